Context: an optimization exercise on an open-source flow, tuned for small area, a short achievable clock period and few clock cycles. The choices shown serve that exercise and are no tape-out recipe.
RTL that was checked went through simulation tests only; none was proved equivalent to the original.
Runs are listed by start time; runs that overlapped did not see each other's results, and the first one shown may already differ from the original design.
Not every run is shown, and edits may drop behaviour that the tests do not exercise.
Function not checked in runs 4, 6 to 12, 15, 18 to 22, 25, 29, 32, 33, 38 and 39: the RTL went through the layout flow alone.
Power is estimated from default activity; no workload was simulated.

==> flow/design.v <==
package fpfa_pkg;
   localparam int CSR_INDEX_BITS = 1;
   localparam int CSR_DATA_BITS  = 5;
   localparam int POLICY_BITS    = 2;
   localparam int COUNT_BITS     = 5;
   localparam int INDEX_BITS     = 4;
   localparam int FIELD_SIZE_BITS = 16;
   localparam logic [CSR_INDEX_BITS-1:0] CSR_FIT_POLICY       = 1'd0;
   localparam logic [CSR_INDEX_BITS-1:0] CSR_PARTITIONS_IN_USE = 1'd1;
   localparam logic [COUNT_BITS-1:0] COUNT_RESET = 5'd16;
   typedef enum logic [POLICY_BITS-1:0] {
      FIT_FIRST = 2'd0,
      FIT_BEST  = 2'd1,
      FIT_NEXT  = 2'd2,
      FIT_WORST = 2'd3
   } fit_policy_type;
   typedef enum logic [0:0] {
      OP_LOAD    = 1'b0,
      OP_REQUEST = 1'b1
   } opcode_type;
   typedef enum logic [1:0] {
      ST_IDLE,
      ST_SCAN,
      ST_RESULT
   } ctrl_state_type;
   typedef struct packed {
      opcode_type                 opcode;
      logic [INDEX_BITS-1:0]      part_index;
      logic [FIELD_SIZE_BITS-1:0] size_value;
   } req_type;
   typedef struct packed {
      logic                       granted;
      logic [INDEX_BITS-1:0]      granted_index;
      logic [FIELD_SIZE_BITS-1:0] leftover_size;
   } rsp_type;
   typedef struct packed {
      logic valid;
      logic cand_found;
      logic wrap_found;
   } scan_ctl_type;
endpackage
module fpfa_cell #(
   parameter int CELL_ID = 0,
   parameter int IDX_W   = 4,
   parameter int CNT_W   = 5,
   parameter int SIZE_W  = 16
) (
   input  logic                   clock,
   input  logic                   reset,
   input  logic                   wr_en,
   input  logic [IDX_W-1:0]       wr_idx,
   input  logic [SIZE_W-1:0]      wr_size,
   input  logic                   wr_used,
   input  fpfa_pkg::fit_policy_type policy,
   input  logic [SIZE_W-1:0]      want,
   input  logic [IDX_W-1:0]       start,
   input  logic [CNT_W-1:0]       active,
   input  fpfa_pkg::scan_ctl_type ctl_in,
   input  logic [IDX_W-1:0]       cand_idx_in,
   input  logic [SIZE_W-1:0]      cand_size_in,
   input  logic [IDX_W-1:0]       wrap_idx_in,
   input  logic [SIZE_W-1:0]      wrap_size_in,
   output fpfa_pkg::scan_ctl_type ctl_out,
   output logic [IDX_W-1:0]       cand_idx_out,
   output logic [SIZE_W-1:0]      cand_size_out,
   output logic [IDX_W-1:0]       wrap_idx_out,
   output logic [SIZE_W-1:0]      wrap_size_out
);
   localparam logic [IDX_W-1:0] MY_IDX = IDX_W'(CELL_ID);
   localparam logic [CNT_W-1:0] MY_CNT = CNT_W'(CELL_ID);
   logic [SIZE_W-1:0]      size_ff;
   logic                   used_ff;
   fpfa_pkg::scan_ctl_type ctl_ff, ctl_in_next;
   logic [IDX_W-1:0]       cand_idx_ff, wrap_idx_ff;
   logic [SIZE_W-1:0]      cand_size_ff, wrap_size_ff;
   logic hit, better, take, take_wrap;
   always_comb begin
      hit = (MY_CNT < active) && !used_ff && (size_ff >= want);
      better = !ctl_in.cand_found
               || ((policy == fpfa_pkg::FIT_BEST)  && (size_ff < cand_size_in))
               || ((policy == fpfa_pkg::FIT_WORST) && (size_ff > cand_size_in));
      take = hit && better && ((policy != fpfa_pkg::FIT_NEXT) || (MY_IDX >= start));
      take_wrap = hit && !ctl_in.wrap_found;
      ctl_in_next.valid      = ctl_in.valid;
      ctl_in_next.cand_found = ctl_in.cand_found || take;
      ctl_in_next.wrap_found = ctl_in.wrap_found || take_wrap;
   end
   always_ff @(posedge clock) begin
      if (reset) begin
         used_ff <= 1'b0;
         ctl_ff  <= '0;
      end else begin
         if (wr_en && (wr_idx == MY_IDX)) begin
            used_ff <= wr_used;
         end
         ctl_ff <= ctl_in_next;
      end
   end
   always_ff @(posedge clock) begin
      if (wr_en && (wr_idx == MY_IDX)) begin
         size_ff <= wr_size;
      end
      cand_idx_ff  <= take ? MY_IDX : cand_idx_in;
      cand_size_ff <= take ? size_ff : cand_size_in;
      wrap_idx_ff  <= take_wrap ? MY_IDX : wrap_idx_in;
      wrap_size_ff <= take_wrap ? size_ff : wrap_size_in;
   end
   assign ctl_out       = ctl_ff;
   assign cand_idx_out  = cand_idx_ff;
   assign cand_size_out = cand_size_ff;
   assign wrap_idx_out  = wrap_idx_ff;
   assign wrap_size_out = wrap_size_ff;
endmodule
module fpfa_chain #(
   parameter int NUM_CELLS = 16,
   parameter int IDX_W     = 4,
   parameter int CNT_W     = 5,
   parameter int SIZE_W    = 16
) (
   input  logic                   clock,
   input  logic                   reset,
   input  logic                   wr_en,
   input  logic [IDX_W-1:0]       wr_idx,
   input  logic [SIZE_W-1:0]      wr_size,
   input  logic                   wr_used,
   input  fpfa_pkg::fit_policy_type policy,
   input  logic [SIZE_W-1:0]      want,
   input  logic [IDX_W-1:0]       start,
   input  logic [CNT_W-1:0]       active,
   input  logic                   launch,
   output fpfa_pkg::scan_ctl_type tail_ctl,
   output logic [IDX_W-1:0]       tail_cand_idx,
   output logic [SIZE_W-1:0]      tail_cand_size,
   output logic [IDX_W-1:0]       tail_wrap_idx,
   output logic [SIZE_W-1:0]      tail_wrap_size
);
   logic [NUM_CELLS:0][2:0] ctl_link;
   logic [NUM_CELLS:0][IDX_W-1:0]  cand_idx_link;
   logic [NUM_CELLS:0][SIZE_W-1:0] cand_size_link;
   logic [NUM_CELLS:0][IDX_W-1:0]  wrap_idx_link;
   logic [NUM_CELLS:0][SIZE_W-1:0] wrap_size_link;
   assign ctl_link[0]       = {launch, 1'b0, 1'b0};
   assign cand_idx_link[0]  = '0;
   assign cand_size_link[0] = '0;
   assign wrap_idx_link[0]  = '0;
   assign wrap_size_link[0] = '0;
   for (genvar i = 0; i < NUM_CELLS; i++) begin : g_cell
      fpfa_cell #(
         .CELL_ID (i),
         .IDX_W   (IDX_W),
         .CNT_W   (CNT_W),
         .SIZE_W  (SIZE_W)
      ) u_cell (
         .clock         (clock),
         .reset         (reset),
         .wr_en         (wr_en),
         .wr_idx        (wr_idx),
         .wr_size       (wr_size),
         .wr_used       (wr_used),
         .policy        (policy),
         .want          (want),
         .start         (start),
         .active        (active),
         .ctl_in        (fpfa_pkg::scan_ctl_type'(ctl_link[i])),
         .cand_idx_in   (cand_idx_link[i]),
         .cand_size_in  (cand_size_link[i]),
         .wrap_idx_in   (wrap_idx_link[i]),
         .wrap_size_in  (wrap_size_link[i]),
         .ctl_out       (ctl_link[i+1]),
         .cand_idx_out  (cand_idx_link[i+1]),
         .cand_size_out (cand_size_link[i+1]),
         .wrap_idx_out  (wrap_idx_link[i+1]),
         .wrap_size_out (wrap_size_link[i+1])
      );
   end
   assign tail_ctl       = ctl_link[NUM_CELLS];
   assign tail_cand_idx  = cand_idx_link[NUM_CELLS];
   assign tail_cand_size = cand_size_link[NUM_CELLS];
   assign tail_wrap_idx  = wrap_idx_link[NUM_CELLS];
   assign tail_wrap_size = wrap_size_link[NUM_CELLS];
endmodule
module fixed_partition_fit_allocator_unit #(
   parameter int NUM_PARTITIONS = 16,
   parameter int SIZE_BITS      = 16
) (
   input  logic                                clock,
   input  logic                                reset,
   input  logic                                csr_wr_en,
   input  logic [fpfa_pkg::CSR_INDEX_BITS-1:0] csr_index,
   input  logic [fpfa_pkg::CSR_DATA_BITS-1:0]  csr_wdata,
   input  logic                                req_valid,
   output logic                                req_stall,
   input  logic [20:0]                         req_payload,
   output logic                                rsp_valid,
   input  logic                                rsp_stall,
   output logic [20:0]                         rsp_payload
);
   fpfa_pkg::req_type req_item;
   fpfa_pkg::rsp_type rsp_item;
   assign req_item      = req_payload;
   assign rsp_payload = rsp_item;
   localparam int IDX_W  = (NUM_PARTITIONS > 1) ? $clog2(NUM_PARTITIONS) : 1;
   localparam int CNT_W  = $clog2(NUM_PARTITIONS + 1);
   localparam int CMP_W  = (CNT_W > fpfa_pkg::COUNT_BITS) ? CNT_W : fpfa_pkg::COUNT_BITS;
   localparam int IDX_XW = IDX_W + fpfa_pkg::INDEX_BITS;
   localparam int SZ_XW  = SIZE_BITS + fpfa_pkg::FIELD_SIZE_BITS;
   fpfa_pkg::ctrl_state_type state_ff, state_in;
   fpfa_pkg::fit_policy_type policy_ff;
   logic [fpfa_pkg::COUNT_BITS-1:0] count_ff;
   logic [IDX_W-1:0]     pointer_ff, pointer_in;
   logic [SIZE_BITS-1:0] want_ff, want_in;
   logic                 launch_ff, launch_in;
   fpfa_pkg::rsp_type    res_ff, res_in;
   fpfa_pkg::rsp_type    rsp_ff, rsp_in;
   logic                 rsp_valid_ff, rsp_valid_in;
   logic                 wr_en, wr_used;
   logic [IDX_W-1:0]     wr_idx;
   logic [SIZE_BITS-1:0] wr_size;
   logic [CMP_W-1:0]     count_ext, active_cmp;
   logic [CNT_W-1:0]     active;
   logic [IDX_W-1:0]     start;
   logic [SZ_XW-1:0]     req_size_wide, pick_left_wide, load_left_wide;
   logic [SIZE_BITS-1:0] req_want, pick_size, pick_left;
   logic [IDX_W-1:0]     req_idx, pick_idx;
   logic [IDX_XW-1:0]    pick_idx_wide;
   logic                 req_accept, load_in_table, grant;
   fpfa_pkg::scan_ctl_type tail_ctl;
   logic [IDX_W-1:0]       tail_cand_idx, tail_wrap_idx;
   logic [SIZE_BITS-1:0]   tail_cand_size, tail_wrap_size;
   always_comb begin
      count_ext  = CMP_W'(count_ff);
      active_cmp = (count_ext > CMP_W'(NUM_PARTITIONS)) ? CMP_W'(NUM_PARTITIONS) : count_ext;
      active     = CNT_W'(active_cmp);
      start      = (CNT_W'(pointer_ff) < active) ? pointer_ff : '0;
   end
   always_comb begin
      req_size_wide  = SZ_XW'(req_item.size_value);
      req_want       = req_size_wide[SIZE_BITS-1:0];
      load_left_wide = SZ_XW'(req_want);
      req_idx        = IDX_W'(req_item.part_index);
      load_in_table  = (32'(req_item.part_index) < NUM_PARTITIONS);
      req_accept     = req_valid && !req_stall;
   end
   always_comb begin
      grant     = tail_ctl.cand_found
                  || ((policy_ff == fpfa_pkg::FIT_NEXT) && tail_ctl.wrap_found);
      pick_idx  = tail_ctl.cand_found ? tail_cand_idx : tail_wrap_idx;
      pick_size = tail_ctl.cand_found ? tail_cand_size : tail_wrap_size;
      pick_left = pick_size - want_ff;
      pick_idx_wide  = IDX_XW'(pick_idx);
      pick_left_wide = SZ_XW'(pick_left);
   end
   assign req_stall = (state_ff != fpfa_pkg::ST_IDLE);
   always_comb begin
      state_in     = state_ff;
      pointer_in   = pointer_ff;
      want_in      = want_ff;
      launch_in    = 1'b0;
      res_in       = res_ff;
      rsp_in       = rsp_ff;
      rsp_valid_in = rsp_valid_ff;
      wr_en        = 1'b0;
      wr_idx       = req_idx;
      wr_size      = req_want;
      wr_used      = 1'b0;
      if (rsp_valid_ff && !rsp_stall) begin
         rsp_valid_in = 1'b0;
      end
      case (state_ff)
         fpfa_pkg::ST_IDLE: begin
            if (req_accept) begin
               if (req_item.opcode == fpfa_pkg::OP_REQUEST) begin
                  want_in   = req_want;
                  launch_in = 1'b1;
                  state_in  = fpfa_pkg::ST_SCAN;
               end else begin
                  res_in = '0;
                  if (load_in_table) begin
                     wr_en                = 1'b1;
                     res_in.granted       = 1'b1;
                     res_in.granted_index = req_item.part_index;
                     res_in.leftover_size = load_left_wide[fpfa_pkg::FIELD_SIZE_BITS-1:0];
                  end
                  state_in = fpfa_pkg::ST_RESULT;
               end
            end
         end
         fpfa_pkg::ST_SCAN: begin
            if (tail_ctl.valid) begin
               res_in = '0;
               if (grant) begin
                  wr_en   = 1'b1;
                  wr_idx  = pick_idx;
                  wr_size = pick_left;
                  wr_used = 1'b1;
                  if (policy_ff == fpfa_pkg::FIT_NEXT) begin
                     pointer_in = pick_idx;
                  end
                  res_in.granted       = 1'b1;
                  res_in.granted_index = pick_idx_wide[fpfa_pkg::INDEX_BITS-1:0];
                  res_in.leftover_size = pick_left_wide[fpfa_pkg::FIELD_SIZE_BITS-1:0];
               end
               state_in = fpfa_pkg::ST_RESULT;
            end
         end
         fpfa_pkg::ST_RESULT: begin
            if (!rsp_valid_ff || !rsp_stall) begin
               rsp_in       = res_ff;
               rsp_valid_in = 1'b1;
               state_in     = fpfa_pkg::ST_IDLE;
            end
         end
         default: begin
            state_in = fpfa_pkg::ST_IDLE;
         end
      endcase
   end
   always_ff @(posedge clock) begin
      if (reset) begin
         state_ff     <= fpfa_pkg::ST_IDLE;
         pointer_ff   <= '0;
         launch_ff    <= 1'b0;
         rsp_valid_ff <= 1'b0;
      end else begin
         state_ff     <= state_in;
         pointer_ff   <= pointer_in;
         launch_ff    <= launch_in;
         rsp_valid_ff <= rsp_valid_in;
      end
   end
   always_ff @(posedge clock) begin
      want_ff <= want_in;
      res_ff  <= res_in;
      rsp_ff  <= rsp_in;
   end
   always_ff @(posedge clock) begin
      if (reset) begin
         policy_ff <= fpfa_pkg::FIT_FIRST;
         count_ff  <= fpfa_pkg::COUNT_RESET;
      end else if (csr_wr_en) begin
         case (csr_index)
            fpfa_pkg::CSR_FIT_POLICY: begin
               policy_ff <= fpfa_pkg::fit_policy_type'(csr_wdata[fpfa_pkg::POLICY_BITS-1:0]);
            end
            fpfa_pkg::CSR_PARTITIONS_IN_USE: begin
               count_ff <= csr_wdata[fpfa_pkg::COUNT_BITS-1:0];
            end
            default: begin
            end
         endcase
      end
   end
   fpfa_chain #(
      .NUM_CELLS (NUM_PARTITIONS),
      .IDX_W     (IDX_W),
      .CNT_W     (CNT_W),
      .SIZE_W    (SIZE_BITS)
   ) u_chain (
      .clock          (clock),
      .reset          (reset),
      .wr_en          (wr_en),
      .wr_idx         (wr_idx),
      .wr_size        (wr_size),
      .wr_used        (wr_used),
      .policy         (policy_ff),
      .want           (want_ff),
      .start          (start),
      .active         (active),
      .launch         (launch_ff),
      .tail_ctl       (tail_ctl),
      .tail_cand_idx  (tail_cand_idx),
      .tail_cand_size (tail_cand_size),
      .tail_wrap_idx  (tail_wrap_idx),
      .tail_wrap_size (tail_wrap_size)
   );
   assign rsp_valid   = rsp_valid_ff;
   assign rsp_item = rsp_ff;
endmodule
==> flow/run.sh <==
#!/bin/bash
# synth_recipe.tcl (not shown) runs the flow's synth.tcl, then flattens the netlist and writes it again
# the make line also repeats each setting of config.mk as NAME=value (left out here)
make -C /OpenROAD-flow-scripts/flow DESIGN_CONFIG=/design/flow/config.mk WORK_HOME=/design/flow/orfs CLKGATE_MAP_FILE= SYNTH_SCRIPT=/design/flow/synth_recipe.tcl finish
==> flow/config.mk <==
export PLATFORM = sky130hd
export DESIGN_NAME = fixed_partition_fit_allocator_unit
export DESIGN_NICKNAME = fixed_partition_fit_allocator_unit
export VERILOG_FILES = /design/flow/design.v
export SDC_FILE = /design/flow/constraint.sdc
export NUM_CORES = 4
export LEC_CHECK = 0
export CAP_MARGIN = 20
export CORE_MARGIN = 2
export CORE_UTILIZATION = 40
export PLACE_DENSITY = 0.6
export SLEW_MARGIN = 20
==> flow/constraint.sdc <==
create_clock -name core_clock -period 5.0 [get_ports {clock}]
set_input_delay 1.0000 -clock core_clock [delete_from_list [all_inputs] [get_ports {clock}]]
set_output_delay 1.0000 -clock core_clock [all_outputs]
set_load 0.01 [all_outputs]
==> results.sh, run 1 <==
export IMPL_status="complete, no violations"
export IMPL_timing_final_max_slew_violations=0
export IMPL_rsz0062_at_grt="false"
export IMPL_die_area_sq_um=114000
export IMPL_p_per_cell_area_nw_per_um2=415
export IMPL_post_route_util_pct=46.2
export IMPL_gp_congestion=0.867
export IMPL_timing_reg2reg_setup_slack_ns=1.07
export IMPL_finalClockSkew_ns=0.0400
export IMPL_fillCellCount=10119
export IMPL_hold_path_class="flip-flop to flip-flop"
export IMPL_ctsHtreeMaxLevel=3
export IMPL_tritoncts_num_buffers=103
export IMPL_setup_violations=0
export IMPL_synth_area_top_cells="sky130_fd_sc_hd__dfxtp_1 (31%), sky130_fd_sc_hd__edfxtp_1 (21%), sky130_fd_sc_hd__ha_1 (14%), sky130_fd_sc_hd__mux2_2 (11%), sky130_fd_sc_hd__a21oi_1 (2.7%)"
export IMPL_post_route_cells_drive_above_1_share_pct=20.6
export IMPL_finalNonFillerCells=5487
export IMPL_maxSlewHeadroom_pct=25.5
export IMPL_ir_drop_mv=0.251
export IMPL_post_synth_top_count_cell="sky130_fd_sc_hd__dfxtp_1"
export IMPL_grt_overflow_total=0
export IMPL_synth_largest_area_cell="sky130_fd_sc_hd__dfxtp_1"
export IMPL_ys_async_sr_fraction_pct=0
export IMPL_drt_vias_per_instance=5.30
export IMPL_tritoncts="built"
export IMPL_period_needed_ns=3.93
export IMPL_timing_hold_worst_start="u_chain.g_cell[5].u_cell.wrap_idx_ff[1]$_SDFF_PP0_"
export IMPL_num_rows=122
export IMPL_post_synthesis_net_count=4284
export IMPL_worst_endpoint_required_ns=5.34
export IMPL_worstSetupEndpointType="flip-flop"
export IMPL_ys_dominant_reg_cell="sky130_fd_sc_hd__dfxtp_1"
export IMPL_ant_nets=0
export IMPL_worst_hold_path_endpoint="u_chain.g_cell[6].u_cell.wrap_idx_ff[1]$_SDFF_PP1_"
export IMPL_min_path_cells=1
export IMPL_clk_transition_reported_paths_ns=0.07
export IMPL_r2r_end="u_chain.g_cell[6].u_cell.size_ff[15]$_DFFE_PP_"
export IMPL_critPathMaxFanout=17
export IMPL_largest_net_degree_at_the_start_of_global_routing=80
export IMPL_finalNetCount=4456
export IMPL_cts_setup_buffers=0
export IMPL_synth_enable_flop_cells=314
export IMPL_fp_dieH_um=338
export IMPL_syn_mean_instance_area_sq_um=12.0
export IMPL_cts_sinks=1003
export IMPL_crit_type="flip-flop to flip-flop"
export IMPL_routed_via_count=29097
export IMPL_ys_top_cells_by_count="sky130_fd_sc_hd__dfxtp_1 (689), sky130_fd_sc_hd__ha_1 (514), sky130_fd_sc_hd__mux2_2 (435)"
export IMPL_clock_root_buffer="sky130_fd_sc_hd__clkbuf_16"
export IMPL_cap_viol_max_count=0
export IMPL_port_buffer_count=54
export IMPL_post_cts_resized=0
export IMPL_worst_margin_pin_slew_ns=1.12
export IMPL_floorplan_io_pins=55
export IMPL_drc=0
export IMPL_post_synth_instance_area_sq_um=44700
export IMPL_timing_reg2reg_worst_path_depth=9
export IMPL_max_clock_freq_mhz=254
export IMPL_grt_first_pass_wirelength_um=187000
export IMPL_synth_seq_cells=1003
export IMPL_post_place_cells=5292
export IMPL_grt_antenna_before_repair=8
export IMPL_synth_cells=3737
export IMPL_maximum_clock_insertion_buffer_count=3
export IMPL_floorplan_core_area_sq_um=111000
export IMPL_crit_reg2reg_launch="u_chain.g_cell[15].u_cell.ctl_ff[1]$_SDFF_PP0_"
export IMPL_timing_setup_tns_ns=0
export IMPL_ys_warn_count=17
export IMPL_hold_violations=0
export IMPL_drt_wirelength_per_cell_um=23.3
export IMPL_postRouteWirelength_um=128000
export IMPL_vias_in_the_first_global_route=28716
export IMPL_synthToLayoutAreaGrowth_pct=14.5
export IMPL_layout_worst_path_cycle_share_pct=78.7
export IMPL_initial_core_util_pct=40.3
export IMPL_crit_path_start_kind="flip-flop"
export IMPL_clock_insertion_delay_worst_skew_ns=0.69
export IMPL_drt_iter0_markers=2357
export IMPL_first_pass_iters=6
export IMPL_synth_lib_cells_used_distinct=80
export IMPL_grt_total_usage_pct=22.0
export IMPL_dp_hpwl_um=94200
export IMPL_power_leakage_nw=21.4
export IMPL_floorplan_die_width_um=338
export IMPL_hold_buffers=0
export IMPL_synth_sequential_area_ratio_pct=52.0
export IMPL_portion_of_synthesized_cell_area_occupied_by_the_leading_cell_type_pct=30.9
export IMPL_arrival_ns=4.28
==> flip-flops by register name, summed over array words and instances (netlist names), 2 cells and up <==
register / flops
u_chain.g_cell.u_cell.ctl_ff: 48
u_chain.g_cell.u_cell.size_ff: 256
want_ff: 16
u_chain.g_cell.u_cell.used_ff: 16
u_chain.g_cell.u_cell.cand_size_ff: 256
rsp_ff: 21
state_ff: 2
count_ff: 5
pointer_ff: 4
policy_ff: 2
u_chain.g_cell.u_cell.cand_idx_ff: 49
res_ff: 21
u_chain.g_cell.u_cell.wrap_size_ff: 256
u_chain.g_cell.u_cell.wrap_idx_ff: 49
==> cells by family (layout without fill, tap and decap cells) <==
| group | count (synthesis) | in the layout | synth area share, % |
|---|---|---|---|
| AO/OA/AOI/OAI | 636 | 636 | 9.03 |
| XOR/XNOR | 13 | 13 | 0.255 |
| adder cells (fa/ha/maj) | 515 | 515 | 14.4 |
| buffers and inverters | 395 | 655 | 3.69 |
| flip-flops | 1003 | 1003 | 52.0 |
| multiplexers | 514 | 514 | 13.1 |
| other | 0 | 2 | 0 |
| AND/OR/NAND/NOR | 661 | 661 | 7.57 |
==> critical path, stage by stage (launching register included) <==
cell                      delay (ns)
sky130_fd_sc_hd__dfxtp_1        0.62
sky130_fd_sc_hd__buf_4          0.35
sky130_fd_sc_hd__mux2_2         0.38
sky130_fd_sc_hd__ha_1           0.38
sky130_fd_sc_hd__a21o_1         0.18
sky130_fd_sc_hd__a21o_1         0.19
sky130_fd_sc_hd__o31ai_1        0.41
sky130_fd_sc_hd__o21ai_0        0.20
sky130_fd_sc_hd__xnor2_1        0.18
sky130_fd_sc_hd__o21ai_2        0.69
==> worst max path at each step <==
stage                                                        start                                             end  slack (ns)
floorplan           u_chain.g_cell[15].u_cell.ctl_ff[1]$_SDFF_PP0_  u_chain.g_cell[0].u_cell.size_ff[15]$_DFFE_PP_         1.0
global placement    u_chain.g_cell[15].u_cell.ctl_ff[1]$_SDFF_PP0_  u_chain.g_cell[6].u_cell.size_ff[15]$_DFFE_PP_        1.26
detailed placement  u_chain.g_cell[15].u_cell.ctl_ff[1]$_SDFF_PP0_  u_chain.g_cell[7].u_cell.size_ff[15]$_DFFE_PP_        1.16
CTS                 u_chain.g_cell[15].u_cell.ctl_ff[1]$_SDFF_PP0_  u_chain.g_cell[6].u_cell.size_ff[15]$_DFFE_PP_        1.05
global route        u_chain.g_cell[15].u_cell.ctl_ff[1]$_SDFF_PP0_  u_chain.g_cell[6].u_cell.size_ff[15]$_DFFE_PP_        0.82
finish              u_chain.g_cell[15].u_cell.ctl_ff[1]$_SDFF_PP0_  u_chain.g_cell[6].u_cell.size_ff[15]$_DFFE_PP_        1.07
==> final cells by class <==
cell class	instances	area (sq um)	area share, %
repair buffers	158	1380	2.70
flip-flops and latches	1003	23200	45.4
well taps	1488	1860	3.64
diodes	2	5.00	0.00978
inverters	304	1140	2.23
clock buffers	138	2980	5.82
multi-input cells	2339	19900	39.0
clock inverters	55	622	1.22
==> metal layers <==
| metal | vias up | part of all wire, % | GRT usage (%) | routed length, um |
|---|---|---|---|---|
| met2 | 836 | 45 | 34.8 | 57400 |
| met4 | 2 | 4.0 | 8.31 | 5110 |
| met5 | - | 0.010 | 0 | 13 |
| met1 | 14146 | 44 | 29.5 | 56600 |
| met3 | 252 | 6.8 | 4.42 | 8650 |
| li1 | 13861 | - | - | - |
==> power by group <==
group / switching [mW] / internal [mW]
clock network: 3.28 / 4.81
registers: 0.569 / 9.38
logic: 1.69 / 1.49
==> per-stage QoR <==
step	hold slack (ns)	power [mW]	cell area [sq um]	setup slack, ns
4_1_cts	0.412	21.3	51100	1.05
5_1_grt	0.428	22.1	51200	0.823
3_5_place_dp	0.399	13.2	47500	1.16
3_3_place_gp	0.395	13.2	47500	1.26
2_1_floorplan	0.386	12.0	44700	0.996
6_report	0.404	21.2	51200	1.07
==> placed cells by master (no fill, tap or decap), types with 31 or more instances in the layout <==
master / instances
sky130_fd_sc_hd__dfxtp_1: 689
sky130_fd_sc_hd__ha_1: 514
sky130_fd_sc_hd__mux2_2: 435
sky130_fd_sc_hd__edfxtp_1: 314
sky130_fd_sc_hd__inv_1: 304
sky130_fd_sc_hd__a21oi_1: 238
sky130_fd_sc_hd__nand2_1: 177
sky130_fd_sc_hd__o21ai_0: 128
sky130_fd_sc_hd__clkbuf_16: 111
sky130_fd_sc_hd__nor2_1: 109
sky130_fd_sc_hd__buf_4: 100
sky130_fd_sc_hd__nor2b_1: 86
sky130_fd_sc_hd__nand4_1: 79
sky130_fd_sc_hd__a21o_1: 79
sky130_fd_sc_hd__clkdlybuf4s50_1: 53
sky130_fd_sc_hd__nor3_1: 40
sky130_fd_sc_hd__or2_2: 40
sky130_fd_sc_hd__nand2b_1: 39
sky130_fd_sc_hd__mux2_1: 37
sky130_fd_sc_hd__o211ai_1: 34
sky130_fd_sc_hd__nand3_1: 31
Testbench counts, summed over its fixed seeds: cycles 55,352.
==> inputs of run 2 (changes only) <==
==> flow/design.v (replaced) <==
module fixed_partition_fit_allocator_unit (
   input  logic        clock,
   input  logic        reset,
   input  logic        csr_wr_en,
   input  logic [0:0]  csr_index,
   input  logic [4:0]  csr_wdata,
   input  logic        req_valid,
   output logic        req_stall,
   input  logic [20:0] req_payload,
   output logic        rsp_valid,
   input  logic        rsp_stall,
   output logic [20:0] rsp_payload
);
   localparam int N = 16;
   logic [1:0]      policy_q;           
   logic [4:0]      count_q;
   logic [3:0]      ptr_q;              
   logic [N-1:0]    start_q;            
   logic [N-1:0]    used_q;
   logic [15:0]     size_q [N];
   logic            v1_q, op1_q;
   logic [3:0]      idx1_q;
   logic [15:0]     w1_q;
   logic [N-1:0]    ge1_q;              
   logic [N-1:0]    le1_q;              
   logic            v2_q, gr2_q;
   logic [3:0]      idx2_q;
   logic [15:0]     a2_q, b2_q;
   logic            rsp_valid_q;
   logic [20:0]     rsp_q;
   logic freeze, accept;
   assign freeze    = rsp_valid_q & rsp_stall;
   assign req_stall = freeze;
   assign accept    = req_valid & ~freeze & ~reset;
   logic        in_op;
   logic [3:0]  in_idx;
   logic [15:0] in_w;
   assign in_op  = req_payload[20];
   assign in_idx = req_payload[19:16];
   assign in_w   = req_payload[15:0];
   logic pol_first, pol_best, pol_next, pol_worst;
   assign pol_first = (policy_q == 2'd0);
   assign pol_best  = (policy_q == 2'd1);
   assign pol_next  = (policy_q == 2'd2);
   assign pol_worst = (policy_q == 2'd3);
   logic [N-1:0] act;
   always_comb
      for (int i = 0; i < N; i++) act[i] = (count_q > 5'(i));
   logic [N-1:0] ge, le;
   always_comb
      for (int i = 0; i < N; i++) begin
         ge[i] = (size_q[i] >= in_w) & (act[i] | ~in_op);
         le[i] = (size_q[i] <= in_w);
      end
   logic [N-1:0] load_clr;
   always_comb
      for (int i = 0; i < N; i++)
         load_clr[i] = accept & ~in_op & (in_idx == 4'(i));
   always_ff @(posedge clock)
      for (int i = 0; i < N; i++)
         if (load_clr[i]) size_q[i] <= in_w;
   always_ff @(posedge clock) begin
      if (reset) v1_q <= 1'b0;
      else if (!freeze) v1_q <= accept;
   end
   always_ff @(posedge clock)
      if (!freeze) begin
         op1_q  <= in_op;
         idx1_q <= in_idx;
         w1_q   <= in_w;
         ge1_q  <= ge;
         le1_q  <= le;
      end
   logic [N-1:0] le_m [N];
   logic [N-1:0] ge_m [N];
   logic [N-1:0] ld2;
   logic         do_load2, do_req2;
   assign do_load2 = v1_q & ~op1_q & ~freeze;
   assign do_req2  = v1_q &  op1_q & ~freeze;
   always_comb
      for (int i = 0; i < N; i++) ld2[i] = do_load2 & (idx1_q == 4'(i));
   for (genvar i = 0; i < N; i++) begin : g_row
      for (genvar j = i + 1; j < N; j++) begin : g_col
         always_ff @(posedge clock) begin
            if (ld2[i]) begin
               le_m[i][j] <= ge1_q[j];
               ge_m[i][j] <= le1_q[j];
            end else if (ld2[j]) begin
               le_m[i][j] <= le1_q[i];
               ge_m[i][j] <= ge1_q[i];
            end
         end
      end
   end
   logic [N-1:0] fit;
   logic [N-1:0] beats [N];
   logic [N-1:0] win;
   logic         any_fit;
   assign fit     = ge1_q & ~used_q;
   assign any_fit = |fit;
   always_comb begin
      for (int i = 0; i < N; i++) beats[i] = '0;
      for (int i = 0; i < N; i++)
         for (int j = i + 1; j < N; j++) begin
            beats[i][j] = pol_first
                          | (pol_best  & le_m[i][j])
                          | (pol_worst & ge_m[i][j])
                          | (pol_next  & (start_q[i] | ~start_q[j]));
            beats[j][i] = ~beats[i][j];
         end
      for (int i = 0; i < N; i++) begin
         win[i] = fit[i];
         for (int j = 0; j < N; j++)
            if (j != i) win[i] = win[i] & (~fit[j] | beats[i][j]);
      end
   end
   logic [3:0]  win_idx;
   logic [15:0] win_size;
   logic [N-1:0] win_ge;                 
   always_comb begin
      win_idx  = '0;
      win_size = '0;
      for (int i = 0; i < N; i++) begin
         if (win[i]) win_idx = win_idx | 4'(i);
         win_size = win_size | (size_q[i] & {16{win[i]}});
      end
      win_ge[0] = win[0];
      for (int i = 1; i < N; i++) win_ge[i] = win_ge[i-1] | win[i];
   end
   always_ff @(posedge clock) begin
      if (reset) used_q <= '0;
      else used_q <= (used_q | (win & {N{do_req2}})) & ~load_clr;
   end
   logic [N-1:0] start_therm;
   always_comb
      for (int i = 0; i < N; i++) start_therm[i] = (4'(i) >= ptr_q);
   always_ff @(posedge clock) begin
      if (reset) begin
         policy_q <= 2'd0;
         count_q  <= 5'd16;
         ptr_q    <= 4'd0;
         start_q  <= '1;
      end else if (csr_wr_en) begin
         if (csr_index == 1'b0) policy_q <= csr_wdata[1:0];
         else begin
            count_q <= csr_wdata;
            start_q <= ({1'b0, ptr_q} < csr_wdata) ? start_therm : '1;
         end
      end else if (do_req2 && pol_next && any_fit) begin
         ptr_q   <= win_idx;
         start_q <= win_ge;
      end
   end
   always_ff @(posedge clock) begin
      if (reset) v2_q <= 1'b0;
      else if (!freeze) v2_q <= v1_q;
   end
   always_ff @(posedge clock)
      if (!freeze) begin
         gr2_q  <= op1_q ? any_fit : 1'b1;
         idx2_q <= op1_q ? win_idx : idx1_q;
         a2_q   <= op1_q ? win_size : w1_q;
         b2_q   <= op1_q ? w1_q : 16'd0;
      end
   always_ff @(posedge clock) begin
      if (reset) rsp_valid_q <= 1'b0;
      else if (!freeze) rsp_valid_q <= v2_q;
   end
   always_ff @(posedge clock)
      if (!freeze) rsp_q <= gr2_q ? {1'b1, idx2_q, a2_q - b2_q} : 21'd0;
   assign rsp_valid   = rsp_valid_q;
   assign rsp_payload = rsp_q;
endmodule
==> run 2 against run 1 <==
Compared with the run above:
- register-to-register slack worse by 0.61 ns
- synthesized cell count is 3.8% lower
- sequential cell count is 350 lower
- still clean on timing, DRC and antenna
- non-clock buffer count is 124 higher
- die area is 14% lower
- worst setup slack worse by 0.61 ns
- core utilization is 0.13 points lower
- wire length is 28% higher
- synthesized area is 14% lower
- clock power is about 30% lower
- cell area is 15% lower
- total power is 32% lower
==> results.sh, run 2 <==
export IMPL_r2r_end="a2_q[12]$_DFFE_PN_"
export IMPL_ys_dominant_reg_cell="sky130_fd_sc_hd__edfxtp_1"
export IMPL_grt_overflow_total=0
export IMPL_drt_wirelength_per_cell_um=32.5
export IMPL_grt_antenna_before_repair=8
export IMPL_layout_setup_ws_ns=0.453
export IMPL_sequential_cell_area_sq_um=19200
export IMPL_dpl_cell_area_sq_um=41200
export IMPL_crit_reg2reg_launch="policy_q[0]$_SDFFE_PP0P_"
export IMPL_setup_violations=0
export IMPL_max_flop_register="size_q"
export IMPL_synthToLayoutAreaGrowth_pct=14.1
export IMPL_synth_enable_flop_cells=607
export IMPL_ys_async_sr_fraction_pct=0
export IMPL_die_area_sq_um=98200
export IMPL_timing_reg2reg_setup_slack_ns=0.45
export IMPL_ir_drop_mv=0.276
export IMPL_synth_lib_cells_used_distinct=94
export IMPL_critPathCapture="a2_q[12]$_DFFE_PN_"
export IMPL_dp_hpwl_um=117000
export IMPL_final_common_cell="sky130_fd_sc_hd__edfxtp_1"
export IMPL_path_depth=10
export IMPL_routed_via_count=32615
export IMPL_crit_path_start_kind="flip-flop"
export IMPL_ys_top_cells_by_count="sky130_fd_sc_hd__edfxtp_1 (607), sky130_fd_sc_hd__nand2_1 (419), sky130_fd_sc_hd__ha_1 (274)"
export IMPL_clock_insertion_delay_worst_skew_ns=0.68
export IMPL_post_synthesis_net_count=3902
export IMPL_period_needed_ns=4.55
export IMPL_largest_reg_flops=256
export IMPL_clock_root_buffer="sky130_fd_sc_hd__clkbuf_16"
export IMPL_cap_viol_max_count=0
export IMPL_floorplan_io_pins=55
export IMPL_status="complete, no violations"
export IMPL_cts_setup_buffers=0
export IMPL_max_clock_freq_mhz=220
export IMPL_drt_iter0_markers=4419
export IMPL_grt_total_usage_pct=32.5
export IMPL_postRouteWirelength_um=163000
export IMPL_worst_path_max_delay_cell="sky130_fd_sc_hd__nand2b_1"
export IMPL_floorplan_core_area_sq_um=94900
export IMPL_maximum_clock_insertion_buffer_count=3
export IMPL_post_cts_resized=0
export IMPL_power_leakage_nw=17.0
export IMPL_drt_vias_per_instance=6.51
export IMPL_synth_seq_cells=653
export IMPL_first_pass_iters=12
export IMPL_layout_cells_most_common_list="sky130_fd_sc_hd__edfxtp_1 (607), sky130_fd_sc_hd__nand2_1 (418), sky130_fd_sc_hd__ha_1 (274), sky130_fd_sc_hd__a21oi_1 (235), sky130_fd_sc_hd__buf_4 (207)"
export IMPL_p_total_mw=14.5
export IMPL_layout_worst_path_cycle_share_pct=90.9
export IMPL_worstSetupEndpointType="flip-flop"
export IMPL_fillCellCount=8843
export IMPL_ctsHtreeMaxLevel=3
export IMPL_synth_sequential_area_ratio_pct=50.0
export IMPL_hold_buffers=0
export IMPL_maxSlewHeadroom_pct=16.5
export IMPL_arrival_ns=5.02
export IMPL_largest_net_degree_at_the_start_of_global_routing=67
export IMPL_hold_path_class="flip-flop to flip-flop"
export IMPL_initial_core_util_pct=40.3
export IMPL_post_route_cell_area_sq_um=43700
export IMPL_worst_path_largest_cell_delay_ns=0.99
export IMPL_fp_dieH_um=313
export IMPL_post_route_cells_drive_above_1_share_pct=11.4
export IMPL_post_route_util_pct=46.0
export IMPL_multi_input_area_sq_um=17600
export IMPL_synth_area_top_cells="sky130_fd_sc_hd__edfxtp_1 (48%), sky130_fd_sc_hd__ha_1 (9.0%), sky130_fd_sc_hd__nand2_1 (4.1%), sky130_fd_sc_hd__a21o_1 (3.5%), sky130_fd_sc_hd__a21oi_1 (3.1%)"
export IMPL_crit_start="policy_q[0]$_SDFFE_PP0P_"
export IMPL_tritoncts_num_buffers=75
export IMPL_clk_transition_reported_paths_ns=0.06
export IMPL_critical_path_top_delay_family="compound AO/OA/AOI/OAI gates"
export IMPL_timing_setup_tns_ns=0
export IMPL_rsz0062_at_grt="false"
export IMPL_min_path_cells=2
export IMPL_floorplan_die_width_um=313
export IMPL_gp_congestion=1.08
export IMPL_ant_nets=0
export IMPL_worst_endpoint_required_ns=5.47
export IMPL_critPathMaxFanout=40
export IMPL_placement_setup_worst_slack_ns=0.388
export IMPL_tritoncts="built"
export IMPL_portion_of_synthesized_cell_area_occupied_by_the_leading_cell_type_pct=47.6
export IMPL_post_synth_top_count_cell="sky130_fd_sc_hd__edfxtp_1"
export IMPL_crit_type="flip-flop to flip-flop"
export IMPL_drc=0
export IMPL_synth_cells=3595
export IMPL_p_per_cell_area_nw_per_um2=331
export IMPL_cts_sinks=653
export IMPL_vias_in_the_first_global_route=31148
export IMPL_count_of_buffer_and_inverter_cells_on_the_critical_path=1
export IMPL_finalClockSkew_ns=0.0375
export IMPL_worst_margin_pin_slew_ns=1.25
export IMPL_finalNetCount=3991
export IMPL_num_rows=113
export IMPL_syn_mean_instance_area_sq_um=10.6
export IMPL_port_buffer_count=54
export IMPL_largest_registers="size_q x256, ge_m x120, le_m x120"
export IMPL_synth_largest_area_cell="sky130_fd_sc_hd__edfxtp_1"
export IMPL_timing_critical_path_cells="nand2b_1 -> o221a_2 -> nor3_1 -> a2111oi_0 -> o2111ai_1 -> nor3_2 -> buf_12 -> a22o_1 -> nor3_1 -> a31oi_1"
export IMPL_timing_reg2reg_worst_path_depth=10
export IMPL_grt_first_pass_wirelength_um=229000
export IMPL_post_synth_instance_area_sq_um=38300
export IMPL_timing_final_max_slew_violations=0
export IMPL_hold_violations=0
export IMPL_ys_warn_count=5
export IMPL_critical_path_most_common_cell="sky130_fd_sc_hd__nor3_1"
run 2: cells by family after synthesis:
family | count (synthesis) | synth area share, %
simple gates | 1174 | 15.5
flops | 653 | 50.0
mux | 73 | 1.93
compound gates | 1055 | 19.1
buf+inv | 360 | 4.32
fa+ha+maj | 275 | 9.01
xor+xnor | 5 | 0.114
run 2: cell type report:
class	count	share of cell area (%)
clock inverter	45	1.17
inverter	90	0.779
sequential	653	43.9
timing repair buffer	282	5.75
antenna	2	0.0115
clock buffer	88	4.43
tap	1265	3.62
multi-input combinational	2582	40.4
run 2: per-layer routing:
metal  wire length [um]  global-route usage, %  vias to the layer above
met3              16800                   6.39                      576
met2              71000                   49.4                     2184
li1                   -                      -                    13900
met5                  7                      0                        -
met1              61400                   41.7                    15953
met4              13700                   23.2                        2
run 2: worst min path at each step:
stage,startpoint,endpoint
finish,v2_q$_SDFFE_PP0N_,v2_q$_SDFFE_PP0N_
global route,v2_q$_SDFFE_PP0N_,v2_q$_SDFFE_PP0N_
CTS,v2_q$_SDFFE_PP0N_,v2_q$_SDFFE_PP0N_
detailed placement,v2_q$_SDFFE_PP0N_,v2_q$_SDFFE_PP0N_
global placement,v2_q$_SDFFE_PP0N_,v2_q$_SDFFE_PP0N_
floorplan,v2_q$_SDFFE_PP0N_,v2_q$_SDFFE_PP0N_
run 2: power breakdown:
group	internal (mW)	leakage (nW)	switching (mW)
sequential	6.20	6.02	0.173
clock	3.22	1.19	2.43
combinational	0.857	9.84	1.58
total	10.3	17.0	4.18
run 2: metrics by stage:
step / hold slack (ns) / std cells
6_report: 0.459 / 5007
5_1_grt: 0.486 / 5005
4_1_cts: 0.462 / 5005
3_5_place_dp: 0.454 / 4872
3_3_place_gp: 0.445 / 4872
2_1_floorplan: 0.437 / 3595
run 2: worst min-delay path, cell delays in order, from the launching register on:
cell and delay [ns]:
sky130_fd_sc_hd__dfxtp_1 0.31, sky130_fd_sc_hd__nand2_1 0.05, sky130_fd_sc_hd__a21oi_1 0.05
Testbench counts for the RTL of run 2, summed over its fixed seeds: cycles 5,056.
==> inputs of run 3 (changes only) <==
--- a/flow/config.mk
+++ b/flow/config.mk
@@ -10,3 +10,4 @@
 export CORE_UTILIZATION = 40
 export PLACE_DENSITY = 0.6
+export SETUP_SLACK_MARGIN = 2.0
 export SLEW_MARGIN = 20
==> run 3 against run 2 <==
Compared with the run above:
- sequential power hardly changed
- critical path depth stayed put
- sequential cell count unchanged
- via count rose by 5.4%
- clock skew is 0.0092 ns lower
- highest routed layer unchanged
- total power grew 2.8%
- register-to-register slack improved by 1.0 ns
- fmax rose by 28%
- count of clock-buffer cells in the layout is 4 higher
- worst hold slack better by 0.0031 ns
- sequential share of layout area is 4.2 points lower
- clock power shrank 3%
- still clean on timing, DRC and antenna
==> results.sh, run 3 <==
export IMPL_worst_margin_pin_slew_ns=1.20
export IMPL_synth_sequential_area_ratio_pct=50.0
export IMPL_initial_core_util_pct=40.3
export IMPL_total_switching_power_mw=4.37
export IMPL_synth_lib_cells_used_distinct=94
export IMPL_grt_overflow_total=0
export IMPL_cts_sinks=653
export IMPL_crit_type="flip-flop to flip-flop"
export IMPL_drc=0
export IMPL_final_common_cell="sky130_fd_sc_hd__edfxtp_1"
export IMPL_dp_hpwl_um=117000
export IMPL_power_leakage_nw=18.8
export IMPL_ir_drop_mv=0.271
export IMPL_synth_area_top_cells="sky130_fd_sc_hd__edfxtp_1 (48%), sky130_fd_sc_hd__ha_1 (9.0%), sky130_fd_sc_hd__nand2_1 (4.1%), sky130_fd_sc_hd__a21o_1 (3.5%), sky130_fd_sc_hd__a21oi_1 (3.1%)"
export IMPL_p_int_mw=10.5
export IMPL_finalNetCount=4199
export IMPL_ctsHtreeMaxLevel=3
export IMPL_synth_cells=3595
export IMPL_layout_worst_path_cycle_share_pct=70.8
export IMPL_layout_cells_most_common_list="sky130_fd_sc_hd__edfxtp_1 (607), sky130_fd_sc_hd__nand2_1 (408), sky130_fd_sc_hd__buf_4 (295), sky130_fd_sc_hd__ha_1 (272), sky130_fd_sc_hd__a21oi_1 (196)"
export IMPL_rsz0062_at_grt="true"
export IMPL_finalClockSkew_ns=0.0283
export IMPL_portion_of_synthesized_cell_area_occupied_by_the_leading_cell_type_pct=47.6
export IMPL_clock_insertion_delay_worst_skew_ns=0.65
export IMPL_postRouteWirelength_um=174000
export IMPL_hold_violations=0
export IMPL_clk_transition_reported_paths_ns=0.06
export IMPL_largest_reg_flops=256
export IMPL_crit_path_start_kind="flip-flop"
export IMPL_largest_net_degree_at_the_start_of_global_routing=63
export IMPL_ant_nets=0
export IMPL_gp_congestion=1.06
export IMPL_ys_warn_count=5
export IMPL_max_clock_freq_mhz=282
export IMPL_clock_root_buffer="sky130_fd_sc_hd__clkbuf_16"
export IMPL_fp_dieH_um=313
export IMPL_ys_top_cells_by_count="sky130_fd_sc_hd__edfxtp_1 (607), sky130_fd_sc_hd__nand2_1 (419), sky130_fd_sc_hd__ha_1 (274)"
export IMPL_worstSetupEndpointType="flip-flop"
export IMPL_cap_viol_max_count=0
export IMPL_synth_seq_cells=653
export IMPL_ys_async_sr_fraction_pct=0
export IMPL_post_route_cells_drive_above_1_share_pct=23.1
export IMPL_setup_violations=0
export IMPL_floorplan_die_width_um=313
export IMPL_num_rows=113
export IMPL_arrival_ns=3.89
export IMPL_placement_setup_worst_slack_ns=0.544
export IMPL_grt_antenna_before_repair=7
export IMPL_routed_via_count=34381
export IMPL_largest_registers="size_q x256, ge_m x120, le_m x120"
export IMPL_sw_ratio_pct=29.4
export IMPL_grt_total_usage_pct=33.8
export IMPL_post_synthesis_net_count=3902
export IMPL_timing_final_max_slew_violations=0
export IMPL_p_per_cell_area_nw_per_um2=307
export IMPL_finalNonFillerCells=5214
export IMPL_post_synth_top_count_cell="sky130_fd_sc_hd__edfxtp_1"
export IMPL_worst_endpoint_required_ns=5.35
export IMPL_synthToLayoutAreaGrowth_pct=26.2
export IMPL_final_hold_worst_slack_ns=0.462
export IMPL_first_pass_iters=9
export IMPL_layout_setup_ws_ns=1.46
export IMPL_critPathMaxFanout=10
export IMPL_share_clk_of_total_power_pct=36.8
export IMPL_floorplan_core_area_sq_um=94900
export IMPL_maxSlewHeadroom_pct=19.8
export IMPL_maximum_clock_insertion_buffer_count=3
export IMPL_timing_setup_tns_ns=0
export IMPL_vias_in_the_first_global_route=31867
export IMPL_floorplan_io_pins=55
export IMPL_drt_wirelength_per_cell_um=33.4
export IMPL_tritoncts="built"
export IMPL_synth_enable_flop_cells=607
export IMPL_drt_iter0_markers=5217
export IMPL_status="complete, no violations"
export IMPL_grt_first_pass_wirelength_um=238000
export IMPL_tritoncts_num_buffers=75
export IMPL_die_area_sq_um=98200
export IMPL_period_needed_ns=3.54
export IMPL_comb_power_share_pct=20.3
export IMPL_sequentialPowerShare_pct=42.9
export IMPL_synth_largest_area_cell="sky130_fd_sc_hd__edfxtp_1"
export IMPL_hold_path_class="flip-flop to flip-flop"
export IMPL_port_buffer_count=54
export IMPL_syn_mean_instance_area_sq_um=10.6
export IMPL_max_flop_register="size_q"
export IMPL_drt_vias_per_instance=6.59
export IMPL_ys_dominant_reg_cell="sky130_fd_sc_hd__edfxtp_1"
export IMPL_post_synth_instance_area_sq_um=38300
export IMPL_post_place_cells=4855
-- run 3: cell counts after synthesis --
No cell type changed its count.
-- run 3: area by class of cell --
type	instances	area [sq um]
inverters	90	410
well taps	1265	1580
fillers	8414	46500
clock inverters	38	332
flip-flops and latches	653	19200
repair inverters	1	8.76
diodes	4	10.0
multi-input cells	2583	19400
clock buffers	92	2000
repair buffers	488	5380
-- run 3: worst max-delay path: stages, from the launching register on --
cell and delay (ns):
sky130_fd_sc_hd__edfxtp_1 0.52, sky130_fd_sc_hd__nand2b_1 0.46, sky130_fd_sc_hd__a21oi_2 0.50, sky130_fd_sc_hd__nor4_1 0.09, sky130_fd_sc_hd__o22ai_1 0.33, sky130_fd_sc_hd__nor4b_4 0.10
sky130_fd_sc_hd__and2_4 0.22, sky130_fd_sc_hd__or4_1 0.47, sky130_fd_sc_hd__nor4b_2 0.30, sky130_fd_sc_hd__buf_4 0.18, sky130_fd_sc_hd__a21oi_1 0.07
-- run 3: power by group through the flow --
| stage | Clock [mW] | Combinational (mW) | Sequential, mW |
|---|---|---|---|
| 2_1_floorplan | 0 | 1.27 | 6.40 |
| 3_3_place_gp | 0 | 2.33 | 6.49 |
| 3_5_place_dp | 0 | 2.34 | 6.50 |
| 4_1_cts | 5.48 | 2.65 | 6.36 |
| 5_1_grt | 5.69 | 3.10 | 6.37 |
| 6_report | 5.46 | 3.02 | 6.37 |
-- run 3: final timing paths --
check	cells after the start	slack (ns)	start	to
setup / recovery	10	1.46	ge1_q[1]$_DFFE_PN_	idx2_q[0]$_DFFE_PN_
hold / removal	2	0.46	v2_q$_SDFFE_PP0N_	v2_q$_SDFFE_PP0N_
setup reg to reg	10	1.46	ge1_q[1]$_DFFE_PN_	idx2_q[0]$_DFFE_PN_
hold reg to reg	2	0.46	v2_q$_SDFFE_PP0N_	v2_q$_SDFFE_PP0N_
-- run 3: layer usage --
| layer | wire length, um | vias to the layer above | GRT usage [%] | part of all wire, % |
|---|---|---|---|---|
| li1 | - | 14342 | - | - |
| met1 | 63800 | 16702 | 43.2 | 37 |
| met2 | 75400 | 2579 | 52.0 | 43 |
| met3 | 20800 | 748 | 7.95 | 12 |
| met4 | 14100 | 10 | 20.8 | 8.1 |
| met5 | 67 | - | 0 | 0.038 |
-- run 3: logic make-up after synthesis --
group                      after synthesis  synth area share (%)
buffers and inverters                  360                  4.32
muxes                                   73                  1.93
xor gates and xnor gates                 5                 0.114
AOI/OAI and AO/OA                     1055                  19.1
adders and majority gates              275                  9.01
and+or+nand+nor                       1174                  15.5
DFF                                    653                  50.0
-- run 3: metrics by stage --
step | total power, mW | util [%] | area (sq um)
6_report | 14.9 | 50.9 | 48300
5_1_grt | 15.2 | 50.9 | 48300
4_1_cts | 14.5 | 48.7 | 46200
3_5_place_dp | 8.84 | 43.4 | 41200
3_3_place_gp | 8.83 | 43.4 | 41200
2_1_floorplan | 7.67 | - | 38600
-- run 3: what timing repair did --
action,CTS,global route
setup buffers,116,76
gates resized for setup,295,243
hold buffers,0,0
pin swaps,54,87
gates cloned,12,21
endpoints found under the setup margin,463,203
==> inputs of run 4 (changes only) <==
==> flow/design.v (replaced) <==
module fixed_partition_fit_allocator_unit (
   input  logic        clock,
   input  logic        reset,
   input  logic        csr_wr_en,
   input  logic [0:0]  csr_index,
   input  logic [4:0]  csr_wdata,
   input  logic        req_valid,
   output logic        req_stall,
   input  logic [20:0] req_payload,
   output logic        rsp_valid,
   input  logic        rsp_stall,
   output logic [20:0] rsp_payload
);
   localparam int N = 16;
   logic            pol_nf_q;           
   logic            pol_next_q;
   logic            pol_best_q;
   logic            pol_worst_q;
   logic [4:0]      count_q;
   logic [3:0]      ptr_q;              
   logic [N-1:0]    start_q;            
   logic [N-1:0]    used_q;
   logic [15:0]     size_q [N];
   logic            v1_q, op1_q;
   logic [3:0]      idx1_q;
   logic [15:0]     w1_q;
   logic [N-1:0]    ge1_q;              
   logic [N-1:0]    le1_q;              
   logic            v2_q, gr2_q;
   logic [N-1:0]    pick2_q;            
   logic [15:0]     b2_q;               
   logic            rsp_valid_q;
   logic [20:0]     rsp_q;
   logic freeze, accept;
   assign freeze    = rsp_valid_q & rsp_stall;
   assign req_stall = freeze;
   assign accept    = req_valid & ~freeze & ~reset;
   logic        in_op;
   logic [15:0] in_w;
   assign in_op = req_payload[20];
   assign in_w  = req_payload[15:0];
   logic [N-1:0] act;
   always_comb
      for (int i = 0; i < N; i++) act[i] = (count_q > 5'(i));
   logic         ld1;                   
   logic         fge, fle;
   logic [N-1:0] ge, le;
   assign ld1 = v1_q & ~op1_q;
   assign fge = (w1_q >= in_w);
   assign fle = (w1_q <= in_w);
   always_comb
      for (int i = 0; i < N; i++) begin
         if (ld1 && idx1_q == 4'(i)) begin
            ge[i] = fge;
            le[i] = fle;
         end else begin
            ge[i] = (size_q[i] >= in_w);
            le[i] = (size_q[i] <= in_w);
         end
         ge[i] = ge[i] & (act[i] | ~in_op);
      end
   always_ff @(posedge clock) begin
      if (reset) v1_q <= 1'b0;
      else if (!freeze) v1_q <= accept;
   end
   always_ff @(posedge clock)
      if (!freeze) begin
         op1_q  <= in_op;
         idx1_q <= req_payload[19:16];
         w1_q   <= in_w;
         ge1_q  <= ge;
         le1_q  <= le;
      end
   logic [N-1:0] ld2;
   logic         do_req2;
   assign do_req2 = v1_q & op1_q & ~freeze;
   always_comb
      for (int i = 0; i < N; i++) ld2[i] = ld1 & ~freeze & (idx1_q == 4'(i));
   always_ff @(posedge clock)
      for (int i = 0; i < N; i++)
         if (ld2[i]) size_q[i] <= w1_q;
   logic [N-1:0] le_m [N];
   logic [N-1:0] ge_m [N];
   for (genvar i = 0; i < N; i++) begin : g_row
      for (genvar j = i + 1; j < N; j++) begin : g_col
         always_ff @(posedge clock) begin
            if (ld2[i]) begin
               le_m[i][j] <= ge1_q[j];
               ge_m[i][j] <= le1_q[j];
            end else if (ld2[j]) begin
               le_m[i][j] <= le1_q[i];
               ge_m[i][j] <= ge1_q[i];
            end
         end
      end
   end
   logic [N-1:0] fit;
   logic [N-1:0] beats [N];
   logic [N-1:0] win;
   logic         any_fit;
   assign fit     = ge1_q & ~used_q;
   assign any_fit = |fit;
   always_comb begin
      for (int i = 0; i < N; i++) beats[i] = '0;
      for (int i = 0; i < N; i++)
         for (int j = i + 1; j < N; j++) begin
            beats[i][j] = (pol_nf_q    & (start_q[i] | ~start_q[j]))
                        | (pol_best_q  & le_m[i][j])
                        | (pol_worst_q & ge_m[i][j]);
            beats[j][i] = ~beats[i][j];
         end
      for (int i = 0; i < N; i++) begin
         win[i] = fit[i];
         for (int j = 0; j < N; j++)
            if (j != i) win[i] = win[i] & (~fit[j] | beats[i][j]);
      end
   end
   logic [N-1:0] win_ge;                 
   logic [3:0]   win_idx;
   always_comb begin
      win_ge[0] = win[0];
      for (int i = 1; i < N; i++) win_ge[i] = win_ge[i-1] | win[i];
      win_idx = '0;
      for (int i = 0; i < N; i++)
         if (win[i]) win_idx = win_idx | 4'(i);
   end
   always_ff @(posedge clock) begin
      if (reset) used_q <= '0;
      else used_q <= (used_q | (win & {N{do_req2}})) & ~ld2;
   end
   logic [N-1:0] start_therm;
   logic [1:0]   new_pol;
   logic [4:0]   new_count;
   always_comb begin
      for (int i = 0; i < N; i++) start_therm[i] = (4'(i) >= ptr_q);
      new_pol   = (csr_index == 1'b0) ? csr_wdata[1:0]
                : {pol_next_q | pol_worst_q, pol_best_q | pol_worst_q};
      new_count = (csr_index == 1'b1) ? csr_wdata : count_q;
   end
   always_ff @(posedge clock) begin
      if (reset) begin
         pol_nf_q    <= 1'b1;
         pol_next_q  <= 1'b0;
         pol_best_q  <= 1'b0;
         pol_worst_q <= 1'b0;
         count_q     <= 5'd16;
         ptr_q       <= 4'd0;
         start_q     <= '1;
      end else if (csr_wr_en) begin
         pol_nf_q    <= (new_pol == 2'd0) | (new_pol == 2'd2);
         pol_next_q  <= (new_pol == 2'd2);
         pol_best_q  <= (new_pol == 2'd1);
         pol_worst_q <= (new_pol == 2'd3);
         count_q     <= new_count;
         start_q     <= ((new_pol == 2'd2) && ({1'b0, ptr_q} < new_count)) ? start_therm : '1;
      end else if (do_req2 && pol_next_q && any_fit) begin
         ptr_q   <= win_idx;
         start_q <= win_ge;
      end
   end
   always_ff @(posedge clock) begin
      if (reset) v2_q <= 1'b0;
      else if (!freeze) v2_q <= v1_q;
   end
   always_ff @(posedge clock)
      if (!freeze) begin
         gr2_q   <= ~op1_q | any_fit;
         pick2_q <= op1_q ? win : ld2;
         b2_q    <= op1_q ? w1_q : 16'd0;
      end
   logic [3:0]  idx3;
   logic [15:0] size3;
   always_comb begin
      idx3  = '0;
      size3 = '0;
      for (int i = 0; i < N; i++) begin
         if (pick2_q[i]) idx3 = idx3 | 4'(i);
         size3 = size3 | (size_q[i] & {16{pick2_q[i]}});
      end
   end
   always_ff @(posedge clock) begin
      if (reset) rsp_valid_q <= 1'b0;
      else if (!freeze) rsp_valid_q <= v2_q;
   end
   always_ff @(posedge clock)
      if (!freeze) rsp_q <= gr2_q ? {1'b1, idx3, size3 - b2_q} : 21'd0;
   assign rsp_valid   = rsp_valid_q;
   assign rsp_payload = rsp_q;
endmodule
==> run 4 against run 3 <==
Compared with the run above:
- core utilization fell by 1.9 points
- synthesized cell count fell by 12%
- via count is 8.0% lower
- synthesized area decreased by 5.2%
- total power grew 2.8%
- combinational power rose by 6%
- largest cell class is now sequential cells
- largest power group unchanged
- highest routed layer unchanged
==> results.sh, run 4 <==
export IMPL_synth_seq_cells=651
export IMPL_rsz0062_at_grt="true"
export IMPL_timing_reg2reg_worst_path_depth=14
export IMPL_crit_reg2reg_launch="pick2_q[1]$_DFFE_PN_"
export IMPL_hold_buffers=0
export IMPL_floorplan_core_area_sq_um=90000
export IMPL_portion_of_synthesized_cell_area_occupied_by_the_leading_cell_type_pct=49.9
export IMPL_status="complete, no violations"
export IMPL_setup_violations=0
export IMPL_clock_root_buffer="sky130_fd_sc_hd__clkbuf_16"
export IMPL_synth_sequential_area_ratio_pct=52.6
export IMPL_crit_path_start_kind="flip-flop"
export IMPL_dp_hpwl_um=111000
export IMPL_critical_path_top_delay_family="compound AO/OA/AOI/OAI gates"
export IMPL_port_buffer_count=54
export IMPL_drt_wirelength_per_cell_um=34.8
export IMPL_vias_in_the_first_global_route=29433
export IMPL_synth_area_top_cells="sky130_fd_sc_hd__edfxtp_1 (50%), sky130_fd_sc_hd__ha_1 (10%), sky130_fd_sc_hd__a21o_1 (5.6%), sky130_fd_sc_hd__nand2_1 (2.7%), sky130_fd_sc_hd__dfxtp_1 (2.6%)"
export IMPL_post_route_cell_area_sq_um=44200
export IMPL_finalClockSkew_ns=0.0273
export IMPL_postRouteWirelength_um=163000
export IMPL_layout_worst_path_cycle_share_pct=73.9
export IMPL_grt_first_pass_wirelength_um=225000
export IMPL_critPathMaxFanout=5
export IMPL_worst_margin_pin_slew_ns=1.10
export IMPL_post_synthesis_net_count=3479
export IMPL_period_needed_ns=3.69
export IMPL_maxSlewHeadroom_pct=26.4
export IMPL_finalNetCount=3770
export IMPL_r2r_end="rsp_q[15]$_SDFFCE_PN0N_"
export IMPL_min_path_cells=2
export IMPL_floorplan_die_width_um=305
export IMPL_gp_congestion=1.06
export IMPL_synth_cells=3156
export IMPL_timing_critical_path_cells="buf_6 -> buf_6 -> a221oi_4 -> nand4_1 -> ha_4 -> buf_6 -> buf_6 -> o21ai_4 -> a21oi_4 -> o41ai_4 -> o211ai_1 -> a311oi_2 -> xnor2_1 -> and2_1"
export IMPL_synth_enable_flop_cells=603
export IMPL_largest_reg_flops=256
export IMPL_drt_vias_per_instance=6.75
export IMPL_cts_sinks=651
export IMPL_clock_insertion_delay_worst_skew_ns=0.66
export IMPL_post_route_util_pct=49.1
export IMPL_final_common_cell="sky130_fd_sc_hd__edfxtp_1"
export IMPL_worst_path_max_delay_cell="sky130_fd_sc_hd__edfxtp_1"
export IMPL_hold_violations=0
export IMPL_tritoncts_num_buffers=77
export IMPL_ir_drop_mv=0.275
export IMPL_first_pass_iters=9
export IMPL_arrival_ns=4.10
export IMPL_clk_transition_reported_paths_ns=0.06
export IMPL_timing_hold_worst_start="v2_q$_SDFFE_PP0N_"
export IMPL_post_synth_instance_area_sq_um=36300
export IMPL_layout_cells_most_common_list="sky130_fd_sc_hd__edfxtp_1 (603), sky130_fd_sc_hd__buf_4 (301), sky130_fd_sc_hd__ha_1 (277), sky130_fd_sc_hd__a21o_1 (270), sky130_fd_sc_hd__nand2_1 (256)"
export IMPL_grt_total_usage_pct=34.0
export IMPL_drc=0
export IMPL_worst_endpoint_required_ns=5.40
export IMPL_max_clock_freq_mhz=271
export IMPL_worst_path_largest_cell_delay_ns=0.55
export IMPL_timing_setup_tns_ns=0
export IMPL_maximum_clock_insertion_buffer_count=3
export IMPL_power_leakage_nw=18.3
export IMPL_ys_dominant_reg_cell="sky130_fd_sc_hd__edfxtp_1"
export IMPL_ys_warn_count=5
export IMPL_fillCellCount=8034
export IMPL_ys_async_sr_fraction_pct=0
export IMPL_cap_viol_max_count=0
export IMPL_routed_via_count=31620
export IMPL_worst_hold_path_endpoint="v2_q$_SDFFE_PP0N_"
export IMPL_timing_reg2reg_setup_slack_ns=1.31
export IMPL_num_rows=110
export IMPL_largest_registers="size_q x256, ge_m x120, le_m x120"
export IMPL_grt_antenna_before_repair=7
export IMPL_die_area_sq_um=93100
export IMPL_multi_input_area_sq_um=16800
export IMPL_syn_mean_instance_area_sq_um=11.5
export IMPL_hold_path_class="flip-flop to flip-flop"
export IMPL_post_synth_top_count_cell="sky130_fd_sc_hd__edfxtp_1"
export IMPL_grt_overflow_total=0
export IMPL_p_per_cell_area_nw_per_um2=346
export IMPL_max_flop_register="size_q"
export IMPL_crit_type="flip-flop to flip-flop"
export IMPL_ctsHtreeMaxLevel=3
export IMPL_post_route_cells_drive_above_1_share_pct=19.4
export IMPL_count_of_buffer_and_inverter_cells_on_the_critical_path=4
export IMPL_tritoncts="built"
export IMPL_synthToLayoutAreaGrowth_pct=21.7
export IMPL_worstSetupEndpointType="flip-flop"
export IMPL_fp_dieH_um=305
export IMPL_ys_top_cells_by_count="sky130_fd_sc_hd__edfxtp_1 (603), sky130_fd_sc_hd__ha_1 (290), sky130_fd_sc_hd__a21o_1 (270)"
export IMPL_critical_path_most_common_cell="sky130_fd_sc_hd__buf_6"
export IMPL_sequential_cell_area_sq_um=19100
export IMPL_ant_nets=0
export IMPL_drt_iter0_markers=5599
export IMPL_largest_net_degree_at_the_start_of_global_routing=42
export IMPL_dpl_cell_area_sq_um=38600
export IMPL_synth_lib_cells_used_distinct=73
export IMPL_initial_core_util_pct=40.3
export IMPL_synth_largest_area_cell="sky130_fd_sc_hd__edfxtp_1"
export IMPL_timing_final_max_slew_violations=0
export IMPL_floorplan_io_pins=55
-- run 4: cell types whose count changed after synthesis, sizes merged, moves of 44 or more --
cell,before,now
a211oi,11,61
a21o,177,270
a21oi,236,127
a221oi,16,76
a222oi,31,77
a22o,15,105
a22oi,75,31
buf,103,59
mux2i,68,5
nand2,419,263
nand2b,72,133
nor2,158,114
o21a,104,59
o21ai,129,81
-- run 4: area by class of cell --
class,count,share of cell area (%)
diodes,2,0.0113
clock buffers,98,4.80
clock inverters,42,0.858
inverters,86,0.960
multi-input cells,2202,38.0
flip-flops and latches,651,43.3
well taps,1176,3.33
repair buffers,427,8.74
repair inverters,2,0.0227
-- run 4: logic make-up after synthesis --
| family | Yosys count | share of synthesized area (%) |
|---|---|---|
| compound gates | 1037 | 21.3 |
| xor+xnor | 10 | 0.241 |
| fa+ha+maj | 291 | 10.1 |
| buf+inv | 305 | 3.59 |
| flops | 651 | 52.6 |
| mux | 8 | 0.231 |
| simple gates | 854 | 12.0 |
-- run 4: worst max-delay path by stage --
stage | start | endpoint | slack, ns | cells past startpoint
floorplan | req_payload[9] | ge1_q[6]$_DFFE_PN_ | 1.81 | 11
global placement | req_payload[1] | ge1_q[11]$_DFFE_PN_ | 0.69 | 11
detailed placement | req_payload[1] | ge1_q[11]$_DFFE_PN_ | 0.67 | 11
CTS | pick2_q[1]$_DFFE_PN_ | rsp_q[14]$_SDFFCE_PN0N_ | 1.45 | 13
global route | pick2_q[1]$_DFFE_PN_ | rsp_q[14]$_SDFFCE_PN0N_ | 1.26 | 16
finish | pick2_q[1]$_DFFE_PN_ | rsp_q[15]$_SDFFCE_PN0N_ | 1.31 | 14
-- run 4: through the flow --
| stage | instances | power [mW] | setup slack, ns | hold slack [ns] |
|---|---|---|---|---|
| after floorplan | 3156 | 7.84 | 1.81 | 0.432 |
| after global placement | 4324 | 8.92 | 0.687 | 0.447 |
| after detailed placement | 4324 | 8.91 | 0.667 | 0.449 |
| after CTS | 4615 | 14.9 | 1.45 | 0.457 |
| after global routing | 4684 | 15.7 | 1.26 | 0.495 |
| final | 4686 | 15.3 | 1.31 | 0.452 |
-- run 4: power breakdown --
group | leakage (nW) | switching, mW | internal, mW | total [mW]
clock network | 1.22 | 2.40 | 3.31 | 5.71
logic | 11.0 | 1.83 | 1.35 | 3.19
registers | 6.02 | 0.190 | 6.18 | 6.37
total | 18.3 | 4.43 | 10.8 | 15.3
-- run 4: repair_timing --
action / 4_1_cts / 5_1_grt
endpoints found under the setup margin: 339 / 358
gates cloned: 2 / 3
setup buffers: 149 / 63
pin swaps: 74 / 75
endpoints found under the hold margin: 0 / 0
resized for setup: 186 / 119
-- run 4: routing by layer --
layer,share of wire (%),global-route usage [%],routed length (um)
met5,0.014,0,23
met4,5.4,15.4,8760
met3,15,10.1,24400
met2,42,48.9,67800
met1,38,47.1,62100
-- run 4: worst reg2reg max path: stages (launching register included) --
cell and delay (ns):
sky130_fd_sc_hd__edfxtp_1 0.55, sky130_fd_sc_hd__buf_6 0.22, sky130_fd_sc_hd__buf_6 0.12, sky130_fd_sc_hd__a221oi_4 0.29
sky130_fd_sc_hd__nand4_1 0.49, sky130_fd_sc_hd__ha_4 0.44, sky130_fd_sc_hd__buf_6 0.11, sky130_fd_sc_hd__buf_6 0.11
sky130_fd_sc_hd__o21ai_4 0.07, sky130_fd_sc_hd__a21oi_4 0.09, sky130_fd_sc_hd__o41ai_4 0.26, sky130_fd_sc_hd__o211ai_1 0.16
sky130_fd_sc_hd__a311oi_2 0.29, sky130_fd_sc_hd__xnor2_1 0.10, sky130_fd_sc_hd__and2_1 0.15
==> inputs of run 5 (changes only) <==
==> flow/design.v (replaced) <==
module fixed_partition_fit_allocator_unit (
   input  logic        clock,
   input  logic        reset,
   input  logic        csr_wr_en,
   input  logic [0:0]  csr_index,
   input  logic [4:0]  csr_wdata,
   input  logic        req_valid,
   output logic        req_stall,
   input  logic [20:0] req_payload,
   output logic        rsp_valid,
   input  logic        rsp_stall,
   output logic [20:0] rsp_payload
);
   localparam int N = 16;
   function automatic logic [1:0] cmp16(input logic [15:0] a, input logic [15:0] b);
      logic [15:0] g, e;
      g = a & ~b;
      e = ~(a ^ b);
      for (int st = 1; st < 16; st = st * 2)
         for (int k = 0; k < 16; k += 2 * st) begin
            g[k] = g[k+st] | (e[k+st] & g[k]);
            e[k] = e[k+st] & e[k];
         end
      cmp16 = {g[0], e[0]};
   endfunction
   function automatic logic [15:0] sub16(input logic [15:0] a, input logic [15:0] b);
      logic [15:0] p, g, gg, pp, ng, np;
      p  = a ^ ~b;
      g  = a & ~b;
      gg = g;
      pp = p;
      gg[0] = g[0] | p[0];                  
      for (int d = 1; d < 16; d = d * 2) begin
         ng = gg;
         np = pp;
         for (int i = d; i < 16; i++) begin
            ng[i] = gg[i] | (pp[i] & gg[i-d]);
            np[i] = pp[i] & pp[i-d];
         end
         gg = ng;
         pp = np;
      end
      sub16[0] = ~p[0];
      for (int i = 1; i < 16; i++) sub16[i] = p[i] ^ gg[i-1];
   endfunction
   logic            pol_nf_q;           
   logic            pol_next_q;
   logic            pol_bw_q;           
   logic            md_q;               
   logic [4:0]      count_q;
   logic [3:0]      ptr_q;              
   logic [N-1:0]    start_q;            
   logic [N-1:0]    used_q;
   logic [N-1:0]    fresh_q;
   logic [15:0]     size_q [N];
   logic            rf_act_q;
   logic [2:0]      rf_ph_q;
   logic            need_q;
   logic            v1_q, fe1_q, rf1_q, op1_q;
   logic [3:0]      idx1_q;
   logic [15:0]     w1_q;
   logic [N-1:0]    r1_q;               
   logic            v2_q, gr2_q;
   logic [N-1:0]    pick2_q;            
   logic [15:0]     b2_q;               
   logic            v3_q, gr3_q;
   logic [3:0]      idx3_q;
   logic [15:0]     sz3_q, b3_q;
   logic            rsp_valid_q;
   logic [20:0]     rsp_q;
   logic freeze, accept, fe_issue, rf_issue;
   logic        in_op;
   logic [3:0]  in_idx;
   logic [15:0] in_w;
   assign in_op  = req_payload[20];
   assign in_idx = req_payload[19:16];
   assign in_w   = req_payload[15:0];
   assign freeze    = rsp_valid_q & rsp_stall;
   assign req_stall = freeze | rf_act_q | (req_valid & in_op & need_q);
   assign accept    = req_valid & ~req_stall & ~reset;
   logic [N-1:0] act;
   always_comb
      for (int i = 0; i < N; i++) act[i] = (count_q > 5'(i));
   logic         ld1;                   
   logic         s1_op;
   logic [3:0]   s1_idx;
   logic [15:0]  want;
   logic [1:0]   cr [N];
   logic [1:0]   fcr;
   logic [N-1:0] r1;
   assign ld1    = v1_q & ~op1_q;
   assign s1_op  = ~rf_act_q & in_op;
   assign s1_idx = rf_act_q ? ((rf_ph_q == 3'd3) ? idx3_q : lo_idx) : in_idx;
   assign want   = rf_act_q ? sz3_q : in_w;
   assign fcr    = cmp16(w1_q, want);
   always_comb
      for (int i = 0; i < N; i++) begin
         logic ge_i, le_i, hi_i;
         cr[i] = (ld1 && idx1_q == 4'(i)) ? fcr : cmp16(size_q[i], want);
         ge_i  = cr[i][1] | cr[i][0];
         le_i  = ~cr[i][1];
         hi_i  = (4'(i) > s1_idx);
         r1[i] = s1_op ? (ge_i & act[i]) : ((hi_i ^ md_q) ? ge_i : le_i);
      end
   assign fe_issue = rf_act_q & (rf_ph_q == 3'd0) & ~v1_q & ~v2_q & ~v3_q & ~rsp_valid_q & (|stale);
   assign rf_issue = rf_act_q & (rf_ph_q == 3'd3);
   always_ff @(posedge clock) begin
      if (reset) begin
         v1_q  <= 1'b0;
         fe1_q <= 1'b0;
         rf1_q <= 1'b0;
      end else if (!freeze) begin
         v1_q  <= accept;
         fe1_q <= fe_issue;
         rf1_q <= rf_issue;
      end
   end
   always_ff @(posedge clock)
      if (!freeze) begin
         op1_q  <= s1_op;
         idx1_q <= s1_idx;
         w1_q   <= want;
         r1_q   <= r1;
      end
   logic [N-1:0] dec1, upd2, ld2;
   logic         do_req2;
   assign do_req2 = v1_q & op1_q & ~freeze;
   always_comb
      for (int i = 0; i < N; i++) begin
         dec1[i] = (idx1_q == 4'(i));
         upd2[i] = (ld1 | rf1_q) & dec1[i];
         ld2[i]  = ld1 & dec1[i];
      end
   always_ff @(posedge clock)
      for (int i = 0; i < N; i++)
         if (ld2[i] && !freeze) size_q[i] <= w1_q;
   logic [N-1:0] ord [N];
   for (genvar i = 0; i < N; i++) begin : g_row
      for (genvar j = i + 1; j < N; j++) begin : g_col
         always_ff @(posedge clock) begin
            if (upd2[i])      ord[i][j] <= r1_q[j];
            else if (upd2[j]) ord[i][j] <= r1_q[i];
         end
      end
   end
   logic [N-1:0] fit;
   logic [N-1:0] beats [N];
   logic [N-1:0] win;
   logic         any_fit;
   assign fit     = r1_q & ~used_q;
   assign any_fit = |fit;
   logic [N-1:0] nf_a, nf_b, nf_e;
   assign nf_a = {N{pol_nf_q}} & start_q;
   assign nf_b = {N{pol_nf_q}} & ~start_q;
   assign nf_e = {N{~pol_nf_q}} | start_q;
   always_comb begin
      for (int i = 0; i < N; i++) beats[i] = '0;
      for (int i = 0; i < N; i++)
         for (int j = i + 1; j < N; j++) begin
            beats[i][j] = nf_a[i] | nf_b[j] | (ord[i][j] & nf_e[i]);
            beats[j][i] = ~beats[i][j];
         end
      for (int i = 0; i < N; i++) begin
         win[i] = fit[i];
         for (int j = 0; j < N; j++)
            if (j != i) win[i] = win[i] & (~fit[j] | beats[i][j]);
      end
   end
   logic [N-1:0] win_ge;                 
   logic [3:0]   win_idx;
   always_comb begin
      win_ge[0] = win[0];
      for (int i = 1; i < N; i++) win_ge[i] = win_ge[i-1] | win[i];
      win_idx = '0;
      for (int i = 0; i < N; i++)
         if (win[i]) win_idx = win_idx | 4'(i);
   end
   always_ff @(posedge clock) begin
      if (reset) used_q <= '0;
      else used_q <= (used_q | (win & {N{do_req2}})) & ~ld2;
   end
   logic [N-1:0] start_therm;
   logic [1:0]   new_pol;
   logic [4:0]   new_count;
   logic         csr_we;
   logic         nf_upd;
   assign csr_we = csr_wr_en & ~reset;
   assign nf_upd = do_req2 & pol_next_q & any_fit;
   always_comb begin
      for (int i = 0; i < N; i++) start_therm[i] = (4'(i) >= ptr_q);
      new_pol   = (csr_index == 1'b0) ? csr_wdata[1:0]
                : {pol_next_q | (pol_bw_q & md_q), pol_bw_q};
      new_count = (csr_index == 1'b1) ? csr_wdata : count_q;
   end
   always_ff @(posedge clock) begin
      if (reset) begin
         pol_nf_q   <= 1'b1;
         pol_next_q <= 1'b0;
         pol_bw_q   <= 1'b0;
         count_q    <= 5'd16;
      end else if (csr_we) begin
         pol_nf_q   <= ~new_pol[0];
         pol_next_q <= (new_pol == 2'd2);
         pol_bw_q   <= new_pol[0];
         count_q    <= new_count;
      end
   end
   always_ff @(posedge clock) begin
      if (reset) begin
         ptr_q   <= 4'd0;
         start_q <= '1;
      end else if (csr_we) begin
         start_q <= ((new_pol == 2'd2) && ({1'b0, ptr_q} < new_count)) ? start_therm : '1;
      end else if (nf_upd) begin
         ptr_q   <= win_idx;
         start_q <= win_ge;
      end
   end
   always_ff @(posedge clock) begin
      if (reset) begin
         md_q    <= 1'b0;
         fresh_q <= '0;
      end else if (csr_we && new_pol[0] && (new_pol[1] != md_q)) begin
         md_q    <= new_pol[1];
         fresh_q <= '0;
      end else begin
         fresh_q <= fresh_q | upd2;
      end
   end
   logic [N-1:0] stale, stale_lo, s2ref, stale_nx;
   logic         two_nx, below_nx;
   logic         two_stale, below;
   logic [3:0]   lo_idx;
   always_comb begin
      s2ref = (ld1 | rf1_q) ? dec1 : '0;
      stale = ~(fresh_q | s2ref);
      two_stale = 1'b0;
      below     = 1'b0;
      for (int i = 0; i < N; i++) begin
         two_stale   = two_stale | (stale[i] & below);
         stale_lo[i] = stale[i] & ~below;
         below       = below | stale[i];
      end
      stale_nx = ~(fresh_q | upd2);
      two_nx   = 1'b0;
      below_nx = 1'b0;
      for (int i = 0; i < N; i++) begin
         two_nx   = two_nx | (stale_nx[i] & below_nx);
         below_nx = below_nx | stale_nx[i];
      end
      lo_idx = '0;
      for (int i = 0; i < N; i++)
         if (stale_lo[i]) lo_idx = lo_idx | 4'(i);
   end
   always_ff @(posedge clock) begin
      if (reset) begin
         rf_act_q <= 1'b0;
         rf_ph_q  <= 3'd0;
         need_q   <= 1'b0;
      end else begin
         need_q   <= (csr_we ? new_pol[0] : pol_bw_q)
                     & (two_nx | (csr_we & new_pol[0] & (new_pol[1] != md_q)));
         rf_act_q <= req_valid & in_op & need_q;
         if (!rf_act_q || rf_ph_q == 3'd4) rf_ph_q <= 3'd0;
         else if (rf_ph_q != 3'd0 || fe_issue) rf_ph_q <= rf_ph_q + 3'd1;
      end
   end
   always_ff @(posedge clock) begin
      if (reset) v2_q <= 1'b0;
      else if (!freeze) v2_q <= v1_q;
   end
   always_ff @(posedge clock)
      if (!freeze) begin
         gr2_q   <= ~op1_q | any_fit;
         pick2_q <= op1_q ? win : dec1;
         b2_q    <= (op1_q & any_fit) ? w1_q : 16'd0;
      end
   logic [3:0]  idx3;
   logic [15:0] size3;
   always_comb begin
      idx3  = '0;
      size3 = '0;
      for (int i = 0; i < N; i++) begin
         if (pick2_q[i]) idx3 = idx3 | 4'(i);
         size3 = size3 | (size_q[i] & {16{pick2_q[i]}});
      end
   end
   always_ff @(posedge clock) begin
      if (reset) v3_q <= 1'b0;
      else if (!freeze) v3_q <= v2_q;
   end
   always_ff @(posedge clock)
      if (!freeze) begin
         gr3_q  <= gr2_q;
         idx3_q <= idx3;
         sz3_q  <= size3;
         b3_q   <= b2_q;
      end
   always_ff @(posedge clock) begin
      if (reset) rsp_valid_q <= 1'b0;
      else if (!freeze) rsp_valid_q <= v3_q;
   end
   always_ff @(posedge clock)
      if (!freeze) rsp_q <= {gr3_q, idx3_q, sub16(sz3_q, b3_q)};
   assign rsp_valid   = rsp_valid_q;
   assign rsp_payload = rsp_q;
endmodule
--- a/flow/config.mk
+++ b/flow/config.mk
@@ -10,4 +10,4 @@
 export CORE_UTILIZATION = 40
 export PLACE_DENSITY = 0.6
-export SETUP_SLACK_MARGIN = 2.0
+export SETUP_SLACK_MARGIN = 2.5
 export SLEW_MARGIN = 20
==> run 5 against run 4 <==
Compared with the run above:
- fmax up 7.6%
- via count decreased by 1.4%
- worst setup slack gained 0.26 ns
- wire length decreased by 5.9%
- clock power decreased by 13%
- worst hold slack worse by 0.036 ns
- core utilization up 3.6 points
- sequential cell count decreased by 76
- synthesized cell count grew 2.0%
- global-route usage barely moved
- register-to-register slack better by 0.26 ns
==> results.sh, run 5 <==
export IMPL_status="complete, no violations"
export IMPL_crit_start="rf_act_q$_SDFF_PP0_"
export IMPL_postRouteWirelength_um=153000
export IMPL_finalClockSkew_ns=0.0580
export IMPL_crit_path_start_kind="flip-flop"
export IMPL_layout_setup_ws_ns=1.57
export IMPL_maximum_clock_insertion_buffer_count=3
export IMPL_critPathMaxFanout=5
export IMPL_fp_dieH_um=296
export IMPL_tritoncts="built"
export IMPL_synth_seq_cells=575
export IMPL_largest_registers="size_q x256, ord x120, rsp_q x21"
export IMPL_grt_antenna_before_repair=8
export IMPL_final_common_cell="sky130_fd_sc_hd__edfxtp_1"
export IMPL_p_per_cell_area_nw_per_um2=318
export IMPL_first_pass_iters=6
export IMPL_rsz0062_at_grt="true"
export IMPL_hold_violations=0
export IMPL_worst_margin_pin_slew_ns=1.08
export IMPL_clock_insertion_delay_worst_skew_ns=0.65
export IMPL_timing_setup_tns_ns=0
export IMPL_grt_first_pass_wirelength_um=212000
export IMPL_ys_top_cells_by_count="sky130_fd_sc_hd__edfxtp_1 (504), sky130_fd_sc_hd__ha_1 (293), sky130_fd_sc_hd__nand2_1 (260)"
export IMPL_cap_viol_max_count=0
export IMPL_timing_reg2reg_setup_slack_ns=1.57
export IMPL_clock_root_buffer="sky130_fd_sc_hd__clkbuf_16"
export IMPL_layout_cells_most_common_list="sky130_fd_sc_hd__edfxtp_1 (504), sky130_fd_sc_hd__buf_4 (281), sky130_fd_sc_hd__ha_1 (273), sky130_fd_sc_hd__nand2_1 (249), sky130_fd_sc_hd__a21o_1 (198)"
export IMPL_dpl_cell_area_sq_um=37000
export IMPL_post_synthesis_net_count=3544
export IMPL_ant_nets=0
export IMPL_post_synth_top_count_cell="sky130_fd_sc_hd__edfxtp_1"
export IMPL_max_flop_register="size_q"
export IMPL_vias_in_the_first_global_route=29103
export IMPL_gp_congestion=1.05
export IMPL_grt_overflow_total=0
export IMPL_drt_iter0_markers=4422
export IMPL_placement_setup_worst_slack_ns=0.540
export IMPL_grt_total_usage_pct=34.0
export IMPL_syn_mean_instance_area_sq_um=10.6
export IMPL_ys_warn_count=5
export IMPL_drc=0
export IMPL_layout_worst_path_cycle_share_pct=68.7
export IMPL_floorplan_core_area_sq_um=84700
export IMPL_power_leakage_nw=18.3
export IMPL_synth_lib_cells_used_distinct=92
export IMPL_max_clock_freq_mhz=291
export IMPL_worstSetupEndpointType="flip-flop"
export IMPL_synth_enable_flop_cells=504
export IMPL_initial_core_util_pct=40.2
export IMPL_arrival_ns=3.92
export IMPL_critPathCapture="r1_q[1]$_DFFE_PN_"
export IMPL_num_rows=107
export IMPL_globalRoute_busiestLayer="met2"
export IMPL_worst_endpoint_required_ns=5.49
export IMPL_fillCellCount=7408
export IMPL_post_route_cells_drive_above_1_share_pct=28.2
export IMPL_r2r_end="r1_q[1]$_DFFE_PN_"
export IMPL_floorplan_io_pins=55
export IMPL_clk_transition_reported_paths_ns=0.06
export IMPL_synth_largest_area_cell="sky130_fd_sc_hd__edfxtp_1"
export IMPL_crit_type="flip-flop to flip-flop"
export IMPL_synth_compound_area_share_pct=18.3
export IMPL_setup_violations=0
export IMPL_met1_track_demand_over_resource_in_global_routing_pct=44.8
export IMPL_post_synth_and_or_nand_nor_area_fraction_pct=16.9
export IMPL_synth_area_mux_share_pct=1.13
export IMPL_ir_drop_mv=0.220
export IMPL_port_buffer_count=54
export IMPL_grt_util_met2_pct=51.2
export IMPL_synthToLayoutAreaGrowth_pct=31.0
export IMPL_dominant_combinational_cell_family_by_area_after_synthesis="compound AO/OA/AOI/OAI gates"
export IMPL_synth_cells=3218
export IMPL_yosys_area_share_xor_xnor_pct=0.720
export IMPL_hold_path_class="flip-flop to flip-flop"
export IMPL_dp_hpwl_um=104000
export IMPL_floorplan_die_width_um=296
export IMPL_portion_of_synthesized_cell_area_occupied_by_the_leading_cell_type_pct=44.4
export IMPL_drt_vias_per_instance=6.55
export IMPL_drt_wirelength_per_cell_um=32.2
export IMPL_maxSlewHeadroom_pct=28.2
export IMPL_largest_reg_flops=256
export IMPL_synth_sequential_area_ratio_pct=48.6
export IMPL_post_synth_instance_area_sq_um=34100
export IMPL_tritoncts_num_buffers=68
export IMPL_routed_via_count=31177
export IMPL_ys_async_sr_fraction_pct=0
export IMPL_timing_final_max_slew_violations=0
export IMPL_finalNetCount=3889
export IMPL_period_needed_ns=3.43
export IMPL_post_route_cell_area_sq_um=44600
export IMPL_synth_area_top_cells="sky130_fd_sc_hd__edfxtp_1 (44%), sky130_fd_sc_hd__ha_1 (11%), sky130_fd_sc_hd__a21o_1 (4.4%), sky130_fd_sc_hd__dfxtp_1 (4.2%), sky130_fd_sc_hd__nand2_1 (2.9%)"
export IMPL_ctsHtreeMaxLevel=3
export IMPL_cts_sinks=575
export IMPL_global_route_usage_met3_pct=8.85
export IMPL_die_area_sq_um=87500
export IMPL_synth_adder_area_share_pct=10.9
export IMPL_largest_net_degree_at_the_start_of_global_routing=131
export IMPL_timing_reg2reg_worst_path_depth=12
export IMPL_crit_reg2reg_launch="rf_act_q$_SDFF_PP0_"
export IMPL_ys_dominant_reg_cell="sky130_fd_sc_hd__edfxtp_1"
==> run 5: cell count changes after synthesis, moves of 36 or more <==
cell	previous run	this run
sky130_fd_sc_hd__nand3b_1	1	86
sky130_fd_sc_hd__a222oi_1	77	2
sky130_fd_sc_hd__o21a_1	59	12
sky130_fd_sc_hd__or2_2	4	48
sky130_fd_sc_hd__nor2_1	114	182
sky130_fd_sc_hd__a21oi_1	127	188
sky130_fd_sc_hd__edfxtp_1	603	504
sky130_fd_sc_hd__o21ai_0	79	157
sky130_fd_sc_hd__nand3_1	42	93
sky130_fd_sc_hd__a21o_1	270	199
sky130_fd_sc_hd__nand2b_1	133	43
sky130_fd_sc_hd__a22o_1	105	69
==> run 5: worst min path at each step <==
stage | from | end | slack (ns) | depth (start not counted)
after global routing | b2_q[1]$_SDFFCE_PN0N_ | b3_q[1]$_DFFE_PN_ | 0.42 | 0
after detailed placement | b2_q[10]$_SDFFCE_PN0N_ | b3_q[10]$_DFFE_PN_ | 0.40 | 0
after global placement | b2_q[0]$_SDFFCE_PN0N_ | b3_q[0]$_DFFE_PN_ | 0.40 | 0
after floorplan | b2_q[0]$_SDFFCE_PN0N_ | b3_q[0]$_DFFE_PN_ | 0.40 | 0
final | b2_q[9]$_SDFFCE_PN0N_ | b3_q[9]$_DFFE_PN_ | 0.42 | 0
after CTS | b2_q[1]$_SDFFCE_PN0N_ | b3_q[1]$_DFFE_PN_ | 0.42 | 0
==> run 5: logic make-up (layout without fill, tap and decap cells) <==
family,after synthesis,after routing
other,0,3
flip-flops,575,575
XOR/XNOR,28,28
AO/OA/AOI/OAI,913,914
adder cells (fa/ha/maj),297,297
multiplexers,38,38
buffers and inverters,292,685
AND/OR/NAND/NOR,1075,1077
==> run 5: power by group <==
part | switching, mW | internal [mW]
clock network | 2.10 | 2.85
logic | 1.96 | 1.44
registers | 0.300 | 5.54
==> run 5: repair_timing <==
item                       CTS  global route
resized for setup          485           262
pin swaps                  123           139
hold buffers                 0             0
cloned                      19             6
setup buffers              181            71
setup endpoints to repair  454           217
==> run 5: cell type report <==
type	count	area (sq um)	area share, %
inverter	79	309	0.692
clock inverter	29	305	0.684
clock buffer	92	1840	4.13
antenna	3	7.51	0.0168
multi-input combinational	2354	19100	42.9
tap	1144	1430	3.21
timing repair buffer	485	5000	11.2
sequential	575	16600	37.2
==> run 5: routing by layer <==
metal,up-vias,wire (um)
met3,534,18700
li1,13092,-
met5,-,28
met1,15378,59000
met2,2169,65900
met4,4,9850
==> run 5: metrics by stage <==
step	total power, mW	util, %	hold slack, ns	instances
global route	14.6	52.7	0.418	4758
detailed placement	8.48	43.7	0.405	4360
floorplan	7.32	-	0.400	3218
CTS	13.8	50.3	0.417	4681
global placement	8.48	43.7	0.402	4360
finish	14.2	52.7	0.416	4761
==> run 5: critical path, cell delays in order (launching register included) <==
cell and delay [ns]:
sky130_fd_sc_hd__dfxtp_4 0.50, sky130_fd_sc_hd__buf_12 0.15, sky130_fd_sc_hd__buf_8 0.13, sky130_fd_sc_hd__mux2i_4 0.33, sky130_fd_sc_hd__buf_4 0.23, sky130_fd_sc_hd__ha_1 0.16
sky130_fd_sc_hd__nand4_1 0.37, sky130_fd_sc_hd__nor3_2 0.44, sky130_fd_sc_hd__nand4_1 0.31, sky130_fd_sc_hd__nand2_1 0.17, sky130_fd_sc_hd__o22ai_2 0.08, sky130_fd_sc_hd__mux2_4 0.27
sky130_fd_sc_hd__o22ai_1 0.16
Testbench counts for the RTL of run 5, summed over its fixed seeds: cycles 5,120.
==> inputs of run 6 (changes only) <==
--- a/flow/design.v
+++ b/flow/design.v
@@ -24,25 +24,15 @@
       cmp16 = {g[0], e[0]};
    endfunction
-   function automatic logic [15:0] sub16(input logic [15:0] a, input logic [15:0] b);
-      logic [15:0] p, g, gg, pp, ng, np;
-      p  = a ^ ~b;
-      g  = a & ~b;
-      gg = g;
-      pp = p;
-      gg[0] = g[0] | p[0];                  
-      for (int d = 1; d < 16; d = d * 2) begin
-         ng = gg;
-         np = pp;
-         for (int i = d; i < 16; i++) begin
-            ng[i] = gg[i] | (pp[i] & gg[i-d]);
-            np[i] = pp[i] & pp[i-d];
+   function automatic logic two16(input logic [15:0] x);
+      logic [15:0] a, t;
+      a = x;
+      t = '0;
+      for (int st = 1; st < 16; st = st * 2)
+         for (int k = 0; k < 16; k += 2 * st) begin
+            t[k] = t[k] | t[k+st] | (a[k] & a[k+st]);
+            a[k] = a[k] | a[k+st];
          end
-         gg = ng;
-         pp = np;
-      end
-      sub16[0] = ~p[0];
-      for (int i = 1; i < 16; i++) sub16[i] = p[i] ^ gg[i-1];
+      two16 = t[0];
    endfunction
-   logic            pol_nf_q;           
    logic            pol_next_q;
    logic            pol_bw_q;           
@@ -50,5 +40,5 @@
    logic [4:0]      count_q;
    logic [3:0]      ptr_q;              
-   logic [N-1:0]    start_q;            
+   logic [N-1:0]    nf_a_q, nf_b_q, nf_e_q;
    logic [N-1:0]    used_q;
    logic [N-1:0]    fresh_q;
@@ -64,7 +54,7 @@
    logic [N-1:0]    pick2_q;            
    logic [15:0]     b2_q;               
-   logic            v3_q, gr3_q;
+   logic            v3_q, gr3_q, bo3_q;
    logic [3:0]      idx3_q;
-   logic [15:0]     sz3_q, b3_q;
+   logic [7:0]      lo3_q, hi3_q;
    logic            rsp_valid_q;
    logic [20:0]     rsp_q;
@@ -92,5 +82,5 @@
    assign s1_op  = ~rf_act_q & in_op;
    assign s1_idx = rf_act_q ? ((rf_ph_q == 3'd3) ? idx3_q : lo_idx) : in_idx;
-   assign want   = rf_act_q ? sz3_q : in_w;
+   assign want   = rf_act_q ? {hi3_q, lo3_q} : in_w;
    assign fcr    = cmp16(w1_q, want);
    always_comb
@@ -103,5 +93,5 @@
          r1[i] = s1_op ? (ge_i & act[i]) : ((hi_i ^ md_q) ? ge_i : le_i);
       end
-   assign fe_issue = rf_act_q & (rf_ph_q == 3'd0) & ~v1_q & ~v2_q & ~v3_q & ~rsp_valid_q & (|stale);
+   assign fe_issue = rf_act_q & (rf_ph_q == 3'd0) & ~v1_q & ~v2_q & ~v3_q & ~rsp_valid_q & ~(&fresh_q);
    assign rf_issue = rf_act_q & (rf_ph_q == 3'd3);
    always_ff @(posedge clock) begin
@@ -150,13 +140,9 @@
    assign fit     = r1_q & ~used_q;
    assign any_fit = |fit;
-   logic [N-1:0] nf_a, nf_b, nf_e;
-   assign nf_a = {N{pol_nf_q}} & start_q;
-   assign nf_b = {N{pol_nf_q}} & ~start_q;
-   assign nf_e = {N{~pol_nf_q}} | start_q;
    always_comb begin
       for (int i = 0; i < N; i++) beats[i] = '0;
       for (int i = 0; i < N; i++)
          for (int j = i + 1; j < N; j++) begin
-            beats[i][j] = nf_a[i] | nf_b[j] | (ord[i][j] & nf_e[i]);
+            beats[i][j] = nf_a_q[i] | nf_b_q[j] | (ord[i][j] & nf_e_q[i]);
             beats[j][i] = ~beats[i][j];
          end
@@ -195,10 +181,8 @@
    always_ff @(posedge clock) begin
       if (reset) begin
-         pol_nf_q   <= 1'b1;
          pol_next_q <= 1'b0;
          pol_bw_q   <= 1'b0;
          count_q    <= 5'd16;
       end else if (csr_we) begin
-         pol_nf_q   <= ~new_pol[0];
          pol_next_q <= (new_pol == 2'd2);
          pol_bw_q   <= new_pol[0];
@@ -206,13 +190,23 @@
       end
    end
+   logic [N-1:0] s_new;
+   logic         nf_new;
+   assign s_new  = ((new_pol == 2'd2) && ({1'b0, ptr_q} < new_count)) ? start_therm : '1;
+   assign nf_new = ~new_pol[0];
    always_ff @(posedge clock) begin
       if (reset) begin
-         ptr_q   <= 4'd0;
-         start_q <= '1;
+         ptr_q  <= 4'd0;
+         nf_a_q <= '1;
+         nf_b_q <= '0;
+         nf_e_q <= '1;
       end else if (csr_we) begin
-         start_q <= ((new_pol == 2'd2) && ({1'b0, ptr_q} < new_count)) ? start_therm : '1;
+         nf_a_q <= {N{nf_new}} & s_new;
+         nf_b_q <= {N{nf_new}} & ~s_new;
+         nf_e_q <= {N{~nf_new}} | s_new;
       end else if (nf_upd) begin
-         ptr_q   <= win_idx;
-         start_q <= win_ge;
+         ptr_q  <= win_idx;
+         nf_a_q <= win_ge;
+         nf_b_q <= ~win_ge;
+         nf_e_q <= win_ge;
       end
    end
@@ -228,25 +222,15 @@
       end
    end
-   logic [N-1:0] stale, stale_lo, s2ref, stale_nx;
-   logic         two_nx, below_nx;
-   logic         two_stale, below;
+   logic [N-1:0] stale, stale_lo;
+   logic         two_nx, below;
    logic [3:0]   lo_idx;
    always_comb begin
-      s2ref = (ld1 | rf1_q) ? dec1 : '0;
-      stale = ~(fresh_q | s2ref);
-      two_stale = 1'b0;
-      below     = 1'b0;
+      stale = ~fresh_q;
+      below = 1'b0;
       for (int i = 0; i < N; i++) begin
-         two_stale   = two_stale | (stale[i] & below);
          stale_lo[i] = stale[i] & ~below;
          below       = below | stale[i];
       end
-      stale_nx = ~(fresh_q | upd2);
-      two_nx   = 1'b0;
-      below_nx = 1'b0;
-      for (int i = 0; i < N; i++) begin
-         two_nx   = two_nx | (stale_nx[i] & below_nx);
-         below_nx = below_nx | stale_nx[i];
-      end
+      two_nx = two16(~(fresh_q | upd2));
       lo_idx = '0;
       for (int i = 0; i < N; i++)
@@ -290,10 +274,13 @@
       else if (!freeze) v3_q <= v2_q;
    end
+   logic [8:0] lo3;
+   assign lo3 = {1'b0, size3[7:0]} - {1'b0, b2_q[7:0]};
    always_ff @(posedge clock)
       if (!freeze) begin
          gr3_q  <= gr2_q;
          idx3_q <= idx3;
-         sz3_q  <= size3;
-         b3_q   <= b2_q;
+         lo3_q  <= lo3[7:0];
+         bo3_q  <= lo3[8];
+         hi3_q  <= size3[15:8] - b2_q[15:8];
       end
    always_ff @(posedge clock) begin
@@ -302,5 +289,5 @@
    end
    always_ff @(posedge clock)
-      if (!freeze) rsp_q <= {gr3_q, idx3_q, sub16(sz3_q, b3_q)};
+      if (!freeze) rsp_q <= {gr3_q, idx3_q, hi3_q - {7'd0, bo3_q}, lo3_q};
    assign rsp_valid   = rsp_valid_q;
    assign rsp_payload = rsp_q;
==> run 6 against run 5 <==
Compared with the run above:
- total power increased by 0.46%
- largest power group unchanged
- critical path type unchanged
- wire length increased by 0.78%
- die area decreased by 0.73%
- clock power increased by 1%
- synthesized area decreased by 0.73%
- global-route usage increased by 0.68 points
- combinational power decreased by 4%
- sequential power increased by 3%
==> results.sh, run 6 <==
export IMPL_layout_worst_path_cycle_share_pct=66.0
export IMPL_max_clock_freq_mhz=303
export IMPL_maximum_clock_insertion_buffer_count=3
export IMPL_ant_nets=0
export IMPL_dp_hpwl_um=109000
export IMPL_grt_total_usage_pct=34.7
export IMPL_worstSetupEndpointType="flip-flop"
export IMPL_synth_enable_flop_cells=489
export IMPL_routed_via_count=30481
export IMPL_worst_margin_pin_slew_ns=1.02
export IMPL_ys_dominant_reg_cell="sky130_fd_sc_hd__edfxtp_1"
export IMPL_drt_wirelength_per_cell_um=32.8
export IMPL_fp_dieH_um=295
export IMPL_post_synth_instance_area_sq_um=33800
export IMPL_synth_area_top_cells="sky130_fd_sc_hd__edfxtp_1 (43%), sky130_fd_sc_hd__ha_1 (11%), sky130_fd_sc_hd__dfxtp_1 (5.9%), sky130_fd_sc_hd__a21o_1 (4.3%), sky130_fd_sc_hd__nand2_1 (3.4%)"
export IMPL_die_area_sq_um=86900
export IMPL_final_common_cell="sky130_fd_sc_hd__edfxtp_1"
export IMPL_synth_seq_cells=588
export IMPL_cap_viol_max_count=0
export IMPL_synth_lib_cells_used_distinct=97
export IMPL_num_rows=106
export IMPL_grt_first_pass_wirelength_um=213000
export IMPL_setup_violations=0
export IMPL_synth_sequential_area_ratio_pct=49.3
export IMPL_p_per_cell_area_nw_per_um2=325
export IMPL_floorplan_io_pins=55
export IMPL_timing_final_max_slew_violations=0
export IMPL_crit_path_start_kind="flip-flop"
export IMPL_critPathMaxFanout=7
export IMPL_arrival_ns=3.71
export IMPL_clock_root_buffer="sky130_fd_sc_hd__clkbuf_16"
export IMPL_largest_net_degree_at_the_start_of_global_routing=118
export IMPL_layout_cells_most_common_list="sky130_fd_sc_hd__edfxtp_1 (489), sky130_fd_sc_hd__buf_4 (296), sky130_fd_sc_hd__nand2_1 (283), sky130_fd_sc_hd__ha_1 (281), sky130_fd_sc_hd__a21o_1 (196)"
export IMPL_ys_top_cells_by_count="sky130_fd_sc_hd__edfxtp_1 (489), sky130_fd_sc_hd__nand2_1 (306), sky130_fd_sc_hd__ha_1 (295)"
export IMPL_drc=0
export IMPL_finalClockSkew_ns=0.0336
export IMPL_drt_vias_per_instance=6.46
export IMPL_clk_transition_reported_paths_ns=0.06
export IMPL_postRouteWirelength_um=155000
export IMPL_ctsHtreeMaxLevel=3
export IMPL_syn_mean_instance_area_sq_um=10.7
export IMPL_fillCellCount=7387
export IMPL_finalNetCount=3858
export IMPL_largest_reg_flops=256
export IMPL_clock_insertion_delay_worst_skew_ns=0.66
export IMPL_largest_registers="size_q x256, ord x120, rsp_q x21"
export IMPL_ys_warn_count=5
export IMPL_floorplan_die_width_um=295
export IMPL_tritoncts_num_buffers=70
export IMPL_timing_setup_tns_ns=0
export IMPL_period_needed_ns=3.30
export IMPL_crit_type="flip-flop to flip-flop"
export IMPL_post_synth_top_count_cell="sky130_fd_sc_hd__edfxtp_1"
export IMPL_cts_sinks=588
export IMPL_grt_overflow_total=0
export IMPL_power_leakage_nw=17.8
export IMPL_port_buffer_count=54
export IMPL_post_synthesis_net_count=3498
export IMPL_synth_cells=3169
export IMPL_p_total_mw=14.3
export IMPL_gp_congestion=1.07
export IMPL_synth_largest_area_cell="sky130_fd_sc_hd__edfxtp_1"
export IMPL_portion_of_synthesized_cell_area_occupied_by_the_leading_cell_type_pct=43.4
export IMPL_tritoncts="built"
export IMPL_rsz0062_at_grt="true"
export IMPL_hold_violations=0
export IMPL_ir_drop_mv=0.249
export IMPL_vias_in_the_first_global_route=28665
export IMPL_synthToLayoutAreaGrowth_pct=29.7
export IMPL_worst_endpoint_required_ns=5.41
export IMPL_first_pass_iters=5
export IMPL_initial_core_util_pct=40.4
export IMPL_drt_iter0_markers=3825
export IMPL_grt_antenna_before_repair=1
export IMPL_ys_async_sr_fraction_pct=0
export IMPL_max_flop_register="size_q"
export IMPL_hold_path_class="flip-flop to flip-flop"
export IMPL_post_route_cells_drive_above_1_share_pct=26.5
export IMPL_maxSlewHeadroom_pct=31.2
export IMPL_floorplan_core_area_sq_um=83700
export IMPL_status="complete, no violations"
run 6: power breakdown:
group | internal (mW) | leakage [nW] | switching (mW)
Combinational | 1.41 | 11.4 | 1.84
Clock | 2.78 | 1.06 | 2.23
Sequential | 5.66 | 5.43 | 0.332
Total | 9.85 | 17.8 | 4.41
run 6: kinds of logic (layout without fill, tap and decap cells):
logic type | after synthesis | after routing | share of synthesized area (%)
AO/OA/AOI/OAI | 1004 | 1004 | 20.9
XOR/XNOR | 30 | 30 | 0.777
adder cells (fa/ha/maj) | 298 | 298 | 11.1
buffers and inverters | 269 | 680 | 3.13
flip-flops | 588 | 588 | 49.3
multiplexers | 36 | 36 | 1.08
other | 0 | 1 | 0
AND/OR/NAND/NOR | 944 | 946 | 13.8
run 6: repair_timing:
action / CTS / global route
endpoints found under the setup margin: 402 / 210
gates cloned: 4 / 3
pin swaps: 136 / 86
resized for setup: 456 / 181
hold buffers: 0 / 0
setup buffers: 192 / 80
run 6: worst max-delay path: stages, from the launching register on:
cell and delay [ns]:
sky130_fd_sc_hd__dfxtp_4 0.36, sky130_fd_sc_hd__buf_12 0.15, sky130_fd_sc_hd__buf_12 0.16, sky130_fd_sc_hd__mux2i_4 0.28, sky130_fd_sc_hd__ha_4 0.23, sky130_fd_sc_hd__a21o_1 0.15, sky130_fd_sc_hd__a21o_1 0.24, sky130_fd_sc_hd__o221a_4 0.25
sky130_fd_sc_hd__o32a_1 0.32, sky130_fd_sc_hd__buf_12 0.16, sky130_fd_sc_hd__o32a_1 0.17, sky130_fd_sc_hd__a221o_1 0.28, sky130_fd_sc_hd__nand4b_1 0.17, sky130_fd_sc_hd__o211a_1 0.12
run 6: worst paths after layout:
path / start / endpoint / slack, ns / cells past startpoint
max reg2reg: rf_act_q$_SDFF_PP0_ / r1_q[11]$_DFFE_PN_ / 1.70 / 13
max: rf_act_q$_SDFF_PP0_ / r1_q[11]$_DFFE_PN_ / 1.70 / 13
min reg2reg: gr3_q$_DFFE_PN_ / rsp_q[20]$_DFFE_PN_ / 0.42 / 0
min: gr3_q$_DFFE_PN_ / rsp_q[20]$_DFFE_PN_ / 0.42 / 0
run 6: per-layer routing:
metal | up-vias | share of wire [%] | track usage [%]
met1 | 15003 | 38 | 44.0
met3 | 534 | 8.2 | 5.37
met5 | - | 0.0071 | 0
li1 | 13042 | - | -
met2 | 1900 | 45 | 54.5
met4 | 2 | 8.7 | 23.9
run 6: stage by stage:
stage	util [%]	instance area [sq um]	cells	setup slack, ns	hold slack, ns
global placement	43.9	36700	4311	0.801	0.406
floorplan	-	34600	3169	0.891	0.400
detailed placement	43.9	36700	4312	0.776	0.407
finish	52.4	43900	4717	1.70	0.420
CTS	50.7	42400	4633	1.66	0.421
global route	52.4	43900	4716	1.61	0.426
run 6: area by class of cell:
cell class	instances	area [sq um]	area share (%)
multi-input combinational	2314	18700	42.6
sequential	588	16700	38.1
timing repair buffer	478	4600	10.5
clock buffer	80	1810	4.13
tap	1134	1420	3.23
clock inverter	45	373	0.850
inverter	77	297	0.676
antenna	1	2.50	0.00570
==> inputs of run 7 (changes only) <==
==> flow/flow/run.sh (new file) <==
#!/bin/bash
# Layout flow: the standard flow (standard.sh) with two changes:
#  - synthesis leaves adders and comparators to ABC instead of mapping them
#    onto full- and half-adder cells (ADDER_MAP_FILE empty skips extract_fa),
#  - port buffers are buf_4 cells instead of the default delay buffers.
# Everything else, including the registers, is the standard flow's.
set -o pipefail
cp standard.sh standard_sh.txt
export ADDER_MAP_FILE=
export BUFFER_PORTS_ARGS="-buffer_cell sky130_fd_sc_hd__buf_4"
bash standard.sh > standard.log 2>&1
status=$?
echo "standard.sh exit $status"
exit $status
==> flow/standard.sh (new file) <==
#!/bin/bash
# synth_recipe.tcl (not shown) runs the flow's synth.tcl, then flattens the netlist and writes it again
# the make line also repeats each setting of config.mk as NAME=value (left out here)
make -C /OpenROAD-flow-scripts/flow DESIGN_CONFIG=/design/flow/config.mk WORK_HOME=/design/flow/orfs CLKGATE_MAP_FILE= SYNTH_SCRIPT=/design/flow/synth_recipe.tcl "${@:-finish}"
removed: flow/run.sh
==> run 7 against run 6 <==
Compared with the run above:
- first-iteration DRC count is 57% higher
- core utilization is 0.43 points higher
- global-route usage is 1.7 points higher
- critical endpoint is now r1_q[8]$_DFFE_PN_
- combinational power is 25% higher
- via count is 14% higher
- critical path depth is 1 higher
- worst hold slack better by 0.0016 ns
- cell area is 4.0% higher
- still clean
==> results.sh, run 7 <==
export IMPL_ant_nets=0
export IMPL_timing_setup_tns_ns=0
export IMPL_layout_cells_most_common_list="sky130_fd_sc_hd__edfxtp_1 (489), sky130_fd_sc_hd__buf_4 (380), sky130_fd_sc_hd__nand2_1 (360), sky130_fd_sc_hd__nor2_1 (219), sky130_fd_sc_hd__a21oi_1 (204)"
export IMPL_crit_path_start_kind="flip-flop"
export IMPL_finalNetCount=3900
export IMPL_worst_path_max_delay_cell="sky130_fd_sc_hd__mux2_4"
export IMPL_post_route_util_pct=52.8
export IMPL_synth_sequential_area_ratio_pct=48.0
export IMPL_critical_path_most_common_cell="sky130_fd_sc_hd__buf_12"
export IMPL_drt_wirelength_per_cell_um=33.2
export IMPL_ys_dominant_reg_cell="sky130_fd_sc_hd__edfxtp_1"
export IMPL_finalClockSkew_ns=0.0310
export IMPL_largest_reg_flops=256
export IMPL_fillCellCount=7610
export IMPL_synth_enable_flop_cells=489
export IMPL_maxSlewHeadroom_pct=28.7
export IMPL_ir_drop_mv=0.387
export IMPL_tritoncts_num_buffers=69
export IMPL_dp_hpwl_um=115000
export IMPL_worstSetupEndpointType="flip-flop"
export IMPL_port_buffer_count=54
export IMPL_hold_path_class="flip-flop to flip-flop"
export IMPL_grt_overflow_total=0
export IMPL_synth_compound_area_share_pct=23.4
export IMPL_synth_adder_area_share_pct=0.891
export IMPL_floorplan_core_area_sq_um=86300
export IMPL_vias_in_the_first_global_route=32050
export IMPL_post_synth_and_or_nand_nor_area_fraction_pct=15.5
export IMPL_crit_start="rf_act_q$_SDFF_PP0_"
export IMPL_worst_margin_pin_slew_ns=1.07
export IMPL_timing_hold_worst_start="gr3_q$_DFFE_PN_"
export IMPL_cts_sinks=588
export IMPL_largest_registers="size_q x256, ord x120, rsp_q x21"
export IMPL_dominant_combinational_cell_family_by_area_after_synthesis="compound AO/OA/AOI/OAI gates"
export IMPL_floorplan_die_width_um=299
export IMPL_crit_type="flip-flop to flip-flop"
export IMPL_ctsHtreeMaxLevel=3
export IMPL_ys_top_cells_by_count="sky130_fd_sc_hd__edfxtp_1 (489), sky130_fd_sc_hd__nand2_1 (379), sky130_fd_sc_hd__nor2_1 (256)"
export IMPL_ys_async_sr_fraction_pct=0
export IMPL_syn_mean_instance_area_sq_um=9.90
export IMPL_power_leakage_nw=17.1
export IMPL_clock_root_buffer="sky130_fd_sc_hd__clkbuf_16"
export IMPL_placement_setup_worst_slack_ns=0.574
export IMPL_worst_path_largest_cell_delay_ns=0.38
export IMPL_rsz0062_at_grt="true"
export IMPL_worst_endpoint_required_ns=5.47
export IMPL_post_synth_instance_area_sq_um=34700
export IMPL_p_total_mw=15.4
export IMPL_period_needed_ns=3.34
export IMPL_layout_worst_path_cycle_share_pct=66.8
export IMPL_synthToLayoutAreaGrowth_pct=31.5
export IMPL_first_pass_iters=8
export IMPL_crit_reg2reg_launch="rf_act_q$_SDFF_PP0_"
export IMPL_layout_setup_ws_ns=1.66
export IMPL_floorplan_io_pins=55
export IMPL_portion_of_synthesized_cell_area_occupied_by_the_leading_cell_type_pct=42.3
export IMPL_largest_net_degree_at_the_start_of_global_routing=69
export IMPL_yosys_area_share_xor_xnor_pct=5.93
export IMPL_routed_via_count=34783
export IMPL_cap_viol_max_count=0
export IMPL_final_common_cell="sky130_fd_sc_hd__edfxtp_1"
export IMPL_synth_cells=3507
export IMPL_num_rows=108
export IMPL_post_route_cells_drive_above_1_share_pct=29.0
export IMPL_critPathMaxFanout=6
export IMPL_grt_antenna_before_repair=2
export IMPL_synth_seq_cells=588
export IMPL_hold_buffers=0
export IMPL_setup_violations=0
export IMPL_drt_iter0_markers=6002
export IMPL_hold_violations=0
export IMPL_drc=0
export IMPL_ys_warn_count=5
export IMPL_post_synthesis_net_count=3539
export IMPL_post_synth_top_count_cell="sky130_fd_sc_hd__edfxtp_1"
export IMPL_tritoncts="built"
export IMPL_p_per_cell_area_nw_per_um2=337
export IMPL_post_place_cells=4599
export IMPL_grt_first_pass_wirelength_um=235000
export IMPL_grt_total_usage_pct=36.4
export IMPL_timing_final_max_slew_violations=0
export IMPL_synth_area_mux_share_pct=1.68
export IMPL_timing_critical_path_cells="buf_12 -> buf_12 -> buf_8 -> mux2i_4 -> buf_12 -> buf_6 -> a21oi_4 -> a21oi_2 -> maj3_2 -> maj3_2 -> o211ai_1 -> nand4_1 -> mux2_4 -> a221oi_2"
export IMPL_clock_insertion_delay_worst_skew_ns=0.66
export IMPL_postRouteWirelength_um=169000
export IMPL_die_area_sq_um=89100
export IMPL_synth_largest_area_cell="sky130_fd_sc_hd__edfxtp_1"
export IMPL_drt_vias_per_instance=6.85
export IMPL_finalNonFillerCells=5079
export IMPL_max_flop_register="size_q"
export IMPL_clk_transition_reported_paths_ns=0.07
export IMPL_initial_core_util_pct=40.2
export IMPL_max_clock_freq_mhz=300
export IMPL_status="complete, no violations"
export IMPL_arrival_ns=3.81
export IMPL_synth_lib_cells_used_distinct=107
export IMPL_synth_area_top_cells="sky130_fd_sc_hd__edfxtp_1 (42%), sky130_fd_sc_hd__dfxtp_1 (5.7%), sky130_fd_sc_hd__xnor2_1 (5.0%), sky130_fd_sc_hd__nand2_1 (4.1%), sky130_fd_sc_hd__a21oi_1 (3.5%)"
export IMPL_gp_congestion=1.08
export IMPL_fp_dieH_um=299
export IMPL_maximum_clock_insertion_buffer_count=3
## run 7: timing repair
action	CTS	global route
gates resized for setup	496	183
pin swaps	159	132
setup buffers	256	77
endpoints found under the setup margin	338	171
cloned	17	3
## run 7: worst max-delay path, delay by kind of cell, from the launching register on
family | cells | cell delay (ns)
buffers and inverters | 5 | 0.72
AO/OA/AOI/OAI | 4 | 0.57
multiplexers | 2 | 0.59
AND/OR/NAND/NOR | 1 | 0.27
adder cells (fa/ha/maj) | 2 | 0.62
flip-flops | 1 | 0.36
## run 7: final timing paths
| kind | end | depth (start not counted) | slack, ns |
|---|---|---|---|
| setup / recovery | r1_q[8]$_DFFE_PN_ | 14 | 1.66 |
| hold / removal | rsp_q[20]$_DFFE_PN_ | 0 | 0.42 |
| setup reg to reg | r1_q[8]$_DFFE_PN_ | 14 | 1.66 |
| hold reg to reg | rsp_q[20]$_DFFE_PN_ | 0 | 0.42 |
## run 7: where the power goes
| part | leakage [nW] | internal (mW) | switching (mW) |
|---|---|---|---|
| Sequential | 5.43 | 5.70 | 0.450 |
| Combinational | 10.6 | 1.79 | 2.29 |
| Clock | 1.09 | 2.96 | 2.22 |
## run 7: kinds of logic after synthesis
kind of cell	after synthesis
AO/OA/AOI/OAI	1161
AND/OR/NAND/NOR	1103
flip-flops	588
buffers and inverters	348
XOR/XNOR	235
multiplexers	42
adder cells (fa/ha/maj)	30
## run 7: metal layers
| layer | GRT usage (%) | up-vias | wire length (um) |
|---|---|---|---|
| met1 | 47.8 | 17005 | 62700 |
| met4 | 21.1 | 4 | 12600 |
| met2 | 53.9 | 2839 | 71500 |
| met3 | 9.73 | 750 | 22100 |
| li1 | - | 14185 | - |
| met5 | 0 | - | 37 |
## run 7: through the flow
stage	hold slack, ns	instance area, sq um
after floorplan	0.400	35300
after detailed placement	0.406	36900
after CTS	0.421	44100
after global placement	0.409	36900
after global routing	0.426	45600
final	0.421	45600
## run 7: final cells by class
| cell class | count | area, sq um | area share, % |
|---|---|---|---|
| diodes | 2 | 5.00 | 0.0110 |
| clock buffers | 83 | 1800 | 3.94 |
| clock inverters | 42 | 458 | 1.00 |
| inverters | 69 | 284 | 0.623 |
| multi-input cells | 2577 | 19200 | 42.1 |
| flip-flops and latches | 588 | 16700 | 36.6 |
| well taps | 1155 | 1450 | 3.17 |
| repair buffers | 563 | 5730 | 12.6 |
==> inputs of run 8 (changes only) <==
==> flow/run.sh (new file) <==
#!/bin/bash
# synth_recipe.tcl (not shown) runs the flow's synth.tcl, then flattens the netlist and writes it again
# the make line also repeats each setting of config.mk as NAME=value (left out here)
make -C /OpenROAD-flow-scripts/flow DESIGN_CONFIG=/design/flow/config.mk WORK_HOME=/design/flow/orfs CLKGATE_MAP_FILE= SYNTH_SCRIPT=/design/flow/synth_recipe.tcl finish
--- a/flow/config.mk
+++ b/flow/config.mk
@@ -10,4 +10,4 @@
 export CORE_UTILIZATION = 40
 export PLACE_DENSITY = 0.6
-export SETUP_SLACK_MARGIN = 2.5
+export SETUP_SLACK_MARGIN = 3.5
 export SLEW_MARGIN = 20
removed: flow/flow/run.sh
removed: flow/standard.sh
==> run 8 against run 7 <==
Compared with the run above:
- first-iteration DRC count down 7.7%
- synthesized cell count down 9.6%
- worst hold slack better by 0.0057 ns
- register-to-register slack worse by 0.16 ns
- total power down 0.95%
- highest routed layer unchanged
- critical endpoint is now r1_q[13]$_DFFE_PN_
- combinational power down 5.9%
- synthesized area down 2.5%
==> results.sh, run 8 <==
export IMPL_status="complete, no violations"
export IMPL_port_buffer_count=54
export IMPL_final_common_cell="sky130_fd_sc_hd__edfxtp_1"
export IMPL_drt_iter0_markers=5538
export IMPL_post_route_cell_area_sq_um=50900
export IMPL_count_of_buffer_and_inverter_cells_on_the_critical_path=4
export IMPL_yosys_area_share_xor_xnor_pct=0.777
export IMPL_synth_cells=3169
export IMPL_worstSetupEndpointType="flip-flop"
export IMPL_postRouteWirelength_um=178000
export IMPL_synth_lib_cells_used_distinct=97
export IMPL_synth_area_mux_share_pct=1.08
export IMPL_routed_via_count=34453
export IMPL_floorplan_io_pins=55
export IMPL_drt_wirelength_per_cell_um=35.1
export IMPL_largest_registers="size_q x256, ord x120, rsp_q x21"
export IMPL_syn_mean_instance_area_sq_um=10.7
export IMPL_p_int_mw=10.4
export IMPL_synth_compound_area_share_pct=20.9
export IMPL_ir_drop_mv=0.461
export IMPL_clk_transition_reported_paths_ns=0.07
export IMPL_num_rows=106
export IMPL_first_pass_iters=10
export IMPL_setup_violations=0
export IMPL_floorplan_die_width_um=295
export IMPL_max_clock_freq_mhz=286
export IMPL_timing_final_max_slew_violations=0
export IMPL_comb_power_share_pct=25.1
export IMPL_sw_ratio_pct=31.7
export IMPL_critical_path_most_common_cell="sky130_fd_sc_hd__buf_12"
export IMPL_dp_hpwl_um=108000
export IMPL_floorplan_core_area_sq_um=83700
export IMPL_ctsHtreeMaxLevel=3
export IMPL_critPathMaxFanout=8
export IMPL_layout_worst_path_cycle_share_pct=70.0
export IMPL_p_per_cell_area_nw_per_um2=300
export IMPL_clock_root_buffer="sky130_fd_sc_hd__clkbuf_16"
export IMPL_ys_warn_count=5
export IMPL_synth_largest_area_cell="sky130_fd_sc_hd__edfxtp_1"
export IMPL_finalClockSkew_ns=0.0592
export IMPL_hold_path_class="flip-flop to flip-flop"
export IMPL_dominant_combinational_cell_family_by_area_after_synthesis="compound AO/OA/AOI/OAI gates"
export IMPL_grt_first_pass_wirelength_um=238000
export IMPL_period_needed_ns=3.50
export IMPL_tritoncts="built"
export IMPL_worst_path_largest_cell_delay_ns=0.53
export IMPL_grt_total_usage_pct=38.6
export IMPL_cap_viol_max_count=0
export IMPL_worst_margin_pin_slew_ns=1.23
export IMPL_vias_in_the_first_global_route=31656
export IMPL_finalNetCount=4201
export IMPL_dpl_cell_area_sq_um=36700
export IMPL_synth_enable_flop_cells=489
export IMPL_drc=0
export IMPL_ant_nets=0
export IMPL_final_hold_worst_slack_ns=0.427
export IMPL_maxSlewHeadroom_pct=17.0
export IMPL_power_leakage_nw=20.8
export IMPL_timing_critical_path_cells="buf_12 -> buf_6 -> mux2i_4 -> buf_12 -> ha_4 -> nand2_4 -> nor4_4 -> buf_4 -> nand3_1 -> o21ai_0 -> o22ai_1 -> a211oi_1"
export IMPL_synth_adder_area_share_pct=11.1
export IMPL_crit_path_start_kind="flip-flop"
export IMPL_post_synth_instance_area_sq_um=33800
export IMPL_synth_area_top_cells="sky130_fd_sc_hd__edfxtp_1 (43%), sky130_fd_sc_hd__ha_1 (11%), sky130_fd_sc_hd__dfxtp_1 (5.9%), sky130_fd_sc_hd__a21o_1 (4.3%), sky130_fd_sc_hd__nand2_1 (3.4%)"
export IMPL_largest_net_degree_at_the_start_of_global_routing=62
export IMPL_cts_sinks=588
export IMPL_drt_vias_per_instance=6.81
export IMPL_grt_antenna_before_repair=4
export IMPL_critical_path_top_delay_family="compound AO/OA/AOI/OAI gates"
export IMPL_hold_violations=0
export IMPL_die_area_sq_um=86900
export IMPL_post_synthesis_net_count=3498
export IMPL_ys_top_cells_by_count="sky130_fd_sc_hd__edfxtp_1 (489), sky130_fd_sc_hd__nand2_1 (306), sky130_fd_sc_hd__ha_1 (295)"
export IMPL_share_clk_of_total_power_pct=35.1
export IMPL_portion_of_synthesized_cell_area_occupied_by_the_leading_cell_type_pct=43.4
export IMPL_synthToLayoutAreaGrowth_pct=50.4
export IMPL_post_route_cells_drive_above_1_share_pct=40.6
export IMPL_layout_cells_most_common_list="sky130_fd_sc_hd__edfxtp_1 (489), sky130_fd_sc_hd__buf_4 (336), sky130_fd_sc_hd__ha_1 (261), sky130_fd_sc_hd__buf_6 (235), sky130_fd_sc_hd__a21o_1 (196)"
export IMPL_worst_endpoint_required_ns=5.47
export IMPL_post_synth_top_count_cell="sky130_fd_sc_hd__edfxtp_1"
export IMPL_rsz0062_at_grt="true"
export IMPL_synth_sequential_area_ratio_pct=49.3
export IMPL_grt_overflow_total=0
export IMPL_arrival_ns=3.97
export IMPL_max_flop_register="size_q"
export IMPL_synth_seq_cells=588
export IMPL_crit_type="flip-flop to flip-flop"
export IMPL_timing_setup_tns_ns=0
export IMPL_gp_congestion=1.04
export IMPL_ys_dominant_reg_cell="sky130_fd_sc_hd__edfxtp_1"
export IMPL_post_synth_and_or_nand_nor_area_fraction_pct=13.8
export IMPL_fp_dieH_um=295
export IMPL_worst_path_max_delay_cell="sky130_fd_sc_hd__o21ai_0"
export IMPL_initial_core_util_pct=40.4
export IMPL_clock_insertion_delay_worst_skew_ns=0.68
export IMPL_ys_async_sr_fraction_pct=0
export IMPL_sequentialPowerShare_pct=39.7
export IMPL_largest_reg_flops=256
export IMPL_tritoncts_num_buffers=70
export IMPL_maximum_clock_insertion_buffer_count=3
export IMPL_total_switching_power_mw=4.83
[run 8: final cells by class]
| class | count | area, sq um |
|---|---|---|
| well taps | 1134 | 1420 |
| flip-flops and latches | 588 | 16700 |
| repair buffers | 812 | 9540 |
| clock buffers | 97 | 1880 |
| fillers | 6325 | 32800 |
| multi-input cells | 2323 | 20500 |
| diodes | 1 | 2.50 |
| inverters | 77 | 308 |
| clock inverters | 30 | 485 |
[run 8: worst register-to-register path, cell delays in order (launching register included)]
cell and delay, ns:
sky130_fd_sc_hd__dfxtp_4 0.41, sky130_fd_sc_hd__buf_12 0.18, sky130_fd_sc_hd__buf_6 0.13, sky130_fd_sc_hd__mux2i_4 0.18, sky130_fd_sc_hd__buf_12 0.16, sky130_fd_sc_hd__ha_4 0.27
sky130_fd_sc_hd__nand2_4 0.08, sky130_fd_sc_hd__nor4_4 0.32, sky130_fd_sc_hd__buf_4 0.17, sky130_fd_sc_hd__nand3_1 0.35, sky130_fd_sc_hd__o21ai_0 0.54, sky130_fd_sc_hd__o22ai_1 0.18
sky130_fd_sc_hd__a211oi_1 0.34
[run 8: layer usage]
layer	global-route usage, %	vias to the layer above	wire (um)
met4	17.9	6	12800
li1	-	13759	-
met5	0.227	-	90
met1	52.7	16688	66200
met3	14.8	834	28600
met2	53.5	3166	70200
[run 8: cells by family after synthesis]
logic type / Yosys count
mux: 36
compound gates: 1004
fa+ha+maj: 298
xor+xnor: 30
flops: 588
buf+inv: 269
simple gates: 944
[run 8: path summary, 6_finish.rpt]
kind	from	to	slack, ns	cells after the start
worst min-delay path	gr2_q$_DFFE_PN_	gr3_q$_DFFE_PN_	0.43	0
worst min register to register	gr2_q$_DFFE_PN_	gr3_q$_DFFE_PN_	0.43	0
worst max register to register	rf_act_q$_SDFF_PP0_	r1_q[13]$_DFFE_PN_	1.50	12
worst max-delay path	rf_act_q$_SDFF_PP0_	r1_q[13]$_DFFE_PN_	1.50	12
[run 8: power groups by stage]
stage                     sequential [mW]  combinational (mW)  clock [mW]
after floorplan                      5.96                1.48           0
after global placement               6.17                2.34           0
after detailed placement             6.17                2.34           0
after CTS                            6.01                3.30        5.35
after global routing                 6.06                3.95        5.56
final                                6.06                3.83        5.36
[run 8: stage by stage]
| stage | setup slack, ns | utilization, % | total power, mW | std cells |
|---|---|---|---|---|
| finish | 1.50 | 60.8 | 15.2 | 5062 |
| floorplan | 0.891 | - | 7.44 | 3169 |
| detailed placement | 0.586 | 43.8 | 8.51 | 4308 |
| global placement | 0.603 | 43.8 | 8.50 | 4308 |
| global route | 1.51 | 60.8 | 15.6 | 5061 |
| CTS | 1.74 | 57.7 | 14.7 | 4919 |
[run 8: timing repair]
item                       in CTS  in global routing
setup buffers                 434                134
gates resized for setup      1272                296
hold buffers                    0                  0
setup endpoints to repair     821                814
cloned                         50                  8
pin swaps                     286                171
==> inputs of run 9 (changes only) <==
--- a/flow/config.mk
+++ b/flow/config.mk
@@ -10,4 +10,4 @@
 export CORE_UTILIZATION = 40
 export PLACE_DENSITY = 0.6
-export SETUP_SLACK_MARGIN = 3.5
+export SETUP_SLACK_MARGIN = 1.5
 export SLEW_MARGIN = 20
==> run 9 against run 8 <==
Compared with the run above:
- critical path depth down 4
- core utilization shrank 13 points
- synthesized cell count unchanged
- register-to-register slack worse by 0.03 ns
- synthesized area unchanged
- clock skew decreased by 0.021 ns
- fmax shrank 0.84%
- wire length down 13%
- sequential cell count unchanged
- clock power is 3% lower
- combinational power is about 30% lower
- sequential share of layout area is 9.1 points higher
==> results.sh, run 9 <==
export IMPL_status="complete, no violations"
export IMPL_crit_reg2reg_launch="nf_a_q[3]$_SDFFE_PP1P_"
export IMPL_max_clock_freq_mhz=283
export IMPL_synth_seq_cells=588
export IMPL_floorplan_io_pins=55
export IMPL_synth_area_top_cells="sky130_fd_sc_hd__edfxtp_1 (43%), sky130_fd_sc_hd__ha_1 (11%), sky130_fd_sc_hd__dfxtp_1 (5.9%), sky130_fd_sc_hd__a21o_1 (4.3%), sky130_fd_sc_hd__nand2_1 (3.4%)"
export IMPL_hold_buffers=0
export IMPL_floorplan_core_area_sq_um=83700
export IMPL_maximum_clock_insertion_buffer_count=3
export IMPL_crit_type="flip-flop to flip-flop"
export IMPL_num_rows=106
export IMPL_grt_overflow_total=0
export IMPL_share_clk_of_total_power_pct=37.5
export IMPL_ys_async_sr_fraction_pct=0
export IMPL_portion_of_synthesized_cell_area_occupied_by_the_leading_cell_type_pct=43.4
export IMPL_layout_worst_path_cycle_share_pct=70.6
export IMPL_syn_mean_instance_area_sq_um=10.7
export IMPL_drt_iter0_markers=3952
export IMPL_floorplan_die_width_um=295
export IMPL_grt_first_pass_wirelength_um=214000
export IMPL_sw_ratio_pct=30.0
export IMPL_r2r_end="nf_b_q[11]$_SDFFE_PP0P_"
export IMPL_ys_top_cells_by_count="sky130_fd_sc_hd__edfxtp_1 (489), sky130_fd_sc_hd__nand2_1 (306), sky130_fd_sc_hd__ha_1 (295)"
export IMPL_critPathMaxFanout=15
export IMPL_post_synthesis_net_count=3498
export IMPL_layout_cells_most_common_list="sky130_fd_sc_hd__edfxtp_1 (489), sky130_fd_sc_hd__nand2_1 (301), sky130_fd_sc_hd__ha_1 (294), sky130_fd_sc_hd__a21oi_1 (212), sky130_fd_sc_hd__buf_4 (198)"
export IMPL_first_pass_iters=7
export IMPL_tritoncts_num_buffers=69
export IMPL_power_leakage_nw=16.2
export IMPL_timing_reg2reg_setup_slack_ns=1.47
export IMPL_postRouteWirelength_um=154000
export IMPL_max_flop_register="size_q"
export IMPL_gp_congestion=1.08
export IMPL_finalNetCount=3647
export IMPL_final_hold_worst_slack_ns=0.420
export IMPL_ir_drop_mv=0.276
export IMPL_synthToLayoutAreaGrowth_pct=17.3
export IMPL_post_route_cells_drive_above_1_share_pct=13.5
export IMPL_synth_lib_cells_used_distinct=97
export IMPL_timing_setup_tns_ns=0
export IMPL_post_route_util_pct=47.4
export IMPL_drt_vias_per_instance=6.58
export IMPL_timing_final_max_slew_violations=0
export IMPL_fillCellCount=7710
export IMPL_sequentialPowerShare_pct=43.2
export IMPL_synth_largest_area_cell="sky130_fd_sc_hd__edfxtp_1"
export IMPL_synth_cells=3169
export IMPL_timing_hold_worst_start="gr3_q$_DFFE_PN_"
export IMPL_hold_violations=0
export IMPL_largest_reg_flops=256
export IMPL_period_needed_ns=3.53
export IMPL_grt_util_met2_pct=54.7
export IMPL_drt_wirelength_per_cell_um=34.2
export IMPL_tritoncts="built"
export IMPL_clk_transition_reported_paths_ns=0.06
export IMPL_grt_antenna_before_repair=6
export IMPL_finalNonFillerCells=4505
export IMPL_grt_total_usage_pct=35.0
export IMPL_final_common_cell="sky130_fd_sc_hd__edfxtp_1"
export IMPL_p_total_mw=13.9
export IMPL_post_place_cells=4318
export IMPL_ys_dominant_reg_cell="sky130_fd_sc_hd__edfxtp_1"
export IMPL_layout_setup_ws_ns=1.47
export IMPL_initial_core_util_pct=40.4
export IMPL_dp_hpwl_um=115000
export IMPL_worst_margin_pin_slew_ns=1.07
export IMPL_rsz0062_at_grt="true"
export IMPL_finalClockSkew_ns=0.0385
export IMPL_synth_enable_flop_cells=489
export IMPL_worst_hold_path_endpoint="rsp_q[20]$_DFFE_PN_"
export IMPL_ys_warn_count=5
export IMPL_p_int_mw=9.74
export IMPL_fp_dieH_um=295
export IMPL_vias_in_the_first_global_route=28288
export IMPL_hold_path_class="flip-flop to flip-flop"
export IMPL_post_route_cell_area_sq_um=39700
export IMPL_ant_nets=0
export IMPL_arrival_ns=4.01
export IMPL_timing_reg2reg_worst_path_depth=8
export IMPL_globalRoute_busiestLayer="met2"
export IMPL_die_area_sq_um=86900
export IMPL_setup_violations=0
export IMPL_global_route_usage_met3_pct=6.26
export IMPL_synth_sequential_area_ratio_pct=49.3
export IMPL_met1_track_demand_over_resource_in_global_routing_pct=43.4
export IMPL_post_synth_top_count_cell="sky130_fd_sc_hd__edfxtp_1"
export IMPL_crit_path_start_kind="flip-flop"
export IMPL_post_synth_instance_area_sq_um=33800
export IMPL_maxSlewHeadroom_pct=28.1
export IMPL_p_per_cell_area_nw_per_um2=350
export IMPL_worst_endpoint_required_ns=5.48
export IMPL_min_path_cells=0
export IMPL_comb_power_share_pct=19.2
export IMPL_clock_root_buffer="sky130_fd_sc_hd__clkbuf_16"
export IMPL_cap_viol_max_count=0
export IMPL_clock_insertion_delay_worst_skew_ns=0.65
export IMPL_total_switching_power_mw=4.17
export IMPL_drc=0
export IMPL_largest_net_degree_at_the_start_of_global_routing=66
export IMPL_dpl_cell_area_sq_um=36500
export IMPL_worstSetupEndpointType="flip-flop"
export IMPL_largest_registers="size_q x256, ord x120, rsp_q x21"
export IMPL_port_buffer_count=54
export IMPL_routed_via_count=29657
export IMPL_placement_setup_worst_slack_ns=0.270
export IMPL_cts_sinks=588
export IMPL_ctsHtreeMaxLevel=3
[run 9: logic make-up after synthesis]
family | Yosys count | synth area share [%]
AO/OA/AOI/OAI | 1004 | 20.9
AND/OR/NAND/NOR | 944 | 13.8
flip-flops | 588 | 49.3
adder cells (fa/ha/maj) | 298 | 11.1
buffers and inverters | 269 | 3.13
multiplexers | 36 | 1.08
XOR/XNOR | 30 | 0.777
[run 9: cell type report]
| type | count | area, sq um | area share [%] |
|---|---|---|---|
| timing repair buffer | 269 | 2280 | 5.75 |
| sequential | 588 | 16700 | 42.0 |
| tap | 1134 | 1420 | 3.57 |
| antenna | 1 | 2.50 | 0.00630 |
| clock buffer | 84 | 1830 | 4.62 |
| inverter | 77 | 293 | 0.738 |
| clock inverter | 39 | 477 | 1.20 |
| multi-input combinational | 2313 | 16700 | 42.1 |
[run 9: metal layers]
metal | share of wire, % | up-vias
li1 | - | 12601
met2 | 45 | 1912
met1 | 38 | 14585
met3 | 8.8 | 553
met5 | 0.030 | -
met4 | 8.7 | 6
[run 9: repair_timing]
action,CTS,global route
gates cloned,0,1
setup buffers,39,23
endpoints found under the setup margin,54,46
endpoints found under the hold margin,0,0
resized for setup,25,60
pin swaps,4,15
[run 9: power by group through the flow]
stage          sequential (mW)  clock [mW]  combinational, mW
6_report                  6.01        5.22               2.67
5_1_grt                   6.03        5.44               2.80
4_1_cts                   6.00        5.28               2.52
3_5_place_dp              6.13           0               2.40
3_3_place_gp              6.14           0               2.40
2_1_floorplan             5.96           0               1.42
[run 9: critical path: stages, from the launching register on]
cell and delay, ns:
sky130_fd_sc_hd__dfxtp_1 0.87, sky130_fd_sc_hd__a21oi_1 0.31, sky130_fd_sc_hd__a22oi_1 0.26, sky130_fd_sc_hd__nand4_1 0.28
sky130_fd_sc_hd__or4_4 0.68, sky130_fd_sc_hd__o2111ai_4 0.21, sky130_fd_sc_hd__nor4_4 0.12, sky130_fd_sc_hd__a221oi_2 0.54
sky130_fd_sc_hd__a211oi_1 0.09
[run 9: worst max-delay path by stage]
stage / from / endpoint / slack [ns] / depth (start not counted)
floorplan: rsp_stall / nf_e_q[12]$_SDFFE_PP1P_ / 0.89 / 9
global placement: req_payload[13] / r1_q[7]$_DFFE_PN_ / 0.31 / 12
detailed placement: req_payload[13] / r1_q[7]$_DFFE_PN_ / 0.27 / 12
CTS: req_payload[12] / r1_q[5]$_DFFE_PN_ / 1.50 / 12
global route: req_payload[15] / r1_q[11]$_DFFE_PN_ / 1.29 / 11
finish: nf_a_q[3]$_SDFFE_PP1P_ / nf_b_q[11]$_SDFFE_PP0P_ / 1.47 / 8
==> inputs of run 10 (changes only) <==
--- a/flow/design.v
+++ b/flow/design.v
@@ -24,4 +24,24 @@
       cmp16 = {g[0], e[0]};
    endfunction
+   function automatic logic [8:0] sub8(input logic [7:0] a, input logic [7:0] b);
+      logic [7:0] g, t, gg, tt, ng, nt;
+      g  = ~a & b;                          
+      t  = ~a | b;                          
+      gg = g;
+      tt = t;
+      for (int d = 1; d < 8; d = d * 2) begin
+         ng = gg;
+         nt = tt;
+         for (int i = d; i < 8; i++) begin
+            ng[i] = gg[i] | (tt[i] & gg[i-d]);
+            nt[i] = tt[i] & tt[i-d];
+         end
+         gg = ng;
+         tt = nt;
+      end
+      sub8[0] = a[0] ^ b[0];
+      for (int i = 1; i < 8; i++) sub8[i] = a[i] ^ b[i] ^ gg[i-1];
+      sub8[8] = gg[7];
+   endfunction
    function automatic logic two16(input logic [15:0] x);
       logic [15:0] a, t;
@@ -153,9 +173,16 @@
       end
    end
-   logic [N-1:0] win_ge;                 
+   logic [N-1:0] win_ge, fit_at, p_at, p_all;
    logic [3:0]   win_idx;
    always_comb begin
-      win_ge[0] = win[0];
-      for (int i = 1; i < N; i++) win_ge[i] = win_ge[i-1] | win[i];
+      fit_at = fit & nf_a_q;
+      p_at   = fit_at;
+      p_all  = fit;
+      for (int d = 1; d < N; d = d * 2)
+         for (int i = N - 1; i >= d; i--) begin
+            p_at[i]  = p_at[i]  | p_at[i-d];
+            p_all[i] = p_all[i] | p_all[i-d];
+         end
+      win_ge = p_at[N-1] ? p_at : p_all;
       win_idx = '0;
       for (int i = 0; i < N; i++)
@@ -274,6 +301,7 @@
       else if (!freeze) v3_q <= v2_q;
    end
-   logic [8:0] lo3;
-   assign lo3 = {1'b0, size3[7:0]} - {1'b0, b2_q[7:0]};
+   logic [8:0] lo3, hi3;
+   assign lo3 = sub8(size3[7:0], b2_q[7:0]);
+   assign hi3 = sub8(size3[15:8], b2_q[15:8]);
    always_ff @(posedge clock)
       if (!freeze) begin
@@ -282,6 +310,8 @@
          lo3_q  <= lo3[7:0];
          bo3_q  <= lo3[8];
-         hi3_q  <= size3[15:8] - b2_q[15:8];
+         hi3_q  <= hi3[7:0];
       end
+   logic [8:0] hi4;
+   assign hi4 = sub8(hi3_q, {7'd0, bo3_q});
    always_ff @(posedge clock) begin
       if (reset) rsp_valid_q <= 1'b0;
@@ -289,5 +319,5 @@
    end
    always_ff @(posedge clock)
-      if (!freeze) rsp_q <= {gr3_q, idx3_q, hi3_q - {7'd0, bo3_q}, lo3_q};
+      if (!freeze) rsp_q <= {gr3_q, idx3_q, hi4[7:0], lo3_q};
    assign rsp_valid   = rsp_valid_q;
    assign rsp_payload = rsp_q;
==> flow/flow/run.sh (new file) <==
#!/bin/bash
# Layout flow: the standard flow (standard.sh) with two changes:
#  - synthesis leaves adders and comparators to ABC instead of mapping them
#    onto full- and half-adder cells (ADDER_MAP_FILE empty skips extract_fa),
#  - port buffers are buf_4 cells instead of the default delay buffers.
# Everything else, including the registers, is the standard flow's.
set -o pipefail
cp standard.sh standard_sh.txt
export ADDER_MAP_FILE=
export BUFFER_PORTS_ARGS="-buffer_cell sky130_fd_sc_hd__buf_4"
bash standard.sh > standard.log 2>&1
status=$?
echo "standard.sh exit $status"
exit $status
==> flow/standard.sh (new file) <==
#!/bin/bash
# synth_recipe.tcl (not shown) runs the flow's synth.tcl, then flattens the netlist and writes it again
# the make line also repeats each setting of config.mk as NAME=value (left out here)
make -C /OpenROAD-flow-scripts/flow DESIGN_CONFIG=/design/flow/config.mk WORK_HOME=/design/flow/orfs CLKGATE_MAP_FILE= SYNTH_SCRIPT=/design/flow/synth_recipe.tcl "${@:-finish}"
--- a/flow/config.mk
+++ b/flow/config.mk
@@ -10,4 +10,4 @@
 export CORE_UTILIZATION = 40
 export PLACE_DENSITY = 0.6
-export SETUP_SLACK_MARGIN = 1.5
+export SETUP_SLACK_MARGIN = 2.5
 export SLEW_MARGIN = 20
removed: flow/run.sh
==> run 10 against run 9 <==
Compared with the run above:
- clock skew is 0.011 ns higher
- sequential power barely moved
- clock power up 2%
- synthesized cell count rose by 6.2%
- first-iteration DRC count grew 32%
- wire length grew 0.46%
- sequential cell count is 1 higher
- cell count is 6.2% higher
- critical path depth grew 5
- worst setup slack improved by 0.24 ns
- worst hold slack got worse by 0.00074 ns
- largest cell class unchanged
- largest power group unchanged
==> results.sh, run 10 <==
export IMPL_largest_registers="size_q x256, ord x120, rsp_q x21"
export IMPL_gp_congestion=1.11
export IMPL_hold_buffers=0
export IMPL_post_synthesis_net_count=3399
export IMPL_hold_violations=0
export IMPL_met1_track_demand_over_resource_in_global_routing_pct=45.5
export IMPL_arrival_ns=3.68
export IMPL_finalClockSkew_ns=0.0493
export IMPL_ys_warn_count=5
export IMPL_ant_nets=0
export IMPL_period_needed_ns=3.29
export IMPL_critPathMaxFanout=7
export IMPL_num_rows=106
export IMPL_routed_via_count=32417
export IMPL_post_synth_instance_area_sq_um=33500
export IMPL_crit_reg2reg_launch="rf_act_q$_SDFF_PP0_"
export IMPL_ys_dominant_reg_cell="sky130_fd_sc_hd__edfxtp_1"
export IMPL_worst_margin_pin_slew_ns=1.03
export IMPL_timing_reg2reg_setup_slack_ns=1.71
export IMPL_floorplan_die_width_um=293
export IMPL_synth_area_top_cells="sky130_fd_sc_hd__edfxtp_1 (44%), sky130_fd_sc_hd__dfxtp_1 (6.0%), sky130_fd_sc_hd__xnor2_1 (4.7%), sky130_fd_sc_hd__nand2_1 (3.8%), sky130_fd_sc_hd__a211oi_1 (3.0%)"
export IMPL_clock_insertion_delay_worst_skew_ns=0.65
export IMPL_cap_viol_max_count=0
export IMPL_synth_largest_area_cell="sky130_fd_sc_hd__edfxtp_1"
export IMPL_fp_dieH_um=293
export IMPL_max_flop_register="size_q"
export IMPL_drc=0
export IMPL_vias_in_the_first_global_route=29337
export IMPL_p_per_cell_area_nw_per_um2=337
export IMPL_finalNetCount=3678
export IMPL_drt_iter0_markers=5212
export IMPL_max_clock_freq_mhz=304
export IMPL_dp_hpwl_um=105000
export IMPL_multi_input_area_sq_um=18100
export IMPL_floorplan_core_area_sq_um=83300
export IMPL_maximum_clock_insertion_buffer_count=3
export IMPL_layout_cells_most_common_list="sky130_fd_sc_hd__edfxtp_1 (489), sky130_fd_sc_hd__buf_4 (343), sky130_fd_sc_hd__nand2_1 (320), sky130_fd_sc_hd__nor2_1 (230), sky130_fd_sc_hd__xnor2_1 (173)"
export IMPL_rsz0062_at_grt="true"
export IMPL_timing_hold_worst_start="gr3_q$_DFFE_PN_"
export IMPL_largest_net_degree_at_the_start_of_global_routing=63
export IMPL_min_path_cells=0
export IMPL_clock_root_buffer="sky130_fd_sc_hd__clkbuf_16"
export IMPL_synth_sequential_area_ratio_pct=49.8
export IMPL_synth_enable_flop_cells=489
export IMPL_post_route_cells_drive_above_1_share_pct=27.2
export IMPL_final_common_cell="sky130_fd_sc_hd__edfxtp_1"
export IMPL_hold_path_class="flip-flop to flip-flop"
export IMPL_global_route_usage_met3_pct=8.54
export IMPL_ys_async_sr_fraction_pct=0
export IMPL_crit_type="flip-flop to flip-flop"
export IMPL_timing_final_max_slew_violations=0
export IMPL_ctsHtreeMaxLevel=3
export IMPL_port_buffer_count=54
export IMPL_r2r_end="r1_q[7]$_DFFE_PN_"
export IMPL_tritoncts="built"
export IMPL_post_synth_top_count_cell="sky130_fd_sc_hd__edfxtp_1"
export IMPL_synth_cells=3367
export IMPL_power_leakage_nw=16.1
export IMPL_worst_endpoint_required_ns=5.39
export IMPL_initial_core_util_pct=40.2
export IMPL_grt_total_usage_pct=34.2
export IMPL_largest_reg_flops=256
export IMPL_worst_hold_path_endpoint="rsp_q[20]$_DFFE_PN_"
export IMPL_tritoncts_num_buffers=69
export IMPL_maxSlewHeadroom_pct=31.4
export IMPL_grt_first_pass_wirelength_um=213000
export IMPL_synth_seq_cells=589
export IMPL_clk_transition_reported_paths_ns=0.07
export IMPL_ys_top_cells_by_count="sky130_fd_sc_hd__edfxtp_1 (489), sky130_fd_sc_hd__nand2_1 (343), sky130_fd_sc_hd__nor2_1 (263)"
export IMPL_floorplan_io_pins=55
export IMPL_timing_setup_tns_ns=0
export IMPL_synthToLayoutAreaGrowth_pct=29.9
export IMPL_grt_antenna_before_repair=2
export IMPL_ir_drop_mv=0.295
export IMPL_p_total_mw=14.6
export IMPL_crit_path_start_kind="flip-flop"
export IMPL_drt_wirelength_per_cell_um=32.4
export IMPL_status="complete, no violations"
export IMPL_synth_lib_cells_used_distinct=90
export IMPL_die_area_sq_um=86100
export IMPL_postRouteWirelength_um=155000
export IMPL_setup_violations=0
export IMPL_globalRoute_busiestLayer="met2"
export IMPL_grt_overflow_total=0
export IMPL_grt_util_met2_pct=52.0
export IMPL_layout_worst_path_cycle_share_pct=65.9
export IMPL_timing_reg2reg_worst_path_depth=13
export IMPL_sequential_cell_area_sq_um=16700
export IMPL_portion_of_synthesized_cell_area_occupied_by_the_leading_cell_type_pct=43.8
export IMPL_syn_mean_instance_area_sq_um=9.95
export IMPL_fillCellCount=7313
export IMPL_cts_sinks=589
export IMPL_first_pass_iters=10
export IMPL_drt_vias_per_instance=6.77
export IMPL_worstSetupEndpointType="flip-flop"
-- run 10: area by class of cell --
type                    count  area share [%]
clock buffers              90            4.25
inverters                  60           0.584
multi-input cells        2446            41.6
flip-flops and latches    589            38.4
clock inverters            38            1.08
diodes                      2          0.0115
well taps                1080            3.11
repair buffers            480            11.0
-- run 10: timing repair --
action / in CTS / in global routing
endpoints found under the setup margin: 425 / 237
setup buffers: 194 / 82
gates cloned: 12 / 10
resized for setup: 406 / 229
pin swaps: 112 / 119
-- run 10: cell families after synthesis --
| group | count (synthesis) | share of synthesized area, % |
|---|---|---|
| AOI/OAI and AO/OA | 1111 | 23.3 |
| DFF | 589 | 49.8 |
| and+or+nand+nor | 1040 | 14.8 |
| muxes | 31 | 1.17 |
| adders and majority gates | 35 | 1.05 |
| buffers and inverters | 337 | 4.05 |
| xor gates and xnor gates | 224 | 5.86 |
-- run 10: per-layer routing --
metal,up-vias,routed length (um),share of wire [%]
met2,2551,67300,43
li1,13485,-,-
met3,605,20000,13
met5,-,13,0.0084
met1,15774,57700,37
met4,2,9850,6.4
-- run 10: metrics by stage --
stage / setup WS [ns] / hold WS, ns / util (%) / area, sq um / instances
finish: 1.71 / 0.419 / 52.2 / 43500 / 4785
global route: 1.64 / 0.426 / 52.2 / 43500 / 4784
CTS: 1.72 / 0.422 / 49.9 / 41600 / 4691
detailed placement: 0.786 / 0.407 / 42.8 / 35600 / 4357
global placement: 0.852 / 0.403 / 42.7 / 35600 / 4355
floorplan: 0.637 / 0.400 / - / 34200 / 3367
-- run 10: worst max path at each step --
stage	startpoint	endpoint	slack, ns	cells past startpoint
floorplan	rsp_stall	nf_e_q[3]$_SDFFE_PP1P_	0.64	9
global placement	rf_act_q$_SDFF_PP0_	r1_q[2]$_DFFE_PN_	0.85	11
detailed placement	rf_act_q$_SDFF_PP0_	r1_q[12]$_DFFE_PN_	0.79	9
CTS	rf_act_q$_SDFF_PP0_	r1_q[14]$_DFFE_PN_	1.72	14
global route	rf_act_q$_SDFF_PP0_	r1_q[7]$_DFFE_PN_	1.64	13
finish	rf_act_q$_SDFF_PP0_	r1_q[7]$_DFFE_PN_	1.71	13
-- run 10: critical path: stages (launching register included) --
cell                        delay [ns]
sky130_fd_sc_hd__dfxtp_4          0.36
sky130_fd_sc_hd__buf_12           0.15
sky130_fd_sc_hd__buf_6            0.15
sky130_fd_sc_hd__mux2i_4          0.19
sky130_fd_sc_hd__buf_6            0.15
sky130_fd_sc_hd__buf_6            0.14
sky130_fd_sc_hd__a21oi_2          0.17
sky130_fd_sc_hd__a211oi_1         0.08
sky130_fd_sc_hd__a2111oi_2        0.39
sky130_fd_sc_hd__nor3_2           0.10
sky130_fd_sc_hd__maj3_2           0.34
sky130_fd_sc_hd__or3_4            0.34
sky130_fd_sc_hd__a221o_1          0.29
sky130_fd_sc_hd__and3_1           0.16
-- run 10: power breakdown --
part / internal (mW) / switching (mW) / total, mW
Combinational: 1.38 / 1.92 / 3.30
Clock: 3.06 / 2.25 / 5.31
Sequential: 5.69 / 0.348 / 6.04
==> inputs of run 11 (changes only) <==
--- a/flow/design.v
+++ b/flow/design.v
@@ -24,24 +24,4 @@
       cmp16 = {g[0], e[0]};
    endfunction
-   function automatic logic [8:0] sub8(input logic [7:0] a, input logic [7:0] b);
-      logic [7:0] g, t, gg, tt, ng, nt;
-      g  = ~a & b;                          
-      t  = ~a | b;                          
-      gg = g;
-      tt = t;
-      for (int d = 1; d < 8; d = d * 2) begin
-         ng = gg;
-         nt = tt;
-         for (int i = d; i < 8; i++) begin
-            ng[i] = gg[i] | (tt[i] & gg[i-d]);
-            nt[i] = tt[i] & tt[i-d];
-         end
-         gg = ng;
-         tt = nt;
-      end
-      sub8[0] = a[0] ^ b[0];
-      for (int i = 1; i < 8; i++) sub8[i] = a[i] ^ b[i] ^ gg[i-1];
-      sub8[8] = gg[7];
-   endfunction
    function automatic logic two16(input logic [15:0] x);
       logic [15:0] a, t;
@@ -173,16 +153,9 @@
       end
    end
-   logic [N-1:0] win_ge, fit_at, p_at, p_all;
+   logic [N-1:0] win_ge;                 
    logic [3:0]   win_idx;
    always_comb begin
-      fit_at = fit & nf_a_q;
-      p_at   = fit_at;
-      p_all  = fit;
-      for (int d = 1; d < N; d = d * 2)
-         for (int i = N - 1; i >= d; i--) begin
-            p_at[i]  = p_at[i]  | p_at[i-d];
-            p_all[i] = p_all[i] | p_all[i-d];
-         end
-      win_ge = p_at[N-1] ? p_at : p_all;
+      win_ge[0] = win[0];
+      for (int i = 1; i < N; i++) win_ge[i] = win_ge[i-1] | win[i];
       win_idx = '0;
       for (int i = 0; i < N; i++)
@@ -301,7 +274,6 @@
       else if (!freeze) v3_q <= v2_q;
    end
-   logic [8:0] lo3, hi3;
-   assign lo3 = sub8(size3[7:0], b2_q[7:0]);
-   assign hi3 = sub8(size3[15:8], b2_q[15:8]);
+   logic [8:0] lo3;
+   assign lo3 = {1'b0, size3[7:0]} - {1'b0, b2_q[7:0]};
    always_ff @(posedge clock)
       if (!freeze) begin
@@ -310,8 +282,6 @@
          lo3_q  <= lo3[7:0];
          bo3_q  <= lo3[8];
-         hi3_q  <= hi3[7:0];
+         hi3_q  <= size3[15:8] - b2_q[15:8];
       end
-   logic [8:0] hi4;
-   assign hi4 = sub8(hi3_q, {7'd0, bo3_q});
    always_ff @(posedge clock) begin
       if (reset) rsp_valid_q <= 1'b0;
@@ -319,5 +289,5 @@
    end
    always_ff @(posedge clock)
-      if (!freeze) rsp_q <= {gr3_q, idx3_q, hi4[7:0], lo3_q};
+      if (!freeze) rsp_q <= {gr3_q, idx3_q, hi3_q - {7'd0, bo3_q}, lo3_q};
    assign rsp_valid   = rsp_valid_q;
    assign rsp_payload = rsp_q;
==> flow/run.sh (new file) <==
#!/bin/bash
# synth_recipe.tcl (not shown) runs the flow's synth.tcl, then flattens the netlist and writes it again
# the make line also repeats each setting of config.mk as NAME=value (left out here)
make -C /OpenROAD-flow-scripts/flow DESIGN_CONFIG=/design/flow/config.mk WORK_HOME=/design/flow/orfs CLKGATE_MAP_FILE= SYNTH_SCRIPT=/design/flow/synth_recipe.tcl finish
--- a/flow/config.mk
+++ b/flow/config.mk
@@ -10,4 +10,4 @@
 export CORE_UTILIZATION = 40
 export PLACE_DENSITY = 0.6
-export SETUP_SLACK_MARGIN = 2.5
+export SETUP_SLACK_MARGIN = 0.8
 export SLEW_MARGIN = 20
removed: flow/flow/run.sh
removed: flow/standard.sh
==> run 11 against run 10 <==
Compared with the run above:
- count of clock-buffer cells in the layout increased by 4
- total power decreased by 6.8%
- sequential cell count decreased by 1
- register-to-register slack got worse by 0.79 ns
- critical path type is now primary input to flip-flop
- sequential share of layout area increased by 4.6 points
==> results.sh, run 11 <==
export IMPL_synth_cells=3169
export IMPL_power_leakage_nw=15.8
export IMPL_post_synthesis_net_count=3498
export IMPL_maxSlewHeadroom_pct=29.9
export IMPL_post_synth_instance_area_sq_um=33800
export IMPL_arrival_ns=4.65
export IMPL_timing_reg2reg_setup_slack_ns=0.92
export IMPL_postRouteWirelength_um=152000
export IMPL_cts_sinks=588
export IMPL_p_per_cell_area_nw_per_um2=352
export IMPL_cap_viol_max_count=0
export IMPL_post_route_util_pct=46.3
export IMPL_floorplan_core_area_sq_um=83700
export IMPL_max_clock_freq_mhz=239
export IMPL_rsz0062_at_grt="false"
export IMPL_post_cts_resized=1
export IMPL_hold_buffers=0
export IMPL_syn_mean_instance_area_sq_um=10.7
export IMPL_initial_core_util_pct=40.4
export IMPL_drt_iter0_markers=4026
export IMPL_final_common_cell="sky130_fd_sc_hd__edfxtp_1"
export IMPL_largest_net_degree_at_the_start_of_global_routing=118
export IMPL_timing_critical_path_cells="clkdlybuf4s50_1 -> mux2i_4 -> ha_1 -> nand2_1 -> nor4_2 -> buf_4 -> o221a_2 -> o32a_1 -> buf_4 -> nand2b_1 -> o31ai_1 -> and3_1 -> o31ai_1"
export IMPL_setup_violations=0
export IMPL_ant_nets=0
export IMPL_worst_path_max_delay_cell="sky130_fd_sc_hd__nor4_2"
export IMPL_min_path_cells=0
export IMPL_post_route_cells_drive_above_1_share_pct=10.6
export IMPL_crit_reg2reg_launch="rf_act_q$_SDFF_PP0_"
export IMPL_synth_area_top_cells="sky130_fd_sc_hd__edfxtp_1 (43%), sky130_fd_sc_hd__ha_1 (11%), sky130_fd_sc_hd__dfxtp_1 (5.9%), sky130_fd_sc_hd__a21o_1 (4.3%), sky130_fd_sc_hd__nand2_1 (3.4%)"
export IMPL_die_area_sq_um=86900
export IMPL_synth_seq_cells=588
export IMPL_finalClockSkew_ns=0.0467
export IMPL_cts_setup_buffers=0
export IMPL_critPathMaxFanout=9
export IMPL_drt_wirelength_per_cell_um=34.1
export IMPL_hold_violations=0
export IMPL_grt_overflow_total=0
export IMPL_clk_transition_reported_paths_ns=0.06
export IMPL_timing_reg2reg_worst_path_depth=13
export IMPL_ys_warn_count=5
export IMPL_routed_via_count=29189
export IMPL_finalNetCount=3589
export IMPL_tritoncts="built"
export IMPL_maximum_clock_insertion_buffer_count=3
export IMPL_num_rows=106
export IMPL_dp_hpwl_um=113000
export IMPL_tritoncts_num_buffers=70
export IMPL_crit_type="primary input to flip-flop"
export IMPL_max_flop_register="size_q"
export IMPL_synthToLayoutAreaGrowth_pct=14.5
export IMPL_port_buffer_count=54
export IMPL_floorplan_die_width_um=295
export IMPL_layout_worst_path_cycle_share_pct=83.7
export IMPL_ctsHtreeMaxLevel=3
export IMPL_status="complete, no violations"
export IMPL_gp_congestion=1.07
export IMPL_r2r_end="r1_q[0]$_DFFE_PN_"
export IMPL_worst_margin_pin_slew_ns=1.04
export IMPL_ys_top_cells_by_count="sky130_fd_sc_hd__edfxtp_1 (489), sky130_fd_sc_hd__nand2_1 (306), sky130_fd_sc_hd__ha_1 (295)"
export IMPL_worst_path_largest_cell_delay_ns=0.58
export IMPL_ys_async_sr_fraction_pct=0
export IMPL_largest_reg_flops=256
export IMPL_synth_lib_cells_used_distinct=97
export IMPL_clock_root_buffer="sky130_fd_sc_hd__clkbuf_16"
export IMPL_portion_of_synthesized_cell_area_occupied_by_the_leading_cell_type_pct=43.4
export IMPL_synth_enable_flop_cells=489
export IMPL_grt_first_pass_wirelength_um=210000
export IMPL_fillCellCount=7818
export IMPL_drc=0
export IMPL_floorplan_io_pins=55
export IMPL_ir_drop_mv=0.239
export IMPL_grt_total_usage_pct=34.4
export IMPL_synth_sequential_area_ratio_pct=49.3
export IMPL_clock_insertion_delay_worst_skew_ns=0.65
export IMPL_first_pass_iters=7
export IMPL_hold_path_class="flip-flop to flip-flop"
export IMPL_fp_dieH_um=295
export IMPL_ys_dominant_reg_cell="sky130_fd_sc_hd__edfxtp_1"
export IMPL_vias_in_the_first_global_route=27984
export IMPL_layout_cells_most_common_list="sky130_fd_sc_hd__edfxtp_1 (489), sky130_fd_sc_hd__nand2_1 (304), sky130_fd_sc_hd__ha_1 (295), sky130_fd_sc_hd__a21oi_1 (225), sky130_fd_sc_hd__a21o_1 (196)"
export IMPL_timing_final_max_slew_violations=0
export IMPL_synth_largest_area_cell="sky130_fd_sc_hd__edfxtp_1"
export IMPL_worst_endpoint_required_ns=5.47
export IMPL_period_needed_ns=4.18
export IMPL_grt_antenna_before_repair=1
export IMPL_worstSetupEndpointType="flip-flop"
export IMPL_worst_hold_path_endpoint="rsp_q[20]$_DFFE_PN_"
export IMPL_drt_vias_per_instance=6.56
export IMPL_timing_setup_tns_ns=0
export IMPL_timing_hold_worst_start="gr3_q$_DFFE_PN_"
export IMPL_largest_registers="size_q x256, ord x120, rsp_q x21"
export IMPL_post_synth_top_count_cell="sky130_fd_sc_hd__edfxtp_1"
export IMPL_crit_path_start_kind="primary input"
==> run 11: cell count changes after synthesis, sizes merged, moves of 46 or more <==
cell and change:
ha +295, clkbuf -66, a21o +76, xnor2 -158, a31oi -64, nand4 +46, nor2 -54, a211oi -69
a22oi -89
==> run 11: cell families (layout without fill, tap and decap cells) <==
group           after synthesis  in the layout  share of synthesized area (%)
compound gates             1004           1004                           20.9
xor+xnor                     30             30                          0.777
fa+ha+maj                   298            298                           11.1
buf+inv                     269            417                           3.13
flops                       588            588                           49.3
mux                          36             36                           1.08
other cells                   0              1                              0
simple gates                944            944                           13.8
==> run 11: metrics by stage <==
stage	power, mW	worst slack, ns	hold slack (ns)	cells	cell area [sq um]
3_3_place_gp	8.49	0.0439	0.419	4322	36400
2_1_floorplan	7.34	0.808	0.400	3169	34000
3_5_place_dp	8.49	0.0158	0.422	4322	36400
6_report	13.7	0.816	0.427	4452	38700
5_1_grt	14.0	0.823	0.447	4451	38700
4_1_cts	13.6	0.946	0.435	4451	38700
==> run 11: how the worst max path moves through the flow <==
stage | endpoint | slack, ns | depth (start not counted) | from
final | r1_q[0]$_DFFE_PN_ | 0.82 | 13 | req_payload[8]
after detailed placement | r1_q[0]$_DFFE_PN_ | 0.02 | 13 | req_payload[8]
after global placement | r1_q[0]$_DFFE_PN_ | 0.04 | 13 | req_payload[8]
after global routing | r1_q[0]$_DFFE_PN_ | 0.82 | 13 | req_payload[8]
after floorplan | nf_a_q[13]$_SDFFE_PP1P_ | 0.81 | 11 | rsp_stall
after CTS | r1_q[0]$_DFFE_PN_ | 0.95 | 13 | req_payload[8]
==> run 11: power by group <==
group	internal (mW)	switching, mW	total [mW]
logic	0.929	1.52	2.45
clock network	3.00	2.19	5.19
registers	5.66	0.356	6.01
total	9.59	4.07	13.7
==> run 11: cell type report <==
cell class	count	area [sq um]	share of cell area [%]
multi-input cells	2312	16300	42.2
flip-flops and latches	588	16700	43.0
diodes	1	2.50	0.00646
clock buffers	94	1980	5.10
clock inverters	35	312	0.804
well taps	1134	1420	3.66
repair buffers	211	1740	4.49
inverters	77	293	0.756
==> run 11: worst max-delay path: cells and delay by family <==
family / cells / cell delay (ns)
buffers and inverters: 3 / 1.03
and+or+nand+nor: 4 / 1.02
adders and majority gates: 1 / 0.39
muxes: 1 / 0.10
AOI/OAI and AO/OA: 4 / 1.11
==> run 11: routing by layer <==
| metal | part of all wire [%] | track usage (%) |
|---|---|---|
| met3 | 9.9 | 6.70 |
| met2 | 45 | 53.8 |
| met1 | 38 | 43.4 |
| met4 | 7.4 | 22.5 |
| met5 | 0 | 0 |
==> inputs of run 12 (changes only) <==
--- a/flow/design.v
+++ b/flow/design.v
@@ -24,4 +24,24 @@
       cmp16 = {g[0], e[0]};
    endfunction
+   function automatic logic [15:0] sub16(input logic [15:0] a, input logic [15:0] b);
+      logic [15:0] p, g, gg, pp, ng, np;
+      p  = a ^ ~b;
+      g  = a & ~b;
+      gg = g;
+      pp = p;
+      gg[0] = g[0] | p[0];                  
+      for (int d = 1; d < 16; d = d * 2) begin
+         ng = gg;
+         np = pp;
+         for (int i = d; i < 16; i++) begin
+            ng[i] = gg[i] | (pp[i] & gg[i-d]);
+            np[i] = pp[i] & pp[i-d];
+         end
+         gg = ng;
+         pp = np;
+      end
+      sub16[0] = ~p[0];
+      for (int i = 1; i < 16; i++) sub16[i] = p[i] ^ gg[i-1];
+   endfunction
    function automatic logic two16(input logic [15:0] x);
       logic [15:0] a, t;
@@ -54,7 +74,4 @@
    logic [N-1:0]    pick2_q;            
    logic [15:0]     b2_q;               
-   logic            v3_q, gr3_q, bo3_q;
-   logic [3:0]      idx3_q;
-   logic [7:0]      lo3_q, hi3_q;
    logic            rsp_valid_q;
    logic [20:0]     rsp_q;
@@ -81,6 +98,6 @@
    assign ld1    = v1_q & ~op1_q;
    assign s1_op  = ~rf_act_q & in_op;
-   assign s1_idx = rf_act_q ? ((rf_ph_q == 3'd3) ? idx3_q : lo_idx) : in_idx;
-   assign want   = rf_act_q ? {hi3_q, lo3_q} : in_w;
+   assign s1_idx = rf_act_q ? ((rf_ph_q == 3'd3) ? rsp_q[19:16] : lo_idx) : in_idx;
+   assign want   = rf_act_q ? rsp_q[15:0] : in_w;
    assign fcr    = cmp16(w1_q, want);
    always_comb
@@ -93,5 +110,5 @@
          r1[i] = s1_op ? (ge_i & act[i]) : ((hi_i ^ md_q) ? ge_i : le_i);
       end
-   assign fe_issue = rf_act_q & (rf_ph_q == 3'd0) & ~v1_q & ~v2_q & ~v3_q & ~rsp_valid_q & ~(&fresh_q);
+   assign fe_issue = rf_act_q & (rf_ph_q == 3'd0) & ~v1_q & ~v2_q & ~rsp_valid_q & ~(&fresh_q);
    assign rf_issue = rf_act_q & (rf_ph_q == 3'd3);
    always_ff @(posedge clock) begin
@@ -153,9 +170,16 @@
       end
    end
-   logic [N-1:0] win_ge;                 
+   logic [N-1:0] win_ge, fit_at, p_at, p_all;
    logic [3:0]   win_idx;
    always_comb begin
-      win_ge[0] = win[0];
-      for (int i = 1; i < N; i++) win_ge[i] = win_ge[i-1] | win[i];
+      fit_at = fit & nf_a_q;
+      p_at   = fit_at;
+      p_all  = fit;
+      for (int d = 1; d < N; d = d * 2)
+         for (int i = N - 1; i >= d; i--) begin
+            p_at[i]  = p_at[i]  | p_at[i-d];
+            p_all[i] = p_all[i] | p_all[i-d];
+         end
+      win_ge = p_at[N-1] ? p_at : p_all;
       win_idx = '0;
       for (int i = 0; i < N; i++)
@@ -271,23 +295,9 @@
    end
    always_ff @(posedge clock) begin
-      if (reset) v3_q <= 1'b0;
-      else if (!freeze) v3_q <= v2_q;
-   end
-   logic [8:0] lo3;
-   assign lo3 = {1'b0, size3[7:0]} - {1'b0, b2_q[7:0]};
+      if (reset) rsp_valid_q <= 1'b0;
+      else if (!freeze) rsp_valid_q <= v2_q;
+   end
    always_ff @(posedge clock)
-      if (!freeze) begin
-         gr3_q  <= gr2_q;
-         idx3_q <= idx3;
-         lo3_q  <= lo3[7:0];
-         bo3_q  <= lo3[8];
-         hi3_q  <= size3[15:8] - b2_q[15:8];
-      end
-   always_ff @(posedge clock) begin
-      if (reset) rsp_valid_q <= 1'b0;
-      else if (!freeze) rsp_valid_q <= v3_q;
-   end
-   always_ff @(posedge clock)
-      if (!freeze) rsp_q <= {gr3_q, idx3_q, hi3_q - {7'd0, bo3_q}, lo3_q};
+      if (!freeze) rsp_q <= {gr2_q, idx3, sub16(size3, b2_q)};
    assign rsp_valid   = rsp_valid_q;
    assign rsp_payload = rsp_q;
==> flow/flow/run.sh (new file) <==
#!/bin/bash
# Layout flow: the standard flow (standard.sh) with two changes:
#  - synthesis leaves adders and comparators to ABC instead of mapping them
#    onto full- and half-adder cells (ADDER_MAP_FILE empty skips extract_fa),
#  - port buffers are buf_4 cells instead of the default delay buffers.
# Everything else, including the registers, is the standard flow's.
set -o pipefail
cp standard.sh standard_sh.txt
export ADDER_MAP_FILE=
export BUFFER_PORTS_ARGS="-buffer_cell sky130_fd_sc_hd__buf_4"
bash standard.sh > standard.log 2>&1
status=$?
echo "standard.sh exit $status"
exit $status
==> flow/standard.sh (new file) <==
#!/bin/bash
# synth_recipe.tcl (not shown) runs the flow's synth.tcl, then flattens the netlist and writes it again
# the make line also repeats each setting of config.mk as NAME=value (left out here)
make -C /OpenROAD-flow-scripts/flow DESIGN_CONFIG=/design/flow/config.mk WORK_HOME=/design/flow/orfs CLKGATE_MAP_FILE= SYNTH_SCRIPT=/design/flow/synth_recipe.tcl "${@:-finish}"
--- a/flow/config.mk
+++ b/flow/config.mk
@@ -10,4 +10,4 @@
 export CORE_UTILIZATION = 40
 export PLACE_DENSITY = 0.6
-export SETUP_SLACK_MARGIN = 0.8
+export SETUP_SLACK_MARGIN = 1.5
 export SLEW_MARGIN = 20
removed: flow/run.sh
==> run 12 against run 11 <==
Compared with the run above:
- die area is 2.5% lower
- global-route usage rose by 1.2 points
- worst setup slack gained 0.43 ns
- cell area grew 3.2%
- worst hold slack better by 0.013 ns
- clock skew shrank 0.023 ns
==> results.sh, run 12 <==
export IMPL_status="complete, no violations"
export IMPL_arrival_ns=4.22
export IMPL_worst_margin_pin_slew_ns=1.23
export IMPL_timing_reg2reg_worst_path_depth=13
export IMPL_drt_vias_per_instance=6.70
export IMPL_worst_endpoint_required_ns=5.46
export IMPL_final_hold_worst_slack_ns=0.440
export IMPL_dpl_cell_area_sq_um=35100
export IMPL_floorplan_io_pins=55
export IMPL_post_route_util_pct=48.8
export IMPL_drt_iter0_markers=5217
export IMPL_period_needed_ns=3.75
export IMPL_synth_compound_area_share_pct=22.2
export IMPL_ctsHtreeMaxLevel=3
export IMPL_ys_warn_count=5
export IMPL_timing_setup_tns_ns=0
export IMPL_ys_top_cells_by_count="sky130_fd_sc_hd__edfxtp_1 (467), sky130_fd_sc_hd__nand2_1 (376), sky130_fd_sc_hd__nor2_1 (284)"
export IMPL_hold_path_class="flip-flop to flip-flop"
export IMPL_maximum_clock_insertion_buffer_count=3
export IMPL_num_rows=105
export IMPL_ant_nets=0
export IMPL_clock_insertion_delay_worst_skew_ns=0.63
export IMPL_layout_cells_most_common_list="sky130_fd_sc_hd__edfxtp_1 (467), sky130_fd_sc_hd__nand2_1 (374), sky130_fd_sc_hd__buf_4 (318), sky130_fd_sc_hd__nor2_1 (255), sky130_fd_sc_hd__xnor2_1 (179)"
export IMPL_crit_path_start_kind="flip-flop"
export IMPL_placement_setup_worst_slack_ns=0.339
export IMPL_ys_dominant_reg_cell="sky130_fd_sc_hd__edfxtp_1"
export IMPL_p_total_mw=13.9
export IMPL_floorplan_core_area_sq_um=81800
export IMPL_initial_core_util_pct=40.3
export IMPL_synth_largest_area_cell="sky130_fd_sc_hd__edfxtp_1"
export IMPL_finalNonFillerCells=4648
export IMPL_synth_enable_flop_cells=467
export IMPL_synth_cells=3334
export IMPL_gp_congestion=1.07
export IMPL_portion_of_synthesized_cell_area_occupied_by_the_leading_cell_type_pct=42.5
export IMPL_maxSlewHeadroom_pct=17.9
export IMPL_setup_violations=0
export IMPL_largest_net_degree_at_the_start_of_global_routing=64
export IMPL_final_common_cell="sky130_fd_sc_hd__edfxtp_1"
export IMPL_worstSetupEndpointType="flip-flop"
export IMPL_min_path_cells=0
export IMPL_power_leakage_nw=14.9
export IMPL_floorplan_die_width_um=291
export IMPL_grt_total_usage_pct=35.6
export IMPL_timing_critical_path_cells="buf_8 -> a22o_1 -> a221oi_1 -> and4_4 -> xor2_4 -> nand4_1 -> a311oi_2 -> buf_4 -> o31ai_4 -> and2_4 -> o221a_1 -> or4b_1 -> o211ai_1"
export IMPL_tritoncts="built"
export IMPL_critPathMaxFanout=5
export IMPL_rsz0062_at_grt="true"
export IMPL_grt_overflow_total=0
export IMPL_cts_sinks=566
export IMPL_first_pass_iters=8
export IMPL_crit_type="flip-flop to flip-flop"
export IMPL_largest_reg_flops=256
export IMPL_hold_violations=0
export IMPL_finalNetCount=3557
export IMPL_timing_final_max_slew_violations=0
export IMPL_largest_registers="size_q x256, ord x120, rsp_q x21"
export IMPL_post_route_cell_area_sq_um=40000
export IMPL_fp_dieH_um=291
export IMPL_clk_transition_reported_paths_ns=0.07
export IMPL_max_flop_register="size_q"
export IMPL_post_place_cells=4354
export IMPL_post_synthesis_net_count=3366
export IMPL_tritoncts_num_buffers=67
export IMPL_cap_viol_max_count=0
export IMPL_synth_area_top_cells="sky130_fd_sc_hd__edfxtp_1 (43%), sky130_fd_sc_hd__dfxtp_1 (6.0%), sky130_fd_sc_hd__xnor2_1 (4.9%), sky130_fd_sc_hd__nand2_1 (4.3%), sky130_fd_sc_hd__nor2_1 (3.2%)"
export IMPL_ys_async_sr_fraction_pct=0
export IMPL_layout_setup_ws_ns=1.25
export IMPL_ir_drop_mv=0.309
export IMPL_grt_antenna_before_repair=7
export IMPL_p_per_cell_area_nw_per_um2=347
export IMPL_sequential_cell_area_sq_um=16000
export IMPL_synth_lib_cells_used_distinct=90
export IMPL_postRouteWirelength_um=156000
export IMPL_synthToLayoutAreaGrowth_pct=21.2
export IMPL_post_route_cells_drive_above_1_share_pct=20.5
export IMPL_syn_mean_instance_area_sq_um=9.89
export IMPL_dp_hpwl_um=114000
export IMPL_drt_wirelength_per_cell_um=33.6
export IMPL_synth_seq_cells=566
export IMPL_grt_first_pass_wirelength_um=216000
export IMPL_vias_in_the_first_global_route=28281
export IMPL_post_synth_and_or_nand_nor_area_fraction_pct=15.4
export IMPL_fillCellCount=7557
export IMPL_post_synth_instance_area_sq_um=33000
export IMPL_worst_path_max_delay_cell="sky130_fd_sc_hd__or4b_1"
export IMPL_layout_worst_path_cycle_share_pct=75.1
export IMPL_drc=0
export IMPL_synth_sequential_area_ratio_pct=48.5
export IMPL_finalClockSkew_ns=0.0234
export IMPL_die_area_sq_um=84800
export IMPL_clock_root_buffer="sky130_fd_sc_hd__clkbuf_16"
export IMPL_worst_path_largest_cell_delay_ns=0.52
export IMPL_multi_input_area_sq_um=16900
export IMPL_synth_adder_area_share_pct=2.20
export IMPL_routed_via_count=31139
export IMPL_dominant_combinational_cell_family_by_area_after_synthesis="compound AO/OA/AOI/OAI gates"
export IMPL_synth_area_mux_share_pct=1.40
export IMPL_max_clock_freq_mhz=266
export IMPL_port_buffer_count=54
export IMPL_post_synth_top_count_cell="sky130_fd_sc_hd__edfxtp_1"
export IMPL_yosys_area_share_xor_xnor_pct=6.02
[run 12: changes by cell type after synthesis, moves of 57 or more]
| cell | change |
|---|---|
| sky130_fd_sc_hd__a211oi_1 | +57 |
| sky130_fd_sc_hd__ha_1 | -295 |
| sky130_fd_sc_hd__a21oi_1 | -65 |
| sky130_fd_sc_hd__nand2_1 | +70 |
| sky130_fd_sc_hd__a21o_1 | -78 |
| sky130_fd_sc_hd__maj3_1 | +66 |
| sky130_fd_sc_hd__xnor2_1 | +162 |
| sky130_fd_sc_hd__nor2_1 | +77 |
[run 12: routing by layer]
metal | vias up | GRT usage [%] | part of all wire [%]
met5 | - | 0 | 0.041
met2 | 2401 | 48.8 | 39
met1 | 15271 | 51.8 | 41
li1 | 13070 | - | -
met4 | 10 | 12.9 | 4.6
met3 | 387 | 11.7 | 15
[run 12: final cells by class]
cell class                 count  area share [%]
tap                         1070            3.35
inverter                      59           0.604
multi-input combinational   2454            42.3
clock inverter                37            1.07
clock buffer                  83            4.45
antenna                        2          0.0125
sequential                   566            40.1
timing repair buffer         377            8.13
[run 12: kinds of logic after synthesis]
family          Yosys count
compound gates         1027
simple gates           1081
buf+inv                 319
fa+ha+maj                72
xor+xnor                225
flops                   566
mux                      44
[run 12: repair_timing]
item                                    CTS  global route
resized for setup                       118           149
cloned                                    7             1
hold buffers                              0             0
pin swaps                                35            71
endpoints found under the setup margin   31            52
setup buffers                            84            80
[run 12: worst paths after layout]
path	start	to	slack, ns
worst max-delay path	pick2_q[13]$_DFFE_PN_	rsp_q[15]$_DFFE_PN_	1.25
worst min-delay path	gr2_q$_DFFE_PN_	rsp_q[20]$_DFFE_PN_	0.44
worst max register to register	pick2_q[13]$_DFFE_PN_	rsp_q[15]$_DFFE_PN_	1.25
worst min register to register	gr2_q$_DFFE_PN_	rsp_q[20]$_DFFE_PN_	0.44
[run 12: power by group]
part	internal [mW]	switching [mW]	total (mW)
Clock	2.92	2.13	5.05
Sequential	5.39	0.363	5.75
Combinational	1.24	1.85	3.09
Total	9.54	4.35	13.9
[run 12: worst max-delay path, delay by kind of cell (launching register included)]
kind	cells	cell delay [ns]
and+or+nand+nor	4	1.31
AOI/OAI and AO/OA	6	1.17
DFF	1	0.50
buffers and inverters	2	0.43
xor gates and xnor gates	1	0.17
==> inputs of run 13 (changes only) <==
--- a/flow/design.v
+++ b/flow/design.v
@@ -24,23 +24,23 @@
       cmp16 = {g[0], e[0]};
    endfunction
-   function automatic logic [15:0] sub16(input logic [15:0] a, input logic [15:0] b);
-      logic [15:0] p, g, gg, pp, ng, np;
-      p  = a ^ ~b;
-      g  = a & ~b;
+   function automatic logic [8:0] sub8(input logic [7:0] a, input logic [7:0] b);
+      logic [7:0] g, t, gg, tt, ng, nt;
+      g  = ~a & b;                          
+      t  = ~a | b;                          
       gg = g;
-      pp = p;
-      gg[0] = g[0] | p[0];                  
-      for (int d = 1; d < 16; d = d * 2) begin
+      tt = t;
+      for (int d = 1; d < 8; d = d * 2) begin
          ng = gg;
-         np = pp;
-         for (int i = d; i < 16; i++) begin
-            ng[i] = gg[i] | (pp[i] & gg[i-d]);
-            np[i] = pp[i] & pp[i-d];
+         nt = tt;
+         for (int i = d; i < 8; i++) begin
+            ng[i] = gg[i] | (tt[i] & gg[i-d]);
+            nt[i] = tt[i] & tt[i-d];
          end
          gg = ng;
-         pp = np;
+         tt = nt;
       end
-      sub16[0] = ~p[0];
-      for (int i = 1; i < 16; i++) sub16[i] = p[i] ^ gg[i-1];
+      sub8[0] = a[0] ^ b[0];
+      for (int i = 1; i < 8; i++) sub8[i] = a[i] ^ b[i] ^ gg[i-1];
+      sub8[8] = gg[7];
    endfunction
    function automatic logic two16(input logic [15:0] x);
@@ -65,4 +65,5 @@
    logic [15:0]     size_q [N];
    logic            rf_act_q;
+   logic            rf_is_q;            
    logic [2:0]      rf_ph_q;
    logic            need_q;
@@ -74,4 +75,7 @@
    logic [N-1:0]    pick2_q;            
    logic [15:0]     b2_q;               
+   logic            v3_q, gr3_q, bo3_q;
+   logic [3:0]      idx3_q;
+   logic [7:0]      lo3_q, hi3_q;
    logic            rsp_valid_q;
    logic [20:0]     rsp_q;
@@ -90,5 +94,5 @@
       for (int i = 0; i < N; i++) act[i] = (count_q > 5'(i));
    logic         ld1;                   
-   logic         s1_op;
+   logic         s1_op, s1_req;
    logic [3:0]   s1_idx;
    logic [15:0]  want;
@@ -98,6 +102,7 @@
    assign ld1    = v1_q & ~op1_q;
    assign s1_op  = ~rf_act_q & in_op;
-   assign s1_idx = rf_act_q ? ((rf_ph_q == 3'd3) ? rsp_q[19:16] : lo_idx) : in_idx;
-   assign want   = rf_act_q ? rsp_q[15:0] : in_w;
+   assign s1_req = ~rf_is_q & in_op;
+   assign s1_idx = rf_is_q ? idx3_q : rf_act_q ? lo_idx : in_idx;
+   assign want   = rf_is_q ? {hi3_q, lo3_q} : in_w;
    assign fcr    = cmp16(w1_q, want);
    always_comb
@@ -108,8 +113,8 @@
          le_i  = ~cr[i][1];
          hi_i  = (4'(i) > s1_idx);
-         r1[i] = s1_op ? (ge_i & act[i]) : ((hi_i ^ md_q) ? ge_i : le_i);
+         r1[i] = s1_req ? (ge_i & act[i]) : ((hi_i ^ md_q) ? ge_i : le_i);
       end
-   assign fe_issue = rf_act_q & (rf_ph_q == 3'd0) & ~v1_q & ~v2_q & ~rsp_valid_q & ~(&fresh_q);
-   assign rf_issue = rf_act_q & (rf_ph_q == 3'd3);
+   assign fe_issue = rf_act_q & (rf_ph_q == 3'd0) & ~v1_q & ~v2_q & ~v3_q & ~rsp_valid_q & ~(&fresh_q);
+   assign rf_issue = rf_is_q;
    always_ff @(posedge clock) begin
       if (reset) begin
@@ -264,4 +269,5 @@
       if (reset) begin
          rf_act_q <= 1'b0;
+         rf_is_q  <= 1'b0;
          rf_ph_q  <= 3'd0;
          need_q   <= 1'b0;
@@ -270,4 +276,5 @@
                      & (two_nx | (csr_we & new_pol[0] & (new_pol[1] != md_q)));
          rf_act_q <= req_valid & in_op & need_q;
+         rf_is_q  <= req_valid & in_op & need_q & rf_act_q & (rf_ph_q == 3'd2);
          if (!rf_act_q || rf_ph_q == 3'd4) rf_ph_q <= 3'd0;
          else if (rf_ph_q != 3'd0 || fe_issue) rf_ph_q <= rf_ph_q + 3'd1;
@@ -295,9 +302,26 @@
    end
    always_ff @(posedge clock) begin
+      if (reset) v3_q <= 1'b0;
+      else if (!freeze) v3_q <= v2_q;
+   end
+   logic [8:0] lo3, hi3;
+   assign lo3 = sub8(size3[7:0], b2_q[7:0]);
+   assign hi3 = sub8(size3[15:8], b2_q[15:8]);
+   always_ff @(posedge clock)
+      if (!freeze) begin
+         gr3_q  <= gr2_q;
+         idx3_q <= idx3;
+         lo3_q  <= lo3[7:0];
+         bo3_q  <= lo3[8];
+         hi3_q  <= hi3[7:0];
+      end
+   logic [8:0] hi4;
+   assign hi4 = sub8(hi3_q, {7'd0, bo3_q});
+   always_ff @(posedge clock) begin
       if (reset) rsp_valid_q <= 1'b0;
-      else if (!freeze) rsp_valid_q <= v2_q;
+      else if (!freeze) rsp_valid_q <= v3_q;
    end
    always_ff @(posedge clock)
-      if (!freeze) rsp_q <= {gr2_q, idx3, sub16(size3, b2_q)};
+      if (!freeze) rsp_q <= {gr3_q, idx3_q, hi4[7:0], lo3_q};
    assign rsp_valid   = rsp_valid_q;
    assign rsp_payload = rsp_q;
--- a/flow/config.mk
+++ b/flow/config.mk
@@ -10,4 +10,4 @@
 export CORE_UTILIZATION = 40
 export PLACE_DENSITY = 0.6
-export SETUP_SLACK_MARGIN = 1.5
+export SETUP_SLACK_MARGIN = 1.9
 export SLEW_MARGIN = 20
==> run 13 against run 12 <==
Compared with the run above:
- sequential cell count up 24
- via count grew 4.1%
- critical path type unchanged
- still clean on timing, DRC and antenna
- highest routed layer unchanged
- clock skew increased by 0.016 ns
- worst setup slack improved by 0.44 ns
==> results.sh, run 13 <==
export IMPL_synth_seq_cells=590
export IMPL_share_clk_of_total_power_pct=37.9
export IMPL_maximum_clock_insertion_buffer_count=3
export IMPL_ant_nets=0
export IMPL_max_flop_register="size_q"
export IMPL_layout_worst_path_cycle_share_pct=66.2
export IMPL_hold_path_class="flip-flop to flip-flop"
export IMPL_finalClockSkew_ns=0.0393
export IMPL_cap_viol_max_count=0
export IMPL_num_rows=106
export IMPL_synth_enable_flop_cells=489
export IMPL_portion_of_synthesized_cell_area_occupied_by_the_leading_cell_type_pct=43.3
export IMPL_clk_transition_reported_paths_ns=0.07
export IMPL_ys_dominant_reg_cell="sky130_fd_sc_hd__edfxtp_1"
export IMPL_die_area_sq_um=87200
export IMPL_finalNetCount=3622
export IMPL_synth_lib_cells_used_distinct=90
export IMPL_synthToLayoutAreaGrowth_pct=22.5
export IMPL_setup_violations=0
export IMPL_global_route_usage_met3_pct=8.90
export IMPL_final_common_cell="sky130_fd_sc_hd__edfxtp_1"
export IMPL_comb_power_share_pct=19.3
export IMPL_fp_dieH_um=295
export IMPL_synth_sequential_area_ratio_pct=49.2
export IMPL_worst_endpoint_required_ns=5.37
export IMPL_sequentialPowerShare_pct=42.8
export IMPL_grt_overflow_total=0
export IMPL_grt_first_pass_wirelength_um=221000
export IMPL_p_int_mw=9.79
export IMPL_layout_cells_most_common_list="sky130_fd_sc_hd__edfxtp_1 (489), sky130_fd_sc_hd__nand2_1 (330), sky130_fd_sc_hd__buf_4 (311), sky130_fd_sc_hd__nor2_1 (241), sky130_fd_sc_hd__xnor2_1 (148)"
export IMPL_ir_drop_mv=0.234
export IMPL_vias_in_the_first_global_route=29607
export IMPL_globalRoute_busiestLayer="met2"
export IMPL_tritoncts_num_buffers=69
export IMPL_power_leakage_nw=15.4
export IMPL_status="complete, no violations"
export IMPL_drt_wirelength_per_cell_um=33.6
export IMPL_crit_type="flip-flop to flip-flop"
export IMPL_clock_root_buffer="sky130_fd_sc_hd__clkbuf_16"
export IMPL_ys_warn_count=5
export IMPL_postRouteWirelength_um=161000
export IMPL_floorplan_core_area_sq_um=83800
export IMPL_met1_track_demand_over_resource_in_global_routing_pct=48.1
export IMPL_drt_iter0_markers=5049
export IMPL_worst_margin_pin_slew_ns=1.11
export IMPL_timing_final_max_slew_violations=0
export IMPL_floorplan_io_pins=55
export IMPL_synth_area_top_cells="sky130_fd_sc_hd__edfxtp_1 (43%), sky130_fd_sc_hd__dfxtp_1 (6.0%), sky130_fd_sc_hd__xnor2_1 (4.0%), sky130_fd_sc_hd__nand2_1 (3.7%), sky130_fd_sc_hd__a211oi_1 (3.1%)"
export IMPL_grt_total_usage_pct=35.6
export IMPL_floorplan_die_width_um=295
export IMPL_cts_sinks=590
export IMPL_tritoncts="built"
export IMPL_drc=0
export IMPL_dp_hpwl_um=112000
export IMPL_post_synth_top_count_cell="sky130_fd_sc_hd__edfxtp_1"
export IMPL_drt_vias_per_instance=6.79
export IMPL_sw_ratio_pct=30.3
export IMPL_crit_path_start_kind="flip-flop"
export IMPL_synth_largest_area_cell="sky130_fd_sc_hd__edfxtp_1"
export IMPL_dpl_cell_area_sq_um=36000
export IMPL_timing_setup_tns_ns=0
export IMPL_hold_violations=0
export IMPL_total_switching_power_mw=4.25
export IMPL_max_clock_freq_mhz=302
export IMPL_p_per_cell_area_nw_per_um2=338
export IMPL_arrival_ns=3.68
export IMPL_critPathMaxFanout=4
export IMPL_period_needed_ns=3.31
export IMPL_p_total_mw=14.0
export IMPL_syn_mean_instance_area_sq_um=10.0
export IMPL_post_route_cell_area_sq_um=41600
export IMPL_post_synthesis_net_count=3426
export IMPL_post_route_cells_drive_above_1_share_pct=21.0
export IMPL_clock_insertion_delay_worst_skew_ns=0.65
export IMPL_largest_registers="size_q x256, ord x120, rsp_q x21"
export IMPL_post_synth_instance_area_sq_um=33900
export IMPL_synth_cells=3394
export IMPL_first_pass_iters=7
export IMPL_gp_congestion=1.04
export IMPL_maxSlewHeadroom_pct=25.6
export IMPL_largest_net_degree_at_the_start_of_global_routing=81
export IMPL_routed_via_count=32421
export IMPL_rsz0062_at_grt="true"
export IMPL_grt_antenna_before_repair=4
export IMPL_port_buffer_count=54
export IMPL_worstSetupEndpointType="flip-flop"
export IMPL_initial_core_util_pct=40.5
export IMPL_ys_async_sr_fraction_pct=0
export IMPL_largest_reg_flops=256
export IMPL_ys_top_cells_by_count="sky130_fd_sc_hd__edfxtp_1 (489), sky130_fd_sc_hd__nand2_1 (337), sky130_fd_sc_hd__nor2_1 (259)"
export IMPL_grt_util_met2_pct=52.5
export IMPL_ctsHtreeMaxLevel=3
[run 13: changes by cell type after synthesis, moves of 18 or more]
cell | previous run | this run
sky130_fd_sc_hd__a211oi_1 | 123 | 141
sky130_fd_sc_hd__edfxtp_1 | 467 | 489
sky130_fd_sc_hd__a22oi_1 | 83 | 126
sky130_fd_sc_hd__nand2_1 | 376 | 337
sky130_fd_sc_hd__xnor2_1 | 183 | 154
sky130_fd_sc_hd__maj3_1 | 67 | 37
sky130_fd_sc_hd__nor2_1 | 284 | 259
sky130_fd_sc_hd__nor3_1 | 54 | 81
[run 13: worst max-delay path, stage by stage (launching register included)]
cell                       delay [ns]
sky130_fd_sc_hd__edfxtp_1        0.60
sky130_fd_sc_hd__a22o_1          0.25
sky130_fd_sc_hd__a221oi_2        0.06
sky130_fd_sc_hd__and4_4          0.22
sky130_fd_sc_hd__a22o_4          0.27
sky130_fd_sc_hd__o311ai_4        0.33
sky130_fd_sc_hd__a31oi_4         0.13
sky130_fd_sc_hd__maj3_2          0.42
sky130_fd_sc_hd__maj3_2          0.38
sky130_fd_sc_hd__maj3_2          0.37
[run 13: metal layers]
metal  vias up  part of all wire (%)
li1      13454                     -
met1     16017                    39
met2      2425                    42
met3       523                    12
met4         2                   6.3
met5         -                0.0093
[run 13: power by group through the flow]
stage	registers (mW)	logic, mW	clock network [mW]
after detailed placement	6.15	2.13	0
after global placement	6.16	2.13	0
after floorplan	5.94	1.33	0
final	6.00	2.71	5.32
after global routing	6.02	2.81	5.54
after CTS	5.99	2.44	5.34
[run 13: repair_timing]
action,in CTS,in global routing
endpoints found under the hold margin,0,0
hold buffers,0,0
cloned,6,6
pin swaps,44,88
resized for setup,148,156
setup buffers,107,74
setup endpoints to repair,100,42
[run 13: cells by family (layout without fill, tap and decap cells)]
group           after synthesis  count (layout)  share of synthesized area, %
fa+ha+maj                    43              43                          1.29
xor+xnor                    202             202                          5.22
other cells                   0               1                             0
simple gates               1065            1065                          15.0
mux                          45              47                          1.57
compound gates             1113            1113                          23.4
buf+inv                     336             582                          4.29
flops                       590             590                          49.2
[run 13: cell type report]
type	count	area, sq um
Antenna cell	1	2.50
Timing Repair Buffer	407	3870
Multi-Input combinational cell	2470	17000
Sequential cell	590	16700
Tap cell	1134	1420
Fill cell	7712	42300
Clock inverter	37	468
Inverter	52	209
Clock buffer	86	1840
[run 13: stage by stage]
step	std cells	hold WS (ns)	setup slack [ns]	utilization (%)
finish	4777	0.426	1.69	49.6
detailed placement	4460	0.418	0.526	43.0
global placement	4460	0.407	0.528	42.9
CTS	4696	0.431	1.81	47.8
floorplan	3394	0.400	0.851	-
global route	4777	0.441	1.66	49.6
[run 13: worst paths after layout]
check                             start                  end  slack [ns]  cells after the start
hold reg to reg         gr3_q$_DFFE_PN_  rsp_q[20]$_DFFE_PN_        0.43                      0
setup reg to reg  pick2_q[11]$_DFFE_PN_      bo3_q$_DFFE_PN_        1.69                      9
hold / removal          gr3_q$_DFFE_PN_  rsp_q[20]$_DFFE_PN_        0.43                      0
setup / recovery  pick2_q[11]$_DFFE_PN_      bo3_q$_DFFE_PN_        1.69                      9
Testbench counts for the RTL of run 13, summed over its fixed seeds: cycles 5,120.
==> inputs of run 14 (changes only) <==
==> flow/run.sh (new file) <==
#!/bin/bash
# synth_recipe.tcl (not shown) runs the flow's synth.tcl, then flattens the netlist and writes it again
# the make line also repeats each setting of config.mk as NAME=value (left out here)
make -C /OpenROAD-flow-scripts/flow DESIGN_CONFIG=/design/flow/config.mk WORK_HOME=/design/flow/orfs CLKGATE_MAP_FILE= SYNTH_SCRIPT=/design/flow/synth_recipe.tcl finish
removed: flow/flow/run.sh
removed: flow/standard.sh
==> run 14 against run 13 <==
Compared with the run above:
- critical path type unchanged
- global-route usage decreased by 0.18 points
- first-iteration DRC count down 3.2%
- sequential power about the same
- still clean
- highest routed layer unchanged
- synthesized area up 0.92%
==> results.sh, run 14 <==
export IMPL_status="complete, no violations"
export IMPL_dpl_cell_area_sq_um=36800
export IMPL_ys_warn_count=5
export IMPL_timing_hold_worst_start="gr2_q$_DFFE_PN_"
export IMPL_timing_reg2reg_setup_slack_ns=1.74
export IMPL_first_pass_iters=8
export IMPL_total_switching_power_mw=4.16
export IMPL_ant_nets=0
export IMPL_timing_reg2reg_worst_path_depth=12
export IMPL_timing_setup_tns_ns=0
export IMPL_drt_vias_per_instance=6.66
export IMPL_synth_sequential_area_ratio_pct=48.8
export IMPL_grt_total_usage_pct=35.4
export IMPL_clk_transition_reported_paths_ns=0.06
export IMPL_critical_path_top_delay_family="simple AND/OR/NAND/NOR gates"
export IMPL_floorplan_die_width_um=297
export IMPL_tritoncts_num_buffers=70
export IMPL_floorplan_core_area_sq_um=85000
export IMPL_grt_antenna_before_repair=7
export IMPL_syn_mean_instance_area_sq_um=10.6
export IMPL_grt_overflow_total=0
export IMPL_crit_reg2reg_launch="rf_is_q$_SDFF_PP0_"
export IMPL_hold_violations=0
export IMPL_ys_dominant_reg_cell="sky130_fd_sc_hd__edfxtp_1"
export IMPL_comb_power_share_pct=18.6
export IMPL_power_leakage_nw=17.0
export IMPL_layout_worst_path_cycle_share_pct=65.2
export IMPL_dp_hpwl_um=115000
export IMPL_finalNetCount=3767
export IMPL_layout_cells_most_common_list="sky130_fd_sc_hd__edfxtp_1 (489), sky130_fd_sc_hd__nand2_1 (307), sky130_fd_sc_hd__ha_1 (298), sky130_fd_sc_hd__buf_4 (224), sky130_fd_sc_hd__nor2_1 (217)"
export IMPL_largest_net_degree_at_the_start_of_global_routing=76
export IMPL_post_place_cells=4358
export IMPL_post_synth_instance_area_sq_um=34200
export IMPL_cts_sinks=590
export IMPL_clock_insertion_delay_worst_skew_ns=0.65
export IMPL_worst_hold_path_endpoint="gr3_q$_DFFE_PN_"
export IMPL_ys_top_cells_by_count="sky130_fd_sc_hd__edfxtp_1 (489), sky130_fd_sc_hd__nand2_1 (311), sky130_fd_sc_hd__ha_1 (308)"
export IMPL_gp_congestion=1.09
export IMPL_initial_core_util_pct=40.3
export IMPL_synth_largest_area_cell="sky130_fd_sc_hd__edfxtp_1"
export IMPL_largest_registers="size_q x256, ord x120, rsp_q x21"
export IMPL_max_clock_freq_mhz=307
export IMPL_hold_buffers=0
export IMPL_worstSetupEndpointType="flip-flop"
export IMPL_arrival_ns=3.77
export IMPL_port_buffer_count=54
export IMPL_grt_first_pass_wirelength_um=219000
export IMPL_synth_area_top_cells="sky130_fd_sc_hd__edfxtp_1 (43%), sky130_fd_sc_hd__ha_1 (11%), sky130_fd_sc_hd__dfxtp_1 (5.9%), sky130_fd_sc_hd__a21o_1 (4.4%), sky130_fd_sc_hd__nand2_1 (3.4%)"
export IMPL_max_flop_register="size_q"
export IMPL_drt_wirelength_per_cell_um=34.3
export IMPL_post_synth_top_count_cell="sky130_fd_sc_hd__edfxtp_1"
export IMPL_r2r_end="r1_q[14]$_DFFE_PN_"
export IMPL_period_needed_ns=3.26
export IMPL_portion_of_synthesized_cell_area_occupied_by_the_leading_cell_type_pct=42.9
export IMPL_cap_viol_max_count=0
export IMPL_hold_path_class="flip-flop to flip-flop"
export IMPL_largest_reg_flops=256
export IMPL_post_synthesis_net_count=3561
export IMPL_p_int_mw=9.70
export IMPL_synth_lib_cells_used_distinct=99
export IMPL_postRouteWirelength_um=159000
export IMPL_ctsHtreeMaxLevel=3
export IMPL_synth_cells=3219
export IMPL_count_of_buffer_and_inverter_cells_on_the_critical_path=3
export IMPL_layout_setup_ws_ns=1.74
export IMPL_rsz0062_at_grt="true"
export IMPL_vias_in_the_first_global_route=28776
export IMPL_routed_via_count=30825
export IMPL_finalClockSkew_ns=0.0317
export IMPL_maximum_clock_insertion_buffer_count=3
export IMPL_worst_path_max_delay_cell="sky130_fd_sc_hd__or3_1"
export IMPL_crit_type="flip-flop to flip-flop"
export IMPL_synth_seq_cells=590
export IMPL_floorplan_io_pins=55
export IMPL_ir_drop_mv=0.263
export IMPL_final_common_cell="sky130_fd_sc_hd__edfxtp_1"
export IMPL_clock_root_buffer="sky130_fd_sc_hd__clkbuf_16"
export IMPL_critPathMaxFanout=15
export IMPL_p_per_cell_area_nw_per_um2=336
export IMPL_post_route_util_pct=48.5
export IMPL_drt_iter0_markers=4889
export IMPL_setup_violations=0
export IMPL_timing_critical_path_cells="buf_6 -> mux2i_4 -> buf_4 -> buf_6 -> ha_1 -> nand4_1 -> or3_1 -> nor3_2 -> a21oi_2 -> a22o_1 -> mux2i_1 -> a22o_1"
export IMPL_ys_async_sr_fraction_pct=0
export IMPL_num_rows=107
export IMPL_sw_ratio_pct=30.0
export IMPL_post_route_cell_area_sq_um=41200
export IMPL_tritoncts="built"
export IMPL_sequentialPowerShare_pct=43.3
export IMPL_finalNonFillerCells=4628
export IMPL_post_route_cells_drive_above_1_share_pct=17.5
export IMPL_synthToLayoutAreaGrowth_pct=20.3
export IMPL_worst_endpoint_required_ns=5.51
export IMPL_die_area_sq_um=87900
export IMPL_worst_path_largest_cell_delay_ns=0.54
export IMPL_synth_enable_flop_cells=489
export IMPL_min_path_cells=0
export IMPL_fp_dieH_um=297
export IMPL_drc=0
export IMPL_crit_path_start_kind="flip-flop"
export IMPL_worst_margin_pin_slew_ns=1.09
export IMPL_timing_final_max_slew_violations=0
export IMPL_share_clk_of_total_power_pct=38.1
export IMPL_placement_setup_worst_slack_ns=0.667
export IMPL_maxSlewHeadroom_pct=27.5
run 14: power groups by stage:
stage	sequential (mW)	clock, mW	combinational, mW
after floorplan	5.94	0	1.25
after global placement	6.14	0	2.14
after detailed placement	6.14	0	2.15
after CTS	5.99	5.32	2.35
after global routing	6.00	5.51	2.69
final	6.00	5.28	2.58
run 14: timing repair:
item / CTS / global route
pin swaps: 35 / 66
cloned: 4 / 1
setup buffers: 97 / 37
setup endpoints to repair: 118 / 70
resized for setup: 135 / 98
hold endpoints to repair: 0 / 0
run 14: how the worst max path moves through the flow:
stage                             startpoint                     end  slack (ns)  cells after the start
final                     rf_is_q$_SDFF_PP0_      r1_q[14]$_DFFE_PN_        1.74                     12
after global routing      rf_is_q$_SDFF_PP0_       r1_q[6]$_DFFE_PN_        1.70                     12
after CTS                 rf_is_q$_SDFF_PP0_      r1_q[10]$_DFFE_PN_        1.79                     13
after detailed placement     req_payload[10]      r1_q[14]$_DFFE_PN_        0.67                     11
after global placement       req_payload[10]      r1_q[14]$_DFFE_PN_        0.67                     11
after floorplan                    rsp_stall  nf_a_q[0]$_SDFFE_PP1P_        0.84                      9
run 14: per-stage QoR:
stage                     power (mW)  hold slack (ns)
final                           13.9            0.418
after global routing            14.2            0.425
after CTS                       13.7            0.419
after detailed placement        8.28            0.406
after global placement          8.28            0.404
after floorplan                 7.18            0.400
run 14: area by class of cell:
type                       count  area [sq um]
clock inverter                35           427
clock buffer                  93          1900
timing repair buffer         338          3050
inverter                      83           315
multi-input combinational   2342         17400
sequential                   590         16700
antenna                        3          7.51
tap                         1144          1430
fill                        7732         43800
run 14: cell families (layout without fill, tap and decap cells):
| family | Yosys count | after routing | synth area share (%) |
|---|---|---|---|
| and+or+nand+nor | 992 | 993 | 14.2 |
| AOI/OAI and AO/OA | 962 | 962 | 20.0 |
| DFF | 590 | 590 | 48.8 |
| adders and majority gates | 311 | 311 | 11.4 |
| buffers and inverters | 288 | 549 | 3.41 |
| muxes | 44 | 44 | 1.30 |
| xor gates and xnor gates | 32 | 32 | 0.819 |
| other | 0 | 3 | 0 |
run 14: per-layer routing:
metal  vias up  wire, um  GRT usage [%]
met5         -        90              0
met4         4      5720           11.7
met3       383     23600           12.7
met2      2367     63300           48.5
met1     15254     66000           51.3
li1      12817         -              -
==> inputs of run 15 (changes only) <==
--- a/flow/design.v
+++ b/flow/design.v
@@ -60,5 +60,5 @@
    logic [4:0]      count_q;
    logic [3:0]      ptr_q;              
-   logic [N-1:0]    nf_a_q, nf_b_q, nf_e_q;
+   logic [N-1:0]    nf_a_q, nf_e_q;
    logic [N-1:0]    used_q;
    logic [N-1:0]    fresh_q;
@@ -166,5 +166,5 @@
       for (int i = 0; i < N; i++)
          for (int j = i + 1; j < N; j++) begin
-            beats[i][j] = nf_a_q[i] | nf_b_q[j] | (ord[i][j] & nf_e_q[i]);
+            beats[i][j] = nf_a_q[i] | ~nf_e_q[j] | (ord[i][j] & nf_e_q[i]);
             beats[j][i] = ~beats[i][j];
          end
@@ -227,14 +227,11 @@
          ptr_q  <= 4'd0;
          nf_a_q <= '1;
-         nf_b_q <= '0;
          nf_e_q <= '1;
       end else if (csr_we) begin
          nf_a_q <= {N{nf_new}} & s_new;
-         nf_b_q <= {N{nf_new}} & ~s_new;
          nf_e_q <= {N{~nf_new}} | s_new;
       end else if (nf_upd) begin
          ptr_q  <= win_idx;
          nf_a_q <= win_ge;
-         nf_b_q <= ~win_ge;
          nf_e_q <= win_ge;
       end
==> run 15 against run 14 <==
Compared with the run above:
- critical path depth decreased by 2
- sequential cell count fell by 14
- global-route usage down 1.1 points
- still clean
- non-clock buffer count down 13
==> results.sh, run 15 <==
export IMPL_port_buffer_count=54
export IMPL_synthToLayoutAreaGrowth_pct=20.7
export IMPL_critPathMaxFanout=15
export IMPL_timing_final_max_slew_violations=0
export IMPL_grt_overflow_total=0
export IMPL_timing_setup_tns_ns=0
export IMPL_timing_reg2reg_setup_slack_ns=1.52
export IMPL_post_route_util_pct=48.7
export IMPL_synth_sequential_area_ratio_pct=48.7
export IMPL_num_rows=106
export IMPL_first_pass_iters=6
export IMPL_ys_top_cells_by_count="sky130_fd_sc_hd__edfxtp_1 (489), sky130_fd_sc_hd__nand2_1 (334), sky130_fd_sc_hd__ha_1 (308)"
export IMPL_dp_hpwl_um=111000
export IMPL_tritoncts_num_buffers=67
export IMPL_worst_hold_path_endpoint="gr3_q$_DFFE_PN_"
export IMPL_clock_root_buffer="sky130_fd_sc_hd__clkbuf_16"
export IMPL_arrival_ns=3.99
export IMPL_fp_dieH_um=294
export IMPL_routed_via_count=29643
export IMPL_finalNetCount=3721
export IMPL_synth_enable_flop_cells=489
export IMPL_cts_sinks=576
export IMPL_rsz0062_at_grt="true"
export IMPL_gp_congestion=1.05
export IMPL_die_area_sq_um=86600
export IMPL_synth_largest_area_cell="sky130_fd_sc_hd__edfxtp_1"
export IMPL_placement_setup_worst_slack_ns=0.524
export IMPL_largest_reg_flops=256
export IMPL_ir_drop_mv=0.323
export IMPL_min_path_cells=0
export IMPL_globalRoute_busiestLayer="met2"
export IMPL_ant_nets=0
export IMPL_worst_margin_pin_slew_ns=1.15
export IMPL_hold_violations=0
export IMPL_grt_first_pass_wirelength_um=212000
export IMPL_final_hold_worst_slack_ns=0.423
export IMPL_finalClockSkew_ns=0.0329
export IMPL_largest_registers="size_q x256, ord x120, rsp_q x21"
export IMPL_grt_total_usage_pct=34.4
export IMPL_floorplan_die_width_um=294
export IMPL_worst_endpoint_required_ns=5.48
export IMPL_drt_vias_per_instance=6.57
export IMPL_drt_wirelength_per_cell_um=33.4
export IMPL_synth_cells=3183
export IMPL_floorplan_core_area_sq_um=83600
export IMPL_crit_type="primary input to flip-flop"
export IMPL_ys_dominant_reg_cell="sky130_fd_sc_hd__edfxtp_1"
export IMPL_post_route_cells_drive_above_1_share_pct=17.6
export IMPL_setup_violations=0
export IMPL_hold_path_class="flip-flop to flip-flop"
export IMPL_r2r_end="r1_q[1]$_DFFE_PN_"
export IMPL_synth_seq_cells=576
export IMPL_synth_area_top_cells="sky130_fd_sc_hd__edfxtp_1 (44%), sky130_fd_sc_hd__ha_1 (11%), sky130_fd_sc_hd__dfxtp_1 (5.2%), sky130_fd_sc_hd__nand2_1 (3.7%), sky130_fd_sc_hd__a21o_1 (3.6%)"
export IMPL_largest_net_degree_at_the_start_of_global_routing=64
export IMPL_timing_hold_worst_start="gr2_q$_DFFE_PN_"
export IMPL_max_flop_register="size_q"
export IMPL_status="complete, no violations"
export IMPL_ys_async_sr_fraction_pct=0
export IMPL_drt_iter0_markers=3599
export IMPL_postRouteWirelength_um=151000
export IMPL_tritoncts="built"
export IMPL_clock_insertion_delay_worst_skew_ns=0.65
export IMPL_ctsHtreeMaxLevel=3
export IMPL_initial_core_util_pct=40.4
export IMPL_ys_warn_count=5
export IMPL_portion_of_synthesized_cell_area_occupied_by_the_leading_cell_type_pct=43.6
export IMPL_syn_mean_instance_area_sq_um=10.6
export IMPL_synth_lib_cells_used_distinct=103
export IMPL_layout_setup_ws_ns=1.50
export IMPL_dpl_cell_area_sq_um=36200
export IMPL_post_synthesis_net_count=3525
export IMPL_crit_reg2reg_launch="rf_is_q$_SDFF_PP0_"
export IMPL_post_route_cell_area_sq_um=40700
export IMPL_hold_buffers=0
export IMPL_power_leakage_nw=16.4
export IMPL_crit_path_start_kind="primary input"
export IMPL_layout_worst_path_cycle_share_pct=70.0
export IMPL_worstSetupEndpointType="flip-flop"
export IMPL_cap_viol_max_count=0
export IMPL_vias_in_the_first_global_route=28349
export IMPL_timing_reg2reg_worst_path_depth=11
export IMPL_period_needed_ns=3.50
export IMPL_met1_track_demand_over_resource_in_global_routing_pct=42.2
export IMPL_maximum_clock_insertion_buffer_count=3
export IMPL_post_synth_top_count_cell="sky130_fd_sc_hd__edfxtp_1"
export IMPL_final_common_cell="sky130_fd_sc_hd__edfxtp_1"
export IMPL_maxSlewHeadroom_pct=23.3
export IMPL_global_route_usage_met3_pct=7.39
export IMPL_grt_antenna_before_repair=1
export IMPL_clk_transition_reported_paths_ns=0.06
export IMPL_p_per_cell_area_nw_per_um2=326
export IMPL_post_synth_instance_area_sq_um=33700
export IMPL_grt_util_met2_pct=53.6
export IMPL_drc=0
export IMPL_floorplan_io_pins=55
export IMPL_max_clock_freq_mhz=286
export IMPL_layout_cells_most_common_list="sky130_fd_sc_hd__edfxtp_1 (489), sky130_fd_sc_hd__nand2_1 (332), sky130_fd_sc_hd__ha_1 (295), sky130_fd_sc_hd__buf_4 (221)"
==> run 15: cell types whose count changed after synthesis, moves of 14 or more <==
| cell | before | now |
|---|---|---|
| sky130_fd_sc_hd__a21oi_1 | 122 | 166 |
| sky130_fd_sc_hd__nand3_1 | 43 | 61 |
| sky130_fd_sc_hd__and3_1 | 29 | 6 |
| sky130_fd_sc_hd__a211o_1 | 38 | 10 |
| sky130_fd_sc_hd__dfxtp_1 | 101 | 87 |
| sky130_fd_sc_hd__a21o_1 | 201 | 163 |
| sky130_fd_sc_hd__nor2b_1 | 35 | 49 |
| sky130_fd_sc_hd__nor2_1 | 239 | 185 |
| sky130_fd_sc_hd__nand2_1 | 311 | 334 |
| sky130_fd_sc_hd__a31oi_1 | 18 | 33 |
==> run 15: final cells by class <==
type / instances / area [sq um]
flip-flops and latches: 576 / 16400
clock buffers: 80 / 1790
multi-input cells: 2311 / 17300
diodes: 1 / 2.50
inverters: 98 / 405
fillers: 7600 / 42900
clock inverters: 38 / 350
repair buffers: 325 / 3020
well taps: 1080 / 1350
==> run 15: repair_timing <==
action	4_1_cts	5_1_grt
pin swaps	34	37
setup buffers	84	47
setup endpoints to repair	73	64
gates cloned	2	1
gates resized for setup	134	114
==> run 15: through the flow <==
| step | total power [mW] | std cells |
|---|---|---|
| 3_5_place_dp | 8.15 | 4255 |
| 4_1_cts | 13.1 | 4459 |
| 2_1_floorplan | 7.09 | 3183 |
| 6_report | 13.3 | 4509 |
| 5_1_grt | 13.6 | 4508 |
| 3_3_place_gp | 8.16 | 4254 |
==> run 15: metal layers <==
| metal | wire length [um] | share of wire, % | vias to the layer above |
|---|---|---|---|
| met4 | 12900 | 8.6 | 0 |
| met2 | 67200 | 45 | 1922 |
| met1 | 56800 | 38 | 14474 |
| met5 | 0 | 0 | - |
| li1 | - | - | 12689 |
| met3 | 13600 | 9.1 | 558 |
==> run 15: worst max path at each step <==
| stage | end | slack, ns | startpoint | cells past startpoint |
|---|---|---|---|---|
| 6_report | r1_q[1]$_DFFE_PN_ | 1.50 | req_payload[12] | 10 |
| 5_1_grt | r1_q[1]$_DFFE_PN_ | 1.50 | req_payload[12] | 12 |
| 4_1_cts | r1_q[14]$_DFFE_PN_ | 1.66 | req_payload[2] | 10 |
| 3_5_place_dp | r1_q[1]$_DFFE_PN_ | 0.52 | req_payload[9] | 11 |
| 3_3_place_gp | r1_q[1]$_DFFE_PN_ | 0.57 | req_payload[9] | 11 |
| 2_1_floorplan | r1_q[2]$_DFFE_PN_ | 1.51 | req_payload[1] | 11 |
==> run 15: cells by family after synthesis <==
family                     after synthesis  synth area share [%]
AOI/OAI and AO/OA                      971                  20.1
xor gates and xnor gates                31                 0.805
adders and majority gates              311                  11.6
buffers and inverters                  297                  3.50
DFF                                    576                  48.7
muxes                                   39                  1.17
and+or+nand+nor                        958                  14.2
==> run 15: critical path, cell delays in order <==
cell	delay (ns)
sky130_fd_sc_hd__clkdlybuf4s50_1	0.45
sky130_fd_sc_hd__mux2i_4	0.28
sky130_fd_sc_hd__buf_8	0.22
sky130_fd_sc_hd__ha_1	0.26
sky130_fd_sc_hd__and4_4	0.21
sky130_fd_sc_hd__a2111oi_4	0.76
sky130_fd_sc_hd__o31ai_2	0.19
sky130_fd_sc_hd__o21ai_1	0.11
sky130_fd_sc_hd__or3b_1	0.37
sky130_fd_sc_hd__a21oi_2	0.12
==> run 15: power by group <==
| group | total [mW] | leakage (nW) | switching, mW | internal (mW) |
|---|---|---|---|---|
| logic | 2.53 | 10.0 | 1.55 | 0.984 |
| registers | 5.85 | 5.33 | 0.311 | 5.54 |
| clock network | 4.89 | 1.05 | 2.15 | 2.74 |
| total | 13.3 | 16.4 | 4.01 | 9.27 |
==> inputs of run 16 (changes only) <==
--- a/flow/design.v
+++ b/flow/design.v
@@ -60,5 +60,5 @@
    logic [4:0]      count_q;
    logic [3:0]      ptr_q;              
-   logic [N-1:0]    nf_a_q, nf_e_q;
+   logic [N-1:0]    nf_a_q, nf_b_q, nf_e_q;
    logic [N-1:0]    used_q;
    logic [N-1:0]    fresh_q;
@@ -166,5 +166,5 @@
       for (int i = 0; i < N; i++)
          for (int j = i + 1; j < N; j++) begin
-            beats[i][j] = nf_a_q[i] | ~nf_e_q[j] | (ord[i][j] & nf_e_q[i]);
+            beats[i][j] = nf_a_q[i] | nf_b_q[j] | (ord[i][j] & nf_e_q[i]);
             beats[j][i] = ~beats[i][j];
          end
@@ -227,11 +227,14 @@
          ptr_q  <= 4'd0;
          nf_a_q <= '1;
+         nf_b_q <= '0;
          nf_e_q <= '1;
       end else if (csr_we) begin
          nf_a_q <= {N{nf_new}} & s_new;
+         nf_b_q <= {N{nf_new}} & ~s_new;
          nf_e_q <= {N{~nf_new}} | s_new;
       end else if (nf_upd) begin
          ptr_q  <= win_idx;
          nf_a_q <= win_ge;
+         nf_b_q <= ~win_ge;
          nf_e_q <= win_ge;
       end
--- a/flow/config.mk
+++ b/flow/config.mk
@@ -9,4 +9,5 @@
 export CORE_MARGIN = 2
 export CORE_UTILIZATION = 40
+export CTS_BUF_LIST = sky130_fd_sc_hd__clkbuf_4 sky130_fd_sc_hd__clkbuf_8
 export PLACE_DENSITY = 0.6
 export SETUP_SLACK_MARGIN = 1.9
==> run 16 against run 15 <==
Compared with the run above:
- wire length is 5.3% higher
- first-iteration DRC count grew 27%
- non-clock buffer count is 9 higher
- sequential cell count up 14
- worst setup slack better by 0.26 ns
- synthesized area rose by 1.5%
- fmax grew 8.1%
- register-to-register slack improved by 0.24 ns
- critical endpoint is now r1_q[9]$_DFFE_PN_
- worst hold slack got worse by 0.0051 ns
==> results.sh, run 16 <==
export IMPL_worst_path_largest_cell_delay_ns=0.48
export IMPL_hold_path_class="flip-flop to flip-flop"
export IMPL_setup_violations=0
export IMPL_post_synth_instance_area_sq_um=34200
export IMPL_worstSetupEndpointType="flip-flop"
export IMPL_post_route_util_pct=48.6
export IMPL_fp_dieH_um=297
export IMPL_post_route_cell_area_sq_um=41300
export IMPL_worst_hold_path_endpoint="gr3_q$_DFFE_PN_"
export IMPL_final_hold_worst_slack_ns=0.418
export IMPL_grt_antenna_before_repair=8
export IMPL_die_area_sq_um=87900
export IMPL_post_synth_top_count_cell="sky130_fd_sc_hd__edfxtp_1"
export IMPL_drt_vias_per_instance=6.59
export IMPL_floorplan_core_area_sq_um=85000
export IMPL_critical_path_most_common_cell="sky130_fd_sc_hd__buf_6"
export IMPL_min_path_cells=0
export IMPL_clk_transition_reported_paths_ns=0.06
export IMPL_initial_core_util_pct=40.3
export IMPL_critical_path_top_delay_family="compound AO/OA/AOI/OAI gates"
export IMPL_synth_largest_area_cell="sky130_fd_sc_hd__edfxtp_1"
export IMPL_largest_net_degree_at_the_start_of_global_routing=76
export IMPL_max_clock_freq_mhz=309
export IMPL_power_leakage_nw=17.1
export IMPL_sequential_cell_area_sq_um=16700
export IMPL_finalNetCount=3799
export IMPL_synth_lib_cells_used_distinct=99
export IMPL_ys_top_cells_by_count="sky130_fd_sc_hd__edfxtp_1 (489), sky130_fd_sc_hd__nand2_1 (311), sky130_fd_sc_hd__ha_1 (308)"
export IMPL_ir_drop_mv=0.263
export IMPL_syn_mean_instance_area_sq_um=10.6
export IMPL_arrival_ns=3.77
export IMPL_grt_total_usage_pct=35.3
export IMPL_multi_input_area_sq_um=17500
export IMPL_timing_critical_path_cells="buf_6 -> mux2i_4 -> buf_6 -> buf_12 -> buf_4 -> ha_1 -> a21o_1 -> a21oi_2 -> o21ai_0 -> a31oi_2 -> o2111ai_2 -> o22ai_1 -> o21ai_1 -> o311a_1"
export IMPL_synth_area_top_cells="sky130_fd_sc_hd__edfxtp_1 (43%), sky130_fd_sc_hd__ha_1 (11%), sky130_fd_sc_hd__dfxtp_1 (5.9%), sky130_fd_sc_hd__a21o_1 (4.4%), sky130_fd_sc_hd__nand2_1 (3.4%)"
export IMPL_ys_warn_count=5
export IMPL_timing_final_max_slew_violations=0
export IMPL_period_needed_ns=3.24
export IMPL_grt_overflow_total=0
export IMPL_dpl_cell_area_sq_um=36800
export IMPL_synth_seq_cells=590
export IMPL_num_rows=107
export IMPL_rsz0062_at_grt="true"
export IMPL_ys_dominant_reg_cell="sky130_fd_sc_hd__edfxtp_1"
export IMPL_crit_type="flip-flop to flip-flop"
export IMPL_floorplan_io_pins=55
export IMPL_tritoncts="built"
export IMPL_ant_nets=0
export IMPL_largest_reg_flops=256
export IMPL_largest_registers="size_q x256, ord x120, rsp_q x21"
export IMPL_synth_enable_flop_cells=489
export IMPL_p_per_cell_area_nw_per_um2=331
export IMPL_synth_sequential_area_ratio_pct=48.8
export IMPL_vias_in_the_first_global_route=28850
export IMPL_crit_path_start_kind="flip-flop"
export IMPL_port_buffer_count=54
export IMPL_maximum_clock_insertion_buffer_count=3
export IMPL_layout_cells_most_common_list="sky130_fd_sc_hd__edfxtp_1 (489), sky130_fd_sc_hd__nand2_1 (307), sky130_fd_sc_hd__ha_1 (290), sky130_fd_sc_hd__buf_4 (228), sky130_fd_sc_hd__nor2_1 (216)"
export IMPL_worst_path_max_delay_cell="sky130_fd_sc_hd__dfxtp_4"
export IMPL_portion_of_synthesized_cell_area_occupied_by_the_leading_cell_type_pct=42.9
export IMPL_post_synthesis_net_count=3561
export IMPL_crit_reg2reg_launch="rf_is_q$_SDFF_PP0_"
export IMPL_worst_margin_pin_slew_ns=1.16
export IMPL_final_common_cell="sky130_fd_sc_hd__edfxtp_1"
export IMPL_maxSlewHeadroom_pct=22.3
export IMPL_r2r_end="r1_q[9]$_DFFE_PN_"
export IMPL_drc=0
export IMPL_timing_setup_tns_ns=0
export IMPL_hold_violations=0
export IMPL_gp_congestion=1.09
export IMPL_critPathMaxFanout=7
export IMPL_count_of_buffer_and_inverter_cells_on_the_critical_path=4
export IMPL_grt_first_pass_wirelength_um=218000
export IMPL_worst_endpoint_required_ns=5.53
export IMPL_drt_wirelength_per_cell_um=33.8
export IMPL_synthToLayoutAreaGrowth_pct=20.7
export IMPL_first_pass_iters=6
export IMPL_layout_worst_path_cycle_share_pct=64.8
export IMPL_clock_insertion_delay_worst_skew_ns=0.79
export IMPL_finalClockSkew_ns=0.0585
export IMPL_routed_via_count=30946
export IMPL_cts_sinks=590
export IMPL_ctsHtreeMaxLevel=3
export IMPL_drt_iter0_markers=4568
export IMPL_max_flop_register="size_q"
export IMPL_cap_viol_max_count=0
export IMPL_timing_hold_worst_start="gr2_q$_DFFE_PN_"
export IMPL_postRouteWirelength_um=159000
export IMPL_timing_reg2reg_setup_slack_ns=1.76
export IMPL_status="complete, no violations"
export IMPL_floorplan_die_width_um=297
export IMPL_dp_hpwl_um=115000
export IMPL_timing_reg2reg_worst_path_depth=14
export IMPL_clock_root_buffer="sky130_fd_sc_hd__clkbuf_8"
export IMPL_ys_async_sr_fraction_pct=0
export IMPL_tritoncts_num_buffers=106
export IMPL_fillCellCount=7792
export IMPL_post_route_cells_drive_above_1_share_pct=19.7
export IMPL_synth_cells=3219
## run 16: changes by cell type after synthesis, moves of 14 or more
cell	change
sky130_fd_sc_hd__nand2_1	-23
sky130_fd_sc_hd__nor2b_1	-14
sky130_fd_sc_hd__a21oi_1	-44
sky130_fd_sc_hd__nor2_1	+54
sky130_fd_sc_hd__a211o_1	+28
sky130_fd_sc_hd__nand3_1	-18
sky130_fd_sc_hd__a31oi_1	-15
sky130_fd_sc_hd__and3_1	+23
sky130_fd_sc_hd__a21o_1	+38
sky130_fd_sc_hd__dfxtp_1	+14
## run 16: stage by stage
stage          setup slack [ns]  std cells  power (mW)
2_1_floorplan             0.843       3219        7.18
3_3_place_gp              0.669       4358        8.28
3_5_place_dp              0.667       4358        8.28
4_1_cts                    1.85       4641        13.5
5_1_grt                    1.69       4693        14.0
6_report                   1.76       4693        13.7
## run 16: worst max path at each step
stage	from	cells after the start	slack (ns)	to
floorplan	rsp_stall	9	0.84	nf_a_q[0]$_SDFFE_PP1P_
global placement	req_payload[10]	11	0.67	r1_q[14]$_DFFE_PN_
detailed placement	req_payload[10]	11	0.67	r1_q[14]$_DFFE_PN_
CTS	rf_is_q$_SDFF_PP0_	12	1.85	r1_q[5]$_DFFE_PN_
global route	rf_is_q$_SDFF_PP0_	14	1.69	r1_q[9]$_DFFE_PN_
finish	rf_is_q$_SDFF_PP0_	14	1.76	r1_q[9]$_DFFE_PN_
## run 16: kinds of logic (layout without fill, tap and decap cells)
logic type	Yosys count	in the layout	share of synthesized area [%]
other	0	1	0
XOR/XNOR	32	32	0.819
AND/OR/NAND/NOR	992	993	14.2
adder cells (fa/ha/maj)	311	311	11.4
multiplexers	44	44	1.30
AO/OA/AOI/OAI	962	962	20.0
flip-flops	590	590	48.8
buffers and inverters	288	616	3.41
## run 16: report_power, final
part | total, mW | switching (mW) | internal [mW]
Sequential | 6.00 | 0.350 | 5.65
Combinational | 2.55 | 1.58 | 0.968
Clock | 5.12 | 2.23 | 2.89
## run 16: repair_timing
item / 4_1_cts / 5_1_grt
resized for setup: 95 / 143
hold buffers: 0 / 0
endpoints found under the setup margin: 106 / 74
setup buffers: 83 / 49
cloned: 1 / 2
pin swaps: 16 / 62
## run 16: metal layers
metal,part of all wire [%],global-route usage [%]
met1,42,50.7
met2,39,47.6
met3,15,13.0
met4,4.2,13.6
met5,0.016,0
## run 16: layout make-up
type | count | area share [%]
clock buffers | 155 | 4.53
diodes | 1 | 0.00606
multi-input cells | 2342 | 42.4
repair buffers | 334 | 7.25
flip-flops and latches | 590 | 40.5
inverters | 83 | 0.763
well taps | 1144 | 3.46
clock inverters | 44 | 1.17
Testbench counts for the RTL of run 16, summed over its fixed seeds: cycles 5,120.
==> inputs of run 17 (changes only) <==
--- a/flow/config.mk
+++ b/flow/config.mk
@@ -8,7 +8,6 @@
 export CAP_MARGIN = 20
 export CORE_MARGIN = 2
-export CORE_UTILIZATION = 40
-export CTS_BUF_LIST = sky130_fd_sc_hd__clkbuf_4 sky130_fd_sc_hd__clkbuf_8
-export PLACE_DENSITY = 0.6
+export CORE_UTILIZATION = 50
+export PLACE_DENSITY = 0.7
 export SETUP_SLACK_MARGIN = 1.9
 export SLEW_MARGIN = 20
==> run 17 against run 16 <==
Compared with the run above:
- worst hold slack better by 0.013 ns
- synthesized cell count unchanged
- sequential power about the same
- die area decreased by 20%
- clock power decreased by 4.7%
- first-iteration DRC count increased by 27%
- critical path type unchanged
==> results.sh, run 17 <==
export IMPL_placement_setup_worst_slack_ns=0.574
export IMPL_dp_hpwl_um=118000
export IMPL_synth_lib_cells_used_distinct=99
export IMPL_critPathMaxFanout=12
export IMPL_crit_reg2reg_launch="nf_a_q[0]$_SDFFE_PP1P_"
export IMPL_hold_violations=0
export IMPL_timing_reg2reg_setup_slack_ns=1.68
export IMPL_hold_path_class="flip-flop to flip-flop"
export IMPL_crit_type="flip-flop to flip-flop"
export IMPL_port_buffer_count=54
export IMPL_status="complete, no violations"
export IMPL_num_rows=95
export IMPL_ys_top_cells_by_count="sky130_fd_sc_hd__edfxtp_1 (489), sky130_fd_sc_hd__nand2_1 (311), sky130_fd_sc_hd__ha_1 (308)"
export IMPL_drt_wirelength_per_cell_um=37.7
export IMPL_timing_reg2reg_worst_path_depth=6
export IMPL_post_synthesis_net_count=3561
export IMPL_tritoncts_num_buffers=68
export IMPL_floorplan_io_pins=55
export IMPL_r2r_end="ptr_q[0]$_SDFFE_PP0P_"
export IMPL_period_needed_ns=3.32
export IMPL_layout_cells_most_common_list="sky130_fd_sc_hd__edfxtp_1 (489), sky130_fd_sc_hd__nand2_1 (305), sky130_fd_sc_hd__ha_1 (285), sky130_fd_sc_hd__buf_4 (259), sky130_fd_sc_hd__nor2_1 (215)"
export IMPL_synth_cells=3219
export IMPL_clock_insertion_delay_worst_skew_ns=0.63
export IMPL_cts_sinks=590
export IMPL_setup_violations=0
export IMPL_cap_viol_max_count=0
export IMPL_drc=0
export IMPL_maximum_clock_insertion_buffer_count=3
export IMPL_synthToLayoutAreaGrowth_pct=21.0
export IMPL_finalClockSkew_ns=0.0213
export IMPL_gp_congestion=1.10
export IMPL_vias_in_the_first_global_route=30540
export IMPL_max_clock_freq_mhz=301
export IMPL_post_synth_top_count_cell="sky130_fd_sc_hd__edfxtp_1"
export IMPL_arrival_ns=3.86
export IMPL_die_area_sq_um=70600
export IMPL_post_route_cells_drive_above_1_share_pct=18.7
export IMPL_crit_path_start_kind="flip-flop"
export IMPL_largest_net_degree_at_the_start_of_global_routing=61
export IMPL_maxSlewHeadroom_pct=26.4
export IMPL_rsz0062_at_grt="true"
export IMPL_largest_reg_flops=256
export IMPL_floorplan_die_width_um=266
export IMPL_ctsHtreeMaxLevel=3
export IMPL_ant_nets=0
export IMPL_final_hold_worst_slack_ns=0.432
export IMPL_grt_overflow_total=0
export IMPL_grt_first_pass_wirelength_um=228000
export IMPL_first_pass_iters=7
export IMPL_synth_area_top_cells="sky130_fd_sc_hd__edfxtp_1 (43%), sky130_fd_sc_hd__ha_1 (11%), sky130_fd_sc_hd__dfxtp_1 (5.9%), sky130_fd_sc_hd__a21o_1 (4.4%), sky130_fd_sc_hd__nand2_1 (3.4%)"
export IMPL_worstSetupEndpointType="flip-flop"
export IMPL_layout_setup_ws_ns=1.68
export IMPL_drt_iter0_markers=5813
export IMPL_finalNetCount=3807
export IMPL_floorplan_core_area_sq_um=67500
export IMPL_min_path_cells=0
export IMPL_ys_dominant_reg_cell="sky130_fd_sc_hd__edfxtp_1"
export IMPL_largest_registers="size_q x256, ord x120, rsp_q x21"
export IMPL_grt_total_usage_pct=45.9
export IMPL_post_synth_instance_area_sq_um=34200
export IMPL_fp_dieH_um=266
export IMPL_tritoncts="built"
export IMPL_ys_warn_count=5
export IMPL_worst_endpoint_required_ns=5.54
export IMPL_portion_of_synthesized_cell_area_occupied_by_the_leading_cell_type_pct=42.9
export IMPL_final_common_cell="sky130_fd_sc_hd__edfxtp_1"
export IMPL_initial_core_util_pct=50.7
export IMPL_timing_setup_tns_ns=0
export IMPL_ys_async_sr_fraction_pct=0
export IMPL_hold_buffers=0
export IMPL_layout_worst_path_cycle_share_pct=66.4
export IMPL_drt_vias_per_instance=7.36
export IMPL_postRouteWirelength_um=165000
export IMPL_fillCellCount=5389
export IMPL_p_total_mw=13.6
export IMPL_worst_margin_pin_slew_ns=1.10
export IMPL_synth_seq_cells=590
export IMPL_synth_sequential_area_ratio_pct=48.8
export IMPL_power_leakage_nw=17.2
export IMPL_p_per_cell_area_nw_per_um2=328
export IMPL_clock_root_buffer="sky130_fd_sc_hd__clkbuf_16"
export IMPL_timing_hold_worst_start="gr3_q$_DFFE_PN_"
export IMPL_syn_mean_instance_area_sq_um=10.6
export IMPL_max_flop_register="size_q"
export IMPL_synth_enable_flop_cells=489
export IMPL_synth_largest_area_cell="sky130_fd_sc_hd__edfxtp_1"
export IMPL_clk_transition_reported_paths_ns=0.07
export IMPL_worst_hold_path_endpoint="rsp_q[20]$_DFFE_PN_"
export IMPL_post_route_util_pct=61.4
export IMPL_grt_antenna_before_repair=13
export IMPL_timing_final_max_slew_violations=0
export IMPL_ir_drop_mv=0.282
export IMPL_routed_via_count=32300
-- run 17: worst max path at each step --
stage,start,endpoint,depth (start not counted)
finish,nf_a_q[0]$_SDFFE_PP1P_,ptr_q[0]$_SDFFE_PP0P_,6
global route,rf_is_q$_SDFF_PP0_,r1_q[6]$_DFFE_PN_,13
CTS,rf_is_q$_SDFF_PP0_,r1_q[15]$_DFFE_PN_,13
detailed placement,req_payload[8],r1_q[1]$_DFFE_PN_,12
global placement,req_payload[11],r1_q[14]$_DFFE_PN_,11
floorplan,rsp_stall,nf_a_q[0]$_SDFFE_PP1P_,9
-- run 17: through the flow --
stage / cell area [sq um] / std cells
floorplan: 34600 / 3219
global placement: 36600 / 4101
detailed placement: 36600 / 4101
CTS: 40600 / 4347
global route: 41400 / 4388
finish: 41400 / 4390
-- run 17: cells by family after synthesis --
group | count (synthesis) | synth area share [%]
flip-flops | 590 | 48.8
AO/OA/AOI/OAI | 962 | 20.0
XOR/XNOR | 32 | 0.819
AND/OR/NAND/NOR | 992 | 14.2
buffers and inverters | 288 | 3.41
adder cells (fa/ha/maj) | 311 | 11.4
multiplexers | 44 | 1.30
-- run 17: report_power, final --
group          internal, mW  leakage (nW)  switching, mW
Clock                  2.72          1.02           2.15
Combinational          1.02          10.7           1.69
Sequential             5.65          5.45          0.344
Total                  9.39          17.2           4.19
-- run 17: layer usage --
| layer | track usage [%] | wire length, um | up-vias |
|---|---|---|---|
| met5 | 0.901 | 173 | - |
| met4 | 18.6 | 8380 | 14 |
| met3 | 22.8 | 30300 | 575 |
| met2 | 60.7 | 63100 | 3036 |
| met1 | 63.3 | 63500 | 15784 |
| li1 | - | - | 12891 |
-- run 17: critical path: stages (launching register included) --
cell and delay [ns]:
sky130_fd_sc_hd__dfxtp_1 0.54, sky130_fd_sc_hd__a211oi_1 0.99, sky130_fd_sc_hd__o21ai_0 0.34, sky130_fd_sc_hd__a211oi_1 0.27
sky130_fd_sc_hd__nand4_1 0.48, sky130_fd_sc_hd__and4_1 0.46, sky130_fd_sc_hd__a21oi_1 0.14
-- run 17: timing repair --
action | CTS | global route
gates cloned | 5 | 0
setup buffers | 121 | 41
resized for setup | 180 | 101
pin swaps | 63 | 56
endpoints found under the setup margin | 84 | 152
-- run 17: layout make-up --
cell class                 count  area [sq um]  share of cell area, %
sequential                   590         16700                   40.3
tap                          873          1090                   2.64
clock inverter                38           297                  0.716
timing repair buffer         380          3560                   8.60
clock buffer                  82          1800                   4.33
multi-input combinational   2342         17700                   42.6
inverter                      83           315                  0.761
antenna                        2          5.00                 0.0121
==> inputs of run 18 (changes only) <==
--- a/flow/design.v
+++ b/flow/design.v
@@ -78,6 +78,4 @@
    logic [3:0]      idx3_q;
    logic [7:0]      lo3_q, hi3_q;
-   logic            rsp_valid_q;
-   logic [20:0]     rsp_q;
    logic freeze, accept, fe_issue, rf_issue;
    logic        in_op;
@@ -87,5 +85,5 @@
    assign in_idx = req_payload[19:16];
    assign in_w   = req_payload[15:0];
-   assign freeze    = rsp_valid_q & rsp_stall;
+   assign freeze    = v3_q & rsp_stall;
    assign req_stall = freeze | rf_act_q | (req_valid & in_op & need_q);
    assign accept    = req_valid & ~req_stall & ~reset;
@@ -115,5 +113,5 @@
          r1[i] = s1_req ? (ge_i & act[i]) : ((hi_i ^ md_q) ? ge_i : le_i);
       end
-   assign fe_issue = rf_act_q & (rf_ph_q == 3'd0) & ~v1_q & ~v2_q & ~v3_q & ~rsp_valid_q & ~(&fresh_q);
+   assign fe_issue = rf_act_q & (rf_ph_q == 3'd0) & ~v1_q & ~v2_q & ~v3_q & ~(&fresh_q);
    assign rf_issue = rf_is_q;
    always_ff @(posedge clock) begin
@@ -318,11 +316,5 @@
    logic [8:0] hi4;
    assign hi4 = sub8(hi3_q, {7'd0, bo3_q});
-   always_ff @(posedge clock) begin
-      if (reset) rsp_valid_q <= 1'b0;
-      else if (!freeze) rsp_valid_q <= v3_q;
-   end
-   always_ff @(posedge clock)
-      if (!freeze) rsp_q <= {gr3_q, idx3_q, hi4[7:0], lo3_q};
-   assign rsp_valid   = rsp_valid_q;
-   assign rsp_payload = rsp_q;
+   assign rsp_valid   = v3_q;
+   assign rsp_payload = {gr3_q, idx3_q, hi4[7:0], lo3_q};
 endmodule
--- a/flow/config.mk
+++ b/flow/config.mk
@@ -8,6 +8,6 @@
 export CAP_MARGIN = 20
 export CORE_MARGIN = 2
-export CORE_UTILIZATION = 50
-export PLACE_DENSITY = 0.7
+export CORE_UTILIZATION = 40
+export PLACE_DENSITY = 0.6
 export SETUP_SLACK_MARGIN = 1.9
 export SLEW_MARGIN = 20
==> run 18 against run 17 <==
Compared with the run above:
- sequential power shrank 5.3%
- critical path type is now primary input to flip-flop
- largest cell class unchanged
- clock power grew 4%
- sequential cell count fell by 22
- still clean
- wire length fell by 7.9%
- fmax fell by 0.35%
- worst hold slack got worse by 0.0059 ns
==> results.sh, run 18 <==
export IMPL_floorplan_core_area_sq_um=82400
export IMPL_vias_in_the_first_global_route=28523
export IMPL_routed_via_count=29861
export IMPL_fillCellCount=7353
export IMPL_timing_final_max_slew_violations=0
export IMPL_ys_top_cells_by_count="sky130_fd_sc_hd__edfxtp_1 (468), sky130_fd_sc_hd__nand2_1 (329), sky130_fd_sc_hd__ha_1 (308)"
export IMPL_grt_first_pass_wirelength_um=212000
export IMPL_min_path_cells=0
export IMPL_portion_of_synthesized_cell_area_occupied_by_the_leading_cell_type_pct=42.1
export IMPL_crit_type="primary input to flip-flop"
export IMPL_worst_hold_path_endpoint="gr3_q$_DFFE_PN_"
export IMPL_timing_setup_tns_ns=0
export IMPL_ys_warn_count=5
export IMPL_hold_buffers=0
export IMPL_drt_vias_per_instance=6.59
export IMPL_post_synthesis_net_count=3531
export IMPL_power_leakage_nw=16.7
export IMPL_n_antenna_cell=0
export IMPL_max_clock_freq_mhz=300
export IMPL_drt_iter0_markers=3544
export IMPL_tritoncts_num_buffers=67
export IMPL_worst_endpoint_required_ns=5.37
export IMPL_sequential_cell_area_sq_um=16100
export IMPL_clk_transition_reported_paths_ns=0.05
export IMPL_finalNetCount=3755
export IMPL_post_synth_instance_area_sq_um=33400
export IMPL_maximum_clock_insertion_buffer_count=3
export IMPL_ant_nets=0
export IMPL_p_per_cell_area_nw_per_um2=323
export IMPL_largest_reg_flops=256
export IMPL_dp_hpwl_um=110000
export IMPL_multi_input_area_sq_um=18100
export IMPL_grt_antenna_before_repair=3
export IMPL_post_synth_top_count_cell="sky130_fd_sc_hd__edfxtp_1"
export IMPL_synth_area_top_cells="sky130_fd_sc_hd__edfxtp_1 (42%), sky130_fd_sc_hd__ha_1 (12%), sky130_fd_sc_hd__dfxtp_1 (6.0%), sky130_fd_sc_hd__a21o_1 (4.0%), sky130_fd_sc_hd__nand2_1 (3.7%)"
export IMPL_timing_reg2reg_worst_path_depth=13
export IMPL_clock_root_buffer="sky130_fd_sc_hd__clkbuf_16"
export IMPL_arrival_ns=3.70
export IMPL_tritoncts="built"
export IMPL_post_place_cells=4250
export IMPL_finalClockSkew_ns=0.0401
export IMPL_die_area_sq_um=85700
export IMPL_synth_sequential_area_ratio_pct=48.1
export IMPL_first_pass_iters=7
export IMPL_port_buffer_count=54
export IMPL_cap_viol_max_count=0
export IMPL_post_route_cell_area_sq_um=41300
export IMPL_timing_hold_worst_start="gr2_q$_DFFE_PN_"
export IMPL_status="complete, no violations"
export IMPL_worst_margin_pin_slew_ns=1.15
export IMPL_hold_violations=0
export IMPL_gp_congestion=1.05
export IMPL_initial_core_util_pct=40.5
export IMPL_rsz0062_at_grt="true"
export IMPL_grt_overflow_total=0
export IMPL_drt_wirelength_per_cell_um=33.6
export IMPL_timing_reg2reg_setup_slack_ns=1.68
export IMPL_largest_net_degree_at_the_start_of_global_routing=56
export IMPL_drc=0
export IMPL_synth_largest_area_cell="sky130_fd_sc_hd__edfxtp_1"
export IMPL_dpl_cell_area_sq_um=35900
export IMPL_finalNonFillerCells=4534
export IMPL_crit_path_start_kind="primary input"
export IMPL_worstSetupEndpointType="flip-flop"
export IMPL_synth_seq_cells=568
export IMPL_ctsHtreeMaxLevel=3
export IMPL_cts_sinks=568
export IMPL_synthToLayoutAreaGrowth_pct=23.9
export IMPL_hold_path_class="flip-flop to flip-flop"
export IMPL_period_needed_ns=3.33
export IMPL_grt_total_usage_pct=34.6
export IMPL_largest_registers="size_q x256, ord x120"
export IMPL_ys_dominant_reg_cell="sky130_fd_sc_hd__edfxtp_1"
export IMPL_r2r_end="r1_q[5]$_DFFE_PN_"
export IMPL_synth_enable_flop_cells=468
export IMPL_floorplan_die_width_um=293
export IMPL_crit_reg2reg_launch="rf_is_q$_SDFF_PP0_"
export IMPL_synth_cells=3189
export IMPL_floorplan_io_pins=55
export IMPL_fp_dieH_um=293
export IMPL_ys_async_sr_fraction_pct=0
export IMPL_ir_drop_mv=0.433
export IMPL_max_flop_register="size_q"
export IMPL_post_route_cells_drive_above_1_share_pct=20.6
export IMPL_layout_worst_path_cycle_share_pct=66.6
export IMPL_critPathMaxFanout=14
export IMPL_num_rows=105
export IMPL_final_common_cell="sky130_fd_sc_hd__edfxtp_1"
export IMPL_layout_cells_most_common_list="sky130_fd_sc_hd__edfxtp_1 (468), sky130_fd_sc_hd__nand2_1 (315), sky130_fd_sc_hd__ha_1 (265), sky130_fd_sc_hd__buf_4 (236), sky130_fd_sc_hd__nor2_1 (193)"
export IMPL_postRouteWirelength_um=152000
export IMPL_clock_insertion_delay_worst_skew_ns=0.63
export IMPL_syn_mean_instance_area_sq_um=10.5
export IMPL_synth_lib_cells_used_distinct=88
export IMPL_setup_violations=0
export IMPL_maxSlewHeadroom_pct=23.4
## run 18: cell count changes in the layout (fill, tap and decap cells not counted), sizes merged, moves of 18 or more
cell    delta
a21oi     +30
a21o      -29
edfxtp    -21
buf       -19
nor2      -19
o21ai     +18
## run 18: metal layers
layer  GRT usage [%]  wire (um)  up-vias  part of all wire [%]
li1                -          -    12696                     -
met1            42.8      57500    14640                    38
met2            55.3      68800     1950                    45
met3            5.69      13200      569                   8.6
met4            24.5      12900        6                   8.5
met5               0         45        -                 0.030
## run 18: logic make-up (layout without fill, tap and decap cells)
group | Yosys count | count (layout) | synth area share (%)
simple gates | 964 | 966 | 14.0
flops | 568 | 568 | 48.1
mux | 48 | 48 | 1.46
compound gates | 976 | 976 | 20.4
buf+inv | 288 | 561 | 3.37
xor+xnor | 34 | 34 | 0.893
fa+ha+maj | 311 | 311 | 11.7
## run 18: critical path: stages
cell,delay (ns)
sky130_fd_sc_hd__clkdlybuf4s50_1,0.50
sky130_fd_sc_hd__mux2i_4,0.12
sky130_fd_sc_hd__buf_8,0.20
sky130_fd_sc_hd__ha_1,0.21
sky130_fd_sc_hd__a21oi_1,0.15
sky130_fd_sc_hd__nor2b_1,0.09
sky130_fd_sc_hd__o211ai_1,0.32
sky130_fd_sc_hd__a21oi_1,0.11
sky130_fd_sc_hd__or4_4,0.47
sky130_fd_sc_hd__a21oi_2,0.15
sky130_fd_sc_hd__a31oi_1,0.10
sky130_fd_sc_hd__mux2_4,0.27
## run 18: how the worst max path moves through the flow
stage	from	endpoint	slack, ns	depth (start not counted)
after floorplan	rsp_stall	nf_b_q[3]$_SDFFE_PP0P_	1.33	10
after global placement	req_payload[7]	r1_q[2]$_DFFE_PN_	0.61	12
after detailed placement	req_payload[7]	r1_q[2]$_DFFE_PN_	0.55	12
after CTS	rf_is_q$_SDFF_PP0_	r1_q[5]$_DFFE_PN_	1.73	13
after global routing	rf_is_q$_SDFF_PP0_	r1_q[5]$_DFFE_PN_	1.64	13
final	req_payload[0]	r1_q[5]$_DFFE_PN_	1.67	12
## run 18: cell type report
| class | instances | area share, % |
|---|---|---|
| Sequential cell | 568 | 38.9 |
| Clock buffer | 93 | 4.49 |
| Tap cell | 1070 | 3.24 |
| Clock inverter | 27 | 0.881 |
| Inverter | 83 | 0.763 |
| Multi-Input combinational cell | 2335 | 43.7 |
| Timing Repair Buffer | 358 | 8.06 |
## run 18: what timing repair did
action	CTS	global route
setup buffers	105	53
endpoints found under the setup margin	109	69
gates resized for setup	226	153
pin swaps	90	93
cloned	4	2
## run 18: power breakdown
part           switching, mW  internal [mW]
logic                   1.56           1.04
clock network           2.09           2.97
registers              0.299           5.37
## run 18: through the flow
stage	power, mW	util, %	setup slack (ns)	hold slack [ns]
after floorplan	6.94	-	1.33	0.400
after global placement	7.98	43.6	0.606	0.413
after detailed placement	7.97	43.6	0.552	0.418
after CTS	13.1	48.7	1.73	0.431
after global routing	13.7	50.2	1.64	0.438
final	13.3	50.2	1.67	0.426
==> inputs of run 19 (changes only) <==
--- a/flow/design.v
+++ b/flow/design.v
@@ -92,5 +92,5 @@
       for (int i = 0; i < N; i++) act[i] = (count_q > 5'(i));
    logic         ld1;                   
-   logic         s1_op, s1_req;
+   logic         s1_op;
    logic [3:0]   s1_idx;
    logic [15:0]  want;
@@ -100,5 +100,4 @@
    assign ld1    = v1_q & ~op1_q;
    assign s1_op  = ~rf_act_q & in_op;
-   assign s1_req = ~rf_is_q & in_op;
    assign s1_idx = rf_is_q ? idx3_q : rf_act_q ? lo_idx : in_idx;
    assign want   = rf_is_q ? {hi3_q, lo3_q} : in_w;
@@ -111,5 +110,5 @@
          le_i  = ~cr[i][1];
          hi_i  = (4'(i) > s1_idx);
-         r1[i] = s1_req ? (ge_i & act[i]) : ((hi_i ^ md_q) ? ge_i : le_i);
+         r1[i] = s1_op ? (ge_i & act[i]) : ((hi_i ^ md_q) ? ge_i : le_i);
       end
    assign fe_issue = rf_act_q & (rf_ph_q == 3'd0) & ~v1_q & ~v2_q & ~v3_q & ~(&fresh_q);
--- a/flow/config.mk
+++ b/flow/config.mk
@@ -9,5 +9,6 @@
 export CORE_MARGIN = 2
 export CORE_UTILIZATION = 40
+export CTS_BUF_LIST = sky130_fd_sc_hd__clkbuf_4 sky130_fd_sc_hd__clkbuf_8
 export PLACE_DENSITY = 0.6
-export SETUP_SLACK_MARGIN = 1.9
+export SETUP_SLACK_MARGIN = 2.2
 export SLEW_MARGIN = 20
==> run 19 against run 18 <==
Compared with the run above:
- synthesized area increased by 0.24%
- largest cell class unchanged
- clock skew increased by 0.019 ns
- cell count is 4.7% higher
- largest power group unchanged
- non-clock buffer count grew 97
- total power is 1.8% higher
- die area rose by 0.24%
- still clean
==> results.sh, run 19 <==
export IMPL_p_total_mw=13.6
export IMPL_finalClockSkew_ns=0.0589
export IMPL_grt_first_pass_wirelength_um=216000
export IMPL_post_route_cell_area_sq_um=43300
export IMPL_post_synthesis_net_count=3543
export IMPL_synthToLayoutAreaGrowth_pct=29.5
export IMPL_floorplan_die_width_um=293
export IMPL_post_route_cells_drive_above_1_share_pct=27.2
export IMPL_timing_setup_tns_ns=0
export IMPL_max_clock_freq_mhz=300
export IMPL_postRouteWirelength_um=156000
export IMPL_port_buffer_count=54
export IMPL_ys_warn_count=5
export IMPL_floorplan_core_area_sq_um=83200
export IMPL_drt_vias_per_instance=6.63
export IMPL_sequential_cell_area_sq_um=16100
export IMPL_largest_registers="size_q x256, ord x120"
export IMPL_count_of_buffer_and_inverter_cells_on_the_critical_path=2
export IMPL_synth_seq_cells=568
export IMPL_ant_nets=0
export IMPL_arrival_ns=2.34
export IMPL_grt_antenna_before_repair=2
export IMPL_syn_mean_instance_area_sq_um=10.4
export IMPL_num_rows=106
export IMPL_fillCellCount=7259
export IMPL_synth_lib_cells_used_distinct=87
export IMPL_layout_cells_most_common_list="sky130_fd_sc_hd__edfxtp_1 (468), sky130_fd_sc_hd__nand2_1 (299), sky130_fd_sc_hd__buf_4 (282), sky130_fd_sc_hd__ha_1 (263), sky130_fd_sc_hd__nor2_1 (201)"
export IMPL_synth_sequential_area_ratio_pct=48.0
export IMPL_post_place_cells=4273
export IMPL_drt_iter0_markers=4223
export IMPL_final_hold_worst_slack_ns=0.405
export IMPL_drc=0
export IMPL_grt_overflow_total=0
export IMPL_worst_endpoint_required_ns=4.00
export IMPL_ctsHtreeMaxLevel=3
export IMPL_final_common_cell="sky130_fd_sc_hd__edfxtp_1"
export IMPL_rsz0062_at_grt="true"
export IMPL_timing_final_max_slew_violations=0
export IMPL_finalNonFillerCells=4746
export IMPL_crit_type="flip-flop to primary output"
export IMPL_finalNetCount=3916
export IMPL_tritoncts="built"
export IMPL_synth_largest_area_cell="sky130_fd_sc_hd__edfxtp_1"
export IMPL_clock_root_buffer="sky130_fd_sc_hd__clkbuf_8"
export IMPL_dp_hpwl_um=108000
export IMPL_ys_async_sr_fraction_pct=0
export IMPL_die_area_sq_um=85900
export IMPL_worstSetupEndpointType="primary output"
export IMPL_fp_dieH_um=293
export IMPL_cap_viol_max_count=0
export IMPL_first_pass_iters=6
export IMPL_synth_area_top_cells="sky130_fd_sc_hd__edfxtp_1 (42%), sky130_fd_sc_hd__ha_1 (12%), sky130_fd_sc_hd__dfxtp_1 (6.0%), sky130_fd_sc_hd__a21o_1 (4.0%), sky130_fd_sc_hd__a22oi_1 (3.5%)"
export IMPL_worst_path_largest_cell_delay_ns=0.40
export IMPL_p_per_cell_area_nw_per_um2=313
export IMPL_worst_margin_pin_slew_ns=1.04
export IMPL_global_route_usage_met3_pct=9.32
export IMPL_initial_core_util_pct=40.2
export IMPL_status="complete, no violations"
export IMPL_worst_path_max_delay_cell="sky130_fd_sc_hd__edfxtp_1"
export IMPL_critical_path_top_delay_family="simple AND/OR/NAND/NOR gates"
export IMPL_hold_path_class="flip-flop to flip-flop"
export IMPL_clk_transition_reported_paths_ns=0.06
export IMPL_grt_total_usage_pct=35.1
export IMPL_max_flop_register="size_q"
export IMPL_largest_net_degree_at_the_start_of_global_routing=62
export IMPL_grt_util_met2_pct=51.9
export IMPL_maxSlewHeadroom_pct=30.2
export IMPL_globalRoute_busiestLayer="met2"
export IMPL_synth_cells=3201
export IMPL_met1_track_demand_over_resource_in_global_routing_pct=46.6
export IMPL_floorplan_io_pins=55
export IMPL_hold_violations=0
export IMPL_synth_enable_flop_cells=468
export IMPL_post_synth_instance_area_sq_um=33400
export IMPL_ir_drop_mv=0.250
export IMPL_portion_of_synthesized_cell_area_occupied_by_the_leading_cell_type_pct=42.0
export IMPL_drt_wirelength_per_cell_um=32.9
export IMPL_setup_violations=0
export IMPL_post_synth_top_count_cell="sky130_fd_sc_hd__edfxtp_1"
export IMPL_power_leakage_nw=17.6
export IMPL_clock_insertion_delay_worst_skew_ns=0.80
export IMPL_critPathMaxFanout=2
export IMPL_layout_worst_path_cycle_share_pct=66.7
export IMPL_maximum_clock_insertion_buffer_count=3
export IMPL_routed_via_count=31488
export IMPL_largest_reg_flops=256
export IMPL_dpl_cell_area_sq_um=36100
export IMPL_ys_dominant_reg_cell="sky130_fd_sc_hd__edfxtp_1"
export IMPL_crit_path_start_kind="flip-flop"
export IMPL_tritoncts_num_buffers=101
export IMPL_timing_critical_path_cells="inv_2 -> ha_4 -> nand2_4 -> nor4_4 -> nor3b_4 -> xor2_1 -> buf_2"
export IMPL_cts_sinks=568
export IMPL_gp_congestion=1.05
export IMPL_period_needed_ns=3.34
export IMPL_multi_input_area_sq_um=18900
export IMPL_vias_in_the_first_global_route=29441
export IMPL_ys_top_cells_by_count="sky130_fd_sc_hd__edfxtp_1 (468), sky130_fd_sc_hd__nand2_1 (312), sky130_fd_sc_hd__ha_1 (308)"
run 19: cell count changes after synthesis, moves of 7 or more:
cell                        change
sky130_fd_sc_hd__nor2_1        +12
sky130_fd_sc_hd__nand2_1       -17
sky130_fd_sc_hd__nand4_1        +7
sky130_fd_sc_hd__a211o_1       -12
sky130_fd_sc_hd__a21oi_1       +15
sky130_fd_sc_hd__o2bb2ai_1      +7
sky130_fd_sc_hd__o21ai_0        -7
sky130_fd_sc_hd__a211oi_1      +19
sky130_fd_sc_hd__a31oi_1        +9
sky130_fd_sc_hd__nand2b_1      +10
sky130_fd_sc_hd__buf_2          -9
sky130_fd_sc_hd__nor3_1         -7
sky130_fd_sc_hd__o211ai_1       -9
sky130_fd_sc_hd__o21ai_1       -10
run 19: final cells by class:
cell class                 instances  area share (%)
sequential                       568            37.2
tap                             1080            3.12
inverter                          90           0.812
clock inverter                    41           0.936
timing repair buffer             455            9.97
clock buffer                     149            4.35
antenna                            5          0.0289
multi-input combinational       2358            43.6
run 19: path summary, 6_finish.rpt:
path,from,endpoint,slack (ns),cells past startpoint
hold / removal,gr2_q$_DFFE_PN_,gr3_q$_DFFE_PN_,0.41,0
setup reg to reg,rf_is_q$_SDFF_PP0_,r1_q[13]$_DFFE_PN_,1.78,15
setup / recovery,hi3_q[0]$_DFFE_PN_,rsp_payload[15],1.66,7
hold reg to reg,gr2_q$_DFFE_PN_,gr3_q$_DFFE_PN_,0.41,0
run 19: stage by stage:
step	worst slack (ns)	util, %
2_1_floorplan	1.06	-
3_3_place_gp	0.577	43.4
3_5_place_dp	0.544	43.4
4_1_cts	1.61	50.1
5_1_grt	1.54	52.0
6_report	1.66	52.1
run 19: what timing repair did:
item / 4_1_cts / 5_1_grt
hold buffers: 0 / 0
gates cloned: 4 / 5
hold endpoints to repair: 0 / 0
pin swaps: 127 / 133
setup endpoints to repair: 326 / 149
resized for setup: 380 / 214
setup buffers: 205 / 64
run 19: logic make-up after synthesis:
group                    Yosys count  synth area share, %
AND/OR/NAND/NOR                  973                 14.2
AO/OA/AOI/OAI                    997                 20.8
flip-flops                       568                 48.0
buffers and inverters            281                 3.27
XOR/XNOR                          33                0.864
multiplexers                      37                 1.11
adder cells (fa/ha/maj)          312                 11.7
run 19: metal layers:
metal	part of all wire (%)	up-vias
met1	38	15396
met4	6.8	0
met2	42	2388
met5	0	-
li1	-	13148
met3	12	556
run 19: report_power, final:
group | switching (mW) | leakage, nW | internal, mW
registers | 0.328 | 5.21 | 5.37
logic | 1.73 | 11.2 | 1.20
clock network | 2.26 | 1.18 | 2.67
total | 4.33 | 17.6 | 9.24
==> inputs of run 20 (changes only) <==
--- a/flow/config.mk
+++ b/flow/config.mk
@@ -11,4 +11,4 @@
 export CTS_BUF_LIST = sky130_fd_sc_hd__clkbuf_4 sky130_fd_sc_hd__clkbuf_8
 export PLACE_DENSITY = 0.6
-export SETUP_SLACK_MARGIN = 2.2
+export SETUP_SLACK_MARGIN = 1.9
 export SLEW_MARGIN = 20
==> run 20 against run 19 <==
Compared with the run above:
- worst hold slack gained 0.020 ns
- clock skew increased by 0.032 ns
- total power shrank 2.2%
- largest cell class unchanged
- global-route usage is 1.4 points lower
- critical path depth rose by 6
- count of clock-buffer cells in the layout increased by 3
- wire length decreased by 5.0%
- die area unchanged
- cell count fell by 2.6%
- sequential power about the same
- via count decreased by 2.7%
- sequential share of layout area rose by 2.0 points
==> results.sh, run 20 <==
export IMPL_synth_area_top_cells="sky130_fd_sc_hd__edfxtp_1 (42%), sky130_fd_sc_hd__ha_1 (12%), sky130_fd_sc_hd__dfxtp_1 (6.0%), sky130_fd_sc_hd__a21o_1 (4.0%), sky130_fd_sc_hd__a22oi_1 (3.5%)"
export IMPL_synth_lib_cells_used_distinct=87
export IMPL_arrival_ns=3.80
export IMPL_setup_violations=0
export IMPL_timing_setup_tns_ns=0
export IMPL_sequentialPowerShare_pct=43.1
export IMPL_post_route_util_pct=49.3
export IMPL_synth_enable_flop_cells=468
export IMPL_gp_congestion=1.07
export IMPL_crit_type="flip-flop to flip-flop"
export IMPL_comb_power_share_pct=19.8
export IMPL_clock_insertion_delay_worst_skew_ns=0.78
export IMPL_timing_reg2reg_setup_slack_ns=1.68
export IMPL_ant_nets=0
export IMPL_dp_hpwl_um=105000
export IMPL_synth_largest_area_cell="sky130_fd_sc_hd__edfxtp_1"
export IMPL_synthToLayoutAreaGrowth_pct=22.7
export IMPL_worst_hold_path_endpoint="gr3_q$_DFFE_PN_"
export IMPL_maximum_clock_insertion_buffer_count=3
export IMPL_hold_path_class="flip-flop to flip-flop"
export IMPL_ir_drop_mv=0.210
export IMPL_critPathMaxFanout=4
export IMPL_timing_final_max_slew_violations=0
export IMPL_min_path_cells=0
export IMPL_crit_reg2reg_launch="rf_is_q$_SDFF_PP0_"
export IMPL_floorplan_die_width_um=293
export IMPL_post_route_cells_drive_above_1_share_pct=20.1
export IMPL_drt_iter0_markers=4297
export IMPL_drc=0
export IMPL_portion_of_synthesized_cell_area_occupied_by_the_leading_cell_type_pct=42.0
export IMPL_sw_ratio_pct=30.9
export IMPL_fp_dieH_um=293
export IMPL_grt_antenna_before_repair=4
export IMPL_floorplan_io_pins=55
export IMPL_cts_sinks=568
export IMPL_post_synthesis_net_count=3543
export IMPL_crit_path_start_kind="flip-flop"
export IMPL_hold_buffers=0
export IMPL_p_int_mw=9.17
export IMPL_fillCellCount=7443
export IMPL_worst_margin_pin_slew_ns=1.24
export IMPL_ys_top_cells_by_count="sky130_fd_sc_hd__edfxtp_1 (468), sky130_fd_sc_hd__nand2_1 (312), sky130_fd_sc_hd__ha_1 (308)"
export IMPL_grt_total_usage_pct=33.6
export IMPL_syn_mean_instance_area_sq_um=10.4
export IMPL_first_pass_iters=6
export IMPL_total_switching_power_mw=4.10
export IMPL_ys_warn_count=5
export IMPL_status="complete, no violations"
export IMPL_tritoncts_num_buffers=101
export IMPL_post_synth_instance_area_sq_um=33400
export IMPL_drt_wirelength_per_cell_um=32.1
export IMPL_p_per_cell_area_nw_per_um2=323
export IMPL_rsz0062_at_grt="true"
export IMPL_clock_root_buffer="sky130_fd_sc_hd__clkbuf_8"
export IMPL_period_needed_ns=3.32
export IMPL_postRouteWirelength_um=148000
export IMPL_die_area_sq_um=85900
export IMPL_worst_endpoint_required_ns=5.48
export IMPL_drt_vias_per_instance=6.63
export IMPL_max_flop_register="size_q"
export IMPL_routed_via_count=30650
export IMPL_final_hold_worst_slack_ns=0.425
export IMPL_tritoncts="built"
export IMPL_vias_in_the_first_global_route=28983
export IMPL_post_synth_top_count_cell="sky130_fd_sc_hd__edfxtp_1"
export IMPL_port_buffer_count=54
export IMPL_floorplan_core_area_sq_um=83200
export IMPL_grt_overflow_total=0
export IMPL_sequential_cell_area_sq_um=16100
export IMPL_synth_seq_cells=568
export IMPL_share_clk_of_total_power_pct=37.1
export IMPL_finalClockSkew_ns=0.0906
export IMPL_cap_viol_max_count=0
export IMPL_ys_async_sr_fraction_pct=0
export IMPL_layout_cells_most_common_list="sky130_fd_sc_hd__edfxtp_1 (468), sky130_fd_sc_hd__nand2_1 (305), sky130_fd_sc_hd__ha_1 (285), sky130_fd_sc_hd__buf_4 (236), sky130_fd_sc_hd__nor2_1 (204)"
export IMPL_finalNetCount=3796
export IMPL_synth_cells=3201
export IMPL_layout_worst_path_cycle_share_pct=66.5
export IMPL_power_leakage_nw=16.7
export IMPL_max_clock_freq_mhz=301
export IMPL_crit_start="rf_is_q$_SDFF_PP0_"
export IMPL_timing_reg2reg_worst_path_depth=13
export IMPL_grt_first_pass_wirelength_um=209000
export IMPL_largest_registers="size_q x256, ord x120"
export IMPL_timing_hold_worst_start="gr2_q$_DFFE_PN_"
export IMPL_initial_core_util_pct=40.2
export IMPL_ys_dominant_reg_cell="sky130_fd_sc_hd__edfxtp_1"
export IMPL_largest_reg_flops=256
export IMPL_hold_violations=0
export IMPL_multi_input_area_sq_um=17900
export IMPL_final_common_cell="sky130_fd_sc_hd__edfxtp_1"
export IMPL_maxSlewHeadroom_pct=16.5
export IMPL_synth_sequential_area_ratio_pct=48.0
export IMPL_num_rows=106
export IMPL_worstSetupEndpointType="flip-flop"
export IMPL_ctsHtreeMaxLevel=3
export IMPL_clk_transition_reported_paths_ns=0.06
export IMPL_r2r_end="r1_q[3]$_DFFE_PN_"
export IMPL_largest_net_degree_at_the_start_of_global_routing=52
==> run 20: cell counts after synthesis <==
Identical to the previous run, type by type.
==> run 20: area by class of cell <==
| class | instances | area share (%) |
|---|---|---|
| clock buffers | 152 | 4.52 |
| diodes | 2 | 0.0122 |
| clock inverters | 36 | 0.973 |
| multi-input cells | 2353 | 43.6 |
| inverters | 90 | 0.833 |
| flip-flops and latches | 568 | 39.1 |
| well taps | 1080 | 3.29 |
| repair buffers | 340 | 7.59 |
==> run 20: logic make-up (layout without fill, tap and decap cells) <==
group / Yosys count / after routing / synth area share [%]
other cells: 0 / 2 / 0
flops: 568 / 568 / 48.0
buf+inv: 281 / 618 / 3.27
xor+xnor: 33 / 33 / 0.864
mux: 37 / 37 / 1.11
fa+ha+maj: 312 / 312 / 11.7
simple gates: 973 / 974 / 14.2
compound gates: 997 / 997 / 20.8
==> run 20: timing repair <==
item | 4_1_cts | 5_1_grt
gates resized for setup | 172 | 150
gates cloned | 4 | 1
pin swaps | 43 | 106
endpoints found under the hold margin | 0 | 0
endpoints found under the setup margin | 218 | 107
setup buffers | 108 | 70
==> run 20: worst max path at each step <==
stage / slack [ns] / endpoint / cells past startpoint
6_report: 1.68 / r1_q[3]$_DFFE_PN_ / 13
5_1_grt: 1.57 / r1_q[7]$_DFFE_PN_ / 13
4_1_cts: 1.66 / rsp_payload[15] / 7
3_5_place_dp: 0.64 / r1_q[12]$_DFFE_PN_ / 13
3_3_place_gp: 0.60 / r1_q[12]$_DFFE_PN_ / 13
2_1_floorplan: 1.06 / nf_a_q[7]$_SDFFE_PP1P_ / 9
==> run 20: stage by stage <==
| stage | std cells | power [mW] | setup slack [ns] | area [sq um] |
|---|---|---|---|---|
| after floorplan | 3201 | 6.96 | 1.06 | 33900 |
| after global placement | 4248 | 8.00 | 0.599 | 35800 |
| after detailed placement | 4248 | 8.00 | 0.638 | 35800 |
| after CTS | 4548 | 13.1 | 1.66 | 39600 |
| after global routing | 4620 | 13.6 | 1.57 | 41000 |
| final | 4621 | 13.3 | 1.68 | 41000 |
==> run 20: per-layer routing <==
| metal | routed length, um | track usage [%] |
|---|---|---|
| met5 | 0 | 0 |
| met4 | 7960 | 15.4 |
| met3 | 18600 | 8.81 |
| met2 | 63300 | 50.2 |
| met1 | 58500 | 45.6 |
==> run 20: worst max-delay path, cell delays in order, from the launching register on <==
cell and delay [ns]:
sky130_fd_sc_hd__dfxtp_4 0.42, sky130_fd_sc_hd__buf_4 0.14, sky130_fd_sc_hd__buf_6 0.11, sky130_fd_sc_hd__mux2i_4 0.33, sky130_fd_sc_hd__buf_6 0.16, sky130_fd_sc_hd__ha_1 0.22
sky130_fd_sc_hd__and2_1 0.18, sky130_fd_sc_hd__a221o_1 0.38, sky130_fd_sc_hd__a221oi_4 0.43, sky130_fd_sc_hd__nand2_1 0.12, sky130_fd_sc_hd__o22ai_2 0.16, sky130_fd_sc_hd__o211ai_1 0.14
sky130_fd_sc_hd__a21oi_1 0.20, sky130_fd_sc_hd__a211oi_2 0.07
==> run 20: power by group through the flow <==
| stage | sequential (mW) | clock, mW | combinational (mW) |
|---|---|---|---|
| 3_3_place_gp | 5.86 | 0 | 2.15 |
| 5_1_grt | 5.73 | 5.15 | 2.76 |
| 6_report | 5.72 | 4.93 | 2.62 |
| 3_5_place_dp | 5.85 | 0 | 2.15 |
| 2_1_floorplan | 5.63 | 0 | 1.33 |
| 4_1_cts | 5.70 | 4.97 | 2.40 |
==> inputs of run 21 (changes only) <==
--- a/flow/design.v
+++ b/flow/design.v
@@ -66,8 +66,10 @@
    logic            rf_act_q;
    logic            rf_is_q;            
+   logic [15:0]     want_x_q, want_y_q;
+   logic [15:0]     size3;              
    logic [2:0]      rf_ph_q;
    logic            need_q;
    logic            v1_q, fe1_q, rf1_q, op1_q;
-   logic [3:0]      idx1_q;
+   logic [N-1:0]    dec1_q;             
    logic [15:0]     w1_q;
    logic [N-1:0]    r1_q;               
@@ -101,10 +103,10 @@
    assign s1_op  = ~rf_act_q & in_op;
    assign s1_idx = rf_is_q ? idx3_q : rf_act_q ? lo_idx : in_idx;
-   assign want   = rf_is_q ? {hi3_q, lo3_q} : in_w;
+   assign want   = (in_w & want_y_q) | want_x_q;
    assign fcr    = cmp16(w1_q, want);
    always_comb
       for (int i = 0; i < N; i++) begin
          logic ge_i, le_i, hi_i;
-         cr[i] = (ld1 && idx1_q == 4'(i)) ? fcr : cmp16(size_q[i], want);
+         cr[i] = (ld1 && dec1_q[i]) ? fcr : cmp16(size_q[i], want);
          ge_i  = cr[i][1] | cr[i][0];
          le_i  = ~cr[i][1];
@@ -114,4 +116,6 @@
    assign fe_issue = rf_act_q & (rf_ph_q == 3'd0) & ~v1_q & ~v2_q & ~v3_q & ~(&fresh_q);
    assign rf_issue = rf_is_q;
+   logic rf_is_d;
+   assign rf_is_d = req_valid & in_op & need_q & rf_act_q & (rf_ph_q == 3'd2);
    always_ff @(posedge clock) begin
       if (reset) begin
@@ -128,16 +132,15 @@
       if (!freeze) begin
          op1_q  <= s1_op;
-         idx1_q <= s1_idx;
+         for (int i = 0; i < N; i++) dec1_q[i] <= (s1_idx == 4'(i));
          w1_q   <= want;
          r1_q   <= r1;
       end
-   logic [N-1:0] dec1, upd2, ld2;
+   logic [N-1:0] upd2, ld2;
    logic         do_req2;
    assign do_req2 = v1_q & op1_q & ~freeze;
    always_comb
       for (int i = 0; i < N; i++) begin
-         dec1[i] = (idx1_q == 4'(i));
-         upd2[i] = (ld1 | rf1_q) & dec1[i];
-         ld2[i]  = ld1 & dec1[i];
+         upd2[i] = (ld1 | rf1_q) & dec1_q[i];
+         ld2[i]  = ld1 & dec1_q[i];
       end
    always_ff @(posedge clock)
@@ -267,4 +270,6 @@
          rf_act_q <= 1'b0;
          rf_is_q  <= 1'b0;
+         want_x_q <= '0;
+         want_y_q <= '1;
          rf_ph_q  <= 3'd0;
          need_q   <= 1'b0;
@@ -273,5 +278,7 @@
                      & (two_nx | (csr_we & new_pol[0] & (new_pol[1] != md_q)));
          rf_act_q <= req_valid & in_op & need_q;
-         rf_is_q  <= req_valid & in_op & need_q & rf_act_q & (rf_ph_q == 3'd2);
+         rf_is_q  <= rf_is_d;
+         want_x_q <= {16{rf_is_d}} & size3;
+         want_y_q <= {16{~rf_is_d}} | size3;
          if (!rf_act_q || rf_ph_q == 3'd4) rf_ph_q <= 3'd0;
          else if (rf_ph_q != 3'd0 || fe_issue) rf_ph_q <= rf_ph_q + 3'd1;
@@ -285,9 +292,8 @@
       if (!freeze) begin
          gr2_q   <= ~op1_q | any_fit;
-         pick2_q <= op1_q ? win : dec1;
+         pick2_q <= op1_q ? win : dec1_q;
          b2_q    <= (op1_q & any_fit) ? w1_q : 16'd0;
       end
    logic [3:0]  idx3;
-   logic [15:0] size3;
    always_comb begin
       idx3  = '0;
--- a/flow/config.mk
+++ b/flow/config.mk
@@ -9,5 +9,4 @@
 export CORE_MARGIN = 2
 export CORE_UTILIZATION = 40
-export CTS_BUF_LIST = sky130_fd_sc_hd__clkbuf_4 sky130_fd_sc_hd__clkbuf_8
 export PLACE_DENSITY = 0.6
 export SETUP_SLACK_MARGIN = 1.9
==> run 21 against run 20 <==
Compared with the run above:
- sequential cell count up 44
- fmax up 4.3%
- first-iteration DRC count down 15%
- register-to-register slack better by 0.18 ns
- sequential share of layout area up 2.0 points
- highest routed layer is now met5
- core utilization down 0.63 points
- non-clock buffer count down 14
==> results.sh, run 21 <==
export IMPL_ys_dominant_reg_cell="sky130_fd_sc_hd__edfxtp_1"
export IMPL_tritoncts_num_buffers=73
export IMPL_layout_worst_path_cycle_share_pct=63.8
export IMPL_cts_sinks=612
export IMPL_die_area_sq_um=88200
export IMPL_drt_iter0_markers=3652
export IMPL_drt_vias_per_instance=6.35
export IMPL_synth_cells=3221
export IMPL_grt_first_pass_wirelength_um=210000
export IMPL_num_rows=107
export IMPL_hold_violations=0
export IMPL_max_flop_register="size_q"
export IMPL_timing_setup_tns_ns=0
export IMPL_maximum_clock_insertion_buffer_count=3
export IMPL_critPathMaxFanout=6
export IMPL_first_pass_iters=6
export IMPL_arrival_ns=3.69
export IMPL_max_clock_freq_mhz=314
export IMPL_setup_violations=0
export IMPL_rsz0062_at_grt="true"
export IMPL_synth_seq_cells=612
export IMPL_worst_endpoint_required_ns=5.50
export IMPL_worstSetupEndpointType="flip-flop"
export IMPL_grt_total_usage_pct=33.1
export IMPL_sequentialPowerShare_pct=42.7
export IMPL_placement_setup_worst_slack_ns=0.577
export IMPL_p_total_mw=14.1
export IMPL_portion_of_synthesized_cell_area_occupied_by_the_leading_cell_type_pct=42.0
export IMPL_layout_setup_ws_ns=1.81
export IMPL_gp_congestion=1.05
export IMPL_synth_sequential_area_ratio_pct=49.7
export IMPL_syn_mean_instance_area_sq_um=10.7
export IMPL_ys_async_sr_fraction_pct=0
export IMPL_clock_root_buffer="sky130_fd_sc_hd__clkbuf_16"
export IMPL_synth_enable_flop_cells=480
export IMPL_share_clk_of_total_power_pct=38.6
export IMPL_routed_via_count=29321
export IMPL_period_needed_ns=3.19
export IMPL_comb_power_share_pct=18.7
export IMPL_finalNetCount=3753
export IMPL_port_buffer_count=54
export IMPL_floorplan_die_width_um=297
export IMPL_largest_net_degree_at_the_start_of_global_routing=72
export IMPL_post_place_cells=4357
export IMPL_dp_hpwl_um=110000
export IMPL_grt_overflow_total=0
export IMPL_post_route_util_pct=48.7
export IMPL_finalClockSkew_ns=0.0418
export IMPL_sw_ratio_pct=29.6
export IMPL_synth_area_top_cells="sky130_fd_sc_hd__edfxtp_1 (42%), sky130_fd_sc_hd__ha_1 (11%), sky130_fd_sc_hd__dfxtp_1 (7.7%), sky130_fd_sc_hd__a21o_1 (3.8%), sky130_fd_sc_hd__a211oi_1 (3.3%)"
export IMPL_cap_viol_max_count=0
export IMPL_drt_wirelength_per_cell_um=32.7
export IMPL_synth_largest_area_cell="sky130_fd_sc_hd__edfxtp_1"
export IMPL_ctsHtreeMaxLevel=3
export IMPL_ys_top_cells_by_count="sky130_fd_sc_hd__edfxtp_1 (480), sky130_fd_sc_hd__ha_1 (308), sky130_fd_sc_hd__nand2_1 (304)"
export IMPL_p_per_cell_area_nw_per_um2=340
export IMPL_ys_warn_count=5
export IMPL_post_synth_top_count_cell="sky130_fd_sc_hd__edfxtp_1"
export IMPL_final_common_cell="sky130_fd_sc_hd__edfxtp_1"
export IMPL_hold_path_class="flip-flop to flip-flop"
export IMPL_timing_final_max_slew_violations=0
export IMPL_hold_buffers=0
export IMPL_post_synthesis_net_count=3563
export IMPL_p_int_mw=9.91
export IMPL_largest_reg_flops=256
export IMPL_vias_in_the_first_global_route=28281
export IMPL_grt_antenna_before_repair=1
export IMPL_post_route_cells_drive_above_1_share_pct=18.3
export IMPL_initial_core_util_pct=40.3
export IMPL_ant_nets=0
export IMPL_synth_lib_cells_used_distinct=85
export IMPL_drc=0
export IMPL_fp_dieH_um=297
export IMPL_status="complete, no violations"
export IMPL_crit_type="primary input to flip-flop"
export IMPL_postRouteWirelength_um=151000
export IMPL_post_synth_instance_area_sq_um=34300
export IMPL_power_leakage_nw=16.8
export IMPL_worst_margin_pin_slew_ns=1.07
export IMPL_maxSlewHeadroom_pct=28.8
export IMPL_layout_cells_most_common_list="sky130_fd_sc_hd__edfxtp_1 (480), sky130_fd_sc_hd__nand2_1 (299), sky130_fd_sc_hd__ha_1 (276), sky130_fd_sc_hd__buf_4 (230), sky130_fd_sc_hd__nor2_1 (205)"
export IMPL_total_switching_power_mw=4.18
export IMPL_floorplan_core_area_sq_um=85100
export IMPL_synthToLayoutAreaGrowth_pct=20.7
export IMPL_floorplan_io_pins=55
export IMPL_clock_insertion_delay_worst_skew_ns=0.66
export IMPL_finalNonFillerCells=4617
export IMPL_tritoncts="built"
export IMPL_ir_drop_mv=0.269
export IMPL_largest_registers="size_q x256, ord x120"
export IMPL_clk_transition_reported_paths_ns=0.06
export IMPL_crit_path_start_kind="primary input"
## run 21: changes by cell type after synthesis, moves of 12 or more
cell                       before  now
sky130_fd_sc_hd__a21oi_1      165  144
sky130_fd_sc_hd__edfxtp_1     468  480
sky130_fd_sc_hd__a221oi_1      19   38
sky130_fd_sc_hd__nor3_1        65   43
sky130_fd_sc_hd__a22oi_1      156  125
sky130_fd_sc_hd__dfxtp_1      100  132
sky130_fd_sc_hd__and3_1        17   46
sky130_fd_sc_hd__nand3_1       40   75
sky130_fd_sc_hd__buf_2          5   32
sky130_fd_sc_hd__a22o_1        11   31
sky130_fd_sc_hd__nand4_1       77   58
sky130_fd_sc_hd__mux2i_1       37   23
## run 21: worst max-delay path: stages
cell	delay, ns
sky130_fd_sc_hd__buf_6	0.07
sky130_fd_sc_hd__a21o_1	0.15
sky130_fd_sc_hd__clkinvlp_4	0.21
sky130_fd_sc_hd__ha_4	0.23
sky130_fd_sc_hd__or4_1	0.50
sky130_fd_sc_hd__a221o_1	0.31
sky130_fd_sc_hd__o32ai_4	0.16
sky130_fd_sc_hd__a21oi_4	0.12
sky130_fd_sc_hd__buf_6	0.15
sky130_fd_sc_hd__o21ai_2	0.11
sky130_fd_sc_hd__nand4_1	0.17
sky130_fd_sc_hd__buf_4	0.19
sky130_fd_sc_hd__buf_4	0.12
sky130_fd_sc_hd__nand3_1	0.06
sky130_fd_sc_hd__and3b_1	0.16
## run 21: cell families after synthesis
kind of cell	count (synthesis)	share of synthesized area (%)
XOR/XNOR	32	0.816
flip-flops	612	49.7
AO/OA/AOI/OAI	997	20.6
buffers and inverters	304	3.50
adder cells (fa/ha/maj)	310	11.3
AND/OR/NAND/NOR	932	13.0
multiplexers	34	1.03
## run 21: per-stage QoR
step                      area [sq um]  hold slack [ns]
after floorplan                  34400            0.400
after global placement           36700            0.418
after detailed placement         36700            0.406
after CTS                        40500            0.419
after global routing             41500            0.437
final                            41500            0.417
## run 21: layer usage
layer / wire (um) / track usage [%]
met5: 9 / 0
met4: 12000 / 22.7
met3: 11900 / 5.59
met2: 68500 / 52.4
met1: 58600 / 41.5
## run 21: worst paths after layout
| kind | slack, ns | cells after the start | end | from |
|---|---|---|---|---|
| setup reg to reg | 1.86 | 8 | ptr_q[1]$_SDFFE_PP0P_ | r1_q[3]$_DFFE_PN_ |
| hold / removal | 0.42 | 0 | gr3_q$_DFFE_PN_ | gr2_q$_DFFE_PN_ |
| hold reg to reg | 0.42 | 0 | gr3_q$_DFFE_PN_ | gr2_q$_DFFE_PN_ |
| setup / recovery | 1.81 | 15 | r1_q[7]$_DFFE_PN_ | req_payload[14] |
## run 21: timing repair
action | in CTS | in global routing
pin swaps | 70 | 84
resized for setup | 205 | 148
endpoints found under the hold margin | 0 | 0
setup buffers | 72 | 49
cloned | 1 | 1
setup endpoints to repair | 115 | 92
## run 21: cell type report
class | count | area (sq um)
Clock inverter | 45 | 442
Sequential cell | 612 | 17100
Tap cell | 1144 | 1430
Antenna cell | 1 | 2.50
Fill cell | 7908 | 43700
Inverter | 93 | 392
Clock buffer | 91 | 1960
Multi-Input combinational cell | 2305 | 17300
Timing Repair Buffer | 326 | 2850
## run 21: power groups by stage
stage | registers [mW] | clock network (mW) | logic (mW)
final | 6.02 | 5.44 | 2.64
after detailed placement | 6.13 | 0 | 2.23
after CTS | 6.01 | 5.48 | 2.43
after floorplan | 5.98 | 0 | 1.34
after global routing | 6.03 | 5.66 | 2.79
after global placement | 6.14 | 0 | 2.25
==> inputs of run 22 (changes only) <==
--- a/flow/design.v
+++ b/flow/design.v
@@ -66,6 +66,4 @@
    logic            rf_act_q;
    logic            rf_is_q;            
-   logic [15:0]     want_x_q, want_y_q;
-   logic [15:0]     size3;              
    logic [2:0]      rf_ph_q;
    logic            need_q;
@@ -103,5 +101,5 @@
    assign s1_op  = ~rf_act_q & in_op;
    assign s1_idx = rf_is_q ? idx3_q : rf_act_q ? lo_idx : in_idx;
-   assign want   = (in_w & want_y_q) | want_x_q;
+   assign want   = rf_is_q ? {hi3_q, lo3_q} : in_w;
    assign fcr    = cmp16(w1_q, want);
    always_comb
@@ -116,6 +114,4 @@
    assign fe_issue = rf_act_q & (rf_ph_q == 3'd0) & ~v1_q & ~v2_q & ~v3_q & ~(&fresh_q);
    assign rf_issue = rf_is_q;
-   logic rf_is_d;
-   assign rf_is_d = req_valid & in_op & need_q & rf_act_q & (rf_ph_q == 3'd2);
    always_ff @(posedge clock) begin
       if (reset) begin
@@ -270,6 +266,4 @@
          rf_act_q <= 1'b0;
          rf_is_q  <= 1'b0;
-         want_x_q <= '0;
-         want_y_q <= '1;
          rf_ph_q  <= 3'd0;
          need_q   <= 1'b0;
@@ -278,7 +272,5 @@
                      & (two_nx | (csr_we & new_pol[0] & (new_pol[1] != md_q)));
          rf_act_q <= req_valid & in_op & need_q;
-         rf_is_q  <= rf_is_d;
-         want_x_q <= {16{rf_is_d}} & size3;
-         want_y_q <= {16{~rf_is_d}} | size3;
+         rf_is_q  <= req_valid & in_op & need_q & rf_act_q & (rf_ph_q == 3'd2);
          if (!rf_act_q || rf_ph_q == 3'd4) rf_ph_q <= 3'd0;
          else if (rf_ph_q != 3'd0 || fe_issue) rf_ph_q <= rf_ph_q + 3'd1;
@@ -296,4 +288,5 @@
       end
    logic [3:0]  idx3;
+   logic [15:0] size3;
    always_comb begin
       idx3  = '0;
==> run 22 against run 21 <==
Compared with the run above:
- cell area fell by 1.2%
- combinational power barely moved
- via count rose by 2.0%
- count of clock-buffer cells in the layout fell by 1
- synthesized area fell by 2.0%
- wire length fell by 2.7%
- critical path type unchanged
- critical endpoint is now r1_q[4]$_DFFE_PN_
- largest cell class unchanged
==> results.sh, run 22 <==
export IMPL_syn_mean_instance_area_sq_um=10.6
export IMPL_setup_violations=0
export IMPL_synth_area_top_cells="sky130_fd_sc_hd__edfxtp_1 (43%), sky130_fd_sc_hd__ha_1 (11%), sky130_fd_sc_hd__dfxtp_1 (5.9%), sky130_fd_sc_hd__nand2_1 (3.8%), sky130_fd_sc_hd__a22oi_1 (3.5%)"
export IMPL_floorplan_io_pins=55
export IMPL_worst_endpoint_required_ns=5.38
export IMPL_dp_hpwl_um=104000
export IMPL_synth_enable_flop_cells=480
export IMPL_fp_dieH_um=294
export IMPL_first_pass_iters=8
export IMPL_finalNonFillerCells=4530
export IMPL_initial_core_util_pct=40.3
export IMPL_grt_first_pass_wirelength_um=205000
export IMPL_ys_async_sr_fraction_pct=0
export IMPL_fillCellCount=7504
export IMPL_maxSlewHeadroom_pct=24.5
export IMPL_synth_seq_cells=580
export IMPL_ys_warn_count=5
export IMPL_worst_hold_path_endpoint="gr3_q$_DFFE_PN_"
export IMPL_drt_vias_per_instance=6.60
export IMPL_clock_root_buffer="sky130_fd_sc_hd__clkbuf_16"
export IMPL_synth_largest_area_cell="sky130_fd_sc_hd__edfxtp_1"
export IMPL_ir_drop_mv=0.270
export IMPL_timing_reg2reg_worst_path_depth=11
export IMPL_p_total_mw=13.6
export IMPL_port_buffer_count=54
export IMPL_finalNetCount=3736
export IMPL_min_path_cells=0
export IMPL_postRouteWirelength_um=147000
export IMPL_power_leakage_nw=16.7
export IMPL_final_common_cell="sky130_fd_sc_hd__edfxtp_1"
export IMPL_arrival_ns=3.60
export IMPL_crit_reg2reg_launch="rf_is_q$_SDFF_PP0_"
export IMPL_grt_antenna_before_repair=5
export IMPL_drt_wirelength_per_cell_um=32.5
export IMPL_r2r_end="r1_q[4]$_DFFE_PN_"
export IMPL_critical_path_top_delay_family="simple AND/OR/NAND/NOR gates"
export IMPL_ctsHtreeMaxLevel=3
export IMPL_post_route_cells_drive_above_1_share_pct=18.9
export IMPL_portion_of_synthesized_cell_area_occupied_by_the_leading_cell_type_pct=42.8
export IMPL_dpl_cell_area_sq_um=36100
export IMPL_grt_total_usage_pct=33.2
export IMPL_ys_top_cells_by_count="sky130_fd_sc_hd__edfxtp_1 (480), sky130_fd_sc_hd__nand2_1 (337), sky130_fd_sc_hd__ha_1 (308)"
export IMPL_hold_buffers=0
export IMPL_drt_iter0_markers=4495
export IMPL_vias_in_the_first_global_route=28127
export IMPL_rsz0062_at_grt="true"
export IMPL_synth_lib_cells_used_distinct=88
export IMPL_synth_sequential_area_ratio_pct=48.8
export IMPL_clk_transition_reported_paths_ns=0.06
export IMPL_hold_path_class="flip-flop to flip-flop"
export IMPL_synthToLayoutAreaGrowth_pct=21.7
export IMPL_largest_reg_flops=256
export IMPL_timing_reg2reg_setup_slack_ns=1.80
export IMPL_post_place_cells=4248
export IMPL_largest_net_degree_at_the_start_of_global_routing=72
export IMPL_timing_hold_worst_start="gr2_q$_DFFE_PN_"
export IMPL_cts_sinks=580
export IMPL_worstSetupEndpointType="flip-flop"
export IMPL_p_per_cell_area_nw_per_um2=332
export IMPL_status="complete, no violations"
export IMPL_grt_overflow_total=0
export IMPL_post_synth_top_count_cell="sky130_fd_sc_hd__edfxtp_1"
export IMPL_floorplan_core_area_sq_um=83400
export IMPL_largest_registers="size_q x256, ord x120"
export IMPL_gp_congestion=1.04
export IMPL_timing_critical_path_cells="clkdlybuf4s50_1 -> mux2i_4 -> buf_6 -> ha_1 -> nand3_2 -> nor3_4 -> nand3_4 -> o211a_1 -> or4_1 -> o211a_1"
export IMPL_ys_dominant_reg_cell="sky130_fd_sc_hd__edfxtp_1"
export IMPL_final_hold_worst_slack_ns=0.431
export IMPL_critical_path_most_common_cell="sky130_fd_sc_hd__o211a_1"
export IMPL_crit_path_start_kind="primary input"
export IMPL_layout_setup_ws_ns=1.77
export IMPL_worst_path_largest_cell_delay_ns=0.50
export IMPL_placement_setup_worst_slack_ns=0.448
export IMPL_post_route_util_pct=49.1
export IMPL_crit_type="primary input to flip-flop"
export IMPL_post_synthesis_net_count=3515
export IMPL_cap_viol_max_count=0
export IMPL_worst_margin_pin_slew_ns=1.13
export IMPL_ant_nets=0
export IMPL_timing_setup_tns_ns=0
export IMPL_num_rows=106
export IMPL_max_flop_register="size_q"
export IMPL_drc=0
export IMPL_clock_insertion_delay_worst_skew_ns=0.64
export IMPL_post_synth_instance_area_sq_um=33700
export IMPL_count_of_buffer_and_inverter_cells_on_the_critical_path=2
export IMPL_post_route_cell_area_sq_um=41000
export IMPL_routed_via_count=29919
export IMPL_critPathMaxFanout=7
export IMPL_tritoncts="built"
export IMPL_layout_cells_most_common_list="sky130_fd_sc_hd__edfxtp_1 (480), sky130_fd_sc_hd__nand2_1 (329), sky130_fd_sc_hd__ha_1 (290), sky130_fd_sc_hd__buf_4 (236), sky130_fd_sc_hd__nor2_1 (176)"
export IMPL_maximum_clock_insertion_buffer_count=3
export IMPL_die_area_sq_um=86500
export IMPL_floorplan_die_width_um=294
export IMPL_max_clock_freq_mhz=310
export IMPL_period_needed_ns=3.23
export IMPL_path_depth=10
export IMPL_tritoncts_num_buffers=69
export IMPL_hold_violations=0
export IMPL_worst_path_max_delay_cell="sky130_fd_sc_hd__clkdlybuf4s50_1"
export IMPL_layout_worst_path_cycle_share_pct=64.6
export IMPL_timing_final_max_slew_violations=0
export IMPL_synth_cells=3173
export IMPL_finalClockSkew_ns=0.0273
[run 22: repair_timing]
| item | CTS | global route |
|---|---|---|
| endpoints found under the setup margin | 104 | 62 |
| gates resized for setup | 160 | 137 |
| gates cloned | 3 | 3 |
| setup buffers | 112 | 37 |
| pin swaps | 40 | 77 |
[run 22: worst max path at each step]
stage                                   from                endpoint  slack (ns)
final                         req_payload[8]       r1_q[4]$_DFFE_PN_        1.77
after global routing      rf_is_q$_SDFF_PP0_       r1_q[7]$_DFFE_PN_        1.74
after CTS                 rf_is_q$_SDFF_PP0_       r1_q[4]$_DFFE_PN_        1.82
after detailed placement      req_payload[8]       r1_q[4]$_DFFE_PN_        0.45
after global placement        req_payload[8]       r1_q[4]$_DFFE_PN_        0.49
after floorplan                 csr_index[0]  nf_a_q[2]$_SDFFE_PP1P_        1.78
[run 22: layout make-up]
type | instances | area, sq um | area share [%]
Clock buffer | 90 | 1920 | 4.69
Timing Repair inverter | 1 | 5.00 | 0.0122
Timing Repair Buffer | 348 | 3140 | 7.67
Clock inverter | 36 | 297 | 0.724
Antenna cell | 1 | 2.50 | 0.00611
Inverter | 90 | 344 | 0.840
Multi-Input combinational cell | 2304 | 17500 | 42.7
Sequential cell | 580 | 16400 | 40.1
Tap cell | 1080 | 1350 | 3.30
[run 22: cells by family after synthesis]
logic type,count (synthesis),synth area share (%)
fa+ha+maj,310,11.6
simple gates,940,13.4
mux,46,1.43
xor+xnor,32,0.833
compound gates,974,20.5
buf+inv,291,3.46
flops,580,48.8
[run 22: layer usage]
| metal | up-vias | GRT usage (%) | wire, um | share of wire (%) |
|---|---|---|---|---|
| met5 | - | 0 | 83 | 0.056 |
| met4 | 6 | 14.0 | 7120 | 4.8 |
| met3 | 401 | 11.2 | 20900 | 14 |
| met2 | 2200 | 47.5 | 60900 | 41 |
| met1 | 14632 | 45.5 | 58000 | 39 |
| li1 | 12680 | - | - | - |
[run 22: power breakdown]
group          leakage [nW]  internal [mW]  switching, mW
Sequential             5.36           5.50          0.347
Clock                  1.08           2.92           2.15
Combinational          10.2           1.04           1.63
==> inputs of run 23 (changes only) <==
--- a/flow/design.v
+++ b/flow/design.v
@@ -66,4 +66,6 @@
    logic            rf_act_q;
    logic            rf_is_q;            
+   logic [15:0]     want_x_q, want_y_q;
+   logic [15:0]     size3;              
    logic [2:0]      rf_ph_q;
    logic            need_q;
@@ -101,5 +103,5 @@
    assign s1_op  = ~rf_act_q & in_op;
    assign s1_idx = rf_is_q ? idx3_q : rf_act_q ? lo_idx : in_idx;
-   assign want   = rf_is_q ? {hi3_q, lo3_q} : in_w;
+   assign want   = (in_w & want_y_q) | want_x_q;
    assign fcr    = cmp16(w1_q, want);
    always_comb
@@ -114,4 +116,6 @@
    assign fe_issue = rf_act_q & (rf_ph_q == 3'd0) & ~v1_q & ~v2_q & ~v3_q & ~(&fresh_q);
    assign rf_issue = rf_is_q;
+   logic rf_is_d;
+   assign rf_is_d = req_valid & in_op & need_q & rf_act_q & (rf_ph_q == 3'd2);
    always_ff @(posedge clock) begin
       if (reset) begin
@@ -215,8 +219,13 @@
       end
    end
+   logic         csr_d_q;
    logic [N-1:0] s_new;
    logic         nf_new;
-   assign s_new  = ((new_pol == 2'd2) && ({1'b0, ptr_q} < new_count)) ? start_therm : '1;
-   assign nf_new = ~new_pol[0];
+   assign s_new  = (pol_next_q && ({1'b0, ptr_q} < count_q)) ? start_therm : '1;
+   assign nf_new = ~pol_bw_q;
+   always_ff @(posedge clock) begin
+      if (reset) csr_d_q <= 1'b0;
+      else csr_d_q <= csr_we;
+   end
    always_ff @(posedge clock) begin
       if (reset) begin
@@ -225,5 +234,5 @@
          nf_b_q <= '0;
          nf_e_q <= '1;
-      end else if (csr_we) begin
+      end else if (csr_d_q) begin
          nf_a_q <= {N{nf_new}} & s_new;
          nf_b_q <= {N{nf_new}} & ~s_new;
@@ -266,4 +275,6 @@
          rf_act_q <= 1'b0;
          rf_is_q  <= 1'b0;
+         want_x_q <= '0;
+         want_y_q <= '1;
          rf_ph_q  <= 3'd0;
          need_q   <= 1'b0;
@@ -272,5 +283,7 @@
                      & (two_nx | (csr_we & new_pol[0] & (new_pol[1] != md_q)));
          rf_act_q <= req_valid & in_op & need_q;
-         rf_is_q  <= req_valid & in_op & need_q & rf_act_q & (rf_ph_q == 3'd2);
+         rf_is_q  <= rf_is_d;
+         want_x_q <= {16{rf_is_d}} & size3;
+         want_y_q <= {16{~rf_is_d}} | size3;
          if (!rf_act_q || rf_ph_q == 3'd4) rf_ph_q <= 3'd0;
          else if (rf_ph_q != 3'd0 || fe_issue) rf_ph_q <= rf_ph_q + 3'd1;
@@ -288,5 +301,4 @@
       end
    logic [3:0]  idx3;
-   logic [15:0] size3;
    always_comb begin
       idx3  = '0;
==> run 23 against run 22 <==
Compared with the run above:
- clock power increased by 8.1%
- core utilization decreased by 0.63 points
- first-iteration DRC count decreased by 19%
- still clean
- total power up 3.6%
- critical path depth rose by 6
- critical endpoint is now hi3_q[7]$_DFFE_PN_
- register-to-register slack gained 0.10 ns
- combinational power fell by 3%
- largest cell class unchanged
- sequential cell count up 33
- via count decreased by 1.1%
==> results.sh, run 23 <==
export IMPL_ys_warn_count=5
export IMPL_clk_transition_reported_paths_ns=0.06
export IMPL_finalNetCount=3753
export IMPL_setup_violations=0
export IMPL_cts_sinks=613
export IMPL_portion_of_synthesized_cell_area_occupied_by_the_leading_cell_type_pct=41.9
export IMPL_port_buffer_count=54
export IMPL_synth_lib_cells_used_distinct=86
export IMPL_maximum_clock_insertion_buffer_count=3
export IMPL_tritoncts_num_buffers=71
export IMPL_grt_overflow_total=0
export IMPL_ys_dominant_reg_cell="sky130_fd_sc_hd__edfxtp_1"
export IMPL_synth_cells=3252
export IMPL_synth_sequential_area_ratio_pct=49.7
export IMPL_largest_net_degree_at_the_start_of_global_routing=123
export IMPL_period_needed_ns=3.10
export IMPL_layout_worst_path_cycle_share_pct=62.0
export IMPL_synthToLayoutAreaGrowth_pct=20.1
export IMPL_max_clock_freq_mhz=323
export IMPL_hold_path_class="flip-flop to flip-flop"
export IMPL_floorplan_die_width_um=297
export IMPL_grt_first_pass_wirelength_um=207000
export IMPL_crit_type="flip-flop to flip-flop"
export IMPL_largest_reg_flops=256
export IMPL_floorplan_io_pins=55
export IMPL_worst_margin_pin_slew_ns=1.16
export IMPL_critPathMaxFanout=10
export IMPL_cap_viol_max_count=0
export IMPL_worstSetupEndpointType="flip-flop"
export IMPL_power_leakage_nw=16.7
export IMPL_sequential_cell_area_sq_um=17100
export IMPL_ys_async_sr_fraction_pct=0
export IMPL_post_synthesis_net_count=3594
export IMPL_vias_in_the_first_global_route=28410
export IMPL_post_synth_top_count_cell="sky130_fd_sc_hd__edfxtp_1"
export IMPL_ys_top_cells_by_count="sky130_fd_sc_hd__edfxtp_1 (480), sky130_fd_sc_hd__nand2_1 (324), sky130_fd_sc_hd__ha_1 (308)"
export IMPL_largest_registers="size_q x256, ord x120"
export IMPL_grt_total_usage_pct=32.3
export IMPL_rsz0062_at_grt="true"
export IMPL_layout_cells_most_common_list="sky130_fd_sc_hd__edfxtp_1 (480), sky130_fd_sc_hd__nand2_1 (320), sky130_fd_sc_hd__ha_1 (281), sky130_fd_sc_hd__nor2_1 (208), sky130_fd_sc_hd__buf_4 (193)"
export IMPL_synth_largest_area_cell="sky130_fd_sc_hd__edfxtp_1"
export IMPL_initial_core_util_pct=40.4
export IMPL_fillCellCount=7804
export IMPL_post_route_cells_drive_above_1_share_pct=17.0
export IMPL_n_antenna_cell=0
export IMPL_gp_congestion=1.03
export IMPL_status="complete, no violations"
export IMPL_p_per_cell_area_nw_per_um2=341
export IMPL_timing_final_max_slew_violations=0
export IMPL_worst_path_largest_cell_delay_ns=0.45
export IMPL_finalNonFillerCells=4612
export IMPL_worst_path_max_delay_cell="sky130_fd_sc_hd__edfxtp_1"
export IMPL_max_flop_register="size_q"
export IMPL_clock_insertion_delay_worst_skew_ns=0.65
export IMPL_post_synth_instance_area_sq_um=34400
export IMPL_hold_violations=0
export IMPL_routed_via_count=29600
export IMPL_synth_enable_flop_cells=480
export IMPL_die_area_sq_um=88300
export IMPL_drt_vias_per_instance=6.42
export IMPL_layout_setup_ws_ns=1.90
export IMPL_final_common_cell="sky130_fd_sc_hd__edfxtp_1"
export IMPL_ir_drop_mv=0.226
export IMPL_drt_iter0_markers=3663
export IMPL_floorplan_core_area_sq_um=85100
export IMPL_timing_critical_path_cells="buf_6 -> buf_4 -> a22o_1 -> a221oi_2 -> nand3_1 -> nor2_4 -> inv_1 -> ha_1 -> inv_1 -> o21a_1 -> o21bai_1 -> a21oi_1 -> nor2_2 -> o21bai_1 -> a21oi_1 -> xnor2_1"
export IMPL_maxSlewHeadroom_pct=22.8
export IMPL_worst_endpoint_required_ns=5.39
export IMPL_arrival_ns=3.49
export IMPL_postRouteWirelength_um=147000
export IMPL_multi_input_area_sq_um=17300
export IMPL_drc=0
export IMPL_dp_hpwl_um=105000
export IMPL_ctsHtreeMaxLevel=3
export IMPL_num_rows=107
export IMPL_drt_wirelength_per_cell_um=31.8
export IMPL_fp_dieH_um=297
export IMPL_clock_root_buffer="sky130_fd_sc_hd__clkbuf_16"
export IMPL_placement_setup_worst_slack_ns=0.536
export IMPL_ant_nets=0
export IMPL_finalClockSkew_ns=0.0293
export IMPL_crit_path_start_kind="flip-flop"
export IMPL_first_pass_iters=5
export IMPL_synth_area_top_cells="sky130_fd_sc_hd__edfxtp_1 (42%), sky130_fd_sc_hd__ha_1 (11%), sky130_fd_sc_hd__dfxtp_1 (7.7%), sky130_fd_sc_hd__a21o_1 (3.8%), sky130_fd_sc_hd__nand2_1 (3.5%)"
export IMPL_tritoncts="built"
export IMPL_post_place_cells=4350
export IMPL_hold_buffers=0
export IMPL_grt_antenna_before_repair=4
export IMPL_synth_seq_cells=613
export IMPL_timing_setup_tns_ns=0
export IMPL_syn_mean_instance_area_sq_um=10.6
[run 23: cell count changes after synthesis, moves of 12 or more]
| cell | before | now |
|---|---|---|
| sky130_fd_sc_hd__dfxtp_1 | 100 | 133 |
| sky130_fd_sc_hd__nor2_1 | 195 | 226 |
| sky130_fd_sc_hd__a22oi_1 | 156 | 128 |
| sky130_fd_sc_hd__nand3_1 | 69 | 93 |
| sky130_fd_sc_hd__a21o_1 | 155 | 175 |
| sky130_fd_sc_hd__a221oi_1 | 21 | 41 |
| sky130_fd_sc_hd__a211oi_1 | 134 | 152 |
| sky130_fd_sc_hd__clkbuf_1 | 163 | 179 |
| sky130_fd_sc_hd__a21oi_1 | 153 | 138 |
| sky130_fd_sc_hd__mux2i_1 | 30 | 16 |
| sky130_fd_sc_hd__nand2_1 | 337 | 324 |
| sky130_fd_sc_hd__a22o_1 | 13 | 25 |
| sky130_fd_sc_hd__o21ai_0 | 92 | 104 |
[run 23: path summary, 6_finish.rpt]
| path | startpoint | end | slack [ns] | cells after the start |
|---|---|---|---|---|
| worst max-delay path | pick2_q[7]$_DFFE_PN_ | hi3_q[7]$_DFFE_PN_ | 1.90 | 16 |
| worst min-delay path | gr2_q$_DFFE_PN_ | gr3_q$_DFFE_PN_ | 0.42 | 0 |
| worst max register to register | pick2_q[7]$_DFFE_PN_ | hi3_q[7]$_DFFE_PN_ | 1.90 | 16 |
| worst min register to register | gr2_q$_DFFE_PN_ | gr3_q$_DFFE_PN_ | 0.42 | 0 |
[run 23: cell families after synthesis]
group | after synthesis | share of synthesized area [%]
and+or+nand+nor | 967 | 13.4
AOI/OAI and AO/OA | 999 | 20.5
muxes | 27 | 0.826
xor gates and xnor gates | 31 | 0.790
buffers and inverters | 305 | 3.46
DFF | 613 | 49.7
adders and majority gates | 310 | 11.3
[run 23: area by class of cell]
cell class | count | area share [%]
multi-input combinational | 2335 | 41.9
sequential | 613 | 41.4
timing repair buffer | 296 | 6.54
clock buffer | 90 | 4.63
tap | 1144 | 3.47
clock inverter | 40 | 1.19
inverter | 94 | 0.934
[run 23: power by group]
group | switching (mW) | internal (mW) | leakage, nW | total, mW
registers | 0.249 | 5.75 | 5.63 | 6.00
clock network | 2.32 | 3.16 | 1.16 | 5.48
logic | 1.58 | 1.01 | 9.87 | 2.60
total | 4.15 | 9.93 | 16.7 | 14.1
[run 23: timing repair]
item,in CTS,in global routing
setup buffers,84,45
pin swaps,82,86
cloned,3,0
hold endpoints to repair,0,0
resized for setup,205,128
endpoints found under the setup margin,177,91
[run 23: metrics by stage]
stage                     area [sq um]  hold WS [ns]  utilization [%]  total power, mW
final                            41300         0.419             48.5             14.1
after global routing             41300         0.429             48.5             14.5
after CTS                        40500         0.418             47.5             13.9
after detailed placement         36500         0.405             42.9             8.31
after global placement           36500         0.409             42.9             8.32
after floorplan                  34500         0.400                -             7.29
[run 23: critical path, delay by kind of cell (launching register included)]
kind / cells / cell delay, ns
XOR/XNOR: 1 / 0.13
AO/OA/AOI/OAI: 7 / 1.14
flip-flops: 1 / 0.45
buffers and inverters: 4 / 0.51
AND/OR/NAND/NOR: 3 / 0.43
adder cells (fa/ha/maj): 1 / 0.17
[run 23: routing by layer]
metal  GRT usage, %  vias up  wire length, um
met4           18.5        4             9750
met2           50.6     1872            65300
met1           42.6    14468            58200
met3           5.11      449            13400
li1               -    12807                -
met5              0        -               20
Testbench counts for the RTL of run 23, summed over its fixed seeds: cycles 5,056.
==> inputs of run 24 (changes only) <==
==> flow/flow/run.sh (new file) <==
#!/bin/bash
# Layout flow: the standard flow (standard.sh) with one change: the
# port buffers are buf_4 cells instead of the default delay buffers.
# Synthesis and everything else are the standard flow's.
set -o pipefail
export BUFFER_PORTS_ARGS="-buffer_cell sky130_fd_sc_hd__buf_4"
bash standard.sh > standard.log 2>&1
status=$?
echo "standard.sh exit $status"
exit $status
==> flow/standard.sh (new file) <==
#!/bin/bash
# synth_recipe.tcl (not shown) runs the flow's synth.tcl, then flattens the netlist and writes it again
# the make line also repeats each setting of config.mk as NAME=value (left out here)
make -C /OpenROAD-flow-scripts/flow DESIGN_CONFIG=/design/flow/config.mk WORK_HOME=/design/flow/orfs CLKGATE_MAP_FILE= SYNTH_SCRIPT=/design/flow/synth_recipe.tcl "${@:-finish}"
removed: flow/run.sh
==> run 24 against run 23 <==
Compared with the run above:
- sequential cell count did not move
- critical endpoint is now rsp_payload[15]
- synthesized area stayed put
- register-to-register slack got worse by 0.02 ns
- still clean on timing, DRC and antenna
- first-iteration DRC count rose by 4.8%
==> results.sh, run 24 <==
export IMPL_syn_mean_instance_area_sq_um=10.6
export IMPL_hold_buffers=0
export IMPL_grt_first_pass_wirelength_um=205000
export IMPL_drt_iter0_markers=3838
export IMPL_globalRoute_busiestLayer="met2"
export IMPL_worstSetupEndpointType="primary output"
export IMPL_cts_sinks=613
export IMPL_largest_net_degree_at_the_start_of_global_routing=55
export IMPL_worst_path_largest_cell_delay_ns=0.44
export IMPL_rsz0062_at_grt="true"
export IMPL_routed_via_count=29342
export IMPL_met1_track_demand_over_resource_in_global_routing_pct=42.5
export IMPL_post_place_cells=4347
export IMPL_port_buffer_count=54
export IMPL_portion_of_synthesized_cell_area_occupied_by_the_leading_cell_type_pct=41.9
export IMPL_ctsHtreeMaxLevel=3
export IMPL_synth_area_top_cells="sky130_fd_sc_hd__edfxtp_1 (42%), sky130_fd_sc_hd__ha_1 (11%), sky130_fd_sc_hd__dfxtp_1 (7.7%), sky130_fd_sc_hd__a21o_1 (3.8%), sky130_fd_sc_hd__nand2_1 (3.5%)"
export IMPL_maxSlewHeadroom_pct=27.7
export IMPL_fp_dieH_um=297
export IMPL_layout_worst_path_cycle_share_pct=62.9
export IMPL_crit_path_start_kind="flip-flop"
export IMPL_num_rows=107
export IMPL_dp_hpwl_um=104000
export IMPL_postRouteWirelength_um=145000
export IMPL_post_synthesis_net_count=3594
export IMPL_max_flop_register="size_q"
export IMPL_final_hold_worst_slack_ns=0.415
export IMPL_p_per_cell_area_nw_per_um2=343
export IMPL_finalNetCount=3714
export IMPL_p_total_mw=13.8
export IMPL_layout_setup_ws_ns=1.85
export IMPL_count_of_buffer_and_inverter_cells_on_the_critical_path=1
export IMPL_tritoncts="built"
export IMPL_period_needed_ns=3.15
export IMPL_drc=0
export IMPL_hold_violations=0
export IMPL_floorplan_io_pins=55
export IMPL_power_leakage_nw=16.3
export IMPL_timing_reg2reg_setup_slack_ns=1.88
export IMPL_synth_enable_flop_cells=480
export IMPL_first_pass_iters=6
export IMPL_grt_overflow_total=0
export IMPL_critical_path_top_delay_family="simple AND/OR/NAND/NOR gates"
export IMPL_worst_endpoint_required_ns=4.00
export IMPL_drt_vias_per_instance=6.42
export IMPL_floorplan_die_width_um=297
export IMPL_ys_top_cells_by_count="sky130_fd_sc_hd__edfxtp_1 (480), sky130_fd_sc_hd__nand2_1 (324), sky130_fd_sc_hd__ha_1 (308)"
export IMPL_clock_root_buffer="sky130_fd_sc_hd__clkbuf_16"
export IMPL_global_route_usage_met3_pct=5.04
export IMPL_initial_core_util_pct=40.4
export IMPL_post_synth_top_count_cell="sky130_fd_sc_hd__edfxtp_1"
export IMPL_grt_antenna_before_repair=3
export IMPL_grt_util_met2_pct=49.5
export IMPL_max_clock_freq_mhz=318
export IMPL_timing_critical_path_cells="ha_4 -> nand2_4 -> nor4_4 -> nor3b_4 -> xor2_1 -> buf_4"
export IMPL_crit_type="flip-flop to primary output"
export IMPL_cap_viol_max_count=0
export IMPL_synth_largest_area_cell="sky130_fd_sc_hd__edfxtp_1"
export IMPL_placement_setup_worst_slack_ns=0.887
export IMPL_synth_lib_cells_used_distinct=86
export IMPL_ys_warn_count=5
export IMPL_post_route_cells_drive_above_1_share_pct=15.6
export IMPL_maximum_clock_insertion_buffer_count=3
export IMPL_grt_total_usage_pct=31.9
export IMPL_die_area_sq_um=88300
export IMPL_synth_seq_cells=613
export IMPL_fillCellCount=7904
export IMPL_synth_sequential_area_ratio_pct=49.7
export IMPL_worst_margin_pin_slew_ns=1.08
export IMPL_ys_async_sr_fraction_pct=0
export IMPL_post_route_cell_area_sq_um=40200
export IMPL_largest_registers="size_q x256, ord x120"
export IMPL_post_route_util_pct=47.2
export IMPL_tritoncts_num_buffers=69
export IMPL_synthToLayoutAreaGrowth_pct=16.9
export IMPL_final_common_cell="sky130_fd_sc_hd__edfxtp_1"
export IMPL_dpl_cell_area_sq_um=36300
export IMPL_worst_path_max_delay_cell="sky130_fd_sc_hd__edfxtp_1"
export IMPL_ir_drop_mv=0.264
export IMPL_floorplan_core_area_sq_um=85100
export IMPL_finalNonFillerCells=4571
export IMPL_ys_dominant_reg_cell="sky130_fd_sc_hd__edfxtp_1"
export IMPL_ant_nets=0
export IMPL_finalClockSkew_ns=0.0351
export IMPL_hold_path_class="flip-flop to flip-flop"
export IMPL_vias_in_the_first_global_route=28010
export IMPL_n_antenna_cell=0
export IMPL_timing_final_max_slew_violations=0
export IMPL_timing_setup_tns_ns=0
export IMPL_layout_cells_most_common_list="sky130_fd_sc_hd__edfxtp_1 (480), sky130_fd_sc_hd__nand2_1 (319), sky130_fd_sc_hd__ha_1 (301), sky130_fd_sc_hd__buf_4 (236), sky130_fd_sc_hd__nor2_1 (208)"
export IMPL_gp_congestion=1.05
export IMPL_post_synth_instance_area_sq_um=34400
export IMPL_critPathMaxFanout=2
export IMPL_clock_insertion_delay_worst_skew_ns=0.65
export IMPL_setup_violations=0
export IMPL_synth_cells=3252
export IMPL_drt_wirelength_per_cell_um=31.8
export IMPL_largest_reg_flops=256
export IMPL_arrival_ns=2.15
export IMPL_status="complete, no violations"
export IMPL_clk_transition_reported_paths_ns=0.06
[run 24: cell types whose count changed in the layout (fill, tap and decap cells not counted), sizes merged]
cell           delta
buf              +13
dlygate4sd2       -6
clkdlybuf4s15     -3
clkinv            +6
dlymetal6s2s      -5
clkdlybuf4s50    -28
inv               -4
bufbuf            -1
nand2             -1
clkbuf           -10
bufinv            -2
[run 24: path summary, 6_finish.rpt]
kind | start | endpoint | cells past startpoint
min | gr2_q$_DFFE_PN_ | gr3_q$_DFFE_PN_ | 0
max reg2reg | nf_b_q[15]$_SDFFE_PP0P_ | ptr_q[1]$_SDFFE_PP0P_ | 8
min reg2reg | gr2_q$_DFFE_PN_ | gr3_q$_DFFE_PN_ | 0
max | bo3_q$_DFFE_PN_ | rsp_payload[15] | 6
[run 24: repair_timing]
action	4_1_cts	5_1_grt
gates resized for setup	78	103
cloned	0	0
setup buffers	68	30
pin swaps	28	48
setup endpoints to repair	184	70
endpoints found under the hold margin	0	0
[run 24: final cells by class]
cell class                 instances  area [sq um]  share of cell area [%]
clock buffer                      86          1870                    4.66
clock inverter                    40           430                    1.07
inverter                          94           390                   0.972
multi-input combinational       2334         16900                    42.0
sequential                       613         17100                    42.5
tap                             1144          1430                    3.56
timing repair buffer             260          2100                    5.22
[run 24: logic make-up after synthesis]
family          after synthesis  synth area share (%)
fa+ha+maj                   310                  11.3
buf+inv                     305                  3.46
mux                          27                 0.826
xor+xnor                     31                 0.790
simple gates                967                  13.4
compound gates              999                  20.5
flops                       613                  49.7
[run 24: power by group]
part	internal (mW)	total, mW	switching, mW
registers	5.75	6.01	0.251
clock network	3.00	5.24	2.24
logic	0.949	2.51	1.56
total	9.70	13.8	4.05
[run 24: routing by layer]
layer  vias up  part of all wire [%]
met5         -                 0.028
met1     14384                    40
met4         6                   6.3
met3       422                   9.0
li1      12750                     -
met2      1780                    45
==> inputs of run 25 (changes only) <==
--- a/flow/design.v
+++ b/flow/design.v
@@ -79,5 +79,5 @@
    logic            v3_q, gr3_q, bo3_q;
    logic [3:0]      idx3_q;
-   logic [7:0]      lo3_q, hi3_q;
+   logic [7:0]      lo3_q, hi3_q, hib3_q;   
    logic freeze, accept, fe_issue, rf_issue;
    logic        in_op;
@@ -313,7 +313,8 @@
       else if (!freeze) v3_q <= v2_q;
    end
-   logic [8:0] lo3, hi3;
-   assign lo3 = sub8(size3[7:0], b2_q[7:0]);
-   assign hi3 = sub8(size3[15:8], b2_q[15:8]);
+   logic [8:0] lo3, hi3, hib3;
+   assign lo3  = sub8(size3[7:0], b2_q[7:0]);
+   assign hi3  = sub8(size3[15:8], b2_q[15:8]);
+   assign hib3 = sub8(b2_q[15:8], size3[15:8]);    
    always_ff @(posedge clock)
       if (!freeze) begin
@@ -323,8 +324,9 @@
          bo3_q  <= lo3[8];
          hi3_q  <= hi3[7:0];
+         hib3_q <= ~hib3[7:0];
       end
-   logic [8:0] hi4;
-   assign hi4 = sub8(hi3_q, {7'd0, bo3_q});
+   logic [7:0] hi4;
+   assign hi4 = bo3_q ? hib3_q : hi3_q;
    assign rsp_valid   = v3_q;
-   assign rsp_payload = {gr3_q, idx3_q, hi4[7:0], lo3_q};
+   assign rsp_payload = {gr3_q, idx3_q, hi4, lo3_q};
 endmodule
==> run 25 against run 24 <==
Compared with the run above:
- still clean
- wire length up 3.3%
- first-iteration DRC count up 16%
- fmax down 2.3%
- clock power up 2%
- worst setup slack worse by 0.074 ns
- largest cell class unchanged
- highest routed layer unchanged
==> results.sh, run 25 <==
export IMPL_status="complete, no violations"
export IMPL_synth_seq_cells=621
export IMPL_power_leakage_nw=16.9
export IMPL_post_route_cell_area_sq_um=41600
export IMPL_synth_cells=3290
export IMPL_ys_dominant_reg_cell="sky130_fd_sc_hd__edfxtp_1"
export IMPL_largest_registers="size_q x256, ord x120"
export IMPL_clock_insertion_delay_worst_skew_ns=0.65
export IMPL_crit_path_start_kind="primary input"
export IMPL_hold_buffers=0
export IMPL_grt_total_usage_pct=32.4
export IMPL_final_common_cell="sky130_fd_sc_hd__edfxtp_1"
export IMPL_first_pass_iters=8
export IMPL_max_flop_register="size_q"
export IMPL_synth_largest_area_cell="sky130_fd_sc_hd__edfxtp_1"
export IMPL_grt_overflow_total=0
export IMPL_grt_first_pass_wirelength_um=210000
export IMPL_dpl_cell_area_sq_um=37000
export IMPL_finalNonFillerCells=4703
export IMPL_ant_nets=0
export IMPL_largest_reg_flops=256
export IMPL_gp_congestion=1.04
export IMPL_drt_iter0_markers=4470
export IMPL_ys_top_cells_by_count="sky130_fd_sc_hd__edfxtp_1 (488), sky130_fd_sc_hd__nand2_1 (347), sky130_fd_sc_hd__ha_1 (307)"
export IMPL_worst_endpoint_required_ns=5.37
export IMPL_period_needed_ns=3.22
export IMPL_post_synthesis_net_count=3632
export IMPL_worst_margin_pin_slew_ns=1.19
export IMPL_critPathMaxFanout=5
export IMPL_ctsHtreeMaxLevel=3
export IMPL_post_route_util_pct=48.0
export IMPL_p_total_mw=14.2
export IMPL_vias_in_the_first_global_route=29065
export IMPL_drc=0
export IMPL_port_buffer_count=54
export IMPL_synth_area_top_cells="sky130_fd_sc_hd__edfxtp_1 (42%), sky130_fd_sc_hd__ha_1 (11%), sky130_fd_sc_hd__dfxtp_1 (7.6%), sky130_fd_sc_hd__a21o_1 (3.8%), sky130_fd_sc_hd__nand2_1 (3.7%)"
export IMPL_synthToLayoutAreaGrowth_pct=19.2
export IMPL_critical_path_top_delay_family="compound AO/OA/AOI/OAI gates"
export IMPL_met1_track_demand_over_resource_in_global_routing_pct=39.9
export IMPL_die_area_sq_um=89500
export IMPL_arrival_ns=3.59
export IMPL_drt_wirelength_per_cell_um=31.9
export IMPL_max_clock_freq_mhz=311
export IMPL_floorplan_core_area_sq_um=86600
export IMPL_finalClockSkew_ns=0.0280
export IMPL_p_int_mw=9.97
export IMPL_comb_power_share_pct=19.2
export IMPL_layout_setup_ws_ns=1.78
export IMPL_total_switching_power_mw=4.21
export IMPL_synth_lib_cells_used_distinct=94
export IMPL_ys_async_sr_fraction_pct=0
export IMPL_post_synth_instance_area_sq_um=34900
export IMPL_synth_sequential_area_ratio_pct=49.7
export IMPL_clock_root_buffer="sky130_fd_sc_hd__clkbuf_16"
export IMPL_grt_util_met2_pct=50.8
export IMPL_floorplan_io_pins=55
export IMPL_tritoncts_num_buffers=70
export IMPL_worst_path_largest_cell_delay_ns=0.39
export IMPL_worstSetupEndpointType="flip-flop"
export IMPL_ir_drop_mv=0.331
export IMPL_fp_dieH_um=299
export IMPL_maximum_clock_insertion_buffer_count=3
export IMPL_drt_vias_per_instance=6.54
export IMPL_setup_violations=0
export IMPL_timing_final_max_slew_violations=0
export IMPL_globalRoute_busiestLayer="met2"
export IMPL_placement_setup_worst_slack_ns=0.785
export IMPL_finalNetCount=3834
export IMPL_post_place_cells=4418
export IMPL_grt_antenna_before_repair=5
export IMPL_sequentialPowerShare_pct=43.2
export IMPL_crit_type="primary input to flip-flop"
export IMPL_floorplan_die_width_um=299
export IMPL_final_hold_worst_slack_ns=0.441
export IMPL_post_route_cells_drive_above_1_share_pct=18.9
export IMPL_rsz0062_at_grt="true"
export IMPL_hold_violations=0
export IMPL_p_per_cell_area_nw_per_um2=341
export IMPL_routed_via_count=30736
export IMPL_cap_viol_max_count=0
export IMPL_timing_critical_path_cells="buf_6 -> a21o_1 -> clkinvlp_4 -> buf_6 -> clkbuf_16 -> ha_1 -> a21o_1 -> a21oi_1 -> o211ai_1 -> mux2i_1 -> o211a_1 -> buf_4 -> a311oi_2"
export IMPL_post_synth_top_count_cell="sky130_fd_sc_hd__edfxtp_1"
export IMPL_synth_enable_flop_cells=488
export IMPL_clk_transition_reported_paths_ns=0.06
export IMPL_layout_worst_path_cycle_share_pct=64.4
export IMPL_postRouteWirelength_um=150000
export IMPL_syn_mean_instance_area_sq_um=10.6
export IMPL_fillCellCount=7929
export IMPL_sw_ratio_pct=29.7
export IMPL_share_clk_of_total_power_pct=37.6
export IMPL_maxSlewHeadroom_pct=20.8
export IMPL_ys_warn_count=5
export IMPL_count_of_buffer_and_inverter_cells_on_the_critical_path=5
export IMPL_cts_sinks=621
export IMPL_global_route_usage_met3_pct=7.21
export IMPL_hold_path_class="flip-flop to flip-flop"
export IMPL_dp_hpwl_um=107000
export IMPL_layout_cells_most_common_list="sky130_fd_sc_hd__edfxtp_1 (488), sky130_fd_sc_hd__nand2_1 (345), sky130_fd_sc_hd__buf_4 (311), sky130_fd_sc_hd__ha_1 (293), sky130_fd_sc_hd__nor2_1 (197)"
export IMPL_worst_path_max_delay_cell="sky130_fd_sc_hd__a21oi_1"
export IMPL_tritoncts="built"
export IMPL_portion_of_synthesized_cell_area_occupied_by_the_leading_cell_type_pct=42.0
export IMPL_largest_net_degree_at_the_start_of_global_routing=59
export IMPL_initial_core_util_pct=40.3
export IMPL_timing_setup_tns_ns=0
export IMPL_num_rows=108
[run 25: power by group through the flow]
stage | Combinational (mW) | Clock (mW) | Sequential (mW)
finish | 2.73 | 5.33 | 6.12
global route | 2.86 | 5.56 | 6.13
CTS | 2.48 | 5.36 | 6.13
detailed placement | 2.23 | 0 | 6.34
global placement | 2.23 | 0 | 6.34
floorplan | 1.40 | 0 | 6.09
[run 25: path summary, 6_finish.rpt]
kind | slack (ns) | startpoint | cells after the start | to
worst min-delay path | 0.44 | gr2_q$_DFFE_PN_ | 0 | gr3_q$_DFFE_PN_
worst min register to register | 0.44 | gr2_q$_DFFE_PN_ | 0 | gr3_q$_DFFE_PN_
worst max register to register | 1.87 | w1_q[10]$_DFFE_PN_ | 11 | r1_q[6]$_DFFE_PN_
worst max-delay path | 1.78 | req_payload[14] | 13 | r1_q[5]$_DFFE_PN_
[run 25: final cells by class]
class,count,area [sq um],share of cell area [%]
Timing Repair Buffer,345,2830,6.81
Clock inverter,33,342,0.822
Multi-Input combinational cell,2356,17200,41.4
Antenna cell,1,2.50,0.00602
Sequential cell,621,17300,41.7
Clock buffer,94,1990,4.78
Tap cell,1155,1450,3.48
Inverter,98,427,1.03
[run 25: repair_timing]
| item | CTS | global route |
|---|---|---|
| hold endpoints to repair | 0 | 0 |
| endpoints found under the setup margin | 129 | 54 |
| cloned | 0 | 3 |
| setup buffers | 88 | 66 |
| pin swaps | 21 | 66 |
| gates resized for setup | 64 | 161 |
[run 25: cells by family after synthesis]
group / synth area share (%)
AO/OA/AOI/OAI: 20.4
flip-flops: 49.7
buffers and inverters: 3.52
adder cells (fa/ha/maj): 11.2
multiplexers: 1.14
AND/OR/NAND/NOR: 13.3
XOR/XNOR: 0.847
[run 25: worst register-to-register path: stages (launching register included)]
cell and delay [ns]:
sky130_fd_sc_hd__edfxtp_1 0.93, sky130_fd_sc_hd__ha_4 0.32, sky130_fd_sc_hd__o21ai_0 0.18, sky130_fd_sc_hd__o21ai_1 0.09, sky130_fd_sc_hd__o211ai_1 0.14, sky130_fd_sc_hd__a32oi_4 0.20, sky130_fd_sc_hd__buf_4 0.19, sky130_fd_sc_hd__buf_6 0.14
sky130_fd_sc_hd__nor3_1 0.32, sky130_fd_sc_hd__a21oi_1 0.12, sky130_fd_sc_hd__mux2i_1 0.16, sky130_fd_sc_hd__o21ai_1 0.07
[run 25: per-layer routing]
| metal | up-vias | share of wire, % |
|---|---|---|
| li1 | 13014 | - |
| met1 | 15059 | 37 |
| met2 | 2097 | 45 |
| met3 | 562 | 11 |
| met4 | 4 | 8.0 |
| met5 | - | 0.017 |
==> inputs of run 26 (changes only) <==
--- a/flow/design.v
+++ b/flow/design.v
@@ -79,5 +79,5 @@
    logic            v3_q, gr3_q, bo3_q;
    logic [3:0]      idx3_q;
-   logic [7:0]      lo3_q, hi3_q, hib3_q;   
+   logic [7:0]      lo3_q, hi3_q;
    logic freeze, accept, fe_issue, rf_issue;
    logic        in_op;
@@ -313,8 +313,7 @@
       else if (!freeze) v3_q <= v2_q;
    end
-   logic [8:0] lo3, hi3, hib3;
-   assign lo3  = sub8(size3[7:0], b2_q[7:0]);
-   assign hi3  = sub8(size3[15:8], b2_q[15:8]);
-   assign hib3 = sub8(b2_q[15:8], size3[15:8]);    
+   logic [8:0] lo3, hi3;
+   assign lo3 = sub8(size3[7:0], b2_q[7:0]);
+   assign hi3 = sub8(size3[15:8], b2_q[15:8]);
    always_ff @(posedge clock)
       if (!freeze) begin
@@ -324,9 +323,8 @@
          bo3_q  <= lo3[8];
          hi3_q  <= hi3[7:0];
-         hib3_q <= ~hib3[7:0];
       end
-   logic [7:0] hi4;
-   assign hi4 = bo3_q ? hib3_q : hi3_q;
+   logic [8:0] hi4;
+   assign hi4 = sub8(hi3_q, {7'd0, bo3_q});
    assign rsp_valid   = v3_q;
-   assign rsp_payload = {gr3_q, idx3_q, hi4, lo3_q};
+   assign rsp_payload = {gr3_q, idx3_q, hi4[7:0], lo3_q};
 endmodule
--- a/flow/config.mk
+++ b/flow/config.mk
@@ -10,4 +10,4 @@
 export CORE_UTILIZATION = 40
 export PLACE_DENSITY = 0.6
-export SETUP_SLACK_MARGIN = 1.9
+export SETUP_SLACK_MARGIN = 1.6
 export SLEW_MARGIN = 20
==> run 26 against run 25 <==
Compared with the run above:
- cell area decreased by 6.2%
- fmax decreased by 4.7%
- largest cell class unchanged
- largest power group unchanged
- clock power about the same
==> results.sh, run 26 <==
export IMPL_grt_total_usage_pct=31.8
export IMPL_crit_path_start_kind="flip-flop"
export IMPL_grt_first_pass_wirelength_um=204000
export IMPL_drt_iter0_markers=4008
export IMPL_floorplan_die_width_um=297
export IMPL_clock_insertion_delay_worst_skew_ns=0.65
export IMPL_tritoncts="built"
export IMPL_post_synth_top_count_cell="sky130_fd_sc_hd__edfxtp_1"
export IMPL_final_common_cell="sky130_fd_sc_hd__edfxtp_1"
export IMPL_largest_reg_flops=256
export IMPL_ir_drop_mv=0.240
export IMPL_worstSetupEndpointType="flip-flop"
export IMPL_finalNetCount=3643
export IMPL_die_area_sq_um=88300
export IMPL_drc=0
export IMPL_synth_enable_flop_cells=480
export IMPL_timing_final_max_slew_violations=0
export IMPL_largest_net_degree_at_the_start_of_global_routing=63
export IMPL_finalClockSkew_ns=0.0224
export IMPL_synth_seq_cells=613
export IMPL_portion_of_synthesized_cell_area_occupied_by_the_leading_cell_type_pct=41.9
export IMPL_clk_transition_reported_paths_ns=0.06
export IMPL_fp_dieH_um=297
export IMPL_hold_path_class="flip-flop to flip-flop"
export IMPL_p_per_cell_area_nw_per_um2=349
export IMPL_layout_cells_most_common_list="sky130_fd_sc_hd__edfxtp_1 (480), sky130_fd_sc_hd__nand2_1 (323), sky130_fd_sc_hd__ha_1 (303), sky130_fd_sc_hd__nor2_1 (221), sky130_fd_sc_hd__buf_4 (184)"
export IMPL_sequentialPowerShare_pct=44.4
export IMPL_synthToLayoutAreaGrowth_pct=13.4
export IMPL_floorplan_io_pins=55
export IMPL_maxSlewHeadroom_pct=23.2
export IMPL_fillCellCount=8073
export IMPL_gp_congestion=1.05
export IMPL_max_flop_register="size_q"
export IMPL_sw_ratio_pct=29.4
export IMPL_period_needed_ns=3.38
export IMPL_rsz0062_at_grt="true"
export IMPL_share_clk_of_total_power_pct=39.2
export IMPL_placement_setup_worst_slack_ns=0.826
export IMPL_max_clock_freq_mhz=296
export IMPL_arrival_ns=3.94
export IMPL_initial_core_util_pct=40.4
export IMPL_postRouteWirelength_um=144000
export IMPL_post_synth_instance_area_sq_um=34400
export IMPL_worst_endpoint_required_ns=5.56
export IMPL_timing_setup_tns_ns=0
export IMPL_layout_worst_path_cycle_share_pct=67.6
export IMPL_p_total_mw=13.6
export IMPL_comb_power_share_pct=16.3
export IMPL_routed_via_count=29133
export IMPL_clock_root_buffer="sky130_fd_sc_hd__clkbuf_16"
export IMPL_critPathMaxFanout=16
export IMPL_cts_sinks=613
export IMPL_worst_path_max_delay_cell="sky130_fd_sc_hd__a211oi_1"
export IMPL_ys_async_sr_fraction_pct=0
export IMPL_tritoncts_num_buffers=70
export IMPL_synth_area_top_cells="sky130_fd_sc_hd__edfxtp_1 (42%), sky130_fd_sc_hd__ha_1 (11%), sky130_fd_sc_hd__dfxtp_1 (7.7%), sky130_fd_sc_hd__a21o_1 (3.8%), sky130_fd_sc_hd__nand2_1 (3.5%)"
export IMPL_layout_setup_ws_ns=1.62
export IMPL_largest_registers="size_q x256, ord x120"
export IMPL_floorplan_core_area_sq_um=85100
export IMPL_ys_dominant_reg_cell="sky130_fd_sc_hd__edfxtp_1"
export IMPL_ctsHtreeMaxLevel=3
export IMPL_num_rows=107
export IMPL_post_synthesis_net_count=3594
export IMPL_worst_margin_pin_slew_ns=1.15
export IMPL_power_leakage_nw=15.8
export IMPL_synth_lib_cells_used_distinct=86
export IMPL_status="complete, no violations"
export IMPL_hold_violations=0
export IMPL_count_of_buffer_and_inverter_cells_on_the_critical_path=0
export IMPL_total_switching_power_mw=4.01
export IMPL_cap_viol_max_count=0
export IMPL_drt_vias_per_instance=6.47
export IMPL_syn_mean_instance_area_sq_um=10.6
export IMPL_critical_path_top_delay_family="compound AO/OA/AOI/OAI gates"
export IMPL_vias_in_the_first_global_route=28046
export IMPL_setup_violations=0
export IMPL_worst_path_largest_cell_delay_ns=0.88
export IMPL_grt_overflow_total=0
export IMPL_post_route_cells_drive_above_1_share_pct=10.8
export IMPL_p_int_mw=9.61
export IMPL_synth_cells=3252
export IMPL_synth_largest_area_cell="sky130_fd_sc_hd__edfxtp_1"
export IMPL_synth_sequential_area_ratio_pct=49.7
export IMPL_n_antenna_cell=0
export IMPL_ys_warn_count=5
export IMPL_ys_top_cells_by_count="sky130_fd_sc_hd__edfxtp_1 (480), sky130_fd_sc_hd__nand2_1 (324), sky130_fd_sc_hd__ha_1 (308)"
export IMPL_ant_nets=0
export IMPL_hold_buffers=0
export IMPL_grt_antenna_before_repair=2
export IMPL_drt_wirelength_per_cell_um=31.9
export IMPL_first_pass_iters=6
export IMPL_maximum_clock_insertion_buffer_count=3
export IMPL_timing_critical_path_cells="a211oi_1 -> o22ai_1 -> nor4_1 -> nand2_1 -> nand2_1 -> or3b_1 -> nor4bb_1 -> a211oi_1"
export IMPL_crit_type="flip-flop to flip-flop"
export IMPL_port_buffer_count=54
export IMPL_dp_hpwl_um=104000
## run 26: cell types whose count changed after synthesis, sizes merged, moves of 9 or more
cell	previous run	this run
nand2	348	324
and2	27	45
nand2b	36	23
nand3	72	93
and3	48	31
nor3	40	49
a211oi	138	152
mux2	21	11
a221oi	31	41
## run 26: cell type report
| type | instances | area, sq um | area share [%] |
|---|---|---|---|
| flip-flops and latches | 613 | 17100 | 43.8 |
| multi-input cells | 2334 | 16300 | 41.9 |
| clock buffers | 87 | 1930 | 4.95 |
| well taps | 1144 | 1430 | 3.67 |
| repair buffers | 188 | 1430 | 3.66 |
| clock inverters | 41 | 424 | 1.09 |
| inverters | 94 | 377 | 0.966 |
## run 26: kinds of logic (layout without fill, tap and decap cells)
| kind of cell | count (synthesis) | count (layout) | share of synthesized area [%] |
|---|---|---|---|
| adder cells (fa/ha/maj) | 310 | 310 | 11.3 |
| AO/OA/AOI/OAI | 999 | 999 | 20.5 |
| buffers and inverters | 305 | 410 | 3.46 |
| AND/OR/NAND/NOR | 967 | 967 | 13.4 |
| multiplexers | 27 | 27 | 0.826 |
| flip-flops | 613 | 613 | 49.7 |
| XOR/XNOR | 31 | 31 | 0.790 |
## run 26: worst paths after layout
| kind | start | end | slack [ns] | cells after the start |
|---|---|---|---|---|
| worst max-delay path | nf_b_q[15]$_SDFFE_PP0P_ | ptr_q[1]$_SDFFE_PP0P_ | 1.62 | 8 |
| worst min-delay path | gr2_q$_DFFE_PN_ | gr3_q$_DFFE_PN_ | 0.42 | 0 |
| worst max register to register | nf_b_q[15]$_SDFFE_PP0P_ | ptr_q[1]$_SDFFE_PP0P_ | 1.62 | 8 |
| worst min register to register | gr2_q$_DFFE_PN_ | gr3_q$_DFFE_PN_ | 0.42 | 0 |
## run 26: metrics by stage
stage	util [%]	std cells	hold WS, ns	cell area [sq um]
final	45.8	4501	0.425	39000
after global routing	45.8	4501	0.438	39000
after CTS	45.5	4483	0.430	38700
after detailed placement	42.6	4343	0.424	36300
after global placement	42.6	4343	0.408	36300
after floorplan	-	3252	0.400	34500
## run 26: per-layer routing
metal / routed length, um / part of all wire, % / global-route usage (%) / vias to the layer above
li1: - / - / - / 12591
met1: 57600 / 40 / 42.1 / 14460
met2: 65100 / 45 / 50.5 / 1695
met3: 12200 / 8.5 / 5.06 / 387
met4: 8640 / 6.0 / 16.3 / 0
met5: 0 / 0 / 0 / -
## run 26: repair_timing
action | 4_1_cts | 5_1_grt
gates resized for setup | 10 | 21
pin swaps | 0 | 8
setup endpoints to repair | 34 | 47
setup buffers | 12 | 18
## run 26: worst register-to-register path, delay by kind of cell, from the launching register on
family / cells / cell delay (ns)
and+or+nand+nor: 5 / 1.32
DFF: 1 / 0.63
AOI/OAI and AO/OA: 3 / 1.35
## run 26: power groups by stage
stage / clock, mW / combinational, mW / sequential [mW]
after floorplan: 0 / 1.31 / 5.98
after global placement: 0 / 2.08 / 6.17
after detailed placement: 0 / 2.07 / 6.17
after CTS: 5.38 / 2.15 / 6.03
after global routing: 5.58 / 2.39 / 6.06
final: 5.34 / 2.23 / 6.05
Testbench counts for the RTL of run 26, summed over its fixed seeds: cycles 5,056.
==> inputs of run 27 (changes only) <==
--- a/flow/config.mk
+++ b/flow/config.mk
@@ -10,4 +10,4 @@
 export CORE_UTILIZATION = 40
 export PLACE_DENSITY = 0.6
-export SETUP_SLACK_MARGIN = 1.6
+export SETUP_SLACK_MARGIN = 2.2
 export SLEW_MARGIN = 20
==> run 27 against run 26 <==
Compared with the run above:
- largest cell class is now multi-input gates
- wire length grew 3.2%
- non-clock buffer count is 109 higher
- core utilization up 2.4 points
- cell count increased by 2.4%
- count of clock-buffer cells in the layout increased by 5
- register-to-register slack better by 0.25 ns
- fmax grew 3.1%
- cell area up 5.2%
- die area unchanged
- via count up 2.3%
==> results.sh, run 27 <==
export IMPL_grt_antenna_before_repair=0
export IMPL_timing_setup_tns_ns=0
export IMPL_worst_endpoint_required_ns=5.48
export IMPL_ys_top_cells_by_count="sky130_fd_sc_hd__edfxtp_1 (480), sky130_fd_sc_hd__nand2_1 (324), sky130_fd_sc_hd__ha_1 (308)"
export IMPL_clock_insertion_delay_worst_skew_ns=0.65
export IMPL_ctsHtreeMaxLevel=3
export IMPL_timing_final_max_slew_violations=0
export IMPL_crit_type="primary input to flip-flop"
export IMPL_timing_critical_path_cells="buf_4 -> a21o_1 -> clkinvlp_4 -> buf_4 -> buf_4 -> ha_1 -> nand3_1 -> nor2_1 -> nand2_1 -> nor4_1 -> buf_4 -> o211ai_1 -> o211ai_1"
export IMPL_routed_via_count=29811
export IMPL_synth_cells=3252
export IMPL_power_leakage_nw=16.6
export IMPL_syn_mean_instance_area_sq_um=10.6
export IMPL_worstSetupEndpointType="flip-flop"
export IMPL_synth_largest_area_cell="sky130_fd_sc_hd__edfxtp_1"
export IMPL_port_buffer_count=54
export IMPL_crit_path_start_kind="primary input"
export IMPL_dpl_cell_area_sq_um=36300
export IMPL_postRouteWirelength_um=148000
export IMPL_drt_vias_per_instance=6.47
export IMPL_synth_seq_cells=613
export IMPL_fp_dieH_um=297
export IMPL_crit_reg2reg_launch="want_y_q[14]$_SDFF_PP1_"
export IMPL_floorplan_die_width_um=297
export IMPL_grt_total_usage_pct=32.5
export IMPL_die_area_sq_um=88300
export IMPL_post_synth_top_count_cell="sky130_fd_sc_hd__edfxtp_1"
export IMPL_gp_congestion=1.06
export IMPL_synthToLayoutAreaGrowth_pct=19.3
export IMPL_num_rows=107
export IMPL_clock_root_buffer="sky130_fd_sc_hd__clkbuf_16"
export IMPL_synth_enable_flop_cells=480
export IMPL_layout_worst_path_cycle_share_pct=65.5
export IMPL_largest_net_degree_at_the_start_of_global_routing=123
export IMPL_cts_sinks=613
export IMPL_finalNetCount=3751
export IMPL_maximum_clock_insertion_buffer_count=3
export IMPL_cap_viol_max_count=0
export IMPL_critical_path_most_common_cell="sky130_fd_sc_hd__buf_4"
export IMPL_p_per_cell_area_nw_per_um2=341
export IMPL_arrival_ns=3.75
export IMPL_portion_of_synthesized_cell_area_occupied_by_the_leading_cell_type_pct=41.9
export IMPL_final_hold_worst_slack_ns=0.437
export IMPL_critPathMaxFanout=9
export IMPL_timing_reg2reg_worst_path_depth=12
export IMPL_tritoncts_num_buffers=69
export IMPL_rsz0062_at_grt="true"
export IMPL_synth_area_top_cells="sky130_fd_sc_hd__edfxtp_1 (42%), sky130_fd_sc_hd__ha_1 (11%), sky130_fd_sc_hd__dfxtp_1 (7.7%), sky130_fd_sc_hd__a21o_1 (3.8%), sky130_fd_sc_hd__nand2_1 (3.5%)"
export IMPL_max_flop_register="size_q"
export IMPL_vias_in_the_first_global_route=28751
export IMPL_hold_violations=0
export IMPL_first_pass_iters=6
export IMPL_clk_transition_reported_paths_ns=0.06
export IMPL_synth_lib_cells_used_distinct=86
export IMPL_tritoncts="built"
export IMPL_finalClockSkew_ns=0.0424
export IMPL_post_synthesis_net_count=3594
export IMPL_worst_path_max_delay_cell="sky130_fd_sc_hd__nor2_1"
export IMPL_drt_wirelength_per_cell_um=32.1
export IMPL_post_synth_instance_area_sq_um=34400
export IMPL_timing_reg2reg_setup_slack_ns=1.87
export IMPL_final_common_cell="sky130_fd_sc_hd__edfxtp_1"
export IMPL_grt_first_pass_wirelength_um=209000
export IMPL_maxSlewHeadroom_pct=26.0
export IMPL_ys_async_sr_fraction_pct=0
export IMPL_post_route_cells_drive_above_1_share_pct=19.2
export IMPL_ir_drop_mv=0.247
export IMPL_worst_margin_pin_slew_ns=1.11
export IMPL_synth_sequential_area_ratio_pct=49.7
export IMPL_period_needed_ns=3.28
export IMPL_floorplan_core_area_sq_um=85100
export IMPL_worst_path_largest_cell_delay_ns=0.43
export IMPL_layout_cells_most_common_list="sky130_fd_sc_hd__edfxtp_1 (480), sky130_fd_sc_hd__nand2_1 (317), sky130_fd_sc_hd__ha_1 (293), sky130_fd_sc_hd__buf_4 (256), sky130_fd_sc_hd__nor2_1 (201)"
export IMPL_max_clock_freq_mhz=305
export IMPL_floorplan_io_pins=55
export IMPL_initial_core_util_pct=40.4
export IMPL_drc=0
export IMPL_r2r_end="r1_q[5]$_DFFE_PN_"
export IMPL_largest_reg_flops=256
export IMPL_largest_registers="size_q x256, ord x120"
export IMPL_post_route_cell_area_sq_um=41000
export IMPL_critPathCapture="r1_q[5]$_DFFE_PN_"
export IMPL_ys_warn_count=5
export IMPL_ant_nets=0
export IMPL_hold_path_class="flip-flop to flip-flop"
export IMPL_crit_start="req_payload[14]"
export IMPL_ys_dominant_reg_cell="sky130_fd_sc_hd__edfxtp_1"
export IMPL_drt_iter0_markers=3949
export IMPL_setup_violations=0
export IMPL_dp_hpwl_um=105000
export IMPL_grt_overflow_total=0
export IMPL_status="complete, no violations"
-- run 27: cell counts after synthesis --
No cell type changed its count.
-- run 27: layout make-up --
class | instances | area, sq um
antenna | 1 | 2.50
clock buffer | 92 | 1970
clock inverter | 35 | 322
fill | 7830 | 44200
inverter | 94 | 385
multi-input combinational | 2334 | 17300
sequential | 613 | 17100
tap | 1144 | 1430
timing repair buffer | 297 | 2480
-- run 27: where the power goes --
| part | leakage [nW] | switching (mW) | internal, mW |
|---|---|---|---|
| combinational | 9.84 | 1.63 | 1.05 |
| sequential | 5.63 | 0.260 | 5.75 |
| clock | 1.11 | 2.26 | 3.01 |
| total | 16.6 | 4.16 | 9.81 |
-- run 27: stage by stage --
stage / setup WS, ns / util (%) / std cells / power, mW
final: 1.72 / 48.1 / 4610 / 14.0
after global routing: 1.73 / 48.1 / 4609 / 14.3
after CTS: 1.89 / 47.2 / 4573 / 13.7
after global placement: 0.796 / 42.6 / 4338 / 8.27
after floorplan: 1.52 / - / 3252 / 7.29
after detailed placement: 0.612 / 42.6 / 4338 / 8.27
-- run 27: worst max-delay path: cells and delay by family --
family	cells	cell delay (ns)
buffers and inverters	5	0.82
and+or+nand+nor	4	1.12
adders and majority gates	1	0.31
AOI/OAI and AO/OA	3	0.49
-- run 27: layer usage --
layer | up-vias | global-route usage (%) | share of wire [%]
met4 | 2 | 20.3 | 7.5
met5 | - | 0.108 | 0.027
met3 | 516 | 5.38 | 9.0
li1 | 12807 | - | -
met1 | 14602 | 42.5 | 40
met2 | 1884 | 50.3 | 44
-- run 27: cell families (layout without fill, tap and decap cells) --
logic type	Yosys count	after routing	synth area share, %
compound gates	999	999	20.5
mux	27	27	0.826
simple gates	967	967	13.4
buf+inv	305	518	3.46
other cells	0	1	0
xor+xnor	31	31	0.790
flops	613	613	49.7
fa+ha+maj	310	310	11.3
-- run 27: repair_timing --
| item | 4_1_cts | 5_1_grt |
|---|---|---|
| setup endpoints to repair | 374 | 95 |
| hold endpoints to repair | 0 | 0 |
| hold buffers | 0 | 0 |
| gates cloned | 0 | 0 |
| pin swaps | 63 | 75 |
| setup buffers | 108 | 36 |
| resized for setup | 197 | 121 |
-- run 27: how the worst min path moves through the flow --
stage	startpoint	endpoint	slack, ns	depth (start not counted)
2_1_floorplan	gr2_q$_DFFE_PN_	gr3_q$_DFFE_PN_	0.40	0
3_5_place_dp	gr2_q$_DFFE_PN_	gr3_q$_DFFE_PN_	0.43	0
3_3_place_gp	gr2_q$_DFFE_PN_	gr3_q$_DFFE_PN_	0.40	0
4_1_cts	gr2_q$_DFFE_PN_	gr3_q$_DFFE_PN_	0.44	0
6_report	gr2_q$_DFFE_PN_	gr3_q$_DFFE_PN_	0.44	0
5_1_grt	gr2_q$_DFFE_PN_	gr3_q$_DFFE_PN_	0.45	0
==> inputs of run 28 (changes only) <==
==> flow/flow/run.sh (replaced) <==
#!/bin/bash
# Layout flow: the standard flow (standard.sh) with two changes:
#  - synthesis leaves adders and comparators to ABC instead of mapping them
#    onto full- and half-adder cells (ADDER_MAP_FILE empty skips extract_fa),
#  - port buffers are buf_4 cells instead of the default delay buffers.
# Everything else, including the registers, is the standard flow's.
set -o pipefail
cp standard.sh standard_sh.txt
export ADDER_MAP_FILE=
export BUFFER_PORTS_ARGS="-buffer_cell sky130_fd_sc_hd__buf_4"
bash standard.sh > standard.log 2>&1
status=$?
echo "standard.sh exit $status"
exit $status
--- a/flow/config.mk
+++ b/flow/config.mk
@@ -10,4 +10,4 @@
 export CORE_UTILIZATION = 40
 export PLACE_DENSITY = 0.6
-export SETUP_SLACK_MARGIN = 2.2
+export SETUP_SLACK_MARGIN = 1.9
 export SLEW_MARGIN = 20
==> run 28 against run 27 <==
Compared with the run above:
- still clean on timing, DRC and antenna
- clock skew about the same
- core utilization shrank 0.23 points
- via count grew 7.1%
- critical path type is now flip-flop to flip-flop
- critical endpoint is now bo3_q$_DFFE_PN_
- largest power group unchanged
==> results.sh, run 28 <==
export IMPL_status="complete, no violations"
export IMPL_finalNonFillerCells=4792
export IMPL_hold_path_class="flip-flop to flip-flop"
export IMPL_post_synth_top_count_cell="sky130_fd_sc_hd__edfxtp_1"
export IMPL_ys_async_sr_fraction_pct=0
export IMPL_post_route_cells_drive_above_1_share_pct=17.7
export IMPL_finalNetCount=3620
export IMPL_crit_path_start_kind="flip-flop"
export IMPL_post_synthesis_net_count=3504
export IMPL_ys_warn_count=5
export IMPL_postRouteWirelength_um=157000
export IMPL_power_leakage_nw=15.0
export IMPL_n_antenna_cell=0
export IMPL_p_int_mw=9.98
export IMPL_ys_top_cells_by_count="sky130_fd_sc_hd__edfxtp_1 (480), sky130_fd_sc_hd__nand2_1 (351), sky130_fd_sc_hd__nor2_1 (240)"
export IMPL_num_rows=107
export IMPL_ant_nets=0
export IMPL_timing_final_max_slew_violations=0
export IMPL_share_clk_of_total_power_pct=39.0
export IMPL_maxSlewHeadroom_pct=34.4
export IMPL_port_buffer_count=54
export IMPL_ys_dominant_reg_cell="sky130_fd_sc_hd__edfxtp_1"
export IMPL_detailroute_wirelength_met3_um=18900
export IMPL_wl_met2_um=66600
export IMPL_met1Wirelength_um=59700
export IMPL_grt_overflow_total=0
export IMPL_ir_drop_mv=0.285
export IMPL_cap_viol_max_count=0
export IMPL_worst_margin_pin_slew_ns=0.982
export IMPL_tritoncts="built"
export IMPL_worstSetupEndpointType="flip-flop"
export IMPL_critPathMaxFanout=4
export IMPL_die_area_sq_um=89100
export IMPL_drt_iter0_markers=4841
export IMPL_min_path_cells=0
export IMPL_max_clock_freq_mhz=313
export IMPL_timing_hold_worst_start="gr2_q$_DFFE_PN_"
export IMPL_setup_violations=0
export IMPL_post_route_cell_area_sq_um=41000
export IMPL_synth_lib_cells_used_distinct=96
export IMPL_floorplan_die_width_um=298
export IMPL_synth_cells=3472
export IMPL_drt_vias_per_instance=6.67
export IMPL_synth_seq_cells=613
export IMPL_hold_violations=0
export IMPL_gp_congestion=1.06
export IMPL_topRoutingLayerUsed="met5"
export IMPL_tritoncts_num_buffers=73
export IMPL_critical_path_top_delay_family="compound AO/OA/AOI/OAI gates"
export IMPL_worst_path_largest_cell_delay_ns=0.47
export IMPL_finalClockSkew_ns=0.0425
export IMPL_largest_registers="size_q x256, ord x120"
export IMPL_synth_enable_flop_cells=480
export IMPL_grt_antenna_before_repair=2
export IMPL_timing_critical_path_cells="buf_12 -> a22o_1 -> a221oi_1 -> and4_4 -> nand3_2 -> a31oi_4 -> maj3_2 -> o221ai_2 -> a31oi_2 -> maj3_2 -> buf_6"
export IMPL_synth_sequential_area_ratio_pct=49.2
export IMPL_grt_total_usage_pct=33.8
export IMPL_crit_type="flip-flop to flip-flop"
export IMPL_post_synth_instance_area_sq_um=34700
export IMPL_final_common_cell="sky130_fd_sc_hd__edfxtp_1"
export IMPL_fp_dieH_um=298
export IMPL_portion_of_synthesized_cell_area_occupied_by_the_leading_cell_type_pct=41.6
export IMPL_synthToLayoutAreaGrowth_pct=18.2
export IMPL_timing_setup_tns_ns=0
export IMPL_post_route_util_pct=47.9
export IMPL_clock_root_buffer="sky130_fd_sc_hd__clkbuf_16"
export IMPL_worst_path_max_delay_cell="sky130_fd_sc_hd__edfxtp_1"
export IMPL_largest_reg_flops=256
export IMPL_worst_endpoint_required_ns=5.48
export IMPL_drc=0
export IMPL_period_needed_ns=3.19
export IMPL_grt_first_pass_wirelength_um=219000
export IMPL_layout_worst_path_cycle_share_pct=63.9
export IMPL_dp_hpwl_um=110000
export IMPL_syn_mean_instance_area_sq_um=9.99
export IMPL_timing_reg2reg_setup_slack_ns=1.81
export IMPL_synth_largest_area_cell="sky130_fd_sc_hd__edfxtp_1"
export IMPL_clk_transition_reported_paths_ns=0.06
export IMPL_r2r_end="bo3_q$_DFFE_PN_"
export IMPL_vias_in_the_first_global_route=29362
export IMPL_cts_sinks=613
export IMPL_floorplan_io_pins=55
export IMPL_sw_ratio_pct=29.7
export IMPL_crit_reg2reg_launch="pick2_q[5]$_DFFE_PN_"
export IMPL_total_switching_power_mw=4.21
export IMPL_synth_area_top_cells="sky130_fd_sc_hd__edfxtp_1 (42%), sky130_fd_sc_hd__dfxtp_1 (7.7%), sky130_fd_sc_hd__xnor2_1 (5.8%), sky130_fd_sc_hd__nand2_1 (3.8%), sky130_fd_sc_hd__a211oi_1 (3.0%)"
export IMPL_maximum_clock_insertion_buffer_count=3
export IMPL_largest_net_degree_at_the_start_of_global_routing=50
export IMPL_ctsHtreeMaxLevel=3
export IMPL_hold_buffers=0
export IMPL_layout_cells_most_common_list="sky130_fd_sc_hd__edfxtp_1 (480), sky130_fd_sc_hd__nand2_1 (343), sky130_fd_sc_hd__buf_4 (282), sky130_fd_sc_hd__nor2_1 (231), sky130_fd_sc_hd__xnor2_1 (226)"
export IMPL_max_flop_register="size_q"
export IMPL_critical_path_most_common_cell="sky130_fd_sc_hd__maj3_2"
export IMPL_clock_insertion_delay_worst_skew_ns=0.66
export IMPL_count_of_buffer_and_inverter_cells_on_the_critical_path=2
export IMPL_drt_wirelength_per_cell_um=32.7
export IMPL_initial_core_util_pct=40.5
export IMPL_timing_reg2reg_worst_path_depth=11
export IMPL_first_pass_iters=6
export IMPL_arrival_ns=3.67
export IMPL_worst_hold_path_endpoint="gr3_q$_DFFE_PN_"
export IMPL_dpl_cell_area_sq_um=36600
export IMPL_post_place_cells=4532
export IMPL_comb_power_share_pct=18.5
export IMPL_routed_via_count=31942
export IMPL_floorplan_core_area_sq_um=85500
export IMPL_rsz0062_at_grt="true"
export IMPL_final_hold_worst_slack_ns=0.418
export IMPL_p_per_cell_area_nw_per_um2=346
export IMPL_sequentialPowerShare_pct=42.5
## run 28: cell count changes after synthesis, moves of 35 or more
| cell | before | now |
|---|---|---|
| sky130_fd_sc_hd__xnor2_1 | 16 | 228 |
| sky130_fd_sc_hd__ha_1 | 308 | 0 |
| sky130_fd_sc_hd__a31oi_1 | 18 | 59 |
| sky130_fd_sc_hd__a21o_1 | 175 | 118 |
| sky130_fd_sc_hd__maj3_1 | 0 | 35 |
| sky130_fd_sc_hd__a21oi_1 | 138 | 184 |
| sky130_fd_sc_hd__nor4_1 | 32 | 67 |
| sky130_fd_sc_hd__inv_1 | 93 | 54 |
| sky130_fd_sc_hd__buf_2 | 12 | 88 |
## run 28: cell families after synthesis
family / count (synthesis) / share of synthesized area, %
xor+xnor: 256 / 6.47
compound gates: 1092 / 22.5
simple gates: 1080 / 15.1
buf+inv: 355 / 4.43
fa+ha+maj: 46 / 1.37
mux: 30 / 0.931
flops: 613 / 49.2
## run 28: layer usage
layer / GRT usage (%) / vias to the layer above
met2: 50.3 / 2364
li1: - / 13459
met4: 20.5 / 2
met1: 44.7 / 15575
met5: 0 / -
met3: 8.06 / 542
## run 28: cell type report
type / instances / area [sq um]
inverter: 65 / 270
timing repair buffer: 327 / 2820
sequential: 613 / 17100
multi-input combinational: 2508 / 16900
tap: 1144 / 1430
clock inverter: 46 / 468
fill: 7895 / 44600
clock buffer: 89 / 1980
## run 28: metrics by stage
step / worst slack [ns] / total power, mW
after CTS: 1.71 / 14.0
after global routing: 1.75 / 14.5
final: 1.81 / 14.2
after global placement: 0.640 / 8.41
after floorplan: 1.78 / 7.41
after detailed placement: 0.631 / 8.40
## run 28: how the worst max path moves through the flow
stage | slack [ns] | endpoint | startpoint | depth (start not counted)
2_1_floorplan | 1.78 | r1_q[4]$_DFFE_PN_ | req_payload[13] | 9
3_3_place_gp | 0.64 | r1_q[7]$_DFFE_PN_ | req_payload[14] | 11
3_5_place_dp | 0.63 | r1_q[7]$_DFFE_PN_ | req_payload[14] | 11
4_1_cts | 1.71 | bo3_q$_DFFE_PN_ | pick2_q[0]$_DFFE_PN_ | 11
5_1_grt | 1.75 | bo3_q$_DFFE_PN_ | pick2_q[5]$_DFFE_PN_ | 11
6_report | 1.81 | bo3_q$_DFFE_PN_ | pick2_q[5]$_DFFE_PN_ | 11
## run 28: timing repair
action	CTS	global route
pin swaps	16	38
cloned	5	1
endpoints found under the setup margin	81	58
setup buffers	70	49
resized for setup	73	118
## run 28: worst reg2reg max path, stage by stage (launching register included)
cell,delay (ns)
sky130_fd_sc_hd__edfxtp_1,0.47
sky130_fd_sc_hd__buf_12,0.19
sky130_fd_sc_hd__a22o_1,0.21
sky130_fd_sc_hd__a221oi_1,0.26
sky130_fd_sc_hd__and4_4,0.33
sky130_fd_sc_hd__nand3_2,0.12
sky130_fd_sc_hd__a31oi_4,0.34
sky130_fd_sc_hd__maj3_2,0.31
sky130_fd_sc_hd__o221ai_2,0.12
sky130_fd_sc_hd__a31oi_2,0.26
sky130_fd_sc_hd__maj3_2,0.22
sky130_fd_sc_hd__buf_6,0.18
## run 28: power groups by stage
stage	registers [mW]	logic, mW	clock network [mW]
5_1_grt	6.04	2.73	5.76
4_1_cts	6.03	2.42	5.55
3_3_place_gp	6.17	2.24	0
3_5_place_dp	6.17	2.23	0
2_1_floorplan	6.00	1.41	0
6_report	6.03	2.62	5.53
==> inputs of run 29 (changes only) <==
--- a/flow/design.v
+++ b/flow/design.v
@@ -60,5 +60,5 @@
    logic [4:0]      count_q;
    logic [3:0]      ptr_q;              
-   logic [N-1:0]    nf_a_q, nf_b_q, nf_e_q;
+   logic [N-1:0]    nf_a_q, nf_e_q;
    logic [N-1:0]    used_q;
    logic [N-1:0]    fresh_q;
@@ -166,5 +166,5 @@
       for (int i = 0; i < N; i++)
          for (int j = i + 1; j < N; j++) begin
-            beats[i][j] = nf_a_q[i] | nf_b_q[j] | (ord[i][j] & nf_e_q[i]);
+            beats[i][j] = nf_a_q[i] | ~nf_e_q[j] | (ord[i][j] & nf_e_q[i]);
             beats[j][i] = ~beats[i][j];
          end
@@ -232,14 +232,11 @@
          ptr_q  <= 4'd0;
          nf_a_q <= '1;
-         nf_b_q <= '0;
          nf_e_q <= '1;
       end else if (csr_d_q) begin
          nf_a_q <= {N{nf_new}} & s_new;
-         nf_b_q <= {N{nf_new}} & ~s_new;
          nf_e_q <= {N{~nf_new}} | s_new;
       end else if (nf_upd) begin
          ptr_q  <= win_idx;
          nf_a_q <= win_ge;
-         nf_b_q <= ~win_ge;
          nf_e_q <= win_ge;
       end
==> flow/flow/run.sh (replaced) <==
#!/bin/bash
# Layout flow: the standard flow (standard.sh) with one change: the
# port buffers are buf_4 cells instead of the default delay buffers.
# Synthesis and everything else are the standard flow's.
set -o pipefail
export BUFFER_PORTS_ARGS="-buffer_cell sky130_fd_sc_hd__buf_4"
bash standard.sh > standard.log 2>&1
status=$?
echo "standard.sh exit $status"
exit $status
==> run 29 against run 28 <==
Compared with the run above:
- total power down 4.6%
- worst setup slack got worse by 0.011 ns
- critical endpoint is now rsp_payload[14]
- sequential share of layout area up 0.18 points
- global-route usage decreased by 0.72 points
- clock skew decreased by 0.021 ns
- largest power group unchanged
- critical path depth down 4
- combinational power decreased by 4%
- clock power is 7.2% lower
- synthesized area shrank 1.9%
- sequential power down 2%
- wire length down 6.8%
==> results.sh, run 29 <==
export IMPL_first_pass_iters=6
export IMPL_die_area_sq_um=87400
export IMPL_floorplan_core_area_sq_um=84000
export IMPL_fillCellCount=7786
export IMPL_synth_sequential_area_ratio_pct=49.4
export IMPL_timing_hold_worst_start="gr2_q$_DFFE_PN_"
export IMPL_status="complete, no violations"
export IMPL_floorplan_io_pins=55
export IMPL_share_clk_of_total_power_pct=37.9
export IMPL_cap_viol_max_count=0
export IMPL_floorplan_die_width_um=296
export IMPL_min_path_cells=0
export IMPL_crit_start="bo3_q$_DFFE_PN_"
export IMPL_clock_root_buffer="sky130_fd_sc_hd__clkbuf_16"
export IMPL_cts_sinks=599
export IMPL_tritoncts_num_buffers=69
export IMPL_synthToLayoutAreaGrowth_pct=18.0
export IMPL_worst_endpoint_required_ns=4.00
export IMPL_multi_input_area_sq_um=17000
export IMPL_drc=0
export IMPL_total_switching_power_mw=4.00
export IMPL_grt_total_usage_pct=33.1
export IMPL_max_clock_freq_mhz=312
export IMPL_largest_registers="size_q x256, ord x120"
export IMPL_finalNetCount=3703
export IMPL_postRouteWirelength_um=146000
export IMPL_finalClockSkew_ns=0.0220
export IMPL_yosys_area_share_xor_xnor_pct=0.798
export IMPL_fp_dieH_um=296
export IMPL_comb_power_share_pct=18.6
export IMPL_portion_of_synthesized_cell_area_occupied_by_the_leading_cell_type_pct=42.4
export IMPL_ir_drop_mv=0.253
export IMPL_largest_reg_flops=256
export IMPL_hold_path_class="flip-flop to flip-flop"
export IMPL_ys_warn_count=5
export IMPL_max_flop_register="size_q"
export IMPL_post_place_cells=4344
export IMPL_rsz0062_at_grt="true"
export IMPL_post_route_cells_drive_above_1_share_pct=17.2
export IMPL_sequential_cell_area_sq_um=16800
export IMPL_dp_hpwl_um=107000
export IMPL_synth_seq_cells=599
export IMPL_synth_area_top_cells="sky130_fd_sc_hd__edfxtp_1 (42%), sky130_fd_sc_hd__ha_1 (11%), sky130_fd_sc_hd__dfxtp_1 (7.0%), sky130_fd_sc_hd__a21o_1 (3.7%), sky130_fd_sc_hd__nand2_1 (3.7%)"
export IMPL_gp_congestion=1.01
export IMPL_ys_dominant_reg_cell="sky130_fd_sc_hd__edfxtp_1"
export IMPL_finalNonFillerCells=4552
export IMPL_clk_transition_reported_paths_ns=0.06
export IMPL_synth_adder_area_share_pct=11.4
export IMPL_largest_net_degree_at_the_start_of_global_routing=63
export IMPL_period_needed_ns=3.20
export IMPL_maximum_clock_insertion_buffer_count=3
export IMPL_dominant_combinational_cell_family_by_area_after_synthesis="compound AO/OA/AOI/OAI gates"
export IMPL_sequentialPowerShare_pct=43.5
export IMPL_syn_mean_instance_area_sq_um=10.6
export IMPL_final_hold_worst_slack_ns=0.425
export IMPL_synth_area_mux_share_pct=0.824
export IMPL_synth_compound_area_share_pct=20.3
export IMPL_synth_cells=3218
export IMPL_timing_final_max_slew_violations=0
export IMPL_ys_async_sr_fraction_pct=0
export IMPL_post_synth_instance_area_sq_um=34000
export IMPL_ctsHtreeMaxLevel=3
export IMPL_setup_violations=0
export IMPL_arrival_ns=2.20
export IMPL_maxSlewHeadroom_pct=24.6
export IMPL_clock_insertion_delay_worst_skew_ns=0.64
export IMPL_port_buffer_count=54
export IMPL_post_synthesis_net_count=3560
export IMPL_grt_first_pass_wirelength_um=207000
export IMPL_layout_cells_most_common_list="sky130_fd_sc_hd__edfxtp_1 (480), sky130_fd_sc_hd__nand2_1 (327), sky130_fd_sc_hd__ha_1 (296), sky130_fd_sc_hd__buf_4 (252), sky130_fd_sc_hd__nor2_1 (192)"
export IMPL_crit_type="flip-flop to primary output"
export IMPL_hold_violations=0
export IMPL_synth_lib_cells_used_distinct=92
export IMPL_post_route_cell_area_sq_um=40100
export IMPL_drt_iter0_markers=3563
export IMPL_tritoncts="built"
export IMPL_drt_vias_per_instance=6.43
export IMPL_synth_largest_area_cell="sky130_fd_sc_hd__edfxtp_1"
export IMPL_p_total_mw=13.5
export IMPL_ant_nets=0
export IMPL_drt_wirelength_per_cell_um=32.1
export IMPL_sw_ratio_pct=29.6
export IMPL_post_synth_top_count_cell="sky130_fd_sc_hd__edfxtp_1"
export IMPL_crit_reg2reg_launch="nf_e_q[14]$_SDFFE_PP1P_"
export IMPL_layout_worst_path_cycle_share_pct=64.1
export IMPL_p_per_cell_area_nw_per_um2=337
export IMPL_initial_core_util_pct=40.5
export IMPL_final_common_cell="sky130_fd_sc_hd__edfxtp_1"
export IMPL_dpl_cell_area_sq_um=36300
export IMPL_power_leakage_nw=16.3
export IMPL_worst_margin_pin_slew_ns=1.13
export IMPL_grt_antenna_before_repair=2
export IMPL_crit_path_start_kind="flip-flop"
export IMPL_timing_setup_tns_ns=0
export IMPL_ys_top_cells_by_count="sky130_fd_sc_hd__edfxtp_1 (480), sky130_fd_sc_hd__nand2_1 (332), sky130_fd_sc_hd__ha_1 (308)"
export IMPL_post_synth_and_or_nand_nor_area_fraction_pct=13.6
export IMPL_vias_in_the_first_global_route=28298
export IMPL_critPathMaxFanout=2
export IMPL_timing_reg2reg_worst_path_depth=9
export IMPL_p_int_mw=9.53
export IMPL_grt_overflow_total=0
export IMPL_routed_via_count=29264
export IMPL_worstSetupEndpointType="primary output"
export IMPL_synth_enable_flop_cells=480
export IMPL_num_rows=106
[run 29: worst paths after layout]
| path | slack, ns | end |
|---|---|---|
| max | 1.80 | rsp_payload[14] |
| min | 0.43 | gr3_q$_DFFE_PN_ |
| max reg2reg | 1.87 | ptr_q[3]$_SDFFE_PP0P_ |
| min reg2reg | 0.43 | gr3_q$_DFFE_PN_ |
[run 29: repair_timing]
action,in CTS,in global routing
gates cloned,1,0
setup endpoints to repair,68,72
setup buffers,46,33
gates resized for setup,79,122
pin swaps,11,46
hold buffers,0,0
[run 29: power by group through the flow]
| stage | Combinational, mW | Clock [mW] | Sequential, mW |
|---|---|---|---|
| after floorplan | 1.30 | 0 | 5.86 |
| after global placement | 2.17 | 0 | 6.00 |
| after detailed placement | 2.17 | 0 | 5.99 |
| after CTS | 2.35 | 5.18 | 5.87 |
| after global routing | 2.67 | 5.38 | 5.90 |
| final | 2.52 | 5.13 | 5.88 |
[run 29: layout make-up]
class                      count  area share [%]
multi-input combinational   2310            42.2
sequential                   599            41.9
timing repair buffer         275            5.59
clock buffer                  90            4.62
tap                         1134            3.54
inverter                     106            1.14
clock inverter                37           0.998
antenna                        1         0.00623
[run 29: worst max-delay path, cell delays in order, from the launching register on]
cell and delay (ns):
sky130_fd_sc_hd__edfxtp_1 0.58, sky130_fd_sc_hd__ha_4 0.22, sky130_fd_sc_hd__buf_4 0.12, sky130_fd_sc_hd__ha_4 0.13
sky130_fd_sc_hd__nand2_2 0.06, sky130_fd_sc_hd__nor3_2 0.17, sky130_fd_sc_hd__xor2_1 0.16, sky130_fd_sc_hd__buf_4 0.14
[run 29: per-stage QoR]
stage	worst slack [ns]	util [%]
6_report	1.80	47.8
5_1_grt	1.72	47.8
4_1_cts	1.72	46.9
3_5_place_dp	0.820	43.2
3_3_place_gp	0.833	43.2
2_1_floorplan	1.64	-
[run 29: cell families after synthesis]
kind of cell	count (synthesis)
AOI/OAI and AO/OA	981
and+or+nand+nor	961
DFF	599
buffers and inverters	310
adders and majority gates	310
xor gates and xnor gates	31
muxes	26
[run 29: layer usage]
layer  global-route usage (%)  wire length [um]
met4                     23.0             12200
met2                     51.8             64700
met1                     41.7             56800
met5                        0                15
met3                     5.86             12400
==> inputs of run 30 (changes only) <==
--- a/flow/design.v
+++ b/flow/design.v
@@ -60,5 +60,5 @@
    logic [4:0]      count_q;
    logic [3:0]      ptr_q;              
-   logic [N-1:0]    nf_a_q, nf_e_q;
+   logic [N-1:0]    nf_a_q, nf_b_q, nf_e_q;
    logic [N-1:0]    used_q;
    logic [N-1:0]    fresh_q;
@@ -166,5 +166,5 @@
       for (int i = 0; i < N; i++)
          for (int j = i + 1; j < N; j++) begin
-            beats[i][j] = nf_a_q[i] | ~nf_e_q[j] | (ord[i][j] & nf_e_q[i]);
+            beats[i][j] = nf_a_q[i] | nf_b_q[j] | (ord[i][j] & nf_e_q[i]);
             beats[j][i] = ~beats[i][j];
          end
@@ -232,11 +232,14 @@
          ptr_q  <= 4'd0;
          nf_a_q <= '1;
+         nf_b_q <= '0;
          nf_e_q <= '1;
       end else if (csr_d_q) begin
          nf_a_q <= {N{nf_new}} & s_new;
+         nf_b_q <= {N{nf_new}} & ~s_new;
          nf_e_q <= {N{~nf_new}} | s_new;
       end else if (nf_upd) begin
          ptr_q  <= win_idx;
          nf_a_q <= win_ge;
+         nf_b_q <= ~win_ge;
          nf_e_q <= win_ge;
       end
--- a/flow/config.mk
+++ b/flow/config.mk
@@ -10,4 +10,5 @@
 export CORE_UTILIZATION = 40
 export PLACE_DENSITY = 0.6
-export SETUP_SLACK_MARGIN = 1.9
+export SETUP_SLACK_MARGIN = 2.3
 export SLEW_MARGIN = 20
+export TNS_END_PERCENT = 10
==> run 30 against run 29 <==
Compared with the run above:
- register-to-register slack improved by 0.06 ns
- clock power increased by 7.4%
- largest cell class unchanged
- via count increased by 2.1%
- cell count increased by 1.4%
==> results.sh, run 30 <==
export IMPL_worst_margin_pin_slew_ns=1.16
export IMPL_post_synthesis_net_count=3594
export IMPL_drt_wirelength_per_cell_um=31.8
export IMPL_fillCellCount=7839
export IMPL_maxSlewHeadroom_pct=21.5
export IMPL_timing_final_max_slew_violations=0
export IMPL_hold_violations=0
export IMPL_max_flop_register="size_q"
export IMPL_grt_total_usage_pct=32.1
export IMPL_drc=0
export IMPL_synth_enable_flop_cells=480
export IMPL_num_rows=107
export IMPL_worstSetupEndpointType="flip-flop"
export IMPL_max_clock_freq_mhz=313
export IMPL_ir_drop_mv=0.273
export IMPL_largest_reg_flops=256
export IMPL_synth_sequential_area_ratio_pct=49.7
export IMPL_setup_violations=0
export IMPL_synth_cells=3252
export IMPL_arrival_ns=3.56
export IMPL_tritoncts="built"
export IMPL_initial_core_util_pct=40.4
export IMPL_portion_of_synthesized_cell_area_occupied_by_the_leading_cell_type_pct=41.9
export IMPL_layout_setup_ws_ns=1.81
export IMPL_vias_in_the_first_global_route=28146
export IMPL_synth_seq_cells=613
export IMPL_p_per_cell_area_nw_per_um2=344
export IMPL_sequential_cell_area_sq_um=17100
export IMPL_floorplan_die_width_um=297
export IMPL_critPathMaxFanout=6
export IMPL_crit_start="req_payload[3]"
export IMPL_hold_path_class="flip-flop to flip-flop"
export IMPL_ys_top_cells_by_count="sky130_fd_sc_hd__edfxtp_1 (480), sky130_fd_sc_hd__nand2_1 (324), sky130_fd_sc_hd__ha_1 (308)"
export IMPL_ctsHtreeMaxLevel=3
export IMPL_post_route_cells_drive_above_1_share_pct=19.2
export IMPL_tritoncts_num_buffers=70
export IMPL_dp_hpwl_um=105000
export IMPL_ys_warn_count=5
export IMPL_ys_dominant_reg_cell="sky130_fd_sc_hd__edfxtp_1"
export IMPL_port_buffer_count=54
export IMPL_drt_vias_per_instance=6.48
export IMPL_finalNetCount=3753
export IMPL_crit_reg2reg_launch="want_y_q[3]$_SDFF_PP1_"
export IMPL_layout_worst_path_cycle_share_pct=63.8
export IMPL_post_synth_top_count_cell="sky130_fd_sc_hd__edfxtp_1"
export IMPL_layout_cells_most_common_list="sky130_fd_sc_hd__edfxtp_1 (480), sky130_fd_sc_hd__nand2_1 (318), sky130_fd_sc_hd__ha_1 (295), sky130_fd_sc_hd__buf_4 (252), sky130_fd_sc_hd__nor2_1 (208)"
export IMPL_timing_setup_tns_ns=0
export IMPL_ys_async_sr_fraction_pct=0
export IMPL_fp_dieH_um=297
export IMPL_floorplan_io_pins=55
export IMPL_clk_transition_reported_paths_ns=0.07
export IMPL_worst_endpoint_required_ns=5.37
export IMPL_placement_setup_worst_slack_ns=0.925
export IMPL_synthToLayoutAreaGrowth_pct=19.8
export IMPL_postRouteWirelength_um=147000
export IMPL_die_area_sq_um=88300
export IMPL_synth_area_top_cells="sky130_fd_sc_hd__edfxtp_1 (42%), sky130_fd_sc_hd__ha_1 (11%), sky130_fd_sc_hd__dfxtp_1 (7.7%), sky130_fd_sc_hd__a21o_1 (3.8%), sky130_fd_sc_hd__nand2_1 (3.5%)"
export IMPL_timing_hold_worst_start="gr2_q$_DFFE_PN_"
export IMPL_grt_antenna_before_repair=2
export IMPL_cap_viol_max_count=0
export IMPL_synth_lib_cells_used_distinct=86
export IMPL_grt_first_pass_wirelength_um=206000
export IMPL_crit_path_start_kind="primary input"
export IMPL_clock_root_buffer="sky130_fd_sc_hd__clkbuf_16"
export IMPL_hold_buffers=0
export IMPL_drt_iter0_markers=3995
export IMPL_post_synth_instance_area_sq_um=34400
export IMPL_clock_insertion_delay_worst_skew_ns=0.64
export IMPL_routed_via_count=29890
export IMPL_status="complete, no violations"
export IMPL_final_common_cell="sky130_fd_sc_hd__edfxtp_1"
export IMPL_rsz0062_at_grt="true"
export IMPL_multi_input_area_sq_um=17300
export IMPL_cts_sinks=613
export IMPL_largest_registers="size_q x256, ord x120"
export IMPL_gp_congestion=1.01
export IMPL_maximum_clock_insertion_buffer_count=3
export IMPL_finalClockSkew_ns=0.0220
export IMPL_first_pass_iters=6
export IMPL_syn_mean_instance_area_sq_um=10.6
export IMPL_ant_nets=0
export IMPL_period_needed_ns=3.19
export IMPL_synth_largest_area_cell="sky130_fd_sc_hd__edfxtp_1"
export IMPL_grt_overflow_total=0
export IMPL_floorplan_core_area_sq_um=85100
export IMPL_largest_net_degree_at_the_start_of_global_routing=54
export IMPL_power_leakage_nw=16.6
export IMPL_crit_type="primary input to flip-flop"
run 30: changes by cell type after synthesis, sizes merged, moves of 12 or more:
cell and change:
and3 -12, dfxtp +14, buf -14, clkbuf +21
a211o +14, and2 +12, a21oi -18, nor2 +21
o21ai +12
run 30: final timing paths:
check	to	slack [ns]	cells past startpoint
setup / recovery	r1_q[11]$_DFFE_PN_	1.81	14
hold / removal	gr3_q$_DFFE_PN_	0.44	0
setup reg to reg	r1_q[11]$_DFFE_PN_	1.93	13
hold reg to reg	gr3_q$_DFFE_PN_	0.44	0
run 30: logic make-up after synthesis:
kind of cell / after synthesis / share of synthesized area [%]
adder cells (fa/ha/maj): 310 / 11.3
AND/OR/NAND/NOR: 967 / 13.4
buffers and inverters: 305 / 3.46
flip-flops: 613 / 49.7
AO/OA/AOI/OAI: 999 / 20.5
XOR/XNOR: 31 / 0.790
multiplexers: 27 / 0.826
run 30: report_power, final:
| group | switching [mW] | internal (mW) | total [mW] |
|---|---|---|---|
| sequential | 0.245 | 5.75 | 6.00 |
| combinational | 1.61 | 1.03 | 2.64 |
| clock | 2.28 | 3.23 | 5.51 |
run 30: stage by stage:
| step | utilization, % | hold WS (ns) | instance area, sq um | power [mW] | std cells |
|---|---|---|---|---|---|
| floorplan | - | 0.400 | 34500 | 7.29 | 3252 |
| global placement | 42.6 | 0.405 | 36300 | 8.26 | 4343 |
| detailed placement | 42.6 | 0.427 | 36300 | 8.25 | 4343 |
| CTS | 47.1 | 0.440 | 40100 | 14.0 | 4568 |
| global route | 48.4 | 0.444 | 41200 | 14.6 | 4613 |
| finish | 48.4 | 0.438 | 41200 | 14.2 | 4614 |
run 30: cell type report:
class                      count  share of cell area, %
timing repair buffer         296                   6.10
tap                         1144                   3.48
antenna                        1                0.00608
sequential                   613                   41.5
inverter                      94                  0.933
clock inverter                36                   1.10
multi-input combinational   2336                   42.1
clock buffer                  94                   4.80
run 30: metal layers:
metal | vias to the layer above | global-route usage (%) | wire length, um
li1 | 12831 | - | -
met1 | 14722 | 42.2 | 58200
met2 | 1874 | 50.6 | 66200
met3 | 461 | 5.51 | 13200
met4 | 2 | 17.3 | 9020
met5 | - | 0 | 7
run 30: critical path, stage by stage:
cell and delay [ns]:
sky130_fd_sc_hd__buf_6 0.07, sky130_fd_sc_hd__a21o_1 0.17, sky130_fd_sc_hd__clkinvlp_4 0.24, sky130_fd_sc_hd__buf_6 0.19, sky130_fd_sc_hd__buf_6 0.11, sky130_fd_sc_hd__ha_4 0.21
sky130_fd_sc_hd__and3_4 0.15, sky130_fd_sc_hd__a221o_1 0.38, sky130_fd_sc_hd__a21oi_4 0.25, sky130_fd_sc_hd__o21a_1 0.21, sky130_fd_sc_hd__a2bb2oi_2 0.17, sky130_fd_sc_hd__o311a_1 0.23
sky130_fd_sc_hd__o21a_1 0.14, sky130_fd_sc_hd__a311oi_2 0.04
run 30: repair_timing:
action / 4_1_cts / 5_1_grt
pin swaps: 60 / 70
endpoints found under the setup margin: 441 / 205
gates cloned: 2 / 0
setup buffers: 93 / 45
gates resized for setup: 157 / 159
hold endpoints to repair: 0 / 0
Testbench counts for the RTL of run 30, summed over its fixed seeds: cycles 5,056.
==> inputs of run 31 (changes only) <==
--- a/flow/config.mk
+++ b/flow/config.mk
@@ -10,5 +10,5 @@
 export CORE_UTILIZATION = 40
 export PLACE_DENSITY = 0.6
-export SETUP_SLACK_MARGIN = 2.3
+export SETUP_SLACK_MARGIN = 1.9
 export SLEW_MARGIN = 20
 export TNS_END_PERCENT = 10
==> run 31 against run 30 <==
Compared with the run above:
- combinational power decreased by 12%
- worst hold slack got worse by 0.020 ns
- synthesized area unchanged
- core utilization decreased by 2.3 points
- cell area decreased by 4.7%
- count of clock-buffer cells in the layout increased by 9
- critical path depth decreased by 2
- sequential share of layout area increased by 2.0 points
- via count decreased by 2.3%
- clock skew increased by 0.0046 ns
- largest cell class is now sequential cells
- largest power group unchanged
- highest routed layer is now met4
==> results.sh, run 31 <==
export IMPL_post_synth_instance_area_sq_um=34400
export IMPL_synth_cells=3252
export IMPL_timing_reg2reg_setup_slack_ns=1.74
export IMPL_layout_setup_ws_ns=1.71
export IMPL_grt_total_usage_pct=31.6
export IMPL_drt_iter0_markers=3617
export IMPL_synthToLayoutAreaGrowth_pct=14.2
export IMPL_largest_net_degree_at_the_start_of_global_routing=123
export IMPL_p_per_cell_area_nw_per_um2=343
export IMPL_layout_worst_path_cycle_share_pct=65.8
export IMPL_clock_insertion_delay_worst_skew_ns=0.64
export IMPL_ys_dominant_reg_cell="sky130_fd_sc_hd__edfxtp_1"
export IMPL_finalClockSkew_ns=0.0266
export IMPL_layout_cells_most_common_list="sky130_fd_sc_hd__edfxtp_1 (480), sky130_fd_sc_hd__nand2_1 (322), sky130_fd_sc_hd__ha_1 (303), sky130_fd_sc_hd__nor2_1 (216), sky130_fd_sc_hd__buf_4 (203)"
export IMPL_drt_vias_per_instance=6.46
export IMPL_gp_congestion=1.03
export IMPL_critPathCapture="r1_q[3]$_DFFE_PN_"
export IMPL_maximum_clock_insertion_buffer_count=3
export IMPL_post_route_cells_drive_above_1_share_pct=12.1
export IMPL_hold_path_class="flip-flop to flip-flop"
export IMPL_status="complete, no violations"
export IMPL_grt_first_pass_wirelength_um=203000
export IMPL_largest_reg_flops=256
export IMPL_ant_nets=0
export IMPL_ys_top_cells_by_count="sky130_fd_sc_hd__edfxtp_1 (480), sky130_fd_sc_hd__nand2_1 (324), sky130_fd_sc_hd__ha_1 (308)"
export IMPL_vias_in_the_first_global_route=27877
export IMPL_post_synthesis_net_count=3594
export IMPL_worstSetupEndpointType="flip-flop"
export IMPL_floorplan_io_pins=55
export IMPL_floorplan_die_width_um=297
export IMPL_worst_endpoint_required_ns=5.45
export IMPL_initial_core_util_pct=40.4
export IMPL_grt_antenna_before_repair=0
export IMPL_ys_async_sr_fraction_pct=0
export IMPL_finalNonFillerCells=4522
export IMPL_die_area_sq_um=88300
export IMPL_timing_hold_worst_start="gr2_q$_DFFE_PN_"
export IMPL_grt_overflow_total=0
export IMPL_worst_margin_pin_slew_ns=1.09
export IMPL_period_needed_ns=3.29
export IMPL_synth_seq_cells=613
export IMPL_path_depth=12
export IMPL_final_common_cell="sky130_fd_sc_hd__edfxtp_1"
export IMPL_arrival_ns=3.74
export IMPL_r2r_end="ptr_q[1]$_SDFFE_PP0P_"
export IMPL_port_buffer_count=54
export IMPL_timing_critical_path_cells="buf_4 -> a21oi_2 -> buf_4 -> ha_1 -> nand3_1 -> nor3_1 -> a21oi_1 -> o21ai_0 -> o22ai_2 -> nand2_1 -> a21oi_1 -> a211oi_1"
export IMPL_ctsHtreeMaxLevel=3
export IMPL_power_leakage_nw=15.9
export IMPL_post_place_cells=4344
export IMPL_dp_hpwl_um=104000
export IMPL_floorplan_core_area_sq_um=85100
export IMPL_critical_path_top_delay_family="compound AO/OA/AOI/OAI gates"
export IMPL_tritoncts="built"
export IMPL_post_synth_top_count_cell="sky130_fd_sc_hd__edfxtp_1"
export IMPL_setup_violations=0
export IMPL_drt_wirelength_per_cell_um=31.6
export IMPL_clock_root_buffer="sky130_fd_sc_hd__clkbuf_16"
export IMPL_postRouteWirelength_um=143000
export IMPL_timing_setup_tns_ns=0
export IMPL_num_rows=107
export IMPL_maxSlewHeadroom_pct=26.6
export IMPL_p_total_mw=13.5
export IMPL_max_flop_register="size_q"
export IMPL_timing_final_max_slew_violations=0
export IMPL_finalNetCount=3665
export IMPL_drc=0
export IMPL_synth_enable_flop_cells=480
export IMPL_timing_reg2reg_worst_path_depth=8
export IMPL_crit_reg2reg_launch="r1_q[8]$_DFFE_PN_"
export IMPL_largest_registers="size_q x256, ord x120"
export IMPL_ys_warn_count=5
export IMPL_ir_drop_mv=0.282
export IMPL_critPathMaxFanout=17
export IMPL_placement_setup_worst_slack_ns=0.890
export IMPL_fp_dieH_um=297
export IMPL_post_route_util_pct=46.1
export IMPL_cts_sinks=613
export IMPL_first_pass_iters=8
export IMPL_crit_type="primary input to flip-flop"
export IMPL_clk_transition_reported_paths_ns=0.06
export IMPL_n_antenna_cell=0
export IMPL_worst_path_max_delay_cell="sky130_fd_sc_hd__nor3_1"
export IMPL_syn_mean_instance_area_sq_um=10.6
export IMPL_synth_largest_area_cell="sky130_fd_sc_hd__edfxtp_1"
export IMPL_max_clock_freq_mhz=304
export IMPL_min_path_cells=0
export IMPL_crit_start="req_payload[15]"
export IMPL_worst_path_largest_cell_delay_ns=0.55
export IMPL_count_of_buffer_and_inverter_cells_on_the_critical_path=2
export IMPL_rsz0062_at_grt="true"
export IMPL_routed_via_count=29209
export IMPL_cap_viol_max_count=0
export IMPL_hold_violations=0
export IMPL_tritoncts_num_buffers=69
export IMPL_crit_path_start_kind="primary input"
export IMPL_synth_area_top_cells="sky130_fd_sc_hd__edfxtp_1 (42%), sky130_fd_sc_hd__ha_1 (11%), sky130_fd_sc_hd__dfxtp_1 (7.7%), sky130_fd_sc_hd__a21o_1 (3.8%), sky130_fd_sc_hd__nand2_1 (3.5%)"
export IMPL_synth_sequential_area_ratio_pct=49.7
export IMPL_portion_of_synthesized_cell_area_occupied_by_the_leading_cell_type_pct=41.9
export IMPL_synth_lib_cells_used_distinct=86
run 31: how the worst min path moves through the flow:
stage | endpoint | slack (ns)
after global placement | gr3_q$_DFFE_PN_ | 0.40
after detailed placement | gr3_q$_DFFE_PN_ | 0.40
after CTS | gr3_q$_DFFE_PN_ | 0.42
after floorplan | gr3_q$_DFFE_PN_ | 0.40
final | gr3_q$_DFFE_PN_ | 0.42
after global routing | gr3_q$_DFFE_PN_ | 0.43
run 31: worst register-to-register path, cell delays in order (launching register included):
cell	delay (ns)
sky130_fd_sc_hd__edfxtp_1	0.90
sky130_fd_sc_hd__nand2b_1	0.58
sky130_fd_sc_hd__o22ai_1	0.36
sky130_fd_sc_hd__nor4_1	0.12
sky130_fd_sc_hd__nand4_1	0.24
sky130_fd_sc_hd__nand2_1	0.11
sky130_fd_sc_hd__or3b_1	0.39
sky130_fd_sc_hd__nor4bb_1	0.30
sky130_fd_sc_hd__a211oi_1	0.11
run 31: layer usage:
layer / vias to the layer above / GRT usage (%) / part of all wire (%)
li1: 12637 / - / -
met1: 14354 / 42.3 / 40
met2: 1795 / 49.6 / 45
met3: 423 / 4.21 / 8.3
met4: 0 / 17.3 / 6.5
met5: - / 0 / 0
run 31: what timing repair did:
action                     4_1_cts  5_1_grt
resized for setup               44       26
setup buffers                   33       19
hold buffers                     0        0
pin swaps                       12        6
setup endpoints to repair       98      100
run 31: cell type report:
class	count	area (sq um)
Fill cell	8022	45900
Sequential cell	613	17100
Multi-Input combinational cell	2334	16500
Clock buffer	103	2020
Timing Repair Buffer	211	1640
Tap cell	1144	1430
Inverter	94	380
Clock inverter	23	235
run 31: metrics by stage:
step | cell area [sq um] | hold WS (ns)
finish | 39200 | 0.418
global route | 39200 | 0.432
CTS | 39000 | 0.419
detailed placement | 36300 | 0.405
global placement | 36300 | 0.401
floorplan | 34500 | 0.400
run 31: power breakdown:
part	switching, mW	leakage, nW	total (mW)	internal [mW]
Combinational	1.48	9.21	2.33	0.851
Clock	2.21	1.10	5.14	2.92
Sequential	0.261	5.63	6.01	5.75
run 31: kinds of logic (layout without fill, tap and decap cells):
logic type	Yosys count	after routing	share of synthesized area, %
compound gates	999	999	20.5
simple gates	967	967	13.4
flops	613	613	49.7
fa+ha+maj	310	310	11.3
buf+inv	305	431	3.46
xor+xnor	31	31	0.790
mux	27	27	0.826
==> inputs of run 32 (changes only) <==
--- a/flow/design.v
+++ b/flow/design.v
@@ -24,23 +24,15 @@
       cmp16 = {g[0], e[0]};
    endfunction
-   function automatic logic [8:0] sub8(input logic [7:0] a, input logic [7:0] b);
-      logic [7:0] g, t, gg, tt, ng, nt;
-      g  = ~a & b;                          
-      t  = ~a | b;                          
-      gg = g;
-      tt = t;
-      for (int d = 1; d < 8; d = d * 2) begin
-         ng = gg;
-         nt = tt;
-         for (int i = d; i < 8; i++) begin
-            ng[i] = gg[i] | (tt[i] & gg[i-d]);
-            nt[i] = tt[i] & tt[i-d];
-         end
-         gg = ng;
-         tt = nt;
-      end
-      sub8[0] = a[0] ^ b[0];
-      for (int i = 1; i < 8; i++) sub8[i] = a[i] ^ b[i] ^ gg[i-1];
-      sub8[8] = gg[7];
+   function automatic logic [4:0] sub4(input logic [3:0] a, input logic [3:0] b);
+      logic [3:0] g, t;
+      logic [3:0] c;                        
+      g = ~a & b;
+      t = ~a | b;
+      c[0] = 1'b0;
+      c[1] = g[0];
+      c[2] = g[1] | (t[1] & g[0]);
+      c[3] = g[2] | (t[2] & g[1]) | (t[2] & t[1] & g[0]);
+      sub4[3:0] = a ^ b ^ c;
+      sub4[4]   = g[3] | (t[3] & c[3]);
    endfunction
    function automatic logic two16(input logic [15:0] x);
@@ -73,11 +65,13 @@
    logic [N-1:0]    dec1_q;             
    logic [15:0]     w1_q;
-   logic [N-1:0]    r1_q;               
+   logic [N-1:0]    ge1_q, le1_q;       
    logic            v2_q, gr2_q;
    logic [N-1:0]    pick2_q;            
    logic [15:0]     b2_q;               
-   logic            v3_q, gr3_q, bo3_q;
+   logic            v3_q, gr3_q;
    logic [3:0]      idx3_q;
-   logic [7:0]      lo3_q, hi3_q;
+   logic [3:0]      d0_3_q [4];         
+   logic [3:0]      d1_3_q [4];         
+   logic [3:0]      g3_q, t3_q;         
    logic freeze, accept, fe_issue, rf_issue;
    logic        in_op;
@@ -99,5 +93,5 @@
    logic [1:0]   cr [N];
    logic [1:0]   fcr;
-   logic [N-1:0] r1;
+   logic [N-1:0] ge1, le1;
    assign ld1    = v1_q & ~op1_q;
    assign s1_op  = ~rf_act_q & in_op;
@@ -107,10 +101,7 @@
    always_comb
       for (int i = 0; i < N; i++) begin
-         logic ge_i, le_i, hi_i;
          cr[i] = (ld1 && dec1_q[i]) ? fcr : cmp16(size_q[i], want);
-         ge_i  = cr[i][1] | cr[i][0];
-         le_i  = ~cr[i][1];
-         hi_i  = (4'(i) > s1_idx);
-         r1[i] = s1_op ? (ge_i & act[i]) : ((hi_i ^ md_q) ? ge_i : le_i);
+         ge1[i] = cr[i][1] | cr[i][0];
+         le1[i] = ~cr[i][1];
       end
    assign fe_issue = rf_act_q & (rf_ph_q == 3'd0) & ~v1_q & ~v2_q & ~v3_q & ~(&fresh_q);
@@ -134,5 +125,6 @@
          for (int i = 0; i < N; i++) dec1_q[i] <= (s1_idx == 4'(i));
          w1_q   <= want;
-         r1_q   <= r1;
+         ge1_q  <= ge1;
+         le1_q  <= le1;
       end
    logic [N-1:0] upd2, ld2;
@@ -147,10 +139,13 @@
       for (int i = 0; i < N; i++)
          if (ld2[i] && !freeze) size_q[i] <= w1_q;
+   logic [N-1:0] ord_hi, ord_lo;
+   assign ord_hi = md_q ? le1_q : ge1_q;
+   assign ord_lo = md_q ? ge1_q : le1_q;
    logic [N-1:0] ord [N];
    for (genvar i = 0; i < N; i++) begin : g_row
       for (genvar j = i + 1; j < N; j++) begin : g_col
          always_ff @(posedge clock) begin
-            if (upd2[i])      ord[i][j] <= r1_q[j];
-            else if (upd2[j]) ord[i][j] <= r1_q[i];
+            if (upd2[i])      ord[i][j] <= ord_hi[j];
+            else if (upd2[j]) ord[i][j] <= ord_lo[i];
          end
       end
@@ -160,5 +155,5 @@
    logic [N-1:0] win;
    logic         any_fit;
-   assign fit     = r1_q & ~used_q;
+   assign fit     = ge1_q & act & ~used_q;
    assign any_fit = |fit;
    always_comb begin
@@ -313,18 +308,33 @@
       else if (!freeze) v3_q <= v2_q;
    end
-   logic [8:0] lo3, hi3;
-   assign lo3 = sub8(size3[7:0], b2_q[7:0]);
-   assign hi3 = sub8(size3[15:8], b2_q[15:8]);
+   logic [4:0] d0 [4];
+   logic [4:0] nd [4];                   
+   always_comb
+      for (int n = 0; n < 4; n++) begin
+         d0[n] = sub4(size3[4*n +: 4], b2_q[4*n +: 4]);
+         nd[n] = sub4(b2_q[4*n +: 4], size3[4*n +: 4]);
+      end
    always_ff @(posedge clock)
       if (!freeze) begin
          gr3_q  <= gr2_q;
          idx3_q <= idx3;
-         lo3_q  <= lo3[7:0];
-         bo3_q  <= lo3[8];
-         hi3_q  <= hi3[7:0];
+         for (int n = 0; n < 4; n++) begin
+            d0_3_q[n] <= d0[n][3:0];
+            d1_3_q[n] <= ~nd[n][3:0];
+            g3_q[n]   <= d0[n][4];             
+            t3_q[n]   <= ~nd[n][4];            
+         end
       end
-   logic [8:0] hi4;
-   assign hi4 = sub8(hi3_q, {7'd0, bo3_q});
+   logic [3:0]  c4;                      
+   logic [15:0] left4;
+   always_comb begin
+      c4[0] = 1'b0;
+      c4[1] = g3_q[0];
+      c4[2] = g3_q[1] | (t3_q[1] & g3_q[0]);
+      c4[3] = g3_q[2] | (t3_q[2] & g3_q[1]) | (t3_q[2] & t3_q[1] & g3_q[0]);
+      for (int n = 0; n < 4; n++)
+         left4[4*n +: 4] = c4[n] ? d1_3_q[n] : d0_3_q[n];
+   end
    assign rsp_valid   = v3_q;
-   assign rsp_payload = {gr3_q, idx3_q, hi4[7:0], lo3_q};
+   assign rsp_payload = {gr3_q, idx3_q, left4};
 endmodule
--- a/flow/config.mk
+++ b/flow/config.mk
@@ -12,3 +12,2 @@
 export SETUP_SLACK_MARGIN = 1.9
 export SLEW_MARGIN = 20
-export TNS_END_PERCENT = 10
==> run 32 against run 31 <==
Compared with the run above:
- via count up 0.42%
- count of clock-buffer cells in the layout is 16 lower
- still clean on timing, DRC and antenna
- critical path type is now flip-flop to primary output
- largest cell class unchanged
- clock power is 11% higher
- register-to-register slack better by 0.23 ns
- sequential cell count is 32 higher
- global-route usage shrank 1.2 points
==> results.sh, run 32 <==
export IMPL_multi_input_area_sq_um=16500
export IMPL_synth_cells=3171
export IMPL_floorplan_die_width_um=301
export IMPL_timing_critical_path_cells="a21oi_2 -> buf_6 -> inv_4 -> a21oi_4 -> mux2_4 -> buf_6"
export IMPL_drt_vias_per_instance=6.52
export IMPL_synthToLayoutAreaGrowth_pct=15.1
export IMPL_arrival_ns=2.19
export IMPL_ctsHtreeMaxLevel=3
export IMPL_synth_seq_cells=645
export IMPL_clock_root_buffer="sky130_fd_sc_hd__clkbuf_16"
export IMPL_sequential_cell_area_sq_um=18000
export IMPL_floorplan_io_pins=55
export IMPL_crit_path_start_kind="flip-flop"
export IMPL_post_synth_and_or_nand_nor_area_fraction_pct=11.9
export IMPL_ys_warn_count=9
export IMPL_drc=0
export IMPL_postRouteWirelength_um=140000
export IMPL_fp_dieH_um=301
export IMPL_drt_wirelength_per_cell_um=31.2
export IMPL_layout_cells_most_common_list="sky130_fd_sc_hd__edfxtp_1 (512), sky130_fd_sc_hd__ha_1 (299), sky130_fd_sc_hd__nand2_1 (272), sky130_fd_sc_hd__buf_4 (203), sky130_fd_sc_hd__o21ai_0 (162)"
export IMPL_die_area_sq_um=90800
export IMPL_post_synth_instance_area_sq_um=35300
export IMPL_finalNetCount=3618
export IMPL_port_buffer_count=54
export IMPL_grt_total_usage_pct=30.4
export IMPL_synth_area_mux_share_pct=1.89
export IMPL_period_needed_ns=3.19
export IMPL_num_rows=109
export IMPL_worst_path_max_delay_cell="sky130_fd_sc_hd__edfxtp_1"
export IMPL_gp_congestion=1.03
export IMPL_setup_violations=0
export IMPL_post_synthesis_net_count=3516
export IMPL_maximum_clock_insertion_buffer_count=3
export IMPL_ir_drop_mv=0.271
export IMPL_hold_path_class="flip-flop to flip-flop"
export IMPL_synth_compound_area_share_pct=20.2
export IMPL_ant_nets=0
export IMPL_status="complete, no violations"
export IMPL_largest_net_degree_at_the_start_of_global_routing=61
export IMPL_yosys_area_share_xor_xnor_pct=0.273
export IMPL_timing_setup_tns_ns=0
export IMPL_max_flop_register="size_q"
export IMPL_crit_type="flip-flop to primary output"
export IMPL_finalClockSkew_ns=0.0288
export IMPL_first_pass_iters=6
export IMPL_critical_path_most_common_cell="sky130_fd_sc_hd__buf_6"
export IMPL_initial_core_util_pct=40.2
export IMPL_hold_violations=0
export IMPL_synth_area_top_cells="sky130_fd_sc_hd__edfxtp_1 (44%), sky130_fd_sc_hd__ha_1 (11%), sky130_fd_sc_hd__dfxtp_1 (7.5%), sky130_fd_sc_hd__nand2_1 (2.9%), sky130_fd_sc_hd__a211oi_1 (2.5%)"
export IMPL_floorplan_core_area_sq_um=88000
export IMPL_power_leakage_nw=15.8
export IMPL_syn_mean_instance_area_sq_um=11.1
export IMPL_finalNonFillerCells=4496
export IMPL_post_synth_top_count_cell="sky130_fd_sc_hd__edfxtp_1"
export IMPL_n_antenna_cell=0
export IMPL_final_common_cell="sky130_fd_sc_hd__edfxtp_1"
export IMPL_vias_in_the_first_global_route=27827
export IMPL_synth_adder_area_share_pct=11.4
export IMPL_dominant_combinational_cell_family_by_area_after_synthesis="compound AO/OA/AOI/OAI gates"
export IMPL_ys_top_cells_by_count="sky130_fd_sc_hd__edfxtp_1 (512), sky130_fd_sc_hd__ha_1 (301), sky130_fd_sc_hd__nand2_1 (274)"
export IMPL_max_clock_freq_mhz=313
export IMPL_p_per_cell_area_nw_per_um2=353
export IMPL_cts_sinks=645
export IMPL_post_route_cells_drive_above_1_share_pct=15.3
export IMPL_rsz0062_at_grt="true"
export IMPL_tritoncts_num_buffers=75
export IMPL_maxSlewHeadroom_pct=22.5
export IMPL_critical_path_top_delay_family="flip-flops"
export IMPL_synth_sequential_area_ratio_pct=51.0
export IMPL_routed_via_count=29332
export IMPL_grt_overflow_total=0
export IMPL_clock_insertion_delay_worst_skew_ns=0.64
export IMPL_worstSetupEndpointType="primary output"
export IMPL_critPathMaxFanout=4
export IMPL_worst_margin_pin_slew_ns=1.13
export IMPL_grt_first_pass_wirelength_um=199000
export IMPL_worst_endpoint_required_ns=4.00
export IMPL_synth_lib_cells_used_distinct=96
export IMPL_worst_path_largest_cell_delay_ns=0.47
export IMPL_largest_registers="size_q x256, ord x120"
export IMPL_layout_worst_path_cycle_share_pct=63.8
export IMPL_fillCellCount=8138
export IMPL_tritoncts="built"
export IMPL_grt_antenna_before_repair=2
export IMPL_synth_enable_flop_cells=512
export IMPL_ys_dominant_reg_cell="sky130_fd_sc_hd__edfxtp_1"
export IMPL_drt_iter0_markers=3720
export IMPL_post_place_cells=4305
export IMPL_count_of_buffer_and_inverter_cells_on_the_critical_path=3
export IMPL_ys_async_sr_fraction_pct=0
export IMPL_clk_transition_reported_paths_ns=0.06
export IMPL_largest_reg_flops=256
export IMPL_cap_viol_max_count=0
export IMPL_dp_hpwl_um=101000
export IMPL_portion_of_synthesized_cell_area_occupied_by_the_leading_cell_type_pct=43.5
export IMPL_timing_final_max_slew_violations=0
export IMPL_synth_largest_area_cell="sky130_fd_sc_hd__edfxtp_1"
==> run 32: cell count changes after synthesis, sizes merged, moves of 18 or more <==
| cell | change |
|---|---|
| nor3 | +18 |
| mux2 | +28 |
| nand3 | -22 |
| clkbuf | -29 |
| o22ai | -38 |
| and2 | -23 |
| a211oi | -31 |
| edfxtp | +32 |
| nor2 | -81 |
| a21oi | +27 |
| a21o | -65 |
| a22oi | -20 |
| nand2 | -49 |
| o21ai | +65 |
==> run 32: layout make-up <==
class,instances,share of cell area [%]
Sequential cell,645,44.4
Multi-Input combinational cell,2231,40.7
Clock buffer,87,4.88
Timing Repair Buffer,217,4.22
Tap cell,1165,3.58
Clock inverter,48,1.24
Inverter,102,1.05
Timing Repair inverter,1,0.0123
==> run 32: layer usage <==
layer  GRT usage (%)  share of wire (%)  vias to the layer above
li1                -                  -                    12635
met4            16.4                6.3                        4
met2            48.4                 46                     1814
met5               0              0.020                        -
met3            4.69                8.9                      425
met1            39.7                 39                    14454
==> run 32: stage by stage <==
step	total power, mW	cell area (sq um)	hold slack, ns	util, %	worst slack (ns)
final	14.4	40700	0.460	46.2	1.81
after global routing	14.8	40700	0.469	46.2	1.74
after CTS	14.3	40200	0.460	45.7	1.77
after detailed placement	8.56	37300	0.444	42.4	0.925
after global placement	8.54	37300	0.436	42.4	0.916
after floorplan	7.62	35400	0.400	-	1.67
==> run 32: final timing paths <==
check                           slack [ns]                  from                      to  cells after the start
worst min-delay path                  0.46       gr2_q$_DFFE_PN_         gr3_q$_DFFE_PN_                      0
worst max register to register        1.97  pick2_q[6]$_DFFE_PN_  d1_3_q[1][3]$_DFFE_PN_                      8
worst max-delay path                  1.81     g3_q[0]$_DFFE_PN_         rsp_payload[14]                      6
worst min register to register        0.46       gr2_q$_DFFE_PN_         gr3_q$_DFFE_PN_                      0
==> run 32: kinds of logic (layout without fill, tap and decap cells) <==
logic type / after synthesis / count (layout)
AND/OR/NAND/NOR: 841 / 841
multiplexers: 62 / 62
adder cells (fa/ha/maj): 314 / 314
buffers and inverters: 295 / 455
XOR/XNOR: 11 / 11
flip-flops: 645 / 645
AO/OA/AOI/OAI: 1003 / 1003
==> run 32: power by group <==
part	internal, mW	total (mW)	switching (mW)
registers	6.10	6.35	0.247
logic	0.896	2.33	1.44
clock network	3.32	5.69	2.37
==> run 32: repair_timing <==
| action | in CTS | in global routing |
|---|---|---|
| setup buffers | 31 | 24 |
| pin swaps | 6 | 9 |
| gates cloned | 0 | 1 |
| resized for setup | 44 | 59 |
| hold buffers | 0 | 0 |
| endpoints found under the setup margin | 149 | 141 |
==> inputs of run 33 (changes only) <==
--- a/flow/config.mk
+++ b/flow/config.mk
@@ -10,4 +10,4 @@
 export CORE_UTILIZATION = 40
 export PLACE_DENSITY = 0.6
-export SETUP_SLACK_MARGIN = 1.9
+export SETUP_SLACK_MARGIN = 2.1
 export SLEW_MARGIN = 20
==> run 33 against run 32 <==
Compared with the run above:
- critical path depth unchanged
- register-to-register slack better by 0.11 ns
- clock power about the same
- cell count up 0.71%
- count of clock-buffer cells in the layout up 9
- non-clock buffer count up 25
- worst setup slack worse by 0.0099 ns
- worst hold slack better by 0.018 ns
- combinational power up 3%
- first-iteration DRC count up 0.27%
- largest power group unchanged
==> results.sh, run 33 <==
export IMPL_floorplan_io_pins=55
export IMPL_grt_first_pass_wirelength_um=198000
export IMPL_floorplan_core_area_sq_um=88000
export IMPL_period_needed_ns=3.20
export IMPL_ys_dominant_reg_cell="sky130_fd_sc_hd__edfxtp_1"
export IMPL_routed_via_count=29188
export IMPL_setup_violations=0
export IMPL_layout_setup_ws_ns=1.80
export IMPL_power_leakage_nw=16.1
export IMPL_worst_endpoint_required_ns=4.00
export IMPL_status="complete, no violations"
export IMPL_ys_top_cells_by_count="sky130_fd_sc_hd__edfxtp_1 (512), sky130_fd_sc_hd__ha_1 (301), sky130_fd_sc_hd__nand2_1 (274)"
export IMPL_p_int_mw=10.3
export IMPL_die_area_sq_um=90800
export IMPL_layout_worst_path_cycle_share_pct=64.0
export IMPL_ys_warn_count=9
export IMPL_finalClockSkew_ns=0.0235
export IMPL_sequentialPowerShare_pct=43.9
export IMPL_dp_hpwl_um=100000
export IMPL_p_per_cell_area_nw_per_um2=350
export IMPL_timing_reg2reg_setup_slack_ns=2.08
export IMPL_post_route_cells_drive_above_1_share_pct=17.4
export IMPL_synth_sequential_area_ratio_pct=51.0
export IMPL_vias_in_the_first_global_route=27790
export IMPL_max_flop_register="size_q"
export IMPL_sequential_cell_area_sq_um=18100
export IMPL_worst_margin_pin_slew_ns=1.08
export IMPL_maximum_clock_insertion_buffer_count=3
export IMPL_worstSetupEndpointType="primary output"
export IMPL_arrival_ns=2.20
export IMPL_comb_power_share_pct=16.6
export IMPL_hold_buffers=0
export IMPL_sw_ratio_pct=28.5
export IMPL_synth_lib_cells_used_distinct=96
export IMPL_synth_enable_flop_cells=512
export IMPL_clock_root_buffer="sky130_fd_sc_hd__clkbuf_16"
export IMPL_largest_net_degree_at_the_start_of_global_routing=61
export IMPL_ant_nets=0
export IMPL_post_synth_instance_area_sq_um=35300
export IMPL_finalNetCount=3644
export IMPL_clock_insertion_delay_worst_skew_ns=0.66
export IMPL_tritoncts_num_buffers=75
export IMPL_synthToLayoutAreaGrowth_pct=16.9
export IMPL_port_buffer_count=54
export IMPL_floorplan_die_width_um=301
export IMPL_grt_overflow_total=0
export IMPL_synth_area_top_cells="sky130_fd_sc_hd__edfxtp_1 (44%), sky130_fd_sc_hd__ha_1 (11%), sky130_fd_sc_hd__dfxtp_1 (7.5%), sky130_fd_sc_hd__nand2_1 (2.9%), sky130_fd_sc_hd__a211oi_1 (2.5%)"
export IMPL_syn_mean_instance_area_sq_um=11.1
export IMPL_multi_input_area_sq_um=16900
export IMPL_largest_registers="size_q x256, ord x120"
export IMPL_post_synthesis_net_count=3516
export IMPL_drt_wirelength_per_cell_um=30.9
export IMPL_share_clk_of_total_power_pct=39.5
export IMPL_placement_setup_worst_slack_ns=1.09
export IMPL_largest_reg_flops=256
export IMPL_first_pass_iters=9
export IMPL_gp_congestion=1.01
export IMPL_postRouteWirelength_um=140000
export IMPL_p_total_mw=14.5
export IMPL_crit_start="g3_q[0]$_DFFE_PN_"
export IMPL_ys_async_sr_fraction_pct=0
export IMPL_synth_largest_area_cell="sky130_fd_sc_hd__edfxtp_1"
export IMPL_grt_antenna_before_repair=0
export IMPL_grt_total_usage_pct=30.2
export IMPL_cap_viol_max_count=0
export IMPL_hold_violations=0
export IMPL_timing_final_max_slew_violations=0
export IMPL_hold_path_class="flip-flop to flip-flop"
export IMPL_crit_type="flip-flop to primary output"
export IMPL_timing_reg2reg_worst_path_depth=9
export IMPL_tritoncts="built"
export IMPL_r2r_end="ptr_q[2]$_SDFFE_PP0P_"
export IMPL_timing_setup_tns_ns=0
export IMPL_ctsHtreeMaxLevel=3
export IMPL_critPathCapture="rsp_payload[14]"
export IMPL_cts_sinks=645
export IMPL_final_common_cell="sky130_fd_sc_hd__edfxtp_1"
export IMPL_crit_reg2reg_launch="ge1_q[11]$_DFFE_PN_"
export IMPL_clk_transition_reported_paths_ns=0.06
export IMPL_drt_vias_per_instance=6.45
export IMPL_max_clock_freq_mhz=313
export IMPL_drt_iter0_markers=3730
export IMPL_synth_seq_cells=645
export IMPL_layout_cells_most_common_list="sky130_fd_sc_hd__edfxtp_1 (512), sky130_fd_sc_hd__ha_1 (299), sky130_fd_sc_hd__nand2_1 (272), sky130_fd_sc_hd__buf_4 (218), sky130_fd_sc_hd__a21oi_1 (159)"
export IMPL_critPathMaxFanout=4
export IMPL_crit_path_start_kind="flip-flop"
export IMPL_rsz0062_at_grt="true"
export IMPL_total_switching_power_mw=4.12
export IMPL_synth_cells=3171
export IMPL_fillCellCount=8134
export IMPL_min_path_cells=0
export IMPL_drc=0
export IMPL_portion_of_synthesized_cell_area_occupied_by_the_leading_cell_type_pct=43.5
export IMPL_num_rows=109
export IMPL_initial_core_util_pct=40.2
export IMPL_ir_drop_mv=0.274
export IMPL_fp_dieH_um=301
export IMPL_post_synth_top_count_cell="sky130_fd_sc_hd__edfxtp_1"
export IMPL_maxSlewHeadroom_pct=26.7
## run 33: changes by cell type in the layout (fill, tap and decap cells not counted), moves of 6 or more
cell                         before  now
sky130_fd_sc_hd__clkinvlp_4      20   10
sky130_fd_sc_hd__and3_2           3   10
sky130_fd_sc_hd__and3_1          28   21
sky130_fd_sc_hd__a2111oi_0       11    4
sky130_fd_sc_hd__buf_4          203  218
sky130_fd_sc_hd__nor2_4           5   11
## run 33: worst min-delay path by stage
| stage | startpoint | end | slack [ns] |
|---|---|---|---|
| 6_report | gr2_q$_DFFE_PN_ | gr3_q$_DFFE_PN_ | 0.48 |
| 3_5_place_dp | v2_q$_SDFFE_PP0N_ | v2_q$_SDFFE_PP0N_ | 0.47 |
| 2_1_floorplan | gr2_q$_DFFE_PN_ | gr3_q$_DFFE_PN_ | 0.40 |
| 5_1_grt | gr2_q$_DFFE_PN_ | gr3_q$_DFFE_PN_ | 0.48 |
| 4_1_cts | v2_q$_SDFFE_PP0N_ | v2_q$_SDFFE_PP0N_ | 0.48 |
| 3_3_place_gp | gr2_q$_DFFE_PN_ | gr3_q$_DFFE_PN_ | 0.46 |
## run 33: repair_timing
item / in CTS / in global routing
resized for setup: 97 / 90
pin swaps: 14 / 27
endpoints found under the setup margin: 293 / 124
gates cloned: 1 / 2
setup buffers: 43 / 35
## run 33: stage by stage
stage	area (sq um)	util, %	std cells	hold WS (ns)
3_3_place_gp	37300	42.4	4304	0.458
3_5_place_dp	37300	42.4	4304	0.469
6_report	41300	46.9	4528	0.478
4_1_cts	40600	46.1	4488	0.479
2_1_floorplan	35500	-	3171	0.400
5_1_grt	41300	46.9	4527	0.476
## run 33: power by group through the flow
stage	Clock [mW]	Sequential, mW	Combinational (mW)
final	5.71	6.34	2.41
after global routing	5.96	6.36	2.57
after detailed placement	0	6.46	2.11
after global placement	0	6.46	2.09
after floorplan	0	6.32	1.29
after CTS	5.75	6.34	2.28
## run 33: cell type report
type                    count  share of cell area [%]
clock buffers              96                    4.96
multi-input cells        2233                    40.8
flip-flops and latches    645                    43.7
repair buffers            242                    4.77
well taps                1165                    3.53
inverters                 102                    1.03
diodes                      1                 0.00606
clock inverters            44                    1.19
## run 33: cell families (layout without fill, tap and decap cells)
kind of cell	count (synthesis)	after routing	synth area share, %
compound gates	1003	1004	20.2
xor+xnor	11	11	0.273
other cells	0	1	0
mux	62	62	1.89
buf+inv	295	484	3.33
simple gates	841	842	11.9
flops	645	645	51.0
fa+ha+maj	314	314	11.4
## run 33: routing by layer
| layer | routed length, um | share of wire [%] | vias up | GRT usage, % |
|---|---|---|---|---|
| met4 | 9070 | 6.5 | 0 | 17.1 |
| li1 | - | - | 12686 | - |
| met3 | 11300 | 8.1 | 410 | 4.37 |
| met1 | 55900 | 40 | 14377 | 39.6 |
| met2 | 63600 | 45 | 1715 | 47.9 |
| met5 | 0 | 0 | - | 0 |
## run 33: worst max-delay path, cell delays in order (launching register included)
cell and delay, ns:
sky130_fd_sc_hd__edfxtp_1 0.45, sky130_fd_sc_hd__a21oi_2 0.18, sky130_fd_sc_hd__buf_6 0.19, sky130_fd_sc_hd__inv_4 0.04
sky130_fd_sc_hd__a21oi_4 0.23, sky130_fd_sc_hd__mux2_4 0.33, sky130_fd_sc_hd__buf_6 0.12
==> inputs of run 34 (changes only) <==
==> flow/design.v: back to that of run 23 <==
--- a/flow/config.mk
+++ b/flow/config.mk
@@ -10,4 +10,4 @@
 export CORE_UTILIZATION = 40
 export PLACE_DENSITY = 0.6
-export SETUP_SLACK_MARGIN = 2.1
+export SETUP_SLACK_MARGIN = 2.0
 export SLEW_MARGIN = 20
==> run 34 against run 33 <==
Compared with the run above:
- cell area decreased by 1.7%
- sequential power decreased by 5.4%
- synthesized area decreased by 2.8%
- wire length increased by 4.3%
- highest routed layer is now met5
- die area decreased by 2.7%
- count of clock-buffer cells in the layout decreased by 10
- core utilization increased by 0.74 points
- cell count increased by 1.2%
- critical path type unchanged
- register-to-register slack got worse by 0.20 ns
- critical endpoint unchanged
- worst setup slack got worse by 0.014 ns
- via count increased by 0.68%
==> results.sh, run 34 <==
export IMPL_status="complete, no violations"
export IMPL_period_needed_ns=3.21
export IMPL_clk_transition_reported_paths_ns=0.06
export IMPL_placement_setup_worst_slack_ns=0.887
export IMPL_setup_violations=0
export IMPL_worst_path_largest_cell_delay_ns=0.47
export IMPL_worst_margin_pin_slew_ns=1.07
export IMPL_port_buffer_count=54
export IMPL_finalClockSkew_ns=0.0360
export IMPL_cap_viol_max_count=0
export IMPL_synth_area_top_cells="sky130_fd_sc_hd__edfxtp_1 (42%), sky130_fd_sc_hd__ha_1 (11%), sky130_fd_sc_hd__dfxtp_1 (7.7%), sky130_fd_sc_hd__a21o_1 (3.8%), sky130_fd_sc_hd__nand2_1 (3.5%)"
export IMPL_largest_net_degree_at_the_start_of_global_routing=55
export IMPL_initial_core_util_pct=40.4
export IMPL_vias_in_the_first_global_route=28139
export IMPL_path_depth=8
export IMPL_rsz0062_at_grt="true"
export IMPL_fillCellCount=7866
export IMPL_sequential_cell_area_sq_um=17100
export IMPL_arrival_ns=2.21
export IMPL_hold_buffers=0
export IMPL_post_synth_instance_area_sq_um=34400
export IMPL_synth_cells=3252
export IMPL_die_area_sq_um=88300
export IMPL_ir_drop_mv=0.275
export IMPL_portion_of_synthesized_cell_area_occupied_by_the_leading_cell_type_pct=41.9
export IMPL_synth_lib_cells_used_distinct=86
export IMPL_critical_path_most_common_cell="sky130_fd_sc_hd__buf_4"
export IMPL_count_of_buffer_and_inverter_cells_on_the_critical_path=3
export IMPL_synth_sequential_area_ratio_pct=49.7
export IMPL_hold_violations=0
export IMPL_routed_via_count=29387
export IMPL_ys_dominant_reg_cell="sky130_fd_sc_hd__edfxtp_1"
export IMPL_layout_cells_most_common_list="sky130_fd_sc_hd__edfxtp_1 (480), sky130_fd_sc_hd__nand2_1 (316), sky130_fd_sc_hd__ha_1 (298), sky130_fd_sc_hd__buf_4 (235), sky130_fd_sc_hd__nor2_1 (207)"
export IMPL_crit_start="bo3_q$_DFFE_PN_"
export IMPL_floorplan_die_width_um=297
export IMPL_drc=0
export IMPL_crit_reg2reg_launch="pick2_q[12]$_DFFE_PN_"
export IMPL_worst_endpoint_required_ns=4.00
export IMPL_synth_enable_flop_cells=480
export IMPL_timing_reg2reg_setup_slack_ns=1.88
export IMPL_synth_seq_cells=613
export IMPL_critPathCapture="rsp_payload[14]"
export IMPL_grt_overflow_total=0
export IMPL_layout_setup_ws_ns=1.79
export IMPL_clock_insertion_delay_worst_skew_ns=0.65
export IMPL_p_per_cell_area_nw_per_um2=340
export IMPL_layout_worst_path_cycle_share_pct=64.3
export IMPL_drt_vias_per_instance=6.41
export IMPL_largest_reg_flops=256
export IMPL_synthToLayoutAreaGrowth_pct=18.2
export IMPL_first_pass_iters=6
export IMPL_crit_type="flip-flop to primary output"
export IMPL_grt_antenna_before_repair=3
export IMPL_floorplan_core_area_sq_um=85100
export IMPL_ys_async_sr_fraction_pct=0
export IMPL_num_rows=107
export IMPL_max_flop_register="size_q"
export IMPL_dp_hpwl_um=104000
export IMPL_clock_root_buffer="sky130_fd_sc_hd__clkbuf_16"
export IMPL_post_route_cells_drive_above_1_share_pct=17.1
export IMPL_timing_reg2reg_worst_path_depth=16
export IMPL_cts_sinks=613
export IMPL_fp_dieH_um=297
export IMPL_hold_path_class="flip-flop to flip-flop"
export IMPL_largest_registers="size_q x256, ord x120"
export IMPL_timing_critical_path_cells="ha_4 -> buf_4 -> buf_4 -> ha_1 -> nand2_2 -> nor3_2 -> xor2_1 -> buf_4"
export IMPL_worstSetupEndpointType="primary output"
export IMPL_critPathMaxFanout=2
export IMPL_synth_largest_area_cell="sky130_fd_sc_hd__edfxtp_1"
export IMPL_drt_iter0_markers=3864
export IMPL_max_clock_freq_mhz=311
export IMPL_ant_nets=0
export IMPL_ys_top_cells_by_count="sky130_fd_sc_hd__edfxtp_1 (480), sky130_fd_sc_hd__nand2_1 (324), sky130_fd_sc_hd__ha_1 (308)"
export IMPL_critical_path_top_delay_family="flip-flops"
export IMPL_p_total_mw=13.8
export IMPL_syn_mean_instance_area_sq_um=10.6
export IMPL_maxSlewHeadroom_pct=28.4
export IMPL_postRouteWirelength_um=146000
export IMPL_crit_path_start_kind="flip-flop"
export IMPL_ctsHtreeMaxLevel=3
export IMPL_post_synthesis_net_count=3594
export IMPL_ys_warn_count=5
export IMPL_r2r_end="hi3_q[7]$_DFFE_PN_"
export IMPL_tritoncts="built"
export IMPL_timing_setup_tns_ns=0
export IMPL_grt_total_usage_pct=32.0
export IMPL_final_common_cell="sky130_fd_sc_hd__edfxtp_1"
export IMPL_finalNetCount=3724
export IMPL_timing_final_max_slew_violations=0
export IMPL_drt_wirelength_per_cell_um=31.8
export IMPL_power_leakage_nw=16.4
export IMPL_worst_path_max_delay_cell="sky130_fd_sc_hd__edfxtp_1"
export IMPL_multi_input_area_sq_um=17200
export IMPL_floorplan_io_pins=55
export IMPL_gp_congestion=1.05
export IMPL_tritoncts_num_buffers=69
export IMPL_maximum_clock_insertion_buffer_count=3
export IMPL_post_synth_top_count_cell="sky130_fd_sc_hd__edfxtp_1"
export IMPL_grt_first_pass_wirelength_um=205000
run 34: changes by cell type after synthesis, sizes merged, moves of 22 or more:
cell and delta:
a211oi +31, o22ai +38, clkbuf +29, a21oi -27, edfxtp -32, nor2 +81
a21o +65, o21ai -65, nand3 +22, nand2 +49, and2 +23, mux2 -28
run 34: final cells by class:
cell class / count / area share, %
timing repair buffer: 269 / 5.44
antenna: 1 / 0.00616
tap: 1144 / 3.52
multi-input combinational: 2335 / 42.3
sequential: 613 / 42.1
inverter: 94 / 0.992
clock inverter: 40 / 1.06
clock buffer: 86 / 4.61
run 34: repair_timing:
| item | CTS | global route |
|---|---|---|
| setup endpoints to repair | 229 | 81 |
| pin swaps | 48 | 75 |
| gates resized for setup | 127 | 129 |
| setup buffers | 81 | 26 |
| gates cloned | 1 | 0 |
run 34: layer usage:
| layer | wire [um] | vias to the layer above | GRT usage [%] |
|---|---|---|---|
| met5 | 11 | - | 0 |
| met4 | 9620 | 2 | 18.5 |
| met3 | 13200 | 421 | 5.06 |
| met2 | 64800 | 1745 | 49.6 |
| met1 | 58200 | 14460 | 42.7 |
| li1 | - | 12759 | - |
run 34: kinds of logic (layout without fill, tap and decap cells):
group                      after synthesis  count (layout)  synth area share [%]
adders and majority gates              310             310                  11.3
DFF                                    613             613                  49.7
AOI/OAI and AO/OA                      999             999                  20.5
muxes                                   27              27                 0.826
xor gates and xnor gates                31              31                 0.790
other                                    0               1                     0
and+or+nand+nor                        967             968                  13.4
buffers and inverters                  305             489                  3.46
run 34: per-stage QoR:
stage          cell area (sq um)  hold slack [ns]  std cells  util, %
6_report                   40600            0.416       4582     47.7
3_5_place_dp               36300            0.406       4347     42.7
4_1_cts                    39800            0.415       4555     46.7
5_1_grt                    40600            0.421       4581     47.7
2_1_floorplan              34500            0.400       3252        -
3_3_place_gp               36300            0.404       4347     42.7
run 34: how the worst min path moves through the flow:
stage	cells after the start	from	to
after global routing	0	gr2_q$_DFFE_PN_	gr3_q$_DFFE_PN_
after floorplan	0	gr2_q$_DFFE_PN_	gr3_q$_DFFE_PN_
after global placement	0	gr2_q$_DFFE_PN_	gr3_q$_DFFE_PN_
final	0	gr2_q$_DFFE_PN_	gr3_q$_DFFE_PN_
after CTS	0	gr2_q$_DFFE_PN_	gr3_q$_DFFE_PN_
after detailed placement	0	gr2_q$_DFFE_PN_	gr3_q$_DFFE_PN_
run 34: power breakdown:
part | switching (mW) | leakage, nW | internal [mW]
clock | 2.25 | 1.12 | 3.00
combinational | 1.59 | 9.67 | 0.981
sequential | 0.247 | 5.63 | 5.75
run 34: worst reg2reg max path, stage by stage (launching register included):
cell,delay (ns)
sky130_fd_sc_hd__edfxtp_1,0.46
sky130_fd_sc_hd__buf_4,0.17
sky130_fd_sc_hd__buf_6,0.18
sky130_fd_sc_hd__a22o_1,0.26
sky130_fd_sc_hd__a221oi_4,0.25
sky130_fd_sc_hd__nand3_2,0.13
sky130_fd_sc_hd__nor2_4,0.14
sky130_fd_sc_hd__inv_1,0.06
sky130_fd_sc_hd__ha_1,0.17
sky130_fd_sc_hd__nor2b_1,0.11
sky130_fd_sc_hd__o21a_1,0.18
sky130_fd_sc_hd__o21bai_1,0.10
sky130_fd_sc_hd__a21oi_1,0.16
sky130_fd_sc_hd__nor2_1,0.08
sky130_fd_sc_hd__o21bai_1,0.18
sky130_fd_sc_hd__a21oi_1,0.11
sky130_fd_sc_hd__xnor2_1,0.12
Testbench counts for the RTL of run 34, summed over its fixed seeds: cycles 5,056.
==> inputs of run 35 (changes only) <==
--- a/flow/config.mk
+++ b/flow/config.mk
@@ -9,5 +9,5 @@
 export CORE_MARGIN = 2
 export CORE_UTILIZATION = 40
-export PLACE_DENSITY = 0.6
-export SETUP_SLACK_MARGIN = 2.0
+export PLACE_DENSITY = 0.55
+export SETUP_SLACK_MARGIN = 1.9
 export SLEW_MARGIN = 20
==> run 35 against run 34 <==
Compared with the run above:
- worst hold slack better by 0.045 ns
- sequential power barely moved
- fmax down 0.60%
- cell count is 1.2% higher
- total power rose by 3.3%
- count of clock-buffer cells in the layout grew 17
- synthesized cell count unchanged
- worst setup slack worse by 0.019 ns
- critical path type is now primary input to flip-flop
- largest cell class unchanged
==> results.sh, run 35 <==
export IMPL_status="complete, no violations"
export IMPL_synth_seq_cells=613
export IMPL_final_common_cell="sky130_fd_sc_hd__edfxtp_1"
export IMPL_layout_cells_most_common_list="sky130_fd_sc_hd__edfxtp_1 (480), sky130_fd_sc_hd__nand2_1 (321), sky130_fd_sc_hd__ha_1 (295), sky130_fd_sc_hd__buf_4 (268), sky130_fd_sc_hd__nor2_1 (203)"
export IMPL_initial_core_util_pct=40.4
export IMPL_fp_dieH_um=297
export IMPL_layout_setup_ws_ns=1.77
export IMPL_floorplan_io_pins=55
export IMPL_r2r_end="r1_q[8]$_DFFE_PN_"
export IMPL_arrival_ns=3.72
export IMPL_num_rows=107
export IMPL_ys_warn_count=5
export IMPL_placement_setup_worst_slack_ns=0.916
export IMPL_synth_enable_flop_cells=480
export IMPL_finalNetCount=3774
export IMPL_worst_endpoint_required_ns=5.49
export IMPL_finalClockSkew_ns=0.0258
export IMPL_layout_worst_path_cycle_share_pct=64.7
export IMPL_largest_registers="size_q x256, ord x120"
export IMPL_timing_setup_tns_ns=0
export IMPL_max_clock_freq_mhz=309
export IMPL_rsz0062_at_grt="true"
export IMPL_synth_largest_area_cell="sky130_fd_sc_hd__edfxtp_1"
export IMPL_worst_path_largest_cell_delay_ns=0.33
export IMPL_path_depth=13
export IMPL_share_clk_of_total_power_pct=38.8
export IMPL_grt_first_pass_wirelength_um=225000
export IMPL_hold_path_class="flip-flop to flip-flop"
export IMPL_crit_reg2reg_launch="want_y_q[9]$_SDFF_PP1_"
export IMPL_tritoncts_num_buffers=74
export IMPL_timing_reg2reg_worst_path_depth=12
export IMPL_post_route_cell_area_sq_um=41200
export IMPL_drc=0
export IMPL_ctsHtreeMaxLevel=3
export IMPL_post_synth_instance_area_sq_um=34400
export IMPL_sequential_cell_area_sq_um=17100
export IMPL_drt_vias_per_instance=6.56
export IMPL_ant_nets=0
export IMPL_sequentialPowerShare_pct=42.2
export IMPL_ys_async_sr_fraction_pct=0
export IMPL_count_of_buffer_and_inverter_cells_on_the_critical_path=4
export IMPL_multi_input_area_sq_um=17100
export IMPL_portion_of_synthesized_cell_area_occupied_by_the_leading_cell_type_pct=41.9
export IMPL_total_switching_power_mw=4.29
export IMPL_crit_path_start_kind="primary input"
export IMPL_worst_path_max_delay_cell="sky130_fd_sc_hd__mux2_4"
export IMPL_synthToLayoutAreaGrowth_pct=19.9
export IMPL_crit_type="primary input to flip-flop"
export IMPL_critical_path_most_common_cell="sky130_fd_sc_hd__a21oi_2"
export IMPL_synth_lib_cells_used_distinct=86
export IMPL_first_pass_iters=8
export IMPL_fillCellCount=7863
export IMPL_routed_via_count=30396
export IMPL_period_needed_ns=3.23
export IMPL_critical_path_top_delay_family="simple AND/OR/NAND/NOR gates"
export IMPL_ir_drop_mv=0.314
export IMPL_dpl_cell_area_sq_um=36500
export IMPL_grt_overflow_total=0
export IMPL_comb_power_share_pct=19.0
export IMPL_tritoncts="built"
export IMPL_power_leakage_nw=16.8
export IMPL_post_synthesis_net_count=3594
export IMPL_sw_ratio_pct=30.0
export IMPL_syn_mean_instance_area_sq_um=10.6
export IMPL_drt_wirelength_per_cell_um=35.0
export IMPL_largest_reg_flops=256
export IMPL_p_per_cell_area_nw_per_um2=346
export IMPL_die_area_sq_um=88300
export IMPL_maxSlewHeadroom_pct=20.7
export IMPL_cap_viol_max_count=0
export IMPL_clock_insertion_delay_worst_skew_ns=0.64
export IMPL_timing_reg2reg_setup_slack_ns=1.88
export IMPL_clock_root_buffer="sky130_fd_sc_hd__clkbuf_16"
export IMPL_cts_sinks=613
export IMPL_p_int_mw=9.98
export IMPL_largest_net_degree_at_the_start_of_global_routing=123
export IMPL_grt_total_usage_pct=35.6
export IMPL_critPathMaxFanout=9
export IMPL_worstSetupEndpointType="flip-flop"
export IMPL_hold_violations=0
export IMPL_critPathCapture="r1_q[8]$_DFFE_PN_"
export IMPL_ys_dominant_reg_cell="sky130_fd_sc_hd__edfxtp_1"
export IMPL_worst_margin_pin_slew_ns=1.19
export IMPL_postRouteWirelength_um=162000
export IMPL_floorplan_core_area_sq_um=85100
export IMPL_clk_transition_reported_paths_ns=0.06
export IMPL_crit_start="req_payload[9]"
export IMPL_dp_hpwl_um=117000
export IMPL_synth_area_top_cells="sky130_fd_sc_hd__edfxtp_1 (42%), sky130_fd_sc_hd__ha_1 (11%), sky130_fd_sc_hd__dfxtp_1 (7.7%), sky130_fd_sc_hd__a21o_1 (3.8%), sky130_fd_sc_hd__nand2_1 (3.5%)"
export IMPL_timing_final_max_slew_violations=0
export IMPL_gp_congestion=1.01
export IMPL_ys_top_cells_by_count="sky130_fd_sc_hd__edfxtp_1 (480), sky130_fd_sc_hd__nand2_1 (324), sky130_fd_sc_hd__ha_1 (308)"
export IMPL_timing_critical_path_cells="buf_6 -> a21o_1 -> clkinvlp_4 -> buf_12 -> buf_4 -> ha_1 -> nand4_1 -> nor2_2 -> nand3_1 -> a21oi_2 -> o22ai_4 -> mux2_4 -> a21oi_2"
export IMPL_port_buffer_count=54
export IMPL_post_route_cells_drive_above_1_share_pct=18.7
export IMPL_grt_antenna_before_repair=5
export IMPL_floorplan_die_width_um=297
export IMPL_drt_iter0_markers=3685
export IMPL_maximum_clock_insertion_buffer_count=3
export IMPL_synth_cells=3252
export IMPL_max_flop_register="size_q"
export IMPL_vias_in_the_first_global_route=29813
export IMPL_post_synth_top_count_cell="sky130_fd_sc_hd__edfxtp_1"
export IMPL_synth_sequential_area_ratio_pct=49.7
export IMPL_setup_violations=0
## run 35: cell counts after synthesis
No cell type changed its count.
## run 35: routing by layer
| layer | up-vias | global-route usage, % | wire (um) |
|---|---|---|---|
| met2 | 1831 | 57.2 | 74000 |
| li1 | 12867 | - | - |
| met3 | 526 | 5.62 | 12700 |
| met1 | 15168 | 43.6 | 61200 |
| met5 | - | 0 | 27 |
| met4 | 4 | 25.8 | 14200 |
## run 35: kinds of logic (layout without fill, tap and decap cells)
| group | Yosys count | after routing | synth area share, % |
|---|---|---|---|
| buffers and inverters | 305 | 542 | 3.46 |
| flip-flops | 613 | 613 | 49.7 |
| multiplexers | 27 | 27 | 0.826 |
| AO/OA/AOI/OAI | 999 | 999 | 20.5 |
| adder cells (fa/ha/maj) | 310 | 310 | 11.3 |
| XOR/XNOR | 31 | 31 | 0.790 |
| AND/OR/NAND/NOR | 967 | 969 | 13.4 |
| other | 0 | 1 | 0 |
## run 35: worst register-to-register path, cell delays in order (launching register included)
cell	delay (ns)
sky130_fd_sc_hd__dfxtp_1	0.31
sky130_fd_sc_hd__a21o_1	0.16
sky130_fd_sc_hd__clkinvlp_4	0.16
sky130_fd_sc_hd__buf_12	0.18
sky130_fd_sc_hd__buf_4	0.19
sky130_fd_sc_hd__ha_1	0.31
sky130_fd_sc_hd__nand4_1	0.23
sky130_fd_sc_hd__nor2_2	0.32
sky130_fd_sc_hd__nand3_1	0.26
sky130_fd_sc_hd__a21oi_2	0.30
sky130_fd_sc_hd__o22ai_4	0.12
sky130_fd_sc_hd__mux2_4	0.33
sky130_fd_sc_hd__a21oi_2	0.11
## run 35: worst min path at each step
stage,from,end,cells after the start
finish,gr2_q$_DFFE_PN_,gr3_q$_DFFE_PN_,0
global route,gr2_q$_DFFE_PN_,gr3_q$_DFFE_PN_,0
CTS,gr2_q$_DFFE_PN_,gr3_q$_DFFE_PN_,0
detailed placement,gr2_q$_DFFE_PN_,gr3_q$_DFFE_PN_,0
global placement,rf1_q$_SDFFE_PP0N_,rf1_q$_SDFFE_PP0N_,2
floorplan,gr2_q$_DFFE_PN_,gr3_q$_DFFE_PN_,0
## run 35: area by class of cell
| cell class | instances | area share [%] |
|---|---|---|
| Timing Repair Buffer | 313 | 6.57 |
| Multi-Input combinational cell | 2336 | 41.6 |
| Tap cell | 1144 | 3.47 |
| Sequential cell | 613 | 41.5 |
| Clock inverter | 32 | 0.759 |
| Antenna cell | 1 | 0.00607 |
| Inverter | 94 | 0.947 |
| Clock buffer | 103 | 5.23 |
## run 35: stage by stage
| step | util (%) | total power [mW] | std cells | hold WS, ns |
|---|---|---|---|---|
| after CTS | 47.0 | 14.1 | 4579 | 0.473 |
| after detailed placement | 42.8 | 8.39 | 4363 | 0.456 |
| after floorplan | - | 7.29 | 3252 | 0.400 |
| after global routing | 48.4 | 14.7 | 4635 | 0.470 |
| after global placement | 42.8 | 8.37 | 4362 | 0.458 |
| final | 48.4 | 14.3 | 4636 | 0.460 |
## run 35: power groups by stage
stage / clock network [mW] / logic (mW) / registers (mW)
after floorplan: 0 / 1.31 / 5.98
after global placement: 0 / 2.17 / 6.20
after detailed placement: 0 / 2.19 / 6.20
after CTS: 5.59 / 2.49 / 6.02
after global routing: 5.80 / 2.86 / 6.04
final: 5.53 / 2.71 / 6.03
## run 35: timing repair
action / 4_1_cts / 5_1_grt
hold buffers: 0 / 0
endpoints found under the setup margin: 99 / 67
pin swaps: 38 / 82
resized for setup: 109 / 141
setup buffers: 81 / 52
cloned: 0 / 4
==> inputs of run 36 (changes only) <==
--- a/flow/config.mk
+++ b/flow/config.mk
@@ -6,8 +6,9 @@
 export NUM_CORES = 4
 export LEC_CHECK = 0
+export ABC_AREA = 1
 export CAP_MARGIN = 20
 export CORE_MARGIN = 2
 export CORE_UTILIZATION = 40
-export PLACE_DENSITY = 0.55
+export PLACE_DENSITY = 0.6
 export SETUP_SLACK_MARGIN = 1.9
 export SLEW_MARGIN = 20
==> run 36 against run 35 <==
Compared with the run above:
- still clean on timing, DRC and antenna
- combinational power fell by 13%
- wire length fell by 16%
- synthesized cell count rose by 20%
- worst hold slack got worse by 0.027 ns
- first-iteration DRC count fell by 8.6%
- worst setup slack improved by 0.0096 ns
- global-route usage fell by 5.6 points
- fmax rose by 0.30%
- cell area fell by 2.0%
- sequential power fell by 2%
- via count fell by 0.26%
- core utilization fell by 1.9 points
==> results.sh, run 36 <==
export IMPL_synth_lib_cells_used_distinct=68
export IMPL_p_int_mw=9.82
export IMPL_floorplan_die_width_um=300
export IMPL_synthToLayoutAreaGrowth_pct=15.3
export IMPL_worst_endpoint_required_ns=5.49
export IMPL_clock_root_buffer="sky130_fd_sc_hd__clkbuf_16"
export IMPL_grt_antenna_before_repair=1
export IMPL_ys_async_sr_fraction_pct=0
export IMPL_n_antenna_cell=0
export IMPL_fp_dieH_um=300
export IMPL_final_hold_worst_slack_ns=0.433
export IMPL_die_area_sq_um=89900
export IMPL_ir_drop_mv=0.286
export IMPL_synth_enable_flop_cells=480
export IMPL_tritoncts="built"
export IMPL_floorplan_core_area_sq_um=86800
export IMPL_worst_path_largest_cell_delay_ns=0.41
export IMPL_dp_hpwl_um=101000
export IMPL_routed_via_count=30316
export IMPL_post_route_cells_drive_above_1_share_pct=11.8
export IMPL_cap_viol_max_count=0
export IMPL_finalNetCount=4375
export IMPL_setup_violations=0
export IMPL_hold_buffers=0
export IMPL_layout_worst_path_cycle_share_pct=64.5
export IMPL_synth_cells=3904
export IMPL_finalClockSkew_ns=0.0353
export IMPL_timing_critical_path_cells="buf_6 -> a22o_1 -> a21oi_1 -> nand3_2 -> a2111oi_4 -> buf_4 -> ha_4 -> inv_2 -> fa_2 -> o31ai_4 -> a21oi_2 -> o21bai_1 -> a21oi_1 -> o21bai_1"
export IMPL_num_rows=108
export IMPL_comb_power_share_pct=17.1
export IMPL_drc=0
export IMPL_drt_iter0_markers=3367
export IMPL_total_switching_power_mw=4.05
export IMPL_maxSlewHeadroom_pct=31.0
export IMPL_period_needed_ns=3.22
export IMPL_portion_of_synthesized_cell_area_occupied_by_the_leading_cell_type_pct=41.2
export IMPL_crit_path_start_kind="flip-flop"
export IMPL_worst_path_max_delay_cell="sky130_fd_sc_hd__a2111oi_4"
export IMPL_grt_overflow_total=0
export IMPL_ys_top_cells_by_count="sky130_fd_sc_hd__nand2_1 (944), sky130_fd_sc_hd__edfxtp_1 (480), sky130_fd_sc_hd__ha_1 (308)"
export IMPL_status="complete, no violations"
export IMPL_sw_ratio_pct=29.2
export IMPL_share_clk_of_total_power_pct=40.2
export IMPL_p_total_mw=13.9
export IMPL_min_path_cells=0
export IMPL_largest_registers="size_q x256, ord x120"
export IMPL_ys_warn_count=5
export IMPL_tritoncts_num_buffers=75
export IMPL_timing_final_max_slew_violations=0
export IMPL_timing_setup_tns_ns=0
export IMPL_syn_mean_instance_area_sq_um=8.97
export IMPL_clock_insertion_delay_worst_skew_ns=0.65
export IMPL_gp_congestion=1.01
export IMPL_grt_total_usage_pct=30.0
export IMPL_first_pass_iters=6
export IMPL_hold_violations=0
export IMPL_post_synth_top_count_cell="sky130_fd_sc_hd__nand2_1"
export IMPL_max_clock_freq_mhz=310
export IMPL_cts_sinks=613
export IMPL_synth_sequential_area_ratio_pct=48.8
export IMPL_rsz0062_at_grt="true"
export IMPL_clk_transition_reported_paths_ns=0.06
export IMPL_worst_margin_pin_slew_ns=1.03
export IMPL_largest_net_degree_at_the_start_of_global_routing=59
export IMPL_postRouteWirelength_um=137000
export IMPL_largest_reg_flops=256
export IMPL_ant_nets=0
export IMPL_post_synthesis_net_count=4246
export IMPL_power_leakage_nw=17.3
export IMPL_arrival_ns=3.71
export IMPL_initial_core_util_pct=40.4
export IMPL_ctsHtreeMaxLevel=3
export IMPL_vias_in_the_first_global_route=29207
export IMPL_post_synth_instance_area_sq_um=35000
export IMPL_p_per_cell_area_nw_per_um2=343
export IMPL_drt_vias_per_instance=5.78
export IMPL_max_flop_register="size_q"
export IMPL_drt_wirelength_per_cell_um=26.1
export IMPL_grt_first_pass_wirelength_um=197000
export IMPL_worstSetupEndpointType="flip-flop"
export IMPL_port_buffer_count=54
export IMPL_synth_largest_area_cell="sky130_fd_sc_hd__edfxtp_1"
export IMPL_crit_type="flip-flop to flip-flop"
export IMPL_synth_seq_cells=613
export IMPL_maximum_clock_insertion_buffer_count=3
export IMPL_sequentialPowerShare_pct=42.7
export IMPL_floorplan_io_pins=55
export IMPL_layout_cells_most_common_list="sky130_fd_sc_hd__nand2_1 (938), sky130_fd_sc_hd__edfxtp_1 (480), sky130_fd_sc_hd__ha_1 (305), sky130_fd_sc_hd__inv_1 (289), sky130_fd_sc_hd__nor2_1 (261)"
export IMPL_final_common_cell="sky130_fd_sc_hd__nand2_1"
export IMPL_ys_dominant_reg_cell="sky130_fd_sc_hd__edfxtp_1"
export IMPL_timing_reg2reg_worst_path_depth=14
export IMPL_synth_area_top_cells="sky130_fd_sc_hd__edfxtp_1 (41%), sky130_fd_sc_hd__ha_1 (11%), sky130_fd_sc_hd__nand2_1 (10%), sky130_fd_sc_hd__dfxtp_1 (7.6%), sky130_fd_sc_hd__nand3_1 (3.8%)"
export IMPL_hold_path_class="flip-flop to flip-flop"
export IMPL_critPathMaxFanout=17
[run 36: metrics by stage]
stage,setup WS (ns),util (%),area (sq um),instances
floorplan,1.90,-,35100,3904
global placement,0.923,42.8,37100,5056
detailed placement,0.920,42.8,37100,5056
CTS,1.72,46.1,40000,5220
global route,1.69,46.5,40400,5249
finish,1.78,46.5,40400,5249
[run 36: area by class of cell]
cell class | instances | area, sq um
fillers | 8367 | 46400
flip-flops and latches | 613 | 17100
multi-input cells | 2800 | 16400
clock buffers | 98 | 2060
repair buffers | 216 | 1690
well taps | 1155 | 1450
inverters | 327 | 1250
clock inverters | 40 | 422
[run 36: worst max-delay path: cells and delay by family, from the launching register on]
| family | cells | cell delay [ns] |
|---|---|---|
| AO/OA/AOI/OAI | 8 | 1.58 |
| adder cells (fa/ha/maj) | 2 | 0.50 |
| buffers and inverters | 3 | 0.46 |
| flip-flops | 1 | 0.37 |
| AND/OR/NAND/NOR | 1 | 0.13 |
[run 36: worst paths after layout]
path | from | end | slack (ns)
max | pick2_q[14]$_DFFE_PN_ | bo3_q$_DFFE_PN_ | 1.78
min | gr2_q$_DFFE_PN_ | gr3_q$_DFFE_PN_ | 0.43
max reg2reg | pick2_q[14]$_DFFE_PN_ | bo3_q$_DFFE_PN_ | 1.78
min reg2reg | gr2_q$_DFFE_PN_ | gr3_q$_DFFE_PN_ | 0.43
[run 36: what timing repair did]
item,in CTS,in global routing
gates resized for setup,48,38
pin swaps,16,26
endpoints found under the setup margin,179,77
setup buffers,26,29
[run 36: power by group through the flow]
stage / Clock (mW) / Sequential, mW / Combinational (mW)
6_report: 5.57 / 5.92 / 2.37
5_1_grt: 5.81 / 5.93 / 2.56
4_1_cts: 5.62 / 5.93 / 2.26
3_5_place_dp: 0 / 6.05 / 2.14
3_3_place_gp: 0 / 6.06 / 2.13
2_1_floorplan: 0 / 5.96 / 1.27
[run 36: metal layers]
layer  routed length [um]  global-route usage (%)  up-vias
met5                   12                       0        -
met4                 7320                    14.1        2
met3                10300                    3.84      307
met2                63900                    49.7     1444
met1                55400                    39.1    14598
li1                     -                       -    13965
[run 36: cell families after synthesis]
family	synth area share, %
AO/OA/AOI/OAI	12.6
XOR/XNOR	0.500
adder cells (fa/ha/maj)	11.1
buffers and inverters	5.56
flip-flops	48.8
AND/OR/NAND/NOR	21.4
==> inputs of run 37 (changes only) <==
--- a/flow/config.mk
+++ b/flow/config.mk
@@ -6,9 +6,9 @@
 export NUM_CORES = 4
 export LEC_CHECK = 0
-export ABC_AREA = 1
-export CAP_MARGIN = 20
+export CAP_MARGIN = 10
 export CORE_MARGIN = 2
 export CORE_UTILIZATION = 40
+export HOLD_SLACK_MARGIN = 0
 export PLACE_DENSITY = 0.6
 export SETUP_SLACK_MARGIN = 1.9
-export SLEW_MARGIN = 20
+export SLEW_MARGIN = 10
==> run 37 against run 36 <==
Compared with the run above:
- count of clock-buffer cells in the layout fell by 3
- non-clock buffer count rose by 41
- worst setup slack improved by 0.10 ns
- sequential share of layout area rose by 0.18 points
- synthesized area fell by 1.8%
- critical endpoint is now r1_q[11]$_DFFE_PN_
- largest power group unchanged
==> results.sh, run 37 <==
export IMPL_ys_top_cells_by_count="sky130_fd_sc_hd__edfxtp_1 (480), sky130_fd_sc_hd__nand2_1 (324), sky130_fd_sc_hd__ha_1 (308)"
export IMPL_largest_registers="size_q x256, ord x120"
export IMPL_synth_largest_area_cell="sky130_fd_sc_hd__edfxtp_1"
export IMPL_max_flop_register="size_q"
export IMPL_worst_path_largest_cell_delay_ns=0.38
export IMPL_post_synth_instance_area_sq_um=34400
export IMPL_p_per_cell_area_nw_per_um2=344
export IMPL_layout_cells_most_common_list="sky130_fd_sc_hd__edfxtp_1 (480), sky130_fd_sc_hd__nand2_1 (319), sky130_fd_sc_hd__ha_1 (298), sky130_fd_sc_hd__buf_4 (232), sky130_fd_sc_hd__nor2_1 (209)"
export IMPL_grt_first_pass_wirelength_um=205000
export IMPL_post_route_cell_area_sq_um=40200
export IMPL_period_needed_ns=3.12
export IMPL_post_synth_top_count_cell="sky130_fd_sc_hd__edfxtp_1"
export IMPL_postRouteWirelength_um=146000
export IMPL_synth_lib_cells_used_distinct=86
export IMPL_timing_final_max_slew_violations=0
export IMPL_cts_sinks=613
export IMPL_power_leakage_nw=16.3
export IMPL_clock_insertion_delay_worst_skew_ns=0.64
export IMPL_drt_vias_per_instance=6.45
export IMPL_num_rows=107
export IMPL_worst_margin_pin_slew_ns=1.12
export IMPL_tritoncts="built"
export IMPL_ir_drop_mv=0.289
export IMPL_initial_core_util_pct=40.4
export IMPL_clock_root_buffer="sky130_fd_sc_hd__clkbuf_16"
export IMPL_post_synthesis_net_count=3594
export IMPL_vias_in_the_first_global_route=27990
export IMPL_tritoncts_num_buffers=69
export IMPL_post_route_cells_drive_above_1_share_pct=15.6
export IMPL_critPathMaxFanout=9
export IMPL_die_area_sq_um=88300
export IMPL_drc=0
export IMPL_drt_wirelength_per_cell_um=31.9
export IMPL_rsz0062_at_grt="true"
export IMPL_portion_of_synthesized_cell_area_occupied_by_the_leading_cell_type_pct=41.9
export IMPL_floorplan_die_width_um=297
export IMPL_timing_setup_tns_ns=0
export IMPL_fillCellCount=7874
export IMPL_crit_type="primary input to flip-flop"
export IMPL_grt_overflow_total=0
export IMPL_worst_endpoint_required_ns=5.36
export IMPL_ys_warn_count=5
export IMPL_synth_enable_flop_cells=480
export IMPL_arrival_ns=3.48
export IMPL_status="complete, no violations"
export IMPL_finalNetCount=3711
export IMPL_layout_worst_path_cycle_share_pct=62.4
export IMPL_synthToLayoutAreaGrowth_pct=17.0
export IMPL_finalNonFillerCells=4569
export IMPL_largest_reg_flops=256
export IMPL_timing_critical_path_cells="buf_4 -> a21o_1 -> clkinvlp_4 -> buf_6 -> buf_4 -> ha_4 -> and3_1 -> a221o_1 -> a21oi_2 -> o21a_1 -> a2bb2oi_2 -> o311a_1 -> o21a_1 -> a311oi_1"
export IMPL_gp_congestion=1.05
export IMPL_routed_via_count=29477
export IMPL_worst_path_max_delay_cell="sky130_fd_sc_hd__a221o_1"
export IMPL_floorplan_core_area_sq_um=85100
export IMPL_dpl_cell_area_sq_um=36300
export IMPL_crit_path_start_kind="primary input"
export IMPL_post_place_cells=4347
export IMPL_setup_violations=0
export IMPL_synth_sequential_area_ratio_pct=49.7
export IMPL_n_antenna_cell=0
export IMPL_max_clock_freq_mhz=320
export IMPL_ant_nets=0
export IMPL_hold_path_class="flip-flop to flip-flop"
export IMPL_ys_async_sr_fraction_pct=0
export IMPL_cap_viol_max_count=0
export IMPL_maximum_clock_insertion_buffer_count=3
export IMPL_largest_net_degree_at_the_start_of_global_routing=55
export IMPL_grt_antenna_before_repair=2
export IMPL_synth_cells=3252
export IMPL_multi_input_area_sq_um=16900
export IMPL_clk_transition_reported_paths_ns=0.06
export IMPL_syn_mean_instance_area_sq_um=10.6
export IMPL_maxSlewHeadroom_pct=25.0
export IMPL_worstSetupEndpointType="flip-flop"
export IMPL_synth_area_top_cells="sky130_fd_sc_hd__edfxtp_1 (42%), sky130_fd_sc_hd__ha_1 (11%), sky130_fd_sc_hd__dfxtp_1 (7.7%), sky130_fd_sc_hd__a21o_1 (3.8%), sky130_fd_sc_hd__nand2_1 (3.5%)"
export IMPL_ys_dominant_reg_cell="sky130_fd_sc_hd__edfxtp_1"
export IMPL_dp_hpwl_um=104000
export IMPL_finalClockSkew_ns=0.0228
export IMPL_port_buffer_count=54
export IMPL_hold_violations=0
export IMPL_final_common_cell="sky130_fd_sc_hd__edfxtp_1"
export IMPL_first_pass_iters=8
export IMPL_drt_iter0_markers=3992
export IMPL_sequential_cell_area_sq_um=17100
export IMPL_ctsHtreeMaxLevel=3
export IMPL_fp_dieH_um=297
export IMPL_synth_seq_cells=613
export IMPL_grt_total_usage_pct=32.0
export IMPL_floorplan_io_pins=55
==> run 37: through the flow <==
stage	hold slack, ns	setup WS [ns]	power (mW)	util [%]
6_report	0.420	1.88	13.8	47.2
5_1_grt	0.429	1.75	14.2	47.2
4_1_cts	0.420	1.82	13.7	46.4
3_5_place_dp	0.406	0.889	8.27	42.7
3_3_place_gp	0.404	0.941	8.27	42.7
2_1_floorplan	0.400	1.52	7.29	-
==> run 37: power by group <==
group / internal (mW) / switching [mW] / total [mW]
logic: 0.942 / 1.55 / 2.49
registers: 5.75 / 0.254 / 6.01
clock network: 3.10 / 2.22 / 5.31
total: 9.79 / 4.02 / 13.8
==> run 37: kinds of logic (layout without fill, tap and decap cells) <==
family	after synthesis	count (layout)	share of synthesized area, %
flip-flops	613	613	49.7
AND/OR/NAND/NOR	967	967	13.4
XOR/XNOR	31	31	0.790
buffers and inverters	305	478	3.46
multiplexers	27	27	0.826
AO/OA/AOI/OAI	999	999	20.5
adder cells (fa/ha/maj)	310	310	11.3
==> run 37: cell type report <==
type / count / area share [%]
sequential: 613 / 42.5
multi-input combinational: 2334 / 42.1
timing repair buffer: 257 / 5.16
clock buffer: 95 / 4.92
tap: 1144 / 3.56
inverter: 94 / 0.971
clock inverter: 32 / 0.865
==> run 37: final timing paths <==
path / end / cells past startpoint / startpoint / slack (ns)
min reg2reg: gr3_q$_DFFE_PN_ / 0 / gr2_q$_DFFE_PN_ / 0.42
max reg2reg: ptr_q[1]$_SDFFE_PP0P_ / 8 / nf_b_q[15]$_SDFFE_PP0P_ / 1.88
max: r1_q[11]$_DFFE_PN_ / 14 / req_payload[4] / 1.88
min: gr3_q$_DFFE_PN_ / 0 / gr2_q$_DFFE_PN_ / 0.42
==> run 37: what timing repair did <==
action | in CTS | in global routing
cloned | 0 | 1
setup endpoints to repair | 184 | 63
pin swaps | 29 | 47
setup buffers | 62 | 32
gates resized for setup | 82 | 104
hold buffers | 0 | 0
==> run 37: per-layer routing <==
metal,GRT usage (%),wire (um),vias up
li1,-,-,12742
met1,42.1,57900,14374
met2,49.3,63700,1892
met3,5.84,13900,465
met4,18.9,10400,4
met5,0,28,-
==> run 37: critical path: cells and delay by family <==
family                   cells  cell delay (ns)
AO/OA/AOI/OAI                8             1.45
adder cells (fa/ha/maj)      1             0.22
buffers and inverters        4             0.62
AND/OR/NAND/NOR              1             0.17
==> inputs of run 38 (changes only) <==
--- a/flow/design.v
+++ b/flow/design.v
@@ -60,5 +60,5 @@
    logic [4:0]      count_q;
    logic [3:0]      ptr_q;              
-   logic [N-1:0]    nf_a_q, nf_b_q, nf_e_q;
+   logic [N-1:0]    nf_a_q, nf_e_q;
    logic [N-1:0]    used_q;
    logic [N-1:0]    fresh_q;
@@ -112,5 +112,6 @@
          le_i  = ~cr[i][1];
          hi_i  = (4'(i) > s1_idx);
-         r1[i] = s1_op ? (ge_i & act[i]) : ((hi_i ^ md_q) ? ge_i : le_i);
+         r1[i] = s1_op ? (ge_i & act[i])
+                       : (((hi_i ^ md_q) ? ge_i : le_i) & (s1_idx != 4'(i)));
       end
    assign fe_issue = rf_act_q & (rf_ph_q == 3'd0) & ~v1_q & ~v2_q & ~v3_q & ~(&fresh_q);
@@ -151,6 +152,5 @@
       for (genvar j = i + 1; j < N; j++) begin : g_col
          always_ff @(posedge clock) begin
-            if (upd2[i])      ord[i][j] <= r1_q[j];
-            else if (upd2[j]) ord[i][j] <= r1_q[i];
+            if (upd2[i] || upd2[j]) ord[i][j] <= r1_q[i] | r1_q[j];
          end
       end
@@ -166,5 +166,5 @@
       for (int i = 0; i < N; i++)
          for (int j = i + 1; j < N; j++) begin
-            beats[i][j] = nf_a_q[i] | nf_b_q[j] | (ord[i][j] & nf_e_q[i]);
+            beats[i][j] = nf_a_q[i] | ~nf_e_q[j] | (ord[i][j] & nf_e_q[i]);
             beats[j][i] = ~beats[i][j];
          end
@@ -232,14 +232,11 @@
          ptr_q  <= 4'd0;
          nf_a_q <= '1;
-         nf_b_q <= '0;
          nf_e_q <= '1;
       end else if (csr_d_q) begin
          nf_a_q <= {N{nf_new}} & s_new;
-         nf_b_q <= {N{nf_new}} & ~s_new;
          nf_e_q <= {N{~nf_new}} | s_new;
       end else if (nf_upd) begin
          ptr_q  <= win_idx;
          nf_a_q <= win_ge;
-         nf_b_q <= ~win_ge;
          nf_e_q <= win_ge;
       end
--- a/flow/config.mk
+++ b/flow/config.mk
@@ -6,9 +6,8 @@
 export NUM_CORES = 4
 export LEC_CHECK = 0
-export CAP_MARGIN = 10
+export CAP_MARGIN = 20
 export CORE_MARGIN = 2
 export CORE_UTILIZATION = 40
-export HOLD_SLACK_MARGIN = 0
 export PLACE_DENSITY = 0.6
 export SETUP_SLACK_MARGIN = 1.9
-export SLEW_MARGIN = 10
+export SLEW_MARGIN = 20
==> run 38 against run 37 <==
Compared with the run above:
- critical path depth decreased by 8
- sequential power is 2% lower
- clock skew increased by 0.0092 ns
- still clean on timing, DRC and antenna
- combinational power is essentially flat
- first-iteration DRC count shrank 6.5%
- synthesized area down 1.6%
- clock power rose by 6.0%
- largest cell class unchanged
- count of clock-buffer cells in the layout down 10
- sequential share of layout area fell by 0.28 points
- non-clock buffer count down 16
- global-route usage grew 0.14 points
==> results.sh, run 38 <==
export IMPL_status="complete, no violations"
export IMPL_first_pass_iters=6
export IMPL_portion_of_synthesized_cell_area_occupied_by_the_leading_cell_type_pct=42.6
export IMPL_worst_endpoint_required_ns=4.00
export IMPL_num_rows=106
export IMPL_post_synth_top_count_cell="sky130_fd_sc_hd__edfxtp_1"
export IMPL_rsz0062_at_grt="true"
export IMPL_largest_net_degree_at_the_start_of_global_routing=81
export IMPL_synth_adder_area_share_pct=11.5
export IMPL_setup_violations=0
export IMPL_ys_top_cells_by_count="sky130_fd_sc_hd__edfxtp_1 (480), sky130_fd_sc_hd__nand2_1 (317), sky130_fd_sc_hd__ha_1 (308)"
export IMPL_maximum_clock_insertion_buffer_count=3
export IMPL_critPathMaxFanout=2
export IMPL_yosys_area_share_xor_xnor_pct=0.673
export IMPL_synthToLayoutAreaGrowth_pct=17.7
export IMPL_drt_vias_per_instance=6.42
export IMPL_synth_cells=3161
export IMPL_largest_registers="size_q x256, ord x120"
export IMPL_initial_core_util_pct=40.4
export IMPL_post_synth_instance_area_sq_um=33800
export IMPL_worstSetupEndpointType="primary output"
export IMPL_crit_path_start_kind="flip-flop"
export IMPL_p_per_cell_area_nw_per_um2=351
export IMPL_fillCellCount=7769
export IMPL_post_synthesis_net_count=3503
export IMPL_synth_lib_cells_used_distinct=106
export IMPL_hold_violations=0
export IMPL_ir_drop_mv=0.347
export IMPL_ys_dominant_reg_cell="sky130_fd_sc_hd__edfxtp_1"
export IMPL_post_route_cells_drive_above_1_share_pct=20.0
export IMPL_maxSlewHeadroom_pct=33.8
export IMPL_drt_iter0_markers=3733
export IMPL_timing_reg2reg_setup_slack_ns=1.89
export IMPL_tritoncts="built"
export IMPL_floorplan_core_area_sq_um=83700
export IMPL_multi_input_area_sq_um=16700
export IMPL_clk_transition_reported_paths_ns=0.06
export IMPL_worst_hold_path_endpoint="gr3_q$_DFFE_PN_"
export IMPL_final_hold_worst_slack_ns=0.427
export IMPL_grt_antenna_before_repair=4
export IMPL_ys_async_sr_fraction_pct=0
export IMPL_p_total_mw=14.0
export IMPL_synth_sequential_area_ratio_pct=49.6
export IMPL_arrival_ns=2.26
export IMPL_syn_mean_instance_area_sq_um=10.7
export IMPL_clock_insertion_delay_worst_skew_ns=0.66
export IMPL_power_leakage_nw=15.8
export IMPL_grt_first_pass_wirelength_um=199000
export IMPL_dominant_combinational_cell_family_by_area_after_synthesis="compound AO/OA/AOI/OAI gates"
export IMPL_floorplan_io_pins=55
export IMPL_gp_congestion=1.06
export IMPL_layout_worst_path_cycle_share_pct=65.3
export IMPL_clock_root_buffer="sky130_fd_sc_hd__clkbuf_16"
export IMPL_tritoncts_num_buffers=71
export IMPL_timing_setup_tns_ns=0
export IMPL_grt_overflow_total=0
export IMPL_largest_reg_flops=256
export IMPL_synth_area_mux_share_pct=0.655
export IMPL_synth_compound_area_share_pct=19.2
export IMPL_port_buffer_count=54
export IMPL_timing_reg2reg_worst_path_depth=7
export IMPL_min_path_cells=0
export IMPL_hold_buffers=0
export IMPL_postRouteWirelength_um=142000
export IMPL_timing_hold_worst_start="gr2_q$_DFFE_PN_"
export IMPL_hold_path_class="flip-flop to flip-flop"
export IMPL_cts_sinks=599
export IMPL_drt_wirelength_per_cell_um=31.7
export IMPL_die_area_sq_um=86900
export IMPL_vias_in_the_first_global_route=27226
export IMPL_dp_hpwl_um=101000
export IMPL_timing_final_max_slew_violations=0
export IMPL_synth_area_top_cells="sky130_fd_sc_hd__edfxtp_1 (43%), sky130_fd_sc_hd__ha_1 (11%), sky130_fd_sc_hd__dfxtp_1 (7.0%), sky130_fd_sc_hd__nand2_1 (3.5%), sky130_fd_sc_hd__a211oi_1 (3.0%)"
export IMPL_routed_via_count=28795
export IMPL_period_needed_ns=3.26
export IMPL_synth_enable_flop_cells=480
export IMPL_ctsHtreeMaxLevel=3
export IMPL_final_common_cell="sky130_fd_sc_hd__edfxtp_1"
export IMPL_drc=0
export IMPL_ant_nets=0
export IMPL_finalNetCount=3636
export IMPL_synth_largest_area_cell="sky130_fd_sc_hd__edfxtp_1"
export IMPL_cap_viol_max_count=0
export IMPL_fp_dieH_um=295
export IMPL_max_clock_freq_mhz=306
export IMPL_grt_total_usage_pct=32.1
export IMPL_max_flop_register="size_q"
export IMPL_crit_type="flip-flop to primary output"
export IMPL_worst_margin_pin_slew_ns=0.994
export IMPL_post_synth_and_or_nand_nor_area_fraction_pct=14.9
export IMPL_crit_reg2reg_launch="r1_q[14]$_DFFE_PN_"
export IMPL_sequential_cell_area_sq_um=16800
export IMPL_ys_warn_count=5
export IMPL_layout_cells_most_common_list="sky130_fd_sc_hd__edfxtp_1 (480), sky130_fd_sc_hd__nand2_1 (309), sky130_fd_sc_hd__ha_1 (301), sky130_fd_sc_hd__buf_4 (216), sky130_fd_sc_hd__nor2_1 (160)"
export IMPL_floorplan_die_width_um=295
export IMPL_synth_seq_cells=599
export IMPL_r2r_end="ptr_q[1]$_SDFFE_PP0P_"
export IMPL_finalClockSkew_ns=0.0320
run 38: changes by cell type in the layout (fill, tap and decap cells not counted), sizes merged, moves of 14 or more:
cell	change
a211oi	-16
a21o	-100
a21oi	+17
a22oi	-19
and2	-22
buf	-15
dfxtp	-14
inv	+17
nor2	-53
or2	+121
run 38: logic make-up after synthesis:
group / count (synthesis)
AND/OR/NAND/NOR: 1004
AO/OA/AOI/OAI: 909
flip-flops: 599
adder cells (fa/ha/maj): 311
buffers and inverters: 292
XOR/XNOR: 26
multiplexers: 20
run 38: metal layers:
metal / part of all wire [%] / vias to the layer above / global-route usage, %
met5: 0.0056 / - / 0
met4: 7.9 / 2 / 22.5
met3: 9.0 / 489 / 5.49
met2: 44 / 1808 / 48.9
met1: 39 / 14067 / 41.6
li1: - / 12429 / -
run 38: power by group:
group          total [mW]  switching, mW  internal (mW)
Combinational        2.46           1.51          0.954
Clock                5.63           2.29           3.34
Sequential           5.91          0.265           5.64
Total                14.0           4.06           9.94
run 38: worst max path at each step:
stage	cells after the start	to	startpoint
6_report	6	rsp_payload[15]	bo3_q$_DFFE_PN_
2_1_floorplan	12	r1_q[4]$_DFFE_PN_	req_payload[5]
3_5_place_dp	13	r1_q[8]$_DFFE_PN_	req_payload[1]
5_1_grt	13	r1_q[1]$_DFFE_PN_	req_payload[5]
3_3_place_gp	12	r1_q[14]$_DFFE_PN_	req_payload[14]
4_1_cts	6	rsp_payload[15]	bo3_q$_DFFE_PN_
run 38: layout make-up:
cell class	instances	share of cell area [%]
antenna	2	0.0126
clock buffer	85	4.62
clock inverter	46	1.70
inverter	111	1.11
multi-input combinational	2270	41.8
sequential	599	42.2
tap	1134	3.56
timing repair buffer	241	4.99
run 38: worst max-delay path, stage by stage, from the launching register on:
cell and delay (ns):
sky130_fd_sc_hd__edfxtp_1 0.55, sky130_fd_sc_hd__ha_4 0.23, sky130_fd_sc_hd__nand2_4 0.06, sky130_fd_sc_hd__nor4_4 0.17, sky130_fd_sc_hd__nor3b_4 0.26, sky130_fd_sc_hd__xor2_1 0.19
sky130_fd_sc_hd__buf_4 0.15
run 38: metrics by stage:
step | util [%] | instances | worst slack, ns | cell area (sq um)
3_5_place_dp | 42.7 | 4263 | 0.903 | 35700
4_1_cts | 46.5 | 4440 | 1.69 | 38900
6_report | 47.6 | 4488 | 1.74 | 39800
2_1_floorplan | - | 3161 | 1.39 | 33900
3_3_place_gp | 42.7 | 4262 | 0.979 | 35700
5_1_grt | 47.6 | 4488 | 1.69 | 39800
run 38: repair_timing:
action,in CTS,in global routing
pin swaps,13,52
setup buffers,45,46
resized for setup,94,120
gates cloned,1,0
setup endpoints to repair,96,50
==> inputs of run 39 (changes only) <==
--- a/flow/config.mk
+++ b/flow/config.mk
@@ -10,4 +10,4 @@
 export CORE_UTILIZATION = 40
 export PLACE_DENSITY = 0.6
-export SETUP_SLACK_MARGIN = 1.9
+export SETUP_SLACK_MARGIN = 2.0
 export SLEW_MARGIN = 20
==> run 39 against run 38 <==
Compared with the run above:
- via count grew 0.66%
- cell count grew 0.38%
- non-clock buffer count grew 14
- combinational power grew 4%
- highest routed layer is now met4
- sequential power is essentially flat
- critical path depth is the same
- clock power is essentially flat
- synthesized cell count is the same
- register-to-register slack is essentially flat
- sequential cell count is the same
- first-iteration DRC count grew 12%
- fmax grew 0.27%
==> results.sh, run 39 <==
export IMPL_power_leakage_nw=15.9
export IMPL_synth_area_top_cells="sky130_fd_sc_hd__edfxtp_1 (43%), sky130_fd_sc_hd__ha_1 (11%), sky130_fd_sc_hd__dfxtp_1 (7.0%), sky130_fd_sc_hd__nand2_1 (3.5%), sky130_fd_sc_hd__a211oi_1 (3.0%)"
export IMPL_cap_viol_max_count=0
export IMPL_worstSetupEndpointType="primary output"
export IMPL_portion_of_synthesized_cell_area_occupied_by_the_leading_cell_type_pct=42.6
export IMPL_die_area_sq_um=86900
export IMPL_ys_dominant_reg_cell="sky130_fd_sc_hd__edfxtp_1"
export IMPL_clk_transition_reported_paths_ns=0.06
export IMPL_finalClockSkew_ns=0.0308
export IMPL_worst_margin_pin_slew_ns=0.982
export IMPL_routed_via_count=28984
export IMPL_ys_async_sr_fraction_pct=0
export IMPL_synth_enable_flop_cells=480
export IMPL_status="complete, no violations"
export IMPL_period_needed_ns=3.26
export IMPL_tritoncts="built"
export IMPL_synthToLayoutAreaGrowth_pct=18.9
export IMPL_maxSlewHeadroom_pct=34.4
export IMPL_drt_vias_per_instance=6.43
export IMPL_finalNetCount=3650
export IMPL_syn_mean_instance_area_sq_um=10.7
export IMPL_initial_core_util_pct=40.4
export IMPL_floorplan_core_area_sq_um=83700
export IMPL_num_rows=106
export IMPL_post_synth_top_count_cell="sky130_fd_sc_hd__edfxtp_1"
export IMPL_max_flop_register="size_q"
export IMPL_floorplan_die_width_um=295
export IMPL_post_route_cell_area_sq_um=40200
export IMPL_layout_cells_most_common_list="sky130_fd_sc_hd__edfxtp_1 (480), sky130_fd_sc_hd__nand2_1 (309), sky130_fd_sc_hd__ha_1 (295), sky130_fd_sc_hd__buf_4 (221), sky130_fd_sc_hd__nor2_1 (155)"
export IMPL_detailroute_wirelength_met3_um=12900
export IMPL_critPathMaxFanout=2
export IMPL_worst_path_max_delay_cell="sky130_fd_sc_hd__edfxtp_1"
export IMPL_clock_insertion_delay_worst_skew_ns=0.66
export IMPL_layout_worst_path_cycle_share_pct=65.1
export IMPL_clock_root_buffer="sky130_fd_sc_hd__clkbuf_16"
export IMPL_arrival_ns=2.26
export IMPL_fp_dieH_um=295
export IMPL_ant_nets=0
export IMPL_timing_reg2reg_setup_slack_ns=1.88
export IMPL_worst_endpoint_required_ns=4.00
export IMPL_timing_critical_path_cells="ha_4 -> nand2_4 -> nor4_4 -> nor3b_4 -> xor2_1 -> buf_4"
export IMPL_wl_met2_um=62800
export IMPL_total_switching_power_mw=4.09
export IMPL_sequentialPowerShare_pct=41.8
export IMPL_synth_sequential_area_ratio_pct=49.6
export IMPL_ys_warn_count=5
export IMPL_post_synth_instance_area_sq_um=33800
export IMPL_floorplan_io_pins=55
export IMPL_comb_power_share_pct=18.2
export IMPL_drt_iter0_markers=4187
export IMPL_p_per_cell_area_nw_per_um2=350
export IMPL_share_clk_of_total_power_pct=40.0
export IMPL_post_route_cells_drive_above_1_share_pct=21.4
export IMPL_dp_hpwl_um=101000
export IMPL_max_clock_freq_mhz=307
export IMPL_largest_net_degree_at_the_start_of_global_routing=81
export IMPL_drc=0
export IMPL_timing_setup_tns_ns=0
export IMPL_grt_total_usage_pct=32.3
export IMPL_sw_ratio_pct=29.0
export IMPL_largest_registers="size_q x256, ord x120"
export IMPL_hold_path_class="flip-flop to flip-flop"
export IMPL_port_buffer_count=54
export IMPL_maximum_clock_insertion_buffer_count=3
export IMPL_crit_type="flip-flop to primary output"
export IMPL_hold_violations=0
export IMPL_grt_antenna_before_repair=6
export IMPL_crit_path_start_kind="flip-flop"
export IMPL_grt_overflow_total=0
export IMPL_final_common_cell="sky130_fd_sc_hd__edfxtp_1"
export IMPL_met1Wirelength_um=55400
export IMPL_hold_buffers=0
export IMPL_cts_sinks=599
export IMPL_post_place_cells=4263
export IMPL_postRouteWirelength_um=143000
export IMPL_post_synthesis_net_count=3503
export IMPL_finalNonFillerCells=4505
export IMPL_grt_first_pass_wirelength_um=201000
export IMPL_topRoutingLayerUsed="met4"
export IMPL_dpl_cell_area_sq_um=35700
export IMPL_vias_in_the_first_global_route=27469
export IMPL_worst_path_largest_cell_delay_ns=0.56
export IMPL_drt_wirelength_per_cell_um=31.7
export IMPL_tritoncts_num_buffers=71
export IMPL_synth_largest_area_cell="sky130_fd_sc_hd__edfxtp_1"
export IMPL_ir_drop_mv=0.347
export IMPL_p_total_mw=14.1
export IMPL_gp_congestion=1.06
export IMPL_synth_lib_cells_used_distinct=106
export IMPL_timing_final_max_slew_violations=0
export IMPL_critical_path_top_delay_family="flip-flops"
export IMPL_synth_seq_cells=599
export IMPL_first_pass_iters=8
export IMPL_rsz0062_at_grt="true"
export IMPL_synth_cells=3161
export IMPL_largest_reg_flops=256
export IMPL_p_int_mw=9.99
export IMPL_ys_top_cells_by_count="sky130_fd_sc_hd__edfxtp_1 (480), sky130_fd_sc_hd__nand2_1 (317), sky130_fd_sc_hd__ha_1 (308)"
export IMPL_ctsHtreeMaxLevel=3
export IMPL_count_of_buffer_and_inverter_cells_on_the_critical_path=1
export IMPL_setup_violations=0
run 39: layer usage:
metal	GRT usage, %	vias up
met5	0	-
met4	22.9	0
met3	5.71	514
met2	49.3	1866
met1	41.5	14152
li1	-	12452
run 39: kinds of logic after synthesis:
group                      Yosys count  share of synthesized area [%]
adders and majority gates          311                           11.5
and+or+nand+nor                   1004                           14.9
muxes                               20                          0.655
buffers and inverters              292                           3.45
xor gates and xnor gates            26                          0.673
DFF                                599                           49.6
AOI/OAI and AO/OA                  909                           19.2
run 39: layout make-up:
class / count / area (sq um)
inverter: 111 / 444
sequential: 599 / 16800
tap: 1134 / 1420
timing repair buffer: 255 / 2130
fill: 7714 / 43500
clock buffer: 85 / 1840
multi-input combinational: 2270 / 16900
antenna: 5 / 12.5
clock inverter: 46 / 677
run 39: power groups by stage:
stage | sequential, mW | combinational, mW | clock (mW)
2_1_floorplan | 5.87 | 1.28 | 0
6_report | 5.89 | 2.56 | 5.63
3_3_place_gp | 6.08 | 2.02 | 0
4_1_cts | 5.88 | 2.35 | 5.67
3_5_place_dp | 6.07 | 2.02 | 0
5_1_grt | 5.89 | 2.70 | 5.86
run 39: worst paths after layout:
check                    startpoint                end  cells after the start
min reg2reg         gr2_q$_DFFE_PN_    gr3_q$_DFFE_PN_                      0
max                 bo3_q$_DFFE_PN_    rsp_payload[15]                      6
min                 gr2_q$_DFFE_PN_    gr3_q$_DFFE_PN_                      0
max reg2reg  want_y_q[5]$_SDFF_PP1_  r1_q[1]$_DFFE_PN_                     12
run 39: what timing repair did:
| item | CTS | global route |
|---|---|---|
| endpoints found under the setup margin | 104 | 56 |
| gates resized for setup | 168 | 105 |
| gates cloned | 1 | 1 |
| pin swaps | 45 | 67 |
| setup buffers | 68 | 36 |
run 39: per-stage QoR:
stage	hold WS [ns]	util, %	setup slack, ns
4_1_cts	0.426	47.1	1.69
6_report	0.427	48.1	1.74
3_5_place_dp	0.413	42.7	0.903
2_1_floorplan	0.400	-	1.39
5_1_grt	0.442	48.0	1.69
3_3_place_gp	0.408	42.7	0.979

-- afterwards: timing with drivers on the ports --
The results above use ideal ports. As a check the final layouts listed here were re-extracted and re-timed, cells and wires unchanged. Step 1 (the two cells are an assumption about what drives the block):
set clk [get_ports {clock}]
set_driving_cell -lib_cell sky130_fd_sc_hd__clkbuf_16 $clk
set_driving_cell -lib_cell sky130_fd_sc_hd__buf_2 [delete_from_list [all_inputs] $clk]
Step 2 also shifts input and output timing later by t, the mid clock arrival at the registers, as if the neighbouring blocks saw the same clock. Three values: ideal, step 1, step 2; two values: the first two.
| run | shift t [ns] | setup WS [ns] | worst register clock-pin slew, ns | worst slew at a driven data input, ns | pins driven straight from the clock port |
|---|---|---|---|---|---|
| run 1 | 0.741 | 1.066 / 1.066 / 1.066 | 0.07 / 0.07 | 0.09 | 1 |
| run 2 | 0.725 | 0.453 / 0.453 / 0.354 | 0.07 / 0.07 | 0.12 | 1 |
| run 3 | 0.705 | 1.459 / 1.459 / 1.166 | 0.07 / 0.07 | 0.07 | 1 |
| run 4 | 0.714 | 1.305 / 1.305 / 1.305 | 0.07 / 0.07 | 0.04 | 1 |
| run 5 | 0.683 | 1.565 / 1.565 / 0.947 | 0.07 / 0.07 | 0.06 | 1 |
| run 6 | 0.704 | 1.700 / 1.700 / 1.043 | 0.07 / 0.07 | 0.05 | 1 |
| run 7 | 0.703 | 1.662 / 1.662 / 1.272 | 0.07 / 0.07 | 0.09 | 1 |
| run 8 | 0.714 | 1.500 / 1.500 / 0.893 | 0.07 / 0.07 | 0.06 | 1 |
| run 9 | 0.707 | 1.470 / 1.470 / 0.817 | 0.07 / 0.07 | 0.07 | 1 |
| run 10 | 0.696 | 1.705 / 1.705 / 1.308 | 0.07 / 0.07 | 0.07 | 1 |
| run 11 | 0.696 | 0.816 / 0.868 / 0.172 | 0.07 / 0.07 | 0.07 | 1 |
| run 12 | 0.689 | 1.246 / 1.246 / 1.024 | 0.07 / 0.07 | 0.05 | 1 |
| run 13 | 0.699 | 1.690 / 1.690 / 1.304 | 0.07 / 0.07 | 0.10 | 1 |
| run 14 | 0.696 | 1.738 / 1.738 / 1.090 | 0.07 / 0.07 | 0.05 | 1 |
| run 15 | 0.698 | 1.498 / 1.522 / 0.845 | 0.06 / 0.06 | 0.05 | 1 |
| run 16 | 0.821 | 1.762 / 1.762 / 1.038 | 0.07 / 0.07 | 0.05 | 1 |
| run 17 | 0.687 | 1.680 / 1.680 / 1.106 | 0.07 / 0.07 | 0.06 | 1 |
| run 18 | 0.679 | 1.668 / 1.684 / 1.030 | 0.07 / 0.07 | 0.04 | 1 |
| run 19 | 0.834 | 1.665 / 1.599 / 1.023 | 0.07 / 0.07 | 0.06 | 1 |
| run 20 | 0.801 | 1.676 / 1.666 / 0.925 | 0.07 / 0.07 | 0.08 | 1 |
| run 21 | 0.706 | 1.812 / 1.844 / 1.138 | 0.07 / 0.07 | 0.07 | 1 |
| run 22 | 0.696 | 1.772 / 1.804 / 1.121 | 0.07 / 0.07 | 0.04 | 1 |
| run 23 | 0.699 | 1.900 / 1.891 / 1.260 | 0.08 / 0.08 | 0.06 | 1 |
| run 24 | 0.699 | 1.854 / 1.787 / 1.270 | 0.07 / 0.07 | 0.06 | 1 |
| run 25 | 0.704 | 1.780 / 1.796 / 1.092 | 0.07 / 0.07 | 0.10 | 1 |
| run 26 | 0.711 | 1.620 / 1.611 / 0.996 | 0.07 / 0.07 | 0.07 | 1 |
| run 27 | 0.709 | 1.723 / 1.772 / 1.064 | 0.07 / 0.07 | 0.06 | 1 |
| run 28 | 0.706 | 1.806 / 1.794 / 1.251 | 0.07 / 0.07 | 0.06 | 1 |
| run 29 | 0.700 | 1.795 / 1.724 / 1.221 | 0.07 / 0.07 | 0.08 | 1 |
| run 30 | 0.707 | 1.810 / 1.823 / 1.116 | 0.07 / 0.07 | 0.06 | 1 |
| run 31 | 0.693 | 1.708 / 1.737 / 1.057 | 0.07 / 0.07 | 0.06 | 1 |
| run 32 | 0.701 | 1.810 / 1.738 / 1.268 | 0.07 / 0.07 | 0.05 | 1 |
| run 33 | 0.714 | 1.800 / 1.731 / 1.414 | 0.06 / 0.06 | 0.04 | 1 |
| run 34 | 0.701 | 1.786 / 1.719 / 1.260 | 0.07 / 0.07 | 0.06 | 1 |
| run 35 | 0.694 | 1.766 / 1.773 / 1.102 | 0.07 / 0.07 | 0.06 | 1 |
| run 36 | 0.695 | 1.776 / 1.776 / 1.380 | 0.06 / 0.06 | 0.04 | 1 |
| run 37 | 0.693 | 1.878 / 1.817 / 1.216 | 0.07 / 0.07 | 0.06 | 1 |
| run 38 | 0.709 | 1.736 / 1.668 / 1.114 | 0.07 / 0.07 | 0.07 | 1 |
| run 39 | 0.710 | 1.744 / 1.675 / 1.120 | 0.07 / 0.07 | 0.08 | 1 |
After both steps every run listed still meets setup and hold. The setup slack of run 20, which loses most, moves by -0.010 ns with the drivers and by -0.751 ns with both steps.
